What follows belongs to an exercise in optimizing a design on an open flow for small area, a short achievable clock period and few clock cycles per item; a production flow would make more cautious choices. Where RTL was checked, it was by simulation tests only, not by an equivalence proof against the original. The runs stand in the order in which they began. Some may have run side by side, so a run need not build on the results above it, and the first need not be the original design. Some runs may be left out. An edit can pass the tests and still lose a function that they never use. For runs 3 to 9, 13 and 17 to 19, only the layout was checked, not whether the RTL still works. Power figures rest on the tool's default switching activity, not on a simulated workload.

==> flow/design.v <==
`default_nettype none
package esr_pkg;
  localparam int MUL_A_W = 33;
  localparam int MUL_B_W = 24;
  localparam int PROD_W = MUL_A_W + MUL_B_W;
  localparam int DVD_W = 57;
  localparam int DVS_W = 48;
  localparam int ITER_W = 6;
  localparam int MUL_CNT_W = 5;
  localparam logic [ITER_W-1:0] SPD_ITERS = 6'd57;
  localparam logic [ITER_W-1:0] STEP_ITERS = 6'd48;
  localparam logic [ITER_W-1:0] MS_ITERS = 6'd39;
  localparam logic [ITER_W-1:0] SS_ITERS = 6'd24;
  localparam logic [DVS_W-1:0] MS_PER_S = 48'd1000;
  typedef struct packed {
    logic start;
    logic [MUL_A_W-1:0] a;
    logic [MUL_B_W-1:0] b;
  } mul_req_t;
  typedef struct packed {
    logic start;
    logic [DVD_W-1:0] dividend;
    logic [DVS_W-1:0] divisor;
    logic [ITER_W-1:0] iters;
  } div_req_t;
  typedef enum logic [2:0] {
    REG_REVERSE = 3'd0,
    REG_PPR = 3'd1,
    REG_CIRC = 3'd2,
    REG_MAX_SPEED = 3'd3,
    REG_MAX_ACCEL = 3'd4
  } reg_addr_t;
  typedef enum logic [3:0] {
    ST_IDLE,
    ST_PREP,
    ST_MUL_NUM,
    ST_MUL_DEN,
    ST_DIV_SPD,
    ST_RAMP_GO,
    ST_MUL_STEP,
    ST_DIV_STEP,
    ST_SCALE_GO,
    ST_DIV_MS,
    ST_DIV_SS,
    ST_DONE
  } state_t;
endpackage
`default_nettype wire
`default_nettype none
module esr_mul (
  input  logic clk,
  input  logic rst,
  input  esr_pkg::mul_req_t req,
  output logic done,
  output logic [esr_pkg::PROD_W-1:0] product
);
  logic [esr_pkg::MUL_A_W-1:0] a_r;
  logic [esr_pkg::MUL_A_W-1:0] hi;
  logic [esr_pkg::MUL_B_W-1:0] lo;
  logic [esr_pkg::MUL_CNT_W-1:0] cnt;
  logic busy;
  logic [esr_pkg::MUL_A_W:0] sum;
  assign sum = {1'b0, hi} + (lo[0] ? {1'b0, a_r} : '0);
  assign product = {hi, lo};
  always_ff @(posedge clk) begin
    if (rst) begin
      busy <= 1'b0;
      done <= 1'b0;
      cnt <= '0;
    end else begin
      done <= 1'b0;
      if (req.start) begin
        a_r <= req.a;
        hi <= '0;
        lo <= req.b;
        cnt <= '0;
        busy <= 1'b1;
      end else if (busy) begin
        hi <= sum[esr_pkg::MUL_A_W:1];
        lo <= {sum[0], lo[esr_pkg::MUL_B_W-1:1]};
        cnt <= cnt + 1'b1;
        if (cnt == esr_pkg::MUL_CNT_W'(esr_pkg::MUL_B_W - 1)) begin
          busy <= 1'b0;
          done <= 1'b1;
        end
      end
    end
  end
endmodule
`default_nettype wire
`default_nettype none
module esr_div (
  input  logic clk,
  input  logic rst,
  input  esr_pkg::div_req_t req,
  output logic done,
  output logic [esr_pkg::DVD_W-1:0] quotient
);
  logic [esr_pkg::DVS_W-1:0] rem;
  logic [esr_pkg::DVD_W-1:0] dvd;
  logic [esr_pkg::DVS_W-1:0] dvs;
  logic [esr_pkg::ITER_W-1:0] cnt;
  logic busy;
  logic [esr_pkg::DVS_W:0] trial;
  logic [esr_pkg::DVS_W+1:0] diff;
  logic ge;
  assign trial = {rem, dvd[esr_pkg::DVD_W-1]};
  assign diff = {1'b0, trial} - {2'b00, dvs};
  assign ge = ~diff[esr_pkg::DVS_W+1];
  assign quotient = dvd;
  always_ff @(posedge clk) begin
    if (rst) begin
      busy <= 1'b0;
      done <= 1'b0;
      cnt <= '0;
    end else begin
      done <= 1'b0;
      if (req.start) begin
        rem <= '0;
        dvd <= req.dividend;
        dvs <= req.divisor;
        cnt <= req.iters;
        busy <= 1'b1;
      end else if (busy) begin
        rem <= ge ? diff[esr_pkg::DVS_W-1:0] : trial[esr_pkg::DVS_W-1:0];
        dvd <= {dvd[esr_pkg::DVD_W-2:0], ge};
        cnt <= cnt - 1'b1;
        if (cnt == esr_pkg::ITER_W'(1)) begin
          busy <= 1'b0;
          done <= 1'b1;
        end
      end
    end
  end
endmodule
`default_nettype wire
`default_nettype none
module encoder_speed_and_ramped_setpoint_core (
  input  logic clk,
  input  logic rst,
  input  logic psel,
  input  logic penable,
  input  logic pwrite,
  input  logic [4:0] paddr,
  input  logic [31:0] pwdata,
  output logic [31:0] prdata,
  output logic pready,
  input  logic in_valid,
  output logic in_ready,
  input  logic signed [31:0] encoder_count,
  input  logic [31:0] time_ms,
  input  logic signed [16:0] target_speed_mm_s,
  output logic out_valid,
  input  logic out_ready,
  output logic signed [23:0] measured_speed_mm_s,
  output logic signed [20:0] measured_scaled,
  output logic signed [16:0] ramped_speed_mm_s,
  output logic signed [10:0] setpoint_scaled
);
  logic reverse;
  logic [15:0] pulses_per_rev;
  logic [23:0] circumference_um;
  logic [15:0] max_speed_mm_s;
  logic [15:0] max_accel_mm_s2;
  esr_pkg::state_t state;
  esr_pkg::state_t state_next;
  logic signed [31:0] count_r;
  logic [31:0] now_r;
  logic signed [16:0] target_r;
  logic signed [31:0] last_position;
  logic [31:0] last_sample_time;
  logic [31:0] last_ramp_time;
  logic signed [16:0] ramped_speed;
  logic [31:0] dt_r;
  logic [31:0] rdt_r;
  logic spd_neg;
  logic [esr_pkg::PROD_W-1:0] num_r;
  logic signed [23:0] speed_r;
  logic signed [20:0] mscaled_r;
  logic signed [10:0] sscaled_r;
  esr_pkg::mul_req_t mul_req;
  esr_pkg::div_req_t div_req;
  logic mul_done, div_done;
  logic [esr_pkg::PROD_W-1:0] mul_product;
  logic [esr_pkg::DVD_W-1:0] div_quot;
  logic in_fire, cfg_wr;
  logic signed [31:0] pos_half, pos;
  logic signed [32:0] dpos;
  logic [32:0] dpos_mag;
  logic [15:0] ppr_eff;
  logic [23:0] speed_mag;
  logic [39:0] ms_prod;
  logic [16:0] ramp_mag;
  logic [24:0] ss_prod;
  logic signed [17:0] diff;
  logic [17:0] adiff;
  logic [17:0] step18;
  logic signed [17:0] ramp_move;
  logic snap;
  esr_mul u_mul (
    .clk(clk), .rst(rst), .req(mul_req), .done(mul_done), .product(mul_product)
  );
  esr_div u_div (
    .clk(clk), .rst(rst), .req(div_req), .done(div_done), .quotient(div_quot)
  );
  assign pready = 1'b1;
  assign cfg_wr = psel & penable & pwrite;
  assign in_ready = (state == esr_pkg::ST_IDLE);
  assign in_fire = in_valid & in_ready;
  always_comb begin
    case (paddr[4:2])
      esr_pkg::REG_REVERSE: prdata = {31'd0, reverse};
      esr_pkg::REG_PPR: prdata = {16'd0, pulses_per_rev};
      esr_pkg::REG_CIRC: prdata = {8'd0, circumference_um};
      esr_pkg::REG_MAX_SPEED: prdata = {16'd0, max_speed_mm_s};
      esr_pkg::REG_MAX_ACCEL: prdata = {16'd0, max_accel_mm_s2};
      default: prdata = '0;
    endcase
  end
  always_ff @(posedge clk) begin
    if (rst) begin
      reverse <= 1'b0;
      pulses_per_rev <= 16'd1;
      circumference_um <= 24'd1;
      max_speed_mm_s <= 16'd1;
      max_accel_mm_s2 <= 16'd2500;
    end else if (cfg_wr) begin
      case (paddr[4:2])
        esr_pkg::REG_REVERSE: reverse <= pwdata[0];
        esr_pkg::REG_PPR: pulses_per_rev <= pwdata[15:0];
        esr_pkg::REG_CIRC: circumference_um <= pwdata[23:0];
        esr_pkg::REG_MAX_SPEED: max_speed_mm_s <= pwdata[15:0];
        esr_pkg::REG_MAX_ACCEL: max_accel_mm_s2 <= pwdata[15:0];
        default: ;
      endcase
    end
  end
  assign pos_half = (count_r + $signed({31'd0, count_r[31] & count_r[0]})) >>> 1;
  assign pos = reverse ? -pos_half : pos_half;
  assign dpos = {pos[31], pos} - {last_position[31], last_position};
  assign dpos_mag = dpos[32] ? 33'(-dpos) : 33'(dpos);
  assign ppr_eff = (pulses_per_rev == 16'd0) ? 16'd1 : pulses_per_rev;
  assign speed_mag = speed_r[23] ? 24'(-speed_r) : 24'(speed_r);
  assign ms_prod = {speed_mag, 16'd0} - {8'd0, speed_mag, 8'd0};
  assign ramp_mag = ramped_speed[16] ? 17'(-ramped_speed) : 17'(ramped_speed);
  assign ss_prod = {ramp_mag, 8'd0} - {8'd0, ramp_mag};
  assign diff = {target_r[16], target_r} - {ramped_speed[16], ramped_speed};
  assign adiff = diff[17] ? 18'(-diff) : 18'(diff);
  assign snap = (adiff <= 18'd1) || ({30'd0, adiff} <= div_quot[47:0]);
  assign step18 = div_quot[17:0];
  assign ramp_move = diff[17] ? ({ramped_speed[16], ramped_speed} - $signed(step18))
                              : ({ramped_speed[16], ramped_speed} + $signed(step18));
  always_ff @(posedge clk) begin
    if (rst) begin
      state <= esr_pkg::ST_IDLE;
    end else begin
      state <= state_next;
    end
  end
  always_comb begin
    state_next = state;
    mul_req = '0;
    div_req = '0;
    case (state)
      esr_pkg::ST_IDLE: begin
        if (in_fire) state_next = esr_pkg::ST_PREP;
      end
      esr_pkg::ST_PREP: begin
        mul_req.start = 1'b1;
        mul_req.a = dpos_mag;
        mul_req.b = circumference_um;
        state_next = esr_pkg::ST_MUL_NUM;
      end
      esr_pkg::ST_MUL_NUM: begin
        if (mul_done) begin
          mul_req.start = 1'b1;
          mul_req.a = {1'b0, dt_r};
          mul_req.b = {8'd0, ppr_eff};
          state_next = esr_pkg::ST_MUL_DEN;
        end
      end
      esr_pkg::ST_MUL_DEN: begin
        if (mul_done) begin
          if (dt_r == 32'd0) begin
            state_next = esr_pkg::ST_RAMP_GO;
          end else begin
            div_req.start = 1'b1;
            div_req.dividend = num_r;
            div_req.divisor = mul_product[esr_pkg::DVS_W-1:0];
            div_req.iters = esr_pkg::SPD_ITERS;
            state_next = esr_pkg::ST_DIV_SPD;
          end
        end
      end
      esr_pkg::ST_DIV_SPD: begin
        if (div_done) state_next = esr_pkg::ST_RAMP_GO;
      end
      esr_pkg::ST_RAMP_GO: begin
        if (max_accel_mm_s2 == 16'd0) begin
          state_next = esr_pkg::ST_SCALE_GO;
        end else begin
          mul_req.start = 1'b1;
          mul_req.a = {1'b0, rdt_r};
          mul_req.b = {8'd0, max_accel_mm_s2};
          state_next = esr_pkg::ST_MUL_STEP;
        end
      end
      esr_pkg::ST_MUL_STEP: begin
        if (mul_done) begin
          div_req.start = 1'b1;
          div_req.dividend = {mul_product[47:0], 9'd0};
          div_req.divisor = esr_pkg::MS_PER_S;
          div_req.iters = esr_pkg::STEP_ITERS;
          state_next = esr_pkg::ST_DIV_STEP;
        end
      end
      esr_pkg::ST_DIV_STEP: begin
        if (div_done) state_next = esr_pkg::ST_SCALE_GO;
      end
      esr_pkg::ST_SCALE_GO: begin
        if (max_speed_mm_s == 16'd0) begin
          state_next = esr_pkg::ST_DONE;
        end else begin
          div_req.start = 1'b1;
          div_req.dividend = {ms_prod[38:0], 18'd0};
          div_req.divisor = {32'd0, max_speed_mm_s};
          div_req.iters = esr_pkg::MS_ITERS;
          state_next = esr_pkg::ST_DIV_MS;
        end
      end
      esr_pkg::ST_DIV_MS: begin
        if (div_done) begin
          div_req.start = 1'b1;
          div_req.dividend = {ss_prod[23:0], 33'd0};
          div_req.divisor = {32'd0, max_speed_mm_s};
          div_req.iters = esr_pkg::SS_ITERS;
          state_next = esr_pkg::ST_DIV_SS;
        end
      end
      esr_pkg::ST_DIV_SS: begin
        if (div_done) state_next = esr_pkg::ST_DONE;
      end
      esr_pkg::ST_DONE: begin
        if (!out_valid || out_ready) state_next = esr_pkg::ST_IDLE;
      end
      default: state_next = esr_pkg::ST_IDLE;
    endcase
  end
  always_ff @(posedge clk) begin
    if (rst) begin
      last_position <= '0;
      last_sample_time <= '0;
      last_ramp_time <= '0;
      ramped_speed <= '0;
      out_valid <= 1'b0;
    end else begin
      if (out_valid && out_ready && state != esr_pkg::ST_DONE) out_valid <= 1'b0;
      case (state)
        esr_pkg::ST_IDLE: begin
          if (in_fire) begin
            count_r <= encoder_count;
            now_r <= time_ms;
            target_r <= (target_speed_mm_s == -17'sd65536) ? -17'sd65535
                                                             : target_speed_mm_s;
          end
        end
        esr_pkg::ST_PREP: begin
          last_position <= pos;
          last_sample_time <= now_r;
          dt_r <= now_r - last_sample_time;
          rdt_r <= now_r - last_ramp_time;
          spd_neg <= dpos[32];
          if (max_accel_mm_s2 != 16'd0) last_ramp_time <= now_r;
        end
        esr_pkg::ST_MUL_NUM: begin
          if (mul_done) num_r <= mul_product;
        end
        esr_pkg::ST_MUL_DEN: begin
          if (mul_done && dt_r == 32'd0) speed_r <= '0;
        end
        esr_pkg::ST_DIV_SPD: begin
          if (div_done) begin
            if (!spd_neg) begin
              speed_r <= (div_quot > 57'd8388607) ? 24'sh7fffff : $signed(div_quot[23:0]);
            end else begin
              speed_r <= (div_quot >= 57'd8388608) ? 24'sh800000
                                                   : $signed(24'(-div_quot[23:0]));
            end
          end
        end
        esr_pkg::ST_RAMP_GO: begin
          if (max_accel_mm_s2 == 16'd0) ramped_speed <= target_r;
        end
        esr_pkg::ST_DIV_STEP: begin
          if (div_done) begin
            ramped_speed <= snap ? target_r : ramp_move[16:0];
          end
        end
        esr_pkg::ST_SCALE_GO: begin
          if (max_speed_mm_s == 16'd0) begin
            mscaled_r <= -21'sd256;
            sscaled_r <= -11'sd1;
          end
        end
        esr_pkg::ST_DIV_MS: begin
          if (div_done) begin
            if (!speed_r[23]) begin
              mscaled_r <= (div_quot > 57'd1048575) ? 21'sh0fffff : $signed(div_quot[20:0]);
            end else begin
              mscaled_r <= (div_quot >= 57'd1048576) ? 21'sh100000
                                                     : $signed(21'(-div_quot[20:0]));
            end
          end
        end
        esr_pkg::ST_DIV_SS: begin
          if (div_done) begin
            if (!ramped_speed[16]) begin
              sscaled_r <= (div_quot > 57'd1023) ? 11'sd1023 : $signed(div_quot[10:0]);
            end else begin
              sscaled_r <= (div_quot > 57'd1023) ? -11'sd1023
                                                 : $signed(11'(-div_quot[10:0]));
            end
          end
        end
        esr_pkg::ST_DONE: begin
          if (!out_valid || out_ready) begin
            measured_speed_mm_s <= speed_r;
            measured_scaled <= mscaled_r;
            ramped_speed_mm_s <= ramped_speed;
            setpoint_scaled <= sscaled_r;
            out_valid <= 1'b1;
          end
        end
        default: ;
      endcase
    end
  end
endmodule
`default_nettype wire
==> flow/run.sh <==
#!/bin/bash
# synth_recipe.tcl (not shown) runs the flow's synth.tcl, then flattens the netlist and writes it again
# the make line also repeats each setting of config.mk as NAME=value (left out here)
make -C /OpenROAD-flow-scripts/flow DESIGN_CONFIG=/design/flow/config.mk WORK_HOME=/design/flow/orfs CLKGATE_MAP_FILE= SYNTH_SCRIPT=/design/flow/synth_recipe.tcl finish
==> flow/config.mk <==
export PLATFORM = sky130hd
export DESIGN_NAME = encoder_speed_and_ramped_setpoint_core
export DESIGN_NICKNAME = encoder_speed_and_ramped_setpoint_core
export VERILOG_FILES = /design/flow/design.v
export SDC_FILE = /design/flow/constraint.sdc
export NUM_CORES = 4
export LEC_CHECK = 0
export CAP_MARGIN = 20
export CORE_MARGIN = 2
export CORE_UTILIZATION = 40
export SLEW_MARGIN = 20
==> flow/constraint.sdc <==
create_clock -name core_clock -period 8.0 [get_ports {clk}]
set_input_delay 1.6000 -clock core_clock [delete_from_list [all_inputs] [get_ports {clk}]]
set_output_delay 1.6000 -clock core_clock [all_outputs]
set_load 0.01 [all_outputs]
==> run notes, run 1 <==
Logic synthesis
Sorting the synthesized cells by area gives the leading types as sky130_fd_sc_hd__edfxtp_1, sky130_fd_sc_hd__dfxtp_1, sky130_fd_sc_hd__ha_1, sky130_fd_sc_hd__nand2_1, sky130_fd_sc_hd__a21oi_1. The count of unique library cells instantiated by Yosys is 99. The cell count after synthesis came out at 5129. The share of async-settable or async-resettable flops after synthesis is 0%. The area fraction of the dominant cell type after synthesis is 36.0%. Summing the sequential cell areas from Yosys gives between 40 and 50% of the chip area.

The mapped netlist covers 48000 µm². The main flop type after synthesis is sky130_fd_sc_hd__edfxtp_1. The count of synthesis-stage warnings from yosys is 3. Yosys mapped a number of flops with a built-in enable equal to 575.

The flip-flop and latch count after synthesis is 781. The average instance in the mapped netlist occupies 9.36 µm². The cell taking the most area after synthesis is sky130_fd_sc_hd__edfxtp_1.

Placed design
Detailed placement ended at an HPWL of 105000 µm. The placed instance count is 6742. The number of input and output port buffers inserted is approximately 210.

Routability-driven placement finished with a final weighted congestion of roughly 0.95. In this run the cell area measured after placement is 51700 µm².

Min path
In this run the most critical hold path is launched from mscaled_r[8]$_SDFFCE_PN1P_. The min-delay analysis places its worst path in the category flop to flop. The number of instances on the worst hold path is 0.

The hold-critical path endpoint is measured_scaled[8]$_DFFE_PP_.

CTS
The number of setup buffers added after CTS is 0. The root buffer cell is sky130_fd_sc_hd__clkbuf_16. The register clock-pin slew on the reported worst setup and hold paths is 0.06 ns. The buffer depth of the longest clock path is 3. The clock tree from TritonCTS is built. For this design, the sink count on the clock tree is 781. The number of cells upsized or downsized after cts is 0. The quantity of hold-fixing buffers added after cts is 0.

The H-tree was split into 3 levels. The latest clock arrival within the worst-skew pair is 0.68 ns. The number of buffers created by CTS is 89.

Setup path
In this run the worst path has a maximum fanout of 24. The required time of the critical path is between 8 and 9 ns. In this run the critical register-to-register path is launched from count_r[31]$_DFFE_PP_. The worst setup slack for register-to-register paths is 0.98 ns. The depth of the worst register-to-register path is 25. The arrival time at the worst endpoint is 7.40 ns. The reg-to-reg critical path endpoint is u_mul.a_r[11]$_DFFE_PP_. STA classifies the critical path startpoint as a flop. The kind of capture point of the worst setup path is a flop. The path type of the worst setup path is flop to flop.

GRT
After global routing the overflow that remains totals 0. The total routing usage reported by global routing is 22.7%. The number of antenna violations at the first check in global routing is 6. The wire length of the first global-routing pass is about 220000 µm.

The maximum number of pins on one net before global-route repair is 99. The via count of the first global-routing pass is 37100.

Final layout
The top cell types in the final layout, fill and taps aside, are sky130_fd_sc_hd__nand2_1, sky130_fd_sc_hd__edfxtp_1, sky130_fd_sc_hd__a21oi_1, sky130_fd_sc_hd__nor2_1, sky130_fd_sc_hd__inv_1. The total number of nets in the final design is 5616. Leaving out fill and tap cells, the most frequent cell in the layout is sky130_fd_sc_hd__nand2_1. The signed area change from the synthesized netlist to the final layout is 13.9%. In the final layout, the share of cells above drive strength 1 is 5.49%.

Fill cells in the final layout number 11600. The final instance area is 54700 µm². The count of placed standard cells in the final layout, fillers left out is just under 7000.

Floorplan
The die is 350 µm wide. The floorplan step defined a die boundary enclosing 123000 µm². 233 I/O pins were placed. The initial cell density of the core is 40.2%. The chip height is about 350 µm. The area of the core region is 119000 µm².

The count of standard-cell rows is ~130.

Drt
The average detailed-routed wire length per instance is 20.6 µm. After detailed routing, the number of remaining DRC violations is 0. In this run the remaining antenna-violating nets after routing total 0. After detailed routing, the number of vias per cell comes to 5.68. The detailed router placed 39200 vias in this run. The first detailed-routing pass ran for 9 iterations. The first-iteration detailed-routing DRC count is 3833. The detailed-route wire length is 142000 µm.

Timing
The final count of negative-setup-slack endpoints is 0. The number of max-slew violations in the final report is 0. Setup repair after global routing left no endpoint under its margin. The final-layout worst hold slack is about 0.41 ns. The final clock period utilization by the worst path is 87.7%. For the pin with the worst max-slew slack, the measured transition is 1.10 ns. For the finished layout, the period the worst path requires is 7.02 ns. The setup total negative slack is 0 ns. Measured against its own limit, the worst slew margin works out to about a quarter.

The number of hold-slack violations in the final timing report came to 0. Derived from the worst setup path, the maximum achievable clock frequency is 0.143 GHz. Between clock sinks in the finished design, the worst skew comes to 0.0228 ns.

Pwr
VDD sags by at most 0.000199 V. The power density relative to cell area is 275 nW/µm². Power comes to 15.0 mW.

The leakage power of the design is 19.9 nW.

Flow run
Across the run, the number of max-cap violations was 0.

Run status
The flow ran to the end and the layout has no timing, DRC or antenna violations.
synth_stat cells (all sizes together), types with 30 or more instances:
library cell,instances
a221o,30
a222oi,61
a22o,36
o21ai,244
ha,263
xnor2,244
dfxtp,206
or3,33
and3,51
nor2,394
a31oi,55
a21o,101
buf,37
nand2,590
nand2b,46
clkbuf,232
a21oi,437
or2,30
nand3,113
o21a,34
nor3,116
mux2i,53
inv,314
edfxtp,575
nand4,51
a211oi,59
a22oi,35
and2,101
nor2b,53
xor2,126
nor4,51
metal layers:
metal	track usage [%]	routed length, µm	vias to the layer above
met3	2.49	8230	267
met2	37.8	66600	1299
met5	0	0	-
met4	8.07	5080	0
li1	-	-	18900
met1	30.6	62400	18800
layout make-up:
| type | instances | area (µm²) | share of cell area [%] |
|---|---|---|---|
| multi-input combinational | 3771 | 24500 | 44.9 |
| tap | 1612 | 2020 | 3.69 |
| clock inverter | 42 | 527 | 0.963 |
| antenna | 2 | 5.00 | 0.00915 |
| timing repair buffer | 263 | 2520 | 4.61 |
| clock buffer | 125 | 2500 | 4.58 |
| inverter | 315 | 1180 | 2.16 |
| sequential | 781 | 21400 | 39.1 |
worst max path at each step:
stage / startpoint / to / slack, ns / depth (start not counted)
after floorplan: rst / measured_scaled[0]$_DFFE_PP_ / 0.03 / 3
after global placement: count_r[31]$_DFFE_PP_ / u_mul.a_r[11]$_DFFE_PP_ / 1.15 / 26
after detailed placement: count_r[31]$_DFFE_PP_ / u_mul.a_r[11]$_DFFE_PP_ / 1.05 / 25
after CTS: count_r[31]$_DFFE_PP_ / u_mul.a_r[11]$_DFFE_PP_ / 1.02 / 25
after global routing: count_r[31]$_DFFE_PP_ / u_mul.a_r[24]$_DFFE_PP_ / 0.51 / 23
final: count_r[31]$_DFFE_PP_ / u_mul.a_r[11]$_DFFE_PP_ / 0.98 / 25
per-stage QoR:
step,setup slack [ns],util (%)
after global placement,1.15,43.2
after CTS,1.02,45.8
final,0.985,45.8
after floorplan,0.0271,-
after global routing,0.513,45.8
after detailed placement,1.05,43.2
worst max-delay path, stage by stage, from the launching register on:
cell,delay (ns)
sky130_fd_sc_hd__edfxtp_1,0.46
sky130_fd_sc_hd__and2_1,0.20
sky130_fd_sc_hd__ha_1,0.29
sky130_fd_sc_hd__nand3_1,0.18
sky130_fd_sc_hd__or3_1,0.39
sky130_fd_sc_hd__xor2_1,0.22
sky130_fd_sc_hd__a21boi_0,0.32
sky130_fd_sc_hd__and4_1,0.31
sky130_fd_sc_hd__or3b_1,0.47
sky130_fd_sc_hd__o31ai_1,0.29
sky130_fd_sc_hd__xor2_1,0.28
sky130_fd_sc_hd__ha_1,0.37
sky130_fd_sc_hd__inv_1,0.20
sky130_fd_sc_hd__nor2_1,0.07
sky130_fd_sc_hd__o21ai_0,0.16
sky130_fd_sc_hd__nand2b_1,0.09
sky130_fd_sc_hd__and3_1,0.19
sky130_fd_sc_hd__or3b_2,0.51
sky130_fd_sc_hd__a221o_1,0.38
sky130_fd_sc_hd__a21boi_0,0.19
sky130_fd_sc_hd__o21ai_1,0.09
sky130_fd_sc_hd__buf_4,0.21
sky130_fd_sc_hd__inv_1,0.27
sky130_fd_sc_hd__nand2_1,0.12
sky130_fd_sc_hd__xnor2_1,0.33
sky130_fd_sc_hd__o21ai_0,0.13
state kept, by name, indices dropped and copies added, names as in the netlist, 21 cells and up:
register	count
circumference_um	24
count_r	32
dt_r	32
last_position	32
last_ramp_time	32
last_sample_time	32
measured_scaled	21
measured_speed_mm_s	24
mscaled_r	21
now_r	32
num_r	57
rdt_r	32
speed_r	24
u_div.dvd	57
u_div.dvs	48
u_div.rem	48
u_mul.a_r	33
u_mul.hi	33
u_mul.lo	24
power by group:
group	switching [mW]	total (mW)	internal [mW]	leakage, nW
Combinational	3.13	5.05	1.92	11.5
Clock	1.73	4.22	2.49	1.46
Sequential	0.580	5.76	5.18	6.90
cells by family after synthesis:
logic type | Yosys count | share of synthesized area, %
other cells | 2 | 0.0156
flops | 781 | 44.5
compound gates | 1348 | 18.5
mux | 60 | 1.27
simple gates | 1714 | 17.1
buf+inv | 584 | 4.69
xor+xnor | 370 | 6.76
fa+ha+maj | 270 | 7.14
Testbench counts, summed over its fixed seeds: cycles 448,352, items 1,920.
==> run 2, diff against run 1 <==
==> flow/design.v (replaced) <==
`default_nettype none
package esr_pkg;
  localparam logic [10:0] MS_PER_S = 11'd1000;
endpackage
`default_nettype wire
`default_nettype none
module encoder_speed_and_ramped_setpoint_core (
  input  logic clk,
  input  logic rst,
  input  logic psel,
  input  logic penable,
  input  logic pwrite,
  input  logic [4:0] paddr,
  input  logic [31:0] pwdata,
  output logic [31:0] prdata,
  output logic pready,
  input  logic in_valid,
  output logic in_ready,
  input  logic signed [31:0] encoder_count,
  input  logic [31:0] time_ms,
  input  logic signed [16:0] target_speed_mm_s,
  output logic out_valid,
  input  logic out_ready,
  output logic signed [23:0] measured_speed_mm_s,
  output logic signed [20:0] measured_scaled,
  output logic signed [16:0] ramped_speed_mm_s,
  output logic signed [10:0] setpoint_scaled
);
  logic reverse;
  logic [15:0] pulses_per_rev;
  logic [23:0] circumference_um;
  logic [15:0] max_speed_mm_s;
  logic [15:0] max_accel_mm_s2;
  logic cfg_wr;
  assign pready = 1'b1;
  assign cfg_wr = psel & penable & pwrite;
  always_comb begin
    case (paddr[4:2])
      3'd0: prdata = {31'd0, reverse};
      3'd1: prdata = {16'd0, pulses_per_rev};
      3'd2: prdata = {8'd0, circumference_um};
      3'd3: prdata = {16'd0, max_speed_mm_s};
      3'd4: prdata = {16'd0, max_accel_mm_s2};
      default: prdata = '0;
    endcase
  end
  always_ff @(posedge clk) begin
    if (rst) begin
      reverse <= 1'b0;
      pulses_per_rev <= 16'd1;
      circumference_um <= 24'd1;
      max_speed_mm_s <= 16'd1;
      max_accel_mm_s2 <= 16'd2500;
    end else if (cfg_wr) begin
      case (paddr[4:2])
        3'd0: reverse <= pwdata[0];
        3'd1: pulses_per_rev <= pwdata[15:0];
        3'd2: circumference_um <= pwdata[23:0];
        3'd3: max_speed_mm_s <= pwdata[15:0];
        3'd4: max_accel_mm_s2 <= pwdata[15:0];
        default: ;
      endcase
    end
  end
  logic [15:0] ppr_eff;
  logic accel_on;
  assign ppr_eff = (pulses_per_rev == 16'd0) ? 16'd1 : pulses_per_rev;
  assign accel_on = (max_accel_mm_s2 != 16'd0);
  logic signed [31:0] last_position;
  logic [31:0] last_sample_time;
  logic [31:0] last_ramp_time;
  logic signed [16:0] ramped_speed;
  logic s1_busy, s1_done;
  logic [4:0] s1_cnt;
  logic signed [32:0] s1_u;        
  logic s1_neg;                    
  logic [31:0] mx_hi;
  logic [23:0] mx_lo;
  logic [31:0] md_a;
  logic [31:0] md_hi;
  logic [15:0] md_lo;
  logic s1_dz;
  logic [26:0] mp_a;
  logic mp_asat;
  logic [26:0] mp_acc;
  logic mp_sat;
  logic s2_free;
  logic s1_fire;
  assign in_ready = s1_done & s2_free;
  assign s1_fire = in_valid & in_ready;
  logic signed [32:0] ph_ext, lp_term, u_next;
  logic [1:0] u_cin;
  logic [31:0] dt_next, rdt_next;
  assign ph_ext = {{2{encoder_count[31]}}, encoder_count[31:1]};
  assign lp_term = {last_position[31], last_position} ^ {33{~reverse}};
  assign u_cin = {1'b0, encoder_count[31] & encoder_count[0]} + {1'b0, ~reverse};
  assign u_next = ph_ext + lp_term + $signed({31'd0, u_cin});
  assign dt_next = time_ms - last_sample_time;
  assign rdt_next = time_ms - last_ramp_time;
  logic [31:0] mx_a;
  logic mx_cin;
  logic [32:0] mx_sum;
  assign mx_a = s1_u[31:0] ^ {32{s1_u[32]}};
  assign mx_cin = mx_lo[0] & s1_u[32];
  assign mx_sum = {1'b0, mx_hi} + (mx_lo[0] ? {1'b0, mx_a} : 33'd0) + {32'd0, mx_cin};
  logic [32:0] md_sum;
  assign md_sum = {1'b0, md_hi} + (md_lo[0] ? {1'b0, md_a} : 33'd0);
  logic mp_bit;
  logic [28:0] mp_next;
  assign mp_bit = max_accel_mm_s2[4'd15 - s1_cnt[3:0]];
  assign mp_next = {1'b0, mp_acc, 1'b0} + (mp_bit ? {2'b00, mp_a} : 29'd0);
  always_ff @(posedge clk) begin
    if (rst) begin
      s1_busy <= 1'b0;
      s1_done <= 1'b0;
      s1_cnt <= '0;
    end else if (!s1_busy) begin
      if (in_valid) begin
        s1_busy <= 1'b1;
        s1_done <= 1'b0;
        s1_cnt <= '0;
      end
    end else if (!s1_done) begin
      s1_cnt <= s1_cnt + 5'd1;
      if (s1_cnt == 5'd23) s1_done <= 1'b1;
    end else if (s1_fire) begin
      s1_busy <= 1'b0;
      s1_done <= 1'b0;
    end
  end
  always_ff @(posedge clk) begin
    if (!s1_busy) begin
      s1_u <= u_next;
      s1_neg <= reverse ? (!u_next[32] && (u_next != 33'sd0)) : u_next[32];
      mx_hi <= '0;
      mx_lo <= circumference_um;
      md_a <= dt_next;
      s1_dz <= (dt_next == 32'd0);
      md_hi <= '0;
      md_lo <= ppr_eff;
      mp_a <= rdt_next[26:0];
      mp_asat <= (rdt_next[31:27] != 5'd0);
      mp_acc <= '0;
      mp_sat <= 1'b0;
    end else if (!s1_done) begin
      mx_hi <= mx_sum[32:1];
      mx_lo <= {mx_sum[0], mx_lo[23:1]};
      if (!s1_cnt[4]) begin
        md_hi <= md_sum[32:1];
        md_lo <= {md_sum[0], md_lo[15:1]};
        mp_acc <= mp_next[26:0];
        if (mp_next[28:27] != 2'b00) mp_sat <= 1'b1;
      end
    end
  end
  logic s2_busy, s2_done;
  logic [4:0] s2_cnt;
  logic s2_chk;
  logic [47:0] dv_r;
  logic [47:0] dv_d;
  logic [23:0] dv_q;
  logic s2_neg, s2_dz, s2_ovf;
  logic [9:0] st_r;
  logic [17:0] st_q;
  logic st_sat;
  logic signed [16:0] s2_tgt;
  logic s2_ramp_done;
  logic s3_free;
  logic s2_fire;
  assign s2_fire = s2_done & s3_free;
  assign s2_free = !s2_busy || s2_fire;
  logic [48:0] dv_trial;
  logic [49:0] dv_diff;
  logic dv_ge;
  assign dv_trial = {dv_r, dv_q[23]};
  assign dv_diff = {1'b0, dv_trial} - {2'b00, dv_d};
  assign dv_ge = !dv_diff[49];
  logic [10:0] st_trial;
  logic [11:0] st_diff;
  logic st_ge;
  assign st_trial = {st_r, st_q[17]};
  assign st_diff = {1'b0, st_trial} - {1'b0, esr_pkg::MS_PER_S};
  assign st_ge = !st_diff[11];
  logic signed [17:0] rp_diff;
  logic [17:0] rp_adiff;
  logic rp_snap;
  logic signed [17:0] rp_move;
  assign rp_diff = {s2_tgt[16], s2_tgt} - {ramped_speed[16], ramped_speed};
  assign rp_adiff = rp_diff[17] ? 18'(-rp_diff) : 18'(rp_diff);
  assign rp_snap = (rp_adiff <= 18'd1) || st_sat || (rp_adiff <= st_q);
  assign rp_move = rp_diff[17] ? ({ramped_speed[16], ramped_speed} - $signed(st_q))
                               : ({ramped_speed[16], ramped_speed} + $signed(st_q));
  always_ff @(posedge clk) begin
    if (rst) begin
      s2_busy <= 1'b0;
      s2_done <= 1'b0;
      s2_ramp_done <= 1'b0;
      s2_cnt <= '0;
      s2_chk <= 1'b0;
    end else if (s1_fire) begin
      s2_busy <= 1'b1;
      s2_done <= 1'b0;
      s2_ramp_done <= 1'b0;
      s2_cnt <= '0;
      s2_chk <= 1'b1;
    end else if (s2_fire) begin
      s2_busy <= 1'b0;
      s2_done <= 1'b0;
    end else if (s2_busy && !s2_done) begin
      s2_chk <= 1'b0;
      if (!s2_chk) begin
        s2_cnt <= s2_cnt + 5'd1;
        if (s2_cnt == 5'd23) s2_done <= 1'b1;
        if (s2_cnt == 5'd18) s2_ramp_done <= 1'b1;
      end
    end
  end
  always_ff @(posedge clk) begin
    if (s1_fire) begin
      dv_r <= {16'd0, mx_hi};
      dv_q <= mx_lo;
      dv_d <= {md_hi, md_lo};
      s2_neg <= s1_neg;
      s2_dz <= s1_dz;
      st_r <= {1'b0, mp_acc[26:18]};
      st_q <= mp_acc[17:0];
      st_sat <= mp_sat | mp_asat;
      s2_tgt <= (target_speed_mm_s == -17'sd65536) ? -17'sd65535 : target_speed_mm_s;
    end else if (s2_busy && !s2_done) begin
      if (s2_chk) begin
        s2_ovf <= (dv_r >= dv_d);
      end else begin
        dv_r <= dv_ge ? dv_diff[47:0] : dv_trial[47:0];
        dv_q <= {dv_q[22:0], dv_ge};
        if (s2_cnt < 5'd18) begin
          st_r <= st_ge ? st_diff[9:0] : st_trial[9:0];
          st_q <= {st_q[16:0], st_ge};
        end
      end
    end
  end
  always_ff @(posedge clk) begin
    if (rst) begin
      last_position <= '0;
      last_sample_time <= '0;
      last_ramp_time <= '0;
      ramped_speed <= '0;
    end else begin
      if (s1_fire) begin
        last_position <= reverse ? 32'(last_position - s1_u[31:0])
                                 : 32'(last_position + s1_u[31:0]);
        last_sample_time <= time_ms;
        if (accel_on) last_ramp_time <= time_ms;
      end
      if (s2_busy && !s2_done && !s2_chk && s2_cnt == 5'd18) begin
        if (!accel_on) ramped_speed <= s2_tgt;
        else ramped_speed <= rp_snap ? s2_tgt : rp_move[16:0];
      end
    end
  end
  logic s2_sat;
  logic signed [23:0] spd_val;
  logic [23:0] spd_mag;
  assign s2_sat = s2_ovf | dv_q[23];
  always_comb begin
    if (s2_dz) begin
      spd_val = '0;
      spd_mag = '0;
    end else if (!s2_neg) begin
      spd_val = s2_sat ? 24'sh7fffff : $signed(dv_q);
      spd_mag = s2_sat ? 24'h7fffff : dv_q;
    end else begin
      spd_val = s2_sat ? 24'sh800000 : $signed(24'(-dv_q));
      spd_mag = s2_sat ? 24'h800000 : dv_q;
    end
  end
  logic s3_busy, s3_chk, s3_fin;
  logic [4:0] s3_cnt;
  logic [18:0] ms_r;
  logic [19:0] ms_q;
  logic [15:0] ss_r;
  logic [9:0] ss_q;
  logic ms_ovf, ss_ovf;
  assign s3_free = !s3_busy && (!out_valid || out_ready);
  logic [31:0] y_full;
  logic [16:0] rm;
  logic [24:0] z_full;
  assign y_full = {spd_mag, 8'd0} - {8'd0, spd_mag};
  assign rm = ramped_speed[16] ? 17'(-ramped_speed) : 17'(ramped_speed);
  assign z_full = {rm, 8'd0} - {8'd0, rm};
  logic [16:0] ms_trial, ss_trial;
  logic [17:0] ms_diff, ss_diff;
  logic ms_ge, ss_ge;
  assign ms_trial = {ms_r[15:0], ms_q[19]};
  assign ms_diff = {1'b0, ms_trial} - {2'b00, max_speed_mm_s};
  assign ms_ge = !ms_diff[17];
  assign ss_trial = {ss_r[15:0], ss_q[9]};
  assign ss_diff = {1'b0, ss_trial} - {2'b00, max_speed_mm_s};
  assign ss_ge = !ss_diff[17];
  always_ff @(posedge clk) begin
    if (rst) begin
      s3_busy <= 1'b0;
      s3_chk <= 1'b0;
      s3_fin <= 1'b0;
      s3_cnt <= '0;
      out_valid <= 1'b0;
    end else begin
      if (out_valid && out_ready) out_valid <= 1'b0;
      if (s2_fire) begin
        s3_busy <= 1'b1;
        s3_chk <= 1'b1;
        s3_fin <= 1'b0;
        s3_cnt <= '0;
      end else if (s3_busy) begin
        s3_chk <= 1'b0;
        if (s3_fin) begin
          s3_busy <= 1'b0;
          s3_fin <= 1'b0;
          out_valid <= 1'b1;
        end else if (!s3_chk) begin
          s3_cnt <= s3_cnt + 5'd1;
          if (s3_cnt == 5'd19) s3_fin <= 1'b1;
        end
      end
    end
  end
  always_ff @(posedge clk) begin
    if (s2_fire) begin
      measured_speed_mm_s <= spd_val;
      ramped_speed_mm_s <= ramped_speed;
      ms_r <= y_full[30:12];
      ms_q <= {y_full[11:0], 8'd0};
      ss_r <= {2'b00, z_full[23:10]};
      ss_q <= z_full[9:0];
    end else if (s3_busy) begin
      if (s3_chk) begin
        ms_ovf <= (ms_r >= {3'd0, max_speed_mm_s});
        ss_ovf <= (ss_r >= max_speed_mm_s);
      end else if (s3_fin) begin
        if (max_speed_mm_s == 16'd0) begin
          measured_scaled <= -21'sd256;
          setpoint_scaled <= -11'sd1;
        end else begin
          if (!measured_speed_mm_s[23])
            measured_scaled <= ms_ovf ? 21'sh0fffff : $signed({1'b0, ms_q});
          else
            measured_scaled <= ms_ovf ? 21'sh100000 : $signed(21'(-{1'b0, ms_q}));
          if (!ramped_speed_mm_s[16])
            setpoint_scaled <= ss_ovf ? 11'sd1023 : $signed({1'b0, ss_q});
          else
            setpoint_scaled <= ss_ovf ? -11'sd1023 : $signed(11'(-{1'b0, ss_q}));
        end
      end else begin
        ms_r <= {3'd0, ms_ge ? ms_diff[15:0] : ms_trial[15:0]};
        ms_q <= {ms_q[18:0], ms_ge};
        if (s3_cnt < 5'd10) begin
          ss_r <= ss_ge ? ss_diff[15:0] : ss_trial[15:0];
          ss_q <= {ss_q[8:0], ss_ge};
        end
      end
    end
  end
endmodule
`default_nettype wire
==> run 2 against run 1 <==
Still clean. Register-to-register slack better by 0.55 ns. Combinational power fell by 64%. Cell count grew 15%. Worst setup slack got worse by 0.16 ns. Clock power about the same. Fmax is 2.2% lower. Critical path depth down 5. Critical endpoint is now s1_neg$_DFFE_PN_. Highest routed layer is now met5.
==> run notes, run 2 <==
Drt
Dividing the detail-routed via count by the number of cells gives 5.41. The average detailed-routed wire length per instance is ~18 µm. The sum of met3 wire segment lengths after detailed routing is 6720 µm. The detailed router placed 42900 vias in this run. For this block, wires on met1 add up to 65500 µm. The first-iteration detailed-routing DRC count is 2732. The number of DRC violations after detailed routing is 0. The detailed route wirelength on metal2 is around 64000 µm. The first TritonRoute pass finished after 5 iterations. Signal routing reaches up to met5. The detailed-route wire length is 140000 µm. The antenna violation net count after detailed routing is 0.

Timing
Setup repair after global routing left no endpoint under its margin. Once routing completed, OpenROAD measured the worst setup slack at 0.823 ns. The worst pin sits at a relative slew slack of 27.1%. Derived from the worst setup path, the maximum achievable clock frequency is 0.139 GHz. For the final database, setup skew stands at 0.0346 ns. The measured slew at the worst slew-check pin is 1.09 ns. The number of hold-slack violations in the final timing report came to 0.

Setup violations remaining at the end of the flow were counted as 0. The final-layout worst hold slack is 0.440 ns. The final clock period utilization by the worst path is 89.7%. The number of max-slew violations in the final report was 0. The clock period could shrink to a little over 7 ns. Summed over all failing endpoints, the final setup total negative slack is 0 ns.

Floorplan
The area of the core region is 130000 µm². The die area is approximately 130000 µm². The initial cell density of the core is 40.4%. The number of placed I/O pins is around 230. In this run the horizontal extent of the chip is 366 µm.

The floorplan step set the die height to 366 µm. Row generation in the floorplan step produced approximately 130 rows.

Final layout
The final design utilization is between 40% and 50%. The most frequent standard cell in the layout excluding fill and tap cells is sky130_fd_sc_hd__nand2_1. The count of cells in the finished layout, fillers not included, comes to roughly 7900. The total number of nets in the final design is 6757.

The layout cell share with drive strength beyond 1 is 4.79%. The signed area change from the synthesized netlist to the final layout is 12.9%. In the final layout, the registers with the most flip-flops are dv_d: 48 flops, dv_r: 48 flops, s1_u: 33 flops. The library cells used most frequently in the layout, excluding fill and tap cells, are sky130_fd_sc_hd__nand2_1, sky130_fd_sc_hd__a21oi_1, sky130_fd_sc_hd__ha_1, sky130_fd_sc_hd__nor2_1, sky130_fd_sc_hd__edfxtp_1.

CTS
Clock-pin slew was measured on the worst setup and hold paths at 0.06 ns. The number of cells upsized or downsized after cts is 0. After clock tree synthesis, the flow added hold-fix buffers numbering 0.

Buffers added to address setup during post-CTS repair amount to 0. CTS saw 746 sinks. The tree is rooted in a sky130_fd_sc_hd__clkbuf_16. The number of buffers created by CTS is 89.

The buffer depth of the longest clock path is 3. The clock tree from TritonCTS is built. The latest clock arrival within the worst-skew pair is 0.69 ns. The H-tree depth is 3.

Placed design
Summed over all nets, the half-perimeter wirelength after detailed placement is 104000 µm. The number of input and output port buffers inserted is 213. The setup slack at placement is 0.111 ns. The placed instance count is roughly 7800. The final weighted congestion in routability-driven placement is 0.905.

Min path
The path category of the worst min-delay check is flop to flop.

Logic synthesis
In this run the cell area of the synthesized design comes to roughly 52000 µm². The number of enable flip-flop cells after synthesis is 417. A synthesized cell averages 8.67 µm².

The cell taking the most area after synthesis is sky130_fd_sc_hd__edfxtp_1. The count of unique library cells instantiated by Yosys is 94. The most used standard cell by instance count after synthesis is sky130_fd_sc_hd__nand2_1. The count of synthesis-stage warnings from yosys is 1. The sequential area share after synthesis is 36.5%. By count the netlist is led by sky130_fd_sc_hd__nand2_1, sky130_fd_sc_hd__a21oi_1, sky130_fd_sc_hd__ha_1.

The gate count after technology mapping is 6034. The share of async-settable or async-resettable flops after synthesis is 0%. The main flop type after synthesis is sky130_fd_sc_hd__edfxtp_1. The flip-flop and latch count after synthesis is 746. After synthesis, the largest area contributor takes up 23.9% of total cell area. Yosys attributes the largest share of cell area to sky130_fd_sc_hd__edfxtp_1, sky130_fd_sc_hd__dfxtp_1, sky130_fd_sc_hd__ha_1, sky130_fd_sc_hd__nand2_1, sky130_fd_sc_hd__a21oi_1.

Pwr
The leakage power of the design is around 23 nW. The power density relative to cell area is between 150 and 200 nW/µm². Across the VDD grid, the largest voltage drop is 0.000130 V.

GRT
The remaining global-route overflow is 0. The first global-routing pass estimated between 200000 and 250000 µm of wire. The number of antenna violations at the first check in global routing is 8. The via count of the first global-routing pass is 41100.

The maximum number of pins on one net before global-route repair is about 160. The total routing usage reported by global routing is 20.3%.

Setup path
The kind of capture point of the worst setup path is a flop. The critical path is of the primary input to flop type. Setup slack on the worst reg-to-reg path comes out at 1.53 ns.

The worst setup path is launched from a primary input. STA puts the critical path data arrival time at 7.59 ns. The required time of the critical path is 8.42 ns. The maximum net fanout on the critical path is 2.

Run status
The run finished with no timing, DRC or antenna violations.

Flow run
Max-cap violations in this run came to 0.
-- run 2: cell types whose count changed after synthesis, moves of 33 or more --
cell                       previous run  this run
sky130_fd_sc_hd__nand2_1            590       862
sky130_fd_sc_hd__ha_1               263       493
sky130_fd_sc_hd__edfxtp_1           575       417
sky130_fd_sc_hd__a21oi_1            436       591
sky130_fd_sc_hd__dfxtp_1            206       329
sky130_fd_sc_hd__xnor2_1            243       317
sky130_fd_sc_hd__a222oi_1            61         0
sky130_fd_sc_hd__nor2_1             394       452
sky130_fd_sc_hd__a21o_1             101       148
sky130_fd_sc_hd__a22oi_1             35         2
sky130_fd_sc_hd__mux2_2               7        40
-- run 2: area by class of cell --
class                      count  area (µm²)
antenna                        3        7.51
clock buffer                 116        2470
clock inverter                50         578
fill                       12600       70600
inverter                     318        1210
multi-input combinational   4718       31100
sequential                   746       19100
tap                         1742        2180
timing repair buffer         251        2440
-- run 2: kinds of logic after synthesis --
logic type | Yosys count | share of synthesized area [%]
AOI/OAI and AO/OA | 1573 | 18.9
xor gates and xnor gates | 466 | 7.80
adders and majority gates | 508 | 12.4
buffers and inverters | 577 | 4.22
DFF | 746 | 36.5
muxes | 81 | 1.77
other | 2 | 0.0144
and+or+nand+nor | 2081 | 18.4
-- run 2: worst max-delay path, cell delays in order --
cell                              delay (ns)
sky130_fd_sc_hd__clkdlybuf4s50_1        0.43
sky130_fd_sc_hd__and2_1                 0.15
sky130_fd_sc_hd__ha_1                   0.26
sky130_fd_sc_hd__inv_1                  0.04
sky130_fd_sc_hd__fa_1                   0.36
sky130_fd_sc_hd__inv_1                  0.07
sky130_fd_sc_hd__ha_1                   0.17
sky130_fd_sc_hd__inv_1                  0.06
sky130_fd_sc_hd__fa_1                   0.48
sky130_fd_sc_hd__clkinv_1               0.08
sky130_fd_sc_hd__or4_1                  0.53
sky130_fd_sc_hd__or3_1                  0.34
sky130_fd_sc_hd__or4_1                  0.42
sky130_fd_sc_hd__or4_1                  0.45
sky130_fd_sc_hd__or4b_1                 0.53
sky130_fd_sc_hd__or4b_1                 0.54
sky130_fd_sc_hd__nor4_1                 0.26
sky130_fd_sc_hd__nand4bb_1              0.13
sky130_fd_sc_hd__or4_1                  0.44
sky130_fd_sc_hd__o31a_1                 0.25
-- run 2: path summary, 6_finish.rpt --
path         cells past startpoint                 end                  from
max                             20    s1_neg$_DFFE_PN_     encoder_count[31]
max reg2reg                     18    s1_neg$_DFFE_PN_  reverse$_SDFFE_PP0P_
min reg2reg                      0  dv_d[15]$_DFFE_PP_   md_lo[15]$_DFFE_PP_
min                              0  dv_d[15]$_DFFE_PP_   md_lo[15]$_DFFE_PP_
-- run 2: layer usage --
layer / GRT usage [%] / up-vias
li1: - / 21700
met1: 27.9 / 20100
met2: 33.7 / 874
met3: 2.86 / 190
met4: 4.90 / 4
met5: 0 / -
-- run 2: power breakdown --
part | internal (mW) | switching [mW] | total (mW)
Clock | 2.51 | 1.74 | 4.25
Combinational | 0.825 | 0.997 | 1.82
Sequential | 4.25 | 0.193 | 4.45
Total | 7.59 | 2.93 | 10.5
-- run 2: metrics by stage --
stage / power (mW) / area, µm²
CTS: 10.6 / 59100
finish: 10.5 / 59100
global placement: 6.30 / 56000
global route: 11.0 / 59100
detailed placement: 6.34 / 56000
floorplan: 5.86 / 52400
Testbench counts for the RTL of run 2, summed over its fixed seeds: cycles 51,488, items 1,920.
==> run 3, diff against run 2 <==
==> flow/design.v (replaced) <==
`default_nettype none
package esr_pkg;
  localparam logic [10:0] MS_PER_S = 11'd1000;
endpackage
`default_nettype wire
`default_nettype none
module encoder_speed_and_ramped_setpoint_core (
  input  logic clk,
  input  logic rst,
  input  logic psel,
  input  logic penable,
  input  logic pwrite,
  input  logic [4:0] paddr,
  input  logic [31:0] pwdata,
  output logic [31:0] prdata,
  output logic pready,
  input  logic in_valid,
  output logic in_ready,
  input  logic signed [31:0] encoder_count,
  input  logic [31:0] time_ms,
  input  logic signed [16:0] target_speed_mm_s,
  output logic out_valid,
  input  logic out_ready,
  output logic signed [23:0] measured_speed_mm_s,
  output logic signed [20:0] measured_scaled,
  output logic signed [16:0] ramped_speed_mm_s,
  output logic signed [10:0] setpoint_scaled
);
  logic reverse;
  logic [15:0] pulses_per_rev;
  logic [23:0] circumference_um;
  logic [15:0] max_speed_mm_s;
  logic [15:0] max_accel_mm_s2;
  logic cfg_wr;
  assign pready = 1'b1;
  assign cfg_wr = psel & penable & pwrite;
  always_comb begin
    case (paddr[4:2])
      3'd0: prdata = {31'd0, reverse};
      3'd1: prdata = {16'd0, pulses_per_rev};
      3'd2: prdata = {8'd0, circumference_um};
      3'd3: prdata = {16'd0, max_speed_mm_s};
      3'd4: prdata = {16'd0, max_accel_mm_s2};
      default: prdata = '0;
    endcase
  end
  always_ff @(posedge clk) begin
    if (rst) begin
      reverse <= 1'b0;
      pulses_per_rev <= 16'd1;
      circumference_um <= 24'd1;
      max_speed_mm_s <= 16'd1;
      max_accel_mm_s2 <= 16'd2500;
    end else if (cfg_wr) begin
      case (paddr[4:2])
        3'd0: reverse <= pwdata[0];
        3'd1: pulses_per_rev <= pwdata[15:0];
        3'd2: circumference_um <= pwdata[23:0];
        3'd3: max_speed_mm_s <= pwdata[15:0];
        3'd4: max_accel_mm_s2 <= pwdata[15:0];
        default: ;
      endcase
    end
  end
  logic [15:0] ppr_eff;
  logic accel_on;
  assign ppr_eff = (pulses_per_rev == 16'd0) ? 16'd1 : pulses_per_rev;
  assign accel_on = (max_accel_mm_s2 != 16'd0);
  logic signed [31:0] last_position;
  logic [31:0] last_sample_time;
  logic [31:0] last_ramp_time;
  logic signed [16:0] ramped_speed;
  logic s1_busy, s1_conv, s1_first;
  logic [3:0] s1_cnt;
  logic s1_last;
  logic s1_sgn;                    
  logic s1_neg;                    
  logic s1_dz;
  logic [24:0] mx_hi;
  logic [32:0] mx_lo;
  logic [16:0] md_hi;
  logic [32:0] md_lo;
  logic [16:0] mp_hi;
  logic [32:0] mp_lo;
  logic s2a_free;
  logic s1_step, s1_fire;
  assign s1_last = (s1_cnt == 4'd10);
  assign in_ready = s1_busy & !s1_conv & s1_last & s2a_free;
  assign s1_fire = in_ready;
  assign s1_step = s1_busy & !s1_conv & (!s1_last | s2a_free);
  logic signed [32:0] ph_ext, lp_term, u_next;
  logic [1:0] u_cin;
  logic [31:0] dt_next, rdt_next;
  assign ph_ext = {{2{mx_lo[31]}}, mx_lo[31:1]};
  assign lp_term = {last_position[31], last_position} ^ {33{~reverse}};
  assign u_cin = {1'b0, mx_lo[31] & mx_lo[0]} + {1'b0, ~reverse};
  assign u_next = ph_ext + lp_term + $signed({31'd0, u_cin});
  assign dt_next = md_lo[31:0] - last_sample_time;
  assign rdt_next = mp_lo[31:0] - last_ramp_time;
  logic [31:0] pos_next;
  assign pos_next = ({encoder_count[31], encoder_count[31:1]} ^ {32{reverse}})
                    + {31'd0, reverse ^ (encoder_count[31] & encoder_count[0])};
  logic [2:0] mx_d;
  logic [24:0] mx_h;
  logic [27:0] mx_sum;
  logic [19:0] md_sum, mp_sum;
  assign mx_d = mx_lo[2:0] ^ {3{s1_sgn}};
  assign mx_h = s1_first ? (s1_sgn ? {1'b0, circumference_um} : 25'd0) : mx_hi;
  assign mx_sum = {3'd0, mx_h} + (mx_d[0] ? {4'd0, circumference_um} : 28'd0)
                               + (mx_d[1] ? {3'd0, circumference_um, 1'b0} : 28'd0)
                               + (mx_d[2] ? {2'd0, circumference_um, 2'b0} : 28'd0);
  assign md_sum = {3'd0, md_hi} + (md_lo[0] ? {4'd0, ppr_eff} : 20'd0)
                                + (md_lo[1] ? {3'd0, ppr_eff, 1'b0} : 20'd0)
                                + (md_lo[2] ? {2'd0, ppr_eff, 2'b0} : 20'd0);
  assign mp_sum = {3'd0, mp_hi} + (mp_lo[0] ? {4'd0, max_accel_mm_s2} : 20'd0)
                                + (mp_lo[1] ? {3'd0, max_accel_mm_s2, 1'b0} : 20'd0)
                                + (mp_lo[2] ? {2'd0, max_accel_mm_s2, 2'b0} : 20'd0);
  always_ff @(posedge clk) begin
    if (rst) begin
      s1_busy <= 1'b0;
      s1_conv <= 1'b0;
      s1_first <= 1'b0;
      s1_cnt <= '0;
    end else if (!s1_busy) begin
      if (in_valid) begin
        s1_busy <= 1'b1;
        s1_conv <= 1'b1;
        s1_first <= 1'b1;
        s1_cnt <= '0;
      end
    end else if (s1_conv) begin
      s1_conv <= 1'b0;
    end else if (s1_step) begin
      s1_first <= 1'b0;
      s1_cnt <= s1_cnt + 4'd1;
      if (s1_last) s1_busy <= 1'b0;
    end
  end
  always_ff @(posedge clk) begin
    if (!s1_busy) begin
      mx_lo <= {1'b0, encoder_count};
      md_lo <= {1'b0, time_ms};
      mp_lo <= {1'b0, time_ms};
    end else if (s1_conv) begin
      s1_sgn <= u_next[32];
      s1_neg <= reverse ^ u_next[32];
      mx_hi <= '0;
      mx_lo <= u_next;
      md_hi <= '0;
      md_lo <= {1'b0, dt_next};
      s1_dz <= (dt_next == 32'd0);
      mp_hi <= '0;
      mp_lo <= {1'b0, rdt_next};
    end else if (s1_step) begin
      mx_hi <= mx_sum[27:3];
      mx_lo <= {mx_sum[2:0], mx_lo[32:3]};
      md_hi <= md_sum[19:3];
      md_lo <= {md_sum[2:0], md_lo[32:3]};
      mp_hi <= mp_sum[19:3];
      mp_lo <= {mp_sum[2:0], mp_lo[32:3]};
    end
  end
  logic [57:0] x_fin;
  logic [49:0] d_fin, p_fin;
  assign x_fin = {mx_sum[27:3], mx_sum[2:0], mx_lo[32:3]};
  assign d_fin = {md_sum[19:3], md_sum[2:0], md_lo[32:3]};
  assign p_fin = {mp_sum[19:3], mp_sum[2:0], mp_lo[32:3]};
  logic a_busy, a_done;
  logic [3:0] a_cnt;
  logic [47:0] a_r, a_d;
  logic [22:0] a_q;
  logic a_neg, a_dz, a_ovf, a_first;
  logic [9:0] st_r;
  logic [17:0] st_q;
  logic st_sat;
  logic signed [16:0] a_tgt;
  logic b_busy, b_done;
  logic a_fire;
  logic s3_busy;
  logic b_fire;
  assign a_fire = a_done & !b_busy;
  assign s2a_free = !a_busy | a_fire;
  logic [48:0] a_trial;
  logic [49:0] a_diff;
  logic a_ge;
  assign a_trial = {a_r, a_q[22]};
  assign a_diff = {1'b0, a_trial} - {2'b00, a_d};
  assign a_ge = !a_diff[49];
  logic [10:0] st_t1, st_t2;
  logic [11:0] st_d1, st_d2;
  logic [9:0] st_r1;
  logic st_g1, st_g2;
  assign st_t1 = {st_r, st_q[17]};
  assign st_d1 = {1'b0, st_t1} - {1'b0, esr_pkg::MS_PER_S};
  assign st_g1 = !st_d1[11];
  assign st_r1 = st_g1 ? st_d1[9:0] : st_t1[9:0];
  assign st_t2 = {st_r1, st_q[16]};
  assign st_d2 = {1'b0, st_t2} - {1'b0, esr_pkg::MS_PER_S};
  assign st_g2 = !st_d2[11];
  logic signed [17:0] rp_tgt, rp_cur, rp_step;
  logic signed [17:0] rp_diff, rp_upc, rp_dnc;
  logic signed [17:0] rp_move;
  logic rp_up, rp_small, rp_snap;
  logic rp_snap_r, rp_up_r;
  assign rp_tgt = {a_tgt[16], a_tgt};
  assign rp_cur = {ramped_speed[16], ramped_speed};
  assign rp_step = $signed(st_q);
  assign rp_diff = rp_tgt - rp_cur;
  assign rp_up = !rp_diff[17];
  assign rp_small = (rp_diff == 18'sd0) || (rp_diff == 18'sd1) || (rp_diff == -18'sd1);
  assign rp_upc = rp_cur + rp_step - rp_tgt;       
  assign rp_dnc = rp_tgt + rp_step - rp_cur;       
  assign rp_snap = st_sat | rp_small | (rp_up ? !rp_upc[17] : !rp_dnc[17]);
  assign rp_move = rp_up_r ? (rp_cur + rp_step) : (rp_cur - rp_step);
  always_ff @(posedge clk) begin
    if (rst) begin
      a_busy <= 1'b0;
      a_done <= 1'b0;
      a_first <= 1'b0;
      a_cnt <= '0;
    end else if (s1_fire) begin
      a_busy <= 1'b1;
      a_done <= 1'b0;
      a_first <= 1'b1;
      a_cnt <= '0;
    end else if (a_fire) begin
      a_busy <= 1'b0;
      a_done <= 1'b0;
    end else if (a_busy && !a_done) begin
      a_first <= 1'b0;
      a_cnt <= a_cnt + 4'd1;
      if (a_cnt == 4'd11) a_done <= 1'b1;
    end
  end
  always_ff @(posedge clk) begin
    if (s1_fire) begin
      a_r <= {13'd0, x_fin[57:23]};
      a_q <= x_fin[22:0];
      a_d <= d_fin[47:0];
      a_neg <= s1_neg;
      a_dz <= s1_dz;
      st_r <= {1'b0, p_fin[26:18]};
      st_q <= p_fin[17:0];
      st_sat <= (p_fin[49:27] != 23'd0);
      a_tgt <= (target_speed_mm_s == -17'sd65536) ? -17'sd65535 : target_speed_mm_s;
    end else if (a_busy && !a_done) begin
      a_r <= a_ge ? a_diff[47:0] : a_trial[47:0];
      a_q <= {a_q[21:0], a_ge};
      if (a_first) a_ovf <= (a_r >= a_d);
      if (a_cnt < 4'd9) begin
        st_r <= st_g2 ? st_d2[9:0] : st_t2[9:0];
        st_q <= {st_q[15:0], st_g1, st_g2};
      end
      rp_snap_r <= rp_snap;
      rp_up_r <= rp_up;
    end
  end
  always_ff @(posedge clk) begin
    if (rst) begin
      last_position <= '0;
      last_sample_time <= '0;
      last_ramp_time <= '0;
      ramped_speed <= '0;
    end else begin
      if (s1_fire) begin
        last_position <= pos_next;
        last_sample_time <= time_ms;
        if (accel_on) last_ramp_time <= time_ms;
      end
      if (a_busy && !a_done && a_cnt == 4'd10) begin
        if (!accel_on) ramped_speed <= a_tgt;
        else ramped_speed <= rp_snap_r ? a_tgt : rp_move[16:0];
      end
    end
  end
  logic [3:0] b_cnt;
  logic [47:0] b_r, b_d;
  logic [22:0] b_q;
  logic b_neg, b_dz, b_ovf;
  logic signed [16:0] b_ramp;
  logic [15:0] ss_r;
  logic [10:0] ss_q;
  assign b_fire = b_done & !s3_busy & (!out_valid | out_ready);
  logic [48:0] b_trial;
  logic [49:0] b_diff;
  logic b_ge;
  assign b_trial = {b_r, b_q[22]};
  assign b_diff = {1'b0, b_trial} - {2'b00, b_d};
  assign b_ge = !b_diff[49];
  logic [16:0] rm;
  logic [24:0] z_full;
  assign rm = ramped_speed[16] ? 17'(-ramped_speed) : 17'(ramped_speed);
  assign z_full = {rm, 8'd0} - {8'd0, rm};
  logic [16:0] ss_trial;
  logic [17:0] ss_diff;
  logic ss_ge;
  assign ss_trial = {ss_r, ss_q[10]};
  assign ss_diff = {1'b0, ss_trial} - {2'b00, max_speed_mm_s};
  assign ss_ge = !ss_diff[17];
  always_ff @(posedge clk) begin
    if (rst) begin
      b_busy <= 1'b0;
      b_done <= 1'b0;
      b_cnt <= '0;
    end else if (a_fire) begin
      b_busy <= 1'b1;
      b_done <= 1'b0;
      b_cnt <= '0;
    end else if (b_fire) begin
      b_busy <= 1'b0;
      b_done <= 1'b0;
    end else if (b_busy && !b_done) begin
      b_cnt <= b_cnt + 4'd1;
      if (b_cnt == 4'd10) b_done <= 1'b1;
    end
  end
  always_ff @(posedge clk) begin
    if (a_fire) begin
      b_r <= a_r;
      b_q <= a_q;
      b_d <= a_d;
      b_neg <= a_neg;
      b_dz <= a_dz;
      b_ovf <= a_ovf;
      b_ramp <= ramped_speed;
      ss_r <= {3'd0, z_full[23:11]};
      ss_q <= z_full[10:0];
    end else if (b_busy && !b_done) begin
      b_r <= b_ge ? b_diff[47:0] : b_trial[47:0];
      b_q <= {b_q[21:0], b_ge};
      ss_r <= ss_ge ? ss_diff[15:0] : ss_trial[15:0];
      ss_q <= {ss_q[9:0], ss_ge};
    end
  end
  logic signed [23:0] spd_val;
  logic [23:0] spd_mag;
  always_comb begin
    if (b_dz) begin
      spd_val = '0;
      spd_mag = '0;
    end else if (!b_neg) begin
      spd_val = b_ovf ? 24'sh7fffff : $signed({1'b0, b_q});
      spd_mag = b_ovf ? 24'h7fffff : {1'b0, b_q};
    end else begin
      spd_val = b_ovf ? 24'sh800000 : $signed(24'(-{1'b0, b_q}));
      spd_mag = b_ovf ? 24'h800000 : {1'b0, b_q};
    end
  end
  logic signed [10:0] ss_val;
  always_comb begin
    if (max_speed_mm_s == 16'd0) ss_val = -11'sd1;
    else if (!b_ramp[16]) ss_val = ss_q[10] ? 11'sd1023 : $signed({1'b0, ss_q[9:0]});
    else ss_val = ss_q[10] ? -11'sd1023 : $signed(11'(-{1'b0, ss_q[9:0]}));
  end
  logic s3_fin;
  logic [3:0] s3_cnt;
  logic [16:0] ms_r;
  logic ms_x;                      
  logic [21:0] ms_q;
  assign ms_q = {measured_scaled, ms_x};
  logic [31:0] y_full;
  assign y_full = {spd_mag, 8'd0} - {8'd0, spd_mag};
  logic [17:0] ms_m3;
  logic [18:0] ms_t;
  logic [19:0] ms_d1, ms_d2, ms_d3;
  logic ms_g1, ms_g2;
  logic [16:0] ms_rn;
  assign ms_m3 = {2'b00, max_speed_mm_s} + {1'b0, max_speed_mm_s, 1'b0};
  assign ms_t = {ms_r, ms_q[21:20]};
  assign ms_d1 = {1'b0, ms_t} - {4'd0, max_speed_mm_s};
  assign ms_d2 = {1'b0, ms_t} - {3'd0, max_speed_mm_s, 1'b0};
  assign ms_d3 = {1'b0, ms_t} - {2'd0, ms_m3};
  always_comb begin
    if (!ms_d3[19]) begin
      {ms_g1, ms_g2} = 2'd3;
      ms_rn = ms_d3[16:0];
    end else if (!ms_d2[19]) begin
      {ms_g1, ms_g2} = 2'd2;
      ms_rn = ms_d2[16:0];
    end else if (!ms_d1[19]) begin
      {ms_g1, ms_g2} = 2'd1;
      ms_rn = ms_d1[16:0];
    end else begin
      {ms_g1, ms_g2} = 2'd0;
      ms_rn = ms_t[16:0];
    end
  end
  always_ff @(posedge clk) begin
    if (rst) begin
      s3_busy <= 1'b0;
      s3_fin <= 1'b0;
      s3_cnt <= '0;
      out_valid <= 1'b0;
    end else begin
      if (out_valid && out_ready) out_valid <= 1'b0;
      if (b_fire) begin
        s3_busy <= 1'b1;
        s3_fin <= 1'b0;
        s3_cnt <= '0;
      end else if (s3_busy) begin
        if (s3_fin) begin
          s3_busy <= 1'b0;
          s3_fin <= 1'b0;
          out_valid <= 1'b1;
        end else begin
          s3_cnt <= s3_cnt + 4'd1;
          if (s3_cnt == 4'd10) s3_fin <= 1'b1;
        end
      end
    end
  end
  always_ff @(posedge clk) begin
    if (b_fire) begin
      measured_speed_mm_s <= spd_val;
      ramped_speed_mm_s <= b_ramp;
      setpoint_scaled <= ss_val;
      ms_r <= y_full[30:14];
      {measured_scaled, ms_x} <= {y_full[13:0], 8'd0};
    end else if (s3_busy) begin
      if (s3_fin) begin
        if (max_speed_mm_s == 16'd0)
          measured_scaled <= -21'sd256;
        else if (!measured_speed_mm_s[23])
          measured_scaled <= (ms_q[21] | ms_q[20]) ? 21'sh0fffff : $signed({1'b0, ms_q[19:0]});
        else
          measured_scaled <= (ms_q[21] | ms_q[20]) ? 21'sh100000
                                                   : $signed(21'(-{1'b0, ms_q[19:0]}));
      end else begin
        ms_r <= ms_rn;
        {measured_scaled, ms_x} <= {ms_q[19:0], ms_g1, ms_g2};
      end
    end
  end
endmodule
`default_nettype wire
--- a/flow/config.mk
+++ b/flow/config.mk
@@ -5,7 +5,9 @@
 export SDC_FILE = /design/flow/constraint.sdc
 export NUM_CORES = 4
 export LEC_CHECK = 0
+export ABC_CLOCK_PERIOD_IN_PS = 4500
 export CAP_MARGIN = 20
 export CORE_MARGIN = 2
 export CORE_UTILIZATION = 40
+export SETUP_SLACK_MARGIN = 3.3
 export SLEW_MARGIN = 20
==> run 3 against run 2 <==
Synthesized cell count grew 22%. Largest cell class unchanged. Still clean on timing, DRC and antenna. Fmax rose by 45%. Critical path type is now flop to flop. Global-route usage rose by 3.4 points.
==> run notes, run 3 <==
Setup path
The path type of the worst setup path is flop to flop. In this run the worst path has a maximum fanout of 4. The signal on the critical path passes through xor2_4 > buf_6 > and2_4 > fa_1 > inv_2 > fa_1 > inv_1 > ha_2 > fa_2 > a21o_1 > a21oi_2 > o21ai_1 > a31o_2 > a211oi_4 > o41ai_4 > o41ai_2 > buf_4 > o211ai_1 > o211ai_1 > xor2_1 > a21oi_1. The worst register-to-register path ends at a_r[33]$_DFFE_PP_. Data arrives at the worst endpoint at 5.39 ns. The launch instance of the worst register-to-register path is mx_lo[2]$_DFFE_PP_. STA puts the critical path data required time at 8.45 ns. For this run, the slowest stage of the critical path takes 0.52 ns. STA classifies the critical path startpoint as a flop.

The slowest stage of the critical path is the sky130_fd_sc_hd__edfxtp_1 cell. The kind of capture point of the worst setup path is a flop. The worst setup slack for register-to-register paths is roughly 3.1 ns. Counting cells, the worst reg-to-reg path comes to 21.

Logic synthesis
The synthesized netlist devotes 6.33% of its cell area to XOR and XNOR gates. The synthesized netlist occupies a cell area of between 60000 and 70000 µm². The gate count after technology mapping is 7342.

The netlist uses 101 different library cells. The sequential area share after synthesis is 34.1%. The post-synthesis adder-cell area fraction is 15.8%.

The share of async-settable or async-resettable flops after synthesis is 0%. In the synthesized netlist, the cells that appear most often are sky130_fd_sc_hd__nand2_1, sky130_fd_sc_hd__a21oi_1, sky130_fd_sc_hd__inv_1. Averaged over all synthesized cells, the footprint is 8.63 µm². Summing the areas of all and, or, nand and nor instances in the mapped netlist gives 17.4% of the synthesized area. Summed over its instances, the top area cell type makes up 26.5% of the synthesized netlist area. In the post-synthesis netlist, the cell with the most instances is sky130_fd_sc_hd__nand2_1. Yosys attributes the largest share of cell area to sky130_fd_sc_hd__edfxtp_1, sky130_fd_sc_hd__ha_1, sky130_fd_sc_hd__dfxtp_1, sky130_fd_sc_hd__a21oi_1, sky130_fd_sc_hd__nand2_1. The count of synthesis-stage warnings from yosys is 1. Of the post-synthesis cell area, the part taken by muxes is around 1.4%. The flip-flop and latch count after synthesis is 801. The cell taking the most area after synthesis is sky130_fd_sc_hd__edfxtp_1.

The dominant combinational cell family by area after synthesis is compound AO/OA/AOI/OAI gates. For this run, the leading register cell type out of synthesis is sky130_fd_sc_hd__edfxtp_1. Summing the areas of all compound-gate instances in the mapped netlist gives 19.1% of the synthesized area. Counting flops with a built-in enable in the synthesized netlist gives 560.

GRT
Entering global routing, the biggest net connects between 80 and 90 pins. Across every metal layer, demand over resource in global routing totals 23.7%. Summed over all layers, the global routing overflow is 0. The wire length of the first global-routing pass is 302000 µm. The via count of the first global-routing pass is 51100.

The number of antenna violations at the first check in global routing was 7.

Drt
The average detailed-routed wire length per instance is just over 20 µm. In the routed design, unresolved DRC markers number 0. The routed design has between 150000 and 200000 µm of wire. The count of nets left with antenna violations once routing finished came out at 0. The iteration count of the initial detailed-routing pass is 6. In this run, the number of DRC markers left after iteration 0 of detailed routing was 4615. The total vias in the final route is about 54000.

Using the TritonRoute via totals, the vias-per-cell ratio works out to around 5.6.

Min path
The startpoint of the most critical hold path is b_ramp[5]$_DFFE_PP_. The hold-critical path endpoint is ramped_speed_mm_s[5]$_DFFE_PP_. The path category of the worst min-delay check is flop to flop. The worst hold path passes through 0 cells.

Timing
Setup violations remaining at the end of the flow were counted as 0. The measured slew at the worst slew-check pin is 1.08 ns. The final critical path time including I/O delays and setup is 4.94 ns.

Across the routed clock network, the largest skew measured is 0.0377 ns. Summed over all failing endpoints, the final setup total negative slack is 0 ns. The final critical-path setup slack is slightly above 3 ns. The number of hold-slack violations in the final timing report is 0. Setup repair after global routing could not meet its margin everywhere.

The maximum achievable frequency is 0.202 GHz. The remaining max-slew budget at the tightest pin is 28.0%. The final clock period utilization by the worst path is 61.7%. The number of max-slew violations in the final report came to 0.

Final layout
The signed area change from the synthesized netlist to the final layout is 13.8%. Leaving out fill and tap cells, the most frequent cell in the layout is sky130_fd_sc_hd__nand2_1. The count of placed standard cells in the final layout, fillers left out is 9635.

The total number of nets in the final design is just over 8000. The layout cell share with drive strength beyond 1 is 6.89%. The finished cells cover 72100 µm².

The top cell types in the final layout, fill and taps aside, are sky130_fd_sc_hd__nand2_1, sky130_fd_sc_hd__a21oi_1, sky130_fd_sc_hd__inv_1, sky130_fd_sc_hd__nor2_1, sky130_fd_sc_hd__edfxtp_1. The antenna diode count is 0.

Flow run
The number of violations of the max-capacitance limit is 0.

Floorplan
The die covers 162000 µm². In this run the vertical extent of the chip is 402 µm. The initial cell density of the core is 40.2%. Row generation in the floorplan step produced approximately 150 rows. The number of placed I/O pins is approximately 230. The overall die width is around 400 µm. The floorplan step defined a core boundary enclosing 158000 µm².

Placed design
The placed instance count is 9365. The setup slack at placement is 2.09 ns. Detailed placement finished with a half-perimeter wire length of 151000 µm. During placement, the flow inserted port buffers numbering 213. Routability-driven placement finished with a final weighted congestion of around 0.96. The area after detailed placement is between 60000 and 70000 µm².

Pwr
The worst-case IR drop observed on VDD is ~0.00016 V. Dividing total power by cell area gives a power density of 155 nW/µm². The leakage power of the design is ~29 nW. The completed layout was analyzed and its total power is ~11 mW.

CTS
TritonCTS built the clock tree. The root buffer cell is sky130_fd_sc_hd__clkbuf_16. Clock-pin slew was measured on the worst setup and hold paths at 0.06 ns.

The quantity of hold-fixing buffers added after cts is 0. The clock drives 801 sinks. At the later pin of the worst-skew pair, clock insertion delay measures 0.73 ns. The buffer depth of the longest clock path is 3. TritonCTS created 95 clock buffers. The H-tree depth is 3.

Run status
The run finished with no timing, DRC or antenna violations.
[run 3: cell count changes after synthesis, moves of 58 or more]
cell	previous run	this run
sky130_fd_sc_hd__inv_1	311	629
sky130_fd_sc_hd__fa_1	15	153
sky130_fd_sc_hd__nor2_1	452	567
sky130_fd_sc_hd__ha_1	493	555
sky130_fd_sc_hd__a21oi_1	591	716
sky130_fd_sc_hd__and2_1	123	181
sky130_fd_sc_hd__dfxtp_1	329	241
sky130_fd_sc_hd__o21ai_0	263	409
sky130_fd_sc_hd__edfxtp_1	417	560
[run 3: repair_timing]
action	in CTS	in global routing
resized for setup	120	87
pin swaps	44	50
hold endpoints to repair	0	0
setup buffers	48	38
setup endpoints to repair	107	71
cloned	4	1
[run 3: critical path, delay by kind of cell, from the launching register on]
| family | cells | cell delay [ns] |
|---|---|---|
| adders and majority gates | 4 | 1.55 |
| buffers and inverters | 4 | 0.40 |
| DFF | 1 | 0.52 |
| xor gates and xnor gates | 2 | 0.45 |
| AOI/OAI and AO/OA | 10 | 1.60 |
| and+or+nand+nor | 1 | 0.15 |
[run 3: routing by layer]
metal  GRT usage, %  up-vias  share of wire, %
met4           6.22        4               2.5
met1           34.2    25900                47
met3           3.66      260               6.7
met2           37.0     1614                44
li1               -    26100                 -
met5              0        -             0.015
[run 3: layout make-up]
| type | instances | area, µm² |
|---|---|---|
| fill | 15400 | 85700 |
| multi-input combinational | 5592 | 38800 |
| timing repair buffer | 358 | 3370 |
| clock buffer | 120 | 2640 |
| sequential | 801 | 21700 |
| clock inverter | 59 | 612 |
| tap | 2072 | 2590 |
| inverter | 633 | 2410 |
[run 3: stage by stage]
stage / utilization [%] / hold WS, ns
after floorplan: - / 0.400
after global placement: 42.7 / 0.403
after detailed placement: 42.7 / 0.405
after CTS: 45.3 / 0.413
after global routing: 45.7 / 0.414
final: 45.7 / 0.411
[run 3: how the worst max path moves through the flow]
| stage | startpoint | endpoint | slack (ns) | cells past startpoint |
|---|---|---|---|---|
| after floorplan | reverse$_SDFFE_PP0P_ | mx_lo[30]$_DFFE_PP_ | 3.16 | 19 |
| after global placement | paddr[3] | prdata[10] | 2.14 | 6 |
| final | mx_lo[2]$_DFFE_PP_ | a_r[33]$_DFFE_PP_ | 3.06 | 21 |
| after global routing | mx_lo[2]$_DFFE_PP_ | a_r[29]$_DFFE_PP_ | 2.88 | 21 |
| after detailed placement | paddr[3] | prdata[10] | 2.09 | 6 |
| after CTS | s1_sgn$_DFFE_PP_ | a_r[33]$_DFFE_PP_ | 2.97 | 22 |
[run 3: cell families after synthesis]
| group | count (synthesis) |
|---|---|
| XOR/XNOR | 458 |
| AND/OR/NAND/NOR | 2361 |
| other | 2 |
| AO/OA/AOI/OAI | 1967 |
| flip-flops | 801 |
| multiplexers | 87 |
| buffers and inverters | 958 |
| adder cells (fa/ha/maj) | 708 |
[run 3: power breakdown]
group	internal [mW]	total (mW)	leakage, nW	switching, mW
Combinational	0.830	1.93	20.5	1.10
Clock	2.64	4.57	1.58	1.93
Sequential	4.55	4.70	7.15	0.153
==> run 4, diff against run 3 <==
--- a/flow/config.mk
+++ b/flow/config.mk
@@ -5,9 +5,7 @@
 export SDC_FILE = /design/flow/constraint.sdc
 export NUM_CORES = 4
 export LEC_CHECK = 0
-export ABC_CLOCK_PERIOD_IN_PS = 4500
 export CAP_MARGIN = 20
 export CORE_MARGIN = 2
 export CORE_UTILIZATION = 40
-export SETUP_SLACK_MARGIN = 3.3
 export SLEW_MARGIN = 20
==> run 4 against run 3 <==
Highest routed layer unchanged. Critical path depth is 1 lower. Cell count is 0.82% lower. Worst setup slack worse by 1.1 ns. Power is 0.76% higher. Register-to-register slack worse by 1.1 ns. Flip-flop and latch count stayed put. Global-route usage is 0.27 points higher. Critical endpoint unchanged. Utilization is 0.79 points lower. Still clean on timing, DRC and antenna.
==> run notes, run 4 <==
Drt
The average detailed-routed wire length per instance is between 20 and 25 µm. The per-cell via count in the routed design is 5.62. The total vias in the final route is approximately 54000. The number of DRC violations after detailed routing is 0. The first-iteration detailed-routing DRC count is 4288.

The antenna violation net count after detailed routing is 0. Wires add up to approximately 200000 µm. The iteration count of the initial detailed-routing pass is 6.

Timing
The final count of negative-setup-slack endpoints is 0. Setup repair after global routing left no endpoint under its margin. Counting I/O delays and the setup requirement, the final critical path takes 6.08 ns. Between clock sinks in the finished design, the worst skew comes to 0.0483 ns. The number of hold-slack violations in the final timing report is 0. Setup total negative slack on the finished layout was measured at 0 ns. In this run the tightest slew margin relative to its limit is between 30 and 40%. At the pin with the least slew margin, the transition time is 1.04 ns. In the finished design, the share of the clock period the worst path needs comes to 76.1%. The number of max-slew violations in the final report is 0. The maximum achievable frequency is between 0.15 and 0.2 GHz.

Final layout
The library cells used most frequently in the layout, excluding fill and tap cells, are sky130_fd_sc_hd__nand2_1, sky130_fd_sc_hd__a21oi_1, sky130_fd_sc_hd__inv_1, sky130_fd_sc_hd__nor2_1, sky130_fd_sc_hd__edfxtp_1. Leaving out fill and tap cells, the most frequent cell in the layout is sky130_fd_sc_hd__nand2_1. The total number of nets in the final design is ~8200. The total of fill cells in the finished design is around 16000.

Summing all multi-input logic gate instances after layout gives 38200 µm². In the final layout, flip-flops and latches occupy 21700 µm². The signed area change from the synthesized netlist to the final layout is 11.8%.

In the final layout, the share of cells above drive strength 1 is 4.08%.

Logic synthesis
In this run, distinct cell masters in the synthesized netlist total 101. After synthesis the netlist holds a flip-flop and latch count of 801. Among all cell types in the netlist, the one instantiated most often is sky130_fd_sc_hd__nand2_1. The sequential area share after synthesis is 34.1%. The synthesized design contains 560 enable-type register cells.

By area the synthesized netlist is led by sky130_fd_sc_hd__edfxtp_1, sky130_fd_sc_hd__ha_1, sky130_fd_sc_hd__dfxtp_1, sky130_fd_sc_hd__a21oi_1, sky130_fd_sc_hd__nand2_1. The cell area that synthesis handed to floorplanning was about 63000 µm². The commonest cells after synthesis are sky130_fd_sc_hd__nand2_1, sky130_fd_sc_hd__a21oi_1, sky130_fd_sc_hd__inv_1. The area fraction of the dominant cell type after synthesis is 26.5%. In this run the mean area of a mapped cell was between 8 and 9 µm². The main flop type after synthesis is sky130_fd_sc_hd__edfxtp_1. The share of async-settable or async-resettable flops after synthesis is 0%. The gate count after technology mapping is about 7300. The biggest area contributor in the post-synthesis netlist is sky130_fd_sc_hd__edfxtp_1. For this run, the number of Yosys warnings is 1.

Min path
The hold-critical path endpoint is ramped_speed_mm_s[6]$_DFFE_PP_. The worst hold path was traced through 0 stages. In this run the most critical hold path is launched from b_ramp[6]$_DFFE_PP_. The path category of the worst min-delay check is flop to flop.

Setup path
The worst setup path is of the flop to flop kind. The critical path startpoint category is a flop. The depth of the worst register-to-register path is 20. The arrival time at the worst endpoint is approximately 6.6 ns. At the worst endpoint, the required time is around 8.5 ns. The worst setup slack for register-to-register paths is between 1.5 and 2 ns. The reg-to-reg critical path endpoint is a_r[33]$_DFFE_PP_.

Of all nets on the critical path, the largest fanout is 24. The worst setup path is captured at a flop. The launch instance of the worst register-to-register path is s1_sgn$_DFFE_PP_.

CTS
The clock tree from TritonCTS is built. The clock passes through at most 3 buffers. The tree built by TritonCTS fans out to approximately 800 sinks. The root buffer cell is sky130_fd_sc_hd__clkbuf_16. The number of buffers created by CTS is 97. The quantity of hold-fixing buffers added after cts is 0.

After clock tree synthesis, the clock-pin slew on the worst setup and hold paths is 0.06 ns. The H-tree was split into 3 levels. Post-CTS repair changed the size of 0 cells. The latest clock arrival within the worst-skew pair is 0.74 ns.

The number of setup buffers added after CTS is 0.

Floorplan
After floorplanning, the core was divided into around 150 placement rows. From bottom edge to top edge, the die measures 402 µm. The overall die width is 402 µm. The floorplan step defined a die boundary enclosing 162000 µm².

The initial cell density of the core is 40.2%. 233 I/O pins were placed. The area of the core region is ~160000 µm².

Pwr
Power spread over the standard cell area amounts to 159 nW/µm². The leakage power of the design is ~29 nW. Power comes to 11.3 mW. The worst-case IR drop observed on VDD is 0.000196 V.

GRT
The via count of the first global-routing pass was slightly above 50000. Global routing finished with a remaining overflow of 0. The total routing usage reported by global routing is approximately a quarter. The wire length of the first global-routing pass is 305000 µm. The maximum number of pins on one net before global-route repair is 147. The number of antenna violations at the first check in global routing came to 22.

Placed design
Summed over all nets, the half-perimeter wirelength after detailed placement is 152000 µm. The count of buffers added on input and output ports is 213. The congestion estimate from routability-driven global placement came to roughly 0.94.

Flow run
The number of violations of the max-capacitance limit is 0.

Run status
The run finished with no timing, DRC or antenna violations.
-- run 4: cell count changes in the layout (fill, tap and decap cells not counted), sizes merged, moves of 5 or more --
cell / previous run / this run
buf: 145 / 55
dlygate4sd2: 13 / 0
clkdlybuf4s50: 187 / 212
clkbuf: 123 / 134
dlymetal6s2s: 7 / 0
diode: 0 / 9
clkinvlp: 10 / 5
clkinv: 41 / 30
-- run 4: final cells by class --
class | instances | share of cell area, %
multi-input combinational | 5590 | 53.9
sequential | 801 | 30.5
clock buffer | 133 | 3.87
tap | 2072 | 3.66
timing repair buffer | 268 | 3.65
inverter | 633 | 3.37
clock inverter | 50 | 1.02
antenna | 9 | 0.0318
-- run 4: worst max path at each step --
stage | startpoint | to
floorplan | reverse$_SDFFE_PP0P_ | mx_lo[30]$_DFFE_PP_
global placement | s1_sgn$_DFFE_PP_ | a_r[33]$_DFFE_PP_
detailed placement | s1_sgn$_DFFE_PP_ | a_r[33]$_DFFE_PP_
CTS | s1_sgn$_DFFE_PP_ | a_r[33]$_DFFE_PP_
global route | s1_sgn$_DFFE_PP_ | a_r[33]$_DFFE_PP_
finish | s1_sgn$_DFFE_PP_ | a_r[33]$_DFFE_PP_
-- run 4: routing by layer --
metal | routed length (µm) | share of wire [%] | global-route usage [%] | vias up
li1 | - | - | - | 25900
met4 | 6120 | 3.1 | 7.70 | 14
met3 | 13600 | 6.8 | 3.49 | 267
met5 | 92 | 0.046 | 0 | -
met2 | 87600 | 44 | 37.4 | 1700
met1 | 91400 | 46 | 34.2 | 25800
-- run 4: logic make-up after synthesis --
kind of cell    share of synthesized area [%]
mux                                      1.40
compound gates                           19.1
simple gates                             17.4
buf+inv                                  5.80
xor+xnor                                 6.33
fa+ha+maj                                15.8
other cells                            0.0118
flops                                    34.1
-- run 4: critical path, stage by stage, from the launching register on --
cell                       delay (ns)
sky130_fd_sc_hd__edfxtp_1        0.57
sky130_fd_sc_hd__xor2_1          0.21
sky130_fd_sc_hd__buf_4           0.23
sky130_fd_sc_hd__and2_1          0.20
sky130_fd_sc_hd__fa_1            0.53
sky130_fd_sc_hd__inv_1           0.05
sky130_fd_sc_hd__fa_1            0.53
sky130_fd_sc_hd__inv_1           0.04
sky130_fd_sc_hd__ha_1            0.22
sky130_fd_sc_hd__fa_1            0.42
sky130_fd_sc_hd__a21o_1          0.18
sky130_fd_sc_hd__a21oi_1         0.25
sky130_fd_sc_hd__o21ai_0         0.14
sky130_fd_sc_hd__a31o_2          0.28
sky130_fd_sc_hd__a211oi_1        0.45
sky130_fd_sc_hd__o41ai_1         0.25
sky130_fd_sc_hd__o41ai_1         0.57
sky130_fd_sc_hd__o211ai_1        0.19
sky130_fd_sc_hd__o211ai_1        0.15
sky130_fd_sc_hd__xor2_1          0.24
sky130_fd_sc_hd__a21oi_1         0.10
-- run 4: per-stage QoR --
step / cells / hold slack, ns / cell area, µm² / util (%) / setup slack (ns)
after CTS: 9545 / 0.419 / 70800 / 44.9 / 1.45
after global routing: 9550 / 0.426 / 70900 / 44.9 / 1.50
final: 9556 / 0.418 / 70900 / 44.9 / 1.92
after floorplan: 7349 / 0.400 / 63400 / - / 2.47
after global placement: 9362 / 0.403 / 67400 / 42.7 / 1.41
after detailed placement: 9362 / 0.405 / 67400 / 42.7 / 1.47
-- run 4: where the power goes --
| part | switching [mW] | total (mW) | internal (mW) |
|---|---|---|---|
| logic | 1.03 | 1.77 | 0.738 |
| clock network | 1.97 | 4.81 | 2.84 |
| registers | 0.163 | 4.71 | 4.55 |
==> run 5, diff against run 4 <==
==> flow/design.v (replaced) <==
`default_nettype none
package esr_pkg;
  localparam logic [10:0] MS_PER_S = 11'd1000;
endpackage
`default_nettype wire
`default_nettype none
module esr_sub #(
  parameter int W = 8
) (
  input  logic [W-1:0] a,
  input  logic [W-1:0] b,
  output logic [W-1:0] d,
  output logic ge
);
  localparam int L = $clog2(W + 1);
  logic [W-1:0] g0, p0;
  logic [W:0] gl [0:2*L];
  logic [W:0] pl [0:2*L];
  assign g0 = a & ~b;
  assign p0 = a ^ ~b;
  assign gl[0] = {g0, 1'b1};
  assign pl[0] = {p0, 1'b0};
  for (genvar l = 0; l < L; l++) begin : g_up
    for (genvar i = 0; i <= W; i++) begin : g_bit
      if (((i + 1) % (2 << l)) == 0) begin : g_node
        assign gl[l+1][i] = gl[l][i] | (pl[l][i] & gl[l][i-(1<<l)]);
        assign pl[l+1][i] = pl[l][i] & pl[l][i-(1<<l)];
      end else begin : g_pass
        assign gl[l+1][i] = gl[l][i];
        assign pl[l+1][i] = pl[l][i];
      end
    end
  end
  for (genvar l = L - 1; l > 0; l--) begin : g_dn
    for (genvar i = 0; i <= W; i++) begin : g_bit
      if (((i + 1) % (1 << l)) == (1 << (l - 1)) && i >= (1 << l)) begin : g_node
        assign gl[2*L-l][i] = gl[2*L-l-1][i] | (pl[2*L-l-1][i] & gl[2*L-l-1][i-(1<<(l-1))]);
        assign pl[2*L-l][i] = pl[2*L-l-1][i] & pl[2*L-l-1][i-(1<<(l-1))];
      end else begin : g_pass
        assign gl[2*L-l][i] = gl[2*L-l-1][i];
        assign pl[2*L-l][i] = pl[2*L-l-1][i];
      end
    end
  end
  assign d = p0 ^ gl[2*L-1][W-1:0];
  assign ge = gl[2*L-1][W];
endmodule
`default_nettype wire
`default_nettype none
module encoder_speed_and_ramped_setpoint_core (
  input  logic clk,
  input  logic rst,
  input  logic psel,
  input  logic penable,
  input  logic pwrite,
  input  logic [4:0] paddr,
  input  logic [31:0] pwdata,
  output logic [31:0] prdata,
  output logic pready,
  input  logic in_valid,
  output logic in_ready,
  input  logic signed [31:0] encoder_count,
  input  logic [31:0] time_ms,
  input  logic signed [16:0] target_speed_mm_s,
  output logic out_valid,
  input  logic out_ready,
  output logic signed [23:0] measured_speed_mm_s,
  output logic signed [20:0] measured_scaled,
  output logic signed [16:0] ramped_speed_mm_s,
  output logic signed [10:0] setpoint_scaled
);
  logic reverse;
  logic [15:0] pulses_per_rev;
  logic [23:0] circumference_um;
  logic [15:0] max_speed_mm_s;
  logic [15:0] max_accel_mm_s2;
  logic cfg_wr;
  assign pready = 1'b1;
  assign cfg_wr = psel & penable & pwrite;
  always_comb begin
    case (paddr[4:2])
      3'd0: prdata = {31'd0, reverse};
      3'd1: prdata = {16'd0, pulses_per_rev};
      3'd2: prdata = {8'd0, circumference_um};
      3'd3: prdata = {16'd0, max_speed_mm_s};
      3'd4: prdata = {16'd0, max_accel_mm_s2};
      default: prdata = '0;
    endcase
  end
  always_ff @(posedge clk) begin
    if (rst) begin
      reverse <= 1'b0;
      pulses_per_rev <= 16'd1;
      circumference_um <= 24'd1;
      max_speed_mm_s <= 16'd1;
      max_accel_mm_s2 <= 16'd2500;
    end else if (cfg_wr) begin
      case (paddr[4:2])
        3'd0: reverse <= pwdata[0];
        3'd1: pulses_per_rev <= pwdata[15:0];
        3'd2: circumference_um <= pwdata[23:0];
        3'd3: max_speed_mm_s <= pwdata[15:0];
        3'd4: max_accel_mm_s2 <= pwdata[15:0];
        default: ;
      endcase
    end
  end
  logic [15:0] ppr_eff;
  logic accel_on;
  assign ppr_eff = (pulses_per_rev == 16'd0) ? 16'd1 : pulses_per_rev;
  assign accel_on = (max_accel_mm_s2 != 16'd0);
  logic signed [31:0] last_enc;
  logic last_rev;
  logic [32:0] last_sample_time;
  logic [32:0] last_ramp_time;
  logic signed [16:0] ramped_speed;
  logic s1_busy, s1_first;
  logic [3:0] s1_cnt;
  logic s1_last;
  logic s1_sgn;                    
  logic s1_neg;                    
  logic s1_dz;                     
  logic [24:0] mx_hi;
  logic [32:0] mx_lo;
  logic [16:0] md_hi;
  logic [32:0] md_lo;
  logic [16:0] mp_hi;
  logic [32:0] mp_lo;
  logic s2a_free;
  logic s1_step, s1_fire;
  assign s1_last = (s1_cnt == 4'd10);
  assign in_ready = s1_busy & s1_last & s2a_free;
  assign s1_fire = in_ready;
  assign s1_step = s1_busy & (!s1_last | s2a_free);
  logic s1_same, c_cur, c_prev;
  logic signed [32:0] ph_ext, lp_term, u_next;
  logic [1:0] u_cin;
  assign s1_same = (reverse == last_rev);
  assign c_cur = encoder_count[31] & encoder_count[0];
  assign c_prev = last_enc[31] & last_enc[0];
  assign ph_ext = {{2{encoder_count[31]}}, encoder_count[31:1]};
  assign lp_term = {{2{last_enc[31]}}, last_enc[31:1]} ^ {33{s1_same}};
  assign u_cin = s1_same ? (2'd1 + {1'b0, c_cur} - {1'b0, c_prev})
                         : ({1'b0, c_cur} + {1'b0, c_prev});
  assign u_next = ph_ext + lp_term + $signed({31'd0, u_cin});
  logic dt_bor, rdt_bor;
  logic [2:0] dt_dig, rdt_dig;
  logic [3:0] dt_cap4, rdt_cap4, dt_dig4, rdt_dig4;
  logic dig_top;
  assign dt_cap4 = {1'b0, time_ms[2:0]} - {1'b0, last_sample_time[2:0]};
  assign rdt_cap4 = {1'b0, time_ms[2:0]} - {1'b0, last_ramp_time[2:0]};
  assign dt_dig4 = {1'b0, md_lo[5:3]} - {1'b0, last_sample_time[5:3]} - {3'd0, dt_bor};
  assign rdt_dig4 = {1'b0, md_lo[5:3]} - {1'b0, last_ramp_time[5:3]} - {3'd0, rdt_bor};
  assign dig_top = (s1_cnt == 4'd9);
  logic [2:0] mx_d;
  logic [24:0] mx_h;
  logic [27:0] mx_sum;
  logic [19:0] md_sum, mp_sum;
  assign mx_d = mx_lo[2:0] ^ {3{s1_sgn}};
  assign mx_h = s1_first ? (s1_sgn ? {1'b0, circumference_um} : 25'd0) : mx_hi;
  assign mx_sum = {3'd0, mx_h} + (mx_d[0] ? {4'd0, circumference_um} : 28'd0)
                               + (mx_d[1] ? {3'd0, circumference_um, 1'b0} : 28'd0)
                               + (mx_d[2] ? {2'd0, circumference_um, 2'b0} : 28'd0);
  assign md_sum = {3'd0, md_hi} + (dt_dig[0] ? {4'd0, ppr_eff} : 20'd0)
                                + (dt_dig[1] ? {3'd0, ppr_eff, 1'b0} : 20'd0)
                                + (dt_dig[2] ? {2'd0, ppr_eff, 2'b0} : 20'd0);
  assign mp_sum = {3'd0, mp_hi} + (rdt_dig[0] ? {4'd0, max_accel_mm_s2} : 20'd0)
                                + (rdt_dig[1] ? {3'd0, max_accel_mm_s2, 1'b0} : 20'd0)
                                + (rdt_dig[2] ? {2'd0, max_accel_mm_s2, 2'b0} : 20'd0);
  always_ff @(posedge clk) begin
    if (rst) begin
      s1_busy <= 1'b0;
      s1_first <= 1'b0;
      s1_cnt <= '0;
    end else if (!s1_busy) begin
      if (in_valid) begin
        s1_busy <= 1'b1;
        s1_first <= 1'b1;
        s1_cnt <= '0;
      end
    end else if (s1_step) begin
      s1_first <= 1'b0;
      s1_cnt <= s1_cnt + 4'd1;
      if (s1_last) s1_busy <= 1'b0;
    end
  end
  always_ff @(posedge clk) begin
    if (!s1_busy) begin
      s1_sgn <= u_next[32];
      s1_neg <= reverse ^ u_next[32];
      mx_hi <= '0;
      mx_lo <= u_next;
      md_hi <= '0;
      md_lo <= {1'b0, time_ms};
      mp_hi <= '0;
      dt_dig <= dt_cap4[2:0];
      rdt_dig <= rdt_cap4[2:0];
      dt_bor <= dt_cap4[3];
      rdt_bor <= rdt_cap4[3];
      s1_dz <= 1'b1;
    end else if (s1_step) begin
      mx_hi <= mx_sum[27:3];
      mx_lo <= {mx_sum[2:0], mx_lo[32:3]};
      md_hi <= md_sum[19:3];
      md_lo <= {md_sum[2:0], md_lo[32:3]};
      mp_hi <= mp_sum[19:3];
      mp_lo <= {mp_sum[2:0], mp_lo[32:3]};
      dt_dig <= {dt_dig4[2] & !dig_top, dt_dig4[1:0]};
      rdt_dig <= {rdt_dig4[2] & !dig_top, rdt_dig4[1:0]};
      dt_bor <= dt_dig4[3];
      rdt_bor <= rdt_dig4[3];
      if (dt_dig != 3'd0) s1_dz <= 1'b0;
    end
  end
  logic [57:0] x_fin;
  logic [49:0] d_fin, p_fin;
  assign x_fin = {mx_sum[27:3], mx_sum[2:0], mx_lo[32:3]};
  assign d_fin = {md_sum[19:3], md_sum[2:0], md_lo[32:3]};
  assign p_fin = {mp_sum[19:3], mp_sum[2:0], mp_lo[32:3]};
  logic a_busy, a_first;
  logic [3:0] a_cnt;
  logic a_last, a_step, a_fire;
  logic [47:0] a_r, a_d;
  logic [22:0] a_q;
  logic a_neg, a_dz, a_ovf;
  logic [9:0] st_r;
  logic [17:0] st_q;
  logic st_sat;
  logic signed [16:0] a_tgt;
  logic b_busy, b_done;
  logic b_free_early, b_fire;
  logic s3_busy;
  assign a_last = (a_cnt == 4'd11);
  assign a_step = a_busy & (!a_last | b_free_early);
  assign a_fire = a_busy & a_last & b_free_early;
  assign s2a_free = !a_busy | a_fire;
  logic [48:0] a_trial, a_diff;
  logic a_ge;
  logic [47:0] a_rn;
  logic a_cmp;
  assign a_trial = {a_r, a_q[22]};
  esr_sub #(.W(49)) u_a_sub (.a(a_trial), .b({1'b0, a_d}), .d(a_diff), .ge(a_ge));
  assign a_rn = a_ge ? a_diff[47:0] : a_trial[47:0];
  esr_sub #(.W(48)) u_a_cmp (.a(a_r), .b(a_d), .d(), .ge(a_cmp));
  logic [10:0] st_t1, st_t2;
  logic [11:0] st_d1, st_d2;
  logic [9:0] st_r1;
  logic st_g1, st_g2;
  assign st_t1 = {st_r, st_q[17]};
  assign st_d1 = {1'b0, st_t1} - {1'b0, esr_pkg::MS_PER_S};
  assign st_g1 = !st_d1[11];
  assign st_r1 = st_g1 ? st_d1[9:0] : st_t1[9:0];
  assign st_t2 = {st_r1, st_q[16]};
  assign st_d2 = {1'b0, st_t2} - {1'b0, esr_pkg::MS_PER_S};
  assign st_g2 = !st_d2[11];
  logic rp_up;
  logic signed [18:0] rp_m, rp_e, rp_x;
  logic rp_snap;
  assign rp_x = a_first ? {{2{ramped_speed[16]}}, ramped_speed} : $signed({st_r[0], st_q});
  assign rp_e = rp_x - {{2{a_tgt[16]}}, a_tgt};
  assign rp_m = rp_up ? ({{2{ramped_speed[16]}}, ramped_speed} + $signed({1'b0, st_q}))
                      : ({{2{ramped_speed[16]}}, ramped_speed} - $signed({1'b0, st_q}));
  assign rp_snap = st_sat | (rp_up ? (!rp_e[18] || (st_r[1] && rp_e == -19'sd1))
                                   : (rp_e[18] || rp_e == 19'sd0 || (st_r[1] && rp_e == 19'sd1)));
  always_ff @(posedge clk) begin
    if (rst) begin
      a_busy <= 1'b0;
      a_first <= 1'b0;
      a_cnt <= '0;
    end else if (s1_fire) begin
      a_busy <= 1'b1;
      a_first <= 1'b1;
      a_cnt <= '0;
    end else if (a_fire) begin
      a_busy <= 1'b0;
    end else if (a_step) begin
      a_first <= 1'b0;
      a_cnt <= a_cnt + 4'd1;
    end
  end
  always_ff @(posedge clk) begin
    if (s1_fire) begin
      a_r <= {13'd0, x_fin[57:23]};
      a_q <= x_fin[22:0];
      a_d <= d_fin[47:0];
      a_neg <= s1_neg;
      a_dz <= s1_dz & (dt_dig == 3'd0);
      st_r <= {1'b0, p_fin[26:18]};
      st_q <= p_fin[17:0];
      st_sat <= (p_fin[49:27] != 23'd0);
      a_tgt <= (target_speed_mm_s == -17'sd65536) ? -17'sd65535 : target_speed_mm_s;
    end else if (a_step) begin
      a_r <= a_rn;
      a_q <= {a_q[21:0], a_ge};
      if (a_first) begin
        a_ovf <= a_cmp;
        rp_up <= rp_e[18] || (rp_e == 19'sd0);
      end
      if (a_cnt < 4'd9) begin
        st_r <= st_g2 ? st_d2[9:0] : st_t2[9:0];
        st_q <= {st_q[15:0], st_g1, st_g2};
      end
      if (a_cnt == 4'd9) begin
        {st_r[0], st_q} <= rp_m;
        st_r[1] <= (st_q == 18'd0);
        if (st_q[17]) st_sat <= 1'b1;
      end
    end
  end
  always_ff @(posedge clk) begin
    if (rst) begin
      last_enc <= '0;
      last_rev <= 1'b0;
      last_sample_time <= '0;
      last_ramp_time <= '0;
      ramped_speed <= '0;
    end else begin
      if (s1_fire) begin
        last_enc <= encoder_count;
        last_rev <= reverse;
        last_sample_time <= {1'b0, time_ms};
      end else if (s1_step) begin
        last_sample_time <= {last_sample_time[2:0], last_sample_time[32:3]};
      end
      if (s1_fire && accel_on) begin
        last_ramp_time <= {1'b0, time_ms};
      end else if (s1_step) begin
        last_ramp_time <= {last_ramp_time[2:0], last_ramp_time[32:3]};
      end
      if (a_step && a_cnt == 4'd10) begin
        if (!accel_on) ramped_speed <= a_tgt;
        else ramped_speed <= rp_snap ? a_tgt : st_q[16:0];
      end
    end
  end
  logic [3:0] b_cnt;
  logic [47:0] b_r, b_d;
  logic [22:0] b_q;
  logic b_neg, b_dz, b_ovf;
  logic signed [16:0] b_ramp;
  logic [15:0] ss_r;
  logic [10:0] ss_q;
  assign b_free_early = !b_busy | (b_done & !s3_busy & !out_valid);
  assign b_fire = b_done & !s3_busy & (!out_valid | out_ready);
  logic [48:0] b_trial, b_diff;
  logic b_ge;
  assign b_trial = {b_r, b_q[22]};
  esr_sub #(.W(49)) u_b_sub (.a(b_trial), .b({1'b0, b_d}), .d(b_diff), .ge(b_ge));
  logic [16:0] rm;
  logic [24:0] z_full;
  assign rm = ramped_speed[16] ? 17'(-ramped_speed) : 17'(ramped_speed);
  assign z_full = {rm, 8'd0} - {8'd0, rm};
  logic [16:0] ss_trial;
  logic [17:0] ss_diff;
  logic ss_ge;
  assign ss_trial = {ss_r, ss_q[10]};
  assign ss_diff = {1'b0, ss_trial} - {2'b00, max_speed_mm_s};
  assign ss_ge = !ss_diff[17];
  always_ff @(posedge clk) begin
    if (rst) begin
      b_busy <= 1'b0;
      b_done <= 1'b0;
      b_cnt <= '0;
    end else if (a_fire) begin
      b_busy <= 1'b1;
      b_done <= 1'b0;
      b_cnt <= '0;
    end else if (b_fire) begin
      b_busy <= 1'b0;
      b_done <= 1'b0;
    end else if (b_busy && !b_done) begin
      b_cnt <= b_cnt + 4'd1;
      if (b_cnt == 4'd10) b_done <= 1'b1;
    end
  end
  always_ff @(posedge clk) begin
    if (a_fire) begin
      b_r <= a_rn;
      b_q <= {a_q[21:0], a_ge};
      b_d <= a_d;
      b_neg <= a_neg;
      b_dz <= a_dz;
      b_ovf <= a_ovf;
      b_ramp <= ramped_speed;
      ss_r <= {3'd0, z_full[23:11]};
      ss_q <= z_full[10:0];
    end else if (b_busy && !b_done) begin
      b_r <= b_ge ? b_diff[47:0] : b_trial[47:0];
      b_q <= {b_q[21:0], b_ge};
      ss_r <= ss_ge ? ss_diff[15:0] : ss_trial[15:0];
      ss_q <= {ss_q[9:0], ss_ge};
    end
  end
  logic signed [23:0] spd_val;
  logic [23:0] spd_mag;
  always_comb begin
    if (b_dz) begin
      spd_val = '0;
      spd_mag = '0;
    end else if (!b_neg) begin
      spd_val = b_ovf ? 24'sh7fffff : $signed({1'b0, b_q});
      spd_mag = b_ovf ? 24'h7fffff : {1'b0, b_q};
    end else begin
      spd_val = b_ovf ? 24'sh800000 : $signed(24'(-{1'b0, b_q}));
      spd_mag = b_ovf ? 24'h800000 : {1'b0, b_q};
    end
  end
  logic signed [10:0] ss_val;
  always_comb begin
    if (max_speed_mm_s == 16'd0) ss_val = -11'sd1;
    else if (!b_ramp[16]) ss_val = ss_q[10] ? 11'sd1023 : $signed({1'b0, ss_q[9:0]});
    else ss_val = ss_q[10] ? -11'sd1023 : $signed(11'(-{1'b0, ss_q[9:0]}));
  end
  logic s3_first;
  logic [3:0] s3_cnt;
  logic [18:0] ms_r;
  logic ms_ovf;
  logic [19:0] ms_q;
  assign ms_q = measured_scaled[19:0];
  logic [31:0] y_full;
  assign y_full = {spd_mag, 8'd0} - {8'd0, spd_mag};
  logic [17:0] ms_m3;
  logic [17:0] ms_t;
  logic [18:0] ms_d1, ms_d2, ms_d3;
  logic [1:0] ms_g;
  logic [15:0] ms_rn;
  always_ff @(posedge clk) ms_m3 <= {2'b00, max_speed_mm_s} + {1'b0, max_speed_mm_s, 1'b0};
  assign ms_t = {ms_r[15:0], ms_q[19:18]};
  assign ms_d1 = {1'b0, ms_t} - {3'd0, max_speed_mm_s};
  assign ms_d2 = {1'b0, ms_t} - {2'd0, max_speed_mm_s, 1'b0};
  assign ms_d3 = {1'b0, ms_t} - {1'd0, ms_m3};
  always_comb begin
    if (!ms_d3[18]) begin
      ms_g = 2'd3;
      ms_rn = ms_d3[15:0];
    end else if (!ms_d2[18]) begin
      ms_g = 2'd2;
      ms_rn = ms_d2[15:0];
    end else if (!ms_d1[18]) begin
      ms_g = 2'd1;
      ms_rn = ms_d1[15:0];
    end else begin
      ms_g = 2'd0;
      ms_rn = ms_t[15:0];
    end
  end
  logic ms_ovf_now;
  logic [18:0] ms_h;
  logic [18:0] ms_hneg;
  logic signed [20:0] ms_final;
  assign ms_ovf_now = s3_first ? (ms_r >= {3'd0, max_speed_mm_s}) : ms_ovf;
  assign ms_h = {1'b0, ms_q[17:0]};
  assign ms_hneg = -ms_h;
  always_comb begin
    if (max_speed_mm_s == 16'd0) ms_final = -21'sd256;
    else if (!measured_speed_mm_s[23])
      ms_final = ms_ovf_now ? 21'sh0fffff : $signed({ms_h, ms_g});
    else if (ms_ovf_now)
      ms_final = 21'sh100000;
    else if (ms_g == 2'd0)
      ms_final = $signed({ms_hneg, 2'b00});
    else
      ms_final = $signed({~ms_h, 2'(-ms_g)});
  end
  always_ff @(posedge clk) begin
    if (rst) begin
      s3_busy <= 1'b0;
      s3_first <= 1'b0;
      s3_cnt <= '0;
      out_valid <= 1'b0;
    end else begin
      if (out_valid && out_ready) out_valid <= 1'b0;
      if (b_fire) begin
        s3_busy <= 1'b1;
        s3_first <= 1'b1;
        s3_cnt <= '0;
      end else if (s3_busy) begin
        s3_first <= 1'b0;
        s3_cnt <= s3_cnt + 4'd1;
        if (s3_cnt == 4'd9) begin
          s3_busy <= 1'b0;
          out_valid <= 1'b1;
        end
      end
    end
  end
  always_ff @(posedge clk) begin
    if (b_fire) begin
      measured_speed_mm_s <= spd_val;
      ramped_speed_mm_s <= b_ramp;
      setpoint_scaled <= ss_val;
      ms_r <= y_full[30:12];
      measured_scaled <= {1'b0, y_full[11:0], 8'd0};
    end else if (s3_busy) begin
      ms_r <= {3'd0, ms_rn};
      if (s3_first) ms_ovf <= ms_ovf_now;
      if (s3_cnt == 4'd9) measured_scaled <= ms_final;
      else measured_scaled[19:0] <= {ms_q[17:0], ms_g};
    end
  end
endmodule
`default_nettype wire
--- a/flow/config.mk
+++ b/flow/config.mk
@@ -8,4 +8,5 @@
 export CAP_MARGIN = 20
 export CORE_MARGIN = 2
 export CORE_UTILIZATION = 40
+export SETUP_SLACK_MARGIN = 3.4
 export SLEW_MARGIN = 20
==> run 5 against run 4 <==
Fmax rose by 4.4%. Utilization is 2.6 points higher. Synthesized area decreased by 9.6%. Clock skew shrank 0.015 ns. Register-to-register slack better by 0.26 ns. Largest cell class unchanged. Largest power group is now sequential cells.
==> run notes, run 5 <==
Pwr
Combinational logic burns between 10% and 20% of the power. IR analysis of the VDD net gives a maximum drop of 0.000154 V. The internal portion of the total power is 8.15 mW. In this run, flip-flops and latches consume 43.2% of the power.

Net switching is 27.2% of the power. The analysis attributes to cell leakage a power of ~27 nW. The power density relative to cell area is 166 nW/µm². The clock network fraction of total power is 42.0%.

Summed over all nets, the switching power comes to 3.04 mW.

GRT
The total overflow left after global routing is 0. The via count of the first global-routing pass was ~45000. In the global route stage, overall resource usage came out at 22.6%. The number of antenna violations at the first check in global routing came to 5. The first global-routing pass estimated 260000 µm of wire.

Entering global routing, the biggest net connects 137 pins.

CTS
The quantity of hold-fixing buffers added after cts is 0. The H-tree depth is 3. Buffers inserted during clock tree synthesis total between 90 and 100. The buffer depth of the longest clock path is 3. The latest clock arrival within the worst-skew pair is 0.74 ns. The register clock-pin slew on the reported worst setup and hold paths is 0.06 ns. The number of sinks handled by clock tree synthesis is 823.

CTS placed an instance of sky130_fd_sc_hd__clkbuf_16 at the clock tree root. The clock tree from TritonCTS is built.

Timing
The setup total negative slack is 0 ns. Based on the critical path, the design can be clocked at up to around 0.17 GHz. Measured against its own limit, the worst slew margin works out to 26.9%. The number of max-slew violations in the final report is 0. Clock skew on the completed layout was measured at 0.0331 ns.

The final critical path takes up between 70% and 80% of the cycle. The number of hold-slack violations in the final timing report is 0. Setup repair after global routing could not meet its margin everywhere.

For the pin with the worst max-slew slack, the measured transition is around 1.1 ns. Counting I/O delays and the setup requirement, the final critical path takes 5.83 ns. Setup violations remaining at the end of the flow were counted as 0.

Placed design
In this run, placement finished with an instance count of 8132. The placed instances occupy a cell area of 61400 µm². The number of input and output port buffers inserted is approximately 210. The detailed-placement wirelength estimate is 120000 µm. At the end of routability-driven placement, the weighted congestion stood at about 0.91.

Logic synthesis
After synthesis, flip-flops and latches occupy a little under two fifths of the total area. For this run, the leading register cell type out of synthesis is sky130_fd_sc_hd__edfxtp_1. The synthesized design contains 504 enable-type register cells.

After synthesis the netlist holds a flip-flop and latch count of 823. The mean instance size in the synthesized netlist is around 9 µm². sky130_fd_sc_hd__edfxtp_1 takes more of the synthesized area than any other cell.

The commonest cells after synthesis are sky130_fd_sc_hd__nand2_1, sky130_fd_sc_hd__inv_1, sky130_fd_sc_hd__edfxtp_1. For this run, asynchronously set or reset flops after synthesis account for 0%. The area fraction of the dominant cell type after synthesis is a little over a quarter. The cell count after synthesis came out at 6270. The Yosys step of the flow raised 7 warnings. The count of unique library cells instantiated by Yosys is 87.

The most used standard cell by instance count after synthesis is sky130_fd_sc_hd__nand2_1. By area the synthesized netlist is led by sky130_fd_sc_hd__edfxtp_1, sky130_fd_sc_hd__dfxtp_1, sky130_fd_sc_hd__ha_1, sky130_fd_sc_hd__fa_1, sky130_fd_sc_hd__nand2_1. Summing every instance area after synthesis gives 57300 µm².

Final layout
The count of placed standard cells in the final layout, fillers left out is 8465. The layout cell share with drive strength beyond 1 is about 11%. The total of fill cells in the finished design is 13500.

From synthesis to final layout, the design area changed by 17.7%. In the layout the commonest cells are sky130_fd_sc_hd__nand2_1, sky130_fd_sc_hd__inv_1, sky130_fd_sc_hd__edfxtp_1, sky130_fd_sc_hd__ha_1, sky130_fd_sc_hd__nor2_1. Leaving out fill and tap cells, the most frequent cell in the layout is sky130_fd_sc_hd__nand2_1. At the end of the flow the core is filled with cells to 47.5%. The area used by sequential logic in the layout is 21600 µm². The combined area of the multi-input logic cells is 34100 µm². The number of antenna diodes in the final layout is 0. The total number of nets in the final design is between 7000 and 8000. After routing the design area is 67500 µm².

Min path
The worst hold path belongs to the class flop to flop. Counting instances, the worst hold path has a depth of 0.

Run status
The run finished with no timing, DRC or antenna violations.

Setup path
In this run the worst path has a maximum fanout of 3. Data on the critical path is required at its endpoint by 8.49 ns. The number of cells on the critical path is 23.

The critical path is of the flop to flop type. The critical path startpoint category is a flop. The slowest stage cell on the critical path is sky130_fd_sc_hd__or4b_4. The peak per-stage delay on the critical path is ~0.45 ns. STA classifies the critical path endpoint as a flop. The number of buffers and inverters on the critical path is 1.

On the critical path the largest part of the delay comes from simple AND/OR/NAND/NOR gates. The critical path's most frequent cell is sky130_fd_sc_hd__or3_4. STA puts the critical path data arrival time at 6.31 ns. Measured in cells, the most critical reg-to-reg path has a length of 23.

The signal on the critical path passes through inv_2 > ha_4 > fa_2 > nor2b_4 > o21a_1 > o21ai_2 > a21oi_2 > a311oi_2 > o311a_1 > o21ai_4 > and2_4 > nor2_4 > ha_4 > or4b_4 > or3_4 > or3_4 > or3_4 > or3_4 > or2_4 > nor4_4 > nor4b_4 > o311ai_1 > a221o_1.

Floorplan
The overall die width is approximately 380 µm. The chip height is around 380 µm. During I/O placement, the number of pins put on the boundary was 233. The initial cell density of the core is 40.4%. The count of standard-cell rows is 138.

The core region is 142000 µm². The die area is about 150000 µm².

Drt
The per-cell via count in the routed design is 5.51. Wires add up to 169000 µm. The antenna violation net count after detailed routing is 0. The iteration count of the initial detailed-routing pass is 5. In the routed design, unresolved DRC markers number 0. The average detailed-routed wire length per instance is 20.0 µm. The first routing iteration left roughly 3500 violations. For this block, the via count after detailed routing is ~47000.

Flow run
Max-cap violations in this run came to 0.
==> run 5: changes by cell type after synthesis, sizes merged, moves of 56 or more <==
cell,before,now
edfxtp,560,504
dfxtp,241,319
a21oi,717,427
inv,629,545
xnor2,302,214
ha,555,475
a21o,178,122
nor2,567,416
nand2,903,772
==> run 5: power groups by stage <==
stage / Clock (mW) / Sequential (mW) / Combinational [mW]
global route: 4.95 / 4.85 / 1.84
floorplan: 0 / 4.86 / 1.05
finish: 4.70 / 4.83 / 1.66
global placement: 0 / 4.94 / 1.43
detailed placement: 0 / 4.95 / 1.46
CTS: 4.81 / 4.83 / 1.60
==> run 5: worst register-to-register path, stage by stage, from the launching register on <==
cell and delay, ns:
sky130_fd_sc_hd__edfxtp_1 0.42, sky130_fd_sc_hd__inv_2 0.11, sky130_fd_sc_hd__ha_4 0.15, sky130_fd_sc_hd__fa_2 0.22, sky130_fd_sc_hd__nor2b_4 0.04, sky130_fd_sc_hd__o21a_1 0.19
sky130_fd_sc_hd__o21ai_2 0.19, sky130_fd_sc_hd__a21oi_2 0.11, sky130_fd_sc_hd__a311oi_2 0.37, sky130_fd_sc_hd__o311a_1 0.32, sky130_fd_sc_hd__o21ai_4 0.11, sky130_fd_sc_hd__and2_4 0.22
sky130_fd_sc_hd__nor2_4 0.09, sky130_fd_sc_hd__ha_4 0.14, sky130_fd_sc_hd__or4b_4 0.45, sky130_fd_sc_hd__or3_4 0.34, sky130_fd_sc_hd__or3_4 0.34, sky130_fd_sc_hd__or3_4 0.34
sky130_fd_sc_hd__or3_4 0.35, sky130_fd_sc_hd__or2_4 0.25, sky130_fd_sc_hd__nor4_4 0.16, sky130_fd_sc_hd__nor4b_4 0.25, sky130_fd_sc_hd__o311ai_1 0.11, sky130_fd_sc_hd__a221o_1 0.31
==> run 5: path summary, 6_finish.rpt <==
| check | from | to | slack [ns] |
|---|---|---|---|
| worst max register to register | measured_scaled[18]$_DFFE_PP_ | measured_scaled[19]$_DFFE_PP_ | 2.17 |
| worst min register to register | b_ramp[13]$_DFFE_PP_ | ramped_speed_mm_s[13]$_DFFE_PP_ | 0.42 |
| worst max-delay path | measured_scaled[18]$_DFFE_PP_ | measured_scaled[19]$_DFFE_PP_ | 2.17 |
| worst min-delay path | b_ramp[13]$_DFFE_PP_ | ramped_speed_mm_s[13]$_DFFE_PP_ | 0.42 |
==> run 5: layer usage <==
metal | routed length (µm) | track usage (%) | part of all wire, %
met5 | 7 | 0 | 0.0041
met4 | 6350 | 8.36 | 3.8
met3 | 9370 | 3.05 | 5.5
met2 | 77900 | 36.8 | 46
met1 | 75300 | 30.4 | 45
==> run 5: logic make-up (layout without fill, tap and decap cells) <==
| group | after synthesis | count (layout) | share of synthesized area [%] |
|---|---|---|---|
| flip-flops | 823 | 823 | 37.5 |
| multiplexers | 150 | 150 | 2.72 |
| AO/OA/AOI/OAI | 1495 | 1495 | 16.6 |
| XOR/XNOR | 345 | 345 | 5.27 |
| AND/OR/NAND/NOR | 1964 | 1966 | 15.9 |
| adder cells (fa/ha/maj) | 646 | 646 | 16.3 |
| buffers and inverters | 845 | 1141 | 5.62 |
| other | 2 | 9 | 0.0131 |
==> run 5: final cells by class <==
| type | instances | share of cell area, % |
|---|---|---|
| Multi-Input combinational cell | 4611 | 50.6 |
| Clock inverter | 47 | 1.04 |
| Tap cell | 1890 | 3.50 |
| Timing Repair Buffer | 411 | 5.76 |
| Timing Repair inverter | 3 | 0.0389 |
| Clock buffer | 135 | 3.99 |
| Sequential cell | 823 | 32.0 |
| Inverter | 545 | 3.11 |
==> run 5: what timing repair did <==
action | in CTS | in global routing
gates resized for setup | 282 | 130
setup endpoints to repair | 256 | 158
cloned | 9 | 1
setup buffers | 98 | 43
pin swaps | 86 | 92
==> run 5: per-stage QoR <==
stage | setup slack [ns] | power (mW) | hold WS, ns
floorplan | 2.44 | 5.90 | 0.400
global placement | 1.67 | 6.38 | 0.404
detailed placement | 1.60 | 6.41 | 0.405
CTS | 2.11 | 11.2 | 0.415
global route | 1.99 | 11.6 | 0.425
finish | 2.17 | 11.2 | 0.416
==> run 6, diff against run 5 <==
--- a/flow/config.mk
+++ b/flow/config.mk
@@ -7,6 +7,6 @@
 export LEC_CHECK = 0
 export CAP_MARGIN = 20
 export CORE_MARGIN = 2
-export CORE_UTILIZATION = 40
-export SETUP_SLACK_MARGIN = 3.4
+export CORE_UTILIZATION = 55
+export SETUP_SLACK_MARGIN = 3.6
 export SLEW_MARGIN = 20
==> run 6 against run 5 <==
Still clean on timing, DRC and antenna. Utilization increased by 18 points. Synthesized area unchanged. Via count increased by 0.92%. Fmax increased by 0.72%. First-iteration DRC count increased by 4.1%. Critical path depth unchanged. Worst hold slack improved by 0.0036 ns. Worst setup slack improved by 0.042 ns. Global-route usage increased by 8.0 points. Flip-flop and latch count unchanged. Non-clock buffer count increased by 71. Largest power group unchanged.
==> run notes, run 6 <==
Run status
The run finished with no timing, DRC or antenna violations.

Timing
The final critical path takes up 72.3% of the cycle. The clock skew is 0.0226 ns. The measured slew at the worst slew-check pin is approximately 1.1 ns. The number of max-slew violations in the final report is 0. After layout, the minimum clock period comes to between 5 and 6 ns. The final count of negative-setup-slack endpoints is 0. The number of hold-slack violations in the final timing report is 0. Setup repair after global routing could not meet its margin everywhere.

The setup total negative slack is 0 ns. Headroom to the max-slew limit came out at 24.2%. Static timing analysis puts the maximum clock frequency at 0.173 GHz.

CTS
The number of clock buffers added by TritonCTS is 95. The later pin in the worst-skew pair is clocked with a latency of 0.70 ns. The number of sinks handled by clock tree synthesis is 823.

In this run the deepest clock path goes through 3 buffers. The register clock-pin slew on the reported worst setup and hold paths is 0.06 ns. The clock tree from TritonCTS is built. In this run the number of H-tree levels came out at 3.

The quantity of hold-fixing buffers added after cts is 0. The root buffer cell is sky130_fd_sc_hd__clkbuf_16.

Setup path
For flop-to-flop paths, the worst setup slack is 2.21 ns. The endpoint identified for the worst register-to-register timing path is measured_scaled[19]$_DFFE_PP_. The path type of the worst setup path is flop to flop.

On the critical path, the stage with the largest delay is an instance of sky130_fd_sc_hd__or4b_4. In this run the worst path has a maximum fanout of 3. The critical path startpoint category is a flop. The depth of the worst register-to-register path is 23.

The required time of the critical path is around 8.5 ns. The arrival time at the worst endpoint is 6.23 ns. The peak per-stage delay on the critical path is 0.45 ns. The kind of capture point of the worst setup path is a flop. In this run the critical register-to-register path is launched from measured_scaled[18]$_DFFE_PP_.

Walking the worst path, the cells encountered are inv_2 > ha_4 > fa_2 > nor2b_2 > o21a_1 > o21ai_2 > a21oi_2 > a311oi_2 > o311a_1 > o21ai_4 > and2_4 > nor2_4 > ha_4 > or4b_4 > or3_4 > or3_4 > or3_4 > or3_4 > or2_4 > nor4_4 > nor4b_4 > o311ai_1 > a221o_1. The critical path's most frequent cell is sky130_fd_sc_hd__or3_4.

Floorplan
Row generation in the floorplan step produced 118 rows. The floorplan step set the die height to 327 µm. The number of placed I/O pins is 233. The area of the core region is 103000 µm². The floorplan step set the die width to 327 µm. Once the floorplan was initialized, standard cells occupied 55.4% of the core. The die covers 107000 µm².

Logic synthesis
Synthesis inferred roughly 800 register bits. After synthesis the cells add up to 57300 µm². The main flop type after synthesis is sky130_fd_sc_hd__edfxtp_1.

The average instance in the mapped netlist occupies 9.14 µm². Yosys attributes the largest share of cell area to sky130_fd_sc_hd__edfxtp_1, sky130_fd_sc_hd__dfxtp_1, sky130_fd_sc_hd__ha_1, sky130_fd_sc_hd__fa_1, sky130_fd_sc_hd__nand2_1. The cell taking the most area after synthesis is sky130_fd_sc_hd__edfxtp_1. The count of unique library cells instantiated by Yosys is 87. The number of enable flip-flop cells after synthesis is 504.

In this run the biggest area consumer among cell types represents 26.4% of the synthesized area. The count of synthesis-stage warnings from yosys is 7. Counting every instance in the synthesized netlist gives 6270. After synthesis, the most frequently instantiated cells are sky130_fd_sc_hd__nand2_1, sky130_fd_sc_hd__inv_1, sky130_fd_sc_hd__edfxtp_1. The most used standard cell by instance count after synthesis is sky130_fd_sc_hd__nand2_1. The sequential area share after synthesis is between 30% and 40%. Counting flops with an async set or reset pin after synthesis yields a share of 0%.

Placed design
The wire-length estimate of the detail-placed layout is 117000 µm. The final weighted congestion in routability-driven placement is 0.923. The number of input and output port buffers inserted is 213.

GRT
After global routing the overflow that remains totals 0. The via count of the first global-routing pass is ~44000. Entering global routing, the biggest net connects between 100 and 150 pins. The wire length of the first global-routing pass is 257000 µm. The total routing usage reported by global routing is around 31%. The number of antenna violations at the first check in global routing is 3.

Pwr
For this design the static power due to leakage is approximately 28 nW. The post-route total power is 11.1 mW. For this design the ratio of total power to cell area is approximately 160 nW/µm².

VDD sags by at most 0.000169 V.

Final layout
The combined area of the multi-input logic cells is 34800 µm². The area used by sequential logic in the layout is 21600 µm². The final design utilization is between 60% and 70%. The layout cell share with drive strength beyond 1 is 13.1%. The total of fill cells in the finished design is 8596. Leaving out fill and tap cells, the most frequent cells in the layout are sky130_fd_sc_hd__nand2_1, sky130_fd_sc_hd__inv_1, sky130_fd_sc_hd__edfxtp_1, sky130_fd_sc_hd__ha_1, sky130_fd_sc_hd__nor2_1.

For this run, the post-layout net count is 7335. The area growth from synthesis to layout is 18.5%. The most frequent standard cell in the layout excluding fill and tap cells is sky130_fd_sc_hd__nand2_1.

Min path
The startpoint of the most critical hold path is b_ramp[8]$_DFFE_PP_. The worst hold path passes through 0 cells. For hold timing, the worst endpoint is ramped_speed_mm_s[8]$_DFFE_PP_. The path category of the worst min-delay check is flop to flop.

Drt
The detailed-route wire length is around 170000 µm. The antenna violation net count after detailed routing is 0. Dividing the detail-routed via count by the number of cells gives 5.87. For this block, the via count after detailed routing is 47100. The iteration count of the initial detailed-routing pass is 6. After detailed routing, the average wire length per cell comes to 20.9 µm. For this run, design rule violations remaining after detail routing come to 0. In this run, the number of DRC markers left after iteration 0 of detailed routing was 3596.

Flow run
The number of violations of the max-capacitance limit is 0.
## run 6: cell counts after synthesis
No cell type changed its count.
## run 6: worst max-delay path by stage
| stage | from | to | slack (ns) | cells past startpoint |
|---|---|---|---|---|
| 6_report | measured_scaled[18]$_DFFE_PP_ | measured_scaled[19]$_DFFE_PP_ | 2.21 | 23 |
| 5_1_grt | measured_scaled[18]$_DFFE_PP_ | measured_scaled[19]$_DFFE_PP_ | 2.04 | 23 |
| 4_1_cts | measured_scaled[18]$_DFFE_PP_ | measured_scaled[19]$_DFFE_PP_ | 2.10 | 25 |
| 3_5_place_dp | max_speed_mm_s[2]$_SDFFE_PP0P_ | measured_scaled[19]$_DFFE_PP_ | 1.63 | 22 |
| 3_3_place_gp | max_speed_mm_s[1]$_SDFFE_PP0P_ | measured_scaled[19]$_DFFE_PP_ | 1.69 | 23 |
| 2_1_floorplan | measured_scaled[18]$_DFFE_PP_ | measured_scaled[19]$_DFFE_PP_ | 2.44 | 25 |
## run 6: critical path: cells and delay by family (launching register included)
kind | cells | cell delay (ns)
compound gates | 8 | 1.59
fa+ha+maj | 3 | 0.52
buf+inv | 1 | 0.13
flops | 1 | 0.43
simple gates | 11 | 2.83
## run 6: per-stage QoR
| stage | hold slack, ns | worst slack (ns) | std cells | cell area (µm²) |
|---|---|---|---|---|
| after CTS | 0.419 | 2.10 | 7950 | 66600 |
| after global placement | 0.401 | 1.69 | 7624 | 60900 |
| after global routing | 0.423 | 2.04 | 8024 | 67900 |
| after detailed placement | 0.405 | 1.63 | 7624 | 60900 |
| final | 0.419 | 2.21 | 8025 | 67900 |
| after floorplan | 0.400 | 2.44 | 6277 | 57700 |
## run 6: what timing repair did
action	CTS	global route
cloned	13	4
gates resized for setup	404	183
setup endpoints to repair	417	217
pin swaps	137	162
setup buffers	136	70
## run 6: per-layer routing
| layer | track usage, % | vias up | wire length (µm) |
|---|---|---|---|
| met5 | 0 | - | 0 |
| met1 | 42.6 | 22700 | 75300 |
| met3 | 3.82 | 300 | 9270 |
| met2 | 49.1 | 1375 | 76400 |
| li1 | - | 22700 | - |
| met4 | 10.7 | 0 | 6500 |
## run 6: cells by family (layout without fill, tap and decap cells)
group,Yosys count,in the layout,share of synthesized area (%)
xor+xnor,345,346,5.27
other cells,2,10,0.0131
compound gates,1495,1496,16.6
flops,823,823,37.5
fa+ha+maj,646,646,16.3
mux,150,150,2.72
simple gates,1964,1967,15.9
buf+inv,845,1207,5.62
## run 6: layout make-up
type                       count  share of cell area [%]
multi-input combinational   4614                    51.3
sequential                   823                    31.8
timing repair buffer         482                    6.61
clock buffer                 121                    3.76
inverter                     545                    3.08
tap                         1380                    2.54
clock inverter                56                   0.879
timing repair inverter         3                  0.0387
antenna                        1                 0.00369
## run 6: report_power, final
part / switching, mW / internal (mW) / leakage [nW]
logic: 1.01 / 0.825 / 19.1
clock network: 1.90 / 2.54 / 1.53
registers: 0.165 / 4.67 / 7.29
==> run 7, diff against run 6 <==
--- a/flow/design.v
+++ b/flow/design.v
@@ -213,10 +213,9 @@
     end
   end
   logic [57:0] x_fin;
-  logic [49:0] d_fin, p_fin;
+  logic [49:0] d_fin;
   assign x_fin = {mx_sum[27:3], mx_sum[2:0], mx_lo[32:3]};
   assign d_fin = {md_sum[19:3], md_sum[2:0], md_lo[32:3]};
-  assign p_fin = {mp_sum[19:3], mp_sum[2:0], mp_lo[32:3]};
   logic a_busy, a_first;
   logic [3:0] a_cnt;
   logic a_last, a_step, a_fire;
@@ -285,9 +284,9 @@
       a_d <= d_fin[47:0];
       a_neg <= s1_neg;
       a_dz <= s1_dz & (dt_dig == 3'd0);
-      st_r <= {1'b0, p_fin[26:18]};
-      st_q <= p_fin[17:0];
-      st_sat <= (p_fin[49:27] != 23'd0);
+      st_r <= {1'b0, mp_lo[29:21]};
+      st_q <= mp_lo[20:3];
+      st_sat <= (mp_hi != 17'd0) || (mp_lo[32:30] != 3'd0) || (rdt_dig != 3'd0);
       a_tgt <= (target_speed_mm_s == -17'sd65536) ? -17'sd65535 : target_speed_mm_s;
     end else if (a_step) begin
       a_r <= a_rn;
@@ -444,18 +443,16 @@
       ms_rn = ms_t[15:0];
     end
   end
-  logic ms_ovf_now;
   logic [18:0] ms_h;
   logic [18:0] ms_hneg;
   logic signed [20:0] ms_final;
-  assign ms_ovf_now = s3_first ? (ms_r >= {3'd0, max_speed_mm_s}) : ms_ovf;
   assign ms_h = {1'b0, ms_q[17:0]};
   assign ms_hneg = -ms_h;
   always_comb begin
     if (max_speed_mm_s == 16'd0) ms_final = -21'sd256;
     else if (!measured_speed_mm_s[23])
-      ms_final = ms_ovf_now ? 21'sh0fffff : $signed({ms_h, ms_g});
-    else if (ms_ovf_now)
+      ms_final = ms_ovf ? 21'sh0fffff : $signed({ms_h, ms_g});
+    else if (ms_ovf)
       ms_final = 21'sh100000;
     else if (ms_g == 2'd0)
       ms_final = $signed({ms_hneg, 2'b00});
@@ -493,7 +490,7 @@
       measured_scaled <= {1'b0, y_full[11:0], 8'd0};
     end else if (s3_busy) begin
       ms_r <= {3'd0, ms_rn};
-      if (s3_first) ms_ovf <= ms_ovf_now;
+      if (s3_first) ms_ovf <= (ms_r >= {3'd0, max_speed_mm_s});
       if (s3_cnt == 4'd9) measured_scaled <= ms_final;
       else measured_scaled[19:0] <= {ms_q[17:0], ms_g};
     end
--- a/flow/config.mk
+++ b/flow/config.mk
@@ -7,6 +7,6 @@
 export LEC_CHECK = 0
 export CAP_MARGIN = 20
 export CORE_MARGIN = 2
-export CORE_UTILIZATION = 55
-export SETUP_SLACK_MARGIN = 3.6
+export CORE_UTILIZATION = 40
+export SETUP_SLACK_MARGIN = 3.4
 export SLEW_MARGIN = 20
==> run 7 against run 6 <==
Register-to-register slack better by 0.64 ns. Die area grew 38%. Clock power up 3%. Combinational power decreased by 11%. Synthesized area rose by 0.79%. Critical path type unchanged. Sequential share of layout area is 0.066 points lower. Cell count rose by 6.5%. Count of clock-buffer cells in the layout increased by 8. Largest power group unchanged.
==> run notes, run 7 <==
Floorplan
Measured along the x axis, the die boundary spans 384 µm. The initial utilization of the core area, before any placement, comes to 40.3%. The chip height is a little under 400 µm. For this design the top-level I/O count stands at 233. The area of the core region is between 100000 and 150000 µm². The floorplan has approximately 140 rows. The die area is 148000 µm².

Final layout
In the layout the commonest cells are sky130_fd_sc_hd__nand2_1, sky130_fd_sc_hd__edfxtp_1, sky130_fd_sc_hd__inv_1, sky130_fd_sc_hd__ha_1, sky130_fd_sc_hd__nor2_1. The signed area change from the synthesized netlist to the final layout is 17.6%. The final design utilization is 47.4%.

The area used by sequential logic in the layout is 21600 µm². The library cell used most frequently in the layout, excluding fill and tap cells, is sky130_fd_sc_hd__nand2_1. The combined area of the multi-input logic cells is between 30000 and 40000 µm². Of the cells placed in the final design, the portion with a size suffix greater than 1 is 11.0%. The layout has 13500 filler cells. For this run, the post-layout net count is 7326.

Logic synthesis
The mean instance size in the synthesized netlist is roughly 9.1 µm². During synthesis, Yosys emitted a total of 7 warnings. The gate count after technology mapping is between 6000 and 7000. After synthesis, flip-flops and latches occupy 37.2% of the total area.

The commonest cells after synthesis are sky130_fd_sc_hd__nand2_1, sky130_fd_sc_hd__edfxtp_1, sky130_fd_sc_hd__inv_1. Ranked by total cell area, the synthesized netlist is headed by sky130_fd_sc_hd__edfxtp_1, sky130_fd_sc_hd__dfxtp_1, sky130_fd_sc_hd__ha_1, sky130_fd_sc_hd__fa_1, sky130_fd_sc_hd__nand2_1. The share of async-settable or async-resettable flops after synthesis is 0%. The main flop type after synthesis is sky130_fd_sc_hd__edfxtp_1. Of the post-synthesis cell area, the dominant cell type holds between 20% and 30%. In this run, synthesis produced a sequential element count of 823. The number of enable flip-flop cells after synthesis is 504.

The most used standard cell by instance count after synthesis is sky130_fd_sc_hd__nand2_1. After synthesis the cells add up to 57800 µm². The netlist uses 97 different library cells. Summed over all instances, the cell type with the most area after synthesis is sky130_fd_sc_hd__edfxtp_1.

Setup path
The setup path with the least slack is of type flop to flop. Along the worst path, the maximum fanout reaches 4. The worst setup slack for register-to-register paths is 2.86 ns. Walking the worst path, the cells encountered are buf_12 > xor2_4 > buf_8 > and2_4 > fa_1 > inv_2 > fa_1 > inv_2 > ha_4 > fa_2 > a21o_1 > a21oi_2 > nor2b_1 > o21a_1 > o41a_1 > a41oi_2 > o31ai_4 > o41ai_2 > buf_4 > o21a_4 > xor2_1 > mux2i_1. The worst setup path is captured at a flop. Together, buffers and inverters on the worst path number 5. STA classifies the critical path startpoint as a flop. In this design, the stage delay of the slowest critical-path cell is 0.52 ns. The arrival time at the worst endpoint is 5.60 ns. For the worst setup path, the data required time is around 8.5 ns.

Among all stages on the critical path, the largest delay is contributed by sky130_fd_sc_hd__fa_1. The cell family with the largest share of critical-path delay is compound AO/OA/AOI/OAI gates.

GRT
The wire length of the first global-routing pass is 262000 µm. The total routing usage reported by global routing is 22.6%. The via count of the first global-routing pass came to 45300. The maximum number of pins on one net before global-route repair is 136. The number of antenna violations at the first check in global routing is 2. Global routing finished with a remaining overflow of 0.

Timing
Setup repair after global routing could not meet its margin everywhere. The final critical-path setup slack is about 2.9 ns. Subtracting the final worst setup slack from the clock period gives 5.14 ns. The number of max-slew violations in the final report came to 0.

Headroom to the max-slew limit came out at 26.9%. The clock skew is 0.0428 ns. The final clock period utilization by the worst path is 64.3%.

For the final routed database, the setup TNS stands at 0 ns. Setup violations remaining at the end of the flow were counted as 0. The final-layout worst hold slack is roughly 0.42 ns. The number of hold-slack violations in the final timing report is 0. The maximum achievable frequency is 0.194 GHz. The measured slew at the worst slew-check pin is 1.10 ns.

Run status
The run finished with no timing, DRC or antenna violations.

CTS
TritonCTS built the clock tree. The buffer depth of the longest clock path is 3. For the worst-skew pair, the clock arrives at the later sink with an insertion delay of 0.73 ns. After clock tree synthesis, the clock-pin slew on the worst setup and hold paths is 0.06 ns.

The H-tree generated during clock tree synthesis spans 3 levels. Counting the buffers created by CTS gives 97. The root buffer cell is sky130_fd_sc_hd__clkbuf_16. The clock net in this run drives a total of just over 800 sinks.

Flow run
The number of violations of the max-capacitance limit is 0.

Placed design
The number of input and output port buffers inserted is 213. Summed over all nets, the half-perimeter wirelength after detailed placement is 121000 µm. The setup slack at placement is 1.82 ns. At the end of routability-driven placement, the weighted congestion stood at 0.925.

Drt
The per-cell via count in the routed design is 5.55. The antenna violation net count after detailed routing is 0. The first TritonRoute pass finished after 6 iterations. Dividing the detail-routed wire length by the instance count gives 20.0 µm. The final layout contains routed wiring with a total length of roughly 170000 µm. The first routing iteration left 3881 violations.

The number of DRC violations after detailed routing is 0. The total vias in the final route is 47400.

Pwr
The worst-case IR drop observed on VDD is ~0.00017 V. Power spread over the standard cell area amounts to 163 nW/µm². The leakage power of the design is roughly 27 nW.

Min path
The path category of the worst min-delay check is flop to flop.
run 7: cell count changes after synthesis, moves of 15 or more:
cell	before	now
sky130_fd_sc_hd__xnor2_1	214	189
sky130_fd_sc_hd__nor3_1	150	130
sky130_fd_sc_hd__o21ai_0	331	364
sky130_fd_sc_hd__mux2i_1	104	89
sky130_fd_sc_hd__and2_1	146	110
sky130_fd_sc_hd__a22o_1	45	29
sky130_fd_sc_hd__nand3_1	117	132
sky130_fd_sc_hd__xor2_1	131	153
sky130_fd_sc_hd__nand2_1	772	859
sky130_fd_sc_hd__inv_1	540	482
run 7: worst paths after layout:
check | start | depth (start not counted) | endpoint
worst max-delay path | s1_sgn$_DFFE_PN_ | 22 | a_r[33]$_DFFE_PP_
worst min-delay path | b_ramp[10]$_DFFE_PP_ | 0 | ramped_speed_mm_s[10]$_DFFE_PP_
worst max register to register | s1_sgn$_DFFE_PN_ | 22 | a_r[33]$_DFFE_PP_
worst min register to register | b_ramp[10]$_DFFE_PP_ | 0 | ramped_speed_mm_s[10]$_DFFE_PP_
run 7: area by class of cell:
class                           count  area share (%)
Clock inverter                     55           0.904
Timing Repair Buffer              417            5.96
Clock buffer                      129            3.93
Antenna cell                        2         0.00736
Multi-Input combinational cell   4728            51.2
Tap cell                         1903            3.50
Sequential cell                   823            31.7
Timing Repair inverter              2          0.0258
Inverter                          485            2.74
run 7: power by group:
group | leakage (nW) | total, mW | internal [mW] | switching (mW)
sequential | 7.29 | 4.85 | 4.67 | 0.175
clock | 1.60 | 4.59 | 2.66 | 1.93
combinational | 18.6 | 1.64 | 0.726 | 0.918
total | 27.5 | 11.1 | 8.05 | 3.02
run 7: what timing repair did:
item / 4_1_cts / 5_1_grt
pin swaps: 100 / 100
setup buffers: 101 / 42
hold buffers: 0 / 0
setup endpoints to repair: 234 / 155
resized for setup: 231 / 166
cloned: 15 / 3
run 7: logic make-up after synthesis:
logic type,after synthesis,share of synthesized area [%]
flip-flops,823,37.2
AO/OA/AOI/OAI,1514,16.9
other,2,0.0130
buffers and inverters,786,5.24
multiplexers,147,2.67
adder cells (fa/ha/maj),647,16.2
XOR/XNOR,343,5.23
AND/OR/NAND/NOR,2062,16.5
run 7: metal layers:
layer / GRT usage [%] / part of all wire [%] / vias to the layer above
li1: - / - / 22800
met1: 30.8 / 45 / 23000
met2: 36.9 / 46 / 1365
met3: 2.82 / 5.3 / 265
met4: 7.50 / 3.4 / 0
met5: 0 / 0 / -
run 7: metrics by stage:
step,power [mW],cell area [µm²],std cells
after global placement,6.32,61900,8195
after detailed placement,6.35,61900,8195
after global routing,11.5,68000,8542
final,11.1,68000,8544
after floorplan,5.86,58100,6331
after CTS,11.1,66900,8495
==> run 8, diff against run 7 <==
--- a/flow/design.v
+++ b/flow/design.v
@@ -109,7 +109,7 @@
   logic accel_on;
   assign ppr_eff = (pulses_per_rev == 16'd0) ? 16'd1 : pulses_per_rev;
   assign accel_on = (max_accel_mm_s2 != 16'd0);
-  logic signed [31:0] last_enc;
+  logic signed [31:0] last_nh;
   logic last_rev;
   logic [32:0] last_sample_time;
   logic [32:0] last_ramp_time;
@@ -132,17 +132,14 @@
   assign in_ready = s1_busy & s1_last & s2a_free;
   assign s1_fire = in_ready;
   assign s1_step = s1_busy & (!s1_last | s2a_free);
-  logic s1_same, c_cur, c_prev;
-  logic signed [32:0] ph_ext, lp_term, u_next;
-  logic [1:0] u_cin;
+  logic s1_same;
+  logic signed [33:0] u_w;
+  logic signed [32:0] u_next;
   assign s1_same = (reverse == last_rev);
-  assign c_cur = encoder_count[31] & encoder_count[0];
-  assign c_prev = last_enc[31] & last_enc[0];
-  assign ph_ext = {{2{encoder_count[31]}}, encoder_count[31:1]};
-  assign lp_term = {{2{last_enc[31]}}, last_enc[31:1]} ^ {33{s1_same}};
-  assign u_cin = s1_same ? (2'd1 + {1'b0, c_cur} - {1'b0, c_prev})
-                         : ({1'b0, c_cur} + {1'b0, c_prev});
-  assign u_next = ph_ext + lp_term + $signed({31'd0, u_cin});
+  assign u_w = {{2{encoder_count[31]}}, encoder_count} + {last_nh[31], last_nh, encoder_count[31]};
+  assign u_next = u_w[33:1];
+  logic signed [32:0] nh_w;
+  assign nh_w = ~{encoder_count[31], encoder_count} + 33'sd1 + {32'd0, !encoder_count[31]};
   logic dt_bor, rdt_bor;
   logic [2:0] dt_dig, rdt_dig;
   logic [3:0] dt_cap4, rdt_cap4, dt_dig4, rdt_dig4;
@@ -173,7 +170,7 @@
       s1_first <= 1'b0;
       s1_cnt <= '0;
     end else if (!s1_busy) begin
-      if (in_valid) begin
+      if (in_valid && s1_same) begin
         s1_busy <= 1'b1;
         s1_first <= 1'b1;
         s1_cnt <= '0;
@@ -308,19 +305,23 @@
   end
   always_ff @(posedge clk) begin
     if (rst) begin
-      last_enc <= '0;
+      last_nh <= '0;
       last_rev <= 1'b0;
       last_sample_time <= '0;
       last_ramp_time <= '0;
       ramped_speed <= '0;
     end else begin
       if (s1_fire) begin
-        last_enc <= encoder_count;
+        last_nh <= nh_w[32:1];
         last_rev <= reverse;
         last_sample_time <= {1'b0, time_ms};
       end else if (s1_step) begin
         last_sample_time <= {last_sample_time[2:0], last_sample_time[32:3]};
       end
+      if (!s1_busy && in_valid && !s1_same) begin
+        last_nh <= -last_nh;
+        last_rev <= reverse;
+      end
       if (s1_fire && accel_on) begin
         last_ramp_time <= {1'b0, time_ms};
       end else if (s1_step) begin
@@ -339,8 +340,8 @@
   logic signed [16:0] b_ramp;
   logic [15:0] ss_r;
   logic [10:0] ss_q;
-  assign b_free_early = !b_busy | (b_done & !s3_busy & !out_valid);
   assign b_fire = b_done & !s3_busy & (!out_valid | out_ready);
+  assign b_free_early = !b_busy | b_fire;
   logic [48:0] b_trial, b_diff;
   logic b_ge;
   assign b_trial = {b_r, b_q[22]};
@@ -443,21 +444,13 @@
       ms_rn = ms_t[15:0];
     end
   end
-  logic [18:0] ms_h;
-  logic [18:0] ms_hneg;
   logic signed [20:0] ms_final;
-  assign ms_h = {1'b0, ms_q[17:0]};
-  assign ms_hneg = -ms_h;
   always_comb begin
     if (max_speed_mm_s == 16'd0) ms_final = -21'sd256;
     else if (!measured_speed_mm_s[23])
-      ms_final = ms_ovf ? 21'sh0fffff : $signed({ms_h, ms_g});
-    else if (ms_ovf)
-      ms_final = 21'sh100000;
-    else if (ms_g == 2'd0)
-      ms_final = $signed({ms_hneg, 2'b00});
+      ms_final = ms_ovf ? 21'sh0fffff : $signed({1'b0, ms_q});
     else
-      ms_final = $signed({~ms_h, 2'(-ms_g)});
+      ms_final = ms_ovf ? 21'sh100000 : $signed(21'(-{1'b0, ms_q}));
   end
   always_ff @(posedge clk) begin
     if (rst) begin
@@ -474,7 +467,7 @@
       end else if (s3_busy) begin
         s3_first <= 1'b0;
         s3_cnt <= s3_cnt + 4'd1;
-        if (s3_cnt == 4'd9) begin
+        if (s3_cnt == 4'd10) begin
           s3_busy <= 1'b0;
           out_valid <= 1'b1;
         end
@@ -491,7 +484,7 @@
     end else if (s3_busy) begin
       ms_r <= {3'd0, ms_rn};
       if (s3_first) ms_ovf <= (ms_r >= {3'd0, max_speed_mm_s});
-      if (s3_cnt == 4'd9) measured_scaled <= ms_final;
+      if (s3_cnt == 4'd10) measured_scaled <= ms_final;
       else measured_scaled[19:0] <= {ms_q[17:0], ms_g};
     end
   end
==> run 8 against run 7 <==
Clock skew increased by 0.046 ns. Via count up 0.39%. First-iteration DRC count up 7.8%. Count of clock-buffer cells in the layout down 10. Utilization down 0.65 points. Cell count is 0.49% higher. Non-clock buffer count decreased by 57. Register-to-register slack improved by 0.24 ns. Power fell by 2.2%. Cell area fell by 1.4%. Sequential power is 2% lower. Critical path type unchanged. Critical endpoint is now a_r[25]$_DFFE_PP_.
==> run notes, run 8 <==
Setup path
By startpoint and endpoint, the worst setup path is classified as flop to flop. On the worst path, the slowest cell contributes a delay of around 0.54 ns. The arrival time at the worst endpoint is 5.38 ns. The maximum net fanout on the critical path is 7. The slowest stage cell on the critical path is sky130_fd_sc_hd__fa_1. The worst setup path is captured at a flop. STA classifies the critical path startpoint as a flop. The signal on the critical path passes through buf_12 > xor2_4 > buf_6 > buf_4 > and2_1 > fa_1 > inv_1 > fa_1 > inv_1 > ha_1 > o21ai_1 > nand2b_1 > and3_1 > o211ai_1 > nand2_2 > buf_4 > buf_6 > a21o_1 > a21oi_2 > xnor2_2 > nor2_1 > a21oi_1.

Data on the critical path is required at its endpoint by 8.48 ns.

CTS
The clock tree from TritonCTS is built. The H-tree was split into 3 levels. The number of buffers created by CTS is 96. The quantity of hold-fixing buffers added after cts is 0. The buffer depth of the longest clock path is 3. The number of sinks handled by clock tree synthesis is 823.

The register clock-pin slew on the reported worst setup and hold paths is 0.06 ns. The root buffer cell chosen for the clock tree is sky130_fd_sc_hd__clkbuf_16. Clock latency on the worst-skew pair, taken at its later pin, is 0.76 ns.

Placed design
The number of input and output port buffers inserted is 213. OpenSTA, run right after detailed placement, puts the worst setup slack at ~1.9 ns. The detailed-placement wirelength estimate is 121000 µm. The placed instance count is approximately 8300. The final weighted congestion in routability-driven placement is about 0.9.

Timing
Timing would allow up to 0.204 GHz. The final count of negative-setup-slack endpoints is 0. Counting I/O delays and the setup requirement, the final critical path takes a little under 5 ns. The number of hold-slack violations in the final timing report is 0. The remaining max-slew budget at the tightest pin is 27.8%. The final clock period utilization by the worst path is 61.3%. For the pin with the worst max-slew slack, the measured transition is 1.08 ns. Setup repair after global routing could not meet its margin everywhere. On the final layout, the worst clock skew is 0.0891 ns. The setup total negative slack is 0 ns. After layout, the worst setup slack is 3.10 ns. The number of max-slew violations in the final report is 0.

Floorplan
The die area is 147000 µm². The count of standard-cell rows is 139. 233 I/O pins were placed. The floorplan step set the die height to ~380 µm. The die is about 380 µm wide.

The area of the core region is about 140000 µm². Once the floorplan was initialized, standard cells occupied 40.2% of the core.

Final layout
The final design utilization is 46.7%. The count of placed standard cells in the final layout, fillers left out is 8586. The total of fill cells in the finished design is about 14000. The final layout contains about 7300 nets. Leaving out fill and tap cells, the most frequent cell in the layout is sky130_fd_sc_hd__nand2_1. Summing all multi-input logic gate instances after layout gives around 34000 µm². The sequential cells in the finished layout cover a total of 21600 µm².

The post-route netlist has around 8.9% of its cells at a drive strength greater than 1. In the layout the commonest cells are sky130_fd_sc_hd__nand2_1, sky130_fd_sc_hd__inv_1, sky130_fd_sc_hd__edfxtp_1, sky130_fd_sc_hd__nor2_1, sky130_fd_sc_hd__a21oi_1. From synthesis to final layout, the design area changed by 16.1%.

Drt
The per-cell via count in the routed design is 5.54. The iteration count of the initial detailed-routing pass is 6. Across all layers, the routed design uses about 48000 vias.

The first-iteration detailed-routing DRC count is about 4200. The antenna violation net count after detailed routing is 0. Dividing the detail-routed wire length by the instance count gives ~20 µm. The detailed-route wire length is 169000 µm.

After detailed routing, the number of remaining DRC violations is 0.

Logic synthesis
The cell taking the most area after synthesis is sky130_fd_sc_hd__edfxtp_1. The most used flip-flop cell after synthesis is sky130_fd_sc_hd__edfxtp_1. The number of enable flip-flop cells after synthesis is around 500. Of all flip-flops after synthesis, the portion carrying an async set or reset was 0%. The synthesized netlist contains 95 unique library cells. The combined area of all synthesized cells is 57700 µm². Summed over its instances, the top area cell type makes up 26.2% of the synthesized netlist area. After synthesis, flip-flops and latches occupy approximately 37% of the total area.

After synthesis, the cell types taking the most area are sky130_fd_sc_hd__edfxtp_1, sky130_fd_sc_hd__dfxtp_1, sky130_fd_sc_hd__ha_1, sky130_fd_sc_hd__fa_1, sky130_fd_sc_hd__nand2_1. Counting flops and latches in the post-synthesis netlist gives 823. Counting instances in the post-synthesis netlist gives the leading cell types as sky130_fd_sc_hd__nand2_1, sky130_fd_sc_hd__inv_1, sky130_fd_sc_hd__edfxtp_1. By instance count, the leading cell after synthesis is sky130_fd_sc_hd__nand2_1. The count of synthesis-stage warnings from yosys is 7. Synthesis produced a netlist whose cell count is 6419. The mean instance size in the synthesized netlist is roughly 9 µm².

GRT
The number of antenna violations at the first check in global routing was 23. Across every metal layer, demand over resource in global routing totals approximately 22%. Summed over all layers, the global routing overflow is 0. Entering global routing, the biggest net connects around 150 pins. The wire length of the first global-routing pass is 261000 µm. The via count of the first global-routing pass came to 45400.

Pwr
Power spread over the standard cell area amounts to around 160 nW/µm². The post-route total power is 10.8 mW. The leakage power of the design is ~27 nW.

IR analysis of the VDD net gives a maximum drop of 0.000165 V.

Min path
The worst hold path belongs to the class flop to flop.

Run status
The flow ran to the end and the layout has no timing, DRC or antenna violations.

Flow run
Across the run, the number of max-cap violations was 0.
## run 8: path summary, 6_finish.rpt
check	slack [ns]	to	from	cells after the start
setup / recovery	3.10	a_r[25]$_DFFE_PP_	s1_sgn$_DFFE_PN_	22
hold / removal	0.42	ramped_speed_mm_s[0]$_DFFE_PP_	b_ramp[0]$_DFFE_PP_	0
setup reg to reg	3.10	a_r[25]$_DFFE_PP_	s1_sgn$_DFFE_PN_	22
hold reg to reg	0.42	ramped_speed_mm_s[0]$_DFFE_PP_	b_ramp[0]$_DFFE_PP_	0
## run 8: layer usage
metal,share of wire [%],track usage [%]
met1,46,32.2
met2,44,34.4
met3,6.5,3.32
met4,3.0,7.41
met5,0.11,0
## run 8: kinds of logic after synthesis
logic type	count (synthesis)	share of synthesized area, %
AOI/OAI and AO/OA	1528	16.8
xor gates and xnor gates	370	5.62
adders and majority gates	616	15.6
buffers and inverters	823	5.47
DFF	823	37.3
muxes	123	2.25
other	2	0.0130
and+or+nand+nor	2134	17.0
## run 8: final cells by class
type / instances / share of cell area [%]
Timing Repair Buffer: 360 / 5.06
Clock buffer: 119 / 3.93
Inverter: 524 / 2.98
Multi-Input combinational cell: 4782 / 50.8
Sequential cell: 823 / 32.2
Tap cell: 1903 / 3.55
Clock inverter: 62 / 1.47
Timing Repair inverter: 2 / 0.0261
Antenna cell: 11 / 0.0411
## run 8: through the flow
step | cell area, µm² | hold WS, ns
6_report | 67000 | 0.417
4_1_cts | 66200 | 0.419
3_3_place_gp | 61600 | 0.404
5_1_grt | 67000 | 0.428
2_1_floorplan | 57800 | 0.400
3_5_place_dp | 61600 | 0.405
## run 8: timing repair
action | CTS | global route
resized for setup | 184 | 123
gates cloned | 7 | 0
pin swaps | 52 | 59
endpoints found under the setup margin | 375 | 183
setup buffers | 43 | 52
## run 8: worst max-delay path: cells and delay by family (launching register included)
kind	cells	cell delay [ns]
buffers and inverters	7	0.87
AO/OA/AOI/OAI	5	0.73
XOR/XNOR	2	0.34
adder cells (fa/ha/maj)	3	1.41
flip-flops	1	0.45
AND/OR/NAND/NOR	5	0.82
## run 8: where the power goes
part / leakage, nW / switching (mW) / total (mW) / internal, mW
registers: 7.24 / 0.121 / 4.74 / 4.62
clock network: 1.73 / 2.00 / 4.97 / 2.97
logic: 18.4 / 0.663 / 1.13 / 0.470
==> run 9, diff against run 8 <==
--- a/flow/design.v
+++ b/flow/design.v
@@ -105,10 +105,13 @@
       endcase
     end
   end
+  logic ppr_zero, accel_on;
   logic [15:0] ppr_eff;
-  logic accel_on;
-  assign ppr_eff = (pulses_per_rev == 16'd0) ? 16'd1 : pulses_per_rev;
-  assign accel_on = (max_accel_mm_s2 != 16'd0);
+  always_ff @(posedge clk) begin
+    ppr_zero <= (pulses_per_rev == 16'd0);
+    accel_on <= (max_accel_mm_s2 != 16'd0);
+  end
+  assign ppr_eff = {pulses_per_rev[15:1], pulses_per_rev[0] | ppr_zero};
   logic signed [31:0] last_nh;
   logic last_rev;
   logic [32:0] last_sample_time;
@@ -120,8 +123,9 @@
   logic s1_sgn;                    
   logic s1_neg;                    
   logic s1_dz;                     
-  logic [24:0] mx_hi;
-  logic [32:0] mx_lo;
+  logic [27:0] mx_s, mx_c;         
+  logic mx_cy;                     
+  logic [31:0] mx_lo;
   logic [16:0] md_hi;
   logic [32:0] md_lo;
   logic [16:0] mp_hi;
@@ -149,15 +153,28 @@
   assign dt_dig4 = {1'b0, md_lo[5:3]} - {1'b0, last_sample_time[5:3]} - {3'd0, dt_bor};
   assign rdt_dig4 = {1'b0, md_lo[5:3]} - {1'b0, last_ramp_time[5:3]} - {3'd0, rdt_bor};
   assign dig_top = (s1_cnt == 4'd9);
-  logic [2:0] mx_d;
-  logic [24:0] mx_h;
-  logic [27:0] mx_sum;
+  logic [3:0] mx_d;
+  logic [27:0] mx_op, mx_p0, mx_p1, mx_p2, mx_p3;
+  logic [27:0] mx_s1, mx_c1, mx_s2, mx_c2, mx_s3, mx_c3, mx_s4, mx_c4;
+  logic [4:0] mx_low;
+  logic [27:0] mx_add;
+  assign mx_d = mx_lo[3:0] ^ {4{s1_sgn}};
+  assign mx_op = s1_first ? (s1_sgn ? {4'd0, circumference_um} : 28'd0) : mx_s;
+  assign mx_p0 = mx_d[0] ? {4'd0, circumference_um} : 28'd0;
+  assign mx_p1 = mx_d[1] ? {3'd0, circumference_um, 1'b0} : 28'd0;
+  assign mx_p2 = mx_d[2] ? {2'd0, circumference_um, 2'b0} : 28'd0;
+  assign mx_p3 = mx_d[3] ? {1'd0, circumference_um, 3'b0} : 28'd0;
+  assign mx_s1 = mx_op ^ mx_c ^ mx_p0;
+  assign mx_c1 = {((mx_op & mx_c) | (mx_op & mx_p0) | (mx_c & mx_p0)), 1'b0};
+  assign mx_s2 = mx_p1 ^ mx_p2 ^ mx_p3;
+  assign mx_c2 = {((mx_p1 & mx_p2) | (mx_p1 & mx_p3) | (mx_p2 & mx_p3)), 1'b0};
+  assign mx_s3 = mx_s1 ^ mx_c1 ^ mx_s2;
+  assign mx_c3 = {((mx_s1 & mx_c1) | (mx_s1 & mx_s2) | (mx_c1 & mx_s2)), 1'b0};
+  assign mx_s4 = mx_s3 ^ mx_c3 ^ mx_c2;
+  assign mx_c4 = {((mx_s3 & mx_c3) | (mx_s3 & mx_c2) | (mx_c3 & mx_c2)), 1'b0};
+  assign mx_low = {1'b0, mx_s4[3:0]} + {1'b0, mx_c4[3:0]} + {4'd0, mx_cy};
+  assign mx_add = mx_s + mx_c + {27'd0, mx_cy};
   logic [19:0] md_sum, mp_sum;
-  assign mx_d = mx_lo[2:0] ^ {3{s1_sgn}};
-  assign mx_h = s1_first ? (s1_sgn ? {1'b0, circumference_um} : 25'd0) : mx_hi;
-  assign mx_sum = {3'd0, mx_h} + (mx_d[0] ? {4'd0, circumference_um} : 28'd0)
-                               + (mx_d[1] ? {3'd0, circumference_um, 1'b0} : 28'd0)
-                               + (mx_d[2] ? {2'd0, circumference_um, 2'b0} : 28'd0);
   assign md_sum = {3'd0, md_hi} + (dt_dig[0] ? {4'd0, ppr_eff} : 20'd0)
                                 + (dt_dig[1] ? {3'd0, ppr_eff, 1'b0} : 20'd0)
                                 + (dt_dig[2] ? {2'd0, ppr_eff, 2'b0} : 20'd0);
@@ -185,8 +202,10 @@
     if (!s1_busy) begin
       s1_sgn <= u_next[32];
       s1_neg <= reverse ^ u_next[32];
-      mx_hi <= '0;
-      mx_lo <= u_next;
+      mx_s <= '0;
+      mx_c <= '0;
+      mx_cy <= 1'b0;
+      mx_lo <= u_next[31:0];
       md_hi <= '0;
       md_lo <= {1'b0, time_ms};
       mp_hi <= '0;
@@ -196,8 +215,14 @@
       rdt_bor <= rdt_cap4[3];
       s1_dz <= 1'b1;
     end else if (s1_step) begin
-      mx_hi <= mx_sum[27:3];
-      mx_lo <= {mx_sum[2:0], mx_lo[32:3]};
+      if (!s1_cnt[3]) begin
+        mx_s <= {4'd0, mx_s4[27:4]};
+        mx_c <= {4'd0, mx_c4[27:4]};
+        mx_cy <= mx_low[4];
+        mx_lo <= {mx_low[3:0], mx_lo[31:4]};
+      end else if (s1_cnt == 4'd8) begin
+        mx_s <= mx_add;
+      end
       md_hi <= md_sum[19:3];
       md_lo <= {md_sum[2:0], md_lo[32:3]};
       mp_hi <= mp_sum[19:3];
@@ -209,9 +234,7 @@
       if (dt_dig != 3'd0) s1_dz <= 1'b0;
     end
   end
-  logic [57:0] x_fin;
   logic [49:0] d_fin;
-  assign x_fin = {mx_sum[27:3], mx_sum[2:0], mx_lo[32:3]};
   assign d_fin = {md_sum[19:3], md_sum[2:0], md_lo[32:3]};
   logic a_busy, a_first;
   logic [3:0] a_cnt;
@@ -238,10 +261,10 @@
   esr_sub #(.W(49)) u_a_sub (.a(a_trial), .b({1'b0, a_d}), .d(a_diff), .ge(a_ge));
   assign a_rn = a_ge ? a_diff[47:0] : a_trial[47:0];
   esr_sub #(.W(48)) u_a_cmp (.a(a_r), .b(a_d), .d(), .ge(a_cmp));
-  logic [10:0] st_t1, st_t2;
-  logic [11:0] st_d1, st_d2;
-  logic [9:0] st_r1;
-  logic st_g1, st_g2;
+  logic [10:0] st_t1, st_t2, st_t3;
+  logic [11:0] st_d1, st_d2, st_d3;
+  logic [9:0] st_r1, st_r2;
+  logic st_g1, st_g2, st_g3;
   assign st_t1 = {st_r, st_q[17]};
   assign st_d1 = {1'b0, st_t1} - {1'b0, esr_pkg::MS_PER_S};
   assign st_g1 = !st_d1[11];
@@ -249,15 +272,21 @@
   assign st_t2 = {st_r1, st_q[16]};
   assign st_d2 = {1'b0, st_t2} - {1'b0, esr_pkg::MS_PER_S};
   assign st_g2 = !st_d2[11];
+  assign st_r2 = st_g2 ? st_d2[9:0] : st_t2[9:0];
+  assign st_t3 = {st_r2, st_q[15]};
+  assign st_d3 = {1'b0, st_t3} - {1'b0, esr_pkg::MS_PER_S};
+  assign st_g3 = !st_d3[11];
   logic rp_up;
-  logic signed [18:0] rp_m, rp_e, rp_x;
+  logic signed [18:0] rp_cur, rp_x, rp_e, rp_m;
   logic rp_snap;
-  assign rp_x = a_first ? {{2{ramped_speed[16]}}, ramped_speed} : $signed({st_r[0], st_q});
-  assign rp_e = rp_x - {{2{a_tgt[16]}}, a_tgt};
-  assign rp_m = rp_up ? ({{2{ramped_speed[16]}}, ramped_speed} + $signed({1'b0, st_q}))
-                      : ({{2{ramped_speed[16]}}, ramped_speed} - $signed({1'b0, st_q}));
-  assign rp_snap = st_sat | (rp_up ? (!rp_e[18] || (st_r[1] && rp_e == -19'sd1))
-                                   : (rp_e[18] || rp_e == 19'sd0 || (st_r[1] && rp_e == 19'sd1)));
+  logic signed [16:0] rp_new;
+  assign rp_cur = {{2{ramped_speed[16]}}, ramped_speed};
+  assign rp_x = a_first ? rp_cur : $signed({st_r[0], st_q});
+  assign rp_e = rp_x + ~{{2{a_tgt[16]}}, a_tgt} + {18'd0, !a_first & rp_up};
+  assign rp_m = rp_cur + (rp_up ? $signed({1'b0, st_q}) : ~$signed({1'b0, st_q}))
+                       + {18'd0, rp_up ? st_r[1] : !st_r[1]};
+  assign rp_snap = st_sat | (rp_up ? !rp_e[18] : rp_e[18]);
+  assign rp_new = rp_snap ? a_tgt : (st_r[1] ? ramped_speed : st_q[16:0]);
   always_ff @(posedge clk) begin
     if (rst) begin
       a_busy <= 1'b0;
@@ -276,8 +305,8 @@
   end
   always_ff @(posedge clk) begin
     if (s1_fire) begin
-      a_r <= {13'd0, x_fin[57:23]};
-      a_q <= x_fin[22:0];
+      a_r <= {11'd0, mx_s, mx_lo[31:23]};
+      a_q <= mx_lo[22:0];
       a_d <= d_fin[47:0];
       a_neg <= s1_neg;
       a_dz <= s1_dz & (dt_dig == 3'd0);
@@ -290,17 +319,19 @@
       a_q <= {a_q[21:0], a_ge};
       if (a_first) begin
         a_ovf <= a_cmp;
-        rp_up <= rp_e[18] || (rp_e == 19'sd0);
+        rp_up <= rp_e[18];
       end
-      if (a_cnt < 4'd9) begin
-        st_r <= st_g2 ? st_d2[9:0] : st_t2[9:0];
-        st_q <= {st_q[15:0], st_g1, st_g2};
+      if (a_cnt < 4'd6) begin
+        st_r <= st_g3 ? st_d3[9:0] : st_t3[9:0];
+        st_q <= {st_q[14:0], st_g1, st_g2, st_g3};
       end
-      if (a_cnt == 4'd9) begin
-        {st_r[0], st_q} <= rp_m;
+      if (a_cnt == 4'd6) begin
         st_r[1] <= (st_q == 18'd0);
         if (st_q[17]) st_sat <= 1'b1;
       end
+      if (a_cnt == 4'd7) begin
+        {st_r[0], st_q} <= rp_m;
+      end
     end
   end
   always_ff @(posedge clk) begin
@@ -327,9 +358,8 @@
       end else if (s1_step) begin
         last_ramp_time <= {last_ramp_time[2:0], last_ramp_time[32:3]};
       end
-      if (a_step && a_cnt == 4'd10) begin
-        if (!accel_on) ramped_speed <= a_tgt;
-        else ramped_speed <= rp_snap ? a_tgt : st_q[16:0];
+      if (a_step && a_cnt == 4'd8) begin
+        ramped_speed <= accel_on ? rp_new : a_tgt;
       end
     end
   end
==> run 9 against run 8 <==
Cell count up 2.5%. Still clean. Critical endpoint is now prdata[4]. First-iteration DRC count down 11%. Register-to-register slack better by 0.48 ns. Flip-flop and latch count up 29. Largest cell class unchanged. Power up 1.8%. Clock skew down 0.039 ns.
==> run notes, run 9 <==
Run status
The flow ran to the end and the layout has no timing, DRC or antenna violations.

CTS
The latest clock arrival within the worst-skew pair is approximately 0.75 ns. TritonCTS built the clock tree. Clock tree synthesis found a total of 852 sinks. The buffer depth of the longest clock path is 3. The H-tree depth is 3. The root buffer cell is sky130_fd_sc_hd__clkbuf_16.

The register clock-pin slew on the reported worst setup and hold paths is around 0.060 ns. The quantity of hold-fixing buffers added after cts is 0. The number of buffers created by CTS is 100.

Logic synthesis
The sequential area share after synthesis is about 37%. Ranked by total cell area, the synthesized netlist is headed by sky130_fd_sc_hd__edfxtp_1, sky130_fd_sc_hd__dfxtp_1, sky130_fd_sc_hd__ha_1, sky130_fd_sc_hd__fa_1, sky130_fd_sc_hd__nand2_1. The mean instance size in the synthesized netlist is 9.09 µm². The netlist uses 108 different library cells.

In this run, synthesis produced a sequential element count of approximately 850. The count of synthesis-stage warnings from yosys is 7. For this run, asynchronously set or reset flops after synthesis account for 0%. Summed over all instances, the cell type with the most area after synthesis is sky130_fd_sc_hd__edfxtp_1. The area fraction of the dominant cell type after synthesis is 25.3%. The cell count after synthesis came out at 6598. By count the netlist is led by sky130_fd_sc_hd__nand2_1, sky130_fd_sc_hd__inv_1, sky130_fd_sc_hd__edfxtp_1. sky130_fd_sc_hd__nand2_1 is the most common cell in the netlist.

The number of enable flip-flop cells after synthesis is 505. For this run, the leading register cell type out of synthesis is sky130_fd_sc_hd__edfxtp_1. The cell area that synthesis handed to floorplanning was 60000 µm².

Drt
The number of DRC violations after detailed routing is 0. The count of nets left with antenna violations once routing finished came out at 0. The first-iteration detailed-routing DRC count is 3706.

The average detailed-routed wire length per instance is 19.5 µm. In the routed layout, each cell is associated on average with a via count of 5.52. The total vias in the final route is ~49000.

The iteration count of the initial detailed-routing pass is 5. The detailed-route wire length is 172000 µm.

Setup path
The peak per-stage delay on the critical path is 0.33 ns. The maximum net fanout on the critical path is 8. In this run the critical register-to-register path is launched from a_r[0]$_DFFE_PP_. For flop-to-flop paths, the worst setup slack is about 3.6 ns. The required time of the critical path is 6.40 ns.

The buffer and inverter count on the worst path is 3. Walking the worst path, the cells encountered are clkbuf_4 > nor2b_4 > buf_4 > and2_4 > a22o_1 > a221o_1 > clkdlybuf4s15_2. STA puts the critical path data arrival time at 3.00 ns. The worst setup path is launched from a primary input. The kind of capture point of the worst setup path is an output port.

The slowest stage cell on the critical path is sky130_fd_sc_hd__a221o_1. The depth of the worst register-to-register path is 16. The beginning of the critical path is paddr[3]. The number of cells on the critical path is 7. In this run the critical register-to-register path is captured at b_r[46]$_DFFE_PP_.

Grouping stages by cell kind, the critical path spends the most delay in buffers and inverters. The path type of the worst setup path is primary input to output port.

Final layout
The finished layout holds 8799 standard cells, fillers aside. In the layout the commonest cells are sky130_fd_sc_hd__nand2_1, sky130_fd_sc_hd__inv_1, sky130_fd_sc_hd__edfxtp_1, sky130_fd_sc_hd__nor2_1, sky130_fd_sc_hd__ha_1. Leaving out fill and tap cells, the most frequent cell in the layout is sky130_fd_sc_hd__nand2_1. Fill cells in the final layout number 14400. The layout cell share with drive strength beyond 1 is 6.58%. The net count of the finished layout is between 7000 and 8000. At the end of the flow the core is filled with cells to around 46%. The signed area change from the synthesized netlist to the final layout is 13.4%.

Floorplan
The chip height is between 300 and 400 µm. From left edge to right edge, the die measures 391 µm. Row generation in the floorplan step produced between 100 and 150 rows. The initial utilization of the core area, before any placement, comes to 40.1%. The core region is 149000 µm². The die covers 153000 µm².

In this run the count of I/O pins placed on the die edge is 233.

Placed design
The congestion estimate from routability-driven global placement came to 0.936. Including well taps, the total number of placed cells is between 8000 and 9000. The wire-length estimate of the detail-placed layout is 127000 µm.

During placement, the flow inserted port buffers numbering 213.

Timing
Setup violations remaining at the end of the flow were counted as 0. Static timing analysis puts the maximum clock frequency at 0.218 GHz. The clock skew is 0.0501 ns. For the pin with the worst max-slew slack, the measured transition is 1.17 ns. The number of max-slew violations in the final report came to 0. Setup repair after global routing could not meet its margin everywhere. Setup total negative slack on the finished layout was measured at 0 ns.

The number of hold-slack violations in the final timing report is 0. The worst pin sits at a relative slew slack of between 20% and 30%. Of the available clock period, the critical path in the final layout requires 57.4%. The routed design could run at a clock period as short as 4.60 ns.

Min path
For hold timing, the worst endpoint is b_dz$_DFFE_PP_. The worst hold path begins at a_dz$_DFFE_PP_. Counting instances, the worst hold path has a depth of 0. The min-delay analysis places its worst path in the category flop to flop.

Flow run
Across the run, the number of max-cap violations was 0.

Pwr
The largest voltage drop on the vdd net is 0.000165 V. In this run the static leakage power is 27.6 nW. The power density relative to cell area is 162 nW/µm².

GRT
The maximum number of pins on one net before global-route repair is 140. Global routing finished with a remaining overflow of 0. The total routing usage reported by global routing is 22.2%. The wire length of the first global-routing pass is 269000 µm. The number of antenna violations at the first check in global routing was 4. The via count of the first global-routing pass was ~47000.
==> run 9: cell types whose count changed after synthesis, sizes merged, moves of 13 or more <==
cell and change:
fa +49, buf +14, o21ai +65, a21oi -28, dfxtp +28, xnor2 -18, nor2 -26, and2 +13
nand3 +56, a221oi +15, nand2 -17, o22ai +30
==> run 9: per-stage QoR <==
step / power, mW / area, µm² / setup slack [ns] / hold WS, ns
4_1_cts: 11.1 / 67700 / 3.21 / 0.418
5_1_grt: 11.5 / 68000 / 3.33 / 0.426
3_3_place_gp: 6.26 / 63900 / 1.93 / 0.407
3_5_place_dp: 6.28 / 63900 / 1.93 / 0.405
6_report: 11.0 / 68000 / 3.40 / 0.414
2_1_floorplan: 5.82 / 60000 / 2.72 / 0.400
==> run 9: layout make-up <==
cell class / instances / area [µm²] / share of cell area [%]
tap: 2016 / 2520 / 3.71
timing repair buffer: 306 / 2940 / 4.32
timing repair inverter: 3 / 26.3 / 0.0386
antenna: 1 / 2.50 / 0.00368
inverter: 527 / 2000 / 2.95
multi-input combinational: 4905 / 34900 / 51.3
clock inverter: 58 / 656 / 0.964
clock buffer: 131 / 2810 / 4.13
sequential: 852 / 22100 / 32.5
==> run 9: report_power, final <==
group          leakage, nW  internal, mW  switching, mW
Combinational         18.4         0.522          0.795
Clock                 1.67          2.73           2.05
Sequential            7.48          4.78          0.158
Total                 27.6          8.03           3.00
==> run 9: what timing repair did <==
action | 4_1_cts | 5_1_grt
gates cloned | 5 | 0
setup buffers | 24 | 13
hold endpoints to repair | 0 | 0
pin swaps | 9 | 10
endpoints found under the setup margin | 108 | 168
resized for setup | 70 | 54
==> run 9: how the worst max path moves through the flow <==
stage	end
finish	prdata[4]
global route	st_r[8]$_DFFE_PP_
CTS	in_ready
detailed placement	in_ready
global placement	in_ready
floorplan	in_ready
==> run 9: cell families after synthesis <==
group                    after synthesis  share of synthesized area [%]
multiplexers                         118                           2.08
flip-flops                           852                           36.9
buffers and inverters                849                           5.45
other                                  2                         0.0125
adder cells (fa/ha/maj)              667                           16.6
AO/OA/AOI/OAI                       1614                           17.1
AND/OR/NAND/NOR                     2138                           16.6
XOR/XNOR                             358                           5.25
==> run 9: routing by layer <==
metal,part of all wire (%),GRT usage [%],vias to the layer above
met4,3.2,6.77,0
met2,46,35.9,1314
li1,-,-,23500
met5,0,0,-
met1,45,30.8,23500
met3,5.3,2.86,245
==> run 10, diff against run 9 <==
--- a/flow/design.v
+++ b/flow/design.v
@@ -12,7 +12,7 @@
   output logic [W-1:0] d,
   output logic ge
 );
-  localparam int L = $clog2(W + 1);
+  localparam int L = (W < 2) ? 1 : (W < 4) ? 2 : (W < 8) ? 3 : (W < 16) ? 4 : (W < 32) ? 5 : (W < 64) ? 6 : 7;
   logic [W-1:0] g0, p0;
   logic [W:0] gl [0:2*L];
   logic [W:0] pl [0:2*L];
@@ -105,13 +105,10 @@
       endcase
     end
   end
-  logic ppr_zero, accel_on;
   logic [15:0] ppr_eff;
-  always_ff @(posedge clk) begin
-    ppr_zero <= (pulses_per_rev == 16'd0);
-    accel_on <= (max_accel_mm_s2 != 16'd0);
-  end
-  assign ppr_eff = {pulses_per_rev[15:1], pulses_per_rev[0] | ppr_zero};
+  logic accel_on;
+  assign ppr_eff = (pulses_per_rev == 16'd0) ? 16'd1 : pulses_per_rev;
+  assign accel_on = (max_accel_mm_s2 != 16'd0);
   logic signed [31:0] last_nh;
   logic last_rev;
   logic [32:0] last_sample_time;
@@ -123,9 +120,8 @@
   logic s1_sgn;                    
   logic s1_neg;                    
   logic s1_dz;                     
-  logic [27:0] mx_s, mx_c;         
-  logic mx_cy;                     
-  logic [31:0] mx_lo;
+  logic [24:0] mx_hi;
+  logic [32:0] mx_lo;
   logic [16:0] md_hi;
   logic [32:0] md_lo;
   logic [16:0] mp_hi;
@@ -153,28 +149,15 @@
   assign dt_dig4 = {1'b0, md_lo[5:3]} - {1'b0, last_sample_time[5:3]} - {3'd0, dt_bor};
   assign rdt_dig4 = {1'b0, md_lo[5:3]} - {1'b0, last_ramp_time[5:3]} - {3'd0, rdt_bor};
   assign dig_top = (s1_cnt == 4'd9);
-  logic [3:0] mx_d;
-  logic [27:0] mx_op, mx_p0, mx_p1, mx_p2, mx_p3;
-  logic [27:0] mx_s1, mx_c1, mx_s2, mx_c2, mx_s3, mx_c3, mx_s4, mx_c4;
-  logic [4:0] mx_low;
-  logic [27:0] mx_add;
-  assign mx_d = mx_lo[3:0] ^ {4{s1_sgn}};
-  assign mx_op = s1_first ? (s1_sgn ? {4'd0, circumference_um} : 28'd0) : mx_s;
-  assign mx_p0 = mx_d[0] ? {4'd0, circumference_um} : 28'd0;
-  assign mx_p1 = mx_d[1] ? {3'd0, circumference_um, 1'b0} : 28'd0;
-  assign mx_p2 = mx_d[2] ? {2'd0, circumference_um, 2'b0} : 28'd0;
-  assign mx_p3 = mx_d[3] ? {1'd0, circumference_um, 3'b0} : 28'd0;
-  assign mx_s1 = mx_op ^ mx_c ^ mx_p0;
-  assign mx_c1 = {((mx_op & mx_c) | (mx_op & mx_p0) | (mx_c & mx_p0)), 1'b0};
-  assign mx_s2 = mx_p1 ^ mx_p2 ^ mx_p3;
-  assign mx_c2 = {((mx_p1 & mx_p2) | (mx_p1 & mx_p3) | (mx_p2 & mx_p3)), 1'b0};
-  assign mx_s3 = mx_s1 ^ mx_c1 ^ mx_s2;
-  assign mx_c3 = {((mx_s1 & mx_c1) | (mx_s1 & mx_s2) | (mx_c1 & mx_s2)), 1'b0};
-  assign mx_s4 = mx_s3 ^ mx_c3 ^ mx_c2;
-  assign mx_c4 = {((mx_s3 & mx_c3) | (mx_s3 & mx_c2) | (mx_c3 & mx_c2)), 1'b0};
-  assign mx_low = {1'b0, mx_s4[3:0]} + {1'b0, mx_c4[3:0]} + {4'd0, mx_cy};
-  assign mx_add = mx_s + mx_c + {27'd0, mx_cy};
+  logic [2:0] mx_d;
+  logic [24:0] mx_h;
+  logic [27:0] mx_sum;
   logic [19:0] md_sum, mp_sum;
+  assign mx_d = mx_lo[2:0] ^ {3{s1_sgn}};
+  assign mx_h = s1_first ? (s1_sgn ? {1'b0, circumference_um} : 25'd0) : mx_hi;
+  assign mx_sum = {3'd0, mx_h} + (mx_d[0] ? {4'd0, circumference_um} : 28'd0)
+                               + (mx_d[1] ? {3'd0, circumference_um, 1'b0} : 28'd0)
+                               + (mx_d[2] ? {2'd0, circumference_um, 2'b0} : 28'd0);
   assign md_sum = {3'd0, md_hi} + (dt_dig[0] ? {4'd0, ppr_eff} : 20'd0)
                                 + (dt_dig[1] ? {3'd0, ppr_eff, 1'b0} : 20'd0)
                                 + (dt_dig[2] ? {2'd0, ppr_eff, 2'b0} : 20'd0);
@@ -202,10 +185,8 @@
     if (!s1_busy) begin
       s1_sgn <= u_next[32];
       s1_neg <= reverse ^ u_next[32];
-      mx_s <= '0;
-      mx_c <= '0;
-      mx_cy <= 1'b0;
-      mx_lo <= u_next[31:0];
+      mx_hi <= '0;
+      mx_lo <= u_next;
       md_hi <= '0;
       md_lo <= {1'b0, time_ms};
       mp_hi <= '0;
@@ -215,14 +196,8 @@
       rdt_bor <= rdt_cap4[3];
       s1_dz <= 1'b1;
     end else if (s1_step) begin
-      if (!s1_cnt[3]) begin
-        mx_s <= {4'd0, mx_s4[27:4]};
-        mx_c <= {4'd0, mx_c4[27:4]};
-        mx_cy <= mx_low[4];
-        mx_lo <= {mx_low[3:0], mx_lo[31:4]};
-      end else if (s1_cnt == 4'd8) begin
-        mx_s <= mx_add;
-      end
+      mx_hi <= mx_sum[27:3];
+      mx_lo <= {mx_sum[2:0], mx_lo[32:3]};
       md_hi <= md_sum[19:3];
       md_lo <= {md_sum[2:0], md_lo[32:3]};
       mp_hi <= mp_sum[19:3];
@@ -234,7 +209,9 @@
       if (dt_dig != 3'd0) s1_dz <= 1'b0;
     end
   end
+  logic [57:0] x_fin;
   logic [49:0] d_fin;
+  assign x_fin = {mx_sum[27:3], mx_sum[2:0], mx_lo[32:3]};
   assign d_fin = {md_sum[19:3], md_sum[2:0], md_lo[32:3]};
   logic a_busy, a_first;
   logic [3:0] a_cnt;
@@ -261,10 +238,10 @@
   esr_sub #(.W(49)) u_a_sub (.a(a_trial), .b({1'b0, a_d}), .d(a_diff), .ge(a_ge));
   assign a_rn = a_ge ? a_diff[47:0] : a_trial[47:0];
   esr_sub #(.W(48)) u_a_cmp (.a(a_r), .b(a_d), .d(), .ge(a_cmp));
-  logic [10:0] st_t1, st_t2, st_t3;
-  logic [11:0] st_d1, st_d2, st_d3;
-  logic [9:0] st_r1, st_r2;
-  logic st_g1, st_g2, st_g3;
+  logic [10:0] st_t1, st_t2;
+  logic [11:0] st_d1, st_d2;
+  logic [9:0] st_r1;
+  logic st_g1, st_g2;
   assign st_t1 = {st_r, st_q[17]};
   assign st_d1 = {1'b0, st_t1} - {1'b0, esr_pkg::MS_PER_S};
   assign st_g1 = !st_d1[11];
@@ -272,21 +249,15 @@
   assign st_t2 = {st_r1, st_q[16]};
   assign st_d2 = {1'b0, st_t2} - {1'b0, esr_pkg::MS_PER_S};
   assign st_g2 = !st_d2[11];
-  assign st_r2 = st_g2 ? st_d2[9:0] : st_t2[9:0];
-  assign st_t3 = {st_r2, st_q[15]};
-  assign st_d3 = {1'b0, st_t3} - {1'b0, esr_pkg::MS_PER_S};
-  assign st_g3 = !st_d3[11];
   logic rp_up;
-  logic signed [18:0] rp_cur, rp_x, rp_e, rp_m;
+  logic signed [18:0] rp_m, rp_e, rp_x;
   logic rp_snap;
-  logic signed [16:0] rp_new;
-  assign rp_cur = {{2{ramped_speed[16]}}, ramped_speed};
-  assign rp_x = a_first ? rp_cur : $signed({st_r[0], st_q});
-  assign rp_e = rp_x + ~{{2{a_tgt[16]}}, a_tgt} + {18'd0, !a_first & rp_up};
-  assign rp_m = rp_cur + (rp_up ? $signed({1'b0, st_q}) : ~$signed({1'b0, st_q}))
-                       + {18'd0, rp_up ? st_r[1] : !st_r[1]};
-  assign rp_snap = st_sat | (rp_up ? !rp_e[18] : rp_e[18]);
-  assign rp_new = rp_snap ? a_tgt : (st_r[1] ? ramped_speed : st_q[16:0]);
+  assign rp_x = a_first ? {{2{ramped_speed[16]}}, ramped_speed} : $signed({st_r[0], st_q});
+  assign rp_e = rp_x - {{2{a_tgt[16]}}, a_tgt};
+  assign rp_m = rp_up ? ({{2{ramped_speed[16]}}, ramped_speed} + $signed({1'b0, st_q}))
+                      : ({{2{ramped_speed[16]}}, ramped_speed} - $signed({1'b0, st_q}));
+  assign rp_snap = st_sat | (rp_up ? (!rp_e[18] || (st_r[1] && rp_e == -19'sd1))
+                                   : (rp_e[18] || rp_e == 19'sd0 || (st_r[1] && rp_e == 19'sd1)));
   always_ff @(posedge clk) begin
     if (rst) begin
       a_busy <= 1'b0;
@@ -305,8 +276,8 @@
   end
   always_ff @(posedge clk) begin
     if (s1_fire) begin
-      a_r <= {11'd0, mx_s, mx_lo[31:23]};
-      a_q <= mx_lo[22:0];
+      a_r <= {13'd0, x_fin[57:23]};
+      a_q <= x_fin[22:0];
       a_d <= d_fin[47:0];
       a_neg <= s1_neg;
       a_dz <= s1_dz & (dt_dig == 3'd0);
@@ -319,19 +290,17 @@
       a_q <= {a_q[21:0], a_ge};
       if (a_first) begin
         a_ovf <= a_cmp;
-        rp_up <= rp_e[18];
+        rp_up <= rp_e[18] || (rp_e == 19'sd0);
       end
-      if (a_cnt < 4'd6) begin
-        st_r <= st_g3 ? st_d3[9:0] : st_t3[9:0];
-        st_q <= {st_q[14:0], st_g1, st_g2, st_g3};
+      if (a_cnt < 4'd9) begin
+        st_r <= st_g2 ? st_d2[9:0] : st_t2[9:0];
+        st_q <= {st_q[15:0], st_g1, st_g2};
       end
-      if (a_cnt == 4'd6) begin
+      if (a_cnt == 4'd9) begin
+        {st_r[0], st_q} <= rp_m;
         st_r[1] <= (st_q == 18'd0);
         if (st_q[17]) st_sat <= 1'b1;
       end
-      if (a_cnt == 4'd7) begin
-        {st_r[0], st_q} <= rp_m;
-      end
     end
   end
   always_ff @(posedge clk) begin
@@ -358,8 +327,9 @@
       end else if (s1_step) begin
         last_ramp_time <= {last_ramp_time[2:0], last_ramp_time[32:3]};
       end
-      if (a_step && a_cnt == 4'd8) begin
-        ramped_speed <= accel_on ? rp_new : a_tgt;
+      if (a_step && a_cnt == 4'd10) begin
+        if (!accel_on) ramped_speed <= a_tgt;
+        else ramped_speed <= rp_snap ? a_tgt : st_q[16:0];
       end
     end
   end
==> run 10 against run 9 <==
Still clean. Critical path depth increased by 15. Cell count is 2.4% lower. First-iteration DRC count is 13% higher. Synthesized cell count is 2.7% lower. Count of clock-buffer cells in the layout is 12 lower. Global-route usage increased by 0.23 points. Critical path type is now flop to flop.
==> run notes, run 10 <==
Pwr
IR analysis of the VDD net gives a maximum drop of 0.000165 V. The post-route total power is 10.8 mW. In this run the static leakage power is 27.4 nW. The power density relative to cell area is 162 nW/µm².

Setup path
The launch instance of the worst register-to-register path is s1_sgn$_DFFE_PN_. The cell family with the largest share of critical-path delay is adder cells. The largest individual stage delay along the critical path comes from the cell sky130_fd_sc_hd__fa_1. For the worst setup path, the data required time is 8.48 ns.

The depth of the worst register-to-register path is 22. Across all register-to-register paths, the minimum setup slack is 3.10 ns. The kind of capture point of the worst setup path is a flop. Of all nets on the critical path, the largest fanout is 7. The worst register-to-register path ends at a_r[25]$_DFFE_PP_. The critical path goes through buf_12 > xor2_4 > buf_6 > buf_4 > and2_1 > fa_1 > inv_1 > fa_1 > inv_1 > ha_1 > o21ai_1 > nand2b_1 > and3_1 > o211ai_1 > nand2_2 > buf_4 > buf_6 > a21o_1 > a21oi_2 > xnor2_2 > nor2_1 > a21oi_1. The path type of the worst setup path is flop to flop.

Data arrives at the worst endpoint at about 5.4 ns. The critical path startpoint category is a flop. In this run the worst setup path begins at s1_sgn$_DFFE_PN_. The largest single stage delay on the critical path is 0.54 ns.

The buffer and inverter count on the worst path is 7.

Timing
The number of hold-slack violations in the final timing report is 0. The remaining max-slew budget at the tightest pin is 27.8%. After layout, the minimum clock period comes to 4.90 ns. Derived from the worst setup path, the maximum achievable clock frequency is 0.204 GHz. The setup total negative slack is 0 ns. The number of max-slew violations in the final report is 0. The measured slew at the worst slew-check pin is between 1 and 1.5 ns.

The final count of negative-setup-slack endpoints is 0. On the final layout, the worst clock skew is 0.0891 ns. Setup repair after global routing could not meet its margin everywhere.

The final clock period utilization by the worst path is 61.3%.

Drt
The total vias in the final route is 47600. After detailed routing, the number of vias per cell comes to 5.54. The final layout contains routed wiring with a total length of between 150000 and 200000 µm.

Before antenna repair, the detailed router went through 6 iterations. The antenna violation net count after detailed routing is 0. The number of DRC violations after detailed routing is 0.

In this run, the number of DRC markers left after iteration 0 of detailed routing was 4185. Dividing the detail-routed wire length by the instance count gives 19.7 µm.

Logic synthesis
The mean instance size in the synthesized netlist is around 9 µm². The share of async-settable or async-resettable flops after synthesis is 0%. The count of unique library cells instantiated by Yosys is 95.

Sequential elements use 37.3% of the synthesized area. By instance count, the leading cell after synthesis is sky130_fd_sc_hd__nand2_1. The count of synthesis-stage warnings from yosys is 7. Sorting the synthesized cells by area gives the leading types as sky130_fd_sc_hd__edfxtp_1, sky130_fd_sc_hd__dfxtp_1, sky130_fd_sc_hd__ha_1, sky130_fd_sc_hd__fa_1, sky130_fd_sc_hd__nand2_1. The synthesized netlist devotes 17.0% of its cell area to simple gates. Synthesis produced 6419 cells. The commonest cells after synthesis are sky130_fd_sc_hd__nand2_1, sky130_fd_sc_hd__inv_1, sky130_fd_sc_hd__edfxtp_1. The synthesized design contains about 800 register bits. The area fraction of the dominant cell type after synthesis is between 20% and 30%.

The synthesized netlist occupies a cell area of 57700 µm². In the synthesized netlist, mux cells make up ~2.3% of the area. The number of enable flip-flop cells after synthesis is 504.

The cell taking the most area after synthesis is sky130_fd_sc_hd__edfxtp_1. The post-synthesis adder-cell area fraction is 15.6%. Summing the areas of all compound-gate instances in the mapped netlist gives 16.8% of the synthesized area. The most used flip-flop cell after synthesis is sky130_fd_sc_hd__edfxtp_1. By area, the combinational part of the netlist is dominated by simple AND/OR/NAND/NOR gates.

After Yosys synthesis, XOR and XNOR cells account for 5.62% of the synthesized area.

CTS
The latest clock arrival within the worst-skew pair is 0.76 ns. In this run, CTS created clock tree buffers numbering 96. The root buffer cell is sky130_fd_sc_hd__clkbuf_16. The buffer depth of the longest clock path is 3. CTS saw 823 sinks. The number of hold buffers added after CTS was 0. The register clock-pin slew on the reported worst setup and hold paths is 0.06 ns.

The clock tree synthesis step divided the H-tree into 3 levels. The clock tree from TritonCTS is built.

GRT
The remaining global-route overflow is 0. The first global-routing pass estimated 261000 µm of wire. Global routing used 22.4% of the available tracks across all layers. The number of antenna violations at the first check in global routing is 23. The via count of the first global-routing pass is approximately 45000. The maximum number of pins on one net before global-route repair is 154.

Final layout
The signed area change from the synthesized netlist to the final layout is 16.1%. In the final layout, the share of cells above drive strength 1 is 8.95%. Summing all non-filler instances in the final layout gives an area of 67000 µm². The total number of nets in the final design is 7330. In the final layout, flip-flops and latches occupy roughly 22000 µm². The library cell used most frequently in the layout, excluding fill and tap cells, is sky130_fd_sc_hd__nand2_1. The total of fill cells in the finished design is 13500. In the layout the commonest cells are sky130_fd_sc_hd__nand2_1, sky130_fd_sc_hd__inv_1, sky130_fd_sc_hd__edfxtp_1, sky130_fd_sc_hd__nor2_1, sky130_fd_sc_hd__a21oi_1. The count of placed standard cells in the final layout, fillers left out is 8586. The combined area of the multi-input logic cells is between 30000 and 40000 µm².

Placed design
The final weighted congestion in routability-driven placement is approximately 0.92. The placed instance count is 8292. The HPWL after detailed placement is approximately 120000 µm. Summing all placed instances gives a cell area of 61600 µm².

The number of input and output port buffers inserted is 213.

Flow run
The number of violations of the max-capacitance limit is 0.

Floorplan
During I/O placement, the number of pins put on the boundary was 233. The count of standard-cell rows is 139. In this run the vertical extent of the chip is between 300 and 400 µm. The initial cell density of the core is 40.2%. In this run the standard cell core region covers ~140000 µm². The overall die width is 384 µm.

The die covers 147000 µm².

Min path
The path category of the worst min-delay check is flop to flop. The worst hold path terminates at ramped_speed_mm_s[0]$_DFFE_PP_. The startpoint of the most critical hold path is b_ramp[0]$_DFFE_PP_. The number of instances on the worst hold path is 0.

Run status
The flow ran to the end and the layout has no timing, DRC or antenna violations.
[run 10: changes by cell type after synthesis, moves of 11 or more]
cell | before | now
sky130_fd_sc_hd__o21ai_0 | 405 | 348
sky130_fd_sc_hd__nand3_1 | 133 | 78
sky130_fd_sc_hd__fa_1 | 218 | 169
sky130_fd_sc_hd__o22ai_1 | 63 | 34
sky130_fd_sc_hd__dfxtp_1 | 347 | 319
sky130_fd_sc_hd__a21oi_1 | 452 | 479
sky130_fd_sc_hd__nor2_1 | 471 | 498
sky130_fd_sc_hd__nand2_1 | 861 | 879
sky130_fd_sc_hd__xnor2_1 | 190 | 208
sky130_fd_sc_hd__a221oi_1 | 27 | 12
sky130_fd_sc_hd__nand2b_1 | 58 | 69
sky130_fd_sc_hd__nor2b_1 | 76 | 87
sky130_fd_sc_hd__or3_1 | 43 | 54
[run 10: kinds of logic after synthesis]
logic type / after synthesis
DFF: 823
xor gates and xnor gates: 370
other: 2
muxes: 123
adders and majority gates: 616
AOI/OAI and AO/OA: 1528
buffers and inverters: 823
and+or+nand+nor: 2134
[run 10: per-stage QoR]
step | hold slack [ns] | setup slack [ns] | utilization, %
after floorplan | 0.400 | 2.69 | -
after global placement | 0.404 | 1.91 | 42.9
after detailed placement | 0.405 | 1.87 | 42.9
after CTS | 0.419 | 3.13 | 46.1
after global routing | 0.428 | 2.93 | 46.7
final | 0.417 | 3.10 | 46.7
[run 10: report_power, final]
group / internal (mW) / leakage, nW / switching, mW / total, mW
Sequential: 4.62 / 7.24 / 0.121 / 4.74
Combinational: 0.470 / 18.4 / 0.663 / 1.13
Clock: 2.97 / 1.73 / 2.00 / 4.97
Total: 8.05 / 27.4 / 2.78 / 10.8
[run 10: what timing repair did]
| action | 4_1_cts | 5_1_grt |
|---|---|---|
| setup buffers | 43 | 52 |
| setup endpoints to repair | 375 | 183 |
| pin swaps | 52 | 59 |
| cloned | 7 | 0 |
| resized for setup | 184 | 123 |
[run 10: worst max path at each step]
stage	endpoint	slack, ns	depth (start not counted)
finish	a_r[25]$_DFFE_PP_	3.10	22
global route	a_r[33]$_DFFE_PP_	2.93	21
CTS	a_r[33]$_DFFE_PP_	3.13	20
detailed placement	in_ready	1.87	10
global placement	in_ready	1.91	10
floorplan	in_ready	2.69	13
[run 10: per-layer routing]
layer / vias to the layer above / global-route usage (%) / wire [µm]
li1: 22900 / - / -
met1: 23000 / 32.2 / 78300
met2: 1373 / 34.4 / 74300
met3: 266 / 3.32 / 11000
met4: 22 / 7.41 / 5120
met5: - / 0 / 184
[run 10: final cells by class]
type | instances | share of cell area, %
Antenna cell | 11 | 0.0411
Clock buffer | 119 | 3.93
Clock inverter | 62 | 1.47
Inverter | 524 | 2.98
Multi-Input combinational cell | 4782 | 50.8
Sequential cell | 823 | 32.2
Tap cell | 1903 | 3.55
Timing Repair Buffer | 360 | 5.06
Timing Repair inverter | 2 | 0.0261
Testbench counts for the RTL of run 10, summed over its fixed seeds: cycles 24,204, items 1,920.
==> run 11, diff against run 10 <==
--- a/flow/design.v
+++ b/flow/design.v
@@ -105,10 +105,13 @@
       endcase
     end
   end
+  logic ppr_zero, accel_on;
   logic [15:0] ppr_eff;
-  logic accel_on;
-  assign ppr_eff = (pulses_per_rev == 16'd0) ? 16'd1 : pulses_per_rev;
-  assign accel_on = (max_accel_mm_s2 != 16'd0);
+  always_ff @(posedge clk) begin
+    ppr_zero <= (pulses_per_rev == 16'd0);
+    accel_on <= (max_accel_mm_s2 != 16'd0);
+  end
+  assign ppr_eff = {pulses_per_rev[15:1], pulses_per_rev[0] | ppr_zero};
   logic signed [31:0] last_nh;
   logic last_rev;
   logic [32:0] last_sample_time;
@@ -120,8 +123,9 @@
   logic s1_sgn;                    
   logic s1_neg;                    
   logic s1_dz;                     
-  logic [24:0] mx_hi;
-  logic [32:0] mx_lo;
+  logic [27:0] mx_s, mx_c;         
+  logic mx_cy;                     
+  logic [31:0] mx_lo;
   logic [16:0] md_hi;
   logic [32:0] md_lo;
   logic [16:0] mp_hi;
@@ -138,8 +142,11 @@
   assign s1_same = (reverse == last_rev);
   assign u_w = {{2{encoder_count[31]}}, encoder_count} + {last_nh[31], last_nh, encoder_count[31]};
   assign u_next = u_w[33:1];
-  logic signed [32:0] nh_w;
-  assign nh_w = ~{encoder_count[31], encoder_count} + 33'sd1 + {32'd0, !encoder_count[31]};
+  logic s1_fix;
+  logic signed [32:0] nh_x, nh_w;
+  assign s1_fix = !s1_busy & !s1_same;
+  assign nh_x = s1_fix ? {last_nh, 1'b0} : {encoder_count[31], encoder_count};
+  assign nh_w = ~nh_x + 33'sd1 + {32'd0, !nh_x[32]};
   logic dt_bor, rdt_bor;
   logic [2:0] dt_dig, rdt_dig;
   logic [3:0] dt_cap4, rdt_cap4, dt_dig4, rdt_dig4;
@@ -149,15 +156,28 @@
   assign dt_dig4 = {1'b0, md_lo[5:3]} - {1'b0, last_sample_time[5:3]} - {3'd0, dt_bor};
   assign rdt_dig4 = {1'b0, md_lo[5:3]} - {1'b0, last_ramp_time[5:3]} - {3'd0, rdt_bor};
   assign dig_top = (s1_cnt == 4'd9);
-  logic [2:0] mx_d;
-  logic [24:0] mx_h;
-  logic [27:0] mx_sum;
+  logic [3:0] mx_d;
+  logic [27:0] mx_op, mx_p0, mx_p1, mx_p2, mx_p3;
+  logic [27:0] mx_s1, mx_c1, mx_s2, mx_c2, mx_s3, mx_c3, mx_s4, mx_c4;
+  logic [4:0] mx_low;
+  logic [27:0] mx_add;
+  assign mx_d = mx_lo[3:0] ^ {4{s1_sgn}};
+  assign mx_op = s1_first ? (s1_sgn ? {4'd0, circumference_um} : 28'd0) : mx_s;
+  assign mx_p0 = mx_d[0] ? {4'd0, circumference_um} : 28'd0;
+  assign mx_p1 = mx_d[1] ? {3'd0, circumference_um, 1'b0} : 28'd0;
+  assign mx_p2 = mx_d[2] ? {2'd0, circumference_um, 2'b0} : 28'd0;
+  assign mx_p3 = mx_d[3] ? {1'd0, circumference_um, 3'b0} : 28'd0;
+  assign mx_s1 = mx_op ^ mx_c ^ mx_p0;
+  assign mx_c1 = {((mx_op & mx_c) | (mx_op & mx_p0) | (mx_c & mx_p0)), 1'b0};
+  assign mx_s2 = mx_p1 ^ mx_p2 ^ mx_p3;
+  assign mx_c2 = {((mx_p1 & mx_p2) | (mx_p1 & mx_p3) | (mx_p2 & mx_p3)), 1'b0};
+  assign mx_s3 = mx_s1 ^ mx_c1 ^ mx_s2;
+  assign mx_c3 = {((mx_s1 & mx_c1) | (mx_s1 & mx_s2) | (mx_c1 & mx_s2)), 1'b0};
+  assign mx_s4 = mx_s3 ^ mx_c3 ^ mx_c2;
+  assign mx_c4 = {((mx_s3 & mx_c3) | (mx_s3 & mx_c2) | (mx_c3 & mx_c2)), 1'b0};
+  assign mx_low = {1'b0, mx_s4[3:0]} + {1'b0, mx_c4[3:0]} + {4'd0, mx_cy};
+  assign mx_add = mx_s + mx_c + {27'd0, mx_cy};
   logic [19:0] md_sum, mp_sum;
-  assign mx_d = mx_lo[2:0] ^ {3{s1_sgn}};
-  assign mx_h = s1_first ? (s1_sgn ? {1'b0, circumference_um} : 25'd0) : mx_hi;
-  assign mx_sum = {3'd0, mx_h} + (mx_d[0] ? {4'd0, circumference_um} : 28'd0)
-                               + (mx_d[1] ? {3'd0, circumference_um, 1'b0} : 28'd0)
-                               + (mx_d[2] ? {2'd0, circumference_um, 2'b0} : 28'd0);
   assign md_sum = {3'd0, md_hi} + (dt_dig[0] ? {4'd0, ppr_eff} : 20'd0)
                                 + (dt_dig[1] ? {3'd0, ppr_eff, 1'b0} : 20'd0)
                                 + (dt_dig[2] ? {2'd0, ppr_eff, 2'b0} : 20'd0);
@@ -185,8 +205,10 @@
     if (!s1_busy) begin
       s1_sgn <= u_next[32];
       s1_neg <= reverse ^ u_next[32];
-      mx_hi <= '0;
-      mx_lo <= u_next;
+      mx_s <= '0;
+      mx_c <= '0;
+      mx_cy <= 1'b0;
+      mx_lo <= u_next[31:0];
       md_hi <= '0;
       md_lo <= {1'b0, time_ms};
       mp_hi <= '0;
@@ -196,8 +218,14 @@
       rdt_bor <= rdt_cap4[3];
       s1_dz <= 1'b1;
     end else if (s1_step) begin
-      mx_hi <= mx_sum[27:3];
-      mx_lo <= {mx_sum[2:0], mx_lo[32:3]};
+      if (!s1_cnt[3]) begin
+        mx_s <= {4'd0, mx_s4[27:4]};
+        mx_c <= {4'd0, mx_c4[27:4]};
+        mx_cy <= mx_low[4];
+        mx_lo <= {mx_low[3:0], mx_lo[31:4]};
+      end else if (s1_cnt == 4'd8) begin
+        mx_s <= mx_add;
+      end
       md_hi <= md_sum[19:3];
       md_lo <= {md_sum[2:0], md_lo[32:3]};
       mp_hi <= mp_sum[19:3];
@@ -209,9 +237,7 @@
       if (dt_dig != 3'd0) s1_dz <= 1'b0;
     end
   end
-  logic [57:0] x_fin;
   logic [49:0] d_fin;
-  assign x_fin = {mx_sum[27:3], mx_sum[2:0], mx_lo[32:3]};
   assign d_fin = {md_sum[19:3], md_sum[2:0], md_lo[32:3]};
   logic a_busy, a_first;
   logic [3:0] a_cnt;
@@ -238,10 +264,10 @@
   esr_sub #(.W(49)) u_a_sub (.a(a_trial), .b({1'b0, a_d}), .d(a_diff), .ge(a_ge));
   assign a_rn = a_ge ? a_diff[47:0] : a_trial[47:0];
   esr_sub #(.W(48)) u_a_cmp (.a(a_r), .b(a_d), .d(), .ge(a_cmp));
-  logic [10:0] st_t1, st_t2;
-  logic [11:0] st_d1, st_d2;
-  logic [9:0] st_r1;
-  logic st_g1, st_g2;
+  logic [10:0] st_t1, st_t2, st_t3;
+  logic [11:0] st_d1, st_d2, st_d3;
+  logic [9:0] st_r1, st_r2;
+  logic st_g1, st_g2, st_g3;
   assign st_t1 = {st_r, st_q[17]};
   assign st_d1 = {1'b0, st_t1} - {1'b0, esr_pkg::MS_PER_S};
   assign st_g1 = !st_d1[11];
@@ -249,15 +275,21 @@
   assign st_t2 = {st_r1, st_q[16]};
   assign st_d2 = {1'b0, st_t2} - {1'b0, esr_pkg::MS_PER_S};
   assign st_g2 = !st_d2[11];
+  assign st_r2 = st_g2 ? st_d2[9:0] : st_t2[9:0];
+  assign st_t3 = {st_r2, st_q[15]};
+  assign st_d3 = {1'b0, st_t3} - {1'b0, esr_pkg::MS_PER_S};
+  assign st_g3 = !st_d3[11];
   logic rp_up;
-  logic signed [18:0] rp_m, rp_e, rp_x;
+  logic signed [18:0] rp_cur, rp_x, rp_e, rp_m;
   logic rp_snap;
-  assign rp_x = a_first ? {{2{ramped_speed[16]}}, ramped_speed} : $signed({st_r[0], st_q});
-  assign rp_e = rp_x - {{2{a_tgt[16]}}, a_tgt};
-  assign rp_m = rp_up ? ({{2{ramped_speed[16]}}, ramped_speed} + $signed({1'b0, st_q}))
-                      : ({{2{ramped_speed[16]}}, ramped_speed} - $signed({1'b0, st_q}));
-  assign rp_snap = st_sat | (rp_up ? (!rp_e[18] || (st_r[1] && rp_e == -19'sd1))
-                                   : (rp_e[18] || rp_e == 19'sd0 || (st_r[1] && rp_e == 19'sd1)));
+  logic signed [16:0] rp_new;
+  assign rp_cur = {{2{ramped_speed[16]}}, ramped_speed};
+  assign rp_x = a_first ? rp_cur : $signed({st_r[0], st_q});
+  assign rp_e = rp_x + ~{{2{a_tgt[16]}}, a_tgt} + {18'd0, !a_first & rp_up};
+  assign rp_m = rp_cur + (rp_up ? $signed({1'b0, st_q}) : ~$signed({1'b0, st_q}))
+                       + {18'd0, rp_up ? st_r[1] : !st_r[1]};
+  assign rp_snap = st_sat | (rp_up ? !rp_e[18] : rp_e[18]);
+  assign rp_new = rp_snap ? a_tgt : (st_r[1] ? ramped_speed : st_q[16:0]);
   always_ff @(posedge clk) begin
     if (rst) begin
       a_busy <= 1'b0;
@@ -276,8 +308,8 @@
   end
   always_ff @(posedge clk) begin
     if (s1_fire) begin
-      a_r <= {13'd0, x_fin[57:23]};
-      a_q <= x_fin[22:0];
+      a_r <= {11'd0, mx_s, mx_lo[31:23]};
+      a_q <= mx_lo[22:0];
       a_d <= d_fin[47:0];
       a_neg <= s1_neg;
       a_dz <= s1_dz & (dt_dig == 3'd0);
@@ -290,17 +322,19 @@
       a_q <= {a_q[21:0], a_ge};
       if (a_first) begin
         a_ovf <= a_cmp;
-        rp_up <= rp_e[18] || (rp_e == 19'sd0);
+        rp_up <= rp_e[18];
       end
-      if (a_cnt < 4'd9) begin
-        st_r <= st_g2 ? st_d2[9:0] : st_t2[9:0];
-        st_q <= {st_q[15:0], st_g1, st_g2};
+      if (a_cnt < 4'd6) begin
+        st_r <= st_g3 ? st_d3[9:0] : st_t3[9:0];
+        st_q <= {st_q[14:0], st_g1, st_g2, st_g3};
       end
-      if (a_cnt == 4'd9) begin
-        {st_r[0], st_q} <= rp_m;
+      if (a_cnt == 4'd6) begin
         st_r[1] <= (st_q == 18'd0);
         if (st_q[17]) st_sat <= 1'b1;
       end
+      if (a_cnt == 4'd7) begin
+        {st_r[0], st_q} <= rp_m;
+      end
     end
   end
   always_ff @(posedge clk) begin
@@ -318,8 +352,8 @@
       end else if (s1_step) begin
         last_sample_time <= {last_sample_time[2:0], last_sample_time[32:3]};
       end
-      if (!s1_busy && in_valid && !s1_same) begin
-        last_nh <= -last_nh;
+      if (s1_fix && in_valid) begin
+        last_nh <= nh_w[32:1];
         last_rev <= reverse;
       end
       if (s1_fire && accel_on) begin
@@ -327,9 +361,8 @@
       end else if (s1_step) begin
         last_ramp_time <= {last_ramp_time[2:0], last_ramp_time[32:3]};
       end
-      if (a_step && a_cnt == 4'd10) begin
-        if (!accel_on) ramped_speed <= a_tgt;
-        else ramped_speed <= rp_snap ? a_tgt : st_q[16:0];
+      if (a_step && a_cnt == 4'd8) begin
+        ramped_speed <= accel_on ? rp_new : a_tgt;
       end
     end
   end
--- a/flow/config.mk
+++ b/flow/config.mk
@@ -8,5 +8,5 @@
 export CAP_MARGIN = 20
 export CORE_MARGIN = 2
 export CORE_UTILIZATION = 40
-export SETUP_SLACK_MARGIN = 3.4
+export SETUP_SLACK_MARGIN = 3.7
 export SLEW_MARGIN = 20
==> run 11 against run 10 <==
Now fails the layout checks on antenna rules. Worst hold slack got worse by 0.0084 ns. Synthesized area rose by 4.8%. Combinational power is 26% higher. Non-clock buffer count is 26 lower. Flip-flop and latch count increased by 29. Power is 4.1% higher. Synthesized cell count grew 3.9%. Global-route usage grew 0.45 points. Utilization down 0.59 points. First-iteration DRC count is 8.7% lower. Critical path type is now primary input to output port.
==> run notes, run 11 <==
GRT
Entering global routing, the biggest net connects 148 pins. The remaining global-route overflow is 0. The wire length of the first global-routing pass is ~280000 µm.

The via count of the first global-routing pass was 47600. The total routing usage reported by global routing is a little under a quarter. The number of antenna violations at the first check in global routing was 10.

Setup path
The worst setup path is captured at an output port. For the worst flop-to-flop path, the logic depth is 18. The maximum net fanout on the critical path is 6. STA classifies the critical path startpoint as a primary input.

The setup path with the least slack is of type primary input to output port. Setup slack on the worst reg-to-reg path comes out at 3.82 ns. STA puts the critical path data required time at 6.40 ns. STA puts the critical path data arrival time at about 2.9 ns.

Drt
After detailed routing, the average wire length per cell comes to 20.3 µm. The count of nets left with antenna violations once routing finished came out at 1. The total vias in the final route is about 50000. After detailed routing, the number of remaining DRC violations is 0. The first routing iteration left ~3800 violations. The detailed-route wire length is 180000 µm.

The iteration count of the initial detailed-routing pass is 8. The per-cell via count in the routed design is 5.61.

Final layout
In the layout the commonest cells are sky130_fd_sc_hd__nand2_1, sky130_fd_sc_hd__nor2_1, sky130_fd_sc_hd__edfxtp_1, sky130_fd_sc_hd__inv_1, sky130_fd_sc_hd__a21oi_1. Fill cells in the final layout number 14300. The most frequent standard cell in the layout excluding fill and tap cells is sky130_fd_sc_hd__nand2_1. After the flow finishes, the layout carries non-filler instances totaling 8888. The post-route netlist has 8.04% of its cells at a drive strength greater than 1.

The total number of nets in the final design is approximately 7600. The signed area change from the synthesized netlist to the final layout is 14.4%.

CTS
TritonCTS created ~100 clock buffers. The clock tree from TritonCTS is built. The register clock-pin slew on the reported worst setup and hold paths is 0.06 ns. The number of sinks handled by clock tree synthesis is 852.

Counting along the longest clock path gives a buffer depth of 3. The tree is rooted in a sky130_fd_sc_hd__clkbuf_16. The latest clock arrival within the worst-skew pair is 0.74 ns.

In this run the number of H-tree levels came out at 3.

Logic synthesis
Summing every instance area after synthesis gives 60500 µm². The area fraction of the dominant cell type after synthesis is 25.1%. Each instance of the synthesized netlist takes up on average just over 9 µm². The main flop type after synthesis is sky130_fd_sc_hd__edfxtp_1. Of all flip-flops after synthesis, the portion carrying an async set or reset was 0%. Counting instances in the post-synthesis netlist gives the leading cell types as sky130_fd_sc_hd__nand2_1, sky130_fd_sc_hd__nor2_1, sky130_fd_sc_hd__inv_1.

Summing the sequential cell areas from Yosys gives about 37% of the chip area. Counting flops with a built-in enable in the synthesized netlist gives 505. The most used standard cell by instance count after synthesis is sky130_fd_sc_hd__nand2_1. Yosys mapped the design onto 100 distinct sky130hd cell types.

Synthesis handed over a netlist of between 6000 and 7000 instances. Ranked by total cell area, the synthesized netlist is headed by sky130_fd_sc_hd__edfxtp_1, sky130_fd_sc_hd__dfxtp_1, sky130_fd_sc_hd__ha_1, sky130_fd_sc_hd__fa_1, sky130_fd_sc_hd__nand2_1. During synthesis, Yosys emitted a total of 7 warnings.

The synthesized design contains 852 register bits. The cell taking the most area after synthesis is sky130_fd_sc_hd__edfxtp_1.

Run status
In this run the layout check failures are antenna rules. The flow ran to the end, but the layout failed its checks.

Placed design
Buffers placed on the I/O ports in this run total between 200 and 250. At the placement stage, the worst setup path has a slack of ~1.7 ns. The final weighted congestion in routability-driven placement is 0.912. The HPWL after detailed placement is 129000 µm. In this run, placement finished with an instance count of 8621.

Floorplan
The total area inside the core boundary comes to approximately 150000 µm². The floorplan has 142 rows. The die area is 154000 µm².

Measured along the x axis, the die boundary spans slightly below 400 µm. The initial utilization of the core area, before any placement, comes to 40.3%. In this run the count of I/O pins placed on the die edge is 233.

The chip height is 393 µm.

Timing
The routed design could run at a clock period as short as 4.53 ns. The final clock period utilization by the worst path is roughly 57%. The remaining max-slew budget at the tightest pin is 19.5%. Setup violations remaining at the end of the flow were counted as 0.

In the post-route analysis, the smallest setup slack over all paths is 3.47 ns. Setup repair after global routing could not meet its margin everywhere. The setup total negative slack is 0 ns. The measured slew at the worst slew-check pin is roughly 1.2 ns. The number of max-slew violations in the final report came to 0. Final hold analysis gives a worst-case slack of 0.408 ns. Across the routed clock network, the largest skew measured is ~0.043 ns. Based on the critical path, the design can be clocked at up to around 0.22 GHz.

The number of hold-slack violations in the final timing report was 0.

Pwr
The power density relative to cell area is 163 nW/µm². Summed over all cells, the static leakage comes to roughly 28 nW. The largest voltage drop on the vdd net is ~0.00017 V.

Flow run
The number of violations of the max-capacitance limit is 0.

Min path
The path category of the worst min-delay check is flop to flop. Along the worst hold path, the cell count comes to 0.
[run 11: changes by cell type in the layout (fill, tap and decap cells not counted), sizes merged, moves of 18 or more]
cell and delta:
nor2b -24, a211oi +18, a21oi -24, clkbuf +18
nand2 -28, nand2b -25, mux2i +29, dfxtp +28
nand3 +60, or3 -26, o21ai +63, fa +49
xor2 -26
[run 11: critical path, stage by stage]
cell and delay (ns):
sky130_fd_sc_hd__buf_12 0.11, sky130_fd_sc_hd__nor2b_4 0.14, sky130_fd_sc_hd__and2_4 0.19, sky130_fd_sc_hd__buf_6 0.13
sky130_fd_sc_hd__a22o_1 0.20, sky130_fd_sc_hd__a221o_1 0.38, sky130_fd_sc_hd__buf_2 0.18
[run 11: kinds of logic after synthesis]
logic type      synth area share, %
xor+xnor                       4.99
flops                          36.6
other cells                  0.0124
simple gates                   16.2
buf+inv                        5.40
compound gates                 17.6
mux                            2.80
fa+ha+maj                      16.5
[run 11: metal layers]
layer | up-vias | share of wire (%) | global-route usage [%]
met3 | 223 | 6.8 | 3.38
met1 | 24300 | 46 | 32.1
met5 | - | 0.0072 | 0
met4 | 2 | 2.3 | 5.91
li1 | 23800 | - | -
met2 | 1567 | 45 | 36.7
[run 11: layout make-up]
class	instances	area [µm²]	area share, %
multi-input combinational	4970	35800	51.7
sequential	852	22100	32.0
timing repair buffer	334	3160	4.57
clock buffer	137	2950	4.27
tap	2016	2520	3.65
inverter	512	1970	2.84
clock inverter	55	622	0.899
antenna	10	25.0	0.0362
timing repair inverter	2	17.5	0.0253
[run 11: what timing repair did]
action	CTS	global route
setup endpoints to repair	452	218
cloned	6	0
gates resized for setup	176	117
pin swaps	28	34
setup buffers	28	31
endpoints found under the hold margin	0	0
hold buffers	0	0
[run 11: report_power, final]
part | internal (mW) | switching (mW) | total, mW | leakage [nW]
Combinational | 0.561 | 0.861 | 1.42 | 18.7
Sequential | 4.78 | 0.122 | 4.90 | 7.48
Clock | 2.90 | 2.06 | 4.96 | 1.74
Total | 8.24 | 3.04 | 11.3 | 27.9
[run 11: stage by stage]
stage	util, %	total power, mW	cell area (µm²)
after floorplan	-	5.83	60600
after global routing	46.1	11.7	69100
final	46.1	11.3	69200
after global placement	43.0	6.26	64500
after CTS	45.7	11.3	68500
after detailed placement	43.0	6.29	64500
[run 11: path summary, 6_finish.rpt]
check / startpoint / to
worst min register to register: b_ramp[4]$_DFFE_PP_ / ramped_speed_mm_s[4]$_DFFE_PP_
worst max-delay path: paddr[3] / prdata[6]
worst max register to register: a_r[11]$_DFFE_PP_ / b_r[38]$_DFFE_PP_
worst min-delay path: b_ramp[4]$_DFFE_PP_ / ramped_speed_mm_s[4]$_DFFE_PP_
Testbench counts for the RTL of run 11, summed over its fixed seeds: cycles 24,204, items 1,920.
==> run 12, diff against run 11 <==
--- a/flow/config.mk
+++ b/flow/config.mk
@@ -8,5 +8,7 @@
 export CAP_MARGIN = 20
 export CORE_MARGIN = 2
 export CORE_UTILIZATION = 40
+export CTS_BUF_LIST = sky130_fd_sc_hd__clkbuf_8
+export CTS_CLUSTER_SIZE = 20
 export SETUP_SLACK_MARGIN = 3.7
 export SLEW_MARGIN = 20
==> run 12 against run 11 <==
Now clean on timing, DRC and antenna. Global-route usage up 0.11 points. Sequential share of layout area up 0.25 points. Via count grew 0.80%. Fmax is 0.38% higher. Synthesized cell count is the same. Combinational power about the same. Worst setup slack improved by 0.017 ns. Synthesized area stayed put.
==> run notes, run 12 <==
Drt
The number of DRC violations after detailed routing is 0. In this run, the number of DRC markers left after iteration 0 of detailed routing was 3796. The count of nets left with antenna violations once routing finished came out at 0.

The per-cell via count in the routed design is roughly 5.6. For this block, the routed nets add up to approximately 180000 µm of wire. The first detailed-routing pass took 6 iterations. The average detailed-routed wire length per instance is 20.1 µm. For this block, the via count after detailed routing is 50300.

Setup path
The maximum net fanout on the critical path is 8. The critical path is of the primary input to output port type. The required time of the critical path is 6.40 ns. The critical path startpoint category is a primary input. Together, buffers and inverters on the worst path number 4.

The slowest stage of the critical path belongs to the cell sky130_fd_sc_hd__a221o_1. STA classifies the critical path endpoint as an output port. The largest single stage delay on the critical path is 0.37 ns. Traced cell by cell, the critical path runs through buf_12 > nor3b_4 > buf_6 > buf_6 > a22o_1 > a221o_1 > buf_2. The critical path's most frequent cell is sky130_fd_sc_hd__buf_6. The arrival time at the worst endpoint is 2.92 ns. On the critical path the largest part of the delay comes from compound AO/OA/AOI/OAI gates.

The worst setup slack for register-to-register paths is around 3.8 ns.

Logic synthesis
The synthesized netlist contains 100 unique library cells. By area the synthesized netlist is led by sky130_fd_sc_hd__edfxtp_1, sky130_fd_sc_hd__dfxtp_1, sky130_fd_sc_hd__ha_1, sky130_fd_sc_hd__fa_1, sky130_fd_sc_hd__nand2_1. The synthesized design devotes to its leading area cell type about a quarter of total area. The mean instance size in the synthesized netlist is 9.07 µm². The share of async-settable or async-resettable flops after synthesis is 0%.

Summed over all instances, the cell type with the most area after synthesis is sky130_fd_sc_hd__edfxtp_1. By count the netlist is led by sky130_fd_sc_hd__nand2_1, sky130_fd_sc_hd__nor2_1, sky130_fd_sc_hd__inv_1. The most used standard cell by instance count after synthesis is sky130_fd_sc_hd__nand2_1. The count of synthesis-stage warnings from yosys is 7. The main flop type after synthesis is sky130_fd_sc_hd__edfxtp_1.

The synthesized design contains 852 register bits. Counting flops with a built-in enable in the synthesized netlist gives a little over 500. The sequential area share after synthesis is around 37%.

After technology mapping, the gate count stands at 6668. The mapped netlist covers between 60000 and 70000 µm².

Final layout
The signed area change from the synthesized netlist to the final layout is 13.4%. Summing all multi-input logic gate instances after layout gives 35700 µm². The area used by sequential logic in the layout is roughly 22000 µm². Cells with a size suffix above 1 make up roughly 8.5% of the layout. The count of placed standard cells in the final layout, fillers left out is 8977.

The layout has 14500 filler cells. The library cells used most frequently in the layout, excluding fill and tap cells, are sky130_fd_sc_hd__nand2_1, sky130_fd_sc_hd__inv_1, sky130_fd_sc_hd__nor2_1, sky130_fd_sc_hd__edfxtp_1. The total number of nets in the final design is 7611. The most frequent standard cell in the layout excluding fill and tap cells is sky130_fd_sc_hd__nand2_1. Measured on the finished design, the core utilization comes to between 40% and 50%.

CTS
TritonCTS built the clock tree. The latest clock arrival within the worst-skew pair is 0.92 ns. The buffer depth of the longest clock path is 3.

After clock tree synthesis, the clock-pin slew on the worst setup and hold paths is 0.05 ns. The number of buffers created by CTS is 160. The root buffer cell is sky130_fd_sc_hd__clkbuf_8. The H-tree was split into 4 levels.

Buffers inserted to repair hold after CTS numbered 0. The number of sinks handled by clock tree synthesis is 852.

Timing
Setup violations remaining at the end of the flow were counted as 0. Setup repair after global routing could not meet its margin everywhere. Timing would allow up to approximately 0.22 GHz. The clock arrives with 0.0608 ns of skew.

The number of hold-slack violations in the final timing report came to 0. The remaining max-slew budget at the tightest pin is about a fifth. The final critical path time including I/O delays and setup is 4.52 ns. The number of max-slew violations in the final report came to 0. The setup total negative slack is 0 ns. The final clock period utilization by the worst path is around 56%. The worst path meets setup with 3.48 ns of slack. The measured slew at the worst slew-check pin is ~1.2 ns.

Min path
The path category of the worst min-delay check is flop to flop.

Placed design
The final weighted congestion in routability-driven placement is 0.912. The placed instance count is 8621. OpenSTA, run right after detailed placement, puts the worst setup slack at about 1.7 ns. The number of input and output port buffers inserted is 213.

The HPWL after detailed placement is 129000 µm.

Flow run
Max-cap violations in this run came to 0.

Floorplan
The initial cell density of the core is 40.3%. The floorplan has 142 rows. From bottom edge to top edge, the die measures 393 µm.

233 I/O pins were placed. The die is 393 µm wide. The die area is 154000 µm².

The area of the core region is 150000 µm².

Pwr
The leakage power of the design is 27.9 nW. The worst-case IR drop observed on VDD is 0.000117 V. For this design the ratio of total power to cell area is 156 nW/µm².

GRT
The wire length of the first global-routing pass is 278000 µm. The maximum number of pins on one net before global-route repair is between 100 and 150. The number of antenna violations at the first check in global routing was 9. The via count of the first global-routing pass came to 48200. The total routing usage reported by global routing is 23.0%. The total overflow left after global routing is 0.

Run status
The run finished with no timing, DRC or antenna violations.
run 12: kinds of logic (layout without fill, tap and decap cells):
logic type | Yosys count | after routing | synth area share, %
AOI/OAI and AO/OA | 1665 | 1667 | 17.6
xor gates and xnor gates | 341 | 341 | 4.99
adders and majority gates | 665 | 665 | 16.5
buffers and inverters | 856 | 1131 | 5.40
DFF | 852 | 852 | 36.6
muxes | 161 | 161 | 2.80
other | 2 | 17 | 0.0124
and+or+nand+nor | 2126 | 2127 | 16.2
run 12: layout make-up:
type | count | area share, %
Timing Repair inverter | 2 | 0.0255
Clock inverter | 114 | 1.14
Multi-Input combinational cell | 4970 | 52.0
Inverter | 512 | 2.86
Tap cell | 2016 | 3.68
Clock buffer | 180 | 3.61
Antenna cell | 8 | 0.0292
Timing Repair Buffer | 323 | 4.43
Sequential cell | 852 | 32.3
run 12: final timing paths:
kind,start,endpoint,cells after the start
worst max register to register,dt_dig[2]$_DFFE_PP_,md_hi[14]$_SDFFE_PN0P_,17
worst max-delay path,paddr[4],prdata[6],7
worst min register to register,b_ramp[4]$_DFFE_PP_,ramped_speed_mm_s[4]$_DFFE_PP_,0
worst min-delay path,b_ramp[4]$_DFFE_PP_,ramped_speed_mm_s[4]$_DFFE_PP_,0
run 12: what timing repair did:
item	in CTS	in global routing
setup buffers	26	22
cloned	6	0
pin swaps	27	24
endpoints found under the setup margin	351	177
gates resized for setup	172	90
run 12: power by group:
part	total, mW	internal [mW]	switching (mW)
sequential	4.90	4.78	0.121
combinational	1.40	0.544	0.856
clock	4.42	2.34	2.08
run 12: per-layer routing:
layer  vias to the layer above  wire [µm]  GRT usage, %
met5                         -         33             0
met4                         6       4510          6.85
met3                       273      12100          3.67
met2                      1613      81300          36.5
met1                     24400      82400          32.0
li1                      23900          -             -
run 12: stage by stage:
| stage | total power [mW] | instance area (µm²) | hold WS [ns] |
|---|---|---|---|
| 3_5_place_dp | 6.29 | 64500 | 0.405 |
| 6_report | 10.7 | 68600 | 0.416 |
| 4_1_cts | 10.8 | 68200 | 0.416 |
| 5_1_grt | 11.2 | 68600 | 0.419 |
| 2_1_floorplan | 5.83 | 60600 | 0.400 |
| 3_3_place_gp | 6.26 | 64500 | 0.404 |
==> run 13, diff against run 12 <==
--- a/flow/design.v
+++ b/flow/design.v
@@ -77,16 +77,17 @@
   logic cfg_wr;
   assign pready = 1'b1;
   assign cfg_wr = psel & penable & pwrite;
-  always_comb begin
-    case (paddr[4:2])
-      3'd0: prdata = {31'd0, reverse};
-      3'd1: prdata = {16'd0, pulses_per_rev};
-      3'd2: prdata = {8'd0, circumference_um};
-      3'd3: prdata = {16'd0, max_speed_mm_s};
-      3'd4: prdata = {16'd0, max_accel_mm_s2};
-      default: prdata = '0;
-    endcase
-  end
+  logic [4:0] rd_sel;
+  assign rd_sel[0] = (paddr[4:2] == 3'd0);
+  assign rd_sel[1] = (paddr[4:2] == 3'd1);
+  assign rd_sel[2] = (paddr[4:2] == 3'd2);
+  assign rd_sel[3] = (paddr[4:2] == 3'd3);
+  assign rd_sel[4] = (paddr[4:2] == 3'd4);
+  assign prdata = ({32{rd_sel[0]}} & {31'd0, reverse})
+                | ({32{rd_sel[1]}} & {16'd0, pulses_per_rev})
+                | ({32{rd_sel[2]}} & {8'd0, circumference_um})
+                | ({32{rd_sel[3]}} & {16'd0, max_speed_mm_s})
+                | ({32{rd_sel[4]}} & {16'd0, max_accel_mm_s2});
   always_ff @(posedge clk) begin
     if (rst) begin
       reverse <= 1'b0;
@@ -133,7 +134,10 @@
   logic s2a_free;
   logic s1_step, s1_fire;
   assign s1_last = (s1_cnt == 4'd10);
-  assign in_ready = s1_busy & s1_last & s2a_free;
+  logic ir_p, ir_q;
+  assign ir_p = s1_busy & s1_last & (!a_busy | (a_last & (!b_busy | (b_pass & !out_valid))));
+  assign ir_q = s1_busy & s1_last & a_last & b_pass & out_valid;
+  assign in_ready = ir_p | (ir_q & out_ready);
   assign s1_fire = in_ready;
   assign s1_step = s1_busy & (!s1_last | s2a_free);
   logic s1_same;
@@ -249,9 +253,10 @@
   logic [17:0] st_q;
   logic st_sat;
   logic signed [16:0] a_tgt;
-  logic b_busy, b_done;
+  logic b_busy, b_done, b_pass;
   logic b_free_early, b_fire;
   logic s3_busy;
+  assign b_pass = b_done & !s3_busy;
   assign a_last = (a_cnt == 4'd11);
   assign a_step = a_busy & (!a_last | b_free_early);
   assign a_fire = a_busy & a_last & b_free_early;
@@ -373,7 +378,7 @@
   logic signed [16:0] b_ramp;
   logic [15:0] ss_r;
   logic [10:0] ss_q;
-  assign b_fire = b_done & !s3_busy & (!out_valid | out_ready);
+  assign b_fire = b_pass & (!out_valid | out_ready);
   assign b_free_early = !b_busy | b_fire;
   logic [48:0] b_trial, b_diff;
   logic b_ge;
--- a/flow/config.mk
+++ b/flow/config.mk
@@ -10,5 +10,5 @@
 export CORE_UTILIZATION = 40
 export CTS_BUF_LIST = sky130_fd_sc_hd__clkbuf_8
 export CTS_CLUSTER_SIZE = 20
-export SETUP_SLACK_MARGIN = 3.7
+export SETUP_SLACK_MARGIN = 3.8
 export SLEW_MARGIN = 20
==> run 13 against run 12 <==
Fmax is 0.64% higher. Combinational power rose by 16%. Synthesized area grew 0.77%. Cell count is 1.9% higher. Utilization increased by 1.1 points. Critical path depth grew 1. Synthesized cell count grew 1.0%. Flip-flop and latch count did not move. Die area rose by 0.77%. Register-to-register slack got worse by 0.11 ns. First-iteration DRC count grew 7.5%. Critical endpoint is now in_ready.
==> run notes, run 13 <==
Floorplan
Measured along the y axis, the die boundary spans ~390 µm. The count of standard-cell rows is roughly 140. roughly 230 I/O pins were placed. The initial cell density of the core is 40.2%. After floorplanning, the core was sized to cover 152000 µm². The overall die width is approximately 390 µm. The die covers between 150000 and 200000 µm².

Setup path
The signal on the critical path passes through buf_6 > nand2b_4 > and2_4 > nand2b_4 > a31oi_4 > nand4_1 > bufinv_16 > buf_6. Among cell families on the critical path, the largest total delay comes from simple AND/OR/NAND/NOR gates. The maximum net fanout on the critical path is 2. The worst setup path is of the primary input to output port kind. For the worst setup path, the data arrival time is about 2.9 ns. The kind of capture point of the worst setup path is an output port. The slowest stage of the critical path belongs to the cell sky130_fd_sc_hd__bufinv_16. Tracing the worst setup path back leads to its startpoint at out_ready. The buffer and inverter count on the worst path is 3. Data on the critical path is required at its endpoint by approximately 6.4 ns. STA classifies the critical path startpoint as a primary input. In this run the critical register-to-register path is launched from rdt_dig[0]$_DFFE_PP_. The peak per-stage delay on the critical path is 0.27 ns.

Logic synthesis
The most common cell in the synthesized netlist is sky130_fd_sc_hd__nand2_1. For this run, the number of Yosys warnings is 7. Each instance of the synthesized netlist takes up on average 9.05 µm². The flip-flop and latch count after synthesis is approximately 850. By count the netlist is led by sky130_fd_sc_hd__nand2_1, sky130_fd_sc_hd__inv_1, sky130_fd_sc_hd__edfxtp_1. In this run the biggest area consumer among cell types represents ~25% of the synthesized area.

The number of enable flip-flop cells after synthesis is 505. The combined area of all synthesized cells is 60900 µm². Synthesis handed over a netlist of 6738 instances. The count of unique library cells instantiated by Yosys is 95. Ranked by total cell area, the synthesized netlist is headed by sky130_fd_sc_hd__edfxtp_1, sky130_fd_sc_hd__dfxtp_1, sky130_fd_sc_hd__ha_1, sky130_fd_sc_hd__fa_1, sky130_fd_sc_hd__nand2_1.

The share of async-settable or async-resettable flops after synthesis is 0%. The sequential area share after synthesis is between 30% and 40%. The biggest area contributor in the post-synthesis netlist is sky130_fd_sc_hd__edfxtp_1. The main flop type after synthesis is sky130_fd_sc_hd__edfxtp_1.

Flow run
Across the run, the number of max-cap violations was 0.

CTS
The latest clock arrival within the worst-skew pair is 0.91 ns. The H-tree was split into 4 levels. Buffers inserted during clock tree synthesis total 160. The register clock-pin slew on the reported worst setup and hold paths is 0.06 ns. Buffers inserted to repair hold after CTS numbered 0. The cell sitting at the root of the clock tree is a sky130_fd_sc_hd__clkbuf_8.

Clock tree synthesis found a total of 852 sinks. TritonCTS built the clock tree. The buffer depth of the longest clock path is 3.

Timing
After routing, the total negative slack on setup checks comes to 0 ns. The number of max-slew violations in the final report is 0. The routed design could run at a clock period as short as 4.49 ns. After layout, the worst path uses 56.1% of the clock period.

Setup violations remaining at the end of the flow were counted as 0. The remaining max-slew budget at the tightest pin is 29.2%. The number of hold-slack violations in the final timing report is 0. The measured slew at the worst slew-check pin is 1.06 ns. Setup slack closes at 3.51 ns. The clock arrives with between 0.05 and 0.06 ns of skew. Setup repair after global routing could not meet its margin everywhere. Derived from the worst setup path, the maximum achievable clock frequency is between 0.2 and 0.25 GHz.

Final layout
In the layout the commonest cells are sky130_fd_sc_hd__nand2_1, sky130_fd_sc_hd__inv_1, sky130_fd_sc_hd__edfxtp_1, sky130_fd_sc_hd__a21oi_1, sky130_fd_sc_hd__nor2_1. Of the cells placed in the final design, the portion with a size suffix greater than 1 is between 10 and 15%. In the final design database the tool counted 7777 nets.

Summing all flip-flop and latch instances after layout gives 22100 µm². The multi-input combinational cells in the finished layout cover a total of 36700 µm². The most frequent standard cell in the layout excluding fill and tap cells is sky130_fd_sc_hd__nand2_1. The area growth from synthesis to layout is 16.4%. The layout has 14500 filler cells.

GRT
Entering global routing, the biggest net connects 143 pins. The via count of the first global-routing pass is about 49000. The wire length of the first global-routing pass is ~280000 µm. The number of antenna violations at the first check in global routing was 10. For this run the aggregate overflow at the end of global routing stands at 0. The total routing usage reported by global routing is 23.1%.

Drt
After detailed routing, the number of remaining DRC violations is 0. After the first detailed-routing iteration, the DRC count stood at 4079. In the routed layout, each cell is associated on average with a via count of roughly 5.6. The average detailed-routed wire length per instance is 20.3 µm. The total vias in the final route is 51400. The detailed-route wire length is roughly 190000 µm. For this run, the detailed router's first-pass iteration total came to 6.

The detail route stage leaves a number of antenna-violating nets equal to 0.

Pwr
The leakage power of the design is 28.5 nW. The largest voltage drop on the vdd net is 0.000118 V. The clock network fraction of total power is 40.6%. The register share of total power is between 40% and 50%. In this run, the combinational gates consume between 10 and 15% of the power. Net switching is 28.8% of the power. The power dissipated by switching net loads is 3.18 mW. Dividing total power by cell area gives a power density of 156 nW/µm². The internal power component is 7.87 mW.

Run status
The flow ran to the end and the layout has no timing, DRC or antenna violations.

Placed design
The number of input and output port buffers inserted is 213. The detailed-placement wirelength estimate is 132000 µm. Before CTS, the worst setup slack after placement is 1.94 ns. The final weighted congestion in routability-driven placement is 0.906.

Min path
The path category of the worst min-delay check is flop to flop. In this run the most critical hold path is launched from s1_neg$_DFFE_PN_.
## run 13: routing by layer
layer / part of all wire [%] / track usage, %
met3: 6.8 / 3.64
met1: 44 / 31.2
met5: 0.048 / 0
met4: 3.7 / 7.93
met2: 46 / 37.5
## run 13: cell families (layout without fill, tap and decap cells)
group                      after synthesis  in the layout  synth area share (%)
AOI/OAI and AO/OA                     1646           1649                  17.2
xor gates and xnor gates               331            331                  4.76
adders and majority gates              665            665                  16.3
buffers and inverters                  888           1257                  5.58
DFF                                    852            852                  36.3
muxes                                  196            196                  3.35
other                                    2             12                0.0123
and+or+nand+nor                       2158           2159                  16.5
## run 13: worst register-to-register path: stages, from the launching register on
cell	delay, ns
sky130_fd_sc_hd__edfxtp_1	0.39
sky130_fd_sc_hd__buf_6	0.15
sky130_fd_sc_hd__nand2_2	0.07
sky130_fd_sc_hd__fa_1	0.57
sky130_fd_sc_hd__inv_2	0.05
sky130_fd_sc_hd__fa_1	0.48
sky130_fd_sc_hd__ha_1	0.29
sky130_fd_sc_hd__a21o_1	0.19
sky130_fd_sc_hd__a21oi_2	0.18
sky130_fd_sc_hd__o21ai_1	0.08
sky130_fd_sc_hd__a21o_1	0.19
sky130_fd_sc_hd__a21oi_2	0.20
sky130_fd_sc_hd__o21ai_2	0.08
sky130_fd_sc_hd__o41a_1	0.36
sky130_fd_sc_hd__a311o_1	0.39
sky130_fd_sc_hd__a21oi_2	0.20
sky130_fd_sc_hd__o21bai_1	0.09
sky130_fd_sc_hd__a32o_1	0.25
## run 13: path summary, 6_finish.rpt
kind,end,slack (ns),cells past startpoint
max,in_ready,3.51,8
min,a_neg$_DFFE_PN_,0.41,0
max reg2reg,mp_hi[16]$_SDFFE_PN0P_,3.71,17
min reg2reg,a_neg$_DFFE_PN_,0.41,0
## run 13: repair_timing
| item | 4_1_cts | 5_1_grt |
|---|---|---|
| setup buffers | 88 | 39 |
| setup endpoints to repair | 410 | 240 |
| gates resized for setup | 273 | 161 |
| gates cloned | 8 | 5 |
| pin swaps | 51 | 75 |
## run 13: power by group through the flow
| stage | combinational [mW] | clock [mW] | sequential (mW) |
|---|---|---|---|
| 2_1_floorplan | 0.997 | 0 | 4.95 |
| 3_3_place_gp | 1.33 | 0 | 5.05 |
| 3_5_place_dp | 1.37 | 0 | 5.06 |
| 4_1_cts | 1.53 | 4.59 | 4.94 |
| 5_1_grt | 1.79 | 4.78 | 4.95 |
| 6_report | 1.63 | 4.48 | 4.94 |
## run 13: cell type report
class                   count  area share (%)
clock buffers             189            3.67
multi-input cells        5009            51.8
inverters                 541            2.93
diodes                      3          0.0106
flip-flops and latches    852            31.2
repair buffers            421            5.78
clock inverters           104            1.02
repair inverters            2          0.0194
well taps                2030            3.58
## run 13: per-stage QoR
| stage | power, mW | hold slack (ns) | cell area (µm²) | util (%) | cells |
|---|---|---|---|---|---|
| 4_1_cts | 11.1 | 0.409 | 69900 | 46.1 | 9104 |
| 3_3_place_gp | 6.39 | 0.402 | 65100 | 42.9 | 8714 |
| 5_1_grt | 11.5 | 0.421 | 70900 | 46.8 | 9149 |
| 2_1_floorplan | 5.95 | 0.400 | 61200 | - | 6745 |
| 3_5_place_dp | 6.42 | 0.405 | 65100 | 42.9 | 8715 |
| 6_report | 11.1 | 0.406 | 70900 | 46.8 | 9151 |
==> run 14, diff against run 13 <==
--- a/flow/design.v
+++ b/flow/design.v
@@ -77,17 +77,16 @@
   logic cfg_wr;
   assign pready = 1'b1;
   assign cfg_wr = psel & penable & pwrite;
-  logic [4:0] rd_sel;
-  assign rd_sel[0] = (paddr[4:2] == 3'd0);
-  assign rd_sel[1] = (paddr[4:2] == 3'd1);
-  assign rd_sel[2] = (paddr[4:2] == 3'd2);
-  assign rd_sel[3] = (paddr[4:2] == 3'd3);
-  assign rd_sel[4] = (paddr[4:2] == 3'd4);
-  assign prdata = ({32{rd_sel[0]}} & {31'd0, reverse})
-                | ({32{rd_sel[1]}} & {16'd0, pulses_per_rev})
-                | ({32{rd_sel[2]}} & {8'd0, circumference_um})
-                | ({32{rd_sel[3]}} & {16'd0, max_speed_mm_s})
-                | ({32{rd_sel[4]}} & {16'd0, max_accel_mm_s2});
+  always_comb begin
+    case (paddr[4:2])
+      3'd0: prdata = {31'd0, reverse};
+      3'd1: prdata = {16'd0, pulses_per_rev};
+      3'd2: prdata = {8'd0, circumference_um};
+      3'd3: prdata = {16'd0, max_speed_mm_s};
+      3'd4: prdata = {16'd0, max_accel_mm_s2};
+      default: prdata = '0;
+    endcase
+  end
   always_ff @(posedge clk) begin
     if (rst) begin
       reverse <= 1'b0;
@@ -134,10 +133,7 @@
   logic s2a_free;
   logic s1_step, s1_fire;
   assign s1_last = (s1_cnt == 4'd10);
-  logic ir_p, ir_q;
-  assign ir_p = s1_busy & s1_last & (!a_busy | (a_last & (!b_busy | (b_pass & !out_valid))));
-  assign ir_q = s1_busy & s1_last & a_last & b_pass & out_valid;
-  assign in_ready = ir_p | (ir_q & out_ready);
+  assign in_ready = s1_busy & s1_last & s2a_free;
   assign s1_fire = in_ready;
   assign s1_step = s1_busy & (!s1_last | s2a_free);
   logic s1_same;
@@ -253,10 +249,9 @@
   logic [17:0] st_q;
   logic st_sat;
   logic signed [16:0] a_tgt;
-  logic b_busy, b_done, b_pass;
+  logic b_busy, b_done;
   logic b_free_early, b_fire;
   logic s3_busy;
-  assign b_pass = b_done & !s3_busy;
   assign a_last = (a_cnt == 4'd11);
   assign a_step = a_busy & (!a_last | b_free_early);
   assign a_fire = a_busy & a_last & b_free_early;
@@ -378,7 +373,7 @@
   logic signed [16:0] b_ramp;
   logic [15:0] ss_r;
   logic [10:0] ss_q;
-  assign b_fire = b_pass & (!out_valid | out_ready);
+  assign b_fire = b_done & !s3_busy & (!out_valid | out_ready);
   assign b_free_early = !b_busy | b_fire;
   logic [48:0] b_trial, b_diff;
   logic b_ge;
--- a/flow/config.mk
+++ b/flow/config.mk
@@ -8,7 +8,7 @@
 export CAP_MARGIN = 20
 export CORE_MARGIN = 2
 export CORE_UTILIZATION = 40
-export CTS_BUF_LIST = sky130_fd_sc_hd__clkbuf_8
-export CTS_CLUSTER_SIZE = 20
-export SETUP_SLACK_MARGIN = 3.8
+export CTS_BUF_LIST = sky130_fd_sc_hd__clkbuf_4 sky130_fd_sc_hd__clkbuf_8
+export CTS_CLUSTER_SIZE = 30
+export SETUP_SLACK_MARGIN = 3.7
 export SLEW_MARGIN = 20
==> run 14 against run 13 <==
Still clean on timing, DRC and antenna. Sequential power decreased by 0.8%. Utilization decreased by 0.97 points. First-iteration DRC count decreased by 8.1%. Worst hold slack improved by 0.0095 ns.
==> run notes, run 14 <==
Run status
The flow ran to the end and the layout has no timing, DRC or antenna violations.

Drt
The per-cell via count in the routed design is 5.59. The average detailed-routed wire length per instance is ~20 µm. For this block, the initial DRC count from the detailed router was 3750. The antenna violation net count after detailed routing is 0. The number of DRC violations after detailed routing is 0.

The iteration count of the initial detailed-routing pass is 5. Wires add up to approximately 180000 µm. The total vias in the final route is 50100.

Timing
The measured slew at the worst slew-check pin is 1.17 ns. Across the routed clock network, the largest skew measured is 0.0589 ns. Based on the critical path, the design can be clocked at up to 0.223 GHz.

The setup total negative slack is 0 ns. Setup slack on the critical path of the routed design comes to 3.51 ns. The final critical path time including I/O delays and setup is 4.49 ns. Setup violations remaining at the end of the flow were counted as 0. Final hold analysis gives a worst-case slack of 0.415 ns. The final critical path takes up 56.1% of the cycle. The number of max-slew violations in the final report is 0. Measured against its own limit, the worst slew margin works out to 21.0%. The number of hold-slack violations in the final timing report is 0. Setup repair after global routing could not meet its margin everywhere.

GRT
The wire length of the first global-routing pass is 278000 µm. The via count of the first global-routing pass came to 48100. The remaining global-route overflow is 0.

Entering global routing, the biggest net connects 148 pins. The number of antenna violations at the first check in global routing came to 7. The total routing usage reported by global routing is 23.0%.

Placed design
Including well taps, the total number of placed cells is 8621. The setup slack at placement is 1.68 ns. The area after detailed placement is approximately 64000 µm². The detailed-placement wirelength estimate is 129000 µm. The number of input and output port buffers inserted is 213.

The final weighted congestion in routability-driven placement is 0.912.

CTS
The number of sinks handled by clock tree synthesis is 852. The quantity of hold-fixing buffers added after cts is 0. The latest clock arrival within the worst-skew pair is 0.92 ns.

The H-tree depth is 4. The register clock-pin slew on the reported worst setup and hold paths is 0.06 ns. Counting along the longest clock path gives a buffer depth of 3. The clock tree from TritonCTS is built. The root buffer cell is sky130_fd_sc_hd__clkbuf_8. The number of buffers created by CTS is 160.

Floorplan
The chip height is 393 µm. The overall die width is 393 µm. The die area is 154000 µm².

The initial cell density of the core is a little over 40%. In this run the count of I/O pins placed on the die edge is 233. The count of standard-cell rows is 142. After floorplanning, the core was sized to cover 150000 µm².

Logic synthesis
The synthesized design contains 505 enable-type register cells. In the synthesized netlist the dominant register cell turns out to be sky130_fd_sc_hd__edfxtp_1. The gate count after technology mapping is 6668.

The mapped netlist covers a little over 60000 µm². The biggest area contributor in the post-synthesis netlist is sky130_fd_sc_hd__edfxtp_1. After synthesis, the most frequently instantiated cells are sky130_fd_sc_hd__nand2_1, sky130_fd_sc_hd__nor2_1, sky130_fd_sc_hd__inv_1. In the post-synthesis netlist, the cell with the most instances is sky130_fd_sc_hd__nand2_1.

Yosys printed 7 warnings. The flip-flop and latch count after synthesis is ~850. The mean instance size in the synthesized netlist is 9.07 µm². The sequential area share after synthesis is 36.6%. After synthesis, the share of flip-flops with an asynchronous set or reset is 0%.

Counting distinct cell types in the post-synthesis netlist gives 100. In the post-synthesis netlist, the biggest area contributors are sky130_fd_sc_hd__edfxtp_1, sky130_fd_sc_hd__dfxtp_1, sky130_fd_sc_hd__ha_1, sky130_fd_sc_hd__fa_1, sky130_fd_sc_hd__nand2_1. The synthesized design devotes to its leading area cell type 25.1% of total area.

Setup path
By instance count, the cell type seen most on the critical path is sky130_fd_sc_hd__buf_6. In this run the worst path has a maximum fanout of 8. The path type of the worst setup path is primary input to output port. The arrival time at the worst endpoint is 2.89 ns. At the worst endpoint, the required time is around 6.4 ns. The kind of capture point of the worst setup path is an output port.

Walking the worst path, the cells encountered are buf_12 > nor3b_4 > buf_6 > buf_6 > a22o_1 > a221o_1 > buf_2. The most critical setup path has its startpoint at paddr[4]. The kind of cell with the highest combined delay along the critical path is compound AO/OA/AOI/OAI gates.

The startpoint identified for the worst register-to-register timing path is dt_dig[2]$_DFFE_PP_. The slowest stage cell on the critical path is sky130_fd_sc_hd__a221o_1. The largest single stage delay on the critical path is 0.35 ns.

The worst setup slack for register-to-register paths is roughly 3.8 ns. The critical path startpoint category is a primary input. The buffer and inverter count on the worst path is 4.

Final layout
Cells with a size suffix above 1 make up 9.05% of the layout. The final design utilization is between 40% and 50%. From synthesis to final layout, the design area changed by 13.7%.

With fillers left out, the area of the finished cells amounts to 68700 µm². The total of fill cells in the finished design is 14500. The multi-input combinational cells in the finished layout cover a total of 35700 µm². The library cell used most frequently in the layout, excluding fill and tap cells, is sky130_fd_sc_hd__nand2_1.

The top cell types in the final layout, fill and taps aside, are sky130_fd_sc_hd__nand2_1, sky130_fd_sc_hd__nor2_1, sky130_fd_sc_hd__edfxtp_1, sky130_fd_sc_hd__inv_1. Summing all flip-flop and latch instances after layout gives around 22000 µm². The total number of nets in the final design is 7611. The finished layout holds ~9000 standard cells, fillers aside.

Pwr
Total power for the finished layout comes to approximately 11 mW. Dividing total power by cell area gives a power density of 158 nW/µm². The largest voltage drop on the vdd net is between 0.0001 and 0.00015 V. The analysis attributes to cell leakage a power of 27.9 nW.

Flow run
Across the run, the number of max-cap violations was 0.

Min path
The path category of the worst min-delay check is flop to flop. The startpoint identified for the worst hold timing path is b_ramp[4]$_DFFE_PP_.
run 14: cell types whose count changed in the layout (fill, tap and decap cells not counted), sizes merged, moves of 14 or more:
cell    previous run  this run
a21o             105       134
mux2i            140        97
clkbuf           193       226
a21oi            494       457
o22ai             48        34
o21ai            379       425
buf              233       130
a22o              20        40
nor2             475       514
a22oi             61        38
inv              578       521
a221o              2        20
xor2             122       136
or3               56        28
run 14: what timing repair did:
action | CTS | global route
cloned | 6 | 0
pin swaps | 27 | 24
setup buffers | 26 | 22
resized for setup | 172 | 90
endpoints found under the setup margin | 352 | 177
endpoints found under the hold margin | 0 | 0
run 14: path summary, 6_finish.rpt:
kind              cells past startpoint                             end
hold reg to reg                       0  ramped_speed_mm_s[4]$_DFFE_PP_
hold / removal                        0  ramped_speed_mm_s[4]$_DFFE_PP_
setup reg to reg                     17          md_hi[14]$_SDFFE_PN0P_
setup / recovery                      7                       prdata[6]
run 14: metal layers:
layer  track usage [%]  vias up  share of wire [%]  wire length [µm]
met3              3.67      264                6.7             12100
met1              32.1    24400                 46             82300
met4              6.99        2                2.5              4550
li1                  -    23900                  -                 -
met5                 0        -             0.0072                13
met2              36.5     1548                 45             81300
run 14: final cells by class:
type / count / area share [%]
tap: 2016 / 3.67
antenna: 6 / 0.0218
multi-input combinational: 4970 / 51.9
inverter: 512 / 2.85
timing repair inverter: 2 / 0.0255
clock inverter: 77 / 0.932
sequential: 852 / 32.2
clock buffer: 217 / 4.01
timing repair buffer: 323 / 4.42
run 14: power by group:
group | leakage [nW] | total, mW | internal, mW | switching (mW)
clock network | 1.79 | 4.59 | 2.52 | 2.07
registers | 7.48 | 4.90 | 4.78 | 0.122
logic | 18.6 | 1.40 | 0.544 | 0.854
run 14: cells by family after synthesis:
kind of cell | after synthesis | synth area share [%]
simple gates | 2126 | 16.2
compound gates | 1665 | 17.6
buf+inv | 856 | 5.40
flops | 852 | 36.6
fa+ha+maj | 665 | 16.5
xor+xnor | 341 | 4.99
mux | 161 | 2.80
other cells | 2 | 0.0124
Testbench counts for the RTL of run 14, summed over its fixed seeds: cycles 24,204, items 1,920.
==> run 15, diff against run 14 <==
--- a/flow/config.mk
+++ b/flow/config.mk
@@ -10,5 +10,6 @@
 export CORE_UTILIZATION = 40
 export CTS_BUF_LIST = sky130_fd_sc_hd__clkbuf_4 sky130_fd_sc_hd__clkbuf_8
 export CTS_CLUSTER_SIZE = 30
-export SETUP_SLACK_MARGIN = 3.7
+export GPL_ROUTABILITY_DRIVEN = 0
+export SETUP_SLACK_MARGIN = 3.6
 export SLEW_MARGIN = 20
==> run 15 against run 14 <==
Synthesized cell count stayed put. Combinational power hardly changed. Synthesized area stayed put. Count of clock-buffer cells in the layout is 12 higher. Sequential power hardly changed. Utilization hardly changed. Via count is 0.15% lower. Sequential share of layout area hardly changed. Cell area is 0.11% higher. Critical path depth stayed put.
==> run notes, run 15 <==
GRT
Global routing used 3.82% of the available met3 tracks. The first global-routing pass estimated 281000 µm of wire. The maximum number of pins on one net before global-route repair is 145.

After global routing the overflow that remains totals 0. The via count of the first global-routing pass is around 48000. The number of antenna violations at the first check in global routing came to 9. The global-route met1 utilization is 32.4%. The global routing usage on met2 is 36.6%. Global routing used 23.1% of the available tracks. met2 is the most crowded layer.

Logic synthesis
The cell taking the most area after synthesis is sky130_fd_sc_hd__edfxtp_1. After synthesis, the share of flip-flops with an asynchronous set or reset is 0%. The synthesized design contains approximately 500 enable-type register cells. The area fraction of the dominant cell type after synthesis is about a quarter. The count of synthesis-stage warnings from yosys is 7.

Averaged over all synthesized cells, the footprint is 9.07 µm². After synthesis, the most frequently instantiated cells are sky130_fd_sc_hd__nand2_1, sky130_fd_sc_hd__nor2_1, sky130_fd_sc_hd__inv_1. The flip-flop and latch count after synthesis is 852. By area the synthesized netlist is led by sky130_fd_sc_hd__edfxtp_1, sky130_fd_sc_hd__dfxtp_1, sky130_fd_sc_hd__ha_1, sky130_fd_sc_hd__fa_1, sky130_fd_sc_hd__nand2_1.

Summing the sequential cell areas from Yosys gives 36.6% of the chip area. The count of unique library cells instantiated by Yosys is 100. For this run, the leading register cell type out of synthesis is sky130_fd_sc_hd__edfxtp_1.

Synthesis produced a netlist whose cell count is 6668. Among all cell types in the netlist, the one instantiated most often is sky130_fd_sc_hd__nand2_1. The cell area that synthesis handed to floorplanning was ~60000 µm².

CTS
The root buffer cell chosen for the clock tree is sky130_fd_sc_hd__clkbuf_8. TritonCTS built the clock tree. The latest clock arrival within the worst-skew pair is 0.90 ns. The number of buffers created by CTS is 160.

The register clock-pin slew on the reported worst setup and hold paths is 0.06 ns. The clock tree synthesis step divided the H-tree into 4 levels. CTS saw 852 sinks. The buffer depth of the longest clock path is 3. The quantity of hold-fixing buffers added after cts is 0.

Setup path
The cell that appears most often on the critical path is sky130_fd_sc_hd__buf_12. The signal on the critical path passes through buf_12 > nor2b_4 > buf_12 > and2_4 > a22o_1 > a221o_1 > buf_2. The worst setup path is launched from a primary input. The launch instance of the worst register-to-register path is dt_dig[0]$_DFFE_PP_.

In this design, the stage delay of the slowest critical-path cell is 0.38 ns. The maximum net fanout on the critical path is 6. The worst setup path is of the primary input to output port kind.

The arrival time at the worst endpoint is between 2 and 3 ns. The beginning of the critical path is paddr[3]. The worst setup path is captured at an output port. STA puts the critical path data required time at 6.40 ns. The slowest stage of the critical path belongs to the cell sky130_fd_sc_hd__a221o_1.

Floorplan
The overall die width is 393 µm. During I/O placement, the number of pins put on the boundary was 233. In this run the core area contains 142 standard-cell rows.

The die covers about 150000 µm². The initial utilization of the core area, before any placement, comes to 40.3%. The area of the core region is 150000 µm². The chip height is 393 µm.

Drt
The final route contains around 50000 vias. The per-cell via count in the routed design is approximately 5.6. Dividing the detail-routed wire length by the instance count gives roughly 20 µm. The first-iteration detailed-routing DRC count is between 3000 and 4000. In this run the remaining antenna-violating nets after routing total 0. Before antenna repair, the detailed router went through 6 iterations. After detailed routing, the total wire length is 180000 µm. The number of DRC violations after detailed routing is 0.

Timing
The number of hold-slack violations in the final timing report was 0. The number of max-slew violations in the final report was 0. The worst path needs 4.50 ns of the cycle, external delays included. The final clock period utilization by the worst path is between 50% and 60%.

The remaining max-slew budget at the tightest pin is 16.4%. The setup total negative slack is 0 ns. At the pin with the least slew margin, the transition time is ~1.2 ns.

For the final database, setup skew stands at 0.0410 ns. Setup repair after global routing could not meet its margin everywhere. Setup violations remaining at the end of the flow were counted as 0.

The maximum achievable frequency is 0.222 GHz. The final-layout worst hold slack is about 0.42 ns.

Min path
In this run the worst hold path is classified as flop to flop. The startpoint of the most critical hold path is b_ramp[6]$_DFFE_PP_.

Placed design
The placed instances occupy a cell area of 64400 µm². The number of input and output port buffers inserted is roughly 210. After legalization and detailed placement, the total HPWL measured 129000 µm.

Final layout
At the end of the flow, the number of nets in the layout was 7617. Relative to the synthesized area, the layout overhead comes to 13.8%. The top cell types in the final layout, fill and taps aside, are sky130_fd_sc_hd__nand2_1, sky130_fd_sc_hd__nor2_1, sky130_fd_sc_hd__edfxtp_1, sky130_fd_sc_hd__inv_1, sky130_fd_sc_hd__a21oi_1. After routing the design area is a little under 70000 µm². The layout cell share with drive strength beyond 1 is 8.85%. The most frequent standard cell in the layout excluding fill and tap cells is sky130_fd_sc_hd__nand2_1.

After filler insertion, the fill cell instance count of the layout stands at 14500.

Pwr
VDD sags by at most 0.000122 V. Dividing total power by cell area gives a power density of between 150 and 200 nW/µm². The leakage power of the design is 27.9 nW.

Flow run
The number of violations of the max-capacitance limit is 0.

Run status
The run finished with no timing, DRC or antenna violations.
## run 15: stage by stage
step           power (mW)  setup WS, ns  utilization (%)  instances
2_1_floorplan        5.83          3.16                -       6675
3_3_place_gp         6.26          1.91             43.0       8619
3_5_place_dp         6.28          1.89             43.0       8619
4_1_cts              11.0          3.47             45.6       8956
5_1_grt              11.4          3.51             45.9       8981
6_report             11.0          3.50             45.9       8982
## run 15: worst max-delay path: cells and delay by family
kind,cells,cell delay (ns)
buffers and inverters,3,0.41
AO/OA/AOI/OAI,2,0.57
AND/OR/NAND/NOR,2,0.31
## run 15: kinds of logic after synthesis
kind of cell / after synthesis / synth area share (%)
xor+xnor: 341 / 4.99
mux: 161 / 2.80
other cells: 2 / 0.0124
fa+ha+maj: 665 / 16.5
buf+inv: 856 / 5.40
compound gates: 1665 / 17.6
flops: 852 / 36.6
simple gates: 2126 / 16.2
## run 15: layout make-up
| cell class | instances | area (µm²) | share of cell area [%] |
|---|---|---|---|
| Tap cell | 2016 | 2520 | 3.67 |
| Multi-Input combinational cell | 4971 | 35600 | 51.7 |
| Clock buffer | 229 | 2880 | 4.19 |
| Inverter | 512 | 1960 | 2.85 |
| Clock inverter | 66 | 613 | 0.891 |
| Timing Repair inverter | 3 | 22.5 | 0.0327 |
| Timing Repair Buffer | 327 | 3060 | 4.45 |
| Antenna cell | 6 | 15.0 | 0.0218 |
| Sequential cell | 852 | 22100 | 32.2 |
## run 15: path summary, 6_finish.rpt
kind | end | slack (ns) | cells past startpoint
worst min-delay path | ramped_speed_mm_s[6]$_DFFE_PP_ | 0.42 | 0
worst min register to register | ramped_speed_mm_s[6]$_DFFE_PP_ | 0.42 | 0
worst max register to register | md_hi[15]$_SDFFE_PN0P_ | 3.74 | 17
worst max-delay path | prdata[8] | 3.50 | 7
## run 15: power by group
group          switching (mW)  internal, mW  total (mW)
sequential              0.126          4.78        4.91
combinational           0.837         0.529        1.37
clock                    2.03          2.65        4.69
total                    2.99          7.96        11.0
## run 15: routing by layer
| metal | up-vias | wire length [µm] |
|---|---|---|
| li1 | 24000 | - |
| met1 | 24300 | 83000 |
| met2 | 1472 | 81300 |
| met3 | 293 | 11200 |
| met4 | 0 | 4530 |
| met5 | - | 0 |
## run 15: repair_timing
item                                    CTS  global route
endpoints found under the setup margin  558            91
setup buffers                            35            20
pin swaps                                11            10
endpoints found under the hold margin     0             0
gates cloned                              7             0
gates resized for setup                 151            62
==> run 16, diff against run 15 <==
--- a/flow/config.mk
+++ b/flow/config.mk
@@ -5,11 +5,11 @@
 export SDC_FILE = /design/flow/constraint.sdc
 export NUM_CORES = 4
 export LEC_CHECK = 0
-export CAP_MARGIN = 20
+export CAP_MARGIN = 5
 export CORE_MARGIN = 2
 export CORE_UTILIZATION = 40
 export CTS_BUF_LIST = sky130_fd_sc_hd__clkbuf_4 sky130_fd_sc_hd__clkbuf_8
 export CTS_CLUSTER_SIZE = 30
 export GPL_ROUTABILITY_DRIVEN = 0
 export SETUP_SLACK_MARGIN = 3.6
-export SLEW_MARGIN = 20
+export SLEW_MARGIN = 5
==> run 16 against run 15 <==
Routed wire length barely moved. First-iteration DRC count down 3.1%. Power about the same. Worst setup slack better by 0.0047 ns. Non-clock buffer count did not move. Worst hold slack about the same. Utilization about the same. Synthesized cell count did not move. Sequential share of layout area about the same. Critical endpoint unchanged. Largest cell class unchanged. Highest routed layer unchanged.
==> run notes, run 16 <==
CTS
The H-tree generated during clock tree synthesis spans 4 levels. The number of clock buffers added by TritonCTS is between 150 and 200. The buffer depth of the longest clock path is 3.

TritonCTS built the clock tree. The cell sitting at the root of the clock tree is a sky130_fd_sc_hd__clkbuf_8. The register clock-pin slew on the reported worst setup and hold paths is 0.06 ns.

After clock tree synthesis, the flow added hold-fix buffers numbering 0. The latest clock arrival within the worst-skew pair is 0.89 ns. The number of sinks handled by clock tree synthesis is between 800 and 900.

Setup path
The arrival time at the worst endpoint is 2.89 ns. Along the worst path, the maximum fanout reaches 6. By startpoint and endpoint, the worst setup path is classified as primary input to output port.

For the worst flop-to-flop path, the logic depth is 17. At the worst endpoint, the required time is around 6.4 ns. The kind of capture point of the worst setup path is an output port. The critical path startpoint category is a primary input.

Timing
The final count of negative-setup-slack endpoints is 0. The maximum achievable frequency is 0.223 GHz. The final critical path takes up 56.2% of the cycle. The number of hold-slack violations in the final timing report is 0. The setup total negative slack is 0 ns. The number of max-slew violations in the final report is 0.

The final critical path time including I/O delays and setup is 4.49 ns. Setup repair after global routing could not meet its margin everywhere. The clock skew is 0.0431 ns. Measured against its own limit, the worst slew margin works out to 14.6%. The measured slew at the worst slew-check pin is 1.27 ns.

Final layout
The final design utilization is 45.9%. Counting the fill cells in the layout gives 14500. After routing the design area is about 69000 µm². The layout cell share with drive strength beyond 1 is 8.84%. Leaving out fill and tap cells, the most frequent cells in the layout are sky130_fd_sc_hd__nand2_1, sky130_fd_sc_hd__nor2_1, sky130_fd_sc_hd__edfxtp_1, sky130_fd_sc_hd__inv_1, sky130_fd_sc_hd__a21oi_1. The most frequent standard cell in the layout excluding fill and tap cells is sky130_fd_sc_hd__nand2_1. The net count of the finished layout is 7617. The area growth from synthesis to layout is 13.8%.

Drt
The number of DRC violations after detailed routing is 0. The antenna violation net count after detailed routing is 0. Summing over every cut layer, the via total after detailed routing is 50100. The average detailed-routed wire length per instance is 20.1 µm. The detailed-route wire length is 180000 µm. For this run, the detailed router's first-pass iteration total came to 8. The per-cell via count in the routed design is 5.58. The first-iteration detailed-routing DRC count is 3811.

Floorplan
The area of the core region is 150000 µm². The die area is 154000 µm². The initialized floorplan defines 142 standard-cell rows.

The number of placed I/O pins is ~230. The overall die width is 393 µm. Once the floorplan was initialized, standard cells occupied between 40% and 50% of the core. The die is between 300 and 400 µm tall.

Placed design
The wire-length estimate of the detail-placed layout is between 100000 and 150000 µm. Input and output buffers added on the ports amount to 213. In this run the cell area measured after placement is approximately 64000 µm².

Logic synthesis
The most used flip-flop cell after synthesis is sky130_fd_sc_hd__edfxtp_1. The flip-flop and latch count after synthesis is 852. The most common cell in the synthesized netlist is sky130_fd_sc_hd__nand2_1. The count of unique library cells instantiated by Yosys is 100. Sorting the synthesized cells by area gives the leading types as sky130_fd_sc_hd__edfxtp_1, sky130_fd_sc_hd__dfxtp_1, sky130_fd_sc_hd__ha_1, sky130_fd_sc_hd__fa_1, sky130_fd_sc_hd__nand2_1.

The cell taking the most area after synthesis is sky130_fd_sc_hd__edfxtp_1. Summed over its instances, the top area cell type makes up 25.1% of the synthesized netlist area. In the synthesized netlist the async set-or-reset flop fraction comes to 0%. The combined area of all synthesized cells is 60500 µm². Counting flops with a built-in enable in the synthesized netlist gives just over 500. The gate count after technology mapping is 6668.

Each instance of the synthesized netlist takes up on average 9.07 µm². The count of synthesis-stage warnings from yosys is 7. Ranked by instance count, the synthesized netlist is headed by sky130_fd_sc_hd__nand2_1, sky130_fd_sc_hd__nor2_1, sky130_fd_sc_hd__inv_1.

Sequential elements use roughly 37% of the synthesized area.

GRT
The wire length of the first global-routing pass is 281000 µm. The number of antenna violations at the first check in global routing is 9. Entering global routing, the biggest net connects 145 pins. The total routing usage reported by global routing is 23.1%.

After global routing the overflow that remains totals 0. The via count of the first global-routing pass is 48400.

Pwr
The leakage power of the design is 27.9 nW. Across the VDD grid, the largest voltage drop is between 0.0001 and 0.00015 V. Dividing total power by cell area gives a power density of 159 nW/µm².

Min path
The number of instances on the worst hold path is 0. The path category of the worst min-delay check is flop to flop.

Run status
The run finished with no timing, DRC or antenna violations.

Flow run
Across the run, the number of max-cap violations was 0.
[run 16: cells by family (layout without fill, tap and decap cells)]
| kind of cell | after synthesis | after routing | synth area share (%) |
|---|---|---|---|
| XOR/XNOR | 341 | 341 | 4.99 |
| other | 2 | 14 | 0.0124 |
| multiplexers | 161 | 161 | 2.80 |
| buffers and inverters | 856 | 1137 | 5.40 |
| adder cells (fa/ha/maj) | 665 | 665 | 16.5 |
| AO/OA/AOI/OAI | 1665 | 1666 | 17.6 |
| flip-flops | 852 | 852 | 36.6 |
| AND/OR/NAND/NOR | 2126 | 2129 | 16.2 |
[run 16: worst paths after layout]
path / startpoint / to / slack [ns]
setup / recovery: paddr[3] / prdata[8] / 3.51
setup reg to reg: dt_dig[0]$_DFFE_PP_ / md_hi[15]$_SDFFE_PN0P_ / 3.74
hold / removal: b_ramp[6]$_DFFE_PP_ / ramped_speed_mm_s[6]$_DFFE_PP_ / 0.42
hold reg to reg: b_ramp[6]$_DFFE_PP_ / ramped_speed_mm_s[6]$_DFFE_PP_ / 0.42
[run 16: repair_timing]
item / in CTS / in global routing
setup buffers: 35 / 20
gates resized for setup: 151 / 62
pin swaps: 11 / 10
cloned: 7 / 0
endpoints found under the setup margin: 558 / 91
[run 16: worst max-delay path, cell delays in order]
cell	delay [ns]
sky130_fd_sc_hd__buf_12	0.10
sky130_fd_sc_hd__nor2b_4	0.14
sky130_fd_sc_hd__buf_12	0.13
sky130_fd_sc_hd__and2_4	0.17
sky130_fd_sc_hd__a22o_1	0.19
sky130_fd_sc_hd__a221o_1	0.37
sky130_fd_sc_hd__buf_2	0.18
[run 16: through the flow]
step           instances  worst slack, ns  power, mW  hold WS (ns)
3_5_place_dp        8619             1.89       6.28         0.407
5_1_grt             8981             3.51       11.4         0.423
2_1_floorplan       6675             3.16       5.83         0.400
6_report            8981             3.51       11.0         0.420
3_3_place_gp        8619             1.91       6.26         0.406
4_1_cts             8956             3.47       11.0         0.420
[run 16: metal layers]
| layer | routed length, µm | track usage (%) | vias up |
|---|---|---|---|
| met5 | 0 | 0 | - |
| met4 | 4460 | 6.84 | 0 |
| met3 | 11900 | 3.82 | 282 |
| met2 | 81400 | 36.6 | 1486 |
| met1 | 82500 | 32.4 | 24400 |
| li1 | - | - | 24000 |
[run 16: final cells by class]
type | count | area [µm²] | area share (%)
Multi-Input combinational cell | 4971 | 35600 | 51.7
Sequential cell | 852 | 22100 | 32.2
Timing Repair Buffer | 327 | 3060 | 4.45
Clock buffer | 229 | 2880 | 4.19
Tap cell | 2016 | 2520 | 3.67
Inverter | 512 | 1960 | 2.84
Clock inverter | 66 | 613 | 0.891
Timing Repair inverter | 3 | 22.5 | 0.0327
Antenna cell | 5 | 12.5 | 0.0182
[run 16: power by group]
part | switching (mW) | total, mW | leakage, nW | internal (mW)
registers | 0.126 | 4.91 | 7.48 | 4.78
logic | 0.836 | 1.36 | 18.6 | 0.529
clock network | 2.03 | 4.68 | 1.83 | 2.65
total | 2.99 | 11.0 | 27.9 | 7.96
==> run 17, diff against run 16 <==
--- a/flow/design.v
+++ b/flow/design.v
@@ -4,21 +4,22 @@
 endpackage
 `default_nettype wire
 `default_nettype none
-module esr_sub #(
+module esr_add #(
   parameter int W = 8
 ) (
   input  logic [W-1:0] a,
   input  logic [W-1:0] b,
-  output logic [W-1:0] d,
-  output logic ge
+  input  logic ci,
+  output logic [W-1:0] s,
+  output logic co
 );
   localparam int L = (W < 2) ? 1 : (W < 4) ? 2 : (W < 8) ? 3 : (W < 16) ? 4 : (W < 32) ? 5 : (W < 64) ? 6 : 7;
   logic [W-1:0] g0, p0;
   logic [W:0] gl [0:2*L];
   logic [W:0] pl [0:2*L];
-  assign g0 = a & ~b;
-  assign p0 = a ^ ~b;
-  assign gl[0] = {g0, 1'b1};
+  assign g0 = a & b;
+  assign p0 = a ^ b;
+  assign gl[0] = {g0, ci};
   assign pl[0] = {p0, 1'b0};
   for (genvar l = 0; l < L; l++) begin : g_up
     for (genvar i = 0; i <= W; i++) begin : g_bit
@@ -42,8 +43,20 @@
       end
     end
   end
-  assign d = p0 ^ gl[2*L-1][W-1:0];
-  assign ge = gl[2*L-1][W];
+  assign s = p0 ^ gl[2*L-1][W-1:0];
+  assign co = gl[2*L-1][W];
+endmodule
+`default_nettype wire
+`default_nettype none
+module esr_sub #(
+  parameter int W = 8
+) (
+  input  logic [W-1:0] a,
+  input  logic [W-1:0] b,
+  output logic [W-1:0] d,
+  output logic ge
+);
+  esr_add #(.W(W)) u_add (.a(a), .b(~b), .ci(1'b1), .s(d), .co(ge));
 endmodule
 `default_nettype wire
 `default_nettype none
@@ -176,7 +189,7 @@
   assign mx_s4 = mx_s3 ^ mx_c3 ^ mx_c2;
   assign mx_c4 = {((mx_s3 & mx_c3) | (mx_s3 & mx_c2) | (mx_c3 & mx_c2)), 1'b0};
   assign mx_low = {1'b0, mx_s4[3:0]} + {1'b0, mx_c4[3:0]} + {4'd0, mx_cy};
-  assign mx_add = mx_s + mx_c + {27'd0, mx_cy};
+  esr_add #(.W(28)) u_mx_add (.a(mx_s), .b(mx_c), .ci(mx_cy), .s(mx_add), .co());
   logic [19:0] md_sum, mp_sum;
   assign md_sum = {3'd0, md_hi} + (dt_dig[0] ? {4'd0, ppr_eff} : 20'd0)
                                 + (dt_dig[1] ? {3'd0, ppr_eff, 1'b0} : 20'd0)
@@ -387,8 +400,8 @@
   logic [17:0] ss_diff;
   logic ss_ge;
   assign ss_trial = {ss_r, ss_q[10]};
-  assign ss_diff = {1'b0, ss_trial} - {2'b00, max_speed_mm_s};
-  assign ss_ge = !ss_diff[17];
+  esr_sub #(.W(17)) u_ss (.a(ss_trial), .b({1'b0, max_speed_mm_s}), .d(ss_diff[16:0]), .ge(ss_ge));
+  assign ss_diff[17] = !ss_ge;
   always_ff @(posedge clk) begin
     if (rst) begin
       b_busy <= 1'b0;
@@ -451,7 +464,7 @@
   logic [19:0] ms_q;
   assign ms_q = measured_scaled[19:0];
   logic [31:0] y_full;
-  assign y_full = {spd_mag, 8'd0} - {8'd0, spd_mag};
+  esr_sub #(.W(32)) u_y (.a({spd_mag, 8'd0}), .b({8'd0, spd_mag}), .d(y_full), .ge());
   logic [17:0] ms_m3;
   logic [17:0] ms_t;
   logic [18:0] ms_d1, ms_d2, ms_d3;
@@ -459,9 +472,13 @@
   logic [15:0] ms_rn;
   always_ff @(posedge clk) ms_m3 <= {2'b00, max_speed_mm_s} + {1'b0, max_speed_mm_s, 1'b0};
   assign ms_t = {ms_r[15:0], ms_q[19:18]};
-  assign ms_d1 = {1'b0, ms_t} - {3'd0, max_speed_mm_s};
-  assign ms_d2 = {1'b0, ms_t} - {2'd0, max_speed_mm_s, 1'b0};
-  assign ms_d3 = {1'b0, ms_t} - {1'd0, ms_m3};
+  logic ms_ge1, ms_ge2, ms_ge3;
+  esr_sub #(.W(18)) u_ms1 (.a(ms_t), .b({2'd0, max_speed_mm_s}), .d(ms_d1[17:0]), .ge(ms_ge1));
+  esr_sub #(.W(18)) u_ms2 (.a(ms_t), .b({1'd0, max_speed_mm_s, 1'b0}), .d(ms_d2[17:0]), .ge(ms_ge2));
+  esr_sub #(.W(18)) u_ms3 (.a(ms_t), .b(ms_m3), .d(ms_d3[17:0]), .ge(ms_ge3));
+  assign ms_d1[18] = !ms_ge1;
+  assign ms_d2[18] = !ms_ge2;
+  assign ms_d3[18] = !ms_ge3;
   always_comb begin
     if (!ms_d3[18]) begin
       ms_g = 2'd3;
--- a/flow/config.mk
+++ b/flow/config.mk
@@ -5,11 +5,11 @@
 export SDC_FILE = /design/flow/constraint.sdc
 export NUM_CORES = 4
 export LEC_CHECK = 0
-export CAP_MARGIN = 5
+export CAP_MARGIN = 20
 export CORE_MARGIN = 2
 export CORE_UTILIZATION = 40
 export CTS_BUF_LIST = sky130_fd_sc_hd__clkbuf_4 sky130_fd_sc_hd__clkbuf_8
 export CTS_CLUSTER_SIZE = 30
 export GPL_ROUTABILITY_DRIVEN = 0
 export SETUP_SLACK_MARGIN = 3.6
-export SLEW_MARGIN = 5
+export SLEW_MARGIN = 20
==> run 17 against run 16 <==
Flip-flop and latch count stayed put. Cell area fell by 0.68%. Clock skew up 0.029 ns. Clock power is essentially flat. Synthesized area decreased by 0.98%. Critical path depth unchanged. Non-clock buffer count grew 11. Utilization grew 0.23 points. Sequential power about the same. Highest routed layer is now met5.
==> run notes, run 17 <==
Logic synthesis
The count of unique library cells instantiated by Yosys is 100. Yosys mapped a number of flops with a built-in enable equal to 505. The cell area that synthesis handed to floorplanning was 59900 µm². Summed over its instances, the top area cell type makes up 25.3% of the synthesized netlist area. Sorting the synthesized cells by area gives the leading types as sky130_fd_sc_hd__edfxtp_1, sky130_fd_sc_hd__dfxtp_1, sky130_fd_sc_hd__ha_1, sky130_fd_sc_hd__fa_1, sky130_fd_sc_hd__nand2_1. Of all flip-flops after synthesis, the portion carrying an async set or reset was 0%. For this run, the register share of the synthesized area comes to a little under two fifths.

The mean instance size in the synthesized netlist is 9.21 µm². Ranked by instance count, the synthesized netlist is headed by sky130_fd_sc_hd__nand2_1, sky130_fd_sc_hd__inv_1, sky130_fd_sc_hd__edfxtp_1. The biggest area contributor in the post-synthesis netlist is sky130_fd_sc_hd__edfxtp_1. Synthesis inferred 852 register bits.

The count of synthesis-stage warnings from yosys is 19. The most used flip-flop cell after synthesis is sky130_fd_sc_hd__edfxtp_1. The most used standard cell by instance count after synthesis is sky130_fd_sc_hd__nand2_1. The cell count after synthesis came out at between 6000 and 7000.

Min path
The path class of the tightest hold or removal check is flop to flop.

Drt
The detail route stage leaves a number of antenna-violating nets equal to 0. The average detailed-routed wire length per instance is 20.9 µm. The iteration count of the initial detailed-routing pass is 8. For this block, the via count after detailed routing is 49400. The detailed-route wire length is 182000 µm. In the routed design, unresolved DRC markers number 0. The per-cell via count in the routed design is 5.65. The first-iteration detailed-routing DRC count is 3993.

Floorplan
The overall die width is 391 µm. The die covers 153000 µm². The chip height is just under 400 µm. Once the floorplan was initialized, standard cells occupied 40.4% of the core. The area of the core region is around 150000 µm². After floorplanning, the core was divided into between 100 and 150 placement rows. The number of placed I/O pins is 233.

Setup path
The arrival time at the worst endpoint is 2.89 ns. The path type of the worst setup path is primary input to output port. The critical path startpoint category is a primary input. Of all nets on the critical path, the largest fanout is 8.

The kind of capture point of the worst setup path is an output port. At the worst endpoint, the required time is 6.40 ns.

Pwr
The leakage power of the design is between 20 and 30 nW. Power spread over the standard cell area amounts to 159 nW/µm². Across the VDD grid, the largest voltage drop is around 0.00014 V.

GRT
The maximum number of pins on one net before global-route repair is 150. The first global-routing pass estimated 282000 µm of wire. The total routing usage reported by global routing is 23.6%. The via count of the first global-routing pass is 47800. After global routing the overflow that remains totals 0. The number of antenna violations at the first check in global routing was 14.

Timing
For the finished layout, the period the worst path requires is 4.49 ns. Adding up every negative setup slack in the final design gives 0 ns. Setup violations remaining at the end of the flow were counted as 0.

The number of max-slew violations in the final report is 0. Setup repair after global routing could not meet its margin everywhere. The number of hold-slack violations in the final timing report was 0. The maximum achievable frequency is 0.222 GHz. The clock arrives with 0.0720 ns of skew.

The remaining max-slew budget at the tightest pin is 21.7%. Of the available clock period, the critical path in the final layout requires 56.2%. The worst path meets setup with 3.51 ns of slack.

The measured slew at the worst slew-check pin is between 1 and 1.5 ns.

Final layout
Leaving out fill and tap cells, the most frequent cells in the layout are sky130_fd_sc_hd__nand2_1, sky130_fd_sc_hd__inv_1, sky130_fd_sc_hd__edfxtp_1, sky130_fd_sc_hd__nor2_1, sky130_fd_sc_hd__ha_1. The final instance area is 68300 µm². The layout cell share with drive strength beyond 1 is 9.35%. The layout has about 14000 filler cells.

After the last flow step, the layout net total stands at 7519. The most frequent standard cell in the layout excluding fill and tap cells is sky130_fd_sc_hd__nand2_1. After the flow finishes, the layout carries non-filler instances totaling approximately 8700.

The signed area change from the synthesized netlist to the final layout is 14.1%. Measured on the finished design, the core utilization comes to around 46%.

Placed design
The detailed-placement wirelength estimate is between 100000 and 150000 µm. After detailed placement, the design holds a cell count of 8373. The area after detailed placement is 63800 µm².

Prior to clock tree synthesis, the placed netlist has a worst setup slack of between 1.5 and 2 ns. The number of input and output port buffers inserted is roughly 210.

CTS
For this design, the sink count on the clock tree is 852. The quantity of hold-fixing buffers added after cts is 0. The buffer depth of the longest clock path is 3. Buffers inserted during clock tree synthesis total 157. The clock tree from TritonCTS is built.

For the worst-skew pair, the clock arrives at the later sink with an insertion delay of between 0.9 and 1 ns. The H-tree depth is 4. The register clock-pin slew on the reported worst setup and hold paths is 0.06 ns.

The tree is rooted in a sky130_fd_sc_hd__clkbuf_8.

Run status
The run finished with no timing, DRC or antenna violations.

Flow run
Max-cap violations in this run came to 0.
## run 17: cell type report
| cell class | count | area, µm² | share of cell area, % |
|---|---|---|---|
| multi-input combinational | 4803 | 35000 | 51.3 |
| sequential | 852 | 22100 | 32.4 |
| timing repair buffer | 338 | 3240 | 4.74 |
| clock buffer | 234 | 2870 | 4.20 |
| tap | 1930 | 2410 | 3.53 |
| inverter | 525 | 2010 | 2.94 |
| clock inverter | 58 | 604 | 0.884 |
| timing repair inverter | 2 | 17.5 | 0.0256 |
| antenna | 2 | 5.00 | 0.00732 |
## run 17: final timing paths
| path | from | to | slack, ns | cells past startpoint |
|---|---|---|---|---|
| min | a_neg$_DFFE_PP_ | b_neg$_DFFE_PP_ | 0.39 | 0 |
| max | paddr[3] | prdata[2] | 3.51 | 7 |
| min reg2reg | a_neg$_DFFE_PP_ | b_neg$_DFFE_PP_ | 0.39 | 0 |
| max reg2reg | st_r[2]$_DFFE_PP_ | st_r[8]$_DFFE_PP_ | 3.65 | 17 |
## run 17: power by group
part           internal (mW)  switching, mW
clock                   2.60           2.10
sequential              4.77          0.142
combinational          0.495          0.750
## run 17: logic make-up after synthesis
group,after synthesis,synth area share (%)
adders and majority gates,715,18.2
muxes,138,2.44
xor gates and xnor gates,315,4.64
DFF,852,36.9
other,2,0.0125
AOI/OAI and AO/OA,1501,16.0
and+or+nand+nor,2122,16.3
buffers and inverters,858,5.46
## run 17: timing repair
item	in CTS	in global routing
pin swaps	20	28
resized for setup	161	66
cloned	8	0
setup buffers	42	27
endpoints found under the setup margin	410	147
## run 17: per-layer routing
metal | vias up | track usage, % | part of all wire, %
met1 | 24100 | 33.1 | 45
met3 | 317 | 4.42 | 7.6
met2 | 1650 | 36.8 | 44
met4 | 16 | 7.34 | 2.8
li1 | 23300 | - | -
met5 | - | 0 | 0.058
## run 17: critical path, stage by stage
cell,delay [ns]
sky130_fd_sc_hd__buf_12,0.10
sky130_fd_sc_hd__nor2b_4,0.13
sky130_fd_sc_hd__buf_6,0.11
sky130_fd_sc_hd__and2_4,0.18
sky130_fd_sc_hd__a22o_1,0.20
sky130_fd_sc_hd__a221o_1,0.38
sky130_fd_sc_hd__buf_2,0.19
## run 17: metrics by stage
stage / power (mW) / hold slack (ns)
after floorplan: 5.72 / 0.400
after global placement: 6.13 / 0.405
after detailed placement: 6.15 / 0.405
after CTS: 10.9 / 0.387
after global routing: 11.3 / 0.405
final: 10.9 / 0.386
==> run 18, diff against run 17 <==
--- a/flow/config.mk
+++ b/flow/config.mk
@@ -9,7 +9,8 @@
 export CORE_MARGIN = 2
 export CORE_UTILIZATION = 40
 export CTS_BUF_LIST = sky130_fd_sc_hd__clkbuf_4 sky130_fd_sc_hd__clkbuf_8
-export CTS_CLUSTER_SIZE = 30
+export CTS_CLUSTER_SIZE = 50
 export GPL_ROUTABILITY_DRIVEN = 0
+export PLACE_DENSITY = 0.8
 export SETUP_SLACK_MARGIN = 3.6
 export SLEW_MARGIN = 20
==> run 18 against run 17 <==
Critical path depth up 1. Die area unchanged. Worst setup slack worse by 0.066 ns. Still clean on timing, DRC and antenna. Synthesized cell count unchanged. Largest cell class unchanged. Synthesized area unchanged. Non-clock buffer count down 6.
==> run notes, run 18 <==
Logic synthesis
sky130_fd_sc_hd__edfxtp_1 takes more of the synthesized area than any other cell. Summed over its instances, the top area cell type makes up 25.3% of the synthesized netlist area. The Yosys step of the flow raised 19 warnings. Yosys attributes the largest share of cell area to sky130_fd_sc_hd__edfxtp_1, sky130_fd_sc_hd__dfxtp_1, sky130_fd_sc_hd__ha_1, sky130_fd_sc_hd__fa_1, sky130_fd_sc_hd__nand2_1. Synthesis instantiated 100 different standard cells from the library.

Among all cell types in the netlist, the one instantiated most often is sky130_fd_sc_hd__nand2_1. Yosys mapped a number of flops with a built-in enable equal to 505. Counting flops with an async set or reset pin after synthesis yields a share of 0%.

After synthesis, the most frequently instantiated cells are sky130_fd_sc_hd__nand2_1, sky130_fd_sc_hd__inv_1, sky130_fd_sc_hd__edfxtp_1. A synthesized cell averages between 9 and 10 µm². The share of the Yosys chip area taken by registers is 36.9%. The gate count after technology mapping is approximately 6500. The main flop type after synthesis is sky130_fd_sc_hd__edfxtp_1. The combined area of all synthesized cells is 59900 µm². The flip-flop and latch count after synthesis is 852.

Final layout
The final design utilization is 46.0%. The filler cells instantiated in the layout total about 13000. The top cell types in the final layout, fill and taps aside, are sky130_fd_sc_hd__nand2_1, sky130_fd_sc_hd__inv_1, sky130_fd_sc_hd__edfxtp_1, sky130_fd_sc_hd__nor2_1, sky130_fd_sc_hd__ha_1. The final instance area is 68200 µm². The total number of nets in the final design is 7508. The library cell used most frequently in the layout, excluding fill and tap cells, is sky130_fd_sc_hd__nand2_1.

Summing all multi-input logic gate instances after layout gives 35100 µm². Cells with a size suffix above 1 make up 9.05% of the layout. The area used by sequential logic in the layout is 22100 µm². From synthesis to final layout, the design area changed by 13.9%.

Drt
The per-cell via count in the routed design is 5.81. The total vias in the final route is 50700. After detailed routing, the number of remaining DRC violations is 0. The iteration count of the initial detailed-routing pass is 6. Dividing the detail-routed wire length by the instance count gives 20.2 µm. For this block, the initial DRC count from the detailed router was 5238. The detailed-route wire length is 176000 µm. The antenna violation net count after detailed routing is 0.

Setup path
The depth of the worst register-to-register path is 14. In this design, the stage delay of the slowest critical-path cell is 0.41 ns. The slowest stage cell on the critical path is sky130_fd_sc_hd__a221o_1.

The worst setup slack for register-to-register paths is 3.66 ns. The required time of the critical path is 6.40 ns. The kind of capture point of the worst setup path is an output port. The number of cells on the critical path is 8.

The critical path is of the primary input to output port type. For the worst setup path, the data arrival time is 2.96 ns. The maximum net fanout on the critical path is 11. The buffer and inverter count on the worst path is 5.

The cell family with the largest share of critical-path delay is buffers and inverters. Traced cell by cell, the critical path runs through buf_12 > nor2b_4 > nor2b_4 > buf_6 > buf_12 > buf_4 > a221o_1 > buf_2. The critical path startpoint category is a primary input.

Timing
The final critical path time including I/O delays and setup is 4.56 ns. Static timing analysis puts the maximum clock frequency at 0.219 GHz. The final count of negative-setup-slack endpoints is 0. The final critical path takes up a little under three fifths of the cycle.

Adding up every negative setup slack in the final design gives 0 ns. The number of hold-slack violations in the final timing report is 0. Setup repair after global routing could not meet its margin everywhere. For the pin with the worst max-slew slack, the measured transition is 1.11 ns.

The number of max-slew violations in the final report is 0. Across the routed clock network, the largest skew measured is roughly 0.065 ns. Headroom to the max-slew limit came out at 25.8%.

Pwr
The post-route total power is 10.7 mW. The largest voltage drop on the vdd net is approximately 0.00017 V. The analysis attributes to cell leakage a power of 27.9 nW. Dividing total power by cell area gives a power density of 157 nW/µm².

CTS
The register clock-pin slew on the reported worst setup and hold paths is ~0.060 ns. The number of hold buffers added after CTS was 0. The tree built by TritonCTS fans out to 852 sinks.

The cell sitting at the root of the clock tree is a sky130_fd_sc_hd__clkbuf_8. The H-tree depth is 4. The buffer depth of the longest clock path is 3. Clock tree synthesis inserted a total of between 150 and 200 buffers. The latest clock arrival within the worst-skew pair is 0.93 ns.

TritonCTS built the clock tree.

Floorplan
The area of the core region is 148000 µm². The floorplan step set the die height to 391 µm. The count of standard-cell rows is 141.

The overall die width is 391 µm. The initial utilization of the core area, before any placement, comes to 40.4%. For this design the top-level I/O count stands at between 200 and 250. The die area is about 150000 µm².

GRT
The wire length of the first global-routing pass is roughly 270000 µm. The number of antenna violations at the first check in global routing is 7. The via count of the first global-routing pass was 49500.

Summed over all layers, the global routing overflow is 0. In the global route stage, overall resource usage came out at 22.4%. The maximum number of pins on one net before global-route repair is 150.

Flow run
The number of violations of the max-capacitance limit is 0.

Placed design
The detailed-placement wirelength estimate is 125000 µm. Summing all placed instances gives a cell area of approximately 64000 µm². Port buffering added 213 buffers.

Run status
The flow ran to the end and the layout has no timing, DRC or antenna violations.

Min path
The number of instances on the worst hold path is 0. The min-delay analysis places its worst path in the category flop to flop.
## run 18: cell counts after synthesis
Identical to the previous run, type by type.
## run 18: through the flow
stage	setup WS [ns]	hold slack [ns]	std cells
2_1_floorplan	2.70	0.400	6510
3_3_place_gp	1.97	0.403	8368
3_5_place_dp	1.95	0.405	8368
4_1_cts	3.39	0.406	8705
5_1_grt	3.45	0.419	8729
6_report	3.44	0.410	8731
## run 18: layout make-up
type | count | share of cell area, %
Sequential cell | 852 | 32.4
Clock buffer | 211 | 3.85
Timing Repair Buffer | 332 | 4.71
Clock inverter | 71 | 1.06
Inverter | 525 | 2.96
Antenna cell | 4 | 0.0147
Timing Repair inverter | 2 | 0.0257
Multi-Input combinational cell | 4804 | 51.4
Tap cell | 1930 | 3.54
## run 18: worst paths after layout
path / to / startpoint
setup reg to reg: ss_r[10]$_DFFE_PP_ / ramped_speed[0]$_SDFFE_PP0P_
setup / recovery: prdata[12] / paddr[3]
hold reg to reg: mp_lo[3]$_DFFE_PP_ / mp_lo[6]$_DFFE_PP_
hold / removal: mp_lo[3]$_DFFE_PP_ / mp_lo[6]$_DFFE_PP_
## run 18: cells by family (layout without fill, tap and decap cells)
kind of cell | count (synthesis) | count (layout) | synth area share (%)
DFF | 852 | 852 | 36.9
buffers and inverters | 858 | 1141 | 5.46
AOI/OAI and AO/OA | 1501 | 1504 | 16.0
xor gates and xnor gates | 315 | 315 | 4.64
muxes | 138 | 138 | 2.44
other | 2 | 13 | 0.0125
and+or+nand+nor | 2122 | 2123 | 16.3
adders and majority gates | 715 | 715 | 18.2
## run 18: worst reg2reg max path, delay by kind of cell (launching register included)
family | cells | cell delay [ns]
adders and majority gates | 2 | 0.61
xor gates and xnor gates | 1 | 0.41
and+or+nand+nor | 4 | 1.03
buffers and inverters | 2 | 0.42
AOI/OAI and AO/OA | 5 | 1.20
DFF | 1 | 0.43
## run 18: what timing repair did
| item | 4_1_cts | 5_1_grt |
|---|---|---|
| resized for setup | 186 | 78 |
| endpoints found under the setup margin | 350 | 225 |
| setup buffers | 47 | 22 |
| cloned | 8 | 0 |
| pin swaps | 26 | 18 |
## run 18: where the power goes
| part | switching, mW | internal (mW) | total [mW] |
|---|---|---|---|
| Combinational | 0.768 | 0.505 | 1.27 |
| Clock | 2.07 | 2.47 | 4.55 |
| Sequential | 0.132 | 4.77 | 4.90 |
| Total | 2.97 | 7.75 | 10.7 |
## run 18: per-layer routing
metal  up-vias  global-route usage (%)  share of wire (%)
met2      2588                    34.8                 45
met3       527                    5.55                 11
met5         -                       0              0.021
met4         6                    11.7                5.3
li1      23200                       -                  -
met1     24400                    28.8                 39
==> run 19, diff against run 18 <==
--- a/flow/config.mk
+++ b/flow/config.mk
@@ -9,8 +9,8 @@
 export CORE_MARGIN = 2
 export CORE_UTILIZATION = 40
 export CTS_BUF_LIST = sky130_fd_sc_hd__clkbuf_4 sky130_fd_sc_hd__clkbuf_8
-export CTS_CLUSTER_SIZE = 50
+export CTS_CLUSTER_SIZE = 30
 export GPL_ROUTABILITY_DRIVEN = 0
-export PLACE_DENSITY = 0.8
-export SETUP_SLACK_MARGIN = 3.6
+export PLACE_DENSITY_LB_ADDON = 0.2
+export SETUP_SLACK_MARGIN = 3.5
 export SLEW_MARGIN = 20
==> run 19 against run 18 <==
Largest cell class unchanged. Synthesized area unchanged. First-iteration DRC count down 26%. Cell area rose by 0.23%. Synthesized cell count did not move. Worst setup slack got worse by 0.014 ns. Clock skew is essentially flat. Critical path depth unchanged. Utilization increased by 0.11 points. Global-route usage increased by 1.5 points. Still clean. Flip-flop and latch count unchanged. Highest routed layer unchanged. Non-clock buffer count is 2 lower.
==> run notes, run 19 <==
Run status
The flow ran to the end and the layout has no timing, DRC or antenna violations.

Drt
The count of nets left with antenna violations once routing finished came out at 0. The detailed-route wire length is 185000 µm. For this run, design rule violations remaining after detail routing come to 0.

The iteration count of the initial detailed-routing pass is 6. Using the TritonRoute via totals, the vias-per-cell ratio works out to 5.59. For this block, the via count after detailed routing is 48900. For this block, the initial DRC count from the detailed router was about 3900. The average detailed-routed wire length per instance is 21.1 µm.

Final layout
The signed area change from the synthesized netlist to the final layout is 14.2%. In the final layout, the share of cells above drive strength 1 is 9.06%. The final instance area is 68400 µm². The most frequent standard cell in the layout excluding fill and tap cells is sky130_fd_sc_hd__nand2_1. The final layout contains 7515 nets. Measured on the finished design, the core utilization comes to 46.1%.

In the layout the commonest cells are sky130_fd_sc_hd__nand2_1, sky130_fd_sc_hd__inv_1, sky130_fd_sc_hd__edfxtp_1, sky130_fd_sc_hd__nor2_1, sky130_fd_sc_hd__ha_1. The count of placed standard cells in the final layout, fillers left out is 8748.

Floorplan
The die covers 153000 µm². The die is 391 µm tall. The die is 391 µm wide. For this design the top-level I/O count stands at 233. The floorplan has 141 rows.

The area of the core region is about 150000 µm². The initial cell density of the core is 40.4%.

Timing
The number of hold-slack violations in the final timing report was 0. Clock skew on the completed layout was measured at between 0.06 and 0.07 ns. The maximum achievable frequency is roughly 0.22 GHz. Setup repair after global routing could not meet its margin everywhere. The worst path needs 4.57 ns of the cycle, external delays included. The setup total negative slack is 0 ns. For the pin with the worst max-slew slack, the measured transition is 1.07 ns. The final count of negative-setup-slack endpoints is 0. The number of max-slew violations in the final report came to 0. The worst pin sits at a relative slew slack of 28.7%. The worst path uses 57.2% of the clock period.

Placed design
Summing all placed instances gives a cell area of around 64000 µm². The wire-length estimate of the detail-placed layout is 132000 µm. Input and output buffers added on the ports amount to 213. Counting tap cells, the placed design contains a total of 8378 instances.

Pwr
The power density relative to cell area is 161 nW/µm². Registers are responsible for roughly 44% of the overall power. The share of total power dissipated in combinational logic is ~11%. The internal power of the cells totals 8.02 mW.

The analysis attributes to cell leakage a power of 28.0 nW. The largest voltage drop on the vdd net is 0.000143 V. The post-route total power is 11.0 mW.

Summed over all nets, the switching power comes to about 3.0 mW. In this run switching power makes up 27.3% of total power. The clock network is responsible for 44.3% of the overall power.

CTS
The clock tree from TritonCTS is built. Counting the buffers created by CTS gives 163. The register clock-pin slew on the reported worst setup and hold paths is 0.07 ns. The clock drives 852 sinks.

The latest clock arrival within the worst-skew pair is 0.94 ns. The root buffer cell is sky130_fd_sc_hd__clkbuf_8. The clock tree synthesis step divided the H-tree into 4 levels. The buffer depth of the longest clock path is 3. The number of hold buffers added after CTS was 0.

Setup path
The critical path startpoint category is a primary input. Data on the critical path is required at its endpoint by 6.40 ns. The peak per-stage delay on the critical path is 0.43 ns. STA classifies the critical path endpoint as an output port.

The signal on the critical path passes through buf_12 > nor2b_4 > nor2b_4 > buf_6 > buf_12 > buf_16 > a221o_1 > buf_2. For the worst setup path, the data arrival time is 2.97 ns. Among all stages on the critical path, the largest delay is contributed by sky130_fd_sc_hd__a221o_1. In this run the register-to-register setup slack is approximately 3.6 ns.

The path type of the worst setup path is primary input to output port. In this run the worst path has a maximum fanout of 6.

Logic synthesis
The most used standard cell by instance count after synthesis is sky130_fd_sc_hd__nand2_1. After synthesis, the largest area contributor takes up 25.3% of total cell area. The most used flip-flop cell after synthesis is sky130_fd_sc_hd__edfxtp_1. For this run, the number of Yosys warnings is 19. After synthesis, flip-flops and latches occupy 36.9% of the total area. After synthesis the netlist holds a flip-flop and latch count of 852. The gate count after technology mapping is 6503.

In the synthesized netlist, the cells that appear most often are sky130_fd_sc_hd__nand2_1, sky130_fd_sc_hd__inv_1, sky130_fd_sc_hd__edfxtp_1. For this run, asynchronously set or reset flops after synthesis account for 0%. The count of unique library cells instantiated by Yosys is 100. The combined area of all synthesized cells is 59900 µm². After synthesis, the mean cell area works out to approximately 9.2 µm². The synthesized design contains 505 enable-type register cells. After synthesis, the cell types taking the most area are sky130_fd_sc_hd__edfxtp_1, sky130_fd_sc_hd__dfxtp_1, sky130_fd_sc_hd__ha_1, sky130_fd_sc_hd__fa_1, sky130_fd_sc_hd__nand2_1. The cell taking the most area after synthesis is sky130_fd_sc_hd__edfxtp_1.

GRT
Entering global routing, the biggest net connects 150 pins. The via count of the first global-routing pass is 47400. Across every metal layer, demand over resource in global routing totals 23.9%. The wire length of the first global-routing pass is roughly 280000 µm.

For this run the aggregate overflow at the end of global routing stands at 0. The number of antenna violations at the first check in global routing is 14.

Min path
In this run the worst hold path is classified as flop to flop.

Flow run
The number of violations of the max-capacitance limit is 0.
[run 19: cell count changes in the layout (fill, tap and decap cells not counted), moves of 8 or more]
cell	previous run	this run
sky130_fd_sc_hd__and2_1	124	133
sky130_fd_sc_hd__and2_4	12	3
sky130_fd_sc_hd__clkbuf_8	167	191
sky130_fd_sc_hd__dlygate4sd2_1	1	9
sky130_fd_sc_hd__buf_6	19	11
[run 19: path summary, 6_finish.rpt]
path | startpoint | to | cells past startpoint
hold reg to reg | a_d[26]$_DFFE_PP_ | b_d[26]$_DFFE_PP_ | 0
setup reg to reg | st_r[2]$_DFFE_PP_ | st_r[7]$_DFFE_PP_ | 18
hold / removal | a_d[26]$_DFFE_PP_ | b_d[26]$_DFFE_PP_ | 0
setup / recovery | paddr[3] | prdata[9] | 8
[run 19: repair_timing]
item | in CTS | in global routing
resized for setup | 151 | 56
setup buffers | 40 | 15
pin swaps | 22 | 14
gates cloned | 7 | 0
hold endpoints to repair | 0 | 0
endpoints found under the setup margin | 248 | 109
[run 19: area by class of cell]
| class | instances | area (µm²) |
|---|---|---|
| sequential | 852 | 22100 |
| tap | 1930 | 2410 |
| multi-input combinational | 4801 | 35000 |
| timing repair inverter | 2 | 17.5 |
| antenna | 6 | 15.0 |
| fill | 14200 | 79800 |
| inverter | 525 | 2010 |
| timing repair buffer | 330 | 3150 |
| clock inverter | 74 | 758 |
| clock buffer | 228 | 2910 |
[run 19: cell families after synthesis]
logic type | synth area share (%)
adder cells (fa/ha/maj) | 18.2
buffers and inverters | 5.46
multiplexers | 2.44
other | 0.0125
AO/OA/AOI/OAI | 16.0
AND/OR/NAND/NOR | 16.3
XOR/XNOR | 4.64
flip-flops | 36.9
[run 19: worst max-delay path: cells and delay by family]
kind / cells / cell delay (ns)
buffers and inverters: 5 / 0.67
AOI/OAI and AO/OA: 1 / 0.43
and+or+nand+nor: 2 / 0.26
[run 19: power groups by stage]
stage | logic, mW | clock network [mW] | registers (mW)
after floorplan | 0.794 | 0 | 4.92
after global placement | 1.11 | 0 | 5.03
after detailed placement | 1.12 | 0 | 5.04
after CTS | 1.22 | 4.99 | 4.91
after global routing | 1.37 | 5.18 | 4.92
final | 1.24 | 4.90 | 4.91
[run 19: metrics by stage]
step	worst slack, ns	hold slack [ns]
after global placement	2.10	0.406
after global routing	3.41	0.420
after floorplan	2.68	0.400
after CTS	3.38	0.415
final	3.43	0.413
after detailed placement	2.02	0.405
[run 19: routing by layer]
layer / vias to the layer above / track usage (%) / share of wire [%]
li1: 23300 / - / -
met1: 23700 / 33.5 / 45
met2: 1627 / 36.3 / 43
met3: 290 / 4.84 / 8.0
met4: 8 / 8.91 / 3.4
met5: - / 0 / 0.023

-- afterwards: timing with drivers on the ports --
The flow's constraints put no driver on any port. The routed layouts listed below were extracted and timed again, unchanged, in two steps. Step 1, drivers: a clkbuf_16 drives clk and a buf_2 each remaining input, both assumed. Step 2 also shifts input and output timing later by t, the mid clock arrival at the registers, as if the neighbouring blocks saw the same clock. a / b / c = ideal ports / drivers / drivers and shift; a / b = the first two.
run | t (ns) | setup slack, ns | hold WS [ns] | latest minus earliest clock arrival (ns) | pins driven straight from the clock port
run 1 | 0.742 | 0.985 / 0.985 / 0.985 | 0.414 / 0.414 / 0.414 | 0.027 / 0.027 | 1
run 2 | 0.744 | 0.823 / 0.866 / 0.122 | 0.440 / 0.440 / 0.440 | 0.035 / 0.035 | 1
run 3 | 0.799 | 3.061 / 3.061 / 2.852 | 0.411 / 0.411 / 0.411 | 0.041 / 0.040 | 1
run 4 | 0.807 | 1.915 / 1.915 / 1.915 | 0.418 / 0.418 / 0.418 | 0.050 / 0.050 | 1
run 5 | 0.805 | 2.173 / 2.173 / 2.173 | 0.416 / 0.416 / 0.416 | 0.035 / 0.035 | 1
run 6 | 0.768 | 2.214 / 2.214 / 2.214 | 0.419 / 0.419 / 0.419 | 0.023 / 0.023 | 1
run 7 | 0.791 | 2.855 / 2.855 / 2.607 | 0.416 / 0.416 / 0.416 | 0.046 / 0.046 | 1
run 8 | 0.798 | 3.099 / 3.099 / 2.796 | 0.417 / 0.417 / 0.417 | 0.090 / 0.090 | 1
run 9 | 0.795 | 3.404 / 3.377 / 2.896 | 0.414 / 0.414 / 0.414 | 0.053 / 0.053 | 1
run 10 | 0.798 | 3.099 / 3.099 / 2.796 | 0.417 / 0.417 / 0.417 | 0.090 / 0.090 | 1
run 11 | 0.805 | 3.466 / 3.409 / 3.083 | 0.408 / 0.408 / 0.408 | 0.044 / 0.044 | 1
run 12 | 0.972 | 3.484 / 3.435 / 2.923 | 0.416 / 0.416 / 0.416 | 0.061 / 0.061 | 1
run 13 | 0.958 | 3.513 / 3.472 / 3.023 | 0.406 / 0.406 / 0.406 | 0.060 / 0.060 | 1
run 14 | 0.967 | 3.511 / 3.460 / 2.923 | 0.415 / 0.415 / 0.415 | 0.059 / 0.059 | 1
run 15 | 0.951 | 3.502 / 3.440 / 2.877 | 0.421 / 0.421 / 0.421 | 0.050 / 0.050 | 1
run 16 | 0.949 | 3.507 / 3.445 / 2.877 | 0.420 / 0.420 / 0.420 | 0.050 / 0.050 | 1
run 17 | 0.982 | 3.505 / 3.399 / 2.821 | 0.386 / 0.386 / 0.386 | 0.077 / 0.077 | 1
run 18 | 0.967 | 3.440 / 3.391 / 2.721 | 0.410 / 0.410 / 0.410 | 0.066 / 0.065 | 1
run 19 | 0.982 | 3.426 / 3.328 / 2.732 | 0.413 / 0.413 / 0.413 | 0.065 / 0.065 | 1
For run 18, which loses most, drivers alone change the setup slack by -0.049 ns; drivers and shift together by -0.719 ns.
